Source: an optimization exercise on an open RTL-to-GDS flow (aim: small area, a short achievable clock period and few clock cycles per item). Production flows keep margins and buffers that such runs may drop. At most, simulation tests tie the RTL to the original design; equivalence was not proved. Order is by start time. A run may have started before the one above it ended, and the first run may already hold edits. Some runs may be left out. An edit can pass the tests and still lose a function that they never use. Function not checked in runs 2, 6, 8, 11, 12, 14, 17, 19, 33 and 34: the RTL went through the layout flow alone. Power figures rest on the tool's default switching activity, not on a simulated workload.

==> flow/design.v <==
package mdfr_pkg;
  localparam int unsigned MAC_W     = 48;
  localparam int unsigned ID_W      = 16;
  localparam int unsigned KIND_W    = 8;
  localparam int unsigned ACT_W     = 3;
  localparam int unsigned OCC_W     = 5;
  localparam int unsigned ENTRIES_D = 16;
  localparam logic [KIND_W-1:0] KIND_BCAST    = 8'd1;
  localparam logic [KIND_W-1:0] KIND_TARGETED = 8'd2;
  typedef enum logic [ACT_W-1:0] {
    ACT_OWN      = 3'd0,
    ACT_DUP      = 3'd1,
    ACT_DELIVER  = 3'd2,
    ACT_BCAST    = 3'd3,
    ACT_TARGETED = 3'd4,
    ACT_PASS     = 3'd5
  } action_t;
  typedef struct packed {
    logic [MAC_W-1:0] origin;
    logic [MAC_W-1:0] sender;
    logic [ID_W-1:0]  id;
  } entry_t;
  typedef struct packed {
    action_t          action;
    logic [OCC_W-1:0] occupancy;
  } res_t;
  typedef enum logic [3:0] {
    ST_CLEAR,
    ST_IDLE,
    ST_CHECK,
    ST_SRCH_RD,
    ST_SRCH_CMP,
    ST_SHIFT_RD,
    ST_SHIFT_WR,
    ST_INSERT,
    ST_SCAN_RD,
    ST_SCAN_CMP,
    ST_DONE
  } state_t;
endpackage
import mdfr_pkg::*;
module mdfr_store #(
  parameter int unsigned ENTRIES = mdfr_pkg::ENTRIES_D,
  parameter int unsigned AW      = 4
) (
  input  logic              clk,
  input  logic              we,
  input  logic [AW-1:0]     waddr,
  input  mdfr_pkg::entry_t  wdata,
  input  logic [AW-1:0]     raddr,
  output mdfr_pkg::entry_t  rdata
);
  logic [2*mdfr_pkg::MAC_W+mdfr_pkg::ID_W-1:0] mem [0:ENTRIES-1];
  always_ff @(posedge clk) begin
    if (we) begin
      mem[waddr] <= wdata;
    end
    rdata <= mem[raddr];
  end
endmodule
import mdfr_pkg::*;
module mdfr_ctrl #(
  parameter int unsigned ENTRIES = mdfr_pkg::ENTRIES_D,
  parameter int unsigned AW      = 4,
  parameter int unsigned CW      = 5
) (
  input  logic                         clk,
  input  logic                         rst,
  input  logic                         cfg_we,
  input  logic [mdfr_pkg::MAC_W-1:0]   cfg_wdata,
  input  logic                         in_valid,
  output logic                         in_ready,
  input  logic [mdfr_pkg::KIND_W-1:0]  in_kind,
  input  logic [mdfr_pkg::MAC_W-1:0]   in_target,
  input  mdfr_pkg::entry_t             in_entry,
  output logic                         res_valid,
  input  logic                         res_ready,
  output mdfr_pkg::res_t               res,
  output logic                         mem_we,
  output logic [AW-1:0]                mem_waddr,
  output mdfr_pkg::entry_t             mem_wdata,
  output logic [AW-1:0]                mem_raddr,
  input  mdfr_pkg::entry_t             mem_rdata
);
  localparam logic [CW-1:0] ENT_C  = CW'(ENTRIES);
  localparam logic [CW-1:0] LAST_C = CW'(ENTRIES - 1);
  localparam logic [CW-1:0] ONE_C  = CW'(1);
  mdfr_pkg::state_t             state, state_next;
  logic [CW-1:0]      ptr, ptr_next;
  logic [CW-1:0]      lead, lead_next;
  mdfr_pkg::action_t            act, act_next;
  logic [MAC_W-1:0]   self_mac;
  logic [KIND_W-1:0]  item_kind;
  logic [MAC_W-1:0]   item_target;
  mdfr_pkg::entry_t             item;
  logic [CW-1:0]      shift_top;
  logic               hit;
  assign shift_top = (lead == ENT_C) ? LAST_C : lead;
  assign hit       = (mem_rdata.id == item.id) && (mem_rdata.origin == item.origin);
  always_ff @(posedge clk) begin
    if (rst) begin
      state    <= ST_CLEAR;
      ptr      <= '0;
      lead     <= '0;
      act      <= ACT_OWN;
      self_mac <= '0;
    end else begin
      state <= state_next;
      ptr   <= ptr_next;
      lead  <= lead_next;
      act   <= act_next;
      if (cfg_we) begin
        self_mac <= cfg_wdata;
      end
    end
  end
  always_ff @(posedge clk) begin
    if (in_valid && in_ready) begin
      item_kind   <= in_kind;
      item_target <= in_target;
      item        <= in_entry;
    end
  end
  always_comb begin
    state_next = state;
    ptr_next   = ptr;
    lead_next  = lead;
    act_next   = act;
    in_ready   = 1'b0;
    res_valid  = 1'b0;
    mem_we     = 1'b0;
    mem_waddr  = ptr[AW-1:0];
    mem_wdata  = mem_rdata;
    mem_raddr  = ptr[AW-1:0];
    case (state)
      ST_CLEAR: begin
        mem_we    = 1'b1;
        mem_wdata = '0;
        if (ptr == LAST_C) begin
          ptr_next   = '0;
          state_next = ST_IDLE;
        end else begin
          ptr_next = ptr + ONE_C;
        end
      end
      ST_IDLE: begin
        in_ready = 1'b1;
        if (in_valid) begin
          state_next = ST_CHECK;
        end
      end
      ST_CHECK: begin
        if (item.origin == self_mac) begin
          act_next   = ACT_OWN;
          state_next = ST_DONE;
        end else if (lead == '0) begin
          ptr_next   = '0;
          state_next = ST_INSERT;
        end else begin
          ptr_next   = '0;
          state_next = ST_SRCH_RD;
        end
      end
      ST_SRCH_RD: begin
        state_next = ST_SRCH_CMP;
      end
      ST_SRCH_CMP: begin
        if (hit) begin
          act_next   = ACT_DUP;
          state_next = ST_DONE;
        end else if (ptr + ONE_C == lead) begin
          ptr_next   = shift_top;
          state_next = (shift_top == '0) ? ST_INSERT : ST_SHIFT_RD;
        end else begin
          ptr_next   = ptr + ONE_C;
          state_next = ST_SRCH_RD;
        end
      end
      ST_SHIFT_RD: begin
        mem_raddr  = AW'(ptr - ONE_C);
        state_next = ST_SHIFT_WR;
      end
      ST_SHIFT_WR: begin
        mem_we = 1'b1;
        if (ptr == ONE_C) begin
          state_next = ST_INSERT;
        end else begin
          state_next = ST_SHIFT_RD;
        end
        ptr_next = ptr - ONE_C;
      end
      ST_INSERT: begin
        mem_we    = 1'b1;
        mem_waddr = '0;
        mem_wdata = item;
        if (item_target == self_mac) begin
          act_next = ACT_DELIVER;
        end else if (item_kind == KIND_BCAST) begin
          act_next = ACT_BCAST;
        end else if (item_kind == KIND_TARGETED) begin
          act_next = ACT_TARGETED;
        end else begin
          act_next = ACT_PASS;
        end
        if (item.id == '0) begin
          lead_next  = '0;
          state_next = ST_DONE;
        end else if (lead == ENT_C || lead + ONE_C == ENT_C) begin
          lead_next  = ENT_C;
          state_next = ST_DONE;
        end else begin
          ptr_next   = lead + ONE_C;
          state_next = ST_SCAN_RD;
        end
      end
      ST_SCAN_RD: begin
        state_next = ST_SCAN_CMP;
      end
      ST_SCAN_CMP: begin
        if (mem_rdata.id == '0) begin
          lead_next  = ptr;
          state_next = ST_DONE;
        end else if (ptr + ONE_C == ENT_C) begin
          lead_next  = ENT_C;
          state_next = ST_DONE;
        end else begin
          ptr_next   = ptr + ONE_C;
          state_next = ST_SCAN_RD;
        end
      end
      ST_DONE: begin
        res_valid = 1'b1;
        if (res_ready) begin
          state_next = ST_IDLE;
        end
      end
      default: begin
        state_next = ST_IDLE;
      end
    endcase
  end
  assign res.action    = act;
  assign res.occupancy = OCC_W'(lead);
endmodule
import mdfr_pkg::*;
module mesh_duplicate_filter_relay_unit #(
  parameter int unsigned ENTRIES = mdfr_pkg::ENTRIES_D
) (
  input  logic                        clk,
  input  logic                        rst,
  input  logic                        cfg_we,
  input  logic [mdfr_pkg::MAC_W-1:0]  cfg_wdata,    
  input  logic                        s_tvalid,
  output logic                        s_tready,
  input  logic [159:0]                s_tdata,      
  input  logic [7:0]                  s_tuser,      
  output logic                        m_tvalid,
  input  logic                        m_tready,
  output logic [7:0]                  m_tdata,      
  output logic [2:0]                  m_tuser       
);
  localparam int unsigned AW = (ENTRIES > 1) ? $clog2(ENTRIES) : 1;
  localparam int unsigned CW = $clog2(ENTRIES + 1);
  mdfr_pkg::entry_t          in_entry;
  logic [MAC_W-1:0] in_target;
  logic            mem_we;
  logic [AW-1:0]   mem_waddr;
  logic [AW-1:0]   mem_raddr;
  mdfr_pkg::entry_t          mem_wdata;
  mdfr_pkg::entry_t          mem_rdata;
  logic            res_valid;
  logic            res_ready;
  mdfr_pkg::res_t            res;
  assign in_entry.origin = s_tdata[47:0];
  assign in_target       = s_tdata[95:48];
  assign in_entry.id     = s_tdata[111:96];
  assign in_entry.sender = s_tdata[159:112];
  mdfr_store #(
    .ENTRIES (ENTRIES),
    .AW      (AW)
  ) u_store (
    .clk   (clk),
    .we    (mem_we),
    .waddr (mem_waddr),
    .wdata (mem_wdata),
    .raddr (mem_raddr),
    .rdata (mem_rdata)
  );
  mdfr_ctrl #(
    .ENTRIES (ENTRIES),
    .AW      (AW),
    .CW      (CW)
  ) u_ctrl (
    .clk       (clk),
    .rst       (rst),
    .cfg_we    (cfg_we),
    .cfg_wdata (cfg_wdata),
    .in_valid  (s_tvalid),
    .in_ready  (s_tready),
    .in_kind   (s_tuser),
    .in_target (in_target),
    .in_entry  (in_entry),
    .res_valid (res_valid),
    .res_ready (res_ready),
    .res       (res),
    .mem_we    (mem_we),
    .mem_waddr (mem_waddr),
    .mem_wdata (mem_wdata),
    .mem_raddr (mem_raddr),
    .mem_rdata (mem_rdata)
  );
  assign res_ready = !m_tvalid || m_tready;
  always_ff @(posedge clk) begin
    if (rst) begin
      m_tvalid <= 1'b0;
    end else if (res_ready) begin
      m_tvalid <= res_valid;
    end
  end
  always_ff @(posedge clk) begin
    if (res_ready && res_valid) begin
      m_tuser <= res.action;
      m_tdata <= {3'b000, res.occupancy};
    end
  end
endmodule
==> flow/constraint.sdc <==
create_clock -name core_clock -period 6.0 [get_ports {clk}]
set_input_delay 1.2000 -clock core_clock [delete_from_list [all_inputs] [get_ports {clk}]]
set_output_delay 1.2000 -clock core_clock [all_outputs]
set_load 0.01 [all_outputs]
==> flow/run.sh <==
#!/bin/bash
# synth_recipe.tcl (not shown) runs the flow's synth.tcl, then flattens the netlist and writes it again
# the make line also repeats each setting of config.mk as NAME=value (left out here)
make -C /OpenROAD-flow-scripts/flow DESIGN_CONFIG=/design/flow/config.mk WORK_HOME=/design/flow/orfs CLKGATE_MAP_FILE= SYNTH_SCRIPT=/design/flow/synth_recipe.tcl finish
==> flow/config.mk <==
export PLATFORM = sky130hd
export DESIGN_NAME = mesh_duplicate_filter_relay_unit
export DESIGN_NICKNAME = mesh_duplicate_filter_relay_unit
export VERILOG_FILES = /design/flow/design.v
export SDC_FILE = /design/flow/constraint.sdc
export NUM_CORES = 4
export LEC_CHECK = 0
export CAP_MARGIN = 20
export CORE_MARGIN = 2
export CORE_UTILIZATION = 40
export SLEW_MARGIN = 20
==> metrics.cfg, run 1 <==
[outcome]
outcome=timing/DRC/antenna clean

[sta]
drv_slew=0
timing.hold.ws_ns=0.4466
fmax_mhz=270.9
worstMarginPinSlew_ns=1.001
setup_tns_ns=0
fin_crit_ns=3.692
hold_viol=0
slew_headroom_pct=33.27
fin_skew_ns=0.02868
fin_crit_sh_pct=61.53
rsz0062_at_grt=false
setup_viol=0

[layout]
syn_to_final_growth_pct=16.93
num-fill-cells=10143
stdcell_count=4333
final_nets=2813
drive_gt1_share_pct=21.88

[synthesis]
synth_top_cell_by_area=edfxtp_1
yosys_register_bits=1282
syn_area_per_cell_sq_um=21.18
synthArstFlopShare_pct=0
ys_seq_area_share_pct=75.13
synth_ff_type=edfxtp_1
synth.area.top_cells=edfxtp_1, mux4_2, dfxtp_1, xor2_1, xnor2_1
syn-cell-area_sq_um=49510
syn-instance-count=2338
synth.most_common_cell=edfxtp_1
yosys_warnings=3
synthTopCellsByCount=edfxtp_1, mux4_2, dfxtp_1
synthDistinctLibCells=66
synth_top_cell_area_share_pct=69.87
synth-edff-count=1152

[setup_path]
cpPeakStageDelay_ns=0.74
critical_path.slowest_cell=dfxtp_1
path_class=flop to flop
cp.buffers_inverters=2
cp_top_family=multiplexers
cp_max_fo=141
worstPathArrival_ns=4.30
worstPathCellList=inv_1 > ha_1 > a21oi_4 > buf_12 > mux4_2 > mux4_2
crit_path_end_kind=flop
crit_path_frequent_cell=mux4_2
required_ns=6.61
start_kind=flop

[placement]
dp.cells=4086
numPortBuffers=182
gp_congestion=0.8800
hpwl_microns=68170

[cts]
cts.htree.levels=4
numCtsBuffers=131
path_clk_slew_ns=0.06
cts.path.max_buffers=3
clock_latency_ns=0.74
cts_tree=done
cts_resized=0
cts_setup_buffers=0
cts.sink_count=1282
root_buffer=clkbuf_16
ctsHoldBuffers=0

[drt]
dr_total_vias=24646
viasPerCell=5.688
ant_nets=0
drc=0
routedWlPerCell_microns=29.27
drt_first_pass_iters=6
drt_iter0_markers=2811
wirelength_microns=126800

[floorplanning]
coreArea_sq_um=123300
die_x_microns=355.8
initial_core_util_pct=40.15
floorplan.rows=129
die_area_sq_um=126600
io_pins=234
die_y_microns=355.8

[global_routing]
antenna_found_initial=5
grt_pass1_wl_microns=180700
grt_pass1_vias=25068
grt_max_degree=142
grtUsageTotal_pct=20.05
grt_overflow=0

[power]
power_density_nw_per_um2=363.8
peakVddDrop_v=0.0002748
p_leak_nw=18.62

[flow_run]
cap_violations=0

[hold_path]
hp-class=flop to flop

-- flip-flops by register name (all words and copies together) (netlist names), 5 cells and up --
signal              count
m_tdata                 5
u_ctrl.item            64
u_ctrl.item_kind        8
u_ctrl.item_target     48
u_ctrl.lead             5
u_ctrl.ptr              5
u_ctrl.self_mac        48
u_store.mem          1024
u_store.rdata          64
-- layout by cell type (no fill, tap or decap), types with 5 or more instances in the layout --
cell type	netlist	final
clkbuf_1	54	31
buf_4	18	18
o21ai_0	13	13
nor4_1	39	38
edfxtp_1	1152	1152
clkbuf_8	0	17
inv_1	12	12
bufinv_16	0	7
mux4_2	320	320
mux2i_1	50	50
clkinv_2	0	17
nand3_1	13	13
a22o_1	65	65
dfxtp_1	130	130
clkbuf_16	0	135
clkdlybuf4s50_1	0	180
a21oi_1	12	11
xnor2_1	70	70
a211oi_1	6	6
nor2_4	0	14
nand2_1	18	18
nor3_1	15	13
a22oi_1	5	5
clkinv_1	0	22
xor2_1	101	100
nor2_1	94	80
inv_6	1	9
o31ai_1	6	6
buf_12	0	23
nand4_1	26	26
ha_1	9	9
-- cell type report --
type	instances	area (sq um)	area share (%)
antenna	4	10.01	0.01729
multi-input combinational	931	11900	20.56
inverter	13	53.80	0.09293
sequential	1282	37200	64.25
clock buffer	183	3729	6.441
clock inverter	59	516.7	0.8926
timing repair buffer	224	2435	4.206
tap	1637	2048	3.538
-- layer usage --
layer	part of all wire [%]	global-route usage [%]
met5	0.027	0
met4	2.0	5.156
met3	9.1	5.239
met2	48	31.93
met1	41	27.55
-- cells by family (layout without fill, tap and decap cells) --
group           Yosys count  after routing  share of synthesized area, %
xor+xnor                174            174                         3.136
simple gates            236            236                         2.451
fa+ha+maj                 9              9                        0.2274
compound gates          137            137                         2.166
flops                  1282           1282                         75.13
buf+inv                 127            479                         1.274
other cells               1              7                      0.007574
mux                     372            372                         15.61
-- worst paths after layout --
path                       from                  to  slack (ns)  depth (start not counted)
setup reg to reg  u_ctrl.ptr[0]  u_store.rdata[104]        2.31                          6
hold / removal    u_ctrl.act[1]          m_tuser[1]        0.45                          0
setup / recovery  u_ctrl.ptr[0]  u_store.rdata[104]        2.31                          6
hold reg to reg   u_ctrl.act[1]          m_tuser[1]        0.45                          0
-- worst reg2reg max path, cell delays in order, from the launching register on --
cell and delay [ns]:
dfxtp_1 0.74, inv_1 0.27, ha_1 0.50, a21oi_4 0.33, buf_12 0.61, mux4_2 0.65
mux4_2 0.47
-- power breakdown --
| group | internal [mW] | switching [mW] | leakage, nW |
|---|---|---|---|
| Sequential | 10.3 | 0.299 | 11.6 |
| Combinational | 1.12 | 1.30 | 4.94 |
| Clock | 4.66 | 3.34 | 2.09 |
-- stage by stage --
stage / total power, mW / instance area [sq um] / worst slack [ns] / util, %
after global placement: 13.24 / 53610 / 2.175 / 43.47
after floorplan: 12.30 / 49540 / 0.7228 / -
after CTS: 21.25 / 57850 / 2.114 / 46.92
after global routing: 21.74 / 57880 / 2.148 / 46.94
after detailed placement: 13.28 / 53610 / 2.152 / 43.47
final: 21.06 / 57890 / 2.308 / 46.95
Testbench counts, summed over its fixed seeds: cycles 145,182, items 3,200.
==> run 2: changes to the inputs <==
==> flow/design.v (replaced) <==
package mdfr_pkg;
  localparam int unsigned MAC_W     = 48;
  localparam int unsigned ID_W      = 16;
  localparam int unsigned KIND_W    = 8;
  localparam int unsigned ACT_W     = 3;
  localparam int unsigned OCC_W     = 5;
  localparam int unsigned ENTRIES_D = 16;
  localparam logic [KIND_W-1:0] KIND_BCAST    = 8'd1;
  localparam logic [KIND_W-1:0] KIND_TARGETED = 8'd2;
  localparam logic [ACT_W-1:0] ACT_OWN      = 3'd0;
  localparam logic [ACT_W-1:0] ACT_DUP      = 3'd1;
  localparam logic [ACT_W-1:0] ACT_DELIVER  = 3'd2;
  localparam logic [ACT_W-1:0] ACT_BCAST    = 3'd3;
  localparam logic [ACT_W-1:0] ACT_TARGETED = 3'd4;
  localparam logic [ACT_W-1:0] ACT_PASS     = 3'd5;
endpackage
import mdfr_pkg::*;
module mdfr_store #(
  parameter int unsigned ENTRIES = mdfr_pkg::ENTRIES_D
) (
  input  logic                        clk,
  input  logic                        rst,
  input  logic                        ins,         
  input  logic [mdfr_pkg::MAC_W-1:0]  f_origin,
  input  logic [mdfr_pkg::ID_W-1:0]   f_id,
  input  logic                        f_idnz,      
  output logic                        dup,         
  output logic [ENTRIES-1:0]          live,        
  output logic [ENTRIES-1:0]          live_ins     
);
  logic [mdfr_pkg::MAC_W-1:0] s_origin [ENTRIES];
  logic [mdfr_pkg::ID_W-1:0]  s_id     [ENTRIES];
  logic [ENTRIES-1:0]         nz;
  logic [ENTRIES-1:0]         hit;
  logic [ENTRIES-1:0]         nz_ins;
  always_comb begin
    for (int i = 0; i < ENTRIES; i++) begin
      hit[i] = live[i] && (s_id[i] == f_id) && (s_origin[i] == f_origin);
    end
  end
  assign dup = |hit;
  always_comb begin
    nz_ins[0] = f_idnz;
    for (int i = 1; i < ENTRIES; i++) begin
      nz_ins[i] = live[i-1] || nz[i];
    end
    live_ins[0] = nz_ins[0];
    for (int i = 1; i < ENTRIES; i++) begin
      live_ins[i] = live_ins[i-1] && nz_ins[i];
    end
  end
  always_ff @(posedge clk) begin
    if (ins) begin
      s_origin[0] <= f_origin;
      s_id[0]     <= f_id;
    end
    for (int i = 1; i < ENTRIES; i++) begin
      if (ins && live[i-1]) begin
        s_origin[i] <= s_origin[i-1];
        s_id[i]     <= s_id[i-1];
      end
    end
  end
  always_ff @(posedge clk) begin
    if (rst) begin
      nz   <= '0;
      live <= '0;
    end else if (ins) begin
      nz   <= nz_ins;
      live <= live_ins;
    end
  end
endmodule
import mdfr_pkg::*;
module mdfr_ctrl #(
  parameter int unsigned W = 8
) (
  input  logic         clk,
  input  logic         rst,
  input  logic         take,        
  input  logic         push,
  input  logic [W-1:0] push_data,
  output logic         in_ready,
  output logic         out_valid,
  input  logic         out_ready,
  output logic [W-1:0] out_data
);
  logic [W-1:0] q1, q2;
  logic [1:0]   fc;         
  logic [1:0]   cnt;        
  logic         pop;
  logic [1:0]   fc_pop, fc_next;
  logic [2:0]   cnt_next;
  assign pop      = out_valid && out_ready;
  assign fc_pop   = fc - {1'b0, pop};
  assign fc_next  = fc_pop + {1'b0, push};
  assign cnt_next = {1'b0, cnt} + {2'b0, take} - {2'b0, pop};
  always_ff @(posedge clk) begin
    if (rst) begin
      fc        <= '0;
      cnt       <= '0;
      out_valid <= 1'b0;
      in_ready  <= 1'b1;
    end else begin
      fc        <= fc_next;
      cnt       <= cnt_next[1:0];
      out_valid <= (fc_next != 2'd0);
      in_ready  <= (cnt_next <= 3'd2);
    end
  end
  always_ff @(posedge clk) begin
    if (push && fc_pop == 2'd0) out_data <= push_data;
    else if (pop)               out_data <= q1;
    if (push && fc_pop == 2'd1) q1 <= push_data;
    else if (pop)               q1 <= q2;
    if (push && fc_pop == 2'd2) q2 <= push_data;
  end
endmodule
import mdfr_pkg::*;
module mesh_duplicate_filter_relay_unit #(
  parameter int unsigned ENTRIES = mdfr_pkg::ENTRIES_D
) (
  input  logic                        clk,
  input  logic                        rst,
  input  logic                        cfg_we,
  input  logic [mdfr_pkg::MAC_W-1:0]  cfg_wdata,    
  input  logic                        s_tvalid,
  output logic                        s_tready,
  input  logic [159:0]                s_tdata,      
  input  logic [7:0]                  s_tuser,      
  output logic                        m_tvalid,
  input  logic                        m_tready,
  output logic [7:0]                  m_tdata,      
  output logic [2:0]                  m_tuser       
);
  logic [MAC_W-1:0]   self_mac;
  logic               take;
  logic               v1;
  logic [MAC_W-1:0]   origin1;
  logic [ID_W-1:0]    id1;
  logic               idnz1;
  logic [ACT_W-1:0]   act_new1;    
  logic [ACT_W-1:0]   act_new_in;
  logic               own, dup, ins;
  logic [ENTRIES-1:0] live, live_ins;
  logic [OCC_W-1:0]   occ;
  logic [ACT_W-1:0]   act;
  logic [7:0]         res_data;
  assign take = s_tvalid && s_tready;
  always_comb begin
    if (s_tdata[95:48] == self_mac)          act_new_in = ACT_DELIVER;
    else if (s_tuser == KIND_BCAST)          act_new_in = ACT_BCAST;
    else if (s_tuser == KIND_TARGETED)       act_new_in = ACT_TARGETED;
    else                                     act_new_in = ACT_PASS;
  end
  always_ff @(posedge clk) begin
    if (rst) begin
      self_mac <= '0;
      v1       <= 1'b0;
    end else begin
      if (cfg_we) self_mac <= cfg_wdata;
      v1 <= take;
    end
  end
  always_ff @(posedge clk) begin
    if (take) begin
      origin1  <= s_tdata[47:0];
      id1      <= s_tdata[111:96];
      idnz1    <= (s_tdata[111:96] != '0);
      act_new1 <= act_new_in;
    end
  end
  assign own = (origin1 == self_mac);
  assign ins = v1 && !own && !dup;
  mdfr_store #(.ENTRIES(ENTRIES)) u_store (
    .clk      (clk),
    .rst      (rst),
    .ins      (ins),
    .f_origin (origin1),
    .f_id     (id1),
    .f_idnz   (idnz1),
    .dup      (dup),
    .live     (live),
    .live_ins (live_ins)
  );
  always_comb begin
    occ = '0;
    for (int i = 0; i < ENTRIES; i++) begin
      occ = occ + OCC_W'(ins ? live_ins[i] : live[i]);
    end
  end
  assign act      = own ? ACT_OWN : (dup ? ACT_DUP : act_new1);
  assign res_data = {act, occ};
  logic [7:0] out_data;
  mdfr_ctrl #(.W(8)) u_ctrl (
    .clk       (clk),
    .rst       (rst),
    .take      (take),
    .push      (v1),
    .push_data (res_data),
    .in_ready  (s_tready),
    .out_valid (m_tvalid),
    .out_ready (m_tready),
    .out_data  (out_data)
  );
  assign m_tuser = out_data[7:5];
  assign m_tdata = {3'b000, out_data[4:0]};
endmodule
==> run 2 against run 1 <==
  * Now fails the layout checks on setup timing
  * Largest power group unchanged
  * Global-route usage grew 8.9 points
  * First-iteration DRC count rose by 43%
  * Register-to-register slack got worse by 2.7 ns
  * Worst setup slack got worse by 2.7 ns
  * Count of clock-buffer cells in the layout is 9 lower
  * Sequential power shrank 11%
  * Sequential share of layout area decreased by 12 points
  * Clock power is essentially flat
  * Synthesized cell count grew 43%
==> metrics.cfg, run 2 <==
[drt]
drt_iter0_markers=4031  ; +43%
dr_total_vias=34304  ; +39%
wirelength_microns=191800  ; +51%
viasPerCell=5.439  ; -4.4%
drc=0  ; unchanged
drt_first_pass_iters=5  ; -1
ant_nets=0  ; unchanged
routedWlPerCell_microns=30.41  ; +3.9%

[cts]
numCtsBuffers=134  ; +2.3%
cts.sink_count=1202  ; -6.2%
clock_latency_ns=0.78  ; +0.04 ns
root_buffer=clkbuf_16
cts.path.max_buffers=3  ; unchanged
ctsHoldBuffers=0  ; unchanged
cts_tree=done
cts.htree.levels=4  ; unchanged
path_clk_slew_ns=0.06  ; about the same

[global_routing]
antenna_found_initial=10  ; +5
grt_overflow=0  ; unchanged
grt_max_degree=77  ; -46%
grtUsageTotal_pct=28.99  ; +8.9 points
grt_pass1_vias=34008  ; +36%
grt_pass1_wl_microns=261800  ; +45%

[synthesis]
synth_mux_area_share_pct=1.270  ; -14 points
synthAdderAreaFrac_pct=0.6472  ; +0.42 points
synth.area.top_cells=edfxtp_1, xnor2_1, xor2_1, dfxtp_1, nand4_1
synth-edff-count=1116  ; -3.1%
synth_top_cell_by_area=edfxtp_1
synth-xor-area-share_pct=16.32  ; +13 points
yosys_warnings=5  ; +2
synthDistinctLibCells=67  ; +1.5%
synthArstFlopShare_pct=0  ; unchanged
yosys.area_share.simple_pct=6.640  ; +4.2 points
synthTopCellsByCount=edfxtp_1, xnor2_1, xor2_1
synth_top_cell_area_share_pct=65.17  ; -4.7 points
synth.most_common_cell=edfxtp_1
syn-instance-count=3336  ; +43%
ys_seq_area_share_pct=68.52  ; -6.6 points
synth_compound_area_share_pct=3.484  ; +1.3 points
syn_area_per_cell_sq_um=15.41  ; -27%
syn-cell-area_sq_um=51420  ; +3.9%
synth_ff_type=edfxtp_1
yosys_register_bits=1202  ; -6.2%
synth_comb_area_leader=XOR/XNOR gates

[sta]
setup_viol=12  ; +12
hold_viol=0  ; unchanged
fin_crit_sh_pct=106.3  ; +45 points
fin_crit_ns=6.375  ; +2.683 ns
worstMarginPinSlew_ns=0.9862  ; -0.01475 ns
drv_slew=0  ; unchanged
slew_headroom_pct=34.25  ; +0.98 points
fmax_mhz=156.9  ; -42%
rsz0062_at_grt=true
finalWorstSetupSlack_ns=-0.3753  ; -2.683 ns
fin_skew_ns=0.03338  ; +0.004698 ns
setup_tns_ns=-2.971  ; -2.971 ns

[layout]
top_regs=u_store.s_origin (768), u_store.s_id (256)
largest_reg_flops=768  ; -25%
postLayoutCoreUtil_pct=53.30  ; +6.4 points
drive_gt1_share_pct=28.71  ; +6.8 points
stdcell_count=6307  ; +46%
final_cell_mix=edfxtp_1, buf_4, xnor2_1, xor2_1, nand4_1
num-fill-cells=10706  ; +5.6%
final_area_sq_um=67970  ; +17%
syn_to_final_growth_pct=32.18
final_common_cell=edfxtp_1
final_nets=4776  ; +70%
regMostFlops=u_store.s_origin

[placement]
hpwl_microns=145900  ; +110%
numPortBuffers=182  ; unchanged
dpl_cell_area_sq_um=63070  ; +18%
dp.cells=6036  ; +48%
dp_slack_ns=-0.9542  ; -3.106 ns
gp_congestion=0.9676  ; +10%

[setup_path]
worstPathArrival_ns=6.90  ; +2.60 ns
cpPeakStageDelay_ns=0.55  ; -0.19 ns
path_class=flop to flop
crit_path_end_kind=flop
start_kind=flop
required_ns=6.52  ; -0.09 ns
cp_top_family=adder cells
cp.buffers_inverters=6  ; +4
worstPathCellList=buf_6 > buf_4 > xnor2_1 > nand4_1 > nor4_1 > nand3_1 > o32ai_1 > buf_4 > nor4_4 > nand3_4 > or2_4 > inv_6 > mux2_4 > fa_1 > fa_1 > fa_1 > inv_1 > fa_1 > inv_2 > ha_4 > fa_2 > a21oi_2 > nor2b_2 > mux2_2
cp_max_fo=5  ; -96%
critical_path.slowest_cell=fa_1
crit_path_frequent_cell=fa_1

[floorplanning]
die_area_sq_um=131400  ; +3.8%
coreArea_sq_um=127500  ; +3.4%
initial_core_util_pct=40.32  ; +0.17 points
die_x_microns=362.5  ; +1.9%
io_pins=234  ; unchanged
die_y_microns=362.5  ; +1.9%
floorplan.rows=131  ; +1.6%

[power]
pwr-share-clk_pct=38.7  ; +0.7 points
comb_power_share_pct=15.7  ; +4.2 points
power_density_nw_per_um2=304.2  ; -16%
p_seq_share_pct=45.6  ; -4.9 points
p_leak_nw=24.02  ; +29%
intPower_mw=15.26  ; -5.4%
peakVddDrop_v=0.0002839  ; +3.3%
p_sw_mw=5.420  ; +9.7%
switching_share_pct=26.21  ; +2.8 points

[outcome]
outcome=failed layout checks
violations=setup timing

[flow_run]
cap_violations=0  ; unchanged

[hold_path]
hp-class=flop to flop

[run 2: worst register-to-register path, cell delays in order, from the launching register on]
cell and delay, ns:
edfxtp_1 0.52, buf_6 0.21, buf_4 0.17, xnor2_1 0.13
nand4_1 0.11, nor4_1 0.07, nand3_1 0.23, o32ai_1 0.15
buf_4 0.16, nor4_4 0.45, nand3_4 0.12, or2_4 0.30
inv_6 0.09, mux2_4 0.31, fa_1 0.55, fa_1 0.44
fa_1 0.53, inv_1 0.05, fa_1 0.50, inv_2 0.05
ha_4 0.16, fa_2 0.36, a21oi_2 0.16, nor2b_2 0.07
mux2_2 0.26
[run 2: per-stage QoR]
step                      total power, mW  hold WS [ns]
after floorplan                     11.02        0.4206
after global placement              12.69        0.4292
after detailed placement            12.72        0.4359
after CTS                           20.70        0.4451
after global routing                21.19        0.4583
final                               20.68        0.4391
[run 2: metal layers]
metal	up-vias	share of wire, %	track usage, %
li1	14770	-	-
met1	17412	39	36.32
met2	1709	48	48.39
met3	407	7.0	4.557
met4	6	5.9	15.39
met5	-	0.019	0
[run 2: final timing paths]
path / start / endpoint / slack [ns] / cells past startpoint
setup / recovery: origin1[45] / u_ctrl.q1[4] / -0.38 / 24
hold / removal: u_store.s_origin[2][18] / u_store.s_origin[3][18] / 0.44 / 0
setup reg to reg: origin1[45] / u_ctrl.q1[4] / -0.38 / 24
hold reg to reg: u_store.s_origin[2][18] / u_store.s_origin[3][18] / 0.44 / 0
[run 2: kinds of logic (layout without fill, tap and decap cells)]
group	Yosys count	after routing
multiplexers	64	64
buffers and inverters	266	1571
AND/OR/NAND/NOR	589	589
adder cells (fa/ha/maj)	20	20
flip-flops	1202	1202
AO/OA/AOI/OAI	236	236
XOR/XNOR	958	958
other	1	5
[run 2: power groups by stage]
stage	Clock [mW]	Combinational [mW]	Sequential, mW
2_1_floorplan	0	1.46	9.57
3_5_place_dp	0	3.10	9.62
6_report	7.99	3.25	9.43
5_1_grt	8.39	3.35	9.45
4_1_cts	8.07	3.20	9.43
3_3_place_gp	0	3.08	9.61
[run 2: area by class of cell]
class                           count  area, sq um  share of cell area (%)
Timing Repair Buffer             1220        11020                   16.22
Sequential cell                  1202        35230                   51.84
Tap cell                         1662         2079                   3.059
Inverter                          107        415.4                  0.6112
Clock inverter                     70        516.7                  0.7603
Antenna cell                        2        5.005                0.007363
Clock buffer                      174         3662                   5.388
Multi-Input combinational cell   1870        15030                   22.12
[run 2: what timing repair did]
| item | 4_1_cts | 5_1_grt |
|---|---|---|
| pin swaps | 31 | 11 |
| gates cloned | 1 | 0 |
| endpoints found under the setup margin | 15 | 14 |
| setup buffers | 24 | 1 |
| resized for setup | 70 | 25 |
==> run 3: changes to the inputs <==
--- a/flow/design.v
+++ b/flow/design.v
@@ -21,9 +21,9 @@
   input  logic                        clk,
   input  logic                        rst,
-  input  logic                        ins,         
-  input  logic [mdfr_pkg::MAC_W-1:0]  f_origin,
-  input  logic [mdfr_pkg::ID_W-1:0]   f_id,
-  input  logic                        f_idnz,      
+  input  logic [mdfr_pkg::MAC_W-1:0]  in_origin,
+  input  logic [mdfr_pkg::ID_W-1:0]   in_id,
+  input  logic                        cand,        
   output logic                        dup,         
+  output logic                        ins,         
   output logic [ENTRIES-1:0]          live,        
   output logic [ENTRIES-1:0]          live_ins     
@@ -32,12 +32,43 @@
   logic [mdfr_pkg::ID_W-1:0]  s_id     [ENTRIES];
   logic [ENTRIES-1:0]         nz;
+  logic [ENTRIES-1:0]         nz_ins;
+  logic [mdfr_pkg::MAC_W-1:0] f_origin;    
+  logic [mdfr_pkg::ID_W-1:0]  f_id;
+  logic                       f_idnz;
+  logic [ENTRIES-1:0]         hit_in;      
+  logic                       hit_prev_in; 
+  logic [ENTRIES-1:0]         hit_r;
+  logic                       hit_prev_r;
+  logic [ENTRIES-1:0]         moved;       
+  logic [ENTRIES-1:0]         shen;
   logic [ENTRIES-1:0]         hit;
-  logic [ENTRIES-1:0]         nz_ins;
   always_comb begin
     for (int i = 0; i < ENTRIES; i++) begin
-      hit[i] = live[i] && (s_id[i] == f_id) && (s_origin[i] == f_origin);
+      hit_in[i] = (s_id[i] == in_id) && (s_origin[i] == in_origin);
+    end
+  end
+  assign hit_prev_in = (f_id == in_id) && (f_origin == in_origin);
+  always_ff @(posedge clk) begin
+    f_origin   <= in_origin;
+    f_id       <= in_id;
+    f_idnz     <= (in_id != '0);
+    hit_r      <= hit_in;
+    hit_prev_r <= hit_prev_in;
+    moved      <= shen;
+  end
+  always_comb begin
+    hit[0] = live[0] && (moved[0] ? hit_prev_r : hit_r[0]);
+    for (int i = 1; i < ENTRIES; i++) begin
+      hit[i] = live[i] && (moved[i] ? hit_r[i-1] : hit_r[i]);
     end
   end
   assign dup = |hit;
+  assign ins = cand && !dup;
+  always_comb begin
+    shen[0] = ins;
+    for (int i = 1; i < ENTRIES; i++) begin
+      shen[i] = ins && live[i-1];
+    end
+  end
   always_comb begin
     nz_ins[0] = f_idnz;
@@ -51,10 +82,10 @@
   end
   always_ff @(posedge clk) begin
-    if (ins) begin
+    if (shen[0]) begin
       s_origin[0] <= f_origin;
       s_id[0]     <= f_id;
     end
     for (int i = 1; i < ENTRIES; i++) begin
-      if (ins && live[i-1]) begin
+      if (shen[i]) begin
         s_origin[i] <= s_origin[i-1];
         s_id[i]     <= s_id[i-1];
@@ -136,16 +167,17 @@
   logic [MAC_W-1:0]   self_mac;
   logic               take;
-  logic               v1;
-  logic [MAC_W-1:0]   origin1;
-  logic [ID_W-1:0]    id1;
-  logic               idnz1;
-  logic [ACT_W-1:0]   act_new1;    
+  logic               v2;          
+  logic               cand2;       
+  logic               own2;
+  logic [ACT_W-1:0]   act_new2;    
   logic [ACT_W-1:0]   act_new_in;
-  logic               own, dup, ins;
+  logic               own_in;
+  logic               dup, ins;
   logic [ENTRIES-1:0] live, live_ins;
   logic [OCC_W-1:0]   occ;
   logic [ACT_W-1:0]   act;
-  logic [7:0]         res_data;
-  assign take = s_tvalid && s_tready;
+  logic [7:0]         out_data;
+  assign take   = s_tvalid && s_tready;
+  assign own_in = (s_tdata[47:0] == self_mac);
   always_comb begin
     if (s_tdata[95:48] == self_mac)          act_new_in = ACT_DELIVER;
@@ -157,46 +189,46 @@
     if (rst) begin
       self_mac <= '0;
-      v1       <= 1'b0;
+      v2       <= 1'b0;
+      cand2    <= 1'b0;
     end else begin
       if (cfg_we) self_mac <= cfg_wdata;
-      v1 <= take;
-    end
-  end
-  always_ff @(posedge clk) begin
-    if (take) begin
-      origin1  <= s_tdata[47:0];
-      id1      <= s_tdata[111:96];
-      idnz1    <= (s_tdata[111:96] != '0);
-      act_new1 <= act_new_in;
-    end
-  end
-  assign own = (origin1 == self_mac);
-  assign ins = v1 && !own && !dup;
+      v2    <= take;
+      cand2 <= take && !own_in;
+    end
+  end
+  always_ff @(posedge clk) begin
+    own2     <= own_in;
+    act_new2 <= act_new_in;
+  end
   mdfr_store #(.ENTRIES(ENTRIES)) u_store (
-    .clk      (clk),
-    .rst      (rst),
-    .ins      (ins),
-    .f_origin (origin1),
-    .f_id     (id1),
-    .f_idnz   (idnz1),
-    .dup      (dup),
-    .live     (live),
-    .live_ins (live_ins)
+    .clk       (clk),
+    .rst       (rst),
+    .in_origin (s_tdata[47:0]),
+    .in_id     (s_tdata[111:96]),
+    .cand      (cand2),
+    .dup       (dup),
+    .ins       (ins),
+    .live      (live),
+    .live_ins  (live_ins)
   );
-  always_comb begin
-    occ = '0;
-    for (int i = 0; i < ENTRIES; i++) begin
-      occ = occ + OCC_W'(ins ? live_ins[i] : live[i]);
-    end
-  end
-  assign act      = own ? ACT_OWN : (dup ? ACT_DUP : act_new1);
-  assign res_data = {act, occ};
-  logic [7:0] out_data;
+  logic [OCC_W-1:0] occ_old, occ_new;
+  always_comb begin
+    occ_old = '0;
+    occ_new = '0;
+    for (int i = 0; i < ENTRIES - 1; i++) begin
+      if (live[i] && !live[i+1])         occ_old = OCC_W'(i + 1);
+      if (live_ins[i] && !live_ins[i+1]) occ_new = OCC_W'(i + 1);
+    end
+    if (live[ENTRIES-1])     occ_old = OCC_W'(ENTRIES);
+    if (live_ins[ENTRIES-1]) occ_new = OCC_W'(ENTRIES);
+  end
+  assign occ     = ins ? occ_new : occ_old;
+  assign act     = own2 ? ACT_OWN : (dup ? ACT_DUP : act_new2);
   mdfr_ctrl #(.W(8)) u_ctrl (
     .clk       (clk),
     .rst       (rst),
     .take      (take),
-    .push      (v1),
-    .push_data (res_data),
+    .push      (v2),
+    .push_data ({act, occ}),
     .in_ready  (s_tready),
     .out_valid (m_tvalid),
==> run 3 against run 2 <==
  * The run now finishes clean
  * Sequential cell count rose by 35
  * Worst hold slack improved by 0.0023 ns
  * First-iteration DRC count fell by 50%
  * Power fell by 9.5%
  * Cell count fell by 15%
  * Clock power fell by 0.6%
  * Non-clock buffer count fell by 955
  * Critical path depth fell by 17
  * Combinational power fell by about 60%
  * Register-to-register slack improved by 2.2 ns
  * Clock skew fell by 0.0091 ns
==> metrics.cfg, run 3 <==
[outcome]
outcome=timing/DRC/antenna clean

[sta]
fmax_mhz=242.2  ; +54%
drv_slew=0  ; unchanged
fin_crit_ns=4.129  ; -2.246 ns
worstMarginPinSlew_ns=1.157  ; +0.1704 ns
fin_crit_sh_pct=68.82  ; -37 points
setup_viol=0  ; -12
hold_viol=0  ; unchanged
finalWorstSetupSlack_ns=1.871  ; +2.246 ns
rsz0062_at_grt=false
fin_skew_ns=0.02430  ; -0.009080 ns
setup_tns_ns=0  ; +2.971 ns
slew_headroom_pct=22.65  ; -12 points

[drt]
ant_nets=0  ; unchanged
drc=0  ; unchanged
drt_iter0_markers=2011  ; -50%
wirelength_microns=145600  ; -24%
drt_first_pass_iters=5  ; unchanged
viasPerCell=5.059  ; -7.0%
dr_total_vias=27177  ; -21%
routedWlPerCell_microns=27.10  ; -11%

[synthesis]
synth.area.top_cells=edfxtp_1, xor2_1, dfxtp_1, nor4_1, mux2i_1
syn-instance-count=3364  ; +0.84%
synth-edff-count=1048  ; -6.1%
yosys_warnings=5  ; unchanged
syn_area_per_cell_sq_um=15.22  ; -1.2%
synthTopCellsByCount=xor2_1, edfxtp_1, nor4_1
synth_top_cell_by_area=edfxtp_1
synth_top_cell_area_share_pct=61.45  ; -3.7 points
ys_seq_area_share_pct=68.84  ; +0.32 points
synth_ff_type=edfxtp_1
synth.most_common_cell=xor2_1
synthArstFlopShare_pct=0  ; unchanged
yosys_register_bits=1237  ; +2.9%
syn-cell-area_sq_um=51210  ; -0.41%
synthDistinctLibCells=58  ; -13%

[global_routing]
antenna_found_initial=0  ; -10
grt_pass1_wl_microns=203700  ; -22%
grt_pass1_vias=27442  ; -19%
grt_overflow=0  ; unchanged
grt_max_degree=67  ; -13%
grtUsageTotal_pct=22.19  ; -6.8 points

[cts]
cts.sink_count=1237  ; +2.9%
clock_latency_ns=0.73  ; -0.05 ns
cts_setup_buffers=0  ; -100%
cts.path.max_buffers=3  ; unchanged
cts.htree.levels=4  ; unchanged
cts_tree=done
path_clk_slew_ns=0.06  ; about the same
numCtsBuffers=135  ; +0.75%
root_buffer=clkbuf_16
ctsHoldBuffers=0  ; unchanged
cts_resized=0  ; -100%

[placement]
numPortBuffers=182  ; unchanged
dp_slack_ns=1.346  ; +2.300 ns
hpwl_microns=114300  ; -22%
gp_congestion=0.9618  ; -0.60%
dpl_cell_area_sq_um=55000  ; -13%

[power]
p_leak_nw=20.61  ; -14%
power_density_nw_per_um2=316.2  ; +3.9%
peakVddDrop_v=0.0002730  ; -3.8%

[layout]
multi_input_area_sq_um=15260  ; +1.5%
final_cell_mix=xor2_1, edfxtp_1, nor4_1, dfxtp_1, clkdlybuf4s50_1
top_regs=u_store.s_origin (768), u_store.s_id (256)
num-fill-cells=11038  ; +3.1%
final_area_sq_um=59200  ; -13%
final_common_cell=xor2_1
drive_gt1_share_pct=8.873  ; -20 points
syn_to_final_growth_pct=15.61
regArea_sq_um=35250  ; about the same
largest_reg_flops=768  ; unchanged
regMostFlops=u_store.s_origin
final_nets=3828  ; -20%

[floorplanning]
die_x_microns=361.8  ; -0.20%
initial_core_util_pct=40.21  ; -0.11 points
coreArea_sq_um=127400  ; -0.13%
die_y_microns=361.8  ; -0.20%
floorplan.rows=131  ; unchanged
io_pins=234  ; unchanged
die_area_sq_um=130900  ; -0.41%

[setup_path]
path_class=flop to flop
worstPathArrival_ns=4.49  ; -2.41 ns
cp_max_fo=45  ; +40
start_kind=flop
crit_path_end_kind=flop
required_ns=6.36  ; -0.16 ns

[flow_run]
cap_violations=0  ; unchanged

[hold_path]
hp-class=flop to flop

-- run 3: changes by cell type after synthesis, moves of 103 or more --
| cell | change |
|---|---|
| dfxtp_1 | +103 |
| nor4_1 | +203 |
| clkbuf_1 | +114 |
| nand4_1 | -118 |
| xnor2_1 | -719 |
| xor2_1 | +949 |
-- run 3: worst paths after layout --
check,slack (ns),depth (start not counted),start,to
worst max-delay path,1.87,7,u_store.moved[1],u_store.s_id[15][4]
worst max register to register,1.87,7,u_store.moved[1],u_store.s_id[15][4]
worst min register to register,0.44,0,u_store.f_origin[0],u_store.s_origin[0][0]
worst min-delay path,0.44,0,u_store.f_origin[0],u_store.s_origin[0][0]
-- run 3: metal layers --
metal | part of all wire [%] | wire [microns] | track usage, %
met5 | 0 | 0 | 0
met4 | 5.2 | 7636 | 10.82
met3 | 3.8 | 5600 | 2.981
met2 | 51 | 74900 | 39.95
met1 | 39 | 57450 | 25.99
-- run 3: final cells by class --
class	count	share of cell area (%)
Antenna cell	2	0.008453
Tap cell	1662	3.512
Clock buffer	188	6.249
Multi-Input combinational cell	1935	25.78
Inverter	28	0.1775
Timing Repair Buffer	265	3.893
Clock inverter	55	0.8369
Sequential cell	1237	59.55
-- run 3: report_power, final --
part | leakage [nW] | internal, mW | switching, mW
clock | 2.04 | 4.61 | 3.32
sequential | 11.0 | 9.39 | 0.103
combinational | 7.57 | 0.469 | 0.819
-- run 3: critical path, cell delays in order (launching register included) --
cell and delay (ns):
dfxtp_1 0.32, mux2_1 0.32, a22oi_1 0.48, nand4_2 0.48
nor3_4 0.23, buf_4 0.53, and2_2 0.77, buf_4 0.56
-- run 3: per-stage QoR --
step	hold WS (ns)	std cells	total power [mW]	utilization [%]
after floorplan	0.4277	3366	10.37	-
after global placement	0.4300	5127	10.96	43.18
after detailed placement	0.4334	5127	10.97	43.19
after CTS	0.4420	5370	18.86	46.48
after global routing	0.4534	5370	19.29	46.48
final	0.4414	5372	18.72	46.49
-- run 3: logic make-up after synthesis --
| logic type | count (synthesis) | share of synthesized area, % |
|---|---|---|
| fa+ha+maj | 5 | 0.1368 |
| xor+xnor | 1188 | 20.32 |
| flops | 1237 | 68.84 |
| mux | 88 | 1.764 |
| other cells | 1 | 0.007323 |
| compound gates | 67 | 0.9212 |
| buf+inv | 194 | 1.481 |
| simple gates | 584 | 6.529 |
Testbench counts for the RTL of run 3, summed over its fixed seeds: cycles 3,216, items 3,200.
==> run 4: changes to the inputs <==
--- a/flow/config.mk
+++ b/flow/config.mk
@@ -6,6 +6,8 @@
 export NUM_CORES = 4
 export LEC_CHECK = 0
+export ABC_CLOCK_PERIOD_IN_PS = 2600
 export CAP_MARGIN = 20
 export CORE_MARGIN = 2
 export CORE_UTILIZATION = 40
+export SETUP_SLACK_MARGIN = 3.4
 export SLEW_MARGIN = 20
==> run 4 against run 3 <==
  * Still clean
  * Worst setup slack improved by 1.4 ns
  * Power up 0.45%
  * Global-route usage up 2.7 points
==> metrics.cfg, run 4 <==
[placement]
hpwl_microns=120200  ; +5.2%
gp_congestion=0.9295  ; -3.4%
numPortBuffers=182  ; unchanged
dp.cells=5130  ; +0.059%

[sta]
worstMarginPinSlew_ns=1.088  ; -0.06907 ns
fmax_mhz=364.9  ; +51%
fin_crit_ns=2.740  ; -1.389 ns
drv_slew=0  ; unchanged
fin_skew_ns=0.04481  ; +0.02052 ns
setup_tns_ns=0  ; unchanged
hold_viol=0  ; unchanged
timing.hold.ws_ns=0.4444  ; +0.002939 ns
rsz0062_at_grt=true
slew_headroom_pct=27.50  ; +4.8 points
fin_crit_sh_pct=45.67  ; -23 points
setup_viol=0  ; unchanged

[floorplanning]
coreArea_sq_um=127400  ; unchanged
initial_core_util_pct=40.21  ; unchanged
io_pins=234  ; unchanged
die_area_sq_um=130900  ; unchanged
die_x_microns=361.8  ; unchanged
die_y_microns=361.8  ; unchanged
floorplan.rows=131  ; unchanged

[global_routing]
grt_max_degree=67  ; unchanged
grt_overflow=0  ; unchanged
antenna_found_initial=1  ; +1
grt_pass1_wl_microns=226500  ; +11%
grtUsageTotal_pct=24.92  ; +2.7 points
grt_pass1_vias=29714  ; +8.3%

[power]
intPower_mw=14.30  ; -1.2%
finalPower_mw=18.80  ; +0.45%
peakVddDrop_v=0.0002777  ; +1.7%
p_leak_nw=21.44  ; +4.0%
power_density_nw_per_um2=308.3  ; -2.5%
p_sw_mw=4.507  ; +6.2%
pwr-share-clk_pct=41.7  ; -0.7 points
p_seq_share_pct=50.5  ; -0.2 points
switching_share_pct=23.97  ; +1.3 points
comb_power_share_pct=7.8  ; +0.9 points

[layout]
regMostFlops=u_store.s_origin
multi_input_area_sq_um=16150  ; +5.8%
top_regs=u_store.s_origin (768), u_store.s_id (256)
final_common_cell=xor2_1
drive_gt1_share_pct=13.82  ; +4.9 points
num-fill-cells=10959  ; -0.72%
final_cell_mix=xor2_1, edfxtp_1, nor4_1, dfxtp_1, clkbuf_16
final_nets=3909  ; +2.1%
syn_to_final_growth_pct=19.08
largest_reg_flops=768  ; unchanged
regArea_sq_um=35280  ; about the same
stdcell_count=5455  ; +1.5%

[drt]
drt_first_pass_iters=6  ; +1
routedWlPerCell_microns=30.54  ; +13%
dr_total_vias=29229  ; +7.6%
wirelength_microns=166600  ; +14%
drt_iter0_markers=2595  ; +29%
viasPerCell=5.358  ; +5.9%
ant_nets=0  ; unchanged
drc=0  ; unchanged

[setup_path]
crit_path_end_kind=flop
start_kind=primary input
cpPeakStageDelay_ns=0.72  ; -0.05 ns
required_ns=6.59  ; +0.23 ns
critical_path.slowest_cell=nor4_1
crit_path_frequent_cell=buf_4
worstPathArrival_ns=3.33  ; -1.16 ns
cp_top_family=simple AND/OR/NAND/NOR gates
cp.buffers_inverters=2  ; unchanged
cp_max_fo=13  ; -71%
path_class=primary input to flop
worstPathCellList=buf_4 > buf_4 > xor2_1 > nor4_1 > nand4_1 > nor4_4

[synthesis]
synthArstFlopShare_pct=0  ; unchanged
synth.most_common_cell=xor2_1
synthDistinctLibCells=58  ; unchanged
ys_seq_area_share_pct=68.84  ; unchanged
synth_top_cell_area_share_pct=61.45  ; unchanged
syn-instance-count=3364  ; unchanged
synth_top_cell_by_area=edfxtp_1
yosys_warnings=5  ; unchanged
synthTopCellsByCount=xor2_1, edfxtp_1, nor4_1
yosys_register_bits=1237  ; unchanged
synth-edff-count=1048  ; unchanged
syn-cell-area_sq_um=51210  ; unchanged
synth.area.top_cells=edfxtp_1, xor2_1, dfxtp_1, nor4_1, mux2i_1
syn_area_per_cell_sq_um=15.22  ; unchanged
synth_ff_type=edfxtp_1

[cts]
clock_latency_ns=0.77  ; +0.04 ns
root_buffer=clkbuf_16
numCtsBuffers=134  ; -0.74%
cts.sink_count=1237  ; unchanged
ctsHoldBuffers=0  ; unchanged
cts_tree=done
path_clk_slew_ns=0.06  ; about the same
cts.path.max_buffers=3  ; unchanged
cts.htree.levels=4  ; unchanged

[flow_run]
cap_violations=0  ; unchanged

[outcome]
outcome=timing/DRC/antenna clean

[hold_path]
hp-class=flop to flop

==> run 4: metrics by stage <==
stage | utilization [%] | instance area, sq um | setup WS (ns)
6_report | 47.88 | 60980 | 3.260
4_1_cts | 47.51 | 60510 | 3.276
3_5_place_dp | 43.23 | 55060 | 1.483
3_3_place_gp | 43.23 | 55060 | 1.479
5_1_grt | 47.88 | 60980 | 3.374
2_1_floorplan | - | 51390 | 2.261
==> run 4: layer usage <==
metal  vias up  share of wire [%]  global-route usage [%]
met3       406                4.3                   3.104
met1     14830                 37                   28.48
met4         0                8.0                   16.97
met2      1089                 50                   43.67
li1      12904                  -                       -
met5         -                  0                       0
==> run 4: logic make-up (layout without fill, tap and decap cells) <==
kind of cell	count (synthesis)	in the layout	share of synthesized area, %
and+or+nand+nor	584	607	6.529
other	1	4	0.007323
AOI/OAI and AO/OA	67	67	0.9212
muxes	88	88	1.764
DFF	1237	1237	68.84
buffers and inverters	194	597	1.481
adders and majority gates	5	5	0.1368
xor gates and xnor gates	1188	1188	20.32
==> run 4: power by group through the flow <==
stage / Combinational [mW] / Clock, mW / Sequential (mW)
floorplan: 0.726 / 0 / 9.64
global placement: 1.30 / 0 / 9.68
detailed placement: 1.31 / 0 / 9.68
CTS: 1.42 / 7.93 / 9.50
global route: 1.53 / 8.27 / 9.51
finish: 1.46 / 7.84 / 9.50
==> run 4: final timing paths <==
kind	start	end	slack (ns)	depth (start not counted)
setup / recovery	s_tdata[100]	u_store.hit_r[1]	3.26	6
hold / removal	u_store.f_origin[9]	u_store.s_origin[0][9]	0.44	0
setup reg to reg	u_store.moved[0]	u_store.s_origin[3][44]	3.44	8
hold reg to reg	u_store.f_origin[9]	u_store.s_origin[0][9]	0.44	0
==> run 4: repair_timing <==
item / CTS / global route
pin swaps: 22 / 19
endpoints found under the setup margin: 976 / 755
setup buffers: 20 / 31
resized for setup: 234 / 55
cloned: 21 / 7
==> run 4: cell type report <==
cell class | count | share of cell area, %
flip-flops and latches | 1237 | 57.85
multi-input cells | 1958 | 26.48
clock buffers | 183 | 5.934
repair buffers | 324 | 5.314
well taps | 1662 | 3.410
clock inverters | 62 | 0.8392
inverters | 28 | 0.1724
diodes | 1 | 0.004104
==> run 4: worst reg2reg max path, delay by kind of cell (launching register included) <==
| family | cells | cell delay (ns) |
|---|---|---|
| AO/OA/AOI/OAI | 1 | 0.30 |
| buffers and inverters | 3 | 0.60 |
| flip-flops | 1 | 0.31 |
| multiplexers | 1 | 0.34 |
| AND/OR/NAND/NOR | 3 | 0.73 |
==> run 5: changes to the inputs <==
--- a/flow/config.mk
+++ b/flow/config.mk
@@ -6,8 +6,9 @@
 export NUM_CORES = 4
 export LEC_CHECK = 0
-export ABC_CLOCK_PERIOD_IN_PS = 2600
+export ABC_CLOCK_PERIOD_IN_PS = 2400
 export CAP_MARGIN = 20
 export CORE_MARGIN = 2
-export CORE_UTILIZATION = 40
-export SETUP_SLACK_MARGIN = 3.4
+export CORE_UTILIZATION = 65
+export HOLD_SLACK_MARGIN = 0
+export SETUP_SLACK_MARGIN = 3.6
 export SLEW_MARGIN = 20
==> run 5 against run 4 <==
  * Sequential power about the same
  * Routed wire length up 1.6%
  * Worst setup slack better by 0.12 ns
==> metrics.cfg, run 5 <==
[outcome]
outcome=timing/DRC/antenna clean

[global_routing]
grt_overflow=0  ; unchanged
grt_pass1_wl_microns=224000  ; -1.1%
antenna_found_initial=1  ; unchanged
grt_pass1_vias=30966  ; +4.2%
grtUsageTotal_pct=40.11  ; +15 points
grt_max_degree=87  ; +30%

[drt]
wirelength_microns=169200  ; +1.6%
drc=0  ; unchanged
ant_nets=0  ; unchanged
drt_first_pass_iters=6  ; unchanged
viasPerCell=6.298  ; +18%
drt_iter0_markers=4023  ; +55%
routedWlPerCell_microns=33.92  ; +11%
dr_total_vias=31416  ; +7.5%

[floorplanning]
coreArea_sq_um=77720  ; -39%
initial_core_util_pct=65.89  ; +26 points
io_pins=234  ; unchanged
floorplan.rows=102  ; -22%
die_x_microns=284.7  ; -21%
die_y_microns=284.7  ; -21%
die_area_sq_um=81050  ; -38%

[placement]
dp_slack_ns=1.557  ; +0.07358 ns
gp_congestion=1.058  ; +14%
hpwl_microns=111800  ; -7.0%
numPortBuffers=182  ; unchanged
dpl_cell_area_sq_um=54600  ; -0.84%

[synthesis]
synth_ff_type=edfxtp_1
syn-instance-count=3364  ; unchanged
synthDistinctLibCells=58  ; unchanged
synth_top_cell_area_share_pct=61.45  ; unchanged
syn-cell-area_sq_um=51210  ; unchanged
yosys_warnings=5  ; unchanged
synthArstFlopShare_pct=0  ; unchanged
syn_area_per_cell_sq_um=15.22  ; unchanged
synth-edff-count=1048  ; unchanged
synth.area.top_cells=edfxtp_1, xor2_1, dfxtp_1, nor4_1, mux2i_1
synth_top_cell_by_area=edfxtp_1
ys_seq_area_share_pct=68.84  ; unchanged
yosys_register_bits=1237  ; unchanged
synth.most_common_cell=xor2_1
synthTopCellsByCount=xor2_1, edfxtp_1, nor4_1

[setup_path]
critical_path.slowest_cell=dfxtp_2
cp.buffers_inverters=0  ; -2
cp_top_family=simple AND/OR/NAND/NOR gates
crit_path_end_kind=flop
start_kind=flop
crit_path_frequent_cell=mux2_4
cp_max_fo=18  ; +5
path_class=flop to flop
worstPathCellList=o22ai_1 > nor3_1 > nand3_1 > o311a_1 > mux2_4 > mux2_4
required_ns=6.44  ; -0.15 ns
cpPeakStageDelay_ns=0.67  ; -0.05 ns
worstPathArrival_ns=3.06  ; -0.27 ns

[cts]
numCtsBuffers=118  ; -12%
path_clk_slew_ns=0.07  ; about the same
cts_tree=done
ctsHoldBuffers=0  ; unchanged
cts.path.max_buffers=3  ; unchanged
cts.sink_count=1237  ; unchanged
cts.htree.levels=3  ; -1
root_buffer=clkbuf_16
clock_latency_ns=0.70  ; -0.07 ns

[sta]
worstMarginPinSlew_ns=1.169  ; +0.08162 ns
setup_tns_ns=0  ; unchanged
slew_headroom_pct=21.79  ; -5.7 points
fin_crit_ns=2.624  ; -0.1162 ns
setup_viol=0  ; unchanged
finalWorstSetupSlack_ns=3.376  ; +0.1162 ns
hold_viol=0  ; unchanged
drv_slew=0  ; unchanged
fmax_mhz=381.1  ; +4.4%
rsz0062_at_grt=true
fin_crit_sh_pct=43.74  ; -1.9 points
fin_skew_ns=0.03072  ; -0.01409 ns

[layout]
drive_gt1_share_pct=20.22  ; +6.4 points
final_nets=4070  ; +4.1%
final_area_sq_um=62840  ; +3.1%
largest_reg_flops=768  ; unchanged
syn_to_final_growth_pct=22.72
final_cell_mix=xor2_1, edfxtp_1, nor4_1, buf_4, dfxtp_1
regMostFlops=u_store.s_origin
final_common_cell=xor2_1
top_regs=u_store.s_origin (768), u_store.s_id (256)
postLayoutCoreUtil_pct=80.86  ; +33 points

[hold_path]
hp-class=flop to flop

[power]
peakVddDrop_v=0.0003960  ; +43%
finalPower_mw=18.58  ; -1.2%
p_leak_nw=22.52  ; +5.0%
power_density_nw_per_um2=295.7  ; -4.1%

[flow_run]
cap_violations=0  ; unchanged

[run 5: power breakdown]
group	internal [mW]	switching (mW)
combinational	0.728	1.10
sequential	9.39	0.120
clock	4.00	3.26
total	14.1	4.47
[run 5: timing repair]
action                     4_1_cts  5_1_grt
pin swaps                       53       48
resized for setup              507      174
setup endpoints to repair     1151     1095
setup buffers                   91       57
gates cloned                    47       39
[run 5: final timing paths]
path	cells after the start	endpoint	startpoint	slack [ns]
min	0	u_store.s_origin[0][20]	u_store.f_origin[20]	0.45
max	6	u_ctrl.out_data[2]	u_store.live[8]	3.38
max reg2reg	6	u_ctrl.out_data[2]	u_store.live[8]	3.38
min reg2reg	0	u_store.s_origin[0][20]	u_store.f_origin[20]	0.45
[run 5: logic make-up after synthesis]
kind of cell    after synthesis  synth area share, %
flops                      1237                68.84
other cells                   1             0.007323
compound gates               67               0.9212
xor+xnor                   1188                20.32
fa+ha+maj                     5               0.1368
mux                          88                1.764
simple gates                584                6.529
buf+inv                     194                1.481
[run 5: through the flow]
stage	cells	hold WS [ns]
2_1_floorplan	3366	0.4277
3_3_place_gp	4530	0.4297
3_5_place_dp	4530	0.4343
4_1_cts	4891	0.4390
5_1_grt	4987	0.4487
6_report	4988	0.4458
[run 5: layout make-up]
cell class | count | area, sq um
Inverter | 28 | 110.1
Multi-Input combinational cell | 1980 | 16950
Antenna cell | 1 | 2.502
Clock inverter | 73 | 653.1
Tap cell | 1040 | 1301
Timing Repair Buffer | 479 | 5406
Sequential cell | 1237 | 35310
Clock buffer | 150 | 3114
Fill cell | 4079 | 14880
[run 5: layer usage]
metal	track usage, %	vias up	wire length [microns]
met2	67.67	2073	83110
met3	5.658	595	13190
li1	-	13228	-
met4	33.21	0	18340
met1	45.55	15520	54540
met5	0	-	0
==> run 6: changes to the inputs <==
--- a/flow/design.v
+++ b/flow/design.v
@@ -21,6 +21,7 @@
   input  logic                        clk,
   input  logic                        rst,
-  input  logic [mdfr_pkg::MAC_W-1:0]  in_origin,
-  input  logic [mdfr_pkg::ID_W-1:0]   in_id,
+  input  logic [mdfr_pkg::MAC_W-1:0]  a_origin,
+  input  logic [mdfr_pkg::ID_W-1:0]   a_id,
+  input  logic                        a_idnz,
   input  logic                        cand,        
   output logic                        dup,         
@@ -33,33 +34,52 @@
   logic [ENTRIES-1:0]         nz;
   logic [ENTRIES-1:0]         nz_ins;
-  logic [mdfr_pkg::MAC_W-1:0] f_origin;    
-  logic [mdfr_pkg::ID_W-1:0]  f_id;
-  logic                       f_idnz;
-  logic [ENTRIES-1:0]         hit_in;      
-  logic                       hit_prev_in; 
+  logic [mdfr_pkg::MAC_W-1:0] b_origin, d_origin;    
+  logic [mdfr_pkg::ID_W-1:0]  b_id, d_id;
+  logic                       b_idnz;
+  logic [ENTRIES-1:0]         hit_a;       
+  logic                       hit_b_a;     
+  logic                       hit_d_a;     
   logic [ENTRIES-1:0]         hit_r;
-  logic                       hit_prev_r;
-  logic [ENTRIES-1:0]         moved;       
-  logic [ENTRIES-1:0]         shen;
-  logic [ENTRIES-1:0]         hit;
+  logic                       hit_b_r, hit_d_r;
+  logic [ENTRIES-1:0]         shen;        
+  logic [ENTRIES-1:0]         shen_d;      
+  logic [ENTRIES-1:0]         shen_dd;     
+  logic [ENTRIES-1:0]         hit_1, hit_2, hit;
   always_comb begin
     for (int i = 0; i < ENTRIES; i++) begin
-      hit_in[i] = (s_id[i] == in_id) && (s_origin[i] == in_origin);
-    end
-  end
-  assign hit_prev_in = (f_id == in_id) && (f_origin == in_origin);
-  always_ff @(posedge clk) begin
-    f_origin   <= in_origin;
-    f_id       <= in_id;
-    f_idnz     <= (in_id != '0);
-    hit_r      <= hit_in;
-    hit_prev_r <= hit_prev_in;
-    moved      <= shen;
-  end
-  always_comb begin
-    hit[0] = live[0] && (moved[0] ? hit_prev_r : hit_r[0]);
-    for (int i = 1; i < ENTRIES; i++) begin
-      hit[i] = live[i] && (moved[i] ? hit_r[i-1] : hit_r[i]);
-    end
+      hit_a[i] = (s_id[i] == a_id) && (s_origin[i] == a_origin);
+    end
+  end
+  assign hit_b_a = (b_id == a_id) && (b_origin == a_origin);
+  assign hit_d_a = (d_id == a_id) && (d_origin == a_origin);
+  always_ff @(posedge clk) begin
+    b_origin <= a_origin;
+    b_id     <= a_id;
+    b_idnz   <= a_idnz;
+    hit_r    <= hit_a;
+    hit_b_r  <= hit_b_a;
+    hit_d_r  <= hit_d_a;
+    d_origin <= b_origin;
+    d_id     <= b_id;
+  end
+  always_ff @(posedge clk) begin
+    if (rst) begin
+      shen_d  <= '0;
+      shen_dd <= '0;
+    end else begin
+      shen_d  <= shen;
+      shen_dd <= shen_d;
+    end
+  end
+  always_comb begin
+    hit_1[0] = shen_dd[0] ? hit_d_r : hit_r[0];
+    for (int i = 1; i < ENTRIES; i++) begin
+      hit_1[i] = shen_dd[i] ? hit_r[i-1] : hit_r[i];
+    end
+    hit_2[0] = shen_d[0] ? hit_b_r : hit_1[0];
+    for (int i = 1; i < ENTRIES; i++) begin
+      hit_2[i] = shen_d[i] ? hit_1[i-1] : hit_1[i];
+    end
+    hit = hit_2 & live;
   end
   assign dup = |hit;
@@ -72,5 +92,5 @@
   end
   always_comb begin
-    nz_ins[0] = f_idnz;
+    nz_ins[0] = b_idnz;
     for (int i = 1; i < ENTRIES; i++) begin
       nz_ins[i] = live[i-1] || nz[i];
@@ -79,16 +99,4 @@
     for (int i = 1; i < ENTRIES; i++) begin
       live_ins[i] = live_ins[i-1] && nz_ins[i];
-    end
-  end
-  always_ff @(posedge clk) begin
-    if (shen[0]) begin
-      s_origin[0] <= f_origin;
-      s_id[0]     <= f_id;
-    end
-    for (int i = 1; i < ENTRIES; i++) begin
-      if (shen[i]) begin
-        s_origin[i] <= s_origin[i-1];
-        s_id[i]     <= s_id[i-1];
-      end
     end
   end
@@ -100,4 +108,16 @@
       nz   <= nz_ins;
       live <= live_ins;
+    end
+  end
+  always_ff @(posedge clk) begin
+    if (shen_d[0]) begin
+      s_origin[0] <= d_origin;
+      s_id[0]     <= d_id;
+    end
+    for (int i = 1; i < ENTRIES; i++) begin
+      if (shen_d[i]) begin
+        s_origin[i] <= s_origin[i-1];
+        s_id[i]     <= s_id[i-1];
+      end
     end
   end
@@ -117,14 +137,14 @@
   output logic [W-1:0] out_data
 );
-  logic [W-1:0] q1, q2;
-  logic [1:0]   fc;         
-  logic [1:0]   cnt;        
+  logic [W-1:0] q1, q2, q3;
+  logic [2:0]   fc;         
+  logic [2:0]   cnt;        
   logic         pop;
-  logic [1:0]   fc_pop, fc_next;
+  logic [2:0]   fc_pop, fc_next;
   logic [2:0]   cnt_next;
   assign pop      = out_valid && out_ready;
-  assign fc_pop   = fc - {1'b0, pop};
-  assign fc_next  = fc_pop + {1'b0, push};
-  assign cnt_next = {1'b0, cnt} + {2'b0, take} - {2'b0, pop};
+  assign fc_pop   = fc - {2'b0, pop};
+  assign fc_next  = fc_pop + {2'b0, push};
+  assign cnt_next = cnt + {2'b0, take} - {2'b0, pop};
   always_ff @(posedge clk) begin
     if (rst) begin
@@ -135,15 +155,17 @@
     end else begin
       fc        <= fc_next;
-      cnt       <= cnt_next[1:0];
-      out_valid <= (fc_next != 2'd0);
-      in_ready  <= (cnt_next <= 3'd2);
-    end
-  end
-  always_ff @(posedge clk) begin
-    if (push && fc_pop == 2'd0) out_data <= push_data;
+      cnt       <= cnt_next;
+      out_valid <= (fc_next != 3'd0);
+      in_ready  <= (cnt_next <= 3'd3);
+    end
+  end
+  always_ff @(posedge clk) begin
+    if (push && fc_pop == 3'd0) out_data <= push_data;
     else if (pop)               out_data <= q1;
-    if (push && fc_pop == 2'd1) q1 <= push_data;
+    if (push && fc_pop == 3'd1) q1 <= push_data;
     else if (pop)               q1 <= q2;
-    if (push && fc_pop == 2'd2) q2 <= push_data;
+    if (push && fc_pop == 3'd2) q2 <= push_data;
+    else if (pop)               q2 <= q3;
+    if (push && fc_pop == 3'd3) q3 <= push_data;
   end
 endmodule
@@ -167,13 +189,15 @@
   logic [MAC_W-1:0]   self_mac;
   logic               take;
-  logic               v2;          
-  logic               cand2;       
-  logic               own2;
-  logic [ACT_W-1:0]   act_new2;    
+  logic               own_in;
   logic [ACT_W-1:0]   act_new_in;
-  logic               own_in;
+  logic               a_v, a_cand, a_own, a_idnz;
+  logic [ACT_W-1:0]   a_act_new;
+  logic [MAC_W-1:0]   a_origin;
+  logic [ID_W-1:0]    a_id;
+  logic               b_v, b_cand, b_own;
+  logic [ACT_W-1:0]   b_act_new;
   logic               dup, ins;
   logic [ENTRIES-1:0] live, live_ins;
-  logic [OCC_W-1:0]   occ;
+  logic [OCC_W-1:0]   occ, occ_old, occ_new;
   logic [ACT_W-1:0]   act;
   logic [7:0]         out_data;
@@ -189,28 +213,37 @@
     if (rst) begin
       self_mac <= '0;
-      v2       <= 1'b0;
-      cand2    <= 1'b0;
+      a_v      <= 1'b0;
+      a_cand   <= 1'b0;
+      b_v      <= 1'b0;
+      b_cand   <= 1'b0;
     end else begin
       if (cfg_we) self_mac <= cfg_wdata;
-      v2    <= take;
-      cand2 <= take && !own_in;
-    end
-  end
-  always_ff @(posedge clk) begin
-    own2     <= own_in;
-    act_new2 <= act_new_in;
+      a_v    <= take;
+      a_cand <= take && !own_in;
+      b_v    <= a_v;
+      b_cand <= a_cand;
+    end
+  end
+  always_ff @(posedge clk) begin
+    a_origin  <= s_tdata[47:0];
+    a_id      <= s_tdata[111:96];
+    a_idnz    <= (s_tdata[111:96] != '0);
+    a_own     <= own_in;
+    a_act_new <= act_new_in;
+    b_own     <= a_own;
+    b_act_new <= a_act_new;
   end
   mdfr_store #(.ENTRIES(ENTRIES)) u_store (
-    .clk       (clk),
-    .rst       (rst),
-    .in_origin (s_tdata[47:0]),
-    .in_id     (s_tdata[111:96]),
-    .cand      (cand2),
-    .dup       (dup),
-    .ins       (ins),
-    .live      (live),
-    .live_ins  (live_ins)
+    .clk      (clk),
+    .rst      (rst),
+    .a_origin (a_origin),
+    .a_id     (a_id),
+    .a_idnz   (a_idnz),
+    .cand     (b_cand),
+    .dup      (dup),
+    .ins      (ins),
+    .live     (live),
+    .live_ins (live_ins)
   );
-  logic [OCC_W-1:0] occ_old, occ_new;
   always_comb begin
     occ_old = '0;
@@ -223,11 +256,11 @@
     if (live_ins[ENTRIES-1]) occ_new = OCC_W'(ENTRIES);
   end
-  assign occ     = ins ? occ_new : occ_old;
-  assign act     = own2 ? ACT_OWN : (dup ? ACT_DUP : act_new2);
+  assign occ = ins ? occ_new : occ_old;
+  assign act = b_own ? ACT_OWN : (dup ? ACT_DUP : b_act_new);
   mdfr_ctrl #(.W(8)) u_ctrl (
     .clk       (clk),
     .rst       (rst),
     .take      (take),
-    .push      (v2),
+    .push      (b_v),
     .push_data ({act, occ}),
     .in_ready  (s_tready),
--- a/flow/config.mk
+++ b/flow/config.mk
@@ -6,9 +6,9 @@
 export NUM_CORES = 4
 export LEC_CHECK = 0
-export ABC_CLOCK_PERIOD_IN_PS = 2400
+export ABC_CLOCK_PERIOD_IN_PS = 2300
 export CAP_MARGIN = 20
 export CORE_MARGIN = 2
 export CORE_UTILIZATION = 65
 export HOLD_SLACK_MARGIN = 0
-export SETUP_SLACK_MARGIN = 3.6
+export SETUP_SLACK_MARGIN = 3.7
 export SLEW_MARGIN = 20
==> run 6 against run 5 <==
  * Routed wire length rose by 11%
  * Worst hold slack got worse by 0.12 ns
  * Via count rose by 14%
  * Count of clock-buffer cells in the layout rose by 38
  * Worst setup slack improved by 0.16 ns
  * Clock skew fell by 0.0053 ns
  * Non-clock buffer count fell by 73
  * Critical path type is now flop to output pin
  * Largest cell class unchanged
==> metrics.cfg, run 6 <==
[outcome]
outcome=timing/DRC/antenna clean

[setup_path]
cp_max_fo=1  ; -17
crit_path_end_kind=output pin
reg2reg_from=u_store.hit_r[9]
critical_path.slowest_cell=edfxtp_1
crit_start=u_ctrl.out_data[5]
required_ns=4.80  ; -1.64 ns
r2r_end=u_store.live[8]
worstPathArrival_ns=1.26  ; -1.80 ns
worst_r2r_path_depth=9  ; +3
worstPathCellList=buf_2
start_kind=flop
cpPeakStageDelay_ns=0.37  ; -0.30 ns
worst-path-stages=1  ; -5
rrSetupSlack_ns=3.62  ; +0.24 ns
cp.buffers_inverters=1  ; +1
path_class=flop to output pin
cp_top_family=flip-flops

[sta]
hold_viol=0  ; unchanged
drv_slew=0  ; unchanged
fin_skew_ns=0.02547  ; -0.005251 ns
slew_headroom_pct=46.19  ; +24 points
setup_viol=0  ; unchanged
fin_crit_ns=2.464  ; -0.1604 ns
fmax_mhz=405.9  ; +6.5%
setup_tns_ns=0  ; unchanged
fin_crit_sh_pct=41.06  ; -2.7 points
worstMarginPinSlew_ns=0.8071  ; -0.3621 ns
rsz0062_at_grt=true

[flow_run]
cap_violations=0  ; unchanged

[global_routing]
grt_pass1_wl_microns=258200  ; +15%
grt_use_met2_pct=66.19  ; -1.5 points
grt_pass1_vias=34672  ; +12%
busiest_layer=met2
grt_max_degree=89  ; +2.3%
grt_overflow=0  ; unchanged
met1_usage_pct=52.48  ; +6.9 points
grtUsageTotal_pct=42.01  ; +1.9 points
grtUsageMet3_pct=9.823  ; +4.2 points
antenna_found_initial=4  ; +3

[floorplanning]
die_area_sq_um=88760  ; +9.5%
die_y_microns=297.9  ; +4.7%
io_pins=234  ; unchanged
die_x_microns=297.9  ; +4.7%
coreArea_sq_um=85410  ; +9.9%
floorplan.rows=107  ; +4.9%
initial_core_util_pct=65.75  ; -0.14 points

[synthesis]
synthArstFlopShare_pct=0  ; unchanged
ys_seq_area_share_pct=68.70  ; -0.15 points
synthDistinctLibCells=60  ; +3.4%
yosys_warnings=5  ; unchanged
syn_area_per_cell_sq_um=14.87  ; -2.3%
synth.area.top_cells=edfxtp_1, xor2_1, dfxtp_1, nor4_1, xnor2_1
yosys_register_bits=1399  ; +13%
synth_top_cell_area_share_pct=56.47  ; -5.0 points
synth_top_cell_by_area=edfxtp_1
syn-instance-count=3776  ; +12%
syn-cell-area_sq_um=56160  ; +9.7%
synth-edff-count=1056  ; +0.76%
synthTopCellsByCount=xor2_1, edfxtp_1, dfxtp_1
synth.most_common_cell=xor2_1
synth_ff_type=edfxtp_1

[layout]
final_common_cell=xor2_1
largest_reg_flops=768  ; unchanged
syn_to_final_growth_pct=20.18
drive_gt1_share_pct=15.12  ; -5.1 points
stdcell_count=5412  ; +8.5%
top_regs=u_store.s_origin (768), u_store.s_id (256)
final_nets=4379  ; +7.6%
regMostFlops=u_store.s_origin
final_cell_mix=xor2_1, edfxtp_1, dfxtp_1, nor4_1, clkdlybuf4s50_1

[cts]
root_buffer=clkbuf_16
cts.path.max_buffers=3  ; unchanged
numCtsBuffers=142  ; +20%
cts.sink_count=1399  ; +13%
ctsHoldBuffers=0  ; unchanged
path_clk_slew_ns=0.06  ; about the same
cts.htree.levels=4  ; +1
clock_latency_ns=0.76  ; +0.06 ns
cts_tree=done

[drt]
viasPerCell=6.599  ; +4.8%
ant_nets=0  ; unchanged
routedWlPerCell_microns=34.84  ; +2.7%
drc=0  ; unchanged
drt_first_pass_iters=6  ; unchanged
wirelength_microns=188500  ; +11%
drt_iter0_markers=5512  ; +37%
dr_total_vias=35712  ; +14%

[power]
p_leak_nw=23.77  ; +5.6%
peakVddDrop_v=0.0002921  ; -26%
power_density_nw_per_um2=312.9  ; +5.8%

[hold_path]
hp-class=flop to flop
min_from=a_own
hold_depth=0  ; unchanged
min_to=b_own

[placement]
dp.cells=5003  ; +10%
hpwl_microns=126300  ; +13%
gp_congestion=0.9859  ; -6.8%
numPortBuffers=182  ; unchanged

## run 6: changes by cell type in the layout (fill, tap and decap cells not counted), moves of 23 or more
cell / change
nor2_1: -23
buf_4: -64
nor4_2: -50
nor4_1: +48
clkdlybuf4s50_1: +55
nand2b_1: +44
dfxtp_1: +119
xnor2_1: +112
dfxtp_4: +41
xor2_1: -54
and2_4: -55
nand4_1: +36
## run 6: how the worst max path moves through the flow
stage | endpoint | slack, ns
2_1_floorplan | u_ctrl.q1[2] | 3.05
3_3_place_gp | u_ctrl.out_data[1] | 2.06
3_5_place_dp | u_ctrl.out_data[1] | 2.15
4_1_cts | m_tuser[0] | 3.50
5_1_grt | u_ctrl.q1[1] | 3.49
6_report | m_tuser[0] | 3.54
## run 6: timing repair
action	4_1_cts	5_1_grt
endpoints found under the hold margin	0	0
setup buffers	93	53
setup endpoints to repair	149	79
pin swaps	26	45
gates cloned	1	1
resized for setup	299	126
## run 6: area by class of cell
cell class	instances	area [sq um]
Sequential cell	1399	38770
Multi-Input combinational cell	2155	17970
Fill cell	4897	17930
Timing Repair Buffer	406	4491
Clock buffer	188	3891
Tap cell	1144	1431
Clock inverter	71	738.2
Inverter	47	183.9
Antenna cell	2	5.005
## run 6: power breakdown
group	internal [mW]	switching (mW)
clock	5.11	3.81
sequential	10.5	0.198
combinational	0.649	0.902
## run 6: stage by stage
step	cell area [sq um]	hold WS (ns)	setup WS, ns	utilization, %	power, mW
floorplan	56430	0.3096	3.049	-	11.53
global placement	59510	0.3131	2.061	69.67	12.10
detailed placement	59540	0.3121	2.152	69.71	12.14
CTS	66400	0.3256	3.501	77.74	20.95
global route	67480	0.3398	3.488	79.01	21.54
finish	67490	0.3251	3.536	79.01	21.12
## run 6: metal layers
layer | wire length [microns] | up-vias
met2 | 86380 | 2940
met4 | 15270 | 0
met3 | 22980 | 704
li1 | - | 14417
met1 | 63910 | 17651
met5 | 0 | -
## run 6: cells by family (layout without fill, tap and decap cells)
group                      count (synthesis)  count (layout)  share of synthesized area (%)
muxes                                     64              64                          1.147
other                                      1               5                       0.006678
xor gates and xnor gates                1245            1245                          19.42
buffers and inverters                    224             712                          1.528
and+or+nand+nor                          687             687                          7.125
DFF                                     1399            1399                          68.70
AOI/OAI and AO/OA                        149             149                          1.909
adders and majority gates                  7               7                         0.1693
==> run 7: changes to the inputs <==
==> flow/design.v: back to that of run 3 <==
--- a/flow/config.mk
+++ b/flow/config.mk
@@ -6,9 +6,12 @@
 export NUM_CORES = 4
 export LEC_CHECK = 0
-export ABC_CLOCK_PERIOD_IN_PS = 2300
+export ABC_CLOCK_PERIOD_IN_PS = 2400
 export CAP_MARGIN = 20
 export CORE_MARGIN = 2
-export CORE_UTILIZATION = 65
+export CORE_UTILIZATION = 55
+export CTS_BUF_LIST = sky130_fd_sc_hd__clkbuf_16
+export CTS_CLUSTER_DIAMETER = 80
+export CTS_CLUSTER_SIZE = 30
 export HOLD_SLACK_MARGIN = 0
-export SETUP_SLACK_MARGIN = 3.7
+export SETUP_SLACK_MARGIN = 3.6
 export SLEW_MARGIN = 20
==> run 7 against run 6 <==
  * Still clean on timing, DRC and antenna
  * Critical path depth increased by 8
  * Sequential power down about 10%
  * Combinational power rose by 18%
  * Largest cell class unchanged
  * Largest power group unchanged
==> metrics.cfg, run 7 <==
[setup_path]
required_ns=6.45  ; +1.65 ns
start_kind=flop
rrSetupSlack_ns=3.36  ; -0.26 ns
reg2reg_from=u_store.moved[1]
cpPeakStageDelay_ns=0.37  ; about the same
path_class=flop to flop
crit_path_end_kind=flop
worstPathCellList=mux2_4 > a22oi_2 > nand4_4 > nor3_4 > buf_6 > buf_6 > buf_12 > mux2_4 > mux2_4
worstPathArrival_ns=3.08  ; +1.82 ns
cp_max_fo=7  ; +6
r2r_end=u_ctrl.out_data[2]
crit_path_frequent_cell=mux2_4
critical_path.slowest_cell=a22oi_2
worst_r2r_path_depth=9  ; unchanged

[drt]
routedWlPerCell_microns=33.00  ; -5.3%
drc=0  ; unchanged
drt_first_pass_iters=5  ; -1
viasPerCell=5.818  ; -12%
ant_nets=0  ; unchanged
dr_total_vias=29497  ; -17%
wirelength_microns=167300  ; -11%
drt_iter0_markers=2699  ; -51%

[flow_run]
cap_violations=0  ; unchanged

[sta]
finalWorstSetupSlack_ns=3.365  ; -0.1712 ns
worstMarginPinSlew_ns=0.9980  ; +0.1909 ns
slew_headroom_pct=33.47  ; -13 points
setup_viol=0  ; unchanged
fin_crit_ns=2.635  ; +0.1712 ns
fin_skew_ns=0.02300  ; -0.002469 ns
hold_viol=0  ; unchanged
rsz0062_at_grt=true
setup_tns_ns=0  ; unchanged
fin_crit_sh_pct=43.92  ; +2.9 points
drv_slew=0  ; unchanged
fmax_mhz=379.5  ; -6.5%

[power]
finalPower_mw=15.83  ; -25%
p_leak_nw=22.16  ; -6.8%
peakVddDrop_v=0.0003057  ; +4.7%
power_density_nw_per_um2=256.0  ; -18%

[synthesis]
synth-edff-count=1048  ; -0.76%
ys_seq_area_share_pct=68.84  ; +0.15 points
synthArstFlopShare_pct=0  ; unchanged
synth.most_common_cell=xor2_1
syn_area_per_cell_sq_um=15.22  ; +2.4%
synth_top_cell_by_area=edfxtp_1
synthTopCellsByCount=xor2_1, edfxtp_1, nor4_1
yosys_register_bits=1237  ; -12%
synth_top_cell_area_share_pct=61.45  ; +5.0 points
synth_ff_type=edfxtp_1
syn-instance-count=3364  ; -11%
yosys_warnings=5  ; unchanged
syn-cell-area_sq_um=51210  ; -8.8%
synthDistinctLibCells=58  ; -3.3%
synth.area.top_cells=edfxtp_1, xor2_1, dfxtp_1, nor4_1, mux2i_1

[layout]
syn_to_final_growth_pct=20.73
regMostFlops=u_store.s_origin
final_common_cell=xor2_1
drive_gt1_share_pct=18.95  ; +3.8 points
final_nets=4011  ; -8.4%
largest_reg_flops=768  ; unchanged
final_cell_mix=xor2_1, edfxtp_1, nor4_1, dfxtp_1, buf_4
top_regs=u_store.s_origin (768), u_store.s_id (256)

[hold_path]
min_to=u_store.s_origin[0][11]
hp-class=flop to flop
min_from=u_store.f_origin[11]
hold_depth=0  ; unchanged

[floorplanning]
die_area_sq_um=95560  ; +7.7%
floorplan.rows=111  ; +3.7%
initial_core_util_pct=55.70  ; -10 points
coreArea_sq_um=91940  ; +7.6%
die_x_microns=309.1  ; +3.8%
io_pins=234  ; unchanged
die_y_microns=309.1  ; +3.8%

[global_routing]
grt_pass1_wl_microns=225500  ; -13%
grtUsageTotal_pct=34.75  ; -7.3 points
grt_overflow=0  ; unchanged
grt_max_degree=87  ; -2.2%
grt_pass1_vias=30170  ; -13%
antenna_found_initial=3  ; -1

[placement]
dp_slack_ns=1.433  ; -0.7190 ns
hpwl_microns=115200  ; -8.8%
gp_congestion=0.9998  ; +1.4%
numPortBuffers=182  ; unchanged

[cts]
cts.path.max_buffers=3  ; unchanged
cts.htree.levels=2  ; -2
cts.sink_count=1237  ; -12%
numCtsBuffers=52  ; -63%
cts_tree=done
path_clk_slew_ns=0.11  ; +0.05 ns
clock_latency_ns=0.70  ; -0.06 ns
root_buffer=clkbuf_16

[outcome]
outcome=timing/DRC/antenna clean

-- run 7: stage by stage --
step	util [%]	cell area (sq um)	hold slack (ns)	instances
2_1_floorplan	-	51390	0.4277	3366
3_3_place_gp	59.40	54620	0.4314	4715
3_5_place_dp	59.41	54620	0.4336	4715
4_1_cts	66.17	60840	0.4596	5024
5_1_grt	67.24	61820	0.4597	5070
6_report	67.24	61820	0.4619	5070
-- run 7: worst max-delay path: cells and delay by family, from the launching register on --
family          cells  cell delay (ns)
flops               1             0.34
simple gates        2             0.34
mux                 3             0.91
compound gates      1             0.37
buf+inv             3             0.41
-- run 7: timing repair --
action,CTS,global route
endpoints found under the hold margin,0,0
cloned,65,23
pin swaps,98,59
endpoints found under the setup margin,1134,1102
hold buffers,0,0
resized for setup,636,128
setup buffers,149,22
-- run 7: layer usage --
layer,up-vias,wire length (microns),GRT usage (%)
met5,-,16,0
li1,13045,-,-
met2,1201,83780,60.64
met4,2,17420,28.09
met1,14843,58140,38.61
met3,406,7929,3.850
-- run 7: worst max path at each step --
stage                      from                  to  slack (ns)
5_1_grt        u_store.moved[2]  u_ctrl.out_data[2]        3.35
3_3_place_gp       s_tdata[108]  u_store.hit_prev_r        1.22
4_1_cts        u_store.moved[0]  u_ctrl.out_data[2]        3.42
2_1_floorplan  u_store.moved[9]  u_store.s_id[7][0]        2.26
3_5_place_dp        s_tdata[98]   u_store.hit_r[13]        1.43
6_report       u_store.moved[1]  u_ctrl.out_data[2]        3.36
-- run 7: power breakdown --
| part | leakage, nW | total [mW] | internal (mW) | switching, mW |
|---|---|---|---|---|
| logic | 10.3 | 1.83 | 0.755 | 1.08 |
| clock network | 0.880 | 4.50 | 1.78 | 2.73 |
| registers | 11.0 | 9.49 | 9.37 | 0.118 |
-- run 7: final cells by class --
type,instances,area [sq um]
Sequential cell,1237,35300
Inverter,28,110.1
Multi-Input combinational cell,1979,17250
Antenna cell,1,2.502
Clock buffer,53,1326
Fill cell,6466,30120
Timing Repair Buffer,487,5931
Tap cell,1243,1555
Clock inverter,42,351.6
-- run 7: cell families after synthesis --
family,share of synthesized area [%]
AND/OR/NAND/NOR,6.529
other,0.007323
flip-flops,68.84
XOR/XNOR,20.32
adder cells (fa/ha/maj),0.1368
buffers and inverters,1.481
AO/OA/AOI/OAI,0.9212
multiplexers,1.764
Testbench counts for the RTL of run 7, summed over its fixed seeds: cycles 3,216, items 3,200.
==> run 8: changes to the inputs <==
==> flow/design.v: back to that of run 6 <==
--- a/flow/config.mk
+++ b/flow/config.mk
@@ -11,7 +11,7 @@
 export CORE_UTILIZATION = 55
 export CTS_BUF_LIST = sky130_fd_sc_hd__clkbuf_16
-export CTS_CLUSTER_DIAMETER = 80
-export CTS_CLUSTER_SIZE = 30
+export CTS_CLUSTER_DIAMETER = 70
+export CTS_CLUSTER_SIZE = 25
 export HOLD_SLACK_MARGIN = 0
-export SETUP_SLACK_MARGIN = 3.6
+export SETUP_SLACK_MARGIN = 3.5
 export SLEW_MARGIN = 20
==> run 8 against run 7 <==
  * Count of clock-buffer cells in the layout grew 31
  * Highest routed layer unchanged
  * First-iteration DRC count grew 63%
  * Power grew 15%
==> metrics.cfg, run 8 <==
[power]
peakVddDrop_v=0.0002363  ; -23%
p_leak_nw=22.17  ; about the same
power_density_nw_per_um2=284.6  ; +11%
finalPower_mw=18.23  ; +15%

[cts]
path_clk_slew_ns=0.10  ; about the same
root_buffer=clkbuf_16
cts.path.max_buffers=3  ; unchanged
clock_latency_ns=0.70  ; about the same
cts.sink_count=1399  ; +13%
cts.htree.levels=3  ; +1
cts_tree=done
numCtsBuffers=78  ; +50%

[flow_run]
cap_violations=0  ; unchanged

[synthesis]
synthTopCellsByCount=xor2_1, edfxtp_1, dfxtp_1
synth.most_common_cell=xor2_1
syn_area_per_cell_sq_um=14.87  ; -2.3%
syn-instance-count=3776  ; +12%
synth.area.top_cells=edfxtp_1, xor2_1, dfxtp_1, nor4_1, xnor2_1
yosys_register_bits=1399  ; +13%
synth_top_cell_area_share_pct=56.47  ; -5.0 points
synth_top_cell_by_area=edfxtp_1
synth-edff-count=1056  ; +0.76%
syn-cell-area_sq_um=56160  ; +9.7%
synthDistinctLibCells=60  ; +3.4%
synthArstFlopShare_pct=0  ; unchanged
synth_ff_type=edfxtp_1
ys_seq_area_share_pct=68.70  ; -0.15 points
yosys_warnings=5  ; unchanged

[global_routing]
grt_pass1_vias=33161  ; +9.9%
antenna_found_initial=7  ; +4
grtUsageTotal_pct=36.77  ; +2.0 points
grt_pass1_wl_microns=261800  ; +16%
grt_overflow=0  ; unchanged
grt_max_degree=87  ; unchanged

[sta]
setup_viol=0  ; unchanged
setup_tns_ns=0  ; unchanged
drv_slew=0  ; unchanged
rsz0062_at_grt=true
fin_crit_ns=2.562  ; -0.07260 ns
slew_headroom_pct=33.14  ; -0.33 points
fin_skew_ns=0.03365  ; +0.01064 ns
fmax_mhz=390.2  ; +2.8%
hold_viol=0  ; unchanged
fin_crit_sh_pct=42.71  ; -1.2 points
worstMarginPinSlew_ns=1.003  ; +0.004901 ns

[setup_path]
worstPathCellList=buf_4 > xor2_1 > nor4_1 > nand4_1 > nor4_1
crit_path_end_kind=flop
crit_path_frequent_cell=nor4_1
cp_top_family=simple AND/OR/NAND/NOR gates
path_class=flop to flop
critical_path.slowest_cell=nor4_1
cp_max_fo=19  ; +12
cp.buffers_inverters=1  ; -2
worstPathArrival_ns=3.10  ; +0.02 ns
start_kind=flop
rrSetupSlack_ns=3.44  ; +0.07 ns
cpPeakStageDelay_ns=0.67  ; +0.30 ns
required_ns=6.54  ; +0.09 ns

[floorplanning]
die_area_sq_um=104700  ; +9.5%
die_y_microns=323.5  ; +4.7%
initial_core_util_pct=55.35  ; -0.34 points
die_x_microns=323.5  ; +4.7%
io_pins=234  ; unchanged
coreArea_sq_um=101400  ; +10%
floorplan.rows=117  ; +5.4%

[placement]
hpwl_microns=133900  ; +16%
numPortBuffers=182  ; unchanged
gp_congestion=0.9382  ; -6.2%

[drt]
wl_met3_microns=15430  ; +95%
met2_length_microns=92110  ; +9.9%
top_layer=met5
viasPerCell=6.182  ; +6.3%
routedWlPerCell_microns=35.12  ; +6.4%
ant_nets=0  ; unchanged
drt_iter0_markers=4396  ; +63%
wirelength_microns=192000  ; +15%
drt_first_pass_iters=6  ; +1
wl_met1_microns=70870  ; +22%
drc=0  ; unchanged
dr_total_vias=33793  ; +15%

[layout]
final_nets=4258  ; +6.2%
final_common_cell=xor2_1
top_regs=u_store.s_origin (768), u_store.s_id (256)
largest_reg_flops=768  ; unchanged
regMostFlops=u_store.s_origin
final_cell_mix=xor2_1, edfxtp_1, dfxtp_1, nor4_1, clkdlybuf4s50_1
drive_gt1_share_pct=10.43  ; -8.5 points
syn_to_final_growth_pct=14.07

[outcome]
outcome=timing/DRC/antenna clean

[hold_path]
hp-class=flop to flop

run 8: worst paths after layout:
kind,from,endpoint,depth (start not counted)
max reg2reg,a_origin[17],u_store.hit_b_r,5
min,a_act_new[0],b_act_new[0],0
min reg2reg,a_act_new[0],b_act_new[0],0
max,a_origin[17],u_store.hit_b_r,5
run 8: repair_timing:
action                                  CTS  global route
setup buffers                            62            22
pin swaps                                13             9
hold buffers                              0             0
cloned                                    0             0
gates resized for setup                 147            43
endpoints found under the setup margin  144            44
run 8: cell families (layout without fill, tap and decap cells):
| group | Yosys count | after routing | share of synthesized area [%] |
|---|---|---|---|
| buf+inv | 224 | 538 | 1.528 |
| mux | 64 | 64 | 1.147 |
| fa+ha+maj | 7 | 7 | 0.1693 |
| flops | 1399 | 1399 | 68.70 |
| compound gates | 149 | 149 | 1.909 |
| other cells | 1 | 9 | 0.006678 |
| simple gates | 687 | 687 | 7.125 |
| xor+xnor | 1245 | 1245 | 19.42 |
run 8: routing by layer:
metal	global-route usage [%]	vias up
met3	6.368	507
met1	45.52	17140
met4	21.35	8
li1	-	14147
met2	61.06	1991
met5	0	-
run 8: worst register-to-register path: stages, from the launching register on:
cell and delay (ns):
dfxtp_1 0.32, buf_4 0.51, xor2_1 0.15, nor4_1 0.67, nand4_1 0.19, nor4_1 0.58
run 8: layout make-up:
| class | count | area (sq um) |
|---|---|---|
| Timing Repair Buffer | 349 | 3525 |
| Clock buffer | 84 | 2102 |
| Clock inverter | 58 | 536.8 |
| Tap cell | 1368 | 1712 |
| Sequential cell | 1399 | 38720 |
| Multi-Input combinational cell | 2155 | 17260 |
| Fill cell | 7620 | 37390 |
| Antenna cell | 6 | 15.01 |
| Inverter | 47 | 183.9 |
run 8: report_power, final:
group | leakage (nW) | internal (mW) | switching, mW
Sequential | 12.4 | 10.4 | 0.187
Clock | 1.35 | 2.76 | 3.43
Combinational | 8.46 | 0.558 | 0.854
run 8: through the flow:
| stage | setup slack (ns) | utilization, % | cell area (sq um) | hold slack (ns) | cells |
|---|---|---|---|---|---|
| floorplan | 3.048 | - | 56340 | 0.3096 | 3778 |
| global placement | 2.053 | 58.93 | 59790 | 0.3144 | 5231 |
| detailed placement | 2.104 | 58.97 | 59830 | 0.3144 | 5234 |
| CTS | 3.458 | 62.82 | 63730 | 0.3367 | 5438 |
| global route | 3.471 | 63.13 | 64040 | 0.3427 | 5461 |
| finish | 3.438 | 63.14 | 64060 | 0.3345 | 5466 |
==> run 9: changes to the inputs <==
==> flow/design.v: back to that of run 3 <==
--- a/flow/config.mk
+++ b/flow/config.mk
@@ -11,7 +11,8 @@
 export CORE_UTILIZATION = 55
 export CTS_BUF_LIST = sky130_fd_sc_hd__clkbuf_16
-export CTS_CLUSTER_DIAMETER = 70
-export CTS_CLUSTER_SIZE = 25
+export CTS_CLUSTER_DIAMETER = 80
+export CTS_CLUSTER_SIZE = 30
 export HOLD_SLACK_MARGIN = 0
-export SETUP_SLACK_MARGIN = 3.5
+export SETUP_SLACK_MARGIN = 3.6
 export SLEW_MARGIN = 20
+export TNS_END_PERCENT = 5
==> run 9 against run 8 <==
  * Combinational power grew 16%
  * Via count shrank 15%
  * First-iteration DRC count shrank 36%
  * Synthesized cell count shrank 11%
  * Clock skew grew 0.0095 ns
  * Routed wire length shrank 17%
  * Cell area shrank 6.3%
  * Core utilization grew 2.1 points
  * Largest cell class unchanged
  * Largest power group unchanged
==> metrics.cfg, run 9 <==
[flow_run]
cap_violations=0  ; unchanged

[synthesis]
syn_area_per_cell_sq_um=15.22  ; +2.4%
syn-instance-count=3364  ; -11%
synthDistinctLibCells=58  ; -3.3%
yosys_register_bits=1237  ; -12%
synthTopCellsByCount=xor2_1, edfxtp_1, nor4_1
ys_seq_area_share_pct=68.84  ; +0.15 points
yosys_warnings=5  ; unchanged
synth.most_common_cell=xor2_1
synth-edff-count=1048  ; -0.76%
synth_ff_type=edfxtp_1
synth.area.top_cells=edfxtp_1, xor2_1, dfxtp_1, nor4_1, mux2i_1
synthArstFlopShare_pct=0  ; unchanged
syn-cell-area_sq_um=51210  ; -8.8%
synth_top_cell_by_area=edfxtp_1
synth_top_cell_area_share_pct=61.45  ; +5.0 points

[setup_path]
critical_path.slowest_cell=a22oi_2
crit_path_frequent_cell=buf_4
reg2reg_from=u_store.moved[1]
crit_start=u_store.moved[1]
worstPathCellList=mux2_4 > a22oi_2 > nand4_4 > buf_4 > buf_4 > buf_4 > nor4_4 > buf_6 > buf_12
rrSetupSlack_ns=3.38  ; -0.06 ns
cp.buffers_inverters=5  ; +4
endpoint=u_store.s_id[6][15]
worst-path-stages=9  ; +4
start_kind=flop
worstPathArrival_ns=3.00  ; -0.10 ns
path_class=flop to flop
required_ns=6.38  ; -0.16 ns
cp_top_family=buffers and inverters
cpPeakStageDelay_ns=0.38  ; -0.29 ns
cp_max_fo=33  ; +14
r2r_end=u_store.s_id[6][15]
worst_r2r_path_depth=9  ; +4
crit_path_end_kind=flop

[hold_path]
hp-class=flop to flop

[placement]
gp_congestion=1.037  ; +10%
hpwl_microns=113800  ; -15%
dpl_cell_area_sq_um=54580  ; -8.8%
numPortBuffers=182  ; unchanged
dp_slack_ns=1.373  ; -0.7308 ns

[global_routing]
grt_pass1_vias=29424  ; -11%
grtUsageTotal_pct=33.25  ; -3.5 points
grt_max_degree=87  ; unchanged
antenna_found_initial=2  ; -5
grt_pass1_wl_microns=216900  ; -17%
grt_overflow=0  ; unchanged

[sta]
finalWorstSetupSlack_ns=3.381  ; -0.05642 ns
drv_slew=0  ; unchanged
fin_crit_sh_pct=43.65  ; +0.94 points
rsz0062_at_grt=true
worstMarginPinSlew_ns=0.9708  ; -0.03206 ns
setup_tns_ns=0  ; unchanged
fin_crit_ns=2.619  ; +0.05642 ns
slew_headroom_pct=35.28  ; +2.1 points
setup_viol=0  ; unchanged
fin_skew_ns=0.04319  ; +0.009546 ns
fmax_mhz=381.8  ; -2.2%
hold_viol=0  ; unchanged

[drt]
drc=0  ; unchanged
dr_total_vias=28777  ; -15%
drt_iter0_markers=2810  ; -36%
drt_first_pass_iters=5  ; -1
wirelength_microns=159900  ; -17%
ant_nets=0  ; unchanged
routedWlPerCell_microns=32.41  ; -7.7%
viasPerCell=5.832  ; -5.7%

[cts]
cts_tree=done
cts.sink_count=1237  ; -12%
path_clk_slew_ns=0.12  ; +0.02 ns
cts.path.max_buffers=3  ; unchanged
cts.htree.levels=2  ; -1
root_buffer=clkbuf_16
ctsHoldBuffers=0  ; unchanged
numCtsBuffers=53  ; -32%
clock_latency_ns=0.70  ; about the same

[power]
p_leak_nw=21.17  ; -4.5%
power_density_nw_per_um2=262.1  ; -7.9%
peakVddDrop_v=0.0002958  ; +25%
finalPower_mw=15.73  ; -14%

[layout]
syn_to_final_growth_pct=17.21
top_regs=u_store.s_origin (768), u_store.s_id (256)
largest_reg_flops=768  ; unchanged
drive_gt1_share_pct=15.20  ; +4.8 points
regMostFlops=u_store.s_origin
num-fill-cells=6633  ; -13%
final_common_cell=xor2_1
final_cell_mix=xor2_1, edfxtp_1, nor4_1, dfxtp_1, buf_4
final_nets=3875  ; -9.0%
final_area_sq_um=60020  ; -6.3%

[floorplanning]
die_area_sq_um=95560  ; -8.7%
io_pins=234  ; unchanged
die_y_microns=309.1  ; -4.5%
floorplan.rows=111  ; -5.1%
coreArea_sq_um=91940  ; -9.4%
die_x_microns=309.1  ; -4.5%
initial_core_util_pct=55.70  ; +0.34 points

[outcome]
outcome=timing/DRC/antenna clean

## run 9: metal layers
| layer | wire length, microns | GRT usage (%) |
|---|---|---|
| met1 | 56950 | 37.54 |
| met2 | 81540 | 58.40 |
| met5 | 0 | 0 |
| met3 | 7190 | 3.583 |
| met4 | 14220 | 24.84 |
## run 9: report_power, final
group | leakage [nW] | total, mW | internal, mW | switching [mW]
Clock | 0.913 | 4.62 | 1.85 | 2.76
Combinational | 9.25 | 1.63 | 0.635 | 0.997
Sequential | 11.0 | 9.48 | 9.37 | 0.112
Total | 21.2 | 15.7 | 11.9 | 3.87
## run 9: final cells by class
type                       count  area (sq um)  share of cell area [%]
tap                         1243          1555                   2.591
clock buffer                  57          1426                   2.376
inverter                      28         107.6                  0.1793
clock inverter                39         331.6                  0.5524
timing repair buffer         379          4521                   7.532
sequential                  1237         35280                   58.78
antenna                        1         2.502                0.004169
multi-input combinational   1950         16790                   27.98
## run 9: what timing repair did
item                                     CTS  global route
setup buffers                             72            12
pin swaps                                 79            16
gates resized for setup                  525            48
gates cloned                              37            11
endpoints found under the setup margin  1138          1125
## run 9: worst min path at each step
| stage | startpoint | to | slack (ns) | cells after the start |
|---|---|---|---|---|
| final | u_store.s_origin[4][7] | u_store.s_origin[5][7] | 0.46 | 0 |
| after global routing | u_store.f_origin[16] | u_store.s_origin[0][16] | 0.47 | 0 |
| after CTS | u_store.f_id[14] | u_store.s_id[0][14] | 0.46 | 0 |
| after detailed placement | u_store.f_origin[0] | u_store.s_origin[0][0] | 0.43 | 0 |
| after global placement | u_store.f_origin[28] | u_store.s_origin[0][28] | 0.43 | 0 |
| after floorplan | u_store.f_id[0] | u_store.s_id[0][0] | 0.43 | 0 |
## run 9: cells by family (layout without fill, tap and decap cells)
kind of cell / after synthesis / after routing / share of synthesized area [%]
adder cells (fa/ha/maj): 5 / 5 / 0.1368
buffers and inverters: 194 / 503 / 1.481
other: 1 / 4 / 0.007323
XOR/XNOR: 1188 / 1188 / 20.32
AO/OA/AOI/OAI: 67 / 67 / 0.9212
AND/OR/NAND/NOR: 584 / 599 / 6.529
multiplexers: 88 / 88 / 1.764
flip-flops: 1237 / 1237 / 68.84
## run 9: per-stage QoR
stage	cells	util (%)	hold slack, ns
2_1_floorplan	3366	-	0.4277
3_3_place_gp	4704	59.34	0.4289
3_5_place_dp	4705	59.37	0.4341
4_1_cts	4910	64.67	0.4601
5_1_grt	4933	65.28	0.4680
6_report	4934	65.28	0.4570
Testbench counts for the RTL of run 9, summed over its fixed seeds: cycles 3,216, items 3,200.
==> run 10: changes to the inputs <==
--- a/flow/config.mk
+++ b/flow/config.mk
@@ -6,13 +6,12 @@
 export NUM_CORES = 4
 export LEC_CHECK = 0
-export ABC_CLOCK_PERIOD_IN_PS = 2400
+export ABC_CLOCK_PERIOD_IN_PS = 2700
 export CAP_MARGIN = 20
 export CORE_MARGIN = 2
-export CORE_UTILIZATION = 55
+export CORE_UTILIZATION = 50
 export CTS_BUF_LIST = sky130_fd_sc_hd__clkbuf_16
 export CTS_CLUSTER_DIAMETER = 80
 export CTS_CLUSTER_SIZE = 30
 export HOLD_SLACK_MARGIN = 0
-export SETUP_SLACK_MARGIN = 3.6
+export SETUP_SLACK_MARGIN = 3.3
 export SLEW_MARGIN = 20
-export TNS_END_PERCENT = 5
==> run 10 against run 9 <==
  * Still clean on timing, DRC and antenna
  * Sequential cell count is the same
  * Count of clock-buffer cells in the layout grew 1
  * Synthesized cell count is the same
  * Worst hold slack lost 0.0050 ns
  * Cell area shrank 4.1%
  * Sequential share of layout area grew 2.5 points
  * Non-clock buffer count shrank 86
  * Largest power group unchanged
  * Highest routed layer is now met5
==> metrics.cfg, run 10 <==
[synthesis]
syn-cell-area_sq_um=51210  ; unchanged
syn-instance-count=3364  ; unchanged
synth_ff_type=edfxtp_1
synth_top_cell_by_area=edfxtp_1
synth.most_common_cell=xor2_1
yosys_register_bits=1237  ; unchanged
synth-edff-count=1048  ; unchanged
yosys_warnings=5  ; unchanged
ys_seq_area_share_pct=68.84  ; unchanged
synth.area.top_cells=edfxtp_1, xor2_1, dfxtp_1, nor4_1, mux2i_1
synthArstFlopShare_pct=0  ; unchanged
syn_area_per_cell_sq_um=15.22  ; unchanged
synth_top_cell_area_share_pct=61.45  ; unchanged
synthTopCellsByCount=xor2_1, edfxtp_1, nor4_1
synthDistinctLibCells=58  ; unchanged

[setup_path]
worstPathArrival_ns=3.43  ; +0.43 ns
crit_path_end_kind=flop
path_class=primary input to flop
start_kind=primary input
cp_max_fo=19  ; -42%
required_ns=6.57  ; +0.19 ns

[layout]
largest_reg_flops=768  ; unchanged
num_antenna_cells=0  ; -1
final_common_cell=xor2_1
final_cell_mix=xor2_1, edfxtp_1, nor4_1, dfxtp_1, clkdlybuf4s50_1
regMostFlops=u_store.s_origin
final_nets=3792  ; -2.1%
num-fill-cells=8162  ; +23%
stdcell_count=4979  ; +0.91%
syn_to_final_growth_pct=12.39
final_area_sq_um=57560  ; -4.1%
top_regs=u_store.s_origin (768), u_store.s_id (256)
drive_gt1_share_pct=9.942  ; -5.3 points

[cts]
clock_latency_ns=0.71  ; about the same
cts.htree.levels=2  ; unchanged
numCtsBuffers=54  ; +1.9%
cts.path.max_buffers=3  ; unchanged
root_buffer=clkbuf_16
cts_tree=done
ctsHoldBuffers=0  ; unchanged
path_clk_slew_ns=0.11  ; about the same
cts.sink_count=1237  ; unchanged

[global_routing]
antenna_found_initial=1  ; -1
grt_max_degree=87  ; unchanged
grt_pass1_vias=28919  ; -1.7%
grtUsageTotal_pct=31.49  ; -1.8 points
grt_pass1_wl_microns=226600  ; +4.5%
grt_overflow=0  ; unchanged

[placement]
dp_slack_ns=1.572  ; +0.1984 ns
dp.cells=4836  ; +2.8%
numPortBuffers=182  ; unchanged
hpwl_microns=120200  ; +5.6%
dpl_cell_area_sq_um=54730  ; +0.26%
gp_congestion=0.9608  ; -7.3%

[power]
p_leak_nw=19.95  ; -5.8%
power_density_nw_per_um2=272.8  ; +4.1%
finalPower_mw=15.70  ; -0.21%
peakVddDrop_v=0.0003030  ; +2.4%

[floorplanning]
floorplan.rows=117  ; +5.4%
die_area_sq_um=105000  ; +9.9%
coreArea_sq_um=101700  ; +11%
die_x_microns=324.0  ; +4.8%
die_y_microns=324.0  ; +4.8%
io_pins=234  ; unchanged
initial_core_util_pct=50.33  ; -5.4 points

[sta]
worstMarginPinSlew_ns=1.036  ; +0.06514 ns
finalWorstSetupSlack_ns=3.142  ; -0.2391 ns
slew_headroom_pct=30.93  ; -4.3 points
fin_skew_ns=0.03671  ; -0.006484 ns
hold_viol=0  ; unchanged
rsz0062_at_grt=true
setup_viol=0  ; unchanged
fmax_mhz=349.9  ; -8.4%
setup_tns_ns=0  ; unchanged
drv_slew=0  ; unchanged
fin_crit_sh_pct=47.63  ; +4.0 points
fin_crit_ns=2.858  ; +0.2391 ns

[drt]
wirelength_microns=166200  ; +3.9%
routedWlPerCell_microns=33.37  ; +3.0%
ant_nets=0  ; unchanged
drt_first_pass_iters=5  ; unchanged
dr_total_vias=29101  ; +1.1%
drc=0  ; unchanged
drt_iter0_markers=3388  ; +21%
viasPerCell=5.845  ; +0.21%

[hold_path]
hp-class=flop to flop

[flow_run]
cap_violations=0  ; unchanged

[outcome]
outcome=timing/DRC/antenna clean

-- run 10: worst max-delay path, stage by stage --
cell and delay, ns:
buf_2 0.74, xor2_1 0.19, nor4_2 0.49, nand4_1 0.29, nor4_4 0.45
-- run 10: final timing paths --
path	cells past startpoint	end	slack, ns	startpoint
setup / recovery	5	u_store.hit_r[14]	3.14	s_tdata[23]
hold / removal	0	u_store.s_origin[0][47]	0.45	u_store.f_origin[47]
setup reg to reg	6	u_store.s_origin[7][4]	3.33	u_store.hit_r[9]
hold reg to reg	0	u_store.s_origin[0][47]	0.45	u_store.f_origin[47]
-- run 10: timing repair --
action,in CTS,in global routing
endpoints found under the setup margin,967,399
pin swaps,11,4
setup buffers,12,11
gates resized for setup,154,45
gates cloned,18,1
-- run 10: kinds of logic (layout without fill, tap and decap cells) --
kind of cell,count (synthesis),in the layout,synth area share [%]
buf+inv,194,422,1.481
xor+xnor,1188,1188,20.32
compound gates,67,67,0.9212
other cells,1,3,0.007323
flops,1237,1237,68.84
mux,88,88,1.764
simple gates,584,601,6.529
fa+ha+maj,5,5,0.1368
-- run 10: area by class of cell --
cell class | instances | area, sq um | share of cell area (%)
sequential | 1237 | 35270 | 61.28
multi-input combinational | 1952 | 15820 | 27.49
timing repair buffer | 293 | 2805 | 4.874
tap | 1368 | 1712 | 2.974
clock buffer | 58 | 1451 | 2.522
clock inverter | 43 | 392.9 | 0.6826
inverter | 28 | 105.1 | 0.1826
-- run 10: per-layer routing --
layer  vias to the layer above  wire (microns)  part of all wire (%)  GRT usage (%)
li1                      12552               -                     -              -
met1                     14971           65640                    40          40.39
met2                      1262           82220                    49          53.68
met3                       314            8708                   5.2          3.421
met4                         2            9590                   5.8          15.04
met5                         -              13                0.0078              0
-- run 10: power by group --
part           total, mW  switching [mW]  internal [mW]
Sequential          9.49           0.114           9.38
Combinational       1.42           0.905          0.518
Clock               4.79            2.85           1.93
Total               15.7            3.87           11.8
-- run 10: metrics by stage --
stage                     utilization [%]  hold WS [ns]
after detailed placement            53.79        0.4336
after CTS                           56.31        0.4535
after global placement              53.79        0.4308
final                               56.57        0.4520
after floorplan                         -        0.4277
after global routing                56.57        0.4574
==> run 11: changes to the inputs <==
==> flow/design.v: back to that of run 6 <==
==> flow/config.mk (replaced) <==
export PLATFORM = sky130hd
export DESIGN_NAME = mesh_duplicate_filter_relay_unit
export DESIGN_NICKNAME = mesh_duplicate_filter_relay_unit
export VERILOG_FILES = /design/flow/design.v
export SDC_FILE = /design/flow/constraint.sdc
export NUM_CORES = 4
export LEC_CHECK = 0
export ABC_CLOCK_PERIOD_IN_PS = 2300
export CAP_MARGIN = 20
export CORE_MARGIN = 2
export CORE_UTILIZATION = 55
export CTS_BUF_LIST = sky130_fd_sc_hd__clkbuf_16
export CTS_CLUSTER_DIAMETER = 70
export CTS_CLUSTER_SIZE = 25
export HOLD_SLACK_MARGIN = 0
export SETUP_SLACK_MARGIN = 3.7
export SLEW_MARGIN = 20
export TNS_END_PERCENT = 5
==> run 11 against run 10 <==
  * Core utilization up 6.7 points
  * Combinational power about the same
  * Worst setup slack better by 0.37 ns
  * First-iteration DRC count up 28%
  * Sequential cell count up 162
  * Still clean
  * Largest power group unchanged
==> metrics.cfg, run 11 <==
[outcome]
outcome=timing/DRC/antenna clean

[setup_path]
worst-path-stages=7  ; +2
worst_r2r_path_depth=5  ; -1
crit_start=s_tdata[9]
cp_top_family=simple AND/OR/NAND/NOR gates
endpoint=a_cand
worstPathArrival_ns=3.02  ; -0.41 ns
r2r_end=u_store.hit_r[15]
rrSetupSlack_ns=3.53  ; +0.20 ns
required_ns=6.53  ; -0.04 ns
cp_max_fo=2  ; -17
crit_path_end_kind=flop
start_kind=primary input
cp.buffers_inverters=2  ; +1
path_class=primary input to flop
worstPathCellList=clkdlybuf4s50_1 > xor2_1 > nor4_2 > nand4_1 > nor3_4 > buf_4 > nor3_1
cpPeakStageDelay_ns=0.59  ; -0.15 ns
critical_path.slowest_cell=clkdlybuf4s50_1
reg2reg_from=a_id[6]

[placement]
gp_congestion=0.9449  ; -1.7%
hpwl_microns=133300  ; +11%
numPortBuffers=182  ; unchanged

[global_routing]
grt_pass1_wl_microns=258800  ; +14%
grtUsageTotal_pct=36.26  ; +4.8 points
grt_pass1_vias=32975  ; +14%
grt_overflow=0  ; unchanged
grt_max_degree=65  ; -25%
antenna_found_initial=5  ; +4

[layout]
postLayoutCoreUtil_pct=63.26  ; +6.7 points
largest_reg_flops=768  ; unchanged
final_nets=4247  ; +12%
drive_gt1_share_pct=10.85  ; +0.91 points
top_regs=u_store.s_origin (768), u_store.s_id (256)
syn_to_final_growth_pct=14.29
regMostFlops=u_store.s_origin
final_cell_mix=xor2_1, edfxtp_1, dfxtp_1, nor4_1, clkdlybuf4s50_1
final_common_cell=xor2_1

[synthesis]
syn-cell-area_sq_um=56160  ; +9.7%
synthTopCellsByCount=xor2_1, edfxtp_1, dfxtp_1
synth_top_cell_by_area=edfxtp_1
synth_ff_type=edfxtp_1
synthArstFlopShare_pct=0  ; unchanged
synth.area.top_cells=edfxtp_1, xor2_1, dfxtp_1, nor4_1, xnor2_1
synth-edff-count=1056  ; +0.76%
yosys_register_bits=1399  ; +13%
synthDistinctLibCells=60  ; +3.4%
yosys_warnings=5  ; unchanged
ys_seq_area_share_pct=68.70  ; -0.15 points
syn_area_per_cell_sq_um=14.87  ; -2.3%
synth_top_cell_area_share_pct=56.47  ; -5.0 points
synth.most_common_cell=xor2_1
syn-instance-count=3776  ; +12%

[sta]
setup_tns_ns=0  ; unchanged
rsz0062_at_grt=true
worstMarginPinSlew_ns=1.095  ; +0.05890 ns
drv_slew=0  ; unchanged
fmax_mhz=402.2  ; +15%
fin_skew_ns=0.03071  ; -0.005995 ns
fin_crit_sh_pct=41.44  ; -6.2 points
setup_viol=0  ; unchanged
slew_headroom_pct=26.33  ; -4.6 points
hold_viol=0  ; unchanged
fin_crit_ns=2.487  ; -0.3714 ns

[cts]
clock_latency_ns=0.69  ; -0.02 ns
numCtsBuffers=75  ; +39%
cts_tree=done
cts.htree.levels=3  ; +1
path_clk_slew_ns=0.10  ; about the same
cts.path.max_buffers=3  ; unchanged
cts.sink_count=1399  ; +13%
ctsHoldBuffers=0  ; unchanged
root_buffer=clkbuf_16

[drt]
ant_nets=0  ; unchanged
wirelength_microns=190200  ; +14%
drt_first_pass_iters=6  ; +1
viasPerCell=6.195  ; +6.0%
drt_iter0_markers=4320  ; +28%
routedWlPerCell_microns=34.94  ; +4.7%
dr_total_vias=33728  ; +16%
drc=0  ; unchanged

[power]
peakVddDrop_v=0.0002577  ; -15%
p_leak_nw=22.22  ; +11%
power_density_nw_per_um2=281.0  ; +3.0%
finalPower_mw=18.04  ; +15%

[hold_path]
hp-class=flop to flop

[floorplanning]
floorplan.rows=117  ; unchanged
initial_core_util_pct=55.35  ; +5.0 points
io_pins=234  ; unchanged
die_area_sq_um=104700  ; -0.30%
coreArea_sq_um=101400  ; -0.29%
die_x_microns=323.5  ; -0.15%
die_y_microns=323.5  ; -0.15%

[flow_run]
cap_violations=0  ; unchanged

## run 11: cell count changes in the layout (fill, tap and decap cells not counted), moves of 24 or more
cell	delta
dfxtp_4	+35
dfxtp_1	+111
xnor2_1	+112
xor2_1	-57
nand2b_1	+48
clkbuf_16	+24
clkdlybuf4s50_1	+48
nand4_1	+36
nor2_1	-24
and2_4	-24
## run 11: worst min path at each step
stage / startpoint / endpoint / slack (ns) / cells past startpoint
after detailed placement: a_act_new[0] / b_act_new[0] / 0.31 / 0
after floorplan: a_act_new[0] / b_act_new[0] / 0.31 / 0
after global placement: a_act_new[2] / b_act_new[2] / 0.32 / 0
after CTS: a_act_new[0] / b_act_new[0] / 0.34 / 0
final: a_act_new[0] / b_act_new[0] / 0.33 / 0
after global routing: a_act_new[0] / b_act_new[0] / 0.34 / 0
## run 11: final cells by class
type | instances | area [sq um]
well taps | 1368 | 1712
clock buffers | 82 | 2052
multi-input cells | 2155 | 17460
diodes | 3 | 7.507
fillers | 7544 | 37270
inverters | 47 | 183.9
flip-flops and latches | 1399 | 38730
clock inverters | 49 | 464.2
repair buffers | 341 | 3563
## run 11: logic make-up after synthesis
logic type	count (synthesis)	share of synthesized area (%)
AO/OA/AOI/OAI	149	1.909
XOR/XNOR	1245	19.42
adder cells (fa/ha/maj)	7	0.1693
buffers and inverters	224	1.528
flip-flops	1399	68.70
multiplexers	64	1.147
other	1	0.006678
AND/OR/NAND/NOR	687	7.125
## run 11: stage by stage
stage	hold WS, ns	std cells	cell area [sq um]	setup slack, ns
finish	0.3322	5444	64180	3.513
global route	0.3441	5442	64170	3.504
CTS	0.3360	5429	63810	3.542
detailed placement	0.3128	5234	59810	2.022
global placement	0.3175	5233	59780	2.084
floorplan	0.3096	3778	56320	3.047
## run 11: power by group
group,total (mW),leakage (nW),switching [mW],internal [mW]
clock network,6.01,1.29,3.30,2.72
logic,1.39,8.56,0.836,0.553
registers,10.6,12.4,0.195,10.4
total,18.0,22.2,4.33,13.7
## run 11: timing repair
item,in CTS,in global routing
gates resized for setup,200,59
endpoints found under the setup margin,149,126
gates cloned,2,0
setup buffers,62,12
pin swaps,14,11
## run 11: worst register-to-register path, stage by stage, from the launching register on
cell     delay [ns]
dfxtp_2        0.60
buf_6          0.35
xor2_1         0.13
nor4_1         0.53
nand4_1        0.29
nor4_2         0.45
## run 11: per-layer routing
metal  global-route usage, %  vias up  part of all wire (%)
met5                       0        -                 0.012
met4                   20.14        4                   6.8
met3                   5.719      478                   7.6
met2                   61.08     1965                    48
met1                   44.89    17159                    37
li1                        -    14122                     -
==> run 12: changes to the inputs <==
==> flow/flow/run.sh (new file) <==
#!/bin/bash
# Standard ORFS layout with two changes: port buffers are the smallest plain buffer (the
# resizer still upsizes where timing needs it) and clock tree synthesis adds no dummy loads.
set -euo pipefail
export BUFFER_PORTS_ARGS="-buffer_cell sky130_fd_sc_hd__buf_1"
export CTS_ARGS="-sink_clustering_enable -repair_clock_nets -sink_clustering_size 25 -sink_clustering_max_diameter 70 -buf_list sky130_fd_sc_hd__clkbuf_16 -dont_use_dummy_load"
bash standard.sh finish > flow.log 2>&1
==> flow/standard.sh (new file) <==
#!/bin/bash
# synth_recipe.tcl (not shown) runs the flow's synth.tcl, then flattens the netlist and writes it again
# the make line also repeats each setting of config.mk as NAME=value (left out here)
make -C /OpenROAD-flow-scripts/flow DESIGN_CONFIG=/design/flow/config.mk WORK_HOME=/design/flow/orfs CLKGATE_MAP_FILE= SYNTH_SCRIPT=/design/flow/synth_recipe.tcl "${@:-finish}"
removed: flow/run.sh
==> run 12 against run 11 <==
  * Largest cell class unchanged
  * Synthesized cell count unchanged
  * Fmax down 2.7%
  * Critical path type is now flop to flop
  * Sequential power about the same
  * Core utilization down 1.8 points
  * Worst hold slack better by 0.0028 ns
  * Power is 3.7% lower
  * Clock skew up 0.033 ns
  * Clock power shrank about 10%
  * Critical path depth down 1
==> metrics.cfg, run 12 <==
[synthesis]
synth_ff_type=edfxtp_1
yosys_register_bits=1399  ; unchanged
synthArstFlopShare_pct=0  ; unchanged
synth_top_cell_by_area=edfxtp_1
synth.most_common_cell=xor2_1
syn_area_per_cell_sq_um=14.87  ; unchanged
ys_seq_area_share_pct=68.70  ; unchanged
yosys_warnings=5  ; unchanged
synthDistinctLibCells=60  ; unchanged
synth_top_cell_area_share_pct=56.47  ; unchanged
syn-instance-count=3776  ; unchanged
synthTopCellsByCount=xor2_1, edfxtp_1, dfxtp_1
synth-edff-count=1056  ; unchanged
synth.area.top_cells=edfxtp_1, xor2_1, dfxtp_1, nor4_1, xnor2_1
syn-cell-area_sq_um=56160  ; unchanged

[power]
p_leak_nw=21.30  ; -4.1%
finalPower_mw=17.38  ; -3.7%
power_density_nw_per_um2=278.8  ; -0.79%
peakVddDrop_v=0.0002133  ; -17%

[sta]
timing.hold.ws_ns=0.3350  ; +0.002792 ns
rsz0062_at_grt=true
setup_tns_ns=0  ; unchanged
fin_crit_ns=2.557  ; +0.07028 ns
fmax_mhz=391.1  ; -2.7%
hold_viol=0  ; unchanged
fin_skew_ns=0.06378  ; +0.03307 ns
setup_viol=0  ; unchanged
worstMarginPinSlew_ns=1.235  ; +0.1405 ns
finalWorstSetupSlack_ns=3.443  ; -0.07028 ns
drv_slew=0  ; unchanged
fin_crit_sh_pct=42.61  ; +1.2 points
slew_headroom_pct=16.88  ; -9.5 points

[cts]
clock_latency_ns=0.71  ; +0.02 ns
path_clk_slew_ns=0.09  ; about the same
cts_tree=done
numCtsBuffers=80  ; +6.7%
cts.htree.levels=3  ; unchanged
root_buffer=clkbuf_16
ctsHoldBuffers=0  ; unchanged
cts.path.max_buffers=3  ; unchanged
cts.sink_count=1399  ; unchanged

[setup_path]
worstPathArrival_ns=3.17  ; +0.15 ns
cp_max_fo=15  ; +13
crit_path_end_kind=flop
start_kind=flop
r2r_end=u_store.hit_r[9]
worst_r2r_path_depth=6  ; +1
required_ns=6.61  ; +0.08 ns
rrSetupSlack_ns=3.44  ; -0.09 ns
path_class=flop to flop
reg2reg_from=a_origin[16]

[placement]
dp_slack_ns=2.108  ; +0.08573 ns
gp_congestion=0.9253  ; -2.1%
dpl_cell_area_sq_um=58630  ; -2.0%
hpwl_microns=134300  ; +0.76%
dp.cells=5229  ; -0.096%
numPortBuffers=182  ; unchanged

[global_routing]
grt_pass1_vias=32687  ; -0.87%
grtUsageMet3_pct=5.500  ; -0.22 points
met1_usage_pct=44.36  ; -0.54 points
grt_max_degree=66  ; +1.5%
antenna_found_initial=7  ; +2
grt_use_met2_pct=62.79  ; +1.7 points
grt_overflow=0  ; unchanged
busiest_layer=met2
grtUsageTotal_pct=36.54  ; +0.28 points
grt_pass1_wl_microns=259900  ; +0.43%

[layout]
regMostFlops=u_store.s_origin
regArea_sq_um=38720  ; about the same
largest_reg_flops=768  ; unchanged
final_common_cell=xor2_1
final_cell_mix=xor2_1, edfxtp_1, dfxtp_1, nor4_1, buf_1
syn_to_final_growth_pct=10.98
final_nets=4248  ; +0.024%
top_regs=u_store.s_origin (768), u_store.s_id (256)
multi_input_area_sq_um=17320  ; -0.83%
stdcell_count=5389  ; -1.0%
drive_gt1_share_pct=8.885  ; -2.0 points
postLayoutCoreUtil_pct=61.43  ; -1.8 points
num-fill-cells=7724  ; +2.4%
final_area_sq_um=62320  ; -2.9%

[drt]
routedWlPerCell_microns=35.51  ; +1.7%
dr_total_vias=33460  ; -0.79%
viasPerCell=6.209  ; +0.22%
wirelength_microns=191400  ; +0.62%
ant_nets=0  ; unchanged
drc=0  ; unchanged
drt_first_pass_iters=5  ; -1
drt_iter0_markers=4205  ; -2.7%

[floorplanning]
die_area_sq_um=104700  ; unchanged
io_pins=234  ; unchanged
initial_core_util_pct=55.35  ; unchanged
die_x_microns=323.5  ; unchanged
coreArea_sq_um=101400  ; unchanged
die_y_microns=323.5  ; unchanged
floorplan.rows=117  ; unchanged

[hold_path]
min_to=b_act_new[2]
hp-class=flop to flop
hold_depth=0  ; unchanged
min_from=a_act_new[2]

[outcome]
outcome=timing/DRC/antenna clean

[flow_run]
cap_violations=0  ; unchanged

-- run 12: cell counts after synthesis --
No cell type changed its count.
-- run 12: worst max-delay path by stage --
stage                             startpoint                 end  slack, ns  depth (start not counted)
after floorplan                     m_tready        u_ctrl.q1[2]       3.05                          9
after global placement     u_store.shen_d[0]  u_ctrl.out_data[1]       2.11                          5
after detailed placement  u_store.shen_d[15]  u_ctrl.out_data[1]       2.11                          6
after CTS                       a_origin[22]   u_store.hit_r[13]       3.33                          5
after global routing                m_tready        u_ctrl.q1[2]       3.45                         10
final                           a_origin[16]    u_store.hit_r[9]       3.44                          6
-- run 12: what timing repair did --
action | CTS | global route
pin swaps | 21 | 3
setup endpoints to repair | 144 | 98
setup buffers | 72 | 1
cloned | 4 | 0
resized for setup | 96 | 80
endpoints found under the hold margin | 0 | 0
-- run 12: per-layer routing --
layer,routed length [microns],vias to the layer above
li1,-,14071
met3,14070,476
met2,94700,1895
met1,70220,17014
met5,24,-
met4,12370,4
-- run 12: report_power, final --
| group | total [mW] | internal [mW] | switching [mW] |
|---|---|---|---|
| Combinational | 1.33 | 0.478 | 0.853 |
| Clock | 5.40 | 2.38 | 3.03 |
| Sequential | 10.6 | 10.4 | 0.200 |
-- run 12: cell type report --
class | count | share of cell area (%)
diodes | 3 | 0.01205
clock buffers | 80 | 3.212
inverters | 47 | 0.2951
multi-input cells | 2157 | 27.79
flip-flops and latches | 1399 | 62.13
well taps | 1368 | 2.746
repair buffers | 335 | 3.819
-- run 12: cell families (layout without fill, tap and decap cells) --
kind of cell | Yosys count | count (layout) | synth area share [%]
flip-flops | 1399 | 1399 | 68.70
XOR/XNOR | 1245 | 1245 | 19.42
AND/OR/NAND/NOR | 687 | 689 | 7.125
buffers and inverters | 224 | 462 | 1.528
AO/OA/AOI/OAI | 149 | 149 | 1.909
multiplexers | 64 | 64 | 1.147
adder cells (fa/ha/maj) | 7 | 7 | 0.1693
other | 1 | 6 | 0.006678
-- run 12: critical path: stages, from the launching register on --
cell and delay [ns]:
dfxtp_1 0.54, buf_4 0.41, xor2_1 0.12, nor4_1 0.62, nand4_1 0.21, nor4_1 0.33, buf_4 0.22
==> run 13: changes to the inputs <==
==> flow/design.v: back to that of run 3 <==
--- a/flow/config.mk
+++ b/flow/config.mk
@@ -6,5 +6,5 @@
 export NUM_CORES = 4
 export LEC_CHECK = 0
-export ABC_CLOCK_PERIOD_IN_PS = 2300
+export ABC_CLOCK_PERIOD_IN_PS = 2400
 export CAP_MARGIN = 20
 export CORE_MARGIN = 2
@@ -14,5 +14,5 @@
 export CTS_CLUSTER_SIZE = 25
 export HOLD_SLACK_MARGIN = 0
-export SETUP_SLACK_MARGIN = 3.7
+export SETUP_SLACK_MARGIN = 3.6
 export SLEW_MARGIN = 20
 export TNS_END_PERCENT = 5
==> run 13 against run 12 <==
  * Still clean
  * First-iteration DRC count is 43% lower
  * Critical path depth did not move
  * Power is 11% lower
  * Die area shrank 8.7%
  * Routed wire length decreased by 20%
  * Worst hold slack improved by 0.095 ns
  * Cell area shrank 7.7%
  * Sequential cell count shrank 162
  * Fmax down 4.4%
  * Worst setup slack got worse by 0.12 ns
  * Core utilization is 1.1 points higher
  * Register-to-register slack lost 0.07 ns
  * Largest power group unchanged
==> metrics.cfg, run 13 <==
[setup_path]
reg2reg_from=u_store.moved[0]
critical_path.slowest_cell=nor4_2
path_class=primary input to flop
rrSetupSlack_ns=3.37  ; -0.07 ns
worstPathCellList=clkbuf_4 > buf_6 > xor2_1 > nor4_2 > nand4_1 > nor4_4
worst-path-stages=6  ; unchanged
worstPathArrival_ns=3.17  ; about the same
cpPeakStageDelay_ns=0.60  ; -0.02 ns
crit_path_end_kind=flop
cp_top_family=simple AND/OR/NAND/NOR gates
crit_start=s_tdata[100]
start_kind=primary input
cp.buffers_inverters=2  ; unchanged
cp_max_fo=10  ; -5
worst_r2r_path_depth=8  ; +2
required_ns=6.50  ; -0.11 ns

[floorplanning]
die_area_sq_um=95560  ; -8.7%
coreArea_sq_um=91940  ; -9.4%
initial_core_util_pct=55.70  ; +0.34 points
die_x_microns=309.1  ; -4.5%
die_y_microns=309.1  ; -4.5%
floorplan.rows=111  ; -5.1%
io_pins=234  ; unchanged

[synthesis]
synth.most_common_cell=xor2_1
synthArstFlopShare_pct=0  ; unchanged
synth_ff_type=edfxtp_1
synthDistinctLibCells=58  ; -3.3%
ys_seq_area_share_pct=68.84  ; +0.15 points
yosys_register_bits=1237  ; -12%
syn-cell-area_sq_um=51210  ; -8.8%
synth-edff-count=1048  ; -0.76%
yosys_warnings=5  ; unchanged
syn_area_per_cell_sq_um=15.22  ; +2.4%
synth_top_cell_by_area=edfxtp_1
synth.area.top_cells=edfxtp_1, xor2_1, dfxtp_1, nor4_1, mux2i_1
synthTopCellsByCount=xor2_1, edfxtp_1, nor4_1
syn-instance-count=3364  ; -11%
synth_top_cell_area_share_pct=61.45  ; +5.0 points

[cts]
numCtsBuffers=66  ; -18%
clock_latency_ns=0.65  ; -0.06 ns
cts.path.max_buffers=3  ; unchanged
root_buffer=clkbuf_16
cts.htree.levels=3  ; unchanged
ctsHoldBuffers=0  ; unchanged
cts_tree=done
path_clk_slew_ns=0.10  ; about the same
cts.sink_count=1237  ; -12%

[global_routing]
antenna_found_initial=0  ; -7
grt_pass1_wl_microns=206700  ; -20%
grt_max_degree=87  ; +32%
grt_overflow=0  ; unchanged
grtUsageTotal_pct=31.55  ; -5.0 points
grt_pass1_vias=28449  ; -13%

[layout]
syn_to_final_growth_pct=12.31
final_cell_mix=xor2_1, edfxtp_1, nor4_1, dfxtp_1, buf_1
postLayoutCoreUtil_pct=62.56  ; +1.1 points
regMostFlops=u_store.s_origin
largest_reg_flops=768  ; unchanged
num-fill-cells=6887  ; -11%
final_nets=3807  ; -10%
top_regs=u_store.s_origin (768), u_store.s_id (256)
drive_gt1_share_pct=11.99  ; +3.1 points
final_common_cell=xor2_1

[sta]
setup_tns_ns=0  ; unchanged
slew_headroom_pct=32.84  ; +16 points
fmax_mhz=374.0  ; -4.4%
fin_skew_ns=0.06757  ; +0.003785 ns
fin_crit_sh_pct=44.57  ; +2.0 points
fin_crit_ns=2.674  ; +0.1172 ns
setup_viol=0  ; unchanged
rsz0062_at_grt=true
hold_viol=0  ; unchanged
drv_slew=0  ; unchanged
worstMarginPinSlew_ns=1.004  ; -0.2314 ns

[power]
switching_share_pct=23.43  ; -0.068 points
intPower_mw=11.83  ; -11%
peakVddDrop_v=0.0002489  ; +17%
p_sw_mw=3.620  ; -11%
comb_power_share_pct=9.2  ; +1.5 points
p_seq_share_pct=61.4  ; +0.2 points
pwr-share-clk_pct=29.4  ; -1.7 points
power_density_nw_per_um2=268.6  ; -3.7%
p_leak_nw=19.91  ; -6.5%

[drt]
dr_total_vias=27684  ; -17%
drt_iter0_markers=2400  ; -43%
routedWlPerCell_microns=31.61  ; -11%
drc=0  ; unchanged
viasPerCell=5.740  ; -7.6%
wirelength_microns=152400  ; -20%
ant_nets=0  ; unchanged
drt_first_pass_iters=5  ; unchanged

[hold_path]
hp-class=flop to flop
hold_depth=0  ; unchanged
min_from=u_store.s_id[0][13]

[outcome]
outcome=timing/DRC/antenna clean

[flow_run]
cap_violations=0  ; unchanged

[placement]
hpwl_microns=115400  ; -14%
gp_congestion=1.029  ; +11%
numPortBuffers=182  ; unchanged

==> run 13: final timing paths <==
| check | to |
|---|---|
| min reg2reg | u_store.s_id[1][13] |
| min | u_store.s_id[1][13] |
| max | u_store.hit_r[15] |
| max reg2reg | u_ctrl.out_data[2] |
==> run 13: power by group through the flow <==
stage | Clock [mW] | Sequential (mW) | Combinational (mW)
6_report | 4.55 | 9.48 | 1.42
5_1_grt | 4.87 | 9.50 | 1.49
4_1_cts | 4.58 | 9.48 | 1.35
3_5_place_dp | 0 | 9.67 | 1.22
3_3_place_gp | 0 | 9.67 | 1.20
2_1_floorplan | 0 | 9.65 | 0.723
==> run 13: what timing repair did <==
item / CTS / global route
resized for setup: 288 / 78
cloned: 12 / 9
setup endpoints to repair: 1125 / 1102
hold endpoints to repair: 0 / 0
setup buffers: 12 / 23
pin swaps: 52 / 16
==> run 13: logic make-up after synthesis <==
logic type	Yosys count	synth area share (%)
AO/OA/AOI/OAI	67	0.9212
XOR/XNOR	1188	20.32
AND/OR/NAND/NOR	584	6.529
multiplexers	88	1.764
adder cells (fa/ha/maj)	5	0.1368
buffers and inverters	194	1.481
other	1	0.007323
flip-flops	1237	68.84
==> run 13: layout make-up <==
type / count / area, sq um / share of cell area, %
Clock buffer: 66 / 1652 / 2.872
Timing Repair Buffer: 298 / 2451 / 4.262
Antenna cell: 1 / 2.502 / 0.004351
Inverter: 28 / 105.1 / 0.1827
Tap cell: 1243 / 1555 / 2.704
Multi-Input combinational cell: 1950 / 16470 / 28.63
Sequential cell: 1237 / 35280 / 61.34
==> run 13: routing by layer <==
metal  track usage, %  part of all wire [%]
met5                0                     0
met2            58.06                    52
met4            21.31                   8.3
met1            34.24                    35
met3            3.275                   3.7
==> run 13: through the flow <==
step	hold slack [ns]	setup slack, ns	area, sq um	cells	total power [mW]
6_report	0.4295	3.326	57510	4823	15.45
5_1_grt	0.4297	3.313	57510	4822	15.85
4_1_cts	0.4292	3.388	56970	4790	15.41
3_5_place_dp	0.4341	1.793	53620	4700	10.90
3_3_place_gp	0.4300	1.523	53590	4700	10.87
2_1_floorplan	0.4277	2.260	51370	3366	10.37
Testbench counts for the RTL of run 13, summed over its fixed seeds: cycles 3,216, items 3,200.
==> run 14: changes to the inputs <==
==> flow/design.v (replaced) <==
package mdfr_pkg;
  localparam int unsigned MAC_W     = 48;
  localparam int unsigned ID_W      = 16;
  localparam int unsigned KIND_W    = 8;
  localparam int unsigned ACT_W     = 3;
  localparam int unsigned OCC_W     = 5;
  localparam int unsigned ENTRIES_D = 16;
  localparam logic [KIND_W-1:0] KIND_BCAST    = 8'd1;
  localparam logic [KIND_W-1:0] KIND_TARGETED = 8'd2;
  localparam logic [ACT_W-1:0] ACT_OWN      = 3'd0;
  localparam logic [ACT_W-1:0] ACT_DUP      = 3'd1;
  localparam logic [ACT_W-1:0] ACT_DELIVER  = 3'd2;
  localparam logic [ACT_W-1:0] ACT_BCAST    = 3'd3;
  localparam logic [ACT_W-1:0] ACT_TARGETED = 3'd4;
  localparam logic [ACT_W-1:0] ACT_PASS     = 3'd5;
endpackage
import mdfr_pkg::*;
module mdfr_store #(
  parameter int unsigned ENTRIES = mdfr_pkg::ENTRIES_D
) (
  input  logic                        clk,
  input  logic                        rst,
  input  logic [mdfr_pkg::MAC_W-1:0]  a_origin,
  input  logic [mdfr_pkg::ID_W-1:0]   a_id,
  input  logic                        a_idnz,
  input  logic                        cand,        
  output logic                        dup,         
  output logic                        ins,         
  output logic [ENTRIES-1:0]          live,        
  output logic [ENTRIES-1:0]          live_ins     
);
  logic [mdfr_pkg::MAC_W-1:0] s_origin [ENTRIES];
  logic [mdfr_pkg::ID_W-1:0]  s_id     [ENTRIES];
  logic [ENTRIES-1:0]         nz;
  logic [ENTRIES-1:0]         nz_ins;
  logic [mdfr_pkg::MAC_W-1:0] b_origin, d_origin;    
  logic [mdfr_pkg::ID_W-1:0]  b_id, d_id;
  logic                       b_idnz;
  logic [ENTRIES-1:0]         hit_a;       
  logic                       hit_b_a;     
  logic                       hit_d_a;     
  logic [ENTRIES-1:0]         hit_r;
  logic                       hit_b_r, hit_d_r;
  logic [ENTRIES-1:0]         shen;        
  logic [ENTRIES-1:0]         shen_d;      
  logic [ENTRIES-1:0]         shen_dd;     
  logic [ENTRIES-1:0]         hit_1, hit_2, hit;
  always_comb begin
    for (int i = 0; i < ENTRIES; i++) begin
      hit_a[i] = (s_id[i] == a_id) && (s_origin[i] == a_origin);
    end
  end
  assign hit_b_a = (b_id == a_id) && (b_origin == a_origin);
  assign hit_d_a = (d_id == a_id) && (d_origin == a_origin);
  always_ff @(posedge clk) begin
    b_origin <= a_origin;
    b_id     <= a_id;
    b_idnz   <= a_idnz;
    hit_r    <= hit_a;
    hit_b_r  <= hit_b_a;
    hit_d_r  <= hit_d_a;
    d_origin <= b_origin;
    d_id     <= b_id;
  end
  always_ff @(posedge clk) begin
    if (rst) begin
      shen_d  <= '0;
      shen_dd <= '0;
    end else begin
      shen_d  <= shen;
      shen_dd <= shen_d;
    end
  end
  always_comb begin
    hit_1[0] = shen_dd[0] ? hit_d_r : hit_r[0];
    for (int i = 1; i < ENTRIES; i++) begin
      hit_1[i] = shen_dd[i] ? hit_r[i-1] : hit_r[i];
    end
    hit_2[0] = shen_d[0] ? hit_b_r : hit_1[0];
    for (int i = 1; i < ENTRIES; i++) begin
      hit_2[i] = shen_d[i] ? hit_1[i-1] : hit_1[i];
    end
    hit = hit_2 & live;
  end
  assign dup = |hit;
  assign ins = cand && !dup;
  always_comb begin
    shen[0] = ins;
    for (int i = 1; i < ENTRIES; i++) begin
      shen[i] = ins && live[i-1];
    end
  end
  always_comb begin
    nz_ins[0] = b_idnz;
    for (int i = 1; i < ENTRIES; i++) begin
      nz_ins[i] = live[i-1] || nz[i];
    end
    live_ins[0] = nz_ins[0];
    for (int i = 1; i < ENTRIES; i++) begin
      live_ins[i] = live_ins[i-1] && nz_ins[i];
    end
  end
  always_ff @(posedge clk) begin
    if (rst) begin
      nz   <= '0;
      live <= '0;
    end else if (ins) begin
      nz   <= nz_ins;
      live <= live_ins;
    end
  end
  always_ff @(posedge clk) begin
    if (shen_d[0]) begin
      s_origin[0] <= d_origin;
      s_id[0]     <= d_id;
    end
    for (int i = 1; i < ENTRIES; i++) begin
      if (shen_d[i]) begin
        s_origin[i] <= s_origin[i-1];
        s_id[i]     <= s_id[i-1];
      end
    end
  end
endmodule
import mdfr_pkg::*;
module mdfr_ctrl #(
  parameter int unsigned W = 8
) (
  input  logic         clk,
  input  logic         rst,
  input  logic         take,        
  input  logic         push,
  input  logic [W-1:0] push_data,
  output logic         in_ready,
  output logic         out_valid,
  input  logic         out_ready,
  output logic [W-1:0] out_data
);
  logic [W-1:0] q1, q2, q3;
  logic [2:0]   fc;         
  logic [2:0]   cnt;        
  logic         pop;
  logic [2:0]   fc_pop, fc_next;
  logic [2:0]   cnt_next;
  assign pop      = out_valid && out_ready;
  assign fc_pop   = fc - {2'b0, pop};
  assign fc_next  = fc_pop + {2'b0, push};
  assign cnt_next = cnt + {2'b0, take} - {2'b0, pop};
  always_ff @(posedge clk) begin
    if (rst) begin
      fc        <= '0;
      cnt       <= '0;
      out_valid <= 1'b0;
      in_ready  <= 1'b1;
    end else begin
      fc        <= fc_next;
      cnt       <= cnt_next;
      out_valid <= (fc_next != 3'd0);
      in_ready  <= (cnt_next <= 3'd3);
    end
  end
  always_ff @(posedge clk) begin
    if (push && fc_pop == 3'd0) out_data <= push_data;
    else if (pop)               out_data <= q1;
    if (push && fc_pop == 3'd1) q1 <= push_data;
    else if (pop)               q1 <= q2;
    if (push && fc_pop == 3'd2) q2 <= push_data;
    else if (pop)               q2 <= q3;
    if (push && fc_pop == 3'd3) q3 <= push_data;
  end
endmodule
import mdfr_pkg::*;
module mesh_duplicate_filter_relay_unit #(
  parameter int unsigned ENTRIES = mdfr_pkg::ENTRIES_D
) (
  input  logic                        clk,
  input  logic                        rst,
  input  logic                        cfg_we,
  input  logic [mdfr_pkg::MAC_W-1:0]  cfg_wdata,    
  input  logic                        s_tvalid,
  output logic                        s_tready,
  input  logic [159:0]                s_tdata,      
  input  logic [7:0]                  s_tuser,      
  output logic                        m_tvalid,
  input  logic                        m_tready,
  output logic [7:0]                  m_tdata,      
  output logic [2:0]                  m_tuser       
);
  localparam int unsigned NP = 4;           
  localparam int unsigned PW = MAC_W / NP;
  logic [MAC_W-1:0]   self_mac;
  logic               take;
  logic [NP-1:0]      own_p_in, tgt_p_in;
  logic               a_v, a_idnz, a_kind_b, a_kind_t, a_own;
  logic [NP-1:0]      a_own_p, a_tgt_p;
  logic [ACT_W-1:0]   a_act_new;
  logic [MAC_W-1:0]   a_origin;
  logic [ID_W-1:0]    a_id;
  logic               b_v, b_cand, b_own;
  logic [ACT_W-1:0]   b_act_new;
  logic               dup, ins;
  logic [ENTRIES-1:0] live, live_ins;
  logic [OCC_W-1:0]   occ, occ_old, occ_new;
  logic [ACT_W-1:0]   act;
  logic [7:0]         out_data;
  assign take = s_tvalid && s_tready;
  always_comb begin
    for (int k = 0; k < NP; k++) begin
      own_p_in[k] = (s_tdata[k*PW +: PW] == self_mac[k*PW +: PW]);
      tgt_p_in[k] = (s_tdata[MAC_W + k*PW +: PW] == self_mac[k*PW +: PW]);
    end
  end
  always_ff @(posedge clk) begin
    if (rst) begin
      self_mac <= '0;
      a_v      <= 1'b0;
      b_v      <= 1'b0;
      b_cand   <= 1'b0;
    end else begin
      if (cfg_we) self_mac <= cfg_wdata;
      a_v    <= take;
      b_v    <= a_v;
      b_cand <= a_v && !a_own;
    end
  end
  always_ff @(posedge clk) begin
    a_origin  <= s_tdata[47:0];
    a_id      <= s_tdata[111:96];
    a_idnz    <= (s_tdata[111:96] != '0);
    a_own_p   <= own_p_in;
    a_tgt_p   <= tgt_p_in;
    a_kind_b  <= (s_tuser == KIND_BCAST);
    a_kind_t  <= (s_tuser == KIND_TARGETED);
    b_own     <= a_own;
    b_act_new <= a_act_new;
  end
  assign a_own = &a_own_p;
  always_comb begin
    if (&a_tgt_p)      a_act_new = ACT_DELIVER;
    else if (a_kind_b) a_act_new = ACT_BCAST;
    else if (a_kind_t) a_act_new = ACT_TARGETED;
    else               a_act_new = ACT_PASS;
  end
  mdfr_store #(.ENTRIES(ENTRIES)) u_store (
    .clk      (clk),
    .rst      (rst),
    .a_origin (a_origin),
    .a_id     (a_id),
    .a_idnz   (a_idnz),
    .cand     (b_cand),
    .dup      (dup),
    .ins      (ins),
    .live     (live),
    .live_ins (live_ins)
  );
  always_comb begin
    occ_old = '0;
    occ_new = '0;
    for (int i = 0; i < ENTRIES - 1; i++) begin
      if (live[i] && !live[i+1])         occ_old = OCC_W'(i + 1);
      if (live_ins[i] && !live_ins[i+1]) occ_new = OCC_W'(i + 1);
    end
    if (live[ENTRIES-1])     occ_old = OCC_W'(ENTRIES);
    if (live_ins[ENTRIES-1]) occ_new = OCC_W'(ENTRIES);
  end
  assign occ = ins ? occ_new : occ_old;
  assign act = b_own ? ACT_OWN : (dup ? ACT_DUP : b_act_new);
  mdfr_ctrl #(.W(8)) u_ctrl (
    .clk       (clk),
    .rst       (rst),
    .take      (take),
    .push      (b_v),
    .push_data ({act, occ}),
    .in_ready  (s_tready),
    .out_valid (m_tvalid),
    .out_ready (m_tready),
    .out_data  (out_data)
  );
  assign m_tuser = out_data[7:5];
  assign m_tdata = {3'b000, out_data[4:0]};
endmodule
--- a/flow/config.mk
+++ b/flow/config.mk
@@ -6,5 +6,5 @@
 export NUM_CORES = 4
 export LEC_CHECK = 0
-export ABC_CLOCK_PERIOD_IN_PS = 2400
+export ABC_CLOCK_PERIOD_IN_PS = 2300
 export CAP_MARGIN = 20
 export CORE_MARGIN = 2
@@ -14,5 +14,5 @@
 export CTS_CLUSTER_SIZE = 25
 export HOLD_SLACK_MARGIN = 0
-export SETUP_SLACK_MARGIN = 3.6
+export SETUP_SLACK_MARGIN = 3.7
 export SLEW_MARGIN = 20
 export TNS_END_PERCENT = 5
==> run 14 against run 13 <==
  * Die area up 9.5%
  * Cell area up 9.0%
  * Critical path depth down 1
  * Core utilization down 0.83 points
  * Count of clock-buffer cells in the layout up 15
  * Combinational power down 9%
  * Sequential power up 12%
  * Highest routed layer is now met5
==> metrics.cfg, run 14 <==
[layout]
final_nets=4262  ; +12%
drive_gt1_share_pct=10.02  ; -2.0 points
num-fill-cells=7747  ; +12%
regMostFlops=u_store.s_origin
final_common_cell=xor2_1
final_cell_mix=xor2_1, edfxtp_1, dfxtp_1, nor4_1, buf_1
syn_to_final_growth_pct=11.66
largest_reg_flops=768  ; unchanged
top_regs=u_store.s_origin (768), u_store.s_id (256)

[setup_path]
worst_r2r_path_depth=5  ; -3
worstPathArrival_ns=3.07  ; -0.10 ns
r2r_end=u_store.hit_r[3]
start_kind=flop
cp_max_fo=10  ; unchanged
worstPathCellList=buf_4 > xor2_1 > nor4_1 > nand4_1 > nor4_4
path_class=flop to flop
required_ns=6.52  ; +0.02 ns
critical_path.slowest_cell=dfxtp_2
crit_path_end_kind=flop
rrSetupSlack_ns=3.44  ; +0.07 ns
reg2reg_from=a_id[15]
cpPeakStageDelay_ns=0.73  ; +0.13 ns

[synthesis]
syn_area_per_cell_sq_um=14.85  ; -2.4%
synth_top_cell_by_area=edfxtp_1
synth.area.top_cells=edfxtp_1, xor2_1, dfxtp_1, nor4_1, xnor2_1
syn-cell-area_sq_um=56160  ; +9.7%
synthDistinctLibCells=54  ; -6.9%
synth_ff_type=edfxtp_1
synthTopCellsByCount=xor2_1, edfxtp_1, dfxtp_1
synthArstFlopShare_pct=0  ; unchanged
synth_top_cell_area_share_pct=56.46  ; -5.0 points
synth.most_common_cell=xor2_1
ys_seq_area_share_pct=68.86  ; about the same
synth-edff-count=1056  ; +0.76%
yosys_warnings=5  ; unchanged
syn-instance-count=3781  ; +12%
yosys_register_bits=1404  ; +14%

[sta]
rsz0062_at_grt=true
fin_skew_ns=0.05749  ; -0.01008 ns
drv_slew=0  ; unchanged
fin_crit_ns=2.557  ; -0.1169 ns
worstMarginPinSlew_ns=0.8578  ; -0.1462 ns
hold_viol=0  ; unchanged
setup_tns_ns=0  ; unchanged
setup_viol=0  ; unchanged
slew_headroom_pct=42.82  ; +10 points
fmax_mhz=391.1  ; +4.6%
fin_crit_sh_pct=42.62  ; -1.9 points
finalWorstSetupSlack_ns=3.443  ; +0.1169 ns

[floorplanning]
io_pins=234  ; unchanged
floorplan.rows=117  ; +5.4%
initial_core_util_pct=55.28  ; -0.42 points
die_x_microns=323.6  ; +4.7%
die_y_microns=323.6  ; +4.7%
die_area_sq_um=104700  ; +9.5%
coreArea_sq_um=101600  ; +11%

[power]
p_leak_nw=21.31  ; +7.0%
pwr-share-clk_pct=31.4  ; +2.0 points
power_density_nw_per_um2=277.1  ; +3.2%
finalPower_mw=17.38  ; +12%
p_seq_share_pct=61.2  ; -0.2 points
switching_share_pct=23.18  ; -0.25 points
peakVddDrop_v=0.0002194  ; -12%
intPower_mw=13.35  ; +13%
comb_power_share_pct=7.4  ; -1.8 points
p_sw_mw=4.028  ; +11%

[global_routing]
busiest_layer=met2
grt_pass1_vias=32551  ; +14%
grt_max_degree=67  ; -23%
grtUsageMet3_pct=5.463  ; +2.2 points
grt_overflow=0  ; unchanged
antenna_found_initial=6  ; +6
grt_use_met2_pct=59.51  ; +1.4 points
grtUsageTotal_pct=35.20  ; +3.7 points
met1_usage_pct=44.60  ; +10 points
grt_pass1_wl_microns=253000  ; +22%

[flow_run]
cap_violations=0  ; unchanged

[drt]
wirelength_microns=184900  ; +21%
ant_nets=0  ; unchanged
drt_iter0_markers=4068  ; +70%
drc=0  ; unchanged
viasPerCell=6.167  ; +7.4%
routedWlPerCell_microns=34.23  ; +8.3%
drt_first_pass_iters=5  ; unchanged
dr_total_vias=33308  ; +20%

[cts]
cts_tree=done
ctsHoldBuffers=0  ; unchanged
cts.sink_count=1404  ; +14%
cts.htree.levels=3  ; unchanged
path_clk_slew_ns=0.10  ; about the same
numCtsBuffers=81  ; +23%
clock_latency_ns=0.70  ; +0.05 ns
root_buffer=clkbuf_16
cts.path.max_buffers=3  ; unchanged

[placement]
hpwl_microns=126900  ; +10%
numPortBuffers=182  ; unchanged
gp_congestion=0.9268  ; -9.9%
dp_slack_ns=2.107  ; +0.3141 ns

[outcome]
outcome=timing/DRC/antenna clean

[hold_path]
hold_depth=0  ; unchanged
min_from=u_store.b_origin[11]
min_to=u_store.d_origin[11]
hp-class=flop to flop

-- run 14: what timing repair did --
action | 4_1_cts | 5_1_grt
setup buffers | 68 | 11
endpoints found under the setup margin | 139 | 121
cloned | 3 | 3
pin swaps | 12 | 18
gates resized for setup | 154 | 32
-- run 14: stage by stage --
step	cells	area (sq um)	hold WS [ns]	util [%]
6_report	5401	62710	0.3281	61.73
5_1_grt	5401	62710	0.3366	61.73
4_1_cts	5386	62460	0.3330	61.48
3_5_place_dp	5234	58670	0.3534	57.75
3_3_place_gp	5234	58670	0.3507	57.75
2_1_floorplan	3783	56380	0.3096	-
-- run 14: routing by layer --
layer	routed length, microns	vias up
met3	14480	384
met2	90710	1866
met1	69670	16983
met5	27	-
li1	-	14071
met4	9987	4
-- run 14: cell type report --
type | instances | area (sq um) | share of cell area (%)
Multi-Input combinational cell | 2177 | 17450 | 27.82
Tap cell | 1368 | 1712 | 2.729
Antenna cell | 1 | 2.502 | 0.003990
Sequential cell | 1404 | 38800 | 61.88
Clock buffer | 81 | 2027 | 3.232
Timing Repair Buffer | 346 | 2629 | 4.192
Inverter | 24 | 92.59 | 0.1476
-- run 14: cell families after synthesis --
group | count (synthesis) | synth area share [%]
AOI/OAI and AO/OA | 147 | 1.738
xor gates and xnor gates | 1252 | 19.52
adders and majority gates | 7 | 0.1693
buffers and inverters | 205 | 1.395
DFF | 1404 | 68.86
muxes | 60 | 1.074
other | 1 | 0.006677
and+or+nand+nor | 705 | 7.229
-- run 14: power groups by stage --
| stage | Clock, mW | Sequential (mW) | Combinational [mW] |
|---|---|---|---|
| floorplan | 0 | 10.8 | 0.762 |
| global placement | 0 | 10.9 | 1.17 |
| detailed placement | 0 | 10.9 | 1.19 |
| CTS | 5.48 | 10.6 | 1.27 |
| global route | 5.81 | 10.6 | 1.37 |
| finish | 5.45 | 10.6 | 1.29 |
-- run 14: worst max path at each step --
stage | startpoint | endpoint | slack, ns | cells after the start
after floorplan | m_tready | u_ctrl.out_data[2] | 3.26 | 8
after global placement | u_store.shen_d[12] | u_ctrl.q1[4] | 2.13 | 7
after detailed placement | u_store.shen_d[12] | u_ctrl.out_data[4] | 2.11 | 7
after CTS | u_store.shen_d[5] | u_ctrl.q1[5] | 3.56 | 7
after global routing | a_origin[35] | u_store.hit_r[11] | 3.45 | 5
final | a_id[15] | u_store.hit_r[3] | 3.44 | 5
-- run 14: critical path, delay by kind of cell, from the launching register on --
| kind | cells | cell delay (ns) |
|---|---|---|
| and+or+nand+nor | 3 | 1.06 |
| xor gates and xnor gates | 1 | 0.14 |
| DFF | 1 | 0.73 |
| buffers and inverters | 1 | 0.41 |
==> run 15: changes to the inputs <==
==> flow/design.v: back to that of run 3 <==
--- a/flow/config.mk
+++ b/flow/config.mk
@@ -6,5 +6,5 @@
 export NUM_CORES = 4
 export LEC_CHECK = 0
-export ABC_CLOCK_PERIOD_IN_PS = 2300
+export ABC_AREA = 1
 export CAP_MARGIN = 20
 export CORE_MARGIN = 2
@@ -14,5 +14,5 @@
 export CTS_CLUSTER_SIZE = 25
 export HOLD_SLACK_MARGIN = 0
-export SETUP_SLACK_MARGIN = 3.7
+export SETUP_SLACK_MARGIN = 3.6
 export SLEW_MARGIN = 20
 export TNS_END_PERCENT = 5
==> run 15 against run 14 <==
  * Combinational power rose by 46%
  * Routed wire length fell by 25%
  * Die area fell by 7.1%
  * Sequential cell count fell by 167
  * Largest power group unchanged
  * Highest routed layer is now met4
==> metrics.cfg, run 15 <==
[outcome]
outcome=timing/DRC/antenna clean

[floorplanning]
die_y_microns=311.9  ; -3.6%
io_pins=234  ; unchanged
floorplan.rows=112  ; -4.3%
die_x_microns=311.9  ; -3.6%
coreArea_sq_um=93610  ; -7.9%
die_area_sq_um=97280  ; -7.1%
initial_core_util_pct=55.70  ; +0.42 points

[cts]
path_clk_slew_ns=0.09  ; about the same
cts.htree.levels=3  ; unchanged
cts.sink_count=1237  ; -12%
ctsHoldBuffers=0  ; unchanged
clock_latency_ns=0.66  ; -0.04 ns
cts.path.max_buffers=3  ; unchanged
numCtsBuffers=68  ; -16%
root_buffer=clkbuf_16
cts_tree=done

[synthesis]
synth_compound_area_share_pct=3.323  ; +1.6 points
synth.area.top_cells=edfxtp_1, xnor2_1, dfxtp_1, nand4_1, nand2_1
synth-xor-area-share_pct=15.35  ; -4.2 points
synth_top_cell_by_area=edfxtp_1
synth_mux_area_share_pct=0  ; -1.1 points
ys_seq_area_share_pct=67.61  ; -1.3 points
synthAdderAreaFrac_pct=0.1344  ; -0.035 points
synth_comb_area_leader=XOR/XNOR gates
yosys_warnings=5  ; unchanged
yosys_register_bits=1237  ; -12%
synth.most_common_cell=edfxtp_1
syn_area_per_cell_sq_um=13.50  ; -9.1%
synthTopCellsByCount=edfxtp_1, xnor2_1, nand2_1
synth_top_cell_area_share_pct=60.36  ; +3.9 points
syn-instance-count=3861  ; +2.1%
synthArstFlopShare_pct=0  ; unchanged
synthDistinctLibCells=50  ; -7.4%
syn-cell-area_sq_um=52140  ; -7.2%
synth_ff_type=edfxtp_1
yosys.area_share.simple_pct=11.21  ; +4.0 points
synth-edff-count=1048  ; -0.76%

[power]
p_seq_share_pct=60.2  ; -1.0 points
power_density_nw_per_um2=280.3  ; +1.2%
intPower_mw=12.35  ; -7.5%
peakVddDrop_v=0.0001971  ; -10%
p_sw_mw=3.999  ; -0.73%
comb_power_share_pct=11.5  ; +4.1 points
p_leak_nw=18.36  ; -14%
pwr-share-clk_pct=28.3  ; -3.1 points
switching_share_pct=24.47  ; +1.3 points

[drt]
dr_total_vias=30861  ; -7.3%
routedWlPerCell_microns=25.89  ; -24%
wirelength_microns=139100  ; -25%
wl_met3_microns=8509  ; -41%
viasPerCell=5.744  ; -6.9%
ant_nets=0  ; unchanged
drt_iter0_markers=2999  ; -26%
drt_first_pass_iters=6  ; +1
top_layer=met4
wl_met1_microns=57350  ; -18%
met2_length_microns=66670  ; -27%
drc=0  ; unchanged

[setup_path]
crit_start=s_tdata[106]
critical_path.slowest_cell=xnor2_1
reg2reg_from=u_store.live[9]
worstPathArrival_ns=3.15  ; +0.08 ns
start_kind=primary input
worstPathCellList=buf_1 > buf_6 > xnor2_1 > nand4_1 > nor4_1 > nand2_1 > nor2_1
required_ns=6.58  ; +0.06 ns
path_class=primary input to flop
cp_max_fo=11  ; +1
cpPeakStageDelay_ns=0.57  ; -0.16 ns
rrSetupSlack_ns=3.51  ; +0.07 ns
crit_path_end_kind=flop

[sta]
timing.hold.ws_ns=0.4338  ; +0.1057 ns
hold_viol=0  ; unchanged
setup_viol=0  ; unchanged
fin_crit_sh_pct=42.92  ; +0.31 points
fin_crit_ns=2.575  ; +0.01835 ns
rsz0062_at_grt=true
slew_headroom_pct=31.39  ; -11 points
fmax_mhz=388.3  ; -0.71%
setup_tns_ns=0  ; unchanged
fin_skew_ns=0.06124  ; +0.003749 ns
worstMarginPinSlew_ns=1.020  ; +0.1621 ns
drv_slew=0  ; unchanged

[global_routing]
grt_overflow=0  ; unchanged
grt_pass1_wl_microns=200200  ; -21%
antenna_found_initial=4  ; -2
grtUsageTotal_pct=28.03  ; -7.2 points
grt_max_degree=73  ; +9.0%
grt_pass1_vias=30952  ; -4.9%

[placement]
dpl_cell_area_sq_um=54400  ; -7.3%
numPortBuffers=182  ; unchanged
gp_congestion=0.9020  ; -2.7%
hpwl_microns=99570  ; -22%

[layout]
top_regs=u_store.s_origin (768), u_store.s_id (256)
regMostFlops=u_store.s_origin
largest_reg_flops=768  ; unchanged
final_nets=4346  ; +2.0%
drive_gt1_share_pct=14.96  ; +4.9 points
num-fill-cells=7287  ; -5.9%
final_cell_mix=edfxtp_1, xnor2_1, nand2_1, nand4_1, dfxtp_1
final_common_cell=edfxtp_1
postLayoutCoreUtil_pct=62.29  ; +0.56 points
final_area_sq_um=58310  ; -7.0%
syn_to_final_growth_pct=11.83

[hold_path]
min_from=u_store.s_origin[6][38]
hp-class=flop to flop

[flow_run]
cap_violations=0  ; unchanged

-- run 15: changes by cell type after synthesis, sizes merged, moves of 99 or more --
| cell | change |
|---|---|
| xnor2 | +747 |
| dfxtp | -159 |
| nor4 | -233 |
| nor2 | +99 |
| xor2 | -1085 |
| nand4 | +136 |
| or2 | +160 |
| nand2 | +355 |
-- run 15: through the flow --
| stage | setup slack (ns) | power [mW] | std cells |
|---|---|---|---|
| finish | 3.425 | 16.35 | 5373 |
| global route | 3.397 | 16.88 | 5373 |
| CTS | 3.207 | 16.28 | 5328 |
| detailed placement | 1.957 | 11.67 | 5199 |
| global placement | 1.902 | 11.62 | 5199 |
| floorplan | 3.367 | 11.12 | 3863 |
-- run 15: worst max-delay path, delay by kind of cell --
| kind | cells | cell delay, ns |
|---|---|---|
| buf+inv | 2 | 0.26 |
| simple gates | 4 | 1.11 |
| xor+xnor | 1 | 0.57 |
-- run 15: timing repair --
| action | in CTS | in global routing |
|---|---|---|
| resized for setup | 123 | 192 |
| setup buffers | 40 | 33 |
| cloned | 21 | 11 |
| pin swaps | 15 | 18 |
| setup endpoints to repair | 1115 | 1058 |
-- run 15: area by class of cell --
| cell class | count | area [sq um] | area share (%) |
|---|---|---|---|
| sequential | 1237 | 35270 | 60.48 |
| multi-input combinational | 2348 | 16590 | 28.46 |
| timing repair buffer | 332 | 2529 | 4.337 |
| clock buffer | 68 | 1702 | 2.918 |
| tap | 1254 | 1569 | 2.691 |
| inverter | 120 | 558.0 | 0.9570 |
| timing repair inverter | 13 | 91.34 | 0.1566 |
| antenna | 1 | 2.502 | 0.004292 |
-- run 15: path summary, 6_finish.rpt --
| path | endpoint | cells past startpoint |
|---|---|---|
| setup / recovery | u_store.hit_r[15] | 7 |
| hold / removal | u_store.s_origin[7][38] | 0 |
| setup reg to reg | u_store.s_id[2][6] | 13 |
| hold reg to reg | u_store.s_origin[7][38] | 0 |
-- run 15: power groups by stage --
stage	Sequential, mW	Combinational, mW	Clock [mW]
global placement	10.0	1.61	0
global route	9.86	2.03	4.99
detailed placement	10.0	1.65	0
floorplan	9.96	1.15	0
finish	9.83	1.88	4.63
CTS	9.82	1.78	4.68
-- run 15: metal layers --
layer | vias up | GRT usage [%]
met1 | 15396 | 37.39
li1 | 14174 | -
met5 | - | 0
met4 | 0 | 11.66
met3 | 216 | 2.882
met2 | 1075 | 47.23
-- run 15: kinds of logic (layout without fill, tap and decap cells) --
family                   count (synthesis)  in the layout
AND/OR/NAND/NOR                       1158           1170
XOR/XNOR                               914            914
flip-flops                            1237           1237
adder cells (fa/ha/maj)                  5              5
buffers and inverters                  290            533
other                                    1              4
AO/OA/AOI/OAI                          256            256
Testbench counts for the RTL of run 15, summed over its fixed seeds: cycles 3,216, items 3,200.
==> run 16: changes to the inputs <==
--- a/flow/config.mk
+++ b/flow/config.mk
@@ -6,5 +6,5 @@
 export NUM_CORES = 4
 export LEC_CHECK = 0
-export ABC_AREA = 1
+export ABC_CLOCK_PERIOD_IN_PS = 2200
 export CAP_MARGIN = 20
 export CORE_MARGIN = 2
@@ -14,5 +14,5 @@
 export CTS_CLUSTER_SIZE = 25
 export HOLD_SLACK_MARGIN = 0
-export SETUP_SLACK_MARGIN = 3.6
+export SETUP_SLACK_MARGIN = 3.8
 export SLEW_MARGIN = 20
 export TNS_END_PERCENT = 5
==> run 16 against run 15 <==
  * Die area down 1.8%
  * Global-route usage increased by 4.2 points
  * Non-clock buffer count is 12 higher
  * Synthesized cell count shrank 13%
  * Clock power fell by 2%
  * Largest cell class unchanged
  * Cell area is 0.54% higher
  * Sequential cell count is the same
  * Routed wire length up 13%
==> metrics.cfg, run 16 <==
[outcome]
outcome=timing/DRC/antenna clean

[cts]
root_buffer=clkbuf_16
numCtsBuffers=66  ; -2.9%
ctsHoldBuffers=0  ; unchanged
path_clk_slew_ns=0.10  ; about the same
cts.htree.levels=3  ; unchanged
clock_latency_ns=0.65  ; about the same
cts_tree=done
cts.path.max_buffers=3  ; unchanged
cts.sink_count=1237  ; unchanged

[synthesis]
yosys_register_bits=1237  ; unchanged
synthDistinctLibCells=58  ; +16%
synth-edff-count=1048  ; unchanged
yosys_warnings=5  ; unchanged
synth.most_common_cell=xor2_1
synth_ff_type=edfxtp_1
syn-cell-area_sq_um=51210  ; -1.8%
synth_top_cell_by_area=edfxtp_1
synthArstFlopShare_pct=0  ; unchanged
ys_seq_area_share_pct=68.84  ; +1.2 points
synthTopCellsByCount=xor2_1, edfxtp_1, nor4_1
syn_area_per_cell_sq_um=15.22  ; +13%
synth_top_cell_area_share_pct=61.45  ; +1.1 points
syn-instance-count=3364  ; -13%
synth.area.top_cells=edfxtp_1, xor2_1, dfxtp_1, nor4_1, mux2i_1

[power]
power_density_nw_per_um2=265.2  ; -5.4%
finalPower_mw=15.55  ; -4.9%
peakVddDrop_v=0.0002202  ; +12%
p_leak_nw=20.44  ; +11%

[drt]
drt_iter0_markers=2619  ; -13%
ant_nets=0  ; unchanged
viasPerCell=5.761  ; +0.30%
dr_total_vias=28062  ; -9.1%
drc=0  ; unchanged
wirelength_microns=156700  ; +13%
routedWlPerCell_microns=32.16  ; +24%
drt_first_pass_iters=7  ; +1

[global_routing]
grt_max_degree=87  ; +19%
grt_pass1_vias=28759  ; -7.1%
grt_pass1_wl_microns=210500  ; +5.1%
grt_overflow=0  ; unchanged
grtUsageTotal_pct=32.24  ; +4.2 points
antenna_found_initial=0  ; -4

[sta]
fin_crit_sh_pct=44.88  ; +2.0 points
hold_viol=0  ; unchanged
slew_headroom_pct=32.44  ; +1.1 points
setup_tns_ns=0  ; unchanged
fin_skew_ns=0.07115  ; +0.009910 ns
worstMarginPinSlew_ns=1.010  ; -0.009895 ns
drv_slew=0  ; unchanged
rsz0062_at_grt=true
fin_crit_ns=2.693  ; +0.1173 ns
finalWorstSetupSlack_ns=3.307  ; -0.1173 ns
setup_viol=0  ; unchanged
fmax_mhz=371.4  ; -4.4%

[setup_path]
cp_max_fo=10  ; -1
required_ns=6.48  ; -0.10 ns
crit_path_end_kind=flop
start_kind=primary input
worstPathArrival_ns=3.18  ; +0.03 ns
path_class=primary input to flop
worst_r2r_path_depth=8  ; -5

[floorplanning]
coreArea_sq_um=91940  ; -1.8%
die_y_microns=309.1  ; -0.89%
initial_core_util_pct=55.70  ; about the same
io_pins=234  ; unchanged
floorplan.rows=111  ; -0.89%
die_area_sq_um=95560  ; -1.8%
die_x_microns=309.1  ; -0.89%

[layout]
final_common_cell=xor2_1
num-fill-cells=6753  ; -7.3%
drive_gt1_share_pct=13.68  ; -1.3 points
final_nets=3855  ; -11%
regMostFlops=u_store.s_origin
final_cell_mix=xor2_1, edfxtp_1, nor4_1, dfxtp_1, buf_1
stdcell_count=4871  ; -9.3%
syn_to_final_growth_pct=14.47
largest_reg_flops=768  ; unchanged
postLayoutCoreUtil_pct=63.76  ; +1.5 points
top_regs=u_store.s_origin (768), u_store.s_id (256)

[hold_path]
hold_depth=0  ; unchanged
hp-class=flop to flop

[flow_run]
cap_violations=0  ; unchanged

[placement]
numPortBuffers=182  ; unchanged
dp_slack_ns=1.793  ; -0.1641 ns
hpwl_microns=115400  ; +16%
gp_congestion=1.029  ; +14%
dp.cells=4700  ; -9.6%

-- run 16: cell types whose count changed after synthesis, moves of 63 or more --
cell and delta:
clkbuf_1 +63, buf_2 -95, or2_2 -158, inv_1 -74, xor2_1 +1117, mux2i_1 +70
nand4_1 -166, o2111ai_1 -89, nand2_1 -367, nor4_1 +244, xnor2_1 -843, nor2_1 -71
-- run 16: power by group --
| part | internal [mW] | switching (mW) |
|---|---|---|
| clock | 1.97 | 2.58 |
| sequential | 9.37 | 0.111 |
| combinational | 0.547 | 0.962 |
| total | 11.9 | 3.65 |
-- run 16: stage by stage --
stage          instance area [sq um]  hold WS [ns]
6_report                       58620        0.4278
3_3_place_gp                   53590        0.4300
2_1_floorplan                  51370        0.4277
4_1_cts                        58020        0.4292
5_1_grt                        58620        0.4297
3_5_place_dp                   53620        0.4341
-- run 16: critical path, cell delays in order --
cell,delay [ns]
clkbuf_4,0.26
buf_6,0.24
xor2_1,0.25
nor4_2,0.51
nand4_1,0.23
nor4_4,0.45
-- run 16: timing repair --
action	CTS	global route
cloned	17	17
setup buffers	46	24
endpoints found under the setup margin	1150	1152
pin swaps	72	9
resized for setup	389	49
-- run 16: area by class of cell --
class / instances / area (sq um) / share of cell area [%]
Multi-Input combinational cell: 1952 / 16650 / 28.41
Timing Repair Buffer: 344 / 3373 / 5.754
Tap cell: 1243 / 1555 / 2.653
Inverter: 28 / 105.1 / 0.1793
Sequential cell: 1237 / 35280 / 60.19
Clock buffer: 66 / 1652 / 2.817
Antenna cell: 1 / 2.502 / 0.004269
-- run 16: kinds of logic after synthesis --
group / synth area share (%)
DFF: 68.84
adders and majority gates: 0.1368
xor gates and xnor gates: 20.32
other: 0.007323
AOI/OAI and AO/OA: 0.9212
buffers and inverters: 1.481
and+or+nand+nor: 6.529
muxes: 1.764
-- run 16: layer usage --
layer	vias to the layer above	global-route usage [%]	routed length (microns)
met5	-	0	0
met4	0	22.07	13200
met3	315	3.275	6124
met2	960	58.30	81830
met1	14138	35.84	55500
li1	12649	-	-
-- run 16: worst paths after layout --
check	start	slack, ns	endpoint
setup / recovery	s_tdata[45]	3.31	u_store.hit_r[14]
hold / removal	u_store.s_origin[7][14]	0.43	u_store.s_origin[8][14]
setup reg to reg	u_store.moved[12]	3.44	u_ctrl.out_data[2]
hold reg to reg	u_store.s_origin[7][14]	0.43	u_store.s_origin[8][14]
==> run 17: changes to the inputs <==
==> flow/design.v: back to that of run 14 <==
--- a/flow/config.mk
+++ b/flow/config.mk
@@ -6,5 +6,5 @@
 export NUM_CORES = 4
 export LEC_CHECK = 0
-export ABC_CLOCK_PERIOD_IN_PS = 2200
+export ABC_AREA = 1
 export CAP_MARGIN = 20
 export CORE_MARGIN = 2
@@ -14,5 +14,5 @@
 export CTS_CLUSTER_SIZE = 25
 export HOLD_SLACK_MARGIN = 0
-export SETUP_SLACK_MARGIN = 3.8
+export SETUP_SLACK_MARGIN = 3.7
 export SLEW_MARGIN = 20
 export TNS_END_PERCENT = 5
==> run 17 against run 16 <==
  * Clock skew fell by 0.019 ns
  * Highest routed layer unchanged
  * Cell count is 22% higher
  * Critical path depth stayed put
  * Largest power group unchanged
  * First-iteration DRC count fell by 3.4%
==> metrics.cfg, run 17 <==
[outcome]
outcome=timing/DRC/antenna clean

[layout]
num-fill-cells=8334  ; +23%
final_nets=4781  ; +24%
top_regs=u_store.s_origin (768), u_store.s_id (256)
regArea_sq_um=38730  ; +9.8%
final_cell_mix=edfxtp_1, xnor2_1, nand2_1, dfxtp_1, nand4_1
drive_gt1_share_pct=11.29  ; -2.4 points
regMostFlops=u_store.s_origin
final_common_cell=edfxtp_1
largest_reg_flops=768  ; unchanged
syn_to_final_growth_pct=9.196
multi_input_area_sq_um=17230  ; +3.4%

[synthesis]
synth_top_cell_area_share_pct=55.67  ; -5.8 points
synth_mux_area_share_pct=0  ; -1.8 points
synth.area.top_cells=edfxtp_1, xnor2_1, dfxtp_1, nand2_1, nand4_1
syn_area_per_cell_sq_um=13.11  ; -14%
syn-instance-count=4344  ; +29%
synthAdderAreaFrac_pct=0.1669  ; +0.030 points
yosys_warnings=5  ; unchanged
synthTopCellsByCount=edfxtp_1, xnor2_1, nand2_1
synth_top_cell_by_area=edfxtp_1
synth_compound_area_share_pct=2.884  ; +2.0 points
synth-xor-area-share_pct=14.42  ; -5.9 points
synth.most_common_cell=edfxtp_1
synth_comb_area_leader=XOR/XNOR gates
syn-cell-area_sq_um=56970  ; +11%
yosys.area_share.simple_pct=12.17  ; +5.6 points
synthArstFlopShare_pct=0  ; unchanged
synthDistinctLibCells=46  ; -21%
ys_seq_area_share_pct=67.90  ; -0.95 points
synth-edff-count=1056  ; +0.76%
yosys_register_bits=1404  ; +14%
synth_ff_type=edfxtp_1

[floorplanning]
coreArea_sq_um=103100  ; +12%
die_y_microns=325.8  ; +5.4%
die_x_microns=325.8  ; +5.4%
io_pins=234  ; unchanged
die_area_sq_um=106200  ; +11%
initial_core_util_pct=55.28  ; -0.42 points
floorplan.rows=118  ; +6.3%

[sta]
hold_viol=0  ; unchanged
rsz0062_at_grt=true
setup_viol=0  ; unchanged
slew_headroom_pct=40.81  ; +8.4 points
timing.hold.ws_ns=0.3375  ; -0.09032 ns
fin_crit_ns=2.474  ; -0.2183 ns
fin_skew_ns=0.05223  ; -0.01892 ns
drv_slew=0  ; unchanged
fmax_mhz=404.1  ; +8.8%
setup_tns_ns=0  ; unchanged
worstMarginPinSlew_ns=0.8878  ; -0.1221 ns
fin_crit_sh_pct=41.24  ; -3.6 points

[global_routing]
grt_pass1_vias=31915  ; +11%
grt_max_degree=70  ; -20%
antenna_found_initial=3  ; +3
grt_pass1_wl_microns=213500  ; +1.4%
grt_overflow=0  ; unchanged
grtUsageTotal_pct=28.32  ; -3.9 points

[hold_path]
hp-class=flop to flop

[cts]
cts.htree.levels=3  ; unchanged
numCtsBuffers=84  ; +27%
clock_latency_ns=0.68  ; +0.03 ns
path_clk_slew_ns=0.09  ; about the same
cts.path.max_buffers=3  ; unchanged
cts.sink_count=1404  ; +14%
ctsHoldBuffers=0  ; unchanged
root_buffer=clkbuf_16
cts_tree=done

[drt]
dr_total_vias=32793  ; +17%
wirelength_microns=151000  ; -3.6%
drt_iter0_markers=2530  ; -3.4%
drt_first_pass_iters=6  ; -1
routedWlPerCell_microns=25.45  ; -21%
ant_nets=0  ; unchanged
viasPerCell=5.527  ; -4.1%
drc=0  ; unchanged

[setup_path]
path_class=flop to flop
crit_path_end_kind=flop
worstPathArrival_ns=3.01  ; -0.17 ns
required_ns=6.54  ; +0.06 ns
cp_max_fo=19  ; +9
start_kind=flop

[placement]
numPortBuffers=182  ; unchanged
hpwl_microns=115300  ; about the same
gp_congestion=0.9908  ; -3.7%

[power]
comb_power_share_pct=7.7  ; -2.0 points
pwr-share-clk_pct=31.3  ; +2.0 points
intPower_mw=13.48  ; +13%
peakVddDrop_v=0.0002148  ; -2.4%
p_seq_share_pct=61.0  ; about the same
switching_share_pct=22.55  ; -0.96 points
p_leak_nw=19.81  ; -3.1%
power_density_nw_per_um2=279.8  ; +5.5%
p_sw_mw=3.924  ; +7.4%

[flow_run]
cap_violations=0  ; unchanged

==> run 17: cell count changes in the layout (fill, tap and decap cells not counted), sizes merged, moves of 123 or more <==
| cell | previous run | this run |
|---|---|---|
| dfxtp | 189 | 348 |
| inv | 28 | 151 |
| nand2 | 22 | 519 |
| nand4 | 79 | 239 |
| nor2 | 114 | 240 |
| nor4 | 324 | 96 |
| or2 | 2 | 189 |
| xnor2 | 2 | 896 |
| xor2 | 1186 | 42 |
==> run 17: final cells by class <==
| class | count | share of cell area [%] |
|---|---|---|
| multi-input combinational | 2602 | 27.69 |
| clock buffer | 84 | 3.379 |
| timing repair inverter | 2 | 0.01609 |
| antenna | 2 | 0.008046 |
| timing repair buffer | 293 | 2.758 |
| tap | 1380 | 2.776 |
| sequential | 1404 | 62.27 |
| inverter | 166 | 1.102 |
==> run 17: power by group through the flow <==
| stage | Sequential [mW] | Combinational (mW) | Clock, mW |
|---|---|---|---|
| after floorplan | 10.8 | 0.873 | 0 |
| after global placement | 10.8 | 1.29 | 0 |
| after detailed placement | 10.8 | 1.31 | 0 |
| after CTS | 10.6 | 1.34 | 5.53 |
| after global routing | 10.6 | 1.45 | 5.83 |
| final | 10.6 | 1.34 | 5.44 |
==> run 17: path summary, 6_finish.rpt <==
path | start | to | slack, ns | cells past startpoint
setup / recovery | a_id[3] | u_store.hit_d_r | 3.53 | 6
hold / removal | u_store.b_origin[44] | u_store.d_origin[44] | 0.34 | 0
setup reg to reg | a_id[3] | u_store.hit_d_r | 3.53 | 6
hold reg to reg | u_store.b_origin[44] | u_store.d_origin[44] | 0.34 | 0
==> run 17: layer usage <==
layer	track usage, %	vias up	routed length [microns]
met4	15.03	0	8646
met5	0	-	0
met1	35.55	16010	61720
met3	2.472	277	6193
li1	-	15572	-
met2	49.01	934	74460
==> run 17: stage by stage <==
step	instance area (sq um)	total power [mW]	instances	utilization [%]	worst slack, ns
floorplan	57150	11.67	4346	-	3.137
global placement	59480	12.13	5825	57.72	2.686
detailed placement	59480	12.15	5825	57.72	2.676
CTS	62050	17.48	5921	60.21	3.507
global route	62200	17.92	5931	60.36	3.531
finish	62200	17.40	5933	60.36	3.526
==> run 17: worst max-delay path, cell delays in order (launching register included) <==
cell and delay, ns:
dfxtp_2 0.31, buf_4 0.29, xnor2_1 0.56, nand3_1 0.13
nor4_1 0.35, nand2_1 0.21, nor3_2 0.47
==> run 17: timing repair <==
| action | in CTS | in global routing |
|---|---|---|
| pin swaps | 3 | 6 |
| endpoints found under the setup margin | 145 | 186 |
| cloned | 2 | 3 |
| resized for setup | 69 | 25 |
| setup buffers | 10 | 7 |
==> run 17: kinds of logic (layout without fill, tap and decap cells) <==
| family | count (synthesis) | in the layout |
|---|---|---|
| other | 1 | 5 |
| adders and majority gates | 7 | 7 |
| AOI/OAI and AO/OA | 242 | 242 |
| xor gates and xnor gates | 938 | 938 |
| and+or+nand+nor | 1411 | 1412 |
| DFF | 1404 | 1404 |
| buffers and inverters | 341 | 545 |
==> run 18: changes to the inputs <==
==> flow/design.v: back to that of run 3 <==
--- a/flow/config.mk
+++ b/flow/config.mk
@@ -14,5 +14,5 @@
 export CTS_CLUSTER_SIZE = 25
 export HOLD_SLACK_MARGIN = 0
-export SETUP_SLACK_MARGIN = 3.7
+export SETUP_SLACK_MARGIN = 3.8
 export SLEW_MARGIN = 20
 export TNS_END_PERCENT = 5
==> run 18 against run 17 <==
  * Still clean on timing, DRC and antenna
  * Sequential cell count fell by 167
  * Cell count is 7.7% lower
  * First-iteration DRC count grew 27%
  * Fmax is 1.2% lower
  * Critical path type is now primary input to flop
  * Critical endpoint is now u_store.hit_r[1]
==> metrics.cfg, run 18 <==
[layout]
final_common_cell=edfxtp_1
top_regs=u_store.s_origin (768), u_store.s_id (256)
postLayoutCoreUtil_pct=64.42  ; +4.1 points
final_cell_mix=edfxtp_1, xnor2_1, nand2_1, nand4_1, dfxtp_1
syn_to_final_growth_pct=15.65
final_nets=4451  ; -6.9%
num-fill-cells=7087  ; -15%
drive_gt1_share_pct=17.64  ; +6.3 points
largest_reg_flops=768  ; unchanged
regMostFlops=u_store.s_origin
num_antenna_cells=0  ; -2

[synthesis]
synth.area.top_cells=edfxtp_1, xnor2_1, dfxtp_1, nand4_1, nand2_1
yosys_warnings=5  ; unchanged
syn-cell-area_sq_um=52140  ; -8.5%
synth_top_cell_by_area=edfxtp_1
synthArstFlopShare_pct=0  ; unchanged
synthDistinctLibCells=50  ; +8.7%
synth_top_cell_area_share_pct=60.36  ; +4.7 points
ys_seq_area_share_pct=67.61  ; -0.28 points
syn_area_per_cell_sq_um=13.50  ; +3.0%
synthTopCellsByCount=edfxtp_1, xnor2_1, nand2_1
synth.most_common_cell=edfxtp_1
yosys_register_bits=1237  ; -12%
synth_ff_type=edfxtp_1
synth-edff-count=1048  ; -0.76%
syn-instance-count=3861  ; -11%

[sta]
fin_crit_sh_pct=41.73  ; +0.49 points
fin_crit_ns=2.504  ; +0.02926 ns
hold_viol=0  ; unchanged
rsz0062_at_grt=true
fin_skew_ns=0.06106  ; +0.008828 ns
fmax_mhz=399.4  ; -1.2%
setup_viol=0  ; unchanged
setup_tns_ns=0  ; unchanged
worstMarginPinSlew_ns=1.059  ; +0.1713 ns
drv_slew=0  ; unchanged
slew_headroom_pct=28.74  ; -12 points

[setup_path]
r2r_end=u_store.s_origin[1][11]
cp_max_fo=18  ; -1
reg2reg_from=u_store.hit_r[0]
path_class=primary input to flop
crit_start=s_tdata[42]
start_kind=primary input
rrSetupSlack_ns=3.61  ; +0.08 ns
required_ns=6.54  ; about the same
worstPathArrival_ns=3.04  ; +0.03 ns
crit_path_end_kind=flop
worst_r2r_path_depth=14  ; +8

[power]
peakVddDrop_v=0.0002002  ; -6.8%
comb_power_share_pct=12.6  ; +4.9 points
p_seq_share_pct=59.4  ; -1.6 points
power_density_nw_per_um2=274.4  ; -1.9%
intPower_mw=12.47  ; -7.5%
p_leak_nw=19.29  ; -2.7%
pwr-share-clk_pct=28.0  ; -3.3 points
switching_share_pct=24.61  ; +2.1 points
p_sw_mw=4.071  ; +3.7%

[floorplanning]
die_x_microns=311.9  ; -4.3%
floorplan.rows=112  ; -5.1%
die_area_sq_um=97280  ; -8.4%
die_y_microns=311.9  ; -4.3%
io_pins=234  ; unchanged
coreArea_sq_um=93610  ; -9.2%
initial_core_util_pct=55.70  ; +0.42 points

[hold_path]
min_from=u_store.s_origin[6][38]
hp-class=flop to flop
hold_depth=0  ; unchanged
min_to=u_store.s_origin[7][38]

[cts]
clock_latency_ns=0.66  ; -0.02 ns
cts.path.max_buffers=3  ; unchanged
cts_tree=done
path_clk_slew_ns=0.09  ; about the same
root_buffer=clkbuf_16
cts.htree.levels=3  ; unchanged
ctsHoldBuffers=0  ; unchanged
cts.sink_count=1237  ; -12%
numCtsBuffers=68  ; -19%

[drt]
drc=0  ; unchanged
routedWlPerCell_microns=26.76  ; +5.1%
wirelength_microns=146600  ; -2.9%
ant_nets=0  ; unchanged
drt_first_pass_iters=7  ; +1
viasPerCell=5.797  ; +4.9%
drt_iter0_markers=3222  ; +27%
dr_total_vias=31751  ; -3.2%

[global_routing]
grt_pass1_vias=31559  ; -1.1%
grt_overflow=0  ; unchanged
grt_max_degree=73  ; +4.3%
grt_pass1_wl_microns=206500  ; -3.3%
grtUsageTotal_pct=29.09  ; +0.76 points
antenna_found_initial=4  ; +1

[placement]
numPortBuffers=182  ; unchanged
gp_congestion=0.9020  ; -9.0%
hpwl_microns=99570  ; -14%

[flow_run]
cap_violations=0  ; unchanged

[outcome]
outcome=timing/DRC/antenna clean

run 18: cell types whose count changed after synthesis, moves of 28 or more:
cell / before / now
buf_2: 69 / 100
dfxtp_1: 348 / 189
inv_1: 158 / 102
nand2_1: 510 / 389
nand3_1: 88 / 30
nor2_1: 221 / 185
or2_2: 188 / 160
xnor2_1: 896 / 845
run 18: worst max-delay path by stage:
stage / endpoint / slack [ns] / depth (start not counted)
global route: u_store.s_origin[1][26] / 3.51 / 14
finish: u_store.hit_r[1] / 3.50 / 7
floorplan: u_store.s_id[11][0] / 3.37 / 10
detailed placement: u_store.hit_r[2] / 1.96 / 7
global placement: act_new2[2] / 1.90 / 8
CTS: u_store.hit_r[5] / 3.52 / 8
run 18: through the flow:
stage / std cells / total power [mW] / worst slack, ns / hold slack, ns / cell area [sq um]
final: 5477 / 16.54 / 3.496 / 0.4359 / 60300
after global routing: 5477 / 17.08 / 3.511 / 0.4428 / 60300
after CTS: 5406 / 16.43 / 3.521 / 0.4288 / 58810
after detailed placement: 5199 / 11.67 / 1.957 / 0.4350 / 54400
after global placement: 5199 / 11.62 / 1.902 / 0.4314 / 54400
after floorplan: 3863 / 11.12 / 3.367 / 0.4230 / 52410
run 18: cell type report:
type                       count  area, sq um  area share [%]
clock buffer                  68         1702           2.822
inverter                     120        578.1          0.9586
multi-input combinational   2348        16670           27.64
sequential                  1237        35280           58.50
tap                         1254         1569           2.602
timing repair buffer         438         4413           7.318
timing repair inverter        12        92.59          0.1535
run 18: repair_timing:
action                     4_1_cts  5_1_grt
setup endpoints to repair     1129     1166
resized for setup              292      160
gates cloned                    33       27
pin swaps                       33       27
setup buffers                  106       44
run 18: per-layer routing:
layer,GRT usage (%),up-vias,routed length (microns)
met3,2.981,267,9427
met2,48.69,1197,70460
li1,-,14403,-
met1,39.02,15884,59270
met4,12.26,0,7405
met5,0,-,0
run 18: critical path, cell delays in order:
cell	delay (ns)
clkbuf_2	0.29
buf_12	0.24
xnor2_1	0.15
nand4_1	0.17
nor4_4	0.50
nand2_1	0.17
nor2_2	0.30
run 18: power groups by stage:
stage | registers (mW) | logic (mW) | clock network, mW
2_1_floorplan | 9.96 | 1.15 | 0
3_3_place_gp | 10.0 | 1.61 | 0
3_5_place_dp | 10.0 | 1.65 | 0
4_1_cts | 9.83 | 1.92 | 4.68
5_1_grt | 9.86 | 2.23 | 4.99
6_report | 9.83 | 2.09 | 4.63
run 18: cells by family after synthesis:
logic type               share of synthesized area, %
flip-flops                                      67.61
adder cells (fa/ha/maj)                        0.1344
AND/OR/NAND/NOR                                 11.21
buffers and inverters                           2.361
other                                        0.007192
AO/OA/AOI/OAI                                   3.324
XOR/XNOR                                        15.35
Testbench counts for the RTL of run 18, summed over its fixed seeds: cycles 3,216, items 3,200.
==> run 19: changes to the inputs <==
--- a/flow/design.v
+++ b/flow/design.v
@@ -165,12 +165,14 @@
   output logic [2:0]                  m_tuser       
 );
+  localparam int unsigned NP = 4;           
+  localparam int unsigned PW = MAC_W / NP;
   logic [MAC_W-1:0]   self_mac;
   logic               take;
+  logic [NP-1:0]      own_p_in, tgt_p_in;
   logic               v2;          
-  logic               cand2;       
-  logic               own2;
+  logic [NP-1:0]      own_p2, tgt_p2;
+  logic               kind_b2, kind_t2;
+  logic               own2, cand2;
   logic [ACT_W-1:0]   act_new2;    
-  logic [ACT_W-1:0]   act_new_in;
-  logic               own_in;
   logic               dup, ins;
   logic [ENTRIES-1:0] live, live_ins;
@@ -178,11 +180,10 @@
   logic [ACT_W-1:0]   act;
   logic [7:0]         out_data;
-  assign take   = s_tvalid && s_tready;
-  assign own_in = (s_tdata[47:0] == self_mac);
-  always_comb begin
-    if (s_tdata[95:48] == self_mac)          act_new_in = ACT_DELIVER;
-    else if (s_tuser == KIND_BCAST)          act_new_in = ACT_BCAST;
-    else if (s_tuser == KIND_TARGETED)       act_new_in = ACT_TARGETED;
-    else                                     act_new_in = ACT_PASS;
+  assign take = s_tvalid && s_tready;
+  always_comb begin
+    for (int k = 0; k < NP; k++) begin
+      own_p_in[k] = (s_tdata[k*PW +: PW] == self_mac[k*PW +: PW]);
+      tgt_p_in[k] = (s_tdata[MAC_W + k*PW +: PW] == self_mac[k*PW +: PW]);
+    end
   end
   always_ff @(posedge clk) begin
@@ -190,14 +191,22 @@
       self_mac <= '0;
       v2       <= 1'b0;
-      cand2    <= 1'b0;
     end else begin
       if (cfg_we) self_mac <= cfg_wdata;
-      v2    <= take;
-      cand2 <= take && !own_in;
-    end
-  end
-  always_ff @(posedge clk) begin
-    own2     <= own_in;
-    act_new2 <= act_new_in;
+      v2 <= take;
+    end
+  end
+  always_ff @(posedge clk) begin
+    own_p2  <= own_p_in;
+    tgt_p2  <= tgt_p_in;
+    kind_b2 <= (s_tuser == KIND_BCAST);
+    kind_t2 <= (s_tuser == KIND_TARGETED);
+  end
+  assign own2  = &own_p2;
+  assign cand2 = v2 && !own2;
+  always_comb begin
+    if (&tgt_p2)      act_new2 = ACT_DELIVER;
+    else if (kind_b2) act_new2 = ACT_BCAST;
+    else if (kind_t2) act_new2 = ACT_TARGETED;
+    else              act_new2 = ACT_PASS;
   end
   mdfr_store #(.ENTRIES(ENTRIES)) u_store (
--- a/flow/config.mk
+++ b/flow/config.mk
@@ -14,5 +14,5 @@
 export CTS_CLUSTER_SIZE = 25
 export HOLD_SLACK_MARGIN = 0
-export SETUP_SLACK_MARGIN = 3.8
+export SETUP_SLACK_MARGIN = 4.0
 export SLEW_MARGIN = 20
 export TNS_END_PERCENT = 5
==> run 19 against run 18 <==
  * Critical path depth unchanged
  * Worst setup slack got worse by 0.018 ns
  * Sequential power decreased by 2.5%
  * Worst hold slack got worse by 0.023 ns
  * Highest routed layer is now met5
==> metrics.cfg, run 19 <==
[setup_path]
cp_max_fo=19  ; +1
worstPathCellList=buf_1 > buf_8 > xnor2_2 > nand4_1 > nor4_4 > nand3_1 > nor2_2
path_class=primary input to flop
crit_path_end_kind=flop
cp.buffers_inverters=2  ; unchanged
critical_path.slowest_cell=nand4_1
worstPathArrival_ns=3.09  ; +0.05 ns
required_ns=6.57  ; +0.03 ns
cpPeakStageDelay_ns=0.44  ; -0.06 ns
start_kind=primary input
cp_top_family=simple AND/OR/NAND/NOR gates

[sta]
fin_crit_ns=2.522  ; +0.01841 ns
slew_headroom_pct=30.74  ; +2.0 points
setup_viol=0  ; unchanged
fin_skew_ns=0.05672  ; -0.004341 ns
rsz0062_at_grt=true
hold_viol=0  ; unchanged
fin_crit_sh_pct=42.04  ; +0.31 points
worstMarginPinSlew_ns=1.039  ; -0.02031 ns
setup_tns_ns=0  ; unchanged
fmax_mhz=396.5  ; -0.73%
drv_slew=0  ; unchanged

[cts]
cts.sink_count=1242  ; +0.40%
clock_latency_ns=0.67  ; about the same
cts_tree=done
root_buffer=clkbuf_16
ctsHoldBuffers=0  ; unchanged
numCtsBuffers=68  ; unchanged
cts.htree.levels=3  ; unchanged
path_clk_slew_ns=0.10  ; about the same
cts.path.max_buffers=3  ; unchanged

[layout]
regMostFlops=u_store.s_origin
final_cell_mix=edfxtp_1, xnor2_1, nand2_1, nand4_1, or2_2
num-fill-cells=7081  ; -0.085%
multi_input_area_sq_um=17210  ; +3.3%
drive_gt1_share_pct=19.29  ; +1.6 points
final_area_sq_um=61320  ; +1.7%
syn_to_final_growth_pct=17.10
regArea_sq_um=35370  ; +0.26%
final_common_cell=edfxtp_1
final_nets=4546  ; +2.1%
largest_reg_flops=768  ; unchanged
top_regs=u_store.s_origin (768), u_store.s_id (256)

[global_routing]
antenna_found_initial=7  ; +3
grt_overflow=0  ; unchanged
grt_max_degree=69  ; -5.5%
grt_pass1_vias=32492  ; +3.0%
grtUsageTotal_pct=31.02  ; +1.9 points
grt_pass1_wl_microns=215300  ; +4.3%

[drt]
routedWlPerCell_microns=28.89  ; +7.9%
drt_iter0_markers=3381  ; +4.9%
ant_nets=0  ; unchanged
dr_total_vias=33186  ; +4.5%
drc=0  ; unchanged
viasPerCell=5.942  ; +2.5%
drt_first_pass_iters=7  ; unchanged
wirelength_microns=161300  ; +10%

[synthesis]
synth_top_cell_area_share_pct=60.09  ; -0.26 points
syn-cell-area_sq_um=52370  ; +0.43%
ys_seq_area_share_pct=67.51  ; -0.10 points
synth.most_common_cell=edfxtp_1
synth_top_cell_by_area=edfxtp_1
synth.area.top_cells=edfxtp_1, xnor2_1, dfxtp_1, nand2_1, nand4_1
synthArstFlopShare_pct=0  ; unchanged
synthDistinctLibCells=43  ; -14%
yosys.area_share.simple_pct=12.37  ; +1.2 points
synthAdderAreaFrac_pct=0.1338  ; -0.00058 points
synth_compound_area_share_pct=3.080  ; -0.24 points
synth_comb_area_leader=XOR/XNOR gates
synth_ff_type=edfxtp_1
synthTopCellsByCount=edfxtp_1, xnor2_1, nand2_1
syn_area_per_cell_sq_um=13.35  ; -1.2%
synth_mux_area_share_pct=0  ; unchanged
yosys_warnings=5  ; unchanged
syn-instance-count=3923  ; +1.6%
yosys_register_bits=1242  ; +0.40%
synth-edff-count=1048  ; unchanged
synth-xor-area-share_pct=14.60  ; -0.75 points

[placement]
numPortBuffers=182  ; unchanged
gp_congestion=0.9138  ; +1.3%
hpwl_microns=103700  ; +4.1%
dpl_cell_area_sq_um=54520  ; +0.21%

[power]
power_density_nw_per_um2=259.9  ; -5.3%
p_leak_nw=19.66  ; +2.0%
peakVddDrop_v=0.0002436  ; +22%

[floorplanning]
die_area_sq_um=97700  ; +0.43%
floorplan.rows=113  ; +0.89%
die_y_microns=312.6  ; +0.21%
initial_core_util_pct=55.28  ; -0.42 points
coreArea_sq_um=94730  ; +1.2%
die_x_microns=312.6  ; +0.21%
io_pins=234  ; unchanged

[outcome]
outcome=timing/DRC/antenna clean

[hold_path]
hp-class=flop to flop

[flow_run]
cap_violations=0  ; unchanged

==> run 19: cells by family (layout without fill, tap and decap cells) <==
kind of cell | count (synthesis) | after routing
AND/OR/NAND/NOR | 1281 | 1291
XOR/XNOR | 873 | 873
buffers and inverters | 282 | 665
AO/OA/AOI/OAI | 239 | 239
other | 1 | 5
flip-flops | 1242 | 1242
adder cells (fa/ha/maj) | 5 | 5
==> run 19: stage by stage <==
stage / hold WS, ns / util (%) / std cells / setup WS (ns) / power (mW)
after floorplan: 0.4230 / - / 3925 / 3.199 / 10.65
after global placement: 0.4295 / 57.54 / 5263 / 1.815 / 11.06
after detailed placement: 0.4331 / 57.55 / 5263 / 1.837 / 11.09
after CTS: 0.4217 / 62.34 / 5463 / 3.556 / 15.85
after global routing: 0.4203 / 64.73 / 5583 / 3.396 / 16.42
final: 0.4133 / 64.73 / 5585 / 3.478 / 15.94
==> run 19: repair_timing <==
action,CTS,global route
gates cloned,46,32
gates resized for setup,316,245
setup endpoints to repair,1193,1195
pin swaps,33,52
setup buffers,86,88
==> run 19: area by class of cell <==
cell class	count	share of cell area, %
timing repair inverter	30	0.3918
sequential	1242	57.68
inverter	105	0.8835
antenna	2	0.008162
timing repair buffer	462	7.613
multi-input combinational	2411	28.07
tap	1265	2.581
clock buffer	68	2.775
==> run 19: power by group <==
group          total, mW  switching, mW  internal (mW)
clock network       4.71           2.68           2.03
registers           9.58          0.124           9.46
logic               1.65          0.993          0.652
==> run 19: layer usage <==
layer | part of all wire (%) | up-vias | GRT usage (%)
met2 | 50 | 1294 | 55.54
li1 | - | 14700 | -
met5 | 0.026 | - | 0
met1 | 37 | 16866 | 37.72
met3 | 7.2 | 320 | 3.849
met4 | 5.3 | 6 | 13.58
==> run 19: worst reg2reg max path, stage by stage (launching register included) <==
cell	delay (ns)
dfxtp_2	0.36
inv_1	0.09
a21oi_1	0.08
o21ai_0	0.07
o21ai_0	0.10
nor2_1	0.13
nand2_1	0.12
nor2_4	0.18
nand2_4	0.10
nor2_8	0.13
buf_12	0.19
inv_12	0.09
nor2_4	0.12
buf_6	0.13
buf_12	0.15
clkbuf_16	0.21
==> run 19: path summary, 6_finish.rpt <==
check,end,slack [ns],cells after the start,from
setup / recovery,u_store.hit_r[0],3.48,7,s_tdata[106]
hold / removal,u_store.s_origin[0][24],0.41,0,u_store.f_origin[24]
setup reg to reg,u_store.s_origin[1][30],3.48,15,u_store.hit_r[8]
hold reg to reg,u_store.s_origin[0][24],0.41,0,u_store.f_origin[24]
==> run 20: changes to the inputs <==
--- a/flow/design.v
+++ b/flow/design.v
@@ -165,14 +165,12 @@
   output logic [2:0]                  m_tuser       
 );
-  localparam int unsigned NP = 4;           
-  localparam int unsigned PW = MAC_W / NP;
   logic [MAC_W-1:0]   self_mac;
   logic               take;
-  logic [NP-1:0]      own_p_in, tgt_p_in;
   logic               v2;          
-  logic [NP-1:0]      own_p2, tgt_p2;
-  logic               kind_b2, kind_t2;
-  logic               own2, cand2;
+  logic               cand2;       
+  logic               own2;
   logic [ACT_W-1:0]   act_new2;    
+  logic [ACT_W-1:0]   act_new_in;
+  logic               own_in;
   logic               dup, ins;
   logic [ENTRIES-1:0] live, live_ins;
@@ -180,10 +178,11 @@
   logic [ACT_W-1:0]   act;
   logic [7:0]         out_data;
-  assign take = s_tvalid && s_tready;
-  always_comb begin
-    for (int k = 0; k < NP; k++) begin
-      own_p_in[k] = (s_tdata[k*PW +: PW] == self_mac[k*PW +: PW]);
-      tgt_p_in[k] = (s_tdata[MAC_W + k*PW +: PW] == self_mac[k*PW +: PW]);
-    end
+  assign take   = s_tvalid && s_tready;
+  assign own_in = (s_tdata[47:0] == self_mac);
+  always_comb begin
+    if (s_tdata[95:48] == self_mac)          act_new_in = ACT_DELIVER;
+    else if (s_tuser == KIND_BCAST)          act_new_in = ACT_BCAST;
+    else if (s_tuser == KIND_TARGETED)       act_new_in = ACT_TARGETED;
+    else                                     act_new_in = ACT_PASS;
   end
   always_ff @(posedge clk) begin
@@ -191,22 +190,14 @@
       self_mac <= '0;
       v2       <= 1'b0;
+      cand2    <= 1'b0;
     end else begin
       if (cfg_we) self_mac <= cfg_wdata;
-      v2 <= take;
-    end
-  end
-  always_ff @(posedge clk) begin
-    own_p2  <= own_p_in;
-    tgt_p2  <= tgt_p_in;
-    kind_b2 <= (s_tuser == KIND_BCAST);
-    kind_t2 <= (s_tuser == KIND_TARGETED);
-  end
-  assign own2  = &own_p2;
-  assign cand2 = v2 && !own2;
-  always_comb begin
-    if (&tgt_p2)      act_new2 = ACT_DELIVER;
-    else if (kind_b2) act_new2 = ACT_BCAST;
-    else if (kind_t2) act_new2 = ACT_TARGETED;
-    else              act_new2 = ACT_PASS;
+      v2    <= take;
+      cand2 <= take && !own_in;
+    end
+  end
+  always_ff @(posedge clk) begin
+    own2     <= own_in;
+    act_new2 <= act_new_in;
   end
   mdfr_store #(.ENTRIES(ENTRIES)) u_store (
==> flow/flow/run.sh (replaced) <==
#!/bin/bash
# Standard ORFS layout with two changes: port buffers are the smallest plain buffer (the
# resizer still upsizes where timing needs it) and clock tree synthesis adds no dummy loads.
set -euo pipefail
export BUFFER_PORTS_ARGS="-buffer_cell sky130_fd_sc_hd__buf_1"
export CTS_ARGS="-sink_clustering_enable -repair_clock_nets -sink_clustering_size 20 -sink_clustering_max_diameter 50 -buf_list {sky130_fd_sc_hd__clkbuf_8 sky130_fd_sc_hd__clkbuf_16} -dont_use_dummy_load"
bash standard.sh finish > flow.log 2>&1
--- a/flow/config.mk
+++ b/flow/config.mk
@@ -10,7 +10,7 @@
 export CORE_MARGIN = 2
 export CORE_UTILIZATION = 55
-export CTS_BUF_LIST = sky130_fd_sc_hd__clkbuf_16
-export CTS_CLUSTER_DIAMETER = 70
-export CTS_CLUSTER_SIZE = 25
+export CTS_BUF_LIST = sky130_fd_sc_hd__clkbuf_8 sky130_fd_sc_hd__clkbuf_16
+export CTS_CLUSTER_DIAMETER = 50
+export CTS_CLUSTER_SIZE = 20
 export HOLD_SLACK_MARGIN = 0
 export SETUP_SLACK_MARGIN = 4.0
==> run 20 against run 19 <==
  * Cell area is 3.9% higher
  * Non-clock buffer count rose by 51
  * Synthesized area fell by 0.43%
==> metrics.cfg, run 20 <==
[power]
power_density_nw_per_um2=296.9  ; +14%
peakVddDrop_v=0.0002812  ; +15%
p_leak_nw=20.89  ; +6.2%

[outcome]
outcome=timing/DRC/antenna clean

[cts]
numCtsBuffers=132  ; +94%
path_clk_slew_ns=0.07  ; -0.03 ns
cts.sink_count=1237  ; -0.40%
cts_tree=done
clock_latency_ns=0.74  ; +0.07 ns
root_buffer=clkbuf_16
cts.htree.levels=4  ; +1
cts.path.max_buffers=3  ; unchanged
ctsHoldBuffers=0  ; unchanged

[floorplanning]
die_x_microns=311.9  ; -0.21%
coreArea_sq_um=93610  ; -1.2%
floorplan.rows=112  ; -0.88%
die_y_microns=311.9  ; -0.21%
die_area_sq_um=97280  ; -0.43%
initial_core_util_pct=55.70  ; +0.42 points
io_pins=234  ; unchanged

[layout]
drive_gt1_share_pct=23.28  ; +4.0 points
syn_to_final_growth_pct=22.18
final_area_sq_um=63710  ; +3.9%
final_common_cell=edfxtp_1
final_nets=4597  ; +1.1%
num-fill-cells=6671  ; -5.8%
top_regs=u_store.s_origin (768), u_store.s_id (256)
final_cell_mix=edfxtp_1, xnor2_1, nand2_1, nand4_1, buf_4
regMostFlops=u_store.s_origin
postLayoutCoreUtil_pct=68.05  ; +3.3 points
largest_reg_flops=768  ; unchanged

[synthesis]
synth_ff_type=edfxtp_1
synth.area.top_cells=edfxtp_1, xnor2_1, dfxtp_1, nand4_1, nand2_1
ys_seq_area_share_pct=67.61  ; +0.10 points
syn-instance-count=3861  ; -1.6%
synth_top_cell_by_area=edfxtp_1
yosys_register_bits=1237  ; -0.40%
synth.most_common_cell=edfxtp_1
synthTopCellsByCount=edfxtp_1, xnor2_1, nand2_1
synthDistinctLibCells=50  ; +16%
yosys_warnings=5  ; unchanged
synth-edff-count=1048  ; unchanged
syn_area_per_cell_sq_um=13.50  ; +1.2%
syn-cell-area_sq_um=52140  ; -0.43%
synth_top_cell_area_share_pct=60.36  ; +0.26 points
synthArstFlopShare_pct=0  ; unchanged

[sta]
drv_slew=0  ; unchanged
fmax_mhz=411.7  ; +3.8%
fin_crit_ns=2.429  ; -0.09303 ns
hold_viol=0  ; unchanged
fin_crit_sh_pct=40.49  ; -1.6 points
slew_headroom_pct=28.84  ; -1.9 points
setup_tns_ns=0  ; unchanged
timing.hold.ws_ns=0.4377  ; +0.02437 ns
setup_viol=0  ; unchanged
fin_skew_ns=0.05334  ; -0.003378 ns
rsz0062_at_grt=true
worstMarginPinSlew_ns=1.058  ; +0.01876 ns
finalWorstSetupSlack_ns=3.571  ; +0.09303 ns

[drt]
met2_length_microns=70930  ; -13%
dr_total_vias=32724  ; -1.4%
top_layer=met4
wl_met1_microns=60610  ; +1.6%
wl_met3_microns=10450  ; -9.6%
wirelength_microns=149400  ; -7.4%
viasPerCell=5.819  ; -2.1%
ant_nets=0  ; unchanged
routedWlPerCell_microns=26.57  ; -8.0%
drt_iter0_markers=3295  ; -2.5%
drt_first_pass_iters=6  ; -1
drc=0  ; unchanged

[placement]
numPortBuffers=182  ; unchanged
gp_congestion=0.9020  ; -1.3%
dpl_cell_area_sq_um=54400  ; -0.21%
dp_slack_ns=1.957  ; +0.1196 ns
hpwl_microns=99570  ; -4.0%

[flow_run]
cap_violations=0  ; unchanged

[setup_path]
worstPathArrival_ns=3.05  ; -0.04 ns
worst_r2r_path_depth=11  ; -4
required_ns=6.62  ; +0.05 ns
cp_max_fo=7  ; -12
crit_path_end_kind=flop
path_class=primary input to flop
start_kind=primary input

[global_routing]
grt_overflow=0  ; unchanged
antenna_found_initial=3  ; -4
grtUsageTotal_pct=29.33  ; -1.7 points
grt_pass1_wl_microns=207500  ; -3.7%
grt_max_degree=73  ; +5.8%
grt_pass1_vias=32033  ; -1.4%

[hold_path]
hold_depth=0  ; unchanged
hp-class=flop to flop

==> run 20: worst paths after layout <==
check / slack (ns) / to / from
hold / removal: 0.44 / u_store.s_origin[0][34] / u_store.f_origin[34]
setup / recovery: 3.57 / u_store.hit_r[1] / s_tdata[21]
hold reg to reg: 0.44 / u_store.s_origin[0][34] / u_store.f_origin[34]
setup reg to reg: 3.67 / u_store.s_id[8][15] / u_store.hit_r[4]
==> run 20: cell type report <==
type                    instances  area [sq um]  share of cell area (%)
flip-flops and latches       1237         35280                   55.38
multi-input cells            2348         17580                   27.59
repair buffers                513          5239                   8.223
clock buffers                 132          3303                   5.185
well taps                    1254          1569                   2.463
inverters                     120         583.1                  0.9152
repair inverters               19         150.1                  0.2357
diodes                          1         2.502                0.003928
==> run 20: timing repair <==
action	in CTS	in global routing
resized for setup	199	559
hold endpoints to repair	0	0
pin swaps	26	134
setup buffers	81	157
gates cloned	35	19
setup endpoints to repair	1160	1191
==> run 20: power by group <==
part	internal (mW)	switching, mW
combinational	0.925	1.32
sequential	9.64	0.218
clock	3.84	2.97
total	14.4	4.50
==> run 20: through the flow <==
step | cells | power [mW]
3_5_place_dp | 5199 | 11.67
6_report | 5624 | 18.91
3_3_place_gp | 5199 | 11.62
5_1_grt | 5623 | 19.50
2_1_floorplan | 3863 | 11.12
4_1_cts | 5447 | 18.62
==> run 20: kinds of logic (layout without fill, tap and decap cells) <==
logic type      after synthesis  in the layout  synth area share (%)
other cells                   1              4              0.007192
simple gates               1158           1170                 11.21
buf+inv                     290            784                 2.361
fa+ha+maj                     5              5                0.1344
compound gates              256            256                 3.324
flops                      1237           1237                 67.61
xor+xnor                    914            914                 15.35
==> run 20: worst max-delay path: stages <==
cell,delay (ns)
buf_4,0.18
xnor2_1,0.59
nand4_1,0.32
nor4_1,0.32
nand2_1,0.14
nor2_2,0.28
==> run 20: metal layers <==
| metal | up-vias | GRT usage [%] |
|---|---|---|
| met5 | - | 0 |
| met4 | 0 | 13.71 |
| met3 | 299 | 4.565 |
| met2 | 1325 | 48.43 |
| met1 | 16356 | 38.32 |
| li1 | 14744 | - |
Testbench counts for the RTL of run 20, summed over its fixed seeds: cycles 3,216, items 3,200.
==> run 21: changes to the inputs <==
==> flow/flow/run.sh (replaced) <==
#!/bin/bash
# Standard ORFS layout with two changes: port buffers are the smallest plain buffer (the
# resizer still upsizes where timing needs it) and clock tree synthesis adds no dummy loads.
set -euo pipefail
export BUFFER_PORTS_ARGS="-buffer_cell sky130_fd_sc_hd__buf_1"
export CTS_ARGS="-sink_clustering_enable -repair_clock_nets -sink_clustering_size 25 -sink_clustering_max_diameter 70 -buf_list sky130_fd_sc_hd__clkbuf_16 -dont_use_dummy_load"
bash standard.sh finish > flow.log 2>&1
--- a/flow/config.mk
+++ b/flow/config.mk
@@ -10,7 +10,7 @@
 export CORE_MARGIN = 2
 export CORE_UTILIZATION = 55
-export CTS_BUF_LIST = sky130_fd_sc_hd__clkbuf_8 sky130_fd_sc_hd__clkbuf_16
-export CTS_CLUSTER_DIAMETER = 50
-export CTS_CLUSTER_SIZE = 20
+export CTS_BUF_LIST = sky130_fd_sc_hd__clkbuf_16
+export CTS_CLUSTER_DIAMETER = 70
+export CTS_CLUSTER_SIZE = 25
 export HOLD_SLACK_MARGIN = 0
 export SETUP_SLACK_MARGIN = 4.0
==> run 21 against run 20 <==
  * Global-route usage is 0.23 points higher
  * Via count down 2.2%
  * Die area unchanged
  * Critical path type unchanged
  * Worst setup slack worse by 0.0099 ns
  * Clock skew rose by 0.0054 ns
  * Register-to-register slack lost 0.03 ns
  * Sequential power about the same
  * Highest routed layer unchanged
  * Count of clock-buffer cells in the layout decreased by 64
  * Synthesized area stayed put
  * Routed wire length shrank 1.0%
==> metrics.cfg, run 21 <==
[floorplanning]
die_y_microns=311.9  ; unchanged
die_area_sq_um=97280  ; unchanged
floorplan.rows=112  ; unchanged
coreArea_sq_um=93610  ; unchanged
initial_core_util_pct=55.70  ; unchanged
die_x_microns=311.9  ; unchanged
io_pins=234  ; unchanged

[synthesis]
synth.area.top_cells=edfxtp_1, xnor2_1, dfxtp_1, nand4_1, nand2_1
syn-instance-count=3861  ; unchanged
syn-cell-area_sq_um=52140  ; unchanged
ys_seq_area_share_pct=67.61  ; unchanged
synthArstFlopShare_pct=0  ; unchanged
synth_top_cell_area_share_pct=60.36  ; unchanged
synth_top_cell_by_area=edfxtp_1
synthDistinctLibCells=50  ; unchanged
synth-edff-count=1048  ; unchanged
synth_ff_type=edfxtp_1
synthTopCellsByCount=edfxtp_1, xnor2_1, nand2_1
yosys_register_bits=1237  ; unchanged
yosys_warnings=5  ; unchanged
synth.most_common_cell=edfxtp_1
syn_area_per_cell_sq_um=13.50  ; unchanged

[setup_path]
cp_max_fo=6  ; -1
worst_r2r_path_depth=13  ; +2
crit_path_end_kind=flop
r2r_end=u_store.s_origin[1][11]
reg2reg_from=u_store.hit_r[4]
worstPathArrival_ns=3.02  ; -0.03 ns
start_kind=primary input
required_ns=6.58  ; -0.04 ns
rrSetupSlack_ns=3.64  ; -0.03 ns
path_class=primary input to flop

[sta]
setup_tns_ns=0  ; unchanged
fin_skew_ns=0.05871  ; +0.005368 ns
setup_viol=0  ; unchanged
fmax_mhz=410.0  ; -0.41%
hold_viol=0  ; unchanged
slew_headroom_pct=26.07  ; -2.8 points
worstMarginPinSlew_ns=1.099  ; +0.04118 ns
fin_crit_ns=2.439  ; +0.009900 ns
rsz0062_at_grt=true
drv_slew=0  ; unchanged
fin_crit_sh_pct=40.65  ; +0.17 points

[global_routing]
grt_pass1_vias=31811  ; -0.69%
antenna_found_initial=3  ; unchanged
grt_overflow=0  ; unchanged
grtUsageTotal_pct=29.56  ; +0.23 points
grt_max_degree=73  ; unchanged
grt_pass1_wl_microns=209300  ; +0.88%

[drt]
drt_first_pass_iters=6  ; unchanged
drc=0  ; unchanged
wirelength_microns=147900  ; -1.0%
dr_total_vias=31988  ; -2.2%
ant_nets=0  ; unchanged
drt_iter0_markers=3053  ; -7.3%
routedWlPerCell_microns=26.90  ; +1.2%
viasPerCell=5.817  ; about the same

[power]
switching_share_pct=24.70  ; +0.89 points
finalPower_mw=16.59  ; -12%
p_seq_share_pct=59.3  ; +7.2 points
intPower_mw=12.49  ; -13%
peakVddDrop_v=0.0001994  ; -29%
p_sw_mw=4.098  ; -9.0%
pwr-share-clk_pct=28.0  ; -8.0 points
comb_power_share_pct=12.8  ; +0.9 points
p_leak_nw=19.53  ; -6.5%
power_density_nw_per_um2=272.3  ; -8.3%

[layout]
final_common_cell=edfxtp_1
largest_reg_flops=768  ; unchanged
drive_gt1_share_pct=18.52  ; -4.8 points
num_antenna_cells=0  ; -1
multi_input_area_sq_um=16840  ; -4.2%
regMostFlops=u_store.s_origin
final_nets=4473  ; -2.7%
regArea_sq_um=35280  ; about the same
top_regs=u_store.s_origin (768), u_store.s_id (256)
num-fill-cells=6974  ; +4.5%
final_cell_mix=edfxtp_1, xnor2_1, nand2_1, nand4_1, dfxtp_1
syn_to_final_growth_pct=16.85

[placement]
gp_congestion=0.9020  ; unchanged
numPortBuffers=182  ; unchanged
hpwl_microns=99570  ; unchanged

[flow_run]
cap_violations=0  ; unchanged

[cts]
cts.sink_count=1237  ; unchanged
cts.path.max_buffers=3  ; unchanged
path_clk_slew_ns=0.09  ; +0.02 ns
root_buffer=clkbuf_16
cts.htree.levels=3  ; -1
cts_tree=done
clock_latency_ns=0.66  ; -0.08 ns
numCtsBuffers=68  ; -48%

[hold_path]
hp-class=flop to flop
hold_depth=0  ; unchanged
min_to=u_store.s_origin[7][38]
min_from=u_store.s_origin[6][38]

[outcome]
outcome=timing/DRC/antenna clean

## run 21: cell counts after synthesis
Identical to the previous run, type by type.
## run 21: logic make-up after synthesis
| logic type | Yosys count | share of synthesized area [%] |
|---|---|---|
| AO/OA/AOI/OAI | 256 | 3.324 |
| XOR/XNOR | 914 | 15.35 |
| adder cells (fa/ha/maj) | 5 | 0.1344 |
| buffers and inverters | 290 | 2.361 |
| flip-flops | 1237 | 67.61 |
| other | 1 | 0.007192 |
| AND/OR/NAND/NOR | 1158 | 11.21 |
## run 21: routing by layer
| metal | track usage, % | routed length (microns) | share of wire (%) | up-vias |
|---|---|---|---|---|
| li1 | - | - | - | 14448 |
| met1 | 39.58 | 59580 | 40 | 15986 |
| met2 | 48.94 | 70460 | 48 | 1268 |
| met3 | 3.348 | 9963 | 6.7 | 286 |
| met4 | 13.30 | 7937 | 5.4 | 0 |
| met5 | 0 | 0 | 0 | - |
## run 21: per-stage QoR
step / setup WS, ns / area [sq um] / hold slack (ns) / util, % / std cells
floorplan: 3.367 / 52410 / 0.4230 / - / 3863
CTS: 3.606 / 59210 / 0.4288 / 63.25 / 5425
global placement: 1.902 / 54400 / 0.4314 / 58.11 / 5199
detailed placement: 1.957 / 54400 / 0.4350 / 58.11 / 5199
global route: 3.598 / 60930 / 0.4428 / 65.09 / 5499
finish: 3.561 / 60930 / 0.4360 / 65.09 / 5499
## run 21: power groups by stage
stage	Combinational, mW	Sequential, mW	Clock [mW]
2_1_floorplan	1.15	9.96	0
3_3_place_gp	1.61	10.0	0
3_5_place_dp	1.65	10.0	0
4_1_cts	1.96	9.83	4.68
5_1_grt	2.26	9.86	4.99
6_report	2.12	9.83	4.64
## run 21: worst max-delay path: stages
cell	delay (ns)
buf_4	0.14
buf_12	0.15
buf_4	0.16
xnor2_2	0.38
nand4_1	0.24
nor4_2	0.42
nand2_1	0.18
nor2_1	0.13
## run 21: repair_timing
action | 4_1_cts | 5_1_grt
pin swaps | 38 | 43
resized for setup | 320 | 207
gates cloned | 41 | 23
hold buffers | 0 | 0
setup buffers | 117 | 51
endpoints found under the setup margin | 1195 | 1201
## run 21: worst max path at each step
| stage | startpoint | to | slack, ns | cells past startpoint |
|---|---|---|---|---|
| floorplan | u_store.live[7] | u_store.s_id[11][0] | 3.37 | 10 |
| global placement | s_tdata[77] | act_new2[2] | 1.90 | 8 |
| detailed placement | s_tdata[37] | u_store.hit_r[2] | 1.96 | 7 |
| CTS | u_ctrl.out_data[1] | m_tdata[1] | 3.61 | 1 |
| global route | s_tdata[9] | cand2 | 3.60 | 10 |
| finish | s_tdata[106] | u_store.hit_r[15] | 3.56 | 8 |
## run 21: area by class of cell
class	count	area share [%]
Timing Repair Buffer	458	7.966
Timing Repair inverter	14	0.1705
Sequential cell	1237	57.90
Clock buffer	68	2.793
Multi-Input combinational cell	2348	27.64
Inverter	120	0.9529
Tap cell	1254	2.575
==> run 22: changes to the inputs <==
--- a/flow/config.mk
+++ b/flow/config.mk
@@ -14,5 +14,5 @@
 export CTS_CLUSTER_SIZE = 25
 export HOLD_SLACK_MARGIN = 0
-export SETUP_SLACK_MARGIN = 4.0
+export SETUP_SLACK_MARGIN = 4.2
 export SLEW_MARGIN = 20
 export TNS_END_PERCENT = 5
==> run 22 against run 21 <==
  * Clock skew did not move
  * Highest routed layer unchanged
  * First-iteration DRC count did not move
  * Still clean on timing, DRC and antenna
  * Cell area did not move
==> metrics.cfg, run 22 <==
[outcome]
outcome=timing/DRC/antenna clean

[synthesis]
synth.area.top_cells=edfxtp_1, xnor2_1, dfxtp_1, nand4_1, nand2_1
synth-xor-area-share_pct=15.35  ; unchanged
synth_ff_type=edfxtp_1
synth_mux_area_share_pct=0  ; unchanged
ys_seq_area_share_pct=67.61  ; unchanged
synth_top_cell_by_area=edfxtp_1
syn-cell-area_sq_um=52140  ; unchanged
synth_comb_area_leader=XOR/XNOR gates
yosys_register_bits=1237  ; unchanged
synth_top_cell_area_share_pct=60.36  ; unchanged
synth_compound_area_share_pct=3.323  ; unchanged
synthTopCellsByCount=edfxtp_1, xnor2_1, nand2_1
synth.most_common_cell=edfxtp_1
synthAdderAreaFrac_pct=0.1344  ; unchanged
synthDistinctLibCells=50  ; unchanged
syn_area_per_cell_sq_um=13.50  ; unchanged
syn-instance-count=3861  ; unchanged
yosys_warnings=5  ; unchanged
yosys.area_share.simple_pct=11.21  ; unchanged
synth-edff-count=1048  ; unchanged
synthArstFlopShare_pct=0  ; unchanged

[global_routing]
grt_use_met2_pct=48.94  ; unchanged
grt_max_degree=73  ; unchanged
grt_overflow=0  ; unchanged
busiest_layer=met2
grt_pass1_wl_microns=209300  ; unchanged
grtUsageMet3_pct=3.348  ; unchanged
met1_usage_pct=39.58  ; unchanged
antenna_found_initial=3  ; unchanged
grt_pass1_vias=31811  ; unchanged
grtUsageTotal_pct=29.56  ; unchanged

[drt]
routedWlPerCell_microns=26.90  ; unchanged
dr_total_vias=31988  ; unchanged
ant_nets=0  ; unchanged
drt_iter0_markers=3053  ; unchanged
drt_first_pass_iters=6  ; unchanged
viasPerCell=5.817  ; unchanged
drc=0  ; unchanged
wirelength_microns=147900  ; unchanged

[setup_path]
path_class=primary input to flop
cpPeakStageDelay_ns=0.42  ; about the same
cp.buffers_inverters=3  ; unchanged
crit_path_end_kind=flop
critical_path.slowest_cell=nor4_2
start_kind=primary input
cp_top_family=simple AND/OR/NAND/NOR gates
worstPathArrival_ns=3.02  ; about the same
cp_max_fo=6  ; unchanged
worstPathCellList=buf_4 > buf_12 > buf_4 > xnor2_2 > nand4_1 > nor4_2 > nand2_1 > nor2_1
crit_path_frequent_cell=buf_4
required_ns=6.58  ; about the same

[flow_run]
cap_violations=0  ; unchanged

[floorplanning]
floorplan.rows=112  ; unchanged
coreArea_sq_um=93610  ; unchanged
die_y_microns=311.9  ; unchanged
initial_core_util_pct=55.70  ; unchanged
io_pins=234  ; unchanged
die_area_sq_um=97280  ; unchanged
die_x_microns=311.9  ; unchanged

[sta]
worstMarginPinSlew_ns=1.099  ; unchanged
slew_headroom_pct=26.07  ; unchanged
hold_viol=0  ; unchanged
rsz0062_at_grt=true
fin_skew_ns=0.05871  ; unchanged
fin_crit_sh_pct=40.65  ; unchanged
fin_crit_ns=2.439  ; unchanged
setup_viol=0  ; unchanged
setup_tns_ns=0  ; unchanged
drv_slew=0  ; unchanged
fmax_mhz=410.0  ; unchanged

[cts]
root_buffer=clkbuf_16
ctsHoldBuffers=0  ; unchanged
numCtsBuffers=68  ; unchanged
cts.sink_count=1237  ; unchanged
clock_latency_ns=0.66  ; about the same
cts.htree.levels=3  ; unchanged
cts.path.max_buffers=3  ; unchanged
path_clk_slew_ns=0.09  ; about the same
cts_tree=done

[layout]
top_regs=u_store.s_origin (768), u_store.s_id (256)
multi_input_area_sq_um=16840  ; unchanged
drive_gt1_share_pct=18.52  ; unchanged
final_common_cell=edfxtp_1
syn_to_final_growth_pct=16.85  ; unchanged
num_antenna_cells=0  ; unchanged
largest_reg_flops=768  ; unchanged
num-fill-cells=6974  ; unchanged
final_cell_mix=edfxtp_1, xnor2_1, nand2_1, nand4_1, dfxtp_1
regArea_sq_um=35280  ; unchanged
regMostFlops=u_store.s_origin
final_nets=4473  ; unchanged

[power]
peakVddDrop_v=0.0001994  ; unchanged
finalPower_mw=16.59  ; unchanged
power_density_nw_per_um2=272.3  ; unchanged
p_leak_nw=19.53  ; unchanged

[hold_path]
hp-class=flop to flop

[placement]
hpwl_microns=99570  ; unchanged
gp_congestion=0.9020  ; unchanged
numPortBuffers=182  ; unchanged

## run 22: cell type report
type / instances / area share, %
Timing Repair Buffer: 458 / 7.966
Sequential cell: 1237 / 57.90
Tap cell: 1254 / 2.575
Clock buffer: 68 / 2.793
Timing Repair inverter: 14 / 0.1705
Multi-Input combinational cell: 2348 / 27.64
Inverter: 120 / 0.9529
## run 22: kinds of logic (layout without fill, tap and decap cells)
group | Yosys count | count (layout)
buffers and inverters | 290 | 660
xor gates and xnor gates | 914 | 914
adders and majority gates | 5 | 5
AOI/OAI and AO/OA | 256 | 256
DFF | 1237 | 1237
other | 1 | 3
and+or+nand+nor | 1158 | 1170
## run 22: power by group
part | internal [mW] | switching (mW)
logic | 0.847 | 1.27
registers | 9.62 | 0.218
clock network | 2.03 | 2.61
total | 12.5 | 4.10
## run 22: worst paths after layout
kind,startpoint,to,slack [ns],depth (start not counted)
setup / recovery,s_tdata[106],u_store.hit_r[15],3.56,8
hold reg to reg,u_store.s_origin[6][38],u_store.s_origin[7][38],0.44,0
hold / removal,u_store.s_origin[6][38],u_store.s_origin[7][38],0.44,0
setup reg to reg,u_store.hit_r[4],u_store.s_origin[1][11],3.64,13
## run 22: timing repair
action,CTS,global route
setup buffers,117,51
pin swaps,38,43
cloned,41,23
resized for setup,320,207
setup endpoints to repair,1202,1206
## run 22: per-stage QoR
step | setup WS, ns | util [%] | instance area (sq um) | instances | hold slack [ns]
after floorplan | 3.367 | - | 52410 | 3863 | 0.4230
after global placement | 1.902 | 58.11 | 54400 | 5199 | 0.4314
after detailed placement | 1.957 | 58.11 | 54400 | 5199 | 0.4350
after CTS | 3.606 | 63.25 | 59210 | 5425 | 0.4288
after global routing | 3.598 | 65.09 | 60930 | 5499 | 0.4428
final | 3.561 | 65.09 | 60930 | 5499 | 0.4360
## run 22: routing by layer
layer / wire (microns) / share of wire [%] / vias to the layer above
li1: - / - / 14448
met1: 59580 / 40 / 15986
met2: 70460 / 48 / 1268
met3: 9963 / 6.7 / 286
met4: 7937 / 5.4 / 0
met5: 0 / 0 / -
==> run 23: changes to the inputs <==
--- a/flow/config.mk
+++ b/flow/config.mk
@@ -9,10 +9,10 @@
 export CAP_MARGIN = 20
 export CORE_MARGIN = 2
-export CORE_UTILIZATION = 55
+export CORE_UTILIZATION = 45
 export CTS_BUF_LIST = sky130_fd_sc_hd__clkbuf_16
 export CTS_CLUSTER_DIAMETER = 70
 export CTS_CLUSTER_SIZE = 25
 export HOLD_SLACK_MARGIN = 0
-export SETUP_SLACK_MARGIN = 4.2
+export SETUP_SLACK_MARGIN = 4.0
 export SLEW_MARGIN = 20
 export TNS_END_PERCENT = 5
==> run 23 against run 22 <==
  * Critical path depth unchanged
  * Count of clock-buffer cells in the layout up 1
  * Core utilization down 10 points
  * Fmax up 0.67%
  * Clock power up 2%
  * Non-clock buffer count up 97
  * Die area up 22%
  * Power up 1.1%
  * Clock skew up 0.0054 ns
==> metrics.cfg, run 23 <==
[outcome]
outcome=timing/DRC/antenna clean

[cts]
clock_latency_ns=0.66  ; about the same
root_buffer=clkbuf_16
numCtsBuffers=69  ; +1.5%
cts.sink_count=1237  ; unchanged
path_clk_slew_ns=0.08  ; about the same
cts.htree.levels=3  ; unchanged
cts_tree=done
cts.path.max_buffers=3  ; unchanged

[drt]
routedWlPerCell_microns=25.85  ; -3.9%
drt_iter0_markers=3444  ; +13%
ant_nets=0  ; unchanged
drc=0  ; unchanged
drt_first_pass_iters=5  ; -1
wirelength_microns=151200  ; +2.2%
dr_total_vias=32254  ; +0.83%
viasPerCell=5.515  ; -5.2%

[synthesis]
synth_top_cell_by_area=edfxtp_1
syn_area_per_cell_sq_um=13.50  ; unchanged
synth-edff-count=1048  ; unchanged
yosys_register_bits=1237  ; unchanged
synthDistinctLibCells=50  ; unchanged
synthTopCellsByCount=edfxtp_1, xnor2_1, nand2_1
synthArstFlopShare_pct=0  ; unchanged
syn-cell-area_sq_um=52140  ; unchanged
synth_top_cell_area_share_pct=60.36  ; unchanged
syn-instance-count=3861  ; unchanged
synth_ff_type=edfxtp_1
synth.area.top_cells=edfxtp_1, xnor2_1, dfxtp_1, nand4_1, nand2_1
synth.most_common_cell=edfxtp_1
yosys_warnings=5  ; unchanged
ys_seq_area_share_pct=67.61  ; unchanged

[sta]
setup_tns_ns=0  ; unchanged
slew_headroom_pct=54.18  ; +28 points
drv_slew=0  ; unchanged
fmax_mhz=412.8  ; +0.67%
hold_viol=0  ; unchanged
fin_crit_sh_pct=40.38  ; -0.27 points
worstMarginPinSlew_ns=0.6816  ; -0.4172 ns
rsz0062_at_grt=true
fin_crit_ns=2.423  ; -0.01631 ns
setup_viol=0  ; unchanged
fin_skew_ns=0.06412  ; +0.005414 ns

[floorplanning]
coreArea_sq_um=114700  ; +22%
die_area_sq_um=118600  ; +22%
floorplan.rows=124  ; +11%
io_pins=234  ; unchanged
initial_core_util_pct=45.48  ; -10 points
die_y_microns=344.4  ; +10%
die_x_microns=344.4  ; +10%

[power]
finalPower_mw=16.76  ; +1.1%
peakVddDrop_v=0.0001903  ; -4.6%
power_density_nw_per_um2=266.3  ; -2.2%
p_leak_nw=20.51  ; +5.0%

[setup_path]
worstPathCellList=buf_4 > buf_8 > xnor2_1 > nand4_1 > nor4_2 > buf_4 > nand2_1 > nor2_1
cpPeakStageDelay_ns=0.46  ; +0.04 ns
r2r_end=u_store.s_id[2][14]
required_ns=6.59  ; about the same
crit_path_end_kind=flop
worst_r2r_path_depth=12  ; -1
crit_path_frequent_cell=buf_4
crit_start=s_tdata[6]
start_kind=primary input
endpoint=u_store.hit_r[15]
reg2reg_from=u_store.hit_r[0]
path_class=primary input to flop
cp_max_fo=12  ; +6
critical_path.slowest_cell=nand4_1
rrSetupSlack_ns=3.67  ; +0.03 ns
worstPathArrival_ns=3.01  ; about the same

[layout]
top_regs=u_store.s_origin (768), u_store.s_id (256)
final_common_cell=edfxtp_1
syn_to_final_growth_pct=20.72
regMostFlops=u_store.s_origin
final_nets=4563  ; +2.0%
stdcell_count=5848  ; +6.3%
largest_reg_flops=768  ; unchanged
final_cell_mix=edfxtp_1, xnor2_1, nand2_1, nand4_1, buf_4
drive_gt1_share_pct=22.79  ; +4.3 points
postLayoutCoreUtil_pct=54.90  ; -10 points

[placement]
numPortBuffers=182  ; unchanged
hpwl_microns=99660  ; about the same
dp.cells=5479  ; +5.4%
gp_congestion=0.8851  ; -1.9%

[global_routing]
grtUsageTotal_pct=23.36  ; -6.2 points
grt_overflow=0  ; unchanged
grt_pass1_wl_microns=199500  ; -4.7%
grt_pass1_vias=29638  ; -6.8%
grt_max_degree=67  ; -8.2%
antenna_found_initial=7  ; +4

[hold_path]
hp-class=flop to flop

[flow_run]
cap_violations=0  ; unchanged

run 23: changes by cell type in the layout (fill, tap and decap cells not counted), sizes merged, moves of 4 or more:
cell,previous run,this run
clkbuf,112,107
nor2,205,197
bufbuf,3,7
buf,411,510
run 23: routing by layer:
metal	GRT usage, %	share of wire, %
met4	7.645	3.2
met3	2.480	6.8
met1	33.01	43
met5	0	0.017
met2	37.89	47
run 23: power by group:
part	leakage [nW]	internal, mW	switching [mW]	total [mW]
combinational	8.62	0.946	1.26	2.21
sequential	11.0	9.62	0.214	9.83
clock	0.850	2.06	2.67	4.72
total	20.5	12.6	4.14	16.8
run 23: logic make-up (layout without fill, tap and decap cells):
| kind of cell | count (synthesis) | count (layout) | synth area share [%] |
|---|---|---|---|
| adders and majority gates | 5 | 5 | 0.1344 |
| and+or+nand+nor | 1158 | 1160 | 11.21 |
| other | 1 | 4 | 0.007192 |
| buffers and inverters | 290 | 760 | 2.361 |
| AOI/OAI and AO/OA | 256 | 256 | 3.324 |
| xor gates and xnor gates | 914 | 914 | 15.35 |
| DFF | 1237 | 1237 | 67.61 |
run 23: worst min-delay path by stage:
stage / from / endpoint / slack (ns) / depth (start not counted)
floorplan: u_store.f_id[15] / u_store.s_id[0][15] / 0.42 / 0
global placement: u_store.f_id[1] / u_store.s_id[0][1] / 0.43 / 0
detailed placement: u_store.f_origin[16] / u_store.s_origin[0][16] / 0.44 / 0
CTS: u_store.s_origin[5][4] / u_store.s_origin[6][4] / 0.43 / 0
global route: u_store.s_origin[5][28] / u_store.s_origin[6][28] / 0.44 / 0
finish: u_store.s_origin[5][4] / u_store.s_origin[6][4] / 0.43 / 0
run 23: timing repair:
action,4_1_cts,5_1_grt
gates cloned,26,34
pin swaps,22,154
setup buffers,46,193
resized for setup,187,585
endpoints found under the setup margin,1195,1178
hold buffers,0,0
endpoints found under the hold margin,0,0
run 23: layout make-up:
class	count	area (sq um)
Antenna cell	1	2.502
Clock buffer	69	1727
Fill cell	9261	51710
Inverter	120	581.8
Multi-Input combinational cell	2338	17470
Sequential cell	1237	35280
Tap cell	1512	1892
Timing Repair Buffer	555	5868
Timing Repair inverter	16	126.4
run 23: worst max-delay path, delay by kind of cell:
family | cells | cell delay [ns]
xor gates and xnor gates | 1 | 0.14
buffers and inverters | 3 | 0.61
and+or+nand+nor | 4 | 1.04
run 23: per-stage QoR:
stage / cell area, sq um / hold WS, ns / setup WS (ns)
5_1_grt: 62940 / 0.4411 / 3.563
3_5_place_dp: 54890 / 0.4356 / 1.952
2_1_floorplan: 52410 / 0.4230 / 3.367
4_1_cts: 58360 / 0.4330 / 3.564
3_3_place_gp: 54890 / 0.4259 / 1.971
6_report: 62940 / 0.4335 / 3.577
==> run 24: changes to the inputs <==
--- a/flow/config.mk
+++ b/flow/config.mk
@@ -7,7 +7,7 @@
 export LEC_CHECK = 0
 export ABC_AREA = 1
-export CAP_MARGIN = 20
+export CAP_MARGIN = 5
 export CORE_MARGIN = 2
-export CORE_UTILIZATION = 45
+export CORE_UTILIZATION = 55
 export CTS_BUF_LIST = sky130_fd_sc_hd__clkbuf_16
 export CTS_CLUSTER_DIAMETER = 70
@@ -15,4 +15,4 @@
 export HOLD_SLACK_MARGIN = 0
 export SETUP_SLACK_MARGIN = 4.0
-export SLEW_MARGIN = 20
+export SLEW_MARGIN = 5
 export TNS_END_PERCENT = 5
==> run 24 against run 23 <==
  * Still clean
  * Cell count down 6.0%
  * Non-clock buffer count down 97
  * Worst setup slack worse by 0.016 ns
  * Critical path type unchanged
  * Largest cell class unchanged
==> metrics.cfg, run 24 <==
[outcome]
outcome=timing/DRC/antenna clean

[flow_run]
cap_violations=0  ; unchanged

[cts]
clock_latency_ns=0.66  ; about the same
cts.path.max_buffers=3  ; unchanged
cts.sink_count=1237  ; unchanged
root_buffer=clkbuf_16
cts.htree.levels=3  ; unchanged
path_clk_slew_ns=0.09  ; about the same
ctsHoldBuffers=0  ; unchanged
numCtsBuffers=68  ; -1.4%
cts_tree=done

[layout]
syn_to_final_growth_pct=16.85
top_regs=u_store.s_origin (768), u_store.s_id (256)
final_nets=4473  ; -2.0%
regArea_sq_um=35280  ; about the same
multi_input_area_sq_um=16840  ; -3.6%
largest_reg_flops=768  ; unchanged
final_cell_mix=edfxtp_1, xnor2_1, nand2_1, nand4_1, dfxtp_1
num_antenna_cells=0  ; -1
final_common_cell=edfxtp_1
num-fill-cells=6974  ; -25%
drive_gt1_share_pct=18.52  ; -4.3 points
regMostFlops=u_store.s_origin
postLayoutCoreUtil_pct=65.09  ; +10 points

[floorplanning]
floorplan.rows=112  ; -9.7%
die_area_sq_um=97280  ; -18%
die_x_microns=311.9  ; -9.4%
die_y_microns=311.9  ; -9.4%
coreArea_sq_um=93610  ; -18%
initial_core_util_pct=55.70  ; +10 points
io_pins=234  ; unchanged

[synthesis]
synth.most_common_cell=edfxtp_1
synthArstFlopShare_pct=0  ; unchanged
syn_area_per_cell_sq_um=13.50  ; unchanged
synthTopCellsByCount=edfxtp_1, xnor2_1, nand2_1
synth_ff_type=edfxtp_1
ys_seq_area_share_pct=67.61  ; unchanged
syn-instance-count=3861  ; unchanged
synth.area.top_cells=edfxtp_1, xnor2_1, dfxtp_1, nand4_1, nand2_1
syn-cell-area_sq_um=52140  ; unchanged
yosys_register_bits=1237  ; unchanged
synthDistinctLibCells=50  ; unchanged
yosys_warnings=5  ; unchanged
synth_top_cell_by_area=edfxtp_1
synth_top_cell_area_share_pct=60.36  ; unchanged
synth-edff-count=1048  ; unchanged

[global_routing]
antenna_found_initial=3  ; -4
grt_max_degree=73  ; +9.0%
grt_use_met2_pct=48.94  ; +11 points
grt_overflow=0  ; unchanged
grt_pass1_wl_microns=209300  ; +4.9%
met1_usage_pct=39.58  ; +6.6 points
grtUsageTotal_pct=29.56  ; +6.2 points
busiest_layer=met2
grt_pass1_vias=31811  ; +7.3%
grtUsageMet3_pct=3.348  ; +0.87 points

[drt]
dr_total_vias=31988  ; -0.82%
wirelength_microns=147900  ; -2.1%
drc=0  ; unchanged
ant_nets=0  ; unchanged
drt_first_pass_iters=6  ; +1
routedWlPerCell_microns=26.90  ; +4.1%
viasPerCell=5.817  ; +5.5%
drt_iter0_markers=3053  ; -11%

[sta]
rsz0062_at_grt=true
finalWorstSetupSlack_ns=3.561  ; -0.01631 ns
worstMarginPinSlew_ns=1.099  ; +0.4172 ns
slew_headroom_pct=26.07  ; -28 points
fin_skew_ns=0.05871  ; -0.005414 ns
fin_crit_ns=2.439  ; +0.01631 ns
fmax_mhz=410.0  ; -0.67%
hold_viol=0  ; unchanged
drv_slew=0  ; unchanged
setup_viol=0  ; unchanged
fin_crit_sh_pct=40.65  ; +0.27 points
setup_tns_ns=0  ; unchanged

[placement]
dp_slack_ns=1.957  ; +0.004870 ns
hpwl_microns=99570  ; about the same
gp_congestion=0.9020  ; +1.9%
numPortBuffers=182  ; unchanged

[setup_path]
crit_path_end_kind=flop
path_class=primary input to flop
crit_path_frequent_cell=buf_4
worstPathCellList=buf_4 > buf_12 > buf_4 > xnor2_2 > nand4_1 > nor4_2 > nand2_1 > nor2_1
worstPathArrival_ns=3.02  ; about the same
start_kind=primary input
required_ns=6.58  ; about the same
cpPeakStageDelay_ns=0.42  ; -0.04 ns
cp_max_fo=6  ; -6
critical_path.slowest_cell=nor4_2

[power]
finalPower_mw=16.59  ; -1.0%
power_density_nw_per_um2=272.3  ; +2.2%
peakVddDrop_v=0.0001994  ; +4.8%
p_leak_nw=19.53  ; -4.8%

[hold_path]
hp-class=flop to flop

run 24: repair_timing:
item | in CTS | in global routing
setup buffers | 117 | 51
endpoints found under the setup margin | 1195 | 1201
hold endpoints to repair | 0 | 0
gates resized for setup | 320 | 207
cloned | 41 | 23
pin swaps | 38 | 43
run 24: worst max-delay path, delay by kind of cell:
family / cells / cell delay [ns]
AND/OR/NAND/NOR: 4 / 0.97
buffers and inverters: 3 / 0.45
XOR/XNOR: 1 / 0.38
run 24: kinds of logic after synthesis:
| kind of cell | share of synthesized area, % |
|---|---|
| buf+inv | 2.361 |
| flops | 67.61 |
| compound gates | 3.324 |
| other cells | 0.007192 |
| xor+xnor | 15.35 |
| fa+ha+maj | 0.1344 |
| simple gates | 11.21 |
run 24: layout make-up:
cell class                 instances  area share [%]
timing repair buffer             458           7.966
sequential                      1237           57.90
clock buffer                      68           2.793
timing repair inverter            14          0.1705
inverter                         120          0.9529
tap                             1254           2.575
multi-input combinational       2348           27.64
run 24: metrics by stage:
stage	hold slack [ns]	area [sq um]	cells
after floorplan	0.4230	52410	3863
after global placement	0.4314	54400	5199
after detailed placement	0.4350	54400	5199
after CTS	0.4288	59210	5425
after global routing	0.4428	60930	5499
final	0.4360	60930	5499
run 24: per-layer routing:
layer / part of all wire (%) / vias up
met5: 0 / -
met4: 5.4 / 0
met3: 6.7 / 286
met2: 48 / 1268
met1: 40 / 15986
li1: - / 14448
run 24: path summary, 6_finish.rpt:
kind,depth (start not counted),start,slack (ns),endpoint
max,8,s_tdata[106],3.56,u_store.hit_r[15]
min,0,u_store.s_origin[6][38],0.44,u_store.s_origin[7][38]
max reg2reg,13,u_store.hit_r[4],3.64,u_store.s_origin[1][11]
min reg2reg,0,u_store.s_origin[6][38],0.44,u_store.s_origin[7][38]
run 24: power breakdown:
part / internal, mW / total (mW) / switching (mW)
clock: 2.03 / 4.64 / 2.61
combinational: 0.847 / 2.12 / 1.27
sequential: 9.62 / 9.83 / 0.218
==> run 25: changes to the inputs <==
--- a/flow/config.mk
+++ b/flow/config.mk
@@ -7,7 +7,7 @@
 export LEC_CHECK = 0
 export ABC_AREA = 1
-export CAP_MARGIN = 5
+export CAP_MARGIN = 20
 export CORE_MARGIN = 2
-export CORE_UTILIZATION = 55
+export CORE_UTILIZATION = 65
 export CTS_BUF_LIST = sky130_fd_sc_hd__clkbuf_16
 export CTS_CLUSTER_DIAMETER = 70
@@ -15,4 +15,4 @@
 export HOLD_SLACK_MARGIN = 0
 export SETUP_SLACK_MARGIN = 4.0
-export SLEW_MARGIN = 5
+export SLEW_MARGIN = 20
 export TNS_END_PERCENT = 5
==> run 25 against run 24 <==
  * Power down 0.82%
  * First-iteration DRC count is 39% higher
  * Sequential share of layout area is 0.67 points lower
  * Critical path depth fell by 7
  * Cell area increased by 1.2%
  * Fmax up 0.32%
  * Routed wire length down 2.9%
  * Sequential cell count stayed put
  * Critical path type is now flop to output pin
  * Critical endpoint is now m_tuser[2]
  * Highest routed layer unchanged
==> metrics.cfg, run 25 <==
[drt]
routedWlPerCell_microns=26.85  ; -0.21%
dr_total_vias=33199  ; +3.8%
ant_nets=0  ; unchanged
drt_first_pass_iters=6  ; unchanged
wirelength_microns=143700  ; -2.9%
viasPerCell=6.202  ; +6.6%
drt_iter0_markers=4232  ; +39%
drc=0  ; unchanged

[synthesis]
ys_seq_area_share_pct=67.61  ; unchanged
synthArstFlopShare_pct=0  ; unchanged
yosys_register_bits=1237  ; unchanged
synthTopCellsByCount=edfxtp_1, xnor2_1, nand2_1
synth.most_common_cell=edfxtp_1
synth-edff-count=1048  ; unchanged
syn-cell-area_sq_um=52140  ; unchanged
yosys_warnings=5  ; unchanged
synth_top_cell_by_area=edfxtp_1
syn_area_per_cell_sq_um=13.50  ; unchanged
syn-instance-count=3861  ; unchanged
synth_ff_type=edfxtp_1
synth_top_cell_area_share_pct=60.36  ; unchanged
synthDistinctLibCells=50  ; unchanged
synth.area.top_cells=edfxtp_1, xnor2_1, dfxtp_1, nand4_1, nand2_1

[hold_path]
hp-class=flop to flop
min_from=u_store.f_origin[2]

[power]
intPower_mw=12.34  ; -1.2%
switching_share_pct=24.98  ; +0.28 points
p_sw_mw=4.110  ; +0.28%
p_seq_share_pct=59.8  ; +0.5 points
p_leak_nw=20.04  ; +2.6%
comb_power_share_pct=13.9  ; +1.1 points
pwr-share-clk_pct=26.2  ; -1.8 points
finalPower_mw=16.45  ; -0.82%
peakVddDrop_v=0.0002677  ; +34%
power_density_nw_per_um2=266.8  ; -2.0%

[sta]
hold_viol=0  ; unchanged
fin_crit_sh_pct=40.52  ; -0.13 points
fmax_mhz=411.3  ; +0.32%
worstMarginPinSlew_ns=0.8417  ; -0.2571 ns
slew_headroom_pct=43.81  ; +18 points
rsz0062_at_grt=true
fin_crit_ns=2.431  ; -0.007870 ns
drv_slew=0  ; unchanged
setup_tns_ns=0  ; unchanged
timing.hold.ws_ns=0.4364  ; +0.0003110 ns
setup_viol=0  ; unchanged
fin_skew_ns=0.04570  ; -0.01301 ns

[setup_path]
reg2reg_from=u_store.moved[5]
crit_start=u_ctrl.out_data[7]
required_ns=4.80  ; -1.78 ns
path_class=flop to output pin
cp.buffers_inverters=1  ; -2
crit_path_end_kind=output pin
cp_max_fo=1  ; -5
cpPeakStageDelay_ns=0.43  ; about the same
cp_top_family=flip-flops
worstPathCellList=clkbuf_2
start_kind=flop
critical_path.slowest_cell=edfxtp_1
worstPathArrival_ns=1.23  ; -1.79 ns

[cts]
cts.path.max_buffers=3  ; unchanged
path_clk_slew_ns=0.10  ; about the same
clock_latency_ns=0.67  ; about the same
cts_tree=done
cts.sink_count=1237  ; unchanged
cts.htree.levels=2  ; -1
numCtsBuffers=60  ; -12%
root_buffer=clkbuf_16

[layout]
regMostFlops=u_store.s_origin
final_common_cell=edfxtp_1
num-fill-cells=4593  ; -34%
drive_gt1_share_pct=21.45  ; +2.9 points
largest_reg_flops=768  ; unchanged
final_cell_mix=edfxtp_1, xnor2_1, nand2_1, nand4_1, buf_4
final_nets=4527  ; +1.2%
top_regs=u_store.s_origin (768), u_store.s_id (256)
syn_to_final_growth_pct=18.25

[global_routing]
grt_max_degree=72  ; -1.4%
grt_overflow=0  ; unchanged
grtUsageTotal_pct=31.98  ; +2.4 points
grt_pass1_wl_microns=193200  ; -7.7%
grt_pass1_vias=31107  ; -2.2%
antenna_found_initial=1  ; -2

[flow_run]
cap_violations=0  ; unchanged

[placement]
hpwl_microns=93560  ; -6.0%
gp_congestion=0.9058  ; +0.42%
numPortBuffers=182  ; unchanged

[floorplanning]
die_y_microns=287.2  ; -7.9%
floorplan.rows=103  ; -8.0%
die_area_sq_um=82500  ; -15%
initial_core_util_pct=65.79  ; +10 points
die_x_microns=287.2  ; -7.9%
coreArea_sq_um=79260  ; -15%
io_pins=234  ; unchanged

[outcome]
outcome=timing/DRC/antenna clean

run 25: cell types whose count changed in the layout (fill, tap and decap cells not counted), sizes merged, moves of 2 or more:
cell,previous run,this run
inv,103,106
clkbuf,112,91
buf,411,482
clkinvlp,29,26
diode,0,4
nand2,399,401
run 25: power groups by stage:
stage | Combinational, mW | Sequential, mW | Clock, mW
after floorplan | 1.15 | 9.96 | 0
after detailed placement | 1.63 | 10.0 | 0
after global placement | 1.57 | 10.0 | 0
after global routing | 2.42 | 9.87 | 4.64
final | 2.29 | 9.84 | 4.32
after CTS | 1.83 | 9.82 | 4.31
run 25: metrics by stage:
stage	instances	utilization [%]	cell area, sq um	setup slack [ns]
after floorplan	3863	-	52410	3.367
after global placement	5001	68.36	54180	1.760
after detailed placement	5001	68.36	54180	1.773
after CTS	5160	72.65	57580	3.561
after global routing	5349	77.78	61650	3.529
final	5353	77.80	61660	3.569
run 25: area by class of cell:
type                       instances  area (sq um)  area share [%]
antenna                            4         10.01         0.01623
clock buffer                      60          1501           2.435
inverter                         120         579.3          0.9395
multi-input combinational       2351         17590           28.53
sequential                      1237         35290           57.23
tap                             1050          1314           2.131
timing repair buffer             517          5270           8.547
timing repair inverter            14         110.1          0.1786
run 25: repair_timing:
item	CTS	global route
pin swaps	31	147
gates resized for setup	214	503
gates cloned	33	23
hold buffers	0	0
setup buffers	66	166
setup endpoints to repair	1193	1182
run 25: routing by layer:
| metal | share of wire (%) | wire, microns | vias up | global-route usage, % |
|---|---|---|---|---|
| li1 | - | - | 14594 | - |
| met4 | 5.9 | 8511 | 0 | 14.84 |
| met2 | 46 | 66540 | 1791 | 51.47 |
| met1 | 38 | 55170 | 16483 | 43.85 |
| met3 | 9.4 | 13490 | 331 | 4.206 |
| met5 | 0 | 0 | - | 0 |
run 25: worst reg2reg max path, delay by kind of cell, from the launching register on:
family                 cells  cell delay [ns]
AO/OA/AOI/OAI              3             0.31
flip-flops                 1             0.45
buffers and inverters      2             0.45
AND/OR/NAND/NOR            5             0.70
run 25: kinds of logic after synthesis:
family	share of synthesized area (%)
xor+xnor	15.35
flops	67.61
other cells	0.007192
fa+ha+maj	0.1344
buf+inv	2.361
simple gates	11.21
compound gates	3.324
run 25: final timing paths:
check | end | slack, ns | cells past startpoint
worst min register to register | u_store.s_origin[0][2] | 0.44 | 0
worst min-delay path | u_store.s_origin[0][2] | 0.44 | 0
worst max register to register | u_store.s_origin[1][17] | 3.59 | 10
worst max-delay path | m_tuser[2] | 3.57 | 1
==> run 26: changes to the inputs <==
--- a/flow/config.mk
+++ b/flow/config.mk
@@ -9,9 +9,11 @@
 export CAP_MARGIN = 20
 export CORE_MARGIN = 2
-export CORE_UTILIZATION = 65
+export CORE_UTILIZATION = 55
 export CTS_BUF_LIST = sky130_fd_sc_hd__clkbuf_16
 export CTS_CLUSTER_DIAMETER = 70
 export CTS_CLUSTER_SIZE = 25
+export GPL_ROUTABILITY_DRIVEN = 0
 export HOLD_SLACK_MARGIN = 0
+export PLACE_DENSITY = 0.7
 export SETUP_SLACK_MARGIN = 4.0
 export SLEW_MARGIN = 20
==> run 26 against run 25 <==
  * Clock power increased by 4.9%
  * Sequential power barely moved
  * Fmax rose by 0.15%
  * Via count is 4.9% lower
  * Highest routed layer is now met5
  * Clock skew rose by 0.0057 ns
  * Critical path depth is 14 higher
  * Sequential cell count unchanged
  * Worst setup slack improved by 0.0037 ns
  * Still clean
==> metrics.cfg, run 26 <==
[global_routing]
antenna_found_initial=4  ; +3
grt_max_degree=73  ; +1.4%
grt_pass1_vias=29888  ; -3.9%
grtUsageTotal_pct=26.77  ; -5.2 points
grt_overflow=0  ; unchanged
grt_pass1_wl_microns=189800  ; -1.8%

[cts]
cts.sink_count=1237  ; unchanged
cts_tree=done
cts.htree.levels=3  ; +1
path_clk_slew_ns=0.10  ; about the same
numCtsBuffers=66  ; +10%
cts.path.max_buffers=3  ; unchanged
clock_latency_ns=0.64  ; -0.03 ns
root_buffer=clkbuf_16

[outcome]
outcome=timing/DRC/antenna clean

[drt]
drc=0  ; unchanged
ant_nets=0  ; unchanged
viasPerCell=5.688  ; -8.3%
drt_first_pass_iters=7  ; +1
dr_total_vias=31578  ; -4.9%
wirelength_microns=135700  ; -5.6%
routedWlPerCell_microns=24.44  ; -9.0%
drt_iter0_markers=3126  ; -26%

[flow_run]
cap_violations=0  ; unchanged

[layout]
stdcell_count=5552  ; +3.7%
syn_to_final_growth_pct=17.27
top_regs=u_store.s_origin (768), u_store.s_id (256)
final_common_cell=edfxtp_1
final_nets=4521  ; -0.13%
regMostFlops=u_store.s_origin
final_cell_mix=edfxtp_1, xnor2_1, nand2_1, nand4_1, buf_4
largest_reg_flops=768  ; unchanged
drive_gt1_share_pct=19.85  ; -1.6 points
postLayoutCoreUtil_pct=65.32  ; -12 points

[synthesis]
yosys_warnings=5  ; unchanged
synthTopCellsByCount=edfxtp_1, xnor2_1, nand2_1
syn-cell-area_sq_um=52140  ; unchanged
syn_area_per_cell_sq_um=13.50  ; unchanged
synth-edff-count=1048  ; unchanged
syn-instance-count=3861  ; unchanged
synth_top_cell_area_share_pct=60.36  ; unchanged
synth_ff_type=edfxtp_1
synthDistinctLibCells=50  ; unchanged
synth.area.top_cells=edfxtp_1, xnor2_1, dfxtp_1, nand4_1, nand2_1
yosys_register_bits=1237  ; unchanged
synth.most_common_cell=edfxtp_1
synthArstFlopShare_pct=0  ; unchanged
synth_top_cell_by_area=edfxtp_1
ys_seq_area_share_pct=67.61  ; unchanged

[floorplanning]
die_y_microns=311.9  ; +8.6%
die_x_microns=311.9  ; +8.6%
initial_core_util_pct=55.70  ; -10 points
die_area_sq_um=97280  ; +18%
floorplan.rows=112  ; +8.7%
io_pins=234  ; unchanged
coreArea_sq_um=93610  ; +18%

[placement]
numPortBuffers=182  ; unchanged
hpwl_microns=91600  ; -2.1%
dp.cells=5197  ; +3.9%
dp_slack_ns=1.979  ; +0.2061 ns

[sta]
fin_skew_ns=0.05139  ; +0.005697 ns
timing.hold.ws_ns=0.4130  ; -0.02336 ns
drv_slew=0  ; unchanged
rsz0062_at_grt=true
setup_tns_ns=0  ; unchanged
worstMarginPinSlew_ns=0.7174  ; -0.1243 ns
fmax_mhz=412.0  ; +0.15%
slew_headroom_pct=51.73  ; +7.9 points
finalWorstSetupSlack_ns=3.573  ; +0.003720 ns
fin_crit_sh_pct=40.46  ; -0.062 points
fin_crit_ns=2.427  ; -0.003720 ns
setup_viol=0  ; unchanged
hold_viol=0  ; unchanged

[power]
peakVddDrop_v=0.0002292  ; -14%
p_leak_nw=19.70  ; -1.7%
power_density_nw_per_um2=270.0  ; +1.2%

[setup_path]
crit_path_end_kind=flop
start_kind=flop
worstPathArrival_ns=2.79  ; +1.56 ns
path_class=flop to flop
required_ns=6.36  ; +1.56 ns
cp_max_fo=13  ; +12

[hold_path]
hp-class=flop to flop

## run 26: cell counts after synthesis
Identical to the previous run, type by type.
## run 26: metrics by stage
stage / area, sq um / power (mW)
3_5_place_dp: 54380 / 11.62
3_3_place_gp: 54380 / 11.57
6_report: 61150 / 16.51
5_1_grt: 61140 / 17.01
2_1_floorplan: 52410 / 11.12
4_1_cts: 58280 / 16.24
## run 26: final cells by class
type                            count  area, sq um
Clock buffer                       66         1652
Antenna cell                        5        12.51
Multi-Input combinational cell   2349        16970
Inverter                          120        583.1
Timing Repair Buffer              507         4994
Fill cell                        6653        32460
Timing Repair inverter             14        96.34
Tap cell                         1254         1569
Sequential cell                  1237        35270
## run 26: timing repair
item,4_1_cts,5_1_grt
setup endpoints to repair,1198,1201
hold buffers,0,0
gates resized for setup,260,346
cloned,33,13
pin swaps,29,97
setup buffers,75,163
## run 26: final timing paths
| path | start | end | slack [ns] | depth (start not counted) |
|---|---|---|---|---|
| setup / recovery | u_store.hit_r[0] | u_store.s_origin[8][10] | 3.57 | 15 |
| hold / removal | u_store.f_origin[5] | u_store.s_origin[0][5] | 0.41 | 0 |
| setup reg to reg | u_store.hit_r[0] | u_store.s_origin[8][10] | 3.57 | 15 |
| hold reg to reg | u_store.f_origin[5] | u_store.s_origin[0][5] | 0.41 | 0 |
## run 26: where the power goes
group          total [mW]  internal [mW]  switching [mW]
Clock                4.53           1.97            2.55
Combinational        2.16          0.912            1.25
Sequential           9.82           9.62           0.204
Total                16.5           12.5            4.01
## run 26: kinds of logic after synthesis
logic type      after synthesis  synth area share (%)
compound gates              256                 3.324
xor+xnor                    914                 15.35
fa+ha+maj                     5                0.1344
buf+inv                     290                 2.361
flops                      1237                 67.61
other cells                   1              0.007192
simple gates               1158                 11.21
## run 26: metal layers
metal	vias up	wire length (microns)	GRT usage, %
li1	14583	-	-
met1	15477	53500	34.92
met2	1258	65390	44.95
met3	258	9371	2.955
met4	2	7432	13.01
met5	-	13	0
## run 26: worst max-delay path, stage by stage, from the launching register on
cell and delay, ns:
dfxtp_4 0.39, inv_4 0.08, nor2_2 0.04, a21oi_2 0.15, o21ai_1 0.08, nor2_1 0.11, nand2_1 0.09, nor2_4 0.11
buf_12 0.16, nand2_8 0.07, buf_12 0.17, buf_12 0.13, buf_4 0.13, buf_4 0.14, nor2_4 0.12, buf_12 0.16
==> run 27: changes to the inputs <==
==> flow/flow/run.sh (replaced) <==
#!/bin/bash
# Standard ORFS layout with two changes: port buffers are the smallest plain buffer (the
# resizer still upsizes where timing needs it) and clock tree synthesis adds no dummy loads.
set -euo pipefail
export BUFFER_PORTS_ARGS="-buffer_cell sky130_fd_sc_hd__buf_1"
export CTS_ARGS="-sink_clustering_enable -repair_clock_nets -sink_clustering_size 30 -sink_clustering_max_diameter 70 -buf_list sky130_fd_sc_hd__clkbuf_16 -dont_use_dummy_load"
bash standard.sh finish > flow.log 2>&1
--- a/flow/config.mk
+++ b/flow/config.mk
@@ -12,8 +12,6 @@
 export CTS_BUF_LIST = sky130_fd_sc_hd__clkbuf_16
 export CTS_CLUSTER_DIAMETER = 70
-export CTS_CLUSTER_SIZE = 25
-export GPL_ROUTABILITY_DRIVEN = 0
+export CTS_CLUSTER_SIZE = 30
 export HOLD_SLACK_MARGIN = 0
-export PLACE_DENSITY = 0.7
 export SETUP_SLACK_MARGIN = 4.0
 export SLEW_MARGIN = 20
==> run 27 against run 26 <==
  * Power up 1.6%
  * Sequential power about the same
  * Core utilization up 2.1 points
  * Fmax up 1.7%
  * Combinational power up 8%
  * Count of clock-buffer cells in the layout unchanged
  * Global-route usage up 2.6 points
  * Critical path type is now primary input to flop
  * Highest routed layer unchanged
==> metrics.cfg, run 27 <==
[setup_path]
crit_path_end_kind=flop
cpPeakStageDelay_ns=0.44  ; +0.05 ns
worst_r2r_path_depth=12  ; -3
r2r_end=u_store.s_origin[6][41]
cp_max_fo=10  ; -3
critical_path.slowest_cell=nor4_4
worstPathCellList=clkbuf_2 > clkbuf_16 > nand2_1 > o2111ai_1 > nor4_4 > nand4_1 > nor2_4
start_kind=primary input
reg2reg_from=u_store.hit_r[6]
crit_start=s_tdata[30]
path_class=primary input to flop
endpoint=u_store.hit_r[2]
worstPathArrival_ns=2.93  ; +0.14 ns
rrSetupSlack_ns=3.68  ; +0.11 ns
required_ns=6.54  ; +0.18 ns

[synthesis]
synthTopCellsByCount=edfxtp_1, xnor2_1, nand2_1
synthArstFlopShare_pct=0  ; unchanged
syn-cell-area_sq_um=52140  ; unchanged
yosys_register_bits=1237  ; unchanged
synth.most_common_cell=edfxtp_1
synth_ff_type=edfxtp_1
synth.area.top_cells=edfxtp_1, xnor2_1, dfxtp_1, nand4_1, nand2_1
syn_area_per_cell_sq_um=13.50  ; unchanged
synth_top_cell_by_area=edfxtp_1
synth-edff-count=1048  ; unchanged
synth_top_cell_area_share_pct=60.36  ; unchanged
syn-instance-count=3861  ; unchanged
synthDistinctLibCells=50  ; unchanged
ys_seq_area_share_pct=67.61  ; unchanged
yosys_warnings=5  ; unchanged

[layout]
largest_reg_flops=768  ; unchanged
final_nets=4598  ; +1.7%
multi_input_area_sq_um=17600  ; +3.7%
regMostFlops=u_store.s_origin
top_regs=u_store.s_origin (768), u_store.s_id (256)
num-fill-cells=6775  ; +1.8%
final_cell_mix=edfxtp_1, xnor2_1, nand2_1, nand4_1, buf_4
syn_to_final_growth_pct=20.98
final_common_cell=edfxtp_1
regArea_sq_um=35270  ; unchanged
drive_gt1_share_pct=23.09  ; +3.2 points

[cts]
root_buffer=clkbuf_16
cts_tree=done
ctsHoldBuffers=0  ; unchanged
cts.sink_count=1237  ; unchanged
path_clk_slew_ns=0.12  ; +0.02 ns
numCtsBuffers=66  ; unchanged
cts.htree.levels=3  ; unchanged
clock_latency_ns=0.67  ; +0.03 ns
cts.path.max_buffers=3  ; unchanged

[floorplanning]
floorplan.rows=112  ; unchanged
die_area_sq_um=97280  ; unchanged
io_pins=234  ; unchanged
die_x_microns=311.9  ; unchanged
initial_core_util_pct=55.70  ; unchanged
coreArea_sq_um=93610  ; unchanged
die_y_microns=311.9  ; unchanged

[drt]
drt_iter0_markers=3604  ; +15%
viasPerCell=5.842  ; +2.7%
drt_first_pass_iters=7  ; unchanged
ant_nets=0  ; unchanged
dr_total_vias=32881  ; +4.1%
routedWlPerCell_microns=27.22  ; +11%
wirelength_microns=153200  ; +13%
drc=0  ; unchanged

[global_routing]
grt_max_degree=73  ; unchanged
grt_pass1_vias=31719  ; +6.1%
antenna_found_initial=8  ; +4
grt_pass1_wl_microns=207700  ; +9.4%
grtUsageTotal_pct=29.32  ; +2.6 points
grt_overflow=0  ; unchanged

[placement]
numPortBuffers=182  ; unchanged
dp_slack_ns=1.957  ; -0.02271 ns
hpwl_microns=99570  ; +8.7%
gp_congestion=0.9020

[sta]
drv_slew=0  ; unchanged
fin_skew_ns=0.04839  ; -0.003004 ns
finalWorstSetupSlack_ns=3.612  ; +0.03944 ns
setup_tns_ns=0  ; unchanged
fin_crit_ns=2.388  ; -0.03944 ns
rsz0062_at_grt=true
hold_viol=0  ; unchanged
worstMarginPinSlew_ns=1.004  ; +0.2870 ns
slew_headroom_pct=32.42  ; -19 points
fmax_mhz=418.8  ; +1.7%
setup_viol=0  ; unchanged
fin_crit_sh_pct=39.80  ; -0.66 points

[power]
p_leak_nw=20.64  ; +4.8%
finalPower_mw=16.76  ; +1.6%
power_density_nw_per_um2=265.8  ; -1.6%
peakVddDrop_v=0.0002339  ; +2.1%

[hold_path]
min_from=u_store.f_origin[23]
hp-class=flop to flop

[outcome]
outcome=timing/DRC/antenna clean

[flow_run]
cap_violations=0  ; unchanged

[run 27: logic make-up (layout without fill, tap and decap cells)]
kind of cell	count (synthesis)	in the layout	synth area share (%)
other cells	1	7	0.007192
simple gates	1158	1171	11.21
buf+inv	290	784	2.361
compound gates	256	256	3.324
fa+ha+maj	5	5	0.1344
flops	1237	1237	67.61
xor+xnor	914	914	15.35
[run 27: worst min path at each step]
stage | endpoint | slack (ns) | cells past startpoint
2_1_floorplan | u_store.s_id[0][15] | 0.42 | 0
3_3_place_gp | u_store.s_origin[0][1] | 0.43 | 0
3_5_place_dp | u_store.s_id[0][9] | 0.44 | 0
4_1_cts | u_store.s_origin[0][23] | 0.42 | 0
5_1_grt | u_store.s_origin[0][23] | 0.42 | 0
6_report | u_store.s_origin[0][23] | 0.42 | 0
[run 27: where the power goes]
part,switching [mW],internal (mW),total (mW)
Sequential,0.222,9.62,9.84
Combinational,1.35,0.986,2.34
Clock,2.62,1.97,4.59
[run 27: critical path, delay by kind of cell]
kind | cells | cell delay (ns)
AO/OA/AOI/OAI | 1 | 0.18
buffers and inverters | 2 | 0.36
AND/OR/NAND/NOR | 4 | 1.17
[run 27: cell type report]
| type | instances | area share (%) |
|---|---|---|
| flip-flops and latches | 1237 | 55.92 |
| multi-input cells | 2349 | 27.90 |
| repair buffers | 581 | 9.931 |
| clock buffers | 66 | 2.618 |
| well taps | 1254 | 2.487 |
| inverters | 120 | 0.9263 |
| repair inverters | 17 | 0.2083 |
| diodes | 4 | 0.01587 |
[run 27: per-layer routing]
metal / routed length (microns) / GRT usage [%] / vias to the layer above
li1: - / - / 14725
met1: 60870 / 39.12 / 16410
met2: 71870 / 48.47 / 1455
met3: 12180 / 3.374 / 287
met4: 8274 / 13.58 / 4
met5: 27 / 0 / -
[run 27: metrics by stage]
stage / hold WS, ns / instance area [sq um] / utilization, % / std cells
after floorplan: 0.4230 / 52410 / - / 3863
after global placement: 0.4314 / 54400 / 58.11 / 5199
after detailed placement: 0.4350 / 54400 / 58.11 / 5199
after CTS: 0.4212 / 58740 / 62.75 / 5414
after global routing: 0.4225 / 63070 / 67.38 / 5625
final: 0.4195 / 63080 / 67.39 / 5628
[run 27: what timing repair did]
item,in CTS,in global routing
resized for setup,280,514
endpoints found under the setup margin,1195,1197
pin swaps,35,147
setup buffers,109,176
cloned,40,34
==> run 28: changes to the inputs <==
==> flow/flow/run.sh (replaced) <==
#!/bin/bash
# Standard ORFS layout with two changes: port buffers are the smallest plain buffer (the
# resizer still upsizes where timing needs it) and clock tree synthesis adds no dummy loads.
set -euo pipefail
export BUFFER_PORTS_ARGS="-buffer_cell sky130_fd_sc_hd__buf_1"
export CTS_ARGS="-sink_clustering_enable -repair_clock_nets -sink_clustering_size 20 -sink_clustering_max_diameter 60 -buf_list sky130_fd_sc_hd__clkbuf_16 -dont_use_dummy_load"
bash standard.sh finish > flow.log 2>&1
--- a/flow/config.mk
+++ b/flow/config.mk
@@ -11,6 +11,6 @@
 export CORE_UTILIZATION = 55
 export CTS_BUF_LIST = sky130_fd_sc_hd__clkbuf_16
-export CTS_CLUSTER_DIAMETER = 70
-export CTS_CLUSTER_SIZE = 30
+export CTS_CLUSTER_DIAMETER = 60
+export CTS_CLUSTER_SIZE = 20
 export HOLD_SLACK_MARGIN = 0
 export SETUP_SLACK_MARGIN = 4.0
==> run 28 against run 27 <==
  * First-iteration DRC count is 14% lower
  * Clock skew up 0.00078 ns
  * Still clean
  * Highest routed layer is now met4
  * Cell count did not move
==> metrics.cfg, run 28 <==
[outcome]
outcome=timing/DRC/antenna clean

[drt]
drc=0  ; unchanged
routedWlPerCell_microns=27.01  ; -0.77%
viasPerCell=5.804  ; -0.66%
drt_iter0_markers=3086  ; -14%
drt_first_pass_iters=7  ; unchanged
wirelength_microns=152000  ; -0.77%
ant_nets=0  ; unchanged
dr_total_vias=32663  ; -0.66%

[sta]
slew_headroom_pct=27.51  ; -4.9 points
hold_viol=0  ; unchanged
drv_slew=0  ; unchanged
worstMarginPinSlew_ns=1.077  ; +0.07303 ns
fin_crit_ns=2.326  ; -0.06192 ns
rsz0062_at_grt=true
setup_tns_ns=0  ; unchanged
fin_skew_ns=0.04917  ; +0.0007837 ns
fmax_mhz=429.9  ; +2.7%
fin_crit_sh_pct=38.77  ; -1.0 points
setup_viol=0  ; unchanged

[setup_path]
cpPeakStageDelay_ns=0.36  ; -0.08 ns
worstPathArrival_ns=1.13  ; -1.80 ns
required_ns=4.80  ; -1.74 ns
cp_max_fo=1  ; -9
cp.buffers_inverters=1  ; -1
crit_path_end_kind=output pin
critical_path.slowest_cell=edfxtp_1
worstPathCellList=buf_1
start_kind=flop
path_class=flop to output pin
cp_top_family=flip-flops

[layout]
largest_reg_flops=768  ; unchanged
top_regs=u_store.s_origin (768), u_store.s_id (256)
final_common_cell=edfxtp_1
final_nets=4600  ; +0.043%
regMostFlops=u_store.s_origin
drive_gt1_share_pct=22.94  ; -0.15 points
syn_to_final_growth_pct=21.88
final_area_sq_um=63550  ; +0.75%
final_cell_mix=edfxtp_1, xnor2_1, nand2_1, nand4_1, buf_4

[placement]
hpwl_microns=99570  ; unchanged
numPortBuffers=182  ; unchanged
gp_congestion=0.9020  ; unchanged
dpl_cell_area_sq_um=54400  ; unchanged

[cts]
numCtsBuffers=92  ; +39%
path_clk_slew_ns=0.08  ; -0.04 ns
cts.path.max_buffers=3  ; unchanged
cts.htree.levels=3  ; unchanged
cts.sink_count=1237  ; unchanged
cts_tree=done
clock_latency_ns=0.66  ; about the same
root_buffer=clkbuf_16

[power]
p_seq_share_pct=55.9  ; -2.8 points
p_sw_mw=4.307  ; +2.8%
power_density_nw_per_um2=276.9  ; +4.2%
switching_share_pct=24.47  ; -0.52 points
p_leak_nw=20.80  ; +0.79%
finalPower_mw=17.60  ; +5.0%
peakVddDrop_v=0.0002374  ; +1.5%
pwr-share-clk_pct=31.0  ; +3.6 points
comb_power_share_pct=13.1  ; -0.8 points
intPower_mw=13.29  ; +5.7%

[global_routing]
grt_max_degree=73  ; unchanged
grt_overflow=0  ; unchanged
grt_pass1_vias=31973  ; +0.80%
grt_pass1_wl_microns=208900  ; +0.58%
antenna_found_initial=3  ; -5
grtUsageTotal_pct=29.44  ; +0.11 points

[synthesis]
synth.area.top_cells=edfxtp_1, xnor2_1, dfxtp_1, nand4_1, nand2_1
synth_top_cell_by_area=edfxtp_1
syn-instance-count=3861  ; unchanged
synthTopCellsByCount=edfxtp_1, xnor2_1, nand2_1
ys_seq_area_share_pct=67.61  ; unchanged
synth_top_cell_area_share_pct=60.36  ; unchanged
synth.most_common_cell=edfxtp_1
yosys_warnings=5  ; unchanged
syn_area_per_cell_sq_um=13.50  ; unchanged
syn-cell-area_sq_um=52140  ; unchanged
yosys_register_bits=1237  ; unchanged
synth_ff_type=edfxtp_1
synthArstFlopShare_pct=0  ; unchanged
synth-edff-count=1048  ; unchanged
synthDistinctLibCells=50  ; unchanged

[flow_run]
cap_violations=0  ; unchanged

[floorplanning]
io_pins=234  ; unchanged
floorplan.rows=112  ; unchanged
die_y_microns=311.9  ; unchanged
die_area_sq_um=97280  ; unchanged
initial_core_util_pct=55.70  ; unchanged
coreArea_sq_um=93610  ; unchanged
die_x_microns=311.9  ; unchanged

[hold_path]
hp-class=flop to flop

run 28: cell count changes in the layout (fill, tap and decap cells not counted), sizes merged:
cell | before | now
clkbuf | 113 | 138
buf | 529 | 506
bufbuf | 5 | 4
clkinvlp | 32 | 33
diode | 4 | 2
run 28: worst paths after layout:
| check | start | end | slack [ns] | cells past startpoint |
|---|---|---|---|---|
| worst max register to register | u_store.live[5] | u_store.s_origin[1][8] | 3.68 | 13 |
| worst min-delay path | u_store.s_origin[6][7] | u_store.s_origin[7][7] | 0.43 | 0 |
| worst min register to register | u_store.s_origin[6][7] | u_store.s_origin[7][7] | 0.43 | 0 |
| worst max-delay path | u_ctrl.out_data[2] | m_tdata[2] | 3.67 | 1 |
run 28: metal layers:
layer	vias up	part of all wire (%)	GRT usage [%]
met5	-	0	0
met3	308	7.0	3.441
met1	16242	40	39.15
met2	1386	47	48.70
met4	0	5.7	13.76
li1	14727	-	-
run 28: final cells by class:
class                      instances  area [sq um]
clock buffer                      92          2302
sequential                      1237         35270
inverter                         120         583.1
timing repair buffer             556          6163
fill                            6717         30060
timing repair inverter            18         161.4
tap                             1254          1569
multi-input combinational       2349         17490
antenna                            2         5.005
run 28: logic make-up after synthesis:
logic type,synth area share [%]
simple gates,11.21
xor+xnor,15.35
compound gates,3.324
fa+ha+maj,0.1344
other cells,0.007192
flops,67.61
buf+inv,2.361
run 28: power by group through the flow:
stage	Combinational [mW]	Sequential [mW]	Clock, mW
CTS	1.93	9.83	5.50
floorplan	1.15	9.96	0
finish	2.31	9.85	5.45
global placement	1.61	10.0	0
detailed placement	1.65	10.0	0
global route	2.45	9.87	5.81
run 28: what timing repair did:
item	4_1_cts	5_1_grt
setup buffers	100	164
endpoints found under the setup margin	1196	1201
gates cloned	39	32
resized for setup	279	501
hold buffers	0	0
pin swaps	36	135
run 28: worst reg2reg max path, stage by stage (launching register included):
cell and delay, ns:
dfxtp_1 0.32, inv_2 0.15, a21oi_1 0.07, o21ai_1 0.09
o21ai_1 0.09, nor2_1 0.10, nand2_1 0.11, nor2_4 0.16
buf_12 0.13, nand2_8 0.13, nor2_4 0.21, buf_12 0.17
buf_12 0.15, clkbuf_16 0.17
run 28: per-stage QoR:
stage | utilization [%] | worst slack [ns] | std cells | hold WS [ns]
global route | 67.88 | 3.594 | 5626 | 0.4362
CTS | 63.45 | 3.619 | 5430 | 0.4291
detailed placement | 58.11 | 1.957 | 5199 | 0.4350
floorplan | - | 3.367 | 3863 | 0.4230
global placement | 58.11 | 1.902 | 5199 | 0.4314
finish | 67.89 | 3.674 | 5628 | 0.4307
==> run 29: changes to the inputs <==
==> flow/flow/run.sh (replaced) <==
#!/bin/bash
# Standard ORFS layout with two changes: port buffers are the smallest plain buffer (the
# resizer still upsizes where timing needs it) and clock tree synthesis adds no dummy loads.
set -euo pipefail
export BUFFER_PORTS_ARGS="-buffer_cell sky130_fd_sc_hd__buf_1"
export CTS_ARGS="-sink_clustering_enable -repair_clock_nets -sink_clustering_size 25 -sink_clustering_max_diameter 70 -buf_list sky130_fd_sc_hd__clkbuf_16 -dont_use_dummy_load"
bash standard.sh finish > flow.log 2>&1
--- a/flow/config.mk
+++ b/flow/config.mk
@@ -11,8 +11,8 @@
 export CORE_UTILIZATION = 55
 export CTS_BUF_LIST = sky130_fd_sc_hd__clkbuf_16
-export CTS_CLUSTER_DIAMETER = 60
-export CTS_CLUSTER_SIZE = 20
+export CTS_CLUSTER_DIAMETER = 70
+export CTS_CLUSTER_SIZE = 25
 export HOLD_SLACK_MARGIN = 0
 export SETUP_SLACK_MARGIN = 4.0
 export SLEW_MARGIN = 20
-export TNS_END_PERCENT = 5
+export TNS_END_PERCENT = 20
==> run 29 against run 28 <==
  * Still clean
  * Clock skew decreased by 0.011 ns
  * Sequential power about the same
  * Count of clock-buffer cells in the layout decreased by 24
  * Synthesized area unchanged
  * Critical path depth increased by 7
  * Power decreased by 3.8%
  * Register-to-register slack got worse by 0.03 ns
  * Global-route usage increased by 0.57 points
  * Critical path type is now primary input to flop
  * Largest cell class unchanged
==> metrics.cfg, run 29 <==
[cts]
path_clk_slew_ns=0.09  ; about the same
root_buffer=clkbuf_16
cts_tree=done
cts.htree.levels=3  ; unchanged
cts.path.max_buffers=3  ; unchanged
cts.sink_count=1237  ; unchanged
numCtsBuffers=68  ; -26%
clock_latency_ns=0.65  ; about the same

[synthesis]
synthArstFlopShare_pct=0  ; unchanged
syn_area_per_cell_sq_um=13.50  ; unchanged
yosys_register_bits=1237  ; unchanged
ys_seq_area_share_pct=67.61  ; unchanged
syn-cell-area_sq_um=52140  ; unchanged
synth_top_cell_area_share_pct=60.36  ; unchanged
yosys_warnings=5  ; unchanged
synthDistinctLibCells=50  ; unchanged
synthTopCellsByCount=edfxtp_1, xnor2_1, nand2_1
synth_ff_type=edfxtp_1
synth_top_cell_by_area=edfxtp_1
syn-instance-count=3861  ; unchanged
synth-edff-count=1048  ; unchanged
synth.area.top_cells=edfxtp_1, xnor2_1, dfxtp_1, nand4_1, nand2_1
synth.most_common_cell=edfxtp_1

[drt]
viasPerCell=5.846  ; +0.73%
drt_iter0_markers=3369  ; +9.2%
drc=0  ; unchanged
drt_first_pass_iters=6  ; -1
dr_total_vias=32978  ; +0.96%
routedWlPerCell_microns=27.77  ; +2.8%
wirelength_microns=156600  ; +3.0%
ant_nets=0  ; unchanged

[layout]
multi_input_area_sq_um=17590  ; +0.57%
stdcell_count=5641  ; +0.23%
num_antenna_cells=0  ; -2
top_regs=u_store.s_origin (768), u_store.s_id (256)
syn_to_final_growth_pct=23.43
regArea_sq_um=35280  ; about the same
largest_reg_flops=768  ; unchanged
final_nets=4615  ; +0.33%
final_cell_mix=edfxtp_1, xnor2_1, nand2_1, nand4_1, dfxtp_1
regMostFlops=u_store.s_origin
num-fill-cells=6594  ; -1.8%
final_common_cell=edfxtp_1
drive_gt1_share_pct=23.73  ; +0.79 points

[sta]
drv_slew=0  ; unchanged
setup_tns_ns=0  ; unchanged
fin_skew_ns=0.03827  ; -0.01090 ns
worstMarginPinSlew_ns=0.9707  ; -0.1067 ns
slew_headroom_pct=35.20  ; +7.7 points
fmax_mhz=416.9  ; -3.0%
timing.hold.ws_ns=0.4497  ; +0.01896 ns
fin_crit_ns=2.399  ; +0.07258 ns
fin_crit_sh_pct=39.98  ; +1.2 points
hold_viol=0  ; unchanged
rsz0062_at_grt=true
setup_viol=0  ; unchanged

[placement]
gp_congestion=0.8925  ; -1.1%
numPortBuffers=182  ; unchanged
dp.cells=5195  ; -0.077%
hpwl_microns=99070  ; -0.50%

[power]
power_density_nw_per_um2=262.9  ; -5.1%
peakVddDrop_v=0.0002101  ; -12%
p_leak_nw=21.06  ; +1.2%

[global_routing]
grt_max_degree=73  ; unchanged
grt_overflow=0  ; unchanged
antenna_found_initial=4  ; +1
grtUsageTotal_pct=30.00  ; +0.57 points
grt_pass1_vias=31711  ; -0.82%
grt_pass1_wl_microns=210700  ; +0.86%

[floorplanning]
die_area_sq_um=97280  ; unchanged
die_x_microns=311.9  ; unchanged
initial_core_util_pct=55.70  ; unchanged
coreArea_sq_um=93610  ; unchanged
die_y_microns=311.9  ; unchanged
floorplan.rows=112  ; unchanged
io_pins=234  ; unchanged

[setup_path]
cp_max_fo=6  ; +5
crit_path_end_kind=flop
required_ns=6.58  ; +1.78 ns
worstPathArrival_ns=2.98  ; +1.85 ns
path_class=primary input to flop
start_kind=primary input

[outcome]
outcome=timing/DRC/antenna clean

[flow_run]
cap_violations=0  ; unchanged

[hold_path]
hp-class=flop to flop

-- run 29: worst paths after layout --
check / start / to / slack [ns] / cells past startpoint
max: s_tdata[38] / u_store.hit_r[15] / 3.60 / 8
min: u_store.s_origin[13][41] / u_store.s_origin[14][41] / 0.45 / 0
max reg2reg: u_store.live[9] / u_store.s_origin[7][30] / 3.65 / 14
min reg2reg: u_store.s_origin[13][41] / u_store.s_origin[14][41] / 0.45 / 0
-- run 29: kinds of logic after synthesis --
group / Yosys count / synth area share (%)
AO/OA/AOI/OAI: 256 / 3.324
XOR/XNOR: 914 / 15.35
adder cells (fa/ha/maj): 5 / 0.1344
buffers and inverters: 290 / 2.361
flip-flops: 1237 / 67.61
other: 1 / 0.007192
AND/OR/NAND/NOR: 1158 / 11.21
-- run 29: routing by layer --
metal  up-vias  part of all wire (%)  global-route usage, %
li1      14763                     -                      -
met1     16483                    40                  39.59
met2      1419                    47                  49.21
met3       311                   7.3                  3.674
met4         2                   5.8                  15.40
met5         -                0.0083                      0
-- run 29: per-stage QoR --
stage                     setup WS (ns)  power [mW]  utilization (%)  cell area, sq um
final                             3.601       16.92            68.75             64360
after global routing              3.577       17.45            68.75             64360
after global placement            1.980       11.61            58.08             54370
after detailed placement          1.992       11.66            58.08             54370
after CTS                         3.605       16.55            64.43             60310
after floorplan                   3.367       11.12                -             52410
-- run 29: where the power goes --
| group | switching (mW) | leakage, nW | internal [mW] |
|---|---|---|---|
| sequential | 0.225 | 11.0 | 9.62 |
| clock | 2.61 | 0.838 | 2.03 |
| combinational | 1.38 | 9.18 | 1.06 |
-- run 29: cell type report --
class | instances | area share (%)
clock buffers | 68 | 2.644
repair inverters | 13 | 0.1497
well taps | 1254 | 2.438
flip-flops and latches | 1237 | 54.82
multi-input cells | 2349 | 27.34
inverters | 120 | 0.9137
repair buffers | 600 | 11.70
-- run 29: critical path: stages --
cell and delay (ns):
buf_8 0.11, buf_12 0.14, buf_4 0.15, xnor2_1 0.35, nand4_1 0.16, nor4_1 0.52
nand2_1 0.21, nor2_1 0.13
-- run 29: timing repair --
action / CTS / global route
gates cloned: 67 / 39
hold buffers: 0 / 0
endpoints found under the setup margin: 1189 / 1195
pin swaps: 45 / 148
resized for setup: 381 / 441
setup buffers: 129 / 143
==> run 30: changes to the inputs <==
--- a/flow/config.mk
+++ b/flow/config.mk
@@ -16,3 +16,3 @@
 export SETUP_SLACK_MARGIN = 4.0
 export SLEW_MARGIN = 20
-export TNS_END_PERCENT = 20
+export TNS_END_PERCENT = 1
==> run 30 against run 29 <==
  * Still clean on timing, DRC and antenna
  * Combinational power is 16% lower
  * Core utilization is 4.4 points lower
  * Die area stayed put
  * Synthesized cell count did not move
  * Fmax down 3.1%
  * Count of clock-buffer cells in the layout up 1
  * Largest cell class unchanged
==> metrics.cfg, run 30 <==
[outcome]
outcome=timing/DRC/antenna clean

[setup_path]
start_kind=primary input
critical_path.slowest_cell=nand4_1
required_ns=6.56  ; -0.02 ns
crit_path_end_kind=flop
cpPeakStageDelay_ns=0.37  ; -0.15 ns
worstPathCellList=buf_1 > inv_1 > clkbuf_8 > nand2_1 > o211ai_1 > nor4_2 > nand4_1 > nor2_4
worstPathArrival_ns=3.03  ; +0.05 ns
cp_max_fo=34  ; +28
path_class=primary input to flop

[global_routing]
grt_max_degree=72  ; -1.4%
grtUsageTotal_pct=28.80  ; -1.2 points
antenna_found_initial=10  ; +6
grt_pass1_vias=30948  ; -2.4%
grt_overflow=0  ; unchanged
grt_pass1_wl_microns=203200  ; -3.6%

[drt]
dr_total_vias=31759  ; -3.7%
drc=0  ; unchanged
drt_iter0_markers=3359  ; -0.30%
routedWlPerCell_microns=26.97  ; -2.9%
wl_met1_microns=59330  ; -4.2%
wl_met3_microns=10290  ; -10%
top_layer=met5
viasPerCell=5.818  ; -0.49%
ant_nets=0  ; unchanged
met2_length_microns=70660  ; -4.6%
drt_first_pass_iters=6  ; unchanged
wirelength_microns=147200  ; -6.0%

[placement]
hpwl_microns=100300  ; +1.2%
numPortBuffers=182  ; unchanged
dp_slack_ns=2.002  ; +0.009580 ns
gp_congestion=0.9021  ; +1.1%

[floorplanning]
floorplan.rows=112  ; unchanged
die_area_sq_um=97280  ; unchanged
initial_core_util_pct=55.70  ; unchanged
die_x_microns=311.9  ; unchanged
coreArea_sq_um=93610  ; unchanged
io_pins=234  ; unchanged
die_y_microns=311.9  ; unchanged

[synthesis]
ys_seq_area_share_pct=67.61  ; unchanged
synthTopCellsByCount=edfxtp_1, xnor2_1, nand2_1
synth_top_cell_by_area=edfxtp_1
syn-instance-count=3861  ; unchanged
yosys_warnings=5  ; unchanged
synth-edff-count=1048  ; unchanged
synth.most_common_cell=edfxtp_1
synth.area.top_cells=edfxtp_1, xnor2_1, dfxtp_1, nand4_1, nand2_1
synth_top_cell_area_share_pct=60.36  ; unchanged
yosys_register_bits=1237  ; unchanged
synthDistinctLibCells=50  ; unchanged
syn_area_per_cell_sq_um=13.50  ; unchanged
synthArstFlopShare_pct=0  ; unchanged
syn-cell-area_sq_um=52140  ; unchanged
synth_ff_type=edfxtp_1

[sta]
timing.hold.ws_ns=0.4391  ; -0.01058 ns
hold_viol=0  ; unchanged
worstMarginPinSlew_ns=0.9525  ; -0.01817 ns
setup_viol=0  ; unchanged
setup_tns_ns=0  ; unchanged
fin_crit_sh_pct=41.25  ; +1.3 points
slew_headroom_pct=36.50  ; +1.3 points
drv_slew=0  ; unchanged
rsz0062_at_grt=true
finalWorstSetupSlack_ns=3.525  ; -0.07660 ns
fmax_mhz=404.0  ; -3.1%
fin_crit_ns=2.475  ; +0.07660 ns
fin_skew_ns=0.05193  ; +0.01366 ns

[layout]
postLayoutCoreUtil_pct=64.36  ; -4.4 points
largest_reg_flops=768  ; unchanged
final_nets=4427  ; -4.1%
top_regs=u_store.s_origin (768), u_store.s_id (256)
regMostFlops=u_store.s_origin
final_common_cell=edfxtp_1
final_cell_mix=edfxtp_1, xnor2_1, nand2_1, nand4_1, dfxtp_1
syn_to_final_growth_pct=15.55
drive_gt1_share_pct=17.39  ; -6.3 points

[hold_path]
hp-class=flop to flop

[cts]
cts.path.max_buffers=3  ; unchanged
cts.sink_count=1237  ; unchanged
cts_tree=done
root_buffer=clkbuf_16
numCtsBuffers=69  ; +1.5%
clock_latency_ns=0.66  ; about the same
ctsHoldBuffers=0  ; unchanged
path_clk_slew_ns=0.10  ; about the same
cts.htree.levels=3  ; unchanged

[power]
comb_power_share_pct=12.4  ; -2.0 points
intPower_mw=12.50  ; -1.6%
pwr-share-clk_pct=28.2  ; +0.8 points
switching_share_pct=24.62  ; -0.30 points
peakVddDrop_v=0.0001940  ; -7.6%
power_density_nw_per_um2=275.2  ; +4.7%
finalPower_mw=16.58  ; -2.0%
p_leak_nw=19.22  ; -8.7%
p_seq_share_pct=59.4  ; +1.2 points
p_sw_mw=4.082  ; -3.2%

[flow_run]
cap_violations=0  ; unchanged

run 30: cell counts after synthesis:
No cell type changed its count.
run 30: kinds of logic (layout without fill, tap and decap cells):
logic type	count (synthesis)	in the layout	synth area share (%)
DFF	1237	1237	67.61
and+or+nand+nor	1158	1170	11.21
xor gates and xnor gates	914	914	15.35
buffers and inverters	290	614	2.361
AOI/OAI and AO/OA	256	256	3.324
adders and majority gates	5	5	0.1344
other	1	9	0.007192
run 30: path summary, 6_finish.rpt:
check                                    startpoint                       to  slack (ns)  cells past startpoint
worst max register to register     u_store.hit_r[6]  u_store.s_origin[4][11]        3.64                     13
worst max-delay path                     s_tdata[3]         u_store.hit_r[2]        3.52                      8
worst min register to register  u_store.s_id[0][13]      u_store.s_id[1][13]        0.44                      0
worst min-delay path            u_store.s_id[0][13]      u_store.s_id[1][13]        0.44                      0
run 30: final cells by class:
class	instances	area, sq um
clock buffer	69	1727
fill	7078	33360
multi-input combinational	2348	16820
antenna	6	15.01
timing repair buffer	412	4172
tap	1254	1569
inverter	120	575.6
sequential	1237	35270
timing repair inverter	13	101.3
run 30: layer usage:
layer | vias to the layer above | track usage [%]
met5 | - | 0
met2 | 1291 | 48.20
met3 | 269 | 3.381
met1 | 15809 | 38.44
li1 | 14386 | -
met4 | 4 | 11.91
run 30: critical path, delay by kind of cell:
family,cells,cell delay [ns]
buffers and inverters,3,0.57
AND/OR/NAND/NOR,4,1.12
AO/OA/AOI/OAI,1,0.12
run 30: per-stage QoR:
| stage | area [sq um] | std cells |
|---|---|---|
| 5_1_grt | 60240 | 5456 |
| 6_report | 60250 | 5459 |
| 2_1_floorplan | 52410 | 3863 |
| 3_3_place_gp | 54370 | 5195 |
| 4_1_cts | 58320 | 5369 |
| 3_5_place_dp | 54390 | 5196 |
run 30: power groups by stage:
stage | combinational (mW) | clock [mW] | sequential [mW]
after global placement | 1.60 | 0 | 10.0
after detailed placement | 1.64 | 0 | 10.0
final | 2.06 | 4.68 | 9.84
after CTS | 1.86 | 4.73 | 9.83
after global routing | 2.21 | 5.02 | 9.87
after floorplan | 1.15 | 0 | 9.96
run 30: repair_timing:
action / 4_1_cts / 5_1_grt
pin swaps: 40 / 61
gates cloned: 29 / 21
setup endpoints to repair: 1196 / 1182
setup buffers: 75 / 63
endpoints found under the hold margin: 0 / 0
resized for setup: 265 / 261
==> run 31: changes to the inputs <==
--- a/flow/config.mk
+++ b/flow/config.mk
@@ -16,3 +16,3 @@
 export SETUP_SLACK_MARGIN = 4.0
 export SLEW_MARGIN = 20
-export TNS_END_PERCENT = 1
+export TNS_END_PERCENT = 0
==> run 31 against run 30 <==
  * Core utilization fell by 1.3 points
  * First-iteration DRC count decreased by 6.0%
  * Register-to-register slack better by 0.08 ns
  * Sequential cell count is the same
  * Via count down 0.63%
  * Die area unchanged
  * Worst hold slack barely moved
  * Synthesized cell count is the same
  * Count of clock-buffer cells in the layout shrank 1
  * Combinational power shrank 5%
  * Routed wire length shrank 1.2%
==> metrics.cfg, run 31 <==
[synthesis]
synth_mux_area_share_pct=0  ; unchanged
synth_comb_area_leader=XOR/XNOR gates
yosys.area_share.simple_pct=11.21  ; unchanged
synth_ff_type=edfxtp_1
synth_top_cell_by_area=edfxtp_1
synth_compound_area_share_pct=3.323  ; unchanged
synth-edff-count=1048  ; unchanged
synth_top_cell_area_share_pct=60.36  ; unchanged
synthTopCellsByCount=edfxtp_1, xnor2_1, nand2_1
synthDistinctLibCells=50  ; unchanged
yosys_warnings=5  ; unchanged
synth.area.top_cells=edfxtp_1, xnor2_1, dfxtp_1, nand4_1, nand2_1
synth.most_common_cell=edfxtp_1
synth-xor-area-share_pct=15.35  ; unchanged
ys_seq_area_share_pct=67.61  ; unchanged
syn-cell-area_sq_um=52140  ; unchanged
synthArstFlopShare_pct=0  ; unchanged
synthAdderAreaFrac_pct=0.1344  ; unchanged
syn_area_per_cell_sq_um=13.50  ; unchanged
yosys_register_bits=1237  ; unchanged
syn-instance-count=3861  ; unchanged

[outcome]
outcome=timing/DRC/antenna clean

[power]
p_leak_nw=18.69  ; -2.8%
peakVddDrop_v=0.0002272  ; +17%
power_density_nw_per_um2=278.6  ; +1.2%

[setup_path]
critical_path.slowest_cell=nor4_4
required_ns=6.56  ; about the same
crit_path_end_kind=flop
rrSetupSlack_ns=3.72  ; +0.08 ns
r2r_end=u_store.s_id[5][10]
worstPathArrival_ns=3.03  ; about the same
reg2reg_from=u_store.live[7]
worst_r2r_path_depth=12  ; -1
cp_max_fo=19  ; -44%
worst-path-stages=7  ; -1
worstPathCellList=clkbuf_8 > inv_1 > or2_2 > o2111ai_2 > nor4_4 > nand4_1 > nor2_4
path_class=primary input to flop
cp_top_family=simple AND/OR/NAND/NOR gates
start_kind=primary input
crit_start=s_tdata[2]
cpPeakStageDelay_ns=0.40  ; +0.03 ns
endpoint=u_store.hit_r[2]
cp.buffers_inverters=2  ; -1

[sta]
setup_tns_ns=0  ; unchanged
fin_crit_ns=2.464  ; -0.01102 ns
setup_viol=0  ; unchanged
fin_skew_ns=0.05469  ; +0.002765 ns
rsz0062_at_grt=true
fmax_mhz=405.8  ; +0.45%
drv_slew=0  ; unchanged
slew_headroom_pct=39.06  ; +2.6 points
hold_viol=0  ; unchanged
worstMarginPinSlew_ns=0.9141  ; -0.03840 ns
fin_crit_sh_pct=41.07  ; -0.18 points
timing.hold.ws_ns=0.4394  ; +0.0003690 ns

[global_routing]
grt_pass1_wl_microns=203200  ; about the same
antenna_found_initial=5  ; -5
grtUsageTotal_pct=28.70  ; -0.10 points
grt_pass1_vias=31077  ; +0.42%
grt_max_degree=72  ; unchanged
grt_overflow=0  ; unchanged

[drt]
drt_iter0_markers=3157  ; -6.0%
dr_total_vias=31560  ; -0.63%
wirelength_microns=145400  ; -1.2%
drc=0  ; unchanged
routedWlPerCell_microns=26.88  ; -0.33%
ant_nets=0  ; unchanged
drt_first_pass_iters=5  ; -1
viasPerCell=5.835  ; +0.29%

[floorplanning]
die_area_sq_um=97280  ; unchanged
floorplan.rows=112  ; unchanged
coreArea_sq_um=93610  ; unchanged
die_y_microns=311.9  ; unchanged
io_pins=234  ; unchanged
initial_core_util_pct=55.70  ; unchanged
die_x_microns=311.9  ; unchanged

[layout]
final_nets=4379  ; -1.1%
num-fill-cells=7123  ; +0.64%
multi_input_area_sq_um=16570  ; -1.5%
syn_to_final_growth_pct=13.14
regMostFlops=u_store.s_origin
regArea_sq_um=35270  ; about the same
final_common_cell=edfxtp_1
top_regs=u_store.s_origin (768), u_store.s_id (256)
drive_gt1_share_pct=15.27  ; -2.1 points
final_cell_mix=edfxtp_1, xnor2_1, nand2_1, nand4_1, dfxtp_1
largest_reg_flops=768  ; unchanged
final_area_sq_um=58990  ; -2.1%

[placement]
dpl_cell_area_sq_um=54390  ; unchanged
hpwl_microns=99950  ; -0.34%
gp_congestion=0.9051  ; +0.33%
numPortBuffers=182  ; unchanged

[cts]
cts_tree=done
cts.path.max_buffers=3  ; unchanged
clock_latency_ns=0.65  ; about the same
cts.htree.levels=3  ; unchanged
root_buffer=clkbuf_16
cts.sink_count=1237  ; unchanged
numCtsBuffers=68  ; -1.4%
path_clk_slew_ns=0.09  ; about the same

[flow_run]
cap_violations=0  ; unchanged

[hold_path]
hp-class=flop to flop

==> run 31: worst min-delay path by stage <==
| stage | slack (ns) | end | start | depth (start not counted) |
|---|---|---|---|---|
| global placement | 0.43 | u_store.s_origin[0][44] | u_store.f_origin[44] | 0 |
| floorplan | 0.42 | u_store.s_id[0][15] | u_store.f_id[15] | 0 |
| detailed placement | 0.44 | u_store.s_origin[0][9] | u_store.f_origin[9] | 0 |
| CTS | 0.44 | u_store.s_origin[7][38] | u_store.s_origin[6][38] | 0 |
| finish | 0.44 | u_store.s_origin[1][3] | u_store.s_origin[0][3] | 0 |
| global route | 0.45 | u_store.s_id[11][10] | u_store.s_id[10][10] | 0 |
==> run 31: power by group <==
part / total (mW) / internal, mW / switching (mW)
Clock: 4.63 / 2.03 / 2.60
Combinational: 1.96 / 0.746 / 1.22
Sequential: 9.84 / 9.62 / 0.220
==> run 31: per-layer routing <==
| layer | wire length, microns | vias up | GRT usage (%) |
|---|---|---|---|
| met5 | 27 | - | 0 |
| met4 | 6450 | 4 | 10.27 |
| met3 | 10080 | 247 | 3.753 |
| met2 | 69930 | 1192 | 48.32 |
| met1 | 58900 | 15855 | 38.44 |
| li1 | - | 14262 | - |
==> run 31: cells by family after synthesis <==
family                   count (synthesis)
flip-flops                            1237
AND/OR/NAND/NOR                       1158
adder cells (fa/ha/maj)                  5
XOR/XNOR                               914
AO/OA/AOI/OAI                          256
other                                    1
buffers and inverters                  290
==> run 31: what timing repair did <==
action / in CTS / in global routing
pin swaps: 31 / 26
cloned: 22 / 15
hold buffers: 0 / 0
setup endpoints to repair: 1193 / 1197
setup buffers: 71 / 33
resized for setup: 234 / 93
==> run 31: cell type report <==
class / instances / share of cell area [%]
Antenna cell: 4 / 0.01697
Clock buffer: 68 / 2.885
Inverter: 120 / 0.9502
Multi-Input combinational cell: 2348 / 28.09
Sequential cell: 1237 / 59.78
Tap cell: 1254 / 2.660
Timing Repair Buffer: 369 / 5.495
Timing Repair inverter: 9 / 0.1273
==> run 31: through the flow <==
step / setup slack, ns / cells / util (%) / total power [mW]
after floorplan: 3.367 / 3863 / - / 11.12
after global placement: 1.842 / 5195 / 58.08 / 11.61
after detailed placement: 1.977 / 5196 / 58.10 / 11.67
after CTS: 3.595 / 5357 / 61.98 / 16.37
after global routing: 3.550 / 5406 / 63.01 / 16.96
final: 3.536 / 5409 / 63.02 / 16.43
==> run 31: worst reg2reg max path: cells and delay by family (launching register included) <==
family,cells,cell delay (ns)
AOI/OAI and AO/OA,3,0.24
buffers and inverters,4,0.69
DFF,1,0.34
and+or+nand+nor,5,0.66
==> run 32: changes to the inputs <==
--- a/flow/config.mk
+++ b/flow/config.mk
@@ -14,5 +14,5 @@
 export CTS_CLUSTER_SIZE = 25
 export HOLD_SLACK_MARGIN = 0
-export SETUP_SLACK_MARGIN = 4.0
+export SETUP_SLACK_MARGIN = 4.3
 export SLEW_MARGIN = 20
 export TNS_END_PERCENT = 0
==> run 32 against run 31 <==
  * Worst setup slack stayed put
  * Still clean on timing, DRC and antenna
  * Non-clock buffer count unchanged
  * Largest power group unchanged
  * Fmax unchanged
  * Largest cell class unchanged
==> metrics.cfg, run 32 <==
[sta]
hold_viol=0  ; unchanged
drv_slew=0  ; unchanged
timing.hold.ws_ns=0.4394  ; unchanged
slew_headroom_pct=39.06  ; unchanged
rsz0062_at_grt=true
setup_tns_ns=0  ; unchanged
fin_crit_ns=2.464  ; unchanged
setup_viol=0  ; unchanged
fin_skew_ns=0.05469  ; unchanged
worstMarginPinSlew_ns=0.9141  ; unchanged
fmax_mhz=405.8  ; unchanged
fin_crit_sh_pct=41.07  ; unchanged

[drt]
dr_total_vias=31560  ; unchanged
drt_iter0_markers=3157  ; unchanged
ant_nets=0  ; unchanged
drc=0  ; unchanged
viasPerCell=5.835  ; unchanged
routedWlPerCell_microns=26.88  ; unchanged
drt_first_pass_iters=5  ; unchanged
wirelength_microns=145400  ; unchanged

[setup_path]
path_class=primary input to flop
cpPeakStageDelay_ns=0.40  ; about the same
crit_path_end_kind=flop
critical_path.slowest_cell=nor4_4
required_ns=6.56  ; about the same
worstPathCellList=clkbuf_8 > inv_1 > or2_2 > o2111ai_2 > nor4_4 > nand4_1 > nor2_4
cp_max_fo=19  ; unchanged
worstPathArrival_ns=3.03  ; about the same
start_kind=primary input

[cts]
clock_latency_ns=0.65  ; about the same
root_buffer=clkbuf_16
cts_tree=done
path_clk_slew_ns=0.09  ; about the same
ctsHoldBuffers=0  ; unchanged
cts.htree.levels=3  ; unchanged
cts.path.max_buffers=3  ; unchanged
cts.sink_count=1237  ; unchanged
numCtsBuffers=68  ; unchanged

[global_routing]
grt_pass1_wl_microns=203200  ; unchanged
busiest_layer=met2
met1_usage_pct=38.44  ; unchanged
grtUsageMet3_pct=3.753  ; unchanged
grtUsageTotal_pct=28.70  ; unchanged
grt_pass1_vias=31077  ; unchanged
antenna_found_initial=5  ; unchanged
grt_use_met2_pct=48.32  ; unchanged
grt_overflow=0  ; unchanged
grt_max_degree=72  ; unchanged

[layout]
postLayoutCoreUtil_pct=63.02  ; unchanged
drive_gt1_share_pct=15.27  ; unchanged
num-fill-cells=7123  ; unchanged
syn_to_final_growth_pct=13.14  ; unchanged
final_common_cell=edfxtp_1
regMostFlops=u_store.s_origin
top_regs=u_store.s_origin (768), u_store.s_id (256)
largest_reg_flops=768  ; unchanged
final_nets=4379  ; unchanged
final_cell_mix=edfxtp_1, xnor2_1, nand2_1, nand4_1, dfxtp_1

[floorplanning]
floorplan.rows=112  ; unchanged
io_pins=234  ; unchanged
die_x_microns=311.9  ; unchanged
initial_core_util_pct=55.70  ; unchanged
coreArea_sq_um=93610  ; unchanged
die_y_microns=311.9  ; unchanged
die_area_sq_um=97280  ; unchanged

[synthesis]
ys_seq_area_share_pct=67.61  ; unchanged
synthTopCellsByCount=edfxtp_1, xnor2_1, nand2_1
yosys_warnings=5  ; unchanged
syn-instance-count=3861  ; unchanged
synth_ff_type=edfxtp_1
synth-edff-count=1048  ; unchanged
syn-cell-area_sq_um=52140  ; unchanged
yosys_register_bits=1237  ; unchanged
synth.area.top_cells=edfxtp_1, xnor2_1, dfxtp_1, nand4_1, nand2_1
synthArstFlopShare_pct=0  ; unchanged
synth_top_cell_area_share_pct=60.36  ; unchanged
synth.most_common_cell=edfxtp_1
synthDistinctLibCells=50  ; unchanged
syn_area_per_cell_sq_um=13.50  ; unchanged
synth_top_cell_by_area=edfxtp_1

[power]
peakVddDrop_v=0.0002272  ; unchanged
power_density_nw_per_um2=278.6  ; unchanged
p_leak_nw=18.69  ; unchanged
finalPower_mw=16.43  ; unchanged

[flow_run]
cap_violations=0  ; unchanged

[hold_path]
hp-class=flop to flop

[placement]
gp_congestion=0.9051  ; unchanged
numPortBuffers=182  ; unchanged
hpwl_microns=99950  ; unchanged

[outcome]
outcome=timing/DRC/antenna clean

-- run 32: worst max-delay path, delay by kind of cell --
| family | cells | cell delay, ns |
|---|---|---|
| AND/OR/NAND/NOR | 4 | 1.27 |
| buffers and inverters | 2 | 0.33 |
| AO/OA/AOI/OAI | 1 | 0.20 |
-- run 32: final timing paths --
path                       endpoint  depth (start not counted)                    from  slack (ns)
max                u_store.hit_r[2]                          7              s_tdata[2]        3.54
min          u_store.s_origin[1][3]                          0  u_store.s_origin[0][3]        0.44
max reg2reg     u_store.s_id[5][10]                         12         u_store.live[7]        3.72
min reg2reg  u_store.s_origin[1][3]                          0  u_store.s_origin[0][3]        0.44
-- run 32: layer usage --
| metal | wire length [microns] | vias up |
|---|---|---|
| met2 | 69930 | 1192 |
| met3 | 10080 | 247 |
| li1 | - | 14262 |
| met4 | 6450 | 4 |
| met1 | 58900 | 15855 |
| met5 | 27 | - |
-- run 32: cell families after synthesis --
group	count (synthesis)	share of synthesized area, %
other	1	0.007192
XOR/XNOR	914	15.35
flip-flops	1237	67.61
adder cells (fa/ha/maj)	5	0.1344
AND/OR/NAND/NOR	1158	11.21
AO/OA/AOI/OAI	256	3.324
buffers and inverters	290	2.361
-- run 32: cell type report --
| cell class | instances | area, sq um | share of cell area (%) |
|---|---|---|---|
| sequential | 1237 | 35270 | 59.78 |
| timing repair inverter | 9 | 75.07 | 0.1273 |
| timing repair buffer | 369 | 3242 | 5.495 |
| multi-input combinational | 2348 | 16570 | 28.09 |
| clock buffer | 68 | 1702 | 2.885 |
| tap | 1254 | 1569 | 2.660 |
| antenna | 4 | 10.01 | 0.01697 |
| inverter | 120 | 560.5 | 0.9502 |
-- run 32: power by group --
group | switching, mW | internal [mW] | total, mW
Combinational | 1.22 | 0.746 | 1.96
Sequential | 0.220 | 9.62 | 9.84
Clock | 2.60 | 2.03 | 4.63
-- run 32: timing repair --
item,in CTS,in global routing
cloned,22,15
pin swaps,31,26
setup buffers,71,33
hold endpoints to repair,0,0
endpoints found under the setup margin,1203,1206
resized for setup,234,93
-- run 32: metrics by stage --
stage	std cells	setup slack [ns]	instance area, sq um
final	5409	3.536	58990
after global routing	5406	3.550	58980
after CTS	5357	3.595	58020
after detailed placement	5196	1.977	54390
after global placement	5195	1.842	54370
after floorplan	3863	3.367	52410
==> run 33: changes to the inputs <==
==> flow/design.v: back to that of run 14 <==
--- a/flow/config.mk
+++ b/flow/config.mk
@@ -14,5 +14,5 @@
 export CTS_CLUSTER_SIZE = 25
 export HOLD_SLACK_MARGIN = 0
-export SETUP_SLACK_MARGIN = 4.3
+export SETUP_SLACK_MARGIN = 4.0
 export SLEW_MARGIN = 20
 export TNS_END_PERCENT = 0
==> run 33 against run 32 <==
  * Highest routed layer is now met4
  * Still clean on timing, DRC and antenna
  * Synthesized area up 9.3%
  * Largest cell class unchanged
  * Clock skew down 0.0098 ns
  * Register-to-register slack worse by 0.18 ns
  * Count of clock-buffer cells in the layout up 7
==> metrics.cfg, run 33 <==
[sta]
fin_skew_ns=0.04492  ; -0.009778 ns
fin_crit_sh_pct=41.04  ; about the same
drv_slew=0  ; unchanged
fin_crit_ns=2.462  ; -0.002080 ns
worstMarginPinSlew_ns=0.9189  ; +0.004774 ns
slew_headroom_pct=38.74  ; -0.32 points
fmax_mhz=406.2  ; about the same
setup_viol=0  ; unchanged
rsz0062_at_grt=true
hold_viol=0  ; unchanged
setup_tns_ns=0  ; unchanged
timing.hold.ws_ns=0.3189  ; -0.1206 ns

[floorplanning]
initial_core_util_pct=55.28  ; -0.42 points
die_x_microns=325.8  ; +4.5%
coreArea_sq_um=103100  ; +10%
io_pins=234  ; unchanged
die_area_sq_um=106200  ; +9.1%
die_y_microns=325.8  ; +4.5%
floorplan.rows=118  ; +5.4%

[synthesis]
synth-edff-count=1056  ; +0.76%
synth_top_cell_area_share_pct=55.67  ; -4.7 points
synth.area.top_cells=edfxtp_1, xnor2_1, dfxtp_1, nand2_1, nand4_1
syn-cell-area_sq_um=56970  ; +9.3%
ys_seq_area_share_pct=67.90  ; +0.28 points
syn-instance-count=4344  ; +13%
yosys_register_bits=1404  ; +14%
synthTopCellsByCount=edfxtp_1, xnor2_1, nand2_1
synthArstFlopShare_pct=0  ; unchanged
synthDistinctLibCells=46  ; -8.0%
synth.most_common_cell=edfxtp_1
synth_ff_type=edfxtp_1
yosys_warnings=5  ; unchanged
synth_top_cell_by_area=edfxtp_1
syn_area_per_cell_sq_um=13.11  ; -2.9%

[cts]
ctsHoldBuffers=0  ; unchanged
cts.path.max_buffers=3  ; unchanged
cts.sink_count=1404  ; +14%
clock_latency_ns=0.67  ; +0.02 ns
cts.htree.levels=3  ; unchanged
numCtsBuffers=75  ; +10%
cts_tree=done
path_clk_slew_ns=0.09  ; about the same
root_buffer=clkbuf_16

[setup_path]
crit_path_end_kind=flop
reg2reg_from=a_origin[25]
required_ns=6.57  ; about the same
worstPathArrival_ns=3.04  ; about the same
r2r_end=u_store.hit_r[1]
path_class=flop to flop
cp_max_fo=10  ; -9
rrSetupSlack_ns=3.54  ; -0.18 ns
start_kind=flop
worst_r2r_path_depth=5  ; -7

[global_routing]
grt_overflow=0  ; unchanged
grtUsageTotal_pct=28.42  ; -0.28 points
grt_max_degree=70  ; -2.8%
grt_pass1_wl_microns=214300  ; +5.5%
antenna_found_initial=2  ; -3
grt_pass1_vias=32034  ; +3.1%

[layout]
largest_reg_flops=768  ; unchanged
final_area_sq_um=62470  ; +5.9%
stdcell_count=5954  ; +10%
regArea_sq_um=38740  ; +9.9%
num-fill-cells=8357  ; +17%
final_common_cell=edfxtp_1
regMostFlops=u_store.s_origin
top_regs=u_store.s_origin (768), u_store.s_id (256)
final_nets=4803  ; +9.7%
final_cell_mix=edfxtp_1, xnor2_1, nand2_1, dfxtp_1, nand4_1
multi_input_area_sq_um=17280  ; +4.3%
drive_gt1_share_pct=11.87  ; -3.4 points
syn_to_final_growth_pct=9.666

[hold_path]
min_to=u_store.d_origin[8]
min_from=u_store.b_origin[8]
hold_depth=0  ; unchanged
hp-class=flop to flop

[drt]
routedWlPerCell_microns=25.80  ; -4.0%
drc=0  ; unchanged
wirelength_microns=153600  ; +5.7%
viasPerCell=5.557  ; -4.8%
drt_first_pass_iters=5  ; unchanged
drt_iter0_markers=2492  ; -21%
dr_total_vias=33085  ; +4.8%
ant_nets=0  ; unchanged

[placement]
numPortBuffers=182  ; unchanged
hpwl_microns=115700  ; +16%
dp.cells=5826  ; +12%
gp_congestion=0.9820  ; +8.5%
dpl_cell_area_sq_um=59490  ; +9.4%

[power]
p_leak_nw=19.91  ; +6.5%
power_density_nw_per_um2=274.4  ; -1.5%
peakVddDrop_v=0.0002432  ; +7.1%

[flow_run]
cap_violations=0  ; unchanged

[outcome]
outcome=timing/DRC/antenna clean

-- run 33: changes by cell type after synthesis, sizes merged, moves of 25 or more --
cell	previous run	this run
nand2	396	518
xnor2	845	896
or2	162	189
inv	118	162
nor2	196	240
dfxtp	189	348
nand3	33	94
xor2	69	42
clkbuf	67	92
-- run 33: worst max path at each step --
| stage | startpoint | to | slack, ns |
|---|---|---|---|
| after detailed placement | u_store.shen_d[15] | u_store.live[14] | 2.61 |
| final | a_origin[25] | u_store.hit_r[1] | 3.54 |
| after CTS | u_ctrl.out_data[7] | m_tuser[2] | 3.56 |
| after global placement | u_store.shen_d[15] | u_store.live[14] | 2.59 |
| after floorplan | m_tready | u_ctrl.q2[0] | 3.14 |
| after global routing | m_tready | u_ctrl.out_data[5] | 3.51 |
-- run 33: power by group --
group / internal, mW / switching (mW) / leakage (nW)
Clock: 2.24 / 2.92 / 0.924
Sequential: 10.5 / 0.132 / 12.4
Combinational: 0.526 / 0.849 / 6.59
Total: 13.2 / 3.90 / 19.9
-- run 33: layout make-up --
cell class | count | area share (%)
diodes | 1 | 0.004006
multi-input cells | 2603 | 27.66
repair inverters | 4 | 0.03605
repair buffers | 321 | 3.373
inverters | 166 | 1.142
flip-flops and latches | 1404 | 62.02
well taps | 1380 | 2.764
clock buffers | 75 | 3.004
-- run 33: kinds of logic after synthesis --
| family | Yosys count | share of synthesized area, % |
|---|---|---|
| AND/OR/NAND/NOR | 1411 | 12.17 |
| flip-flops | 1404 | 67.90 |
| XOR/XNOR | 938 | 14.42 |
| buffers and inverters | 341 | 2.460 |
| AO/OA/AOI/OAI | 242 | 2.884 |
| adder cells (fa/ha/maj) | 7 | 0.1669 |
| other | 1 | 0.006583 |
-- run 33: repair_timing --
item,CTS,global route
gates cloned,2,8
setup endpoints to repair,191,193
pin swaps,5,8
gates resized for setup,80,40
setup buffers,21,21
-- run 33: worst max-delay path, stage by stage (launching register included) --
cell     delay (ns)
dfxtp_2        0.45
xnor2_1        0.57
nand4_1        0.16
nor4_1         0.61
nand2_1        0.31
nor2_1         0.28
-- run 33: per-stage QoR --
step | power, mW | util [%] | setup slack [ns]
3_5_place_dp | 12.15 | 57.73 | 2.611
2_1_floorplan | 11.67 | - | 3.137
5_1_grt | 17.65 | 60.62 | 3.512
4_1_cts | 17.19 | 60.18 | 3.559
6_report | 17.14 | 60.62 | 3.538
3_3_place_gp | 12.13 | 57.73 | 2.591
-- run 33: routing by layer --
layer / vias to the layer above / track usage, % / wire [microns]
li1: 15611 / - / -
met1: 16163 / 35.70 / 61630
met2: 1037 / 48.31 / 75060
met3: 274 / 2.886 / 7218
met4: 0 / 16.19 / 9702
met5: - / 0 / 0
==> run 34: changes to the inputs <==
==> flow/design.v: back to that of run 19 <==
==> run 34 against run 33 <==
  * Register-to-register slack improved by 0.02 ns
  * Fmax fell by 0.26%
  * Count of clock-buffer cells in the layout fell by 5
  * Cell area fell by 4.1%
  * Sequential power fell by 9.6%
  * Sequential cell count fell by 162
  * Core utilization rose by 2.6 points
  * Critical path type is now primary input to flop
  * Critical endpoint is now u_store.hit_prev_r
  * Largest cell class unchanged
==> metrics.cfg, run 34 <==
[layout]
drive_gt1_share_pct=17.22  ; +5.4 points
top_regs=u_store.s_origin (768), u_store.s_id (256)
final_cell_mix=edfxtp_1, xnor2_1, nand2_1, nand4_1, or2_2
final_area_sq_um=59940  ; -4.1%
regMostFlops=u_store.s_origin
largest_reg_flops=768  ; unchanged
final_nets=4472  ; -6.9%
final_common_cell=edfxtp_1
num_antenna_cells=0  ; -1
syn_to_final_growth_pct=14.45
num-fill-cells=7236  ; -13%

[drt]
routedWlPerCell_microns=27.91  ; +8.2%
viasPerCell=5.869  ; +5.6%
drt_iter0_markers=3177  ; +27%
dr_total_vias=32335  ; -2.3%
ant_nets=0  ; unchanged
drt_first_pass_iters=8  ; +3
drc=0  ; unchanged
wirelength_microns=153800  ; about the same

[global_routing]
grt_overflow=0  ; unchanged
grt_max_degree=69  ; -1.4%
grt_pass1_vias=32386  ; +1.1%
antenna_found_initial=9  ; +7
grtUsageTotal_pct=30.49  ; +2.1 points
grt_pass1_wl_microns=211800  ; -1.2%

[synthesis]
synth_top_cell_by_area=edfxtp_1
ys_seq_area_share_pct=67.51  ; -0.38 points
syn-cell-area_sq_um=52370  ; -8.1%
synth.most_common_cell=edfxtp_1
synthTopCellsByCount=edfxtp_1, xnor2_1, nand2_1
synth_top_cell_area_share_pct=60.09  ; +4.4 points
synth-edff-count=1048  ; -0.76%
synth_ff_type=edfxtp_1
yosys_register_bits=1242  ; -12%
syn_area_per_cell_sq_um=13.35  ; +1.8%
yosys_warnings=5  ; unchanged
syn-instance-count=3923  ; -9.7%
synthArstFlopShare_pct=0  ; unchanged
synth.area.top_cells=edfxtp_1, xnor2_1, dfxtp_1, nand2_1, nand4_1
synthDistinctLibCells=43  ; -6.5%

[power]
peakVddDrop_v=0.0002322  ; -4.5%
finalPower_mw=15.88  ; -7.4%
p_leak_nw=19.02  ; -4.5%
power_density_nw_per_um2=264.9  ; -3.5%

[placement]
hpwl_microns=103400  ; -11%
numPortBuffers=182  ; unchanged
gp_congestion=0.9198  ; -6.3%
dpl_cell_area_sq_um=54550  ; -8.3%

[sta]
rsz0062_at_grt=true
worstMarginPinSlew_ns=0.8852  ; -0.03369 ns
fmax_mhz=405.1  ; -0.26%
fin_crit_ns=2.469  ; +0.006550 ns
fin_crit_sh_pct=41.14  ; +0.11 points
hold_viol=0  ; unchanged
fin_skew_ns=0.03921  ; -0.005702 ns
setup_viol=0  ; unchanged
setup_tns_ns=0  ; unchanged
drv_slew=0  ; unchanged
slew_headroom_pct=40.44  ; +1.7 points

[floorplanning]
die_x_microns=312.6  ; -4.1%
die_y_microns=312.6  ; -4.1%
floorplan.rows=113  ; -4.2%
coreArea_sq_um=94730  ; -8.1%
die_area_sq_um=97700  ; -8.0%
initial_core_util_pct=55.28  ; about the same
io_pins=234  ; unchanged

[setup_path]
critical_path.slowest_cell=nor4_4
required_ns=6.58  ; about the same
cpPeakStageDelay_ns=0.48  ; -0.13 ns
reg2reg_from=u_store.live[11]
cp_top_family=simple AND/OR/NAND/NOR gates
crit_start=s_tdata[109]
worstPathCellList=buf_1 > buf_6 > xnor2_2 > nand4_1 > nor4_4 > nand2_1 > nor2_1
start_kind=primary input
cp_max_fo=15  ; +5
worstPathArrival_ns=3.05  ; about the same
path_class=primary input to flop
cp.buffers_inverters=2  ; +2
crit_path_end_kind=flop

[cts]
cts.sink_count=1242  ; -12%
ctsHoldBuffers=0  ; unchanged
cts.htree.levels=3  ; unchanged
path_clk_slew_ns=0.10  ; about the same
cts_tree=done
root_buffer=clkbuf_16
numCtsBuffers=70  ; -6.7%
cts.path.max_buffers=3  ; unchanged
clock_latency_ns=0.67  ; about the same

[flow_run]
cap_violations=0  ; unchanged

[hold_path]
min_from=u_store.f_origin[5]
hp-class=flop to flop

[outcome]
outcome=timing/DRC/antenna clean

run 34: what timing repair did:
action | 4_1_cts | 5_1_grt
cloned | 41 | 13
resized for setup | 334 | 56
pin swaps | 39 | 20
setup endpoints to repair | 1189 | 1183
setup buffers | 100 | 19
run 34: area by class of cell:
cell class / instances / area [sq um] / share of cell area (%)
clock buffer: 70 / 1752 / 2.923
inverter: 105 / 514.2 / 0.8580
multi-input combinational: 2407 / 16840 / 28.10
sequential: 1242 / 35370 / 59.01
tap: 1265 / 1583 / 2.641
timing repair buffer: 398 / 3702 / 6.177
timing repair inverter: 22 / 176.4 / 0.2944
run 34: worst paths after layout:
kind,end,slack (ns),depth (start not counted)
setup / recovery,u_store.hit_prev_r,3.53,7
hold / removal,u_store.s_origin[0][5],0.43,0
setup reg to reg,u_store.s_origin[2][17],3.56,14
hold reg to reg,u_store.s_origin[0][5],0.43,0
run 34: kinds of logic after synthesis:
kind of cell / count (synthesis) / synth area share (%)
other: 1 / 0.007161
AO/OA/AOI/OAI: 239 / 3.080
flip-flops: 1242 / 67.51
adder cells (fa/ha/maj): 5 / 0.1338
XOR/XNOR: 873 / 14.60
AND/OR/NAND/NOR: 1281 / 12.37
buffers and inverters: 282 / 2.296
run 34: routing by layer:
| layer | vias to the layer above | GRT usage [%] | part of all wire [%] |
|---|---|---|---|
| met5 | - | 0 | 0.025 |
| met4 | 6 | 12.80 | 4.9 |
| met3 | 248 | 3.378 | 5.7 |
| met2 | 1056 | 54.82 | 52 |
| met1 | 16510 | 37.39 | 38 |
| li1 | 14515 | - | - |
run 34: report_power, final:
group          total [mW]  switching, mW  internal [mW]
Combinational        1.53          0.942          0.590
Clock                4.76           2.68           2.09
Sequential           9.58          0.121           9.46
Total                15.9           3.74           12.1
run 34: metrics by stage:
stage	util, %	setup slack [ns]	std cells	hold WS, ns
after global placement	57.56	1.773	5265	0.4293
after floorplan	-	3.199	3925	0.4230
after detailed placement	57.59	1.768	5266	0.4333
after CTS	62.59	3.598	5477	0.4354
final	63.27	3.531	5509	0.4298
after global routing	63.27	3.487	5509	0.4433
==> run 35: changes to the inputs <==
--- a/flow/design.v
+++ b/flow/design.v
@@ -165,14 +165,12 @@
   output logic [2:0]                  m_tuser       
 );
-  localparam int unsigned NP = 4;           
-  localparam int unsigned PW = MAC_W / NP;
   logic [MAC_W-1:0]   self_mac;
   logic               take;
-  logic [NP-1:0]      own_p_in, tgt_p_in;
   logic               v2;          
-  logic [NP-1:0]      own_p2, tgt_p2;
-  logic               kind_b2, kind_t2;
-  logic               own2, cand2;
+  logic               cand2;       
+  logic               own2;
   logic [ACT_W-1:0]   act_new2;    
+  logic [ACT_W-1:0]   act_new_in;
+  logic               own_in;
   logic               dup, ins;
   logic [ENTRIES-1:0] live, live_ins;
@@ -180,10 +178,11 @@
   logic [ACT_W-1:0]   act;
   logic [7:0]         out_data;
-  assign take = s_tvalid && s_tready;
-  always_comb begin
-    for (int k = 0; k < NP; k++) begin
-      own_p_in[k] = (s_tdata[k*PW +: PW] == self_mac[k*PW +: PW]);
-      tgt_p_in[k] = (s_tdata[MAC_W + k*PW +: PW] == self_mac[k*PW +: PW]);
-    end
+  assign take   = s_tvalid && s_tready;
+  assign own_in = (s_tdata[47:0] == self_mac);
+  always_comb begin
+    if (s_tdata[95:48] == self_mac)          act_new_in = ACT_DELIVER;
+    else if (s_tuser == KIND_BCAST)          act_new_in = ACT_BCAST;
+    else if (s_tuser == KIND_TARGETED)       act_new_in = ACT_TARGETED;
+    else                                     act_new_in = ACT_PASS;
   end
   always_ff @(posedge clk) begin
@@ -191,22 +190,14 @@
       self_mac <= '0;
       v2       <= 1'b0;
+      cand2    <= 1'b0;
     end else begin
       if (cfg_we) self_mac <= cfg_wdata;
-      v2 <= take;
-    end
-  end
-  always_ff @(posedge clk) begin
-    own_p2  <= own_p_in;
-    tgt_p2  <= tgt_p_in;
-    kind_b2 <= (s_tuser == KIND_BCAST);
-    kind_t2 <= (s_tuser == KIND_TARGETED);
-  end
-  assign own2  = &own_p2;
-  assign cand2 = v2 && !own2;
-  always_comb begin
-    if (&tgt_p2)      act_new2 = ACT_DELIVER;
-    else if (kind_b2) act_new2 = ACT_BCAST;
-    else if (kind_t2) act_new2 = ACT_TARGETED;
-    else              act_new2 = ACT_PASS;
+      v2    <= take;
+      cand2 <= take && !own_in;
+    end
+  end
+  always_ff @(posedge clk) begin
+    own2     <= own_in;
+    act_new2 <= act_new_in;
   end
   mdfr_store #(.ENTRIES(ENTRIES)) u_store (
--- a/flow/config.mk
+++ b/flow/config.mk
@@ -13,4 +13,5 @@
 export CTS_CLUSTER_DIAMETER = 70
 export CTS_CLUSTER_SIZE = 25
+export GPL_TIMING_DRIVEN = 0
 export HOLD_SLACK_MARGIN = 0
 export SETUP_SLACK_MARGIN = 4.0
==> run 35 against run 34 <==
  * Routed wire length increased by 2.4%
  * Worst hold slack worse by 0.00084 ns
  * Critical path depth is 1 higher
  * Synthesized area decreased by 0.43%
==> metrics.cfg, run 35 <==
[setup_path]
cp_max_fo=4  ; -11
worstPathArrival_ns=3.20  ; +0.15 ns
cp_top_family=simple AND/OR/NAND/NOR gates
worstPathCellList=buf_2 > buf_12 > buf_4 > xnor2_1 > nand4_1 > nor4_4 > nand2_1 > nor2_1
cpPeakStageDelay_ns=0.47  ; about the same
critical_path.slowest_cell=nor4_4
start_kind=primary input
required_ns=6.58  ; about the same
path_class=primary input to flop
crit_path_end_kind=flop
cp.buffers_inverters=3  ; +1

[synthesis]
synth_top_cell_area_share_pct=60.36  ; +0.26 points
yosys_register_bits=1237  ; -0.40%
syn-instance-count=3861  ; -1.6%
syn-cell-area_sq_um=52140  ; -0.43%
ys_seq_area_share_pct=67.61  ; +0.10 points
syn_area_per_cell_sq_um=13.50  ; +1.2%
synthArstFlopShare_pct=0  ; unchanged
synth_mux_area_share_pct=0  ; unchanged
synthDistinctLibCells=50  ; +16%
synth.area.top_cells=edfxtp_1, xnor2_1, dfxtp_1, nand4_1, nand2_1
synth_ff_type=edfxtp_1
synth.most_common_cell=edfxtp_1
yosys_warnings=5  ; unchanged
yosys.area_share.simple_pct=11.21  ; -1.2 points
synthTopCellsByCount=edfxtp_1, xnor2_1, nand2_1
synth_compound_area_share_pct=3.323  ; +0.24 points
synthAdderAreaFrac_pct=0.1344  ; +0.00058 points
synth_comb_area_leader=XOR/XNOR gates
synth-xor-area-share_pct=15.35  ; +0.75 points
synth-edff-count=1048  ; unchanged
synth_top_cell_by_area=edfxtp_1

[drt]
viasPerCell=5.896  ; +0.45%
drt_iter0_markers=3720  ; +17%
drc=0  ; unchanged
wirelength_microns=157500  ; +2.4%
dr_total_vias=32551  ; +0.67%
routedWlPerCell_microns=28.53  ; +2.2%
ant_nets=0  ; unchanged
drt_first_pass_iters=6  ; -2

[sta]
rsz0062_at_grt=true
hold_viol=0  ; unchanged
fin_crit_sh_pct=43.59  ; +2.4 points
drv_slew=0  ; unchanged
fin_skew_ns=0.05084  ; +0.01162 ns
fin_crit_ns=2.616  ; +0.1468 ns
finalWorstSetupSlack_ns=3.385  ; -0.1468 ns
setup_viol=0  ; unchanged
setup_tns_ns=0  ; unchanged
fmax_mhz=382.3  ; -5.6%
slew_headroom_pct=21.31  ; -19 points
worstMarginPinSlew_ns=1.180  ; +0.2951 ns

[layout]
top_regs=u_store.s_origin (768), u_store.s_id (256)
regMostFlops=u_store.s_origin
final_common_cell=edfxtp_1
largest_reg_flops=768  ; unchanged
num_antenna_cells=0  ; unchanged
drive_gt1_share_pct=16.38  ; -0.84 points
syn_to_final_growth_pct=14.78
final_cell_mix=edfxtp_1, xnor2_1, nand2_1, nand4_1, dfxtp_1
final_nets=4495  ; +0.51%

[global_routing]
antenna_found_initial=3  ; -6
grt_pass1_vias=31258  ; -3.5%
grt_use_met2_pct=51.16  ; -3.7 points
grt_pass1_wl_microns=218600  ; +3.2%
grt_max_degree=75  ; +8.7%
grtUsageMet3_pct=4.692  ; +1.3 points
grtUsageTotal_pct=31.78  ; +1.3 points
grt_overflow=0  ; unchanged
busiest_layer=met2
met1_usage_pct=45.12  ; +7.7 points

[placement]
dp_slack_ns=1.480  ; -0.2878 ns
hpwl_microns=119800  ; +16%
numPortBuffers=182  ; unchanged
gp_congestion=0.8986  ; -2.3%

[floorplanning]
die_y_microns=311.9  ; -0.21%
die_area_sq_um=97280  ; -0.43%
die_x_microns=311.9  ; -0.21%
coreArea_sq_um=93610  ; -1.2%
io_pins=234  ; unchanged
floorplan.rows=112  ; -0.88%
initial_core_util_pct=55.70  ; +0.42 points

[cts]
root_buffer=clkbuf_16
ctsHoldBuffers=0  ; unchanged
cts_tree=done
path_clk_slew_ns=0.09  ; about the same
cts.sink_count=1237  ; -0.40%
numCtsBuffers=69  ; -1.4%
clock_latency_ns=0.66  ; about the same
cts.htree.levels=3  ; unchanged
cts.path.max_buffers=3  ; unchanged

[power]
power_density_nw_per_um2=276.8  ; +4.5%
p_seq_share_pct=59.3  ; -1.0 points
intPower_mw=12.44  ; +2.6%
comb_power_share_pct=12.0  ; +2.3 points
p_leak_nw=19.34  ; +1.7%
pwr-share-clk_pct=28.6  ; -1.4 points
switching_share_pct=24.89  ; +1.3 points
peakVddDrop_v=0.0002426  ; +4.5%
p_sw_mw=4.123  ; +10%

[outcome]
outcome=timing/DRC/antenna clean

[hold_path]
hp-class=flop to flop

[flow_run]
cap_violations=0  ; unchanged

## run 35: changes by cell type after synthesis, moves of 8 or more
cell,delta
clkbuf_1,-11
nand2_1,-62
xor2_1,+22
nand3_1,-8
nor3_1,+21
buf_2,+8
nor2_2,-8
o21ai_1,+15
o21ai_0,-11
nor4_1,-17
inv_1,+12
or2_2,-35
xnor2_1,+19
nand4_1,-17
## run 35: metrics by stage
| step | util, % | hold slack, ns | total power [mW] | cells | instance area (sq um) |
|---|---|---|---|---|---|
| 6_report | 63.94 | 0.4290 | 16.57 | 5521 | 59850 |
| 4_1_cts | 63.49 | 0.4289 | 16.57 | 5485 | 59430 |
| 2_1_floorplan | - | 0.4230 | 11.12 | 3863 | 52410 |
| 5_1_grt | 63.94 | 0.4257 | 17.06 | 5521 | 59850 |
| 3_3_place_gp | 58.39 | 0.4328 | 11.72 | 5299 | 54660 |
| 3_5_place_dp | 59.60 | 0.4350 | 11.81 | 5346 | 55790 |
## run 35: final timing paths
kind                        from                      end  slack, ns  cells after the start
min          u_store.f_origin[4]   u_store.s_origin[0][4]       0.43                      0
max                  s_tdata[42]         u_store.hit_r[4]       3.38                      8
min reg2reg  u_store.f_origin[4]   u_store.s_origin[0][4]       0.43                      0
max reg2reg     u_store.hit_r[0]  u_store.s_origin[1][39]       3.57                     12
## run 35: cells by family after synthesis
family / after synthesis
AND/OR/NAND/NOR: 1158
XOR/XNOR: 914
other: 1
flip-flops: 1237
adder cells (fa/ha/maj): 5
buffers and inverters: 290
AO/OA/AOI/OAI: 256
## run 35: worst reg2reg max path, stage by stage, from the launching register on
cell	delay (ns)
dfxtp_2	0.36
inv_1	0.10
nor2_1	0.06
a21oi_2	0.15
o21ai_1	0.08
nor2_1	0.10
nand2_1	0.09
nor2_4	0.20
nand2_8	0.11
buf_4	0.20
nor2_4	0.21
buf_4	0.21
bufbuf_16	0.31
## run 35: timing repair
item,4_1_cts,5_1_grt
setup endpoints to repair,1194,1186
setup buffers,67,31
cloned,3,5
pin swaps,58,21
resized for setup,316,41
## run 35: layer usage
metal  wire length [microns]  vias to the layer above
li1                        -                    14488
met1                   65360                    16421
met5                      13                        -
met4                    5389                        2
met2                   73980                     1422
met3                   12760                      218
## run 35: power by group through the flow
| stage | Sequential, mW | Clock [mW] | Combinational (mW) |
|---|---|---|---|
| after floorplan | 9.96 | 0 | 1.15 |
| after global routing | 9.86 | 5.07 | 2.13 |
| after CTS | 9.82 | 4.81 | 1.94 |
| final | 9.83 | 4.75 | 1.99 |
| after global placement | 10.0 | 0 | 1.70 |
| after detailed placement | 10.0 | 0 | 1.79 |
## run 35: area by class of cell
cell class / count / area [sq um]
plain buffers: 170 / 1405
inverters: 120 / 474.2
clock buffers: 69 / 1727
flip-flops and latches: 1237 / 35260
fillers: 7287 / 33760
repair buffers: 333 / 2805
multi-input cells: 2336 / 16600
well taps: 1254 / 1569
repair inverters: 2 / 10.01
Testbench counts for the RTL of run 35, summed over its fixed seeds: cycles 3,216, items 3,200.
==> run 36: changes to the inputs <==
--- a/flow/config.mk
+++ b/flow/config.mk
@@ -9,9 +9,8 @@
 export CAP_MARGIN = 20
 export CORE_MARGIN = 2
-export CORE_UTILIZATION = 55
+export CORE_UTILIZATION = 50
 export CTS_BUF_LIST = sky130_fd_sc_hd__clkbuf_16
 export CTS_CLUSTER_DIAMETER = 70
 export CTS_CLUSTER_SIZE = 25
-export GPL_TIMING_DRIVEN = 0
 export HOLD_SLACK_MARGIN = 0
 export SETUP_SLACK_MARGIN = 4.0
==> run 36 against run 35 <==
  * Critical path depth is 2 lower
  * Still clean on timing, DRC and antenna
  * First-iteration DRC count is 28% lower
  * Cell area is 1.5% lower
  * Routed wire length is 12% lower
  * Sequential share of layout area is 0.93 points higher
  * Cell count hardly changed
==> metrics.cfg, run 36 <==
[layout]
regMostFlops=u_store.s_origin
drive_gt1_share_pct=15.54  ; -0.84 points
postLayoutCoreUtil_pct=56.93  ; -7.0 points
stdcell_count=5518  ; -0.054%
num-fill-cells=8250  ; +13%
syn_to_final_growth_pct=13.01
final_nets=4365  ; -2.9%
final_cell_mix=edfxtp_1, xnor2_1, nand2_1, nand4_1, dfxtp_1
top_regs=u_store.s_origin (768), u_store.s_id (256)
final_common_cell=edfxtp_1
final_area_sq_um=58920  ; -1.5%
largest_reg_flops=768  ; unchanged

[global_routing]
grt_max_degree=67  ; -11%
grt_use_met2_pct=42.46  ; -8.7 points
grtUsageMet3_pct=2.798  ; -1.9 points
grt_overflow=0  ; unchanged
antenna_found_initial=8  ; +5
grt_pass1_wl_microns=196000  ; -10%
busiest_layer=met2
met1_usage_pct=35.34  ; -9.8 points
grtUsageTotal_pct=25.54  ; -6.2 points
grt_pass1_vias=29166  ; -6.7%

[floorplanning]
floorplan.rows=118  ; +5.4%
die_y_microns=326.9  ; +4.8%
die_area_sq_um=106900  ; +9.9%
die_x_microns=326.9  ; +4.8%
coreArea_sq_um=103500  ; +11%
io_pins=234  ; unchanged
initial_core_util_pct=50.38  ; -5.3 points

[sta]
slew_headroom_pct=31.72  ; +10 points
fmax_mhz=408.4  ; +6.8%
hold_viol=0  ; unchanged
worstMarginPinSlew_ns=1.024  ; -0.1560 ns
setup_viol=0  ; unchanged
fin_skew_ns=0.07115  ; +0.02031 ns
rsz0062_at_grt=true
timing.hold.ws_ns=0.4213  ; -0.007617 ns
fin_crit_sh_pct=40.81  ; -2.8 points
setup_tns_ns=0  ; unchanged
finalWorstSetupSlack_ns=3.551  ; +0.1667 ns
fin_crit_ns=2.449  ; -0.1667 ns
drv_slew=0  ; unchanged

[synthesis]
syn-instance-count=3861  ; unchanged
syn-cell-area_sq_um=52140  ; unchanged
synth_compound_area_share_pct=3.323  ; unchanged
synth-xor-area-share_pct=15.35  ; unchanged
synthDistinctLibCells=50  ; unchanged
yosys_warnings=5  ; unchanged
synth_top_cell_area_share_pct=60.36  ; unchanged
syn_area_per_cell_sq_um=13.50  ; unchanged
synthAdderAreaFrac_pct=0.1344  ; unchanged
synth-edff-count=1048  ; unchanged
synth.area.top_cells=edfxtp_1, xnor2_1, dfxtp_1, nand4_1, nand2_1
synthTopCellsByCount=edfxtp_1, xnor2_1, nand2_1
ys_seq_area_share_pct=67.61  ; unchanged
yosys_register_bits=1237  ; unchanged
synth_ff_type=edfxtp_1
synth_mux_area_share_pct=0  ; unchanged
synth_top_cell_by_area=edfxtp_1
synthArstFlopShare_pct=0  ; unchanged
synth.most_common_cell=edfxtp_1
yosys.area_share.simple_pct=11.21  ; unchanged
synth_comb_area_leader=XOR/XNOR gates

[setup_path]
path_class=primary input to flop
cp_max_fo=3  ; -1
required_ns=6.60  ; +0.02 ns
crit_path_end_kind=flop
worst_r2r_path_depth=13  ; +1
start_kind=primary input
worstPathArrival_ns=3.05  ; -0.15 ns

[drt]
viasPerCell=5.514  ; -6.5%
drt_iter0_markers=2664  ; -28%
drc=0  ; unchanged
drt_first_pass_iters=6  ; unchanged
dr_total_vias=30426  ; -6.5%
routedWlPerCell_microns=25.13  ; -12%
ant_nets=0  ; unchanged
wirelength_microns=138600  ; -12%

[cts]
cts.sink_count=1237  ; unchanged
root_buffer=clkbuf_16
cts.path.max_buffers=3  ; unchanged
cts.htree.levels=3  ; unchanged
clock_latency_ns=0.67  ; about the same
path_clk_slew_ns=0.09  ; about the same
cts_tree=done
numCtsBuffers=71  ; +2.9%

[placement]
dp.cells=5326  ; -0.37%
gp_congestion=0.8575  ; -4.6%
hpwl_microns=99870  ; -17%
dp_slack_ns=1.809  ; +0.3286 ns
numPortBuffers=182  ; unchanged
dpl_cell_area_sq_um=54630  ; -2.1%

[power]
power_density_nw_per_um2=279.2  ; +0.86%
p_leak_nw=18.69  ; -3.3%
peakVddDrop_v=0.0002598  ; +7.1%
finalPower_mw=16.45  ; -0.70%

[hold_path]
hold_depth=0  ; unchanged
hp-class=flop to flop

[outcome]
outcome=timing/DRC/antenna clean

[flow_run]
cap_violations=0  ; unchanged

[run 36: cell counts after synthesis]
No cell type changed its count.
[run 36: logic make-up after synthesis]
kind of cell    count (synthesis)
flops                        1237
simple gates                 1158
xor+xnor                      914
buf+inv                       290
compound gates                256
fa+ha+maj                       5
other cells                     1
[run 36: path summary, 6_finish.rpt]
kind                                      startpoint                 endpoint  slack, ns
worst max-delay path                    s_tdata[107]         u_store.hit_r[6]       3.55
worst min-delay path            u_store.f_origin[21]  u_store.s_origin[0][21]       0.42
worst max register to register      u_store.hit_r[0]  u_store.s_origin[7][13]       3.63
worst min register to register  u_store.f_origin[21]  u_store.s_origin[0][21]       0.42
[run 36: layout make-up]
| cell class | count | area [sq um] | area share (%) |
|---|---|---|---|
| well taps | 1380 | 1727 | 2.930 |
| repair buffers | 354 | 2786 | 4.729 |
| diodes | 1 | 2.502 | 0.004247 |
| multi-input cells | 2345 | 16740 | 28.40 |
| repair inverters | 10 | 77.57 | 0.1317 |
| flip-flops and latches | 1237 | 35260 | 59.84 |
| inverters | 120 | 558.0 | 0.9470 |
| clock buffers | 71 | 1777 | 3.015 |
[run 36: routing by layer]
metal  wire length (microns)  part of all wire (%)
met1                   59720                    43
met2                   66770                    48
met3                    7492                   5.4
met4                    4632                   3.3
met5                      24                 0.017
[run 36: power breakdown]
| group | total, mW | switching, mW | leakage [nW] | internal, mW |
|---|---|---|---|---|
| clock | 4.76 | 2.65 | 0.875 | 2.11 |
| sequential | 9.82 | 0.205 | 11.0 | 9.62 |
| combinational | 1.87 | 1.16 | 6.78 | 0.711 |
[run 36: critical path: stages]
cell and delay [ns]:
clkbuf_2 0.16, xnor2_1 0.46, nand4_1 0.28, nor4_4 0.52
nand2_1 0.27, nor2_1 0.16
[run 36: repair_timing]
item,in CTS,in global routing
gates cloned,17,8
pin swaps,23,23
hold buffers,0,0
setup buffers,44,51
resized for setup,243,109
setup endpoints to repair,1193,1196
hold endpoints to repair,0,0
==> run 37: changes to the inputs <==
--- a/flow/design.v
+++ b/flow/design.v
@@ -36,8 +36,9 @@
   logic [mdfr_pkg::ID_W-1:0]  f_id;
   logic                       f_idnz;
-  logic [ENTRIES-1:0]         hit_in;      
-  logic                       hit_prev_in; 
-  logic [ENTRIES-1:0]         hit_r;
-  logic                       hit_prev_r;
+  localparam int unsigned LO_W = mdfr_pkg::MAC_W / 3;
+  logic [ENTRIES-1:0]         hit_lo_in, hit_hi_in;      
+  logic                       prev_lo_in, prev_hi_in;    
+  logic [ENTRIES-1:0]         hit_lo_r, hit_hi_r;
+  logic                       prev_lo_r, prev_hi_r;
   logic [ENTRIES-1:0]         moved;       
   logic [ENTRIES-1:0]         shen;
@@ -45,20 +46,25 @@
   always_comb begin
     for (int i = 0; i < ENTRIES; i++) begin
-      hit_in[i] = (s_id[i] == in_id) && (s_origin[i] == in_origin);
-    end
-  end
-  assign hit_prev_in = (f_id == in_id) && (f_origin == in_origin);
-  always_ff @(posedge clk) begin
-    f_origin   <= in_origin;
-    f_id       <= in_id;
-    f_idnz     <= (in_id != '0);
-    hit_r      <= hit_in;
-    hit_prev_r <= hit_prev_in;
-    moved      <= shen;
-  end
-  always_comb begin
-    hit[0] = live[0] && (moved[0] ? hit_prev_r : hit_r[0]);
-    for (int i = 1; i < ENTRIES; i++) begin
-      hit[i] = live[i] && (moved[i] ? hit_r[i-1] : hit_r[i]);
+      hit_lo_in[i] = (s_id[i] == in_id) && (s_origin[i][LO_W-1:0] == in_origin[LO_W-1:0]);
+      hit_hi_in[i] = (s_origin[i][mdfr_pkg::MAC_W-1:LO_W] == in_origin[mdfr_pkg::MAC_W-1:LO_W]);
+    end
+  end
+  assign prev_lo_in = (f_id == in_id) && (f_origin[LO_W-1:0] == in_origin[LO_W-1:0]);
+  assign prev_hi_in = (f_origin[mdfr_pkg::MAC_W-1:LO_W] == in_origin[mdfr_pkg::MAC_W-1:LO_W]);
+  always_ff @(posedge clk) begin
+    f_origin  <= in_origin;
+    f_id      <= in_id;
+    f_idnz    <= (in_id != '0);
+    hit_lo_r  <= hit_lo_in;
+    hit_hi_r  <= hit_hi_in;
+    prev_lo_r <= prev_lo_in;
+    prev_hi_r <= prev_hi_in;
+    moved     <= shen;
+  end
+  always_comb begin
+    hit[0] = live[0] && (moved[0] ? (prev_lo_r && prev_hi_r) : (hit_lo_r[0] && hit_hi_r[0]));
+    for (int i = 1; i < ENTRIES; i++) begin
+      hit[i] = live[i] && (moved[i] ? (hit_lo_r[i-1] && hit_hi_r[i-1])
+                                    : (hit_lo_r[i] && hit_hi_r[i]));
     end
   end
==> run 37 against run 36 <==
  * Fmax fell by 2.3%
  * Register-to-register slack improved by 0.05 ns
  * Worst setup slack got worse by 0.057 ns
  * Critical path depth did not move
  * First-iteration DRC count rose by 9.2%
  * Combinational power fell by 9.6%
  * Count of clock-buffer cells in the layout rose by 2
  * Clock power rose by 0.8%
  * Synthesized area rose by 0.42%
  * Power fell by 0.81%
  * Critical path type unchanged
  * Critical endpoint is now u_store.hit_hi_r[8]
  * Largest cell class unchanged
==> metrics.cfg, run 37 <==
[outcome]
outcome=timing/DRC/antenna clean

[cts]
cts_tree=done
root_buffer=clkbuf_16
clock_latency_ns=0.68  ; about the same
cts.path.max_buffers=3  ; unchanged
ctsHoldBuffers=0  ; unchanged
path_clk_slew_ns=0.09  ; about the same
numCtsBuffers=73  ; +2.8%
cts.sink_count=1254  ; +1.4%
cts.htree.levels=3  ; unchanged

[layout]
stdcell_count=5522  ; +0.072%
regMostFlops=u_store.s_origin
top_regs=u_store.s_origin (768), u_store.s_id (256)
final_cell_mix=edfxtp_1, xor2_1, xnor2_1, nor2_1, inv_1
drive_gt1_share_pct=11.98  ; -3.6 points
final_common_cell=edfxtp_1
syn_to_final_growth_pct=11.70
largest_reg_flops=768  ; unchanged
final_nets=4369  ; +0.092%

[floorplanning]
die_area_sq_um=107300  ; +0.41%
floorplan.rows=118  ; unchanged
die_y_microns=327.6  ; +0.20%
coreArea_sq_um=103600  ; +0.14%
io_pins=234  ; unchanged
initial_core_util_pct=50.52  ; +0.14 points
die_x_microns=327.6  ; +0.20%

[synthesis]
ys_seq_area_share_pct=67.98  ; +0.37 points
synth-xor-area-share_pct=14.22  ; -1.1 points
synthDistinctLibCells=53  ; +6.0%
synth_top_cell_area_share_pct=60.11  ; -0.25 points
synthTopCellsByCount=edfxtp_1, xor2_1, xnor2_1
synth_comb_area_leader=XOR/XNOR gates
syn-instance-count=3864  ; +0.078%
synth.most_common_cell=edfxtp_1
synth.area.top_cells=edfxtp_1, xor2_1, dfxtp_1, xnor2_1, a221oi_1
synthAdderAreaFrac_pct=0.1338  ; -0.00056 points
syn_area_per_cell_sq_um=13.55  ; +0.34%
synthArstFlopShare_pct=0  ; unchanged
yosys_warnings=5  ; unchanged
synth_compound_area_share_pct=5.348  ; +2.0 points
synth_ff_type=edfxtp_1
yosys_register_bits=1254  ; +1.4%
synth-edff-count=1048  ; unchanged
synth_mux_area_share_pct=0  ; unchanged
yosys.area_share.simple_pct=8.992  ; -2.2 points
synth_top_cell_by_area=edfxtp_1
syn-cell-area_sq_um=52360  ; +0.42%

[drt]
drt_iter0_markers=2909  ; +9.2%
viasPerCell=5.587  ; +1.3%
ant_nets=0  ; unchanged
drc=0  ; unchanged
wirelength_microns=133600  ; -3.7%
routedWlPerCell_microns=24.19  ; -3.7%
drt_first_pass_iters=5  ; -1
dr_total_vias=30851  ; +1.4%

[setup_path]
crit_path_end_kind=flop
cp_max_fo=10  ; +7
critical_path.slowest_cell=nor3_1
start_kind=primary input
cpPeakStageDelay_ns=0.44  ; -0.08 ns
path_class=primary input to flop
worstPathCellList=buf_1 > buf_4 > xor2_1 > nor4_2 > nand4_1 > nor3_1
required_ns=6.50  ; -0.10 ns
worstPathArrival_ns=3.00  ; -0.05 ns

[sta]
fin_skew_ns=0.06096  ; -0.01019 ns
fin_crit_ns=2.506  ; +0.05708 ns
slew_headroom_pct=32.62  ; +0.90 points
hold_viol=0  ; unchanged
setup_tns_ns=0  ; unchanged
rsz0062_at_grt=true
fmax_mhz=399.1  ; -2.3%
drv_slew=0  ; unchanged
fin_crit_sh_pct=41.76  ; +0.95 points
worstMarginPinSlew_ns=1.011  ; -0.01348 ns
setup_viol=0  ; unchanged

[global_routing]
grt_pass1_wl_microns=193900  ; -1.1%
grt_overflow=0  ; unchanged
antenna_found_initial=2  ; -6
grt_pass1_vias=30507  ; +4.6%
grtUsageTotal_pct=24.72  ; -0.82 points
grt_max_degree=65  ; -3.0%

[placement]
dp.cells=5341  ; +0.28%
numPortBuffers=182  ; unchanged
hpwl_microns=94810  ; -5.1%
gp_congestion=0.9496  ; +11%

[flow_run]
cap_violations=0  ; unchanged

[power]
peakVddDrop_v=0.0001948  ; -25%
p_leak_nw=19.59  ; +4.8%
power_density_nw_per_um2=279.0  ; about the same

[hold_path]
hp-class=flop to flop

-- run 37: cell types whose count changed after synthesis, sizes merged, moves of 20 or more --
| cell | before | now |
|---|---|---|
| xnor2 | 845 | 290 |
| xor2 | 69 | 560 |
| nand2 | 396 | 208 |
| inv | 118 | 247 |
| a221oi | 1 | 119 |
| o22ai | 1 | 112 |
| nand4 | 248 | 143 |
| or2 | 162 | 58 |
| nor2 | 196 | 274 |
| o2111ai | 90 | 16 |
| nor4 | 79 | 151 |
| nand3 | 33 | 53 |
-- run 37: final cells by class --
type,instances,area (sq um)
repair inverters,2,15.01
flip-flops and latches,1254,35600
inverters,251,1030
multi-input cells,2213,15720
diodes,1,2.502
well taps,1380,1727
repair buffers,348,2561
fillers,8398,45160
clock buffers,73,1827
-- run 37: path summary, 6_finish.rpt --
path | start | end | slack, ns | cells after the start
worst max-delay path | s_tdata[31] | u_store.hit_hi_r[8] | 3.49 | 6
worst min-delay path | u_store.f_origin[45] | u_store.s_origin[0][45] | 0.41 | 0
worst max register to register | u_store.moved[7] | u_store.s_id[1][0] | 3.68 | 12
worst min register to register | u_store.f_origin[45] | u_store.s_origin[0][45] | 0.41 | 0
-- run 37: stage by stage --
step	total power [mW]	worst slack, ns	hold WS, ns	utilization (%)	instance area, sq um
6_report	16.32	3.494	0.4078	56.43	58480
5_1_grt	16.86	3.571	0.4156	56.43	58480
4_1_cts	16.37	3.560	0.4055	55.91	57940
3_5_place_dp	11.51	2.184	0.4341	52.88	54810
2_1_floorplan	10.99	3.374	0.4230	-	52550
3_3_place_gp	11.48	2.196	0.4295	52.88	54810
-- run 37: power by group --
part	total [mW]	switching, mW	internal (mW)
registers	9.83	0.171	9.66
logic	1.69	1.10	0.593
clock network	4.80	2.63	2.17
-- run 37: what timing repair did --
item,4_1_cts,5_1_grt
endpoints found under the setup margin,1216,1216
gates resized for setup,124,72
pin swaps,31,9
gates cloned,25,4
setup buffers,57,21
-- run 37: routing by layer --
| layer | GRT usage, % | vias to the layer above | routed length [microns] |
|---|---|---|---|
| met4 | 8.387 | 0 | 4711 |
| met5 | 0 | - | 0 |
| met1 | 33.19 | 15041 | 56370 |
| met3 | 3.056 | 252 | 7877 |
| met2 | 41.80 | 1121 | 64620 |
| li1 | - | 14437 | - |
-- run 37: cell families (layout without fill, tap and decap cells) --
group | after synthesis | count (layout)
flip-flops | 1254 | 1254
AND/OR/NAND/NOR | 928 | 950
XOR/XNOR | 850 | 850
buffers and inverters | 421 | 674
AO/OA/AOI/OAI | 405 | 405
adder cells (fa/ha/maj) | 5 | 5
other | 1 | 4
-- run 37: worst max-delay path: cells and delay by family --
kind                   cells  cell delay [ns]
XOR/XNOR                   1             0.12
buffers and inverters      2             0.68
AND/OR/NAND/NOR            3             0.99
Testbench counts for the RTL of run 37, summed over its fixed seeds: cycles 3,216, items 3,200.
==> run 38: changes to the inputs <==
--- a/flow/config.mk
+++ b/flow/config.mk
@@ -9,5 +9,5 @@
 export CAP_MARGIN = 20
 export CORE_MARGIN = 2
-export CORE_UTILIZATION = 50
+export CORE_UTILIZATION = 55
 export CTS_BUF_LIST = sky130_fd_sc_hd__clkbuf_16
 export CTS_CLUSTER_DIAMETER = 70
==> run 38 against run 37 <==
  * Largest power group unchanged
  * Sequential cell count stayed put
  * Count of clock-buffer cells in the layout is 4 lower
  * Still clean on timing, DRC and antenna
  * Cell count is 1.1% lower
  * First-iteration DRC count is 24% higher
==> metrics.cfg, run 38 <==
[outcome]
outcome=timing/DRC/antenna clean

[sta]
fin_skew_ns=0.04873  ; -0.01223 ns
setup_tns_ns=0  ; unchanged
worstMarginPinSlew_ns=0.8482  ; -0.1626 ns
drv_slew=0  ; unchanged
fin_crit_sh_pct=40.36  ; -1.4 points
fin_crit_ns=2.421  ; -0.08450 ns
rsz0062_at_grt=true
setup_viol=0  ; unchanged
hold_viol=0  ; unchanged
timing.hold.ws_ns=0.4418  ; +0.03402 ns
fmax_mhz=413.0  ; +3.5%
slew_headroom_pct=43.37  ; +11 points

[drt]
wirelength_microns=138600  ; +3.8%
viasPerCell=5.813  ; +4.0%
drt_iter0_markers=3600  ; +24%
drc=0  ; unchanged
drt_first_pass_iters=6  ; +1
ant_nets=0  ; unchanged
dr_total_vias=31732  ; +2.9%
routedWlPerCell_microns=25.39  ; +5.0%

[cts]
cts.path.max_buffers=3  ; unchanged
root_buffer=clkbuf_16
ctsHoldBuffers=0  ; unchanged
numCtsBuffers=69  ; -5.5%
clock_latency_ns=0.66  ; -0.02 ns
path_clk_slew_ns=0.09  ; about the same
cts.sink_count=1254  ; unchanged
cts.htree.levels=3  ; unchanged
cts_tree=done

[layout]
final_common_cell=edfxtp_1
syn_to_final_growth_pct=13.10
largest_reg_flops=768  ; unchanged
num-fill-cells=7165  ; -15%
final_nets=4420  ; +1.2%
top_regs=u_store.s_origin (768), u_store.s_id (256)
final_cell_mix=edfxtp_1, xor2_1, xnor2_1, nor2_1, inv_1
regMostFlops=u_store.s_origin
drive_gt1_share_pct=13.31  ; +1.3 points

[setup_path]
reg2reg_from=u_store.live[6]
path_class=primary input to flop
r2r_end=u_ctrl.q1[1]
start_kind=primary input
crit_start=s_tdata[30]
worstPathArrival_ns=2.95  ; -0.05 ns
rrSetupSlack_ns=3.65  ; -0.03 ns
crit_path_end_kind=flop
required_ns=6.53  ; +0.03 ns
cp_max_fo=19  ; +9
worst_r2r_path_depth=11  ; -1
endpoint=u_store.hit_hi_r[5]

[hold_path]
hp-class=flop to flop

[placement]
numPortBuffers=182  ; unchanged
gp_congestion=0.9682  ; +2.0%
hpwl_microns=96220  ; +1.5%

[power]
comb_power_share_pct=11.2  ; +0.8 points
pwr-share-clk_pct=28.5  ; -0.9 points
intPower_mw=12.38  ; -0.33%
p_seq_share_pct=60.3  ; about the same
p_leak_nw=19.95  ; +1.8%
peakVddDrop_v=0.0002151  ; +10%
switching_share_pct=24.11  ; +0.21 points
power_density_nw_per_um2=275.4  ; -1.3%
p_sw_mw=3.932  ; +0.81%

[synthesis]
ys_seq_area_share_pct=67.98  ; unchanged
yosys_warnings=5  ; unchanged
syn-cell-area_sq_um=52360  ; unchanged
syn-instance-count=3864  ; unchanged
yosys_register_bits=1254  ; unchanged
synthTopCellsByCount=edfxtp_1, xor2_1, xnor2_1
synth_top_cell_by_area=edfxtp_1
synth.area.top_cells=edfxtp_1, xor2_1, dfxtp_1, xnor2_1, a221oi_1
synth.most_common_cell=edfxtp_1
synth_top_cell_area_share_pct=60.11  ; unchanged
synth_ff_type=edfxtp_1
synthDistinctLibCells=53  ; unchanged
synthArstFlopShare_pct=0  ; unchanged
synth-edff-count=1048  ; unchanged
syn_area_per_cell_sq_um=13.55  ; unchanged

[floorplanning]
io_pins=234  ; unchanged
die_area_sq_um=97680  ; -9.0%
floorplan.rows=113  ; -4.2%
die_y_microns=312.5  ; -4.6%
initial_core_util_pct=55.27  ; +4.8 points
coreArea_sq_um=94730  ; -8.6%
die_x_microns=312.5  ; -4.6%

[flow_run]
cap_violations=0  ; unchanged

[global_routing]
antenna_found_initial=1  ; -1
grt_pass1_vias=31680  ; +3.8%
grt_overflow=0  ; unchanged
grt_pass1_wl_microns=200300  ; +3.3%
grtUsageTotal_pct=28.00  ; +3.3 points
grt_max_degree=69  ; +6.2%

run 38: cell families (layout without fill, tap and decap cells):
family	Yosys count	count (layout)	share of synthesized area (%)
flops	1254	1254	67.98
simple gates	928	951	8.993
xor+xnor	850	850	14.22
buf+inv	421	724	3.317
compound gates	405	405	5.348
fa+ha+maj	5	5	0.1338
other cells	1	5	0.007162
run 38: layer usage:
layer / up-vias / track usage, % / share of wire [%]
met3: 269 / 3.855 / 6.8
li1: 14523 / - / -
met4: 0 / 10.10 / 3.8
met2: 1345 / 47.06 / 48
met1: 15595 / 37.48 / 41
met5: - / 0 / 0
run 38: repair_timing:
item / in CTS / in global routing
resized for setup: 196 / 50
endpoints found under the setup margin: 1216 / 1172
setup buffers: 98 / 21
endpoints found under the hold margin: 0 / 0
gates cloned: 32 / 9
pin swaps: 36 / 13
run 38: power by group through the flow:
| stage | combinational, mW | clock, mW | sequential [mW] |
|---|---|---|---|
| floorplan | 1.01 | 0 | 9.98 |
| finish | 1.83 | 4.64 | 9.84 |
| detailed placement | 1.50 | 0 | 10.0 |
| global route | 1.96 | 5.00 | 9.86 |
| global placement | 1.45 | 0 | 10.0 |
| CTS | 1.76 | 4.71 | 9.83 |
run 38: area by class of cell:
| type | instances | area [sq um] | share of cell area, % |
|---|---|---|---|
| diodes | 2 | 5.005 | 0.008451 |
| clock buffers | 69 | 1727 | 2.916 |
| well taps | 1265 | 1583 | 2.673 |
| flip-flops and latches | 1254 | 35600 | 60.12 |
| multi-input cells | 2214 | 15830 | 26.73 |
| inverters | 251 | 1047 | 1.768 |
| repair inverters | 3 | 22.52 | 0.03803 |
| repair buffers | 401 | 3402 | 5.745 |
run 38: critical path, cell delays in order:
cell	delay, ns
clkbuf_2	0.29
buf_6	0.32
xor2_1	0.23
nor4_1	0.36
nand4_1	0.22
nor3_2	0.32
run 38: metrics by stage:
| step | std cells | setup slack (ns) | area (sq um) | power, mW | utilization [%] |
|---|---|---|---|---|---|
| floorplan | 3866 | 3.374 | 52550 | 10.99 | - |
| global placement | 5227 | 1.820 | 54670 | 11.46 | 57.71 |
| detailed placement | 5227 | 1.939 | 54670 | 11.52 | 57.71 |
| CTS | 5426 | 3.618 | 58600 | 16.30 | 61.86 |
| global route | 5457 | 3.546 | 59210 | 16.82 | 62.51 |
| finish | 5459 | 3.579 | 59220 | 16.31 | 62.51 |
run 38: how the worst min path moves through the flow:
stage | cells after the start | from | to | slack, ns
final | 0 | u_store.s_origin[12][17] | u_store.s_origin[13][17] | 0.44
after CTS | 0 | u_store.s_origin[12][24] | u_store.s_origin[13][24] | 0.44
after floorplan | 0 | u_store.f_id[0] | u_store.s_id[0][0] | 0.42
after global placement | 0 | u_store.f_origin[0] | u_store.s_origin[0][0] | 0.43
after global routing | 0 | u_store.s_id[8][1] | u_store.s_id[9][1] | 0.45
after detailed placement | 0 | u_store.f_origin[47] | u_store.s_origin[0][47] | 0.43

==> afterwards: timing with drivers on the ports <==
No port has a modelled driver above. Below, the same layouts with a new extraction and two added sets of constraints.
Step 1: set_driving_cell puts a clkbuf_16 on clk and a buf_2 on each other input, an assumption about the parent block.
Step 2 moves the port delays by t, midway between the first and last clock arrival at a register: inputs arrive t later, outputs are due t later. That takes back most of the time a late clock gives input paths.
a / b / c = no drivers / after step 1 / after step 2; a / b = the first two.
run	t, ns	slack for setup (ns)	worst setup path after step 2
run 1	0.798	2.308 / 2.256 / 2.308	register to register
run 2	0.843	-0.375 / -0.375 / -0.375	register to register
run 3	0.790	1.871 / 1.871 / 1.279	input to register
run 4	0.815	3.260 / 3.304 / 2.489	input to register
run 5	0.760	3.376 / 3.376 / 2.752	input to register
run 6	0.822	3.536 / 3.460 / 2.775	input to register
run 7	0.762	3.365 / 3.365 / 2.794	input to register
run 8	0.758	3.438 / 3.438 / 2.766	input to register
run 9	0.755	3.381 / 3.381 / 2.786	input to register
run 10	0.766	3.142 / 3.176 / 2.411	input to register
run 11	0.748	3.513 / 3.521 / 2.818	input to register
run 12	0.752	3.443 / 3.433 / 2.787	input to register
run 13	0.689	3.326 / 3.373 / 2.684	input to register
run 14	0.744	3.443 / 3.443 / 2.931	input to register
run 15	0.701	3.425 / 3.468 / 2.767	input to register
run 16	0.688	3.307 / 3.342 / 2.654	input to register
run 17	0.732	3.526 / 3.507 / 2.928	input to register
run 18	0.703	3.496 / 3.536 / 2.833	input to register
run 19	0.726	3.478 / 3.480 / 2.813	input to register
run 20	0.786	3.571 / 3.515 / 2.820	input to register
run 21	0.703	3.561 / 3.588 / 2.903	input to register
run 22	0.703	3.561 / 3.588 / 2.903	input to register
run 23	0.701	3.577 / 3.535 / 2.872	input to register
run 24	0.703	3.561 / 3.588 / 2.903	input to register
run 25	0.720	3.569 / 3.499 / 2.877	input to register
run 26	0.688	3.573 / 3.573 / 2.952	input to register
run 27	0.712	3.612 / 3.567 / 2.940	input to register
run 28	0.709	3.674 / 3.603 / 3.001	input to register
run 29	0.715	3.601 / 3.577 / 2.897	input to register
run 30	0.707	3.525 / 3.572 / 2.865	input to register
run 31	0.692	3.536 / 3.556 / 2.864	input to register
run 32	0.692	3.536 / 3.556 / 2.864	input to register
run 33	0.727	3.538 / 3.524 / 2.915	input to register
run 34	0.718	3.531 / 3.561 / 2.852	input to register
run 35	0.716	3.385 / 3.414 / 2.698	input to register
run 36	0.712	3.551 / 3.566 / 2.884	input to register
run 37	0.707	3.494 / 3.541 / 2.835	input to register
run 38	0.702	3.579 / 3.614 / 2.914	input to register
For run 4, which loses most, drivers alone change the setup slack by +0.044 ns; drivers and shift together by -0.771 ns.
